From an optimization exercise on the open Yosys and OpenROAD flow, aimed at small area; shortcuts taken in it are not production practice.
Where RTL was checked, it was by simulation tests only, not by an equivalence proof against the original.
Order is by start time. A run may have started before the one above it ended, and the first run may already hold edits.
The series may have gaps, and a smaller design here may also do less where the tests do not look.
Only the layout flow was run in runs 1, 2, 5, 8 to 11, 19, 20 and 22; the RTL was not checked for function there.

<file path="design/flow/run.sh">
#!/bin/bash
# synth_recipe.tcl (not shown) runs the flow's synth.tcl, then flattens the netlist and writes it again
# the make line also repeats each setting of config.mk as NAME=value (left out here)
make -C /OpenROAD-flow-scripts/flow DESIGN_CONFIG=/design/flow/config.mk WORK_HOME=/design/flow/orfs CLKGATE_MAP_FILE= SYNTH_SCRIPT=/design/flow/synth_recipe.tcl finish
</file>
<file path="design/flow/config.mk">
export PLATFORM = sky130hd
export DESIGN_NAME = muldiv_unit
export DESIGN_NICKNAME = muldiv_unit
export VERILOG_FILES = /design/flow/design.v
export SDC_FILE = /design/flow/constraint.sdc
export NUM_CORES = 4
export LEC_CHECK = 0
export CAP_MARGIN = 20
export CORE_MARGIN = 2
export CORE_UTILIZATION = 60
export GPL_TIMING_DRIVEN = 0
export SLEW_MARGIN = 20
</file>
<file path="design/flow/constraint.sdc">
create_clock -name core_clock -period 10.5 [get_ports {clk}]
set_input_delay 2.1000 -clock core_clock [delete_from_list [all_inputs] [get_ports {clk}]]
set_output_delay 2.1000 -clock core_clock [all_outputs]
set_load 0.01 [all_outputs]
</file>
<file path="design/flow/design.v">
module muldiv_unit #(
    parameter int unsigned MUL_CYCLES = 2,
    parameter int unsigned DIV_ITERS  = 32
) (
    input  logic        clk,
    input  logic        rst,
    input  logic        start,
    input  logic [1:0]  op,
    input  logic        flush,
    input  logic [31:0] srca,
    input  logic [31:0] srcb,
    output logic        stall,
    output logic        busy,
    output logic        done,
    output logic [31:0] hi,
    output logic [31:0] lo
);
    logic        act_q;           
    logic [5:0]  cnt_q;           
    logic [33:0] h_q;             
    logic [31:0] l_q;             
    logic        is_div, is_signed;
    logic [5:0]  ph;
    logic        sa, sb;
    logic [35:0] xa;              
    logic [32:0] bm;              
    logic        bzero;
    logic        ph0, ph1, ph2, div_last, div_end;
    assign is_div    = op[1];
    assign is_signed = ~op[0];
    assign ph        = act_q ? cnt_q : 6'd0;
    assign ph0       = ~act_q;
    assign ph1       = act_q & (cnt_q == 6'd1);
    assign ph2       = act_q & (cnt_q == 6'd2);
    assign sa        = is_signed & srca[31];
    assign sb        = is_signed & srcb[31];
    assign xa        = {sa, sa, sa, sa, srca};
    assign bm        = {sb, srcb};
    assign bzero     = (srcb == 32'd0);
    assign div_last  = is_div & act_q & (cnt_q == 6'd33);
    assign div_end   = act_q & (cnt_q == 6'd32);
    logic [12:0] xw;
    always_comb begin
        if (ph1)      xw = xa[23:11];
        else if (ph2) xw = xa[35:23];
        else          xw = {xa[11:0], 1'b0};
    end
    logic [5:0] rone, rtwo, rneg;
    always_comb begin
        for (int j = 0; j < 6; j++) begin
            rone[j] = xw[2*j+1] ^ xw[2*j];
            rtwo[j] = (xw[2*j+2] & ~xw[2*j+1] & ~xw[2*j]) | (~xw[2*j+2] & xw[2*j+1] & xw[2*j]);
            rneg[j] = xw[2*j+2] & ~(xw[2*j+1] & xw[2*j]);
        end
        if (is_div) begin
            rone = '0;
            rtwo = '0;
            rneg = '0;
            if (div_last) begin
                rtwo[0] = h_q[33];
                rneg[0] = h_q[33] & (sb ^ sa);
            end else if (!ph0) begin
                rone[0] = 1'b1;
                rneg[0] = ~(h_q[33] ^ sb);
            end
        end
    end
    logic [33:0] ppx0, ppx1, ppx2, ppx3, ppx4, ppx5;
    logic [33:0] bsel [6];
    always_comb begin
        for (int j = 0; j < 6; j++) begin
            bsel[j] = ({34{rone[j]}} & {bm[32], bm}) | ({34{rtwo[j]}} & {bm, 1'b0});
        end
    end
    assign ppx0 = bsel[0] ^ {34{rneg[0]}};
    assign ppx1 = bsel[1] ^ {34{rneg[1]}};
    assign ppx2 = bsel[2] ^ {34{rneg[2]}};
    assign ppx3 = bsel[3] ^ {34{rneg[3]}};
    assign ppx4 = bsel[4] ^ {34{rneg[4]}};
    assign ppx5 = bsel[5] ^ {34{rneg[5]}};
    logic [33:0] acc;
    logic        cin;
    assign cin = is_div & sa & (ph0 | div_last);
    assign acc = (ph0 ? (is_div ? {sa, sa, srca} : 34'd0) : h_q) ^ {34{cin}};
    logic [45:0] cpa_a, cpa_b, t;
    logic s1;
    logic c2;
    logic s3;
    logic c4;
    logic s5;
    logic c6;
    logic s7;
    logic c8;
    logic s9;
    logic c10;
    logic s11;
    logic c12;
    logic s13;
    logic c14;
    logic s15;
    logic c16;
    logic s17;
    logic c18;
    logic s19;
    logic c20;
    logic s21;
    logic c22;
    logic s23;
    logic c24;
    logic s25;
    logic c26;
    logic s27;
    logic c28;
    logic s29;
    logic c30;
    logic s31;
    logic c32;
    logic s33;
    logic c34;
    logic s35;
    logic c36;
    logic s37;
    logic c38;
    logic s39;
    logic c40;
    logic s41;
    logic c42;
    logic s43;
    logic c44;
    logic s45;
    logic c46;
    logic s47;
    logic c48;
    logic s49;
    logic c50;
    logic s51;
    logic c52;
    logic s53;
    logic c54;
    logic s55;
    logic c56;
    logic s57;
    logic c58;
    logic s59;
    logic c60;
    logic s61;
    logic c62;
    logic s63;
    logic c64;
    logic s65;
    logic c66;
    logic s67;
    logic c68;
    logic s69;
    logic c70;
    logic s71;
    logic c72;
    logic s73;
    logic c74;
    logic s75;
    logic c76;
    logic s77;
    logic c78;
    logic s79;
    logic c80;
    logic s81;
    logic c82;
    logic s83;
    logic c84;
    logic s85;
    logic c86;
    logic s87;
    logic c88;
    logic s89;
    logic c90;
    logic s91;
    logic c92;
    logic s93;
    logic c94;
    logic s95;
    logic c96;
    logic s97;
    logic c98;
    logic s99;
    logic c100;
    logic s101;
    logic c102;
    logic s103;
    logic c104;
    logic s105;
    logic c106;
    logic s107;
    logic c108;
    logic s109;
    logic c110;
    logic s111;
    logic c112;
    logic s113;
    logic c114;
    logic s115;
    logic c116;
    logic s117;
    logic c118;
    logic s119;
    logic c120;
    logic s121;
    logic c122;
    logic s123;
    logic c124;
    logic s125;
    logic c126;
    logic s127;
    logic c128;
    logic s129;
    logic c130;
    logic s131;
    logic c132;
    logic s133;
    logic c134;
    logic s135;
    logic c136;
    logic s137;
    logic c138;
    logic s139;
    logic c140;
    logic s141;
    logic c142;
    logic s143;
    logic c144;
    logic s145;
    logic c146;
    logic s147;
    logic c148;
    logic s149;
    logic c150;
    logic s151;
    logic c152;
    logic s153;
    logic c154;
    logic s155;
    logic c156;
    logic s157;
    logic c158;
    logic s159;
    logic c160;
    logic s161;
    logic c162;
    logic s163;
    logic c164;
    logic s165;
    logic c166;
    logic s167;
    logic c168;
    logic s169;
    logic c170;
    logic s171;
    logic c172;
    logic s173;
    logic c174;
    logic s175;
    logic c176;
    logic s177;
    logic c178;
    logic s179;
    logic c180;
    logic s181;
    logic c182;
    logic s183;
    logic c184;
    logic s185;
    logic c186;
    logic s187;
    logic c188;
    logic s189;
    logic c190;
    logic s191;
    logic c192;
    logic s193;
    logic c194;
    logic s195;
    logic c196;
    logic s197;
    logic c198;
    logic s199;
    logic c200;
    logic s201;
    logic c202;
    logic s203;
    logic c204;
    logic s205;
    logic c206;
    logic s207;
    logic c208;
    logic s209;
    logic c210;
    logic s211;
    logic c212;
    logic s213;
    logic c214;
    logic s215;
    logic c216;
    logic s217;
    logic c218;
    logic s219;
    logic c220;
    logic s221;
    logic c222;
    logic s223;
    logic c224;
    logic s225;
    logic c226;
    logic s227;
    logic c228;
    logic s229;
    logic c230;
    logic s231;
    logic c232;
    logic s233;
    logic c234;
    logic s235;
    logic c236;
    logic s237;
    logic c238;
    logic s239;
    logic c240;
    logic s241;
    logic c242;
    logic s243;
    logic c244;
    logic s245;
    logic c246;
    logic s247;
    logic c248;
    logic s249;
    logic c250;
    logic s251;
    logic c252;
    logic s253;
    logic c254;
    logic s255;
    logic c256;
    logic s257;
    logic c258;
    logic s259;
    logic c260;
    logic s261;
    logic c262;
    logic s263;
    logic c264;
    logic s265;
    logic c266;
    logic s267;
    logic c268;
    logic s269;
    logic c270;
    logic s271;
    logic c272;
    logic s273;
    logic c274;
    logic s275;
    logic c276;
    logic s277;
    logic c278;
    logic s279;
    logic c280;
    logic s281;
    logic c282;
    logic s283;
    logic c284;
    logic s285;
    logic c286;
    logic s287;
    logic c288;
    logic s289;
    logic c290;
    logic s291;
    logic c292;
    logic s293;
    logic c294;
    logic s295;
    logic c296;
    logic s297;
    logic c298;
    logic s299;
    logic c300;
    logic s301;
    logic c302;
    logic s303;
    logic c304;
    logic s305;
    logic c306;
    logic s307;
    logic c308;
    logic s309;
    logic c310;
    logic s311;
    logic c312;
    logic s313;
    logic c314;
    logic s315;
    logic c316;
    logic s317;
    logic c318;
    logic s319;
    logic c320;
    logic s321;
    logic c322;
    logic s323;
    logic c324;
    logic s325;
    logic c326;
    logic s327;
    logic c328;
    logic s329;
    logic c330;
    logic s331;
    logic c332;
    logic s333;
    logic c334;
    logic s335;
    logic c336;
    logic s337;
    logic c338;
    logic s339;
    logic c340;
    logic s341;
    logic c342;
    logic s343;
    logic c344;
    logic s345;
    logic c346;
    logic s347;
    logic c348;
    logic s349;
    logic c350;
    logic s351;
    logic c352;
    logic s353;
    logic c354;
    logic s355;
    logic c356;
    logic s357;
    logic c358;
    logic s359;
    logic c360;
    logic s361;
    logic c362;
    logic s363;
    logic c364;
    logic s365;
    logic c366;
    logic s367;
    logic c368;
    logic s369;
    logic c370;
    logic s371;
    logic c372;
    logic s373;
    logic c374;
    logic s375;
    logic c376;
    logic s377;
    logic c378;
    logic s379;
    logic c380;
    logic s381;
    logic c382;
    logic s383;
    logic c384;
    logic s385;
    logic c386;
    logic s387;
    logic c388;
    logic s389;
    logic c390;
    logic s391;
    logic c392;
    logic s393;
    logic c394;
    logic s395;
    logic c396;
    logic s397;
    logic c398;
    logic s399;
    logic c400;
    logic g401;
    logic p402;
    logic g403;
    logic p404;
    logic g405;
    logic p406;
    logic g407;
    logic p408;
    logic g409;
    logic p410;
    logic g411;
    logic p412;
    logic g413;
    logic p414;
    logic g415;
    logic p416;
    logic g417;
    logic p418;
    logic g419;
    logic p420;
    logic g421;
    logic p422;
    logic g423;
    logic p424;
    logic g425;
    logic p426;
    logic g427;
    logic p428;
    logic g429;
    logic p430;
    logic g431;
    logic p432;
    logic g433;
    logic p434;
    logic g435;
    logic p436;
    logic g437;
    logic p438;
    logic g439;
    logic p440;
    logic g441;
    logic p442;
    logic g443;
    logic p444;
    logic g445;
    logic p446;
    logic g447;
    logic p448;
    logic g449;
    logic p450;
    logic g451;
    logic p452;
    logic g453;
    logic p454;
    logic g455;
    logic p456;
    logic g457;
    logic p458;
    logic g459;
    logic p460;
    logic g461;
    logic p462;
    logic g463;
    logic p464;
    logic g465;
    logic p466;
    logic g467;
    logic p468;
    logic g469;
    logic p470;
    logic g471;
    logic p472;
    logic g473;
    logic p474;
    logic g475;
    logic p476;
    logic g477;
    logic p478;
    logic g479;
    logic p480;
    logic g481;
    logic p482;
    logic g483;
    logic p484;
    logic g485;
    logic p486;
    logic g487;
    logic p488;
    logic g489;
    logic p490;
    logic g491;
    logic p492;
    logic g493;
    logic p494;
    logic g495;
    logic p496;
    logic g497;
    logic p498;
    logic g499;
    logic p500;
    logic g501;
    logic p502;
    logic g503;
    logic p504;
    logic g505;
    logic p506;
    logic g507;
    logic p508;
    logic g509;
    logic p510;
    logic g511;
    logic p512;
    logic g513;
    logic p514;
    logic g515;
    logic p516;
    logic g517;
    logic p518;
    logic g519;
    logic p520;
    logic g521;
    logic p522;
    logic g523;
    logic p524;
    logic g525;
    logic p526;
    logic g527;
    logic p528;
    logic g529;
    logic p530;
    logic g531;
    logic p532;
    logic g533;
    logic p534;
    logic g535;
    logic p536;
    logic g537;
    logic p538;
    logic g539;
    logic p540;
    logic g541;
    logic p542;
    logic g543;
    logic p544;
    logic g545;
    logic p546;
    logic g547;
    logic p548;
    logic g549;
    logic p550;
    logic g551;
    logic p552;
    logic g553;
    logic p554;
    logic g555;
    logic p556;
    logic g557;
    logic p558;
    logic g559;
    logic p560;
    logic g561;
    logic p562;
    logic g563;
    logic p564;
    logic g565;
    logic p566;
    logic g567;
    logic p568;
    logic g569;
    logic p570;
    logic g571;
    logic p572;
    logic g573;
    logic p574;
    logic g575;
    logic p576;
    logic g577;
    logic p578;
    logic g579;
    logic p580;
    logic g581;
    logic p582;
    logic g583;
    logic p584;
    logic g585;
    logic p586;
    logic g587;
    logic p588;
    logic g589;
    logic p590;
    logic g591;
    logic p592;
    logic g593;
    logic p594;
    logic g595;
    logic p596;
    logic g597;
    logic p598;
    logic g599;
    logic p600;
    logic g601;
    logic p602;
    logic g603;
    logic p604;
    logic g605;
    logic p606;
    logic g607;
    logic p608;
    logic g609;
    logic p610;
    logic g611;
    logic p612;
    logic g613;
    logic p614;
    logic g615;
    logic p616;
    logic g617;
    logic p618;
    logic g619;
    logic p620;
    logic g621;
    logic p622;
    logic g623;
    logic p624;
    logic g625;
    logic p626;
    logic g627;
    logic p628;
    logic g629;
    logic p630;
    logic g631;
    logic p632;
    logic g633;
    logic p634;
    logic g635;
    logic p636;
    logic g637;
    logic p638;
    logic g639;
    logic p640;
    logic g641;
    logic p642;
    logic g643;
    logic p644;
    logic g645;
    logic p646;
    logic g647;
    logic p648;
    logic g649;
    logic p650;
    logic g651;
    logic p652;
    logic g653;
    logic p654;
    logic g655;
    logic p656;
    assign s1 = acc[8] ^ ppx0[8];
    assign c2 = acc[8] & ppx0[8];
    assign s3 = acc[9] ^ ppx0[9];
    assign c4 = acc[9] & ppx0[9];
    assign s5 = acc[10] ^ ppx0[10] ^ ppx1[8];
    assign c6 = (acc[10] & ppx0[10]) | (acc[10] & ppx1[8]) | (ppx0[10] & ppx1[8]);
    assign s7 = ppx2[6] ^ ppx3[4];
    assign c8 = ppx2[6] & ppx3[4];
    assign s9 = acc[11] ^ ppx0[11] ^ ppx1[9];
    assign c10 = (acc[11] & ppx0[11]) | (acc[11] & ppx1[9]) | (ppx0[11] & ppx1[9]);
    assign s11 = ppx2[7] ^ ppx3[5];
    assign c12 = ppx2[7] & ppx3[5];
    assign s13 = acc[12] ^ ppx0[12] ^ ppx1[10];
    assign c14 = (acc[12] & ppx0[12]) | (acc[12] & ppx1[10]) | (ppx0[12] & ppx1[10]);
    assign s15 = ppx2[8] ^ ppx3[6];
    assign c16 = ppx2[8] & ppx3[6];
    assign s17 = acc[13] ^ ppx0[13] ^ ppx1[11];
    assign c18 = (acc[13] & ppx0[13]) | (acc[13] & ppx1[11]) | (ppx0[13] & ppx1[11]);
    assign s19 = ppx2[9] ^ ppx3[7];
    assign c20 = ppx2[9] & ppx3[7];
    assign s21 = acc[14] ^ ppx0[14] ^ ppx1[12];
    assign c22 = (acc[14] & ppx0[14]) | (acc[14] & ppx1[12]) | (ppx0[14] & ppx1[12]);
    assign s23 = ppx2[10] ^ ppx3[8];
    assign c24 = ppx2[10] & ppx3[8];
    assign s25 = acc[15] ^ ppx0[15] ^ ppx1[13];
    assign c26 = (acc[15] & ppx0[15]) | (acc[15] & ppx1[13]) | (ppx0[15] & ppx1[13]);
    assign s27 = ppx2[11] ^ ppx3[9];
    assign c28 = ppx2[11] & ppx3[9];
    assign s29 = acc[16] ^ ppx0[16] ^ ppx1[14];
    assign c30 = (acc[16] & ppx0[16]) | (acc[16] & ppx1[14]) | (ppx0[16] & ppx1[14]);
    assign s31 = ppx2[12] ^ ppx3[10];
    assign c32 = ppx2[12] & ppx3[10];
    assign s33 = acc[17] ^ ppx0[17] ^ ppx1[15];
    assign c34 = (acc[17] & ppx0[17]) | (acc[17] & ppx1[15]) | (ppx0[17] & ppx1[15]);
    assign s35 = ppx2[13] ^ ppx3[11];
    assign c36 = ppx2[13] & ppx3[11];
    assign s37 = acc[18] ^ ppx0[18] ^ ppx1[16];
    assign c38 = (acc[18] & ppx0[18]) | (acc[18] & ppx1[16]) | (ppx0[18] & ppx1[16]);
    assign s39 = ppx2[14] ^ ppx3[12];
    assign c40 = ppx2[14] & ppx3[12];
    assign s41 = acc[19] ^ ppx0[19] ^ ppx1[17];
    assign c42 = (acc[19] & ppx0[19]) | (acc[19] & ppx1[17]) | (ppx0[19] & ppx1[17]);
    assign s43 = ppx2[15] ^ ppx3[13];
    assign c44 = ppx2[15] & ppx3[13];
    assign s45 = acc[20] ^ ppx0[20] ^ ppx1[18];
    assign c46 = (acc[20] & ppx0[20]) | (acc[20] & ppx1[18]) | (ppx0[20] & ppx1[18]);
    assign s47 = ppx2[16] ^ ppx3[14];
    assign c48 = ppx2[16] & ppx3[14];
    assign s49 = acc[21] ^ ppx0[21] ^ ppx1[19];
    assign c50 = (acc[21] & ppx0[21]) | (acc[21] & ppx1[19]) | (ppx0[21] & ppx1[19]);
    assign s51 = ppx2[17] ^ ppx3[15];
    assign c52 = ppx2[17] & ppx3[15];
    assign s53 = acc[22] ^ ppx0[22] ^ ppx1[20];
    assign c54 = (acc[22] & ppx0[22]) | (acc[22] & ppx1[20]) | (ppx0[22] & ppx1[20]);
    assign s55 = ppx2[18] ^ ppx3[16];
    assign c56 = ppx2[18] & ppx3[16];
    assign s57 = acc[23] ^ ppx0[23] ^ ppx1[21];
    assign c58 = (acc[23] & ppx0[23]) | (acc[23] & ppx1[21]) | (ppx0[23] & ppx1[21]);
    assign s59 = ppx2[19] ^ ppx3[17];
    assign c60 = ppx2[19] & ppx3[17];
    assign s61 = acc[24] ^ ppx0[24] ^ ppx1[22];
    assign c62 = (acc[24] & ppx0[24]) | (acc[24] & ppx1[22]) | (ppx0[24] & ppx1[22]);
    assign s63 = ppx2[20] ^ ppx3[18];
    assign c64 = ppx2[20] & ppx3[18];
    assign s65 = acc[25] ^ ppx0[25] ^ ppx1[23];
    assign c66 = (acc[25] & ppx0[25]) | (acc[25] & ppx1[23]) | (ppx0[25] & ppx1[23]);
    assign s67 = ppx2[21] ^ ppx3[19];
    assign c68 = ppx2[21] & ppx3[19];
    assign s69 = acc[26] ^ ppx0[26] ^ ppx1[24];
    assign c70 = (acc[26] & ppx0[26]) | (acc[26] & ppx1[24]) | (ppx0[26] & ppx1[24]);
    assign s71 = ppx2[22] ^ ppx3[20];
    assign c72 = ppx2[22] & ppx3[20];
    assign s73 = acc[27] ^ ppx0[27] ^ ppx1[25];
    assign c74 = (acc[27] & ppx0[27]) | (acc[27] & ppx1[25]) | (ppx0[27] & ppx1[25]);
    assign s75 = ppx2[23] ^ ppx3[21];
    assign c76 = ppx2[23] & ppx3[21];
    assign s77 = acc[28] ^ ppx0[28] ^ ppx1[26];
    assign c78 = (acc[28] & ppx0[28]) | (acc[28] & ppx1[26]) | (ppx0[28] & ppx1[26]);
    assign s79 = ppx2[24] ^ ppx3[22];
    assign c80 = ppx2[24] & ppx3[22];
    assign s81 = acc[29] ^ ppx0[29] ^ ppx1[27];
    assign c82 = (acc[29] & ppx0[29]) | (acc[29] & ppx1[27]) | (ppx0[29] & ppx1[27]);
    assign s83 = ppx2[25] ^ ppx3[23];
    assign c84 = ppx2[25] & ppx3[23];
    assign s85 = acc[30] ^ ppx0[30] ^ ppx1[28];
    assign c86 = (acc[30] & ppx0[30]) | (acc[30] & ppx1[28]) | (ppx0[30] & ppx1[28]);
    assign s87 = ppx2[26] ^ ppx3[24];
    assign c88 = ppx2[26] & ppx3[24];
    assign s89 = acc[31] ^ ppx0[31] ^ ppx1[29];
    assign c90 = (acc[31] & ppx0[31]) | (acc[31] & ppx1[29]) | (ppx0[31] & ppx1[29]);
    assign s91 = ppx2[27] ^ ppx3[25];
    assign c92 = ppx2[27] & ppx3[25];
    assign s93 = acc[32] ^ ppx0[32] ^ ppx1[30];
    assign c94 = (acc[32] & ppx0[32]) | (acc[32] & ppx1[30]) | (ppx0[32] & ppx1[30]);
    assign s95 = ppx2[28] ^ ppx3[26];
    assign c96 = ppx2[28] & ppx3[26];
    assign s97 = ~acc[33] ^ ~ppx0[33] ^ ppx1[31];
    assign c98 = (~acc[33] & ~ppx0[33]) | (~acc[33] & ppx1[31]) | (~ppx0[33] & ppx1[31]);
    assign s99 = ppx2[29] ^ ppx3[27];
    assign c100 = ppx2[29] & ppx3[27];
    assign s101 = ppx1[32] ^ ppx2[30] ^ ppx3[28];
    assign c102 = (ppx1[32] & ppx2[30]) | (ppx1[32] & ppx3[28]) | (ppx2[30] & ppx3[28]);
    assign s103 = acc[4] ^ ppx0[4];
    assign c104 = acc[4] & ppx0[4];
    assign s105 = acc[5] ^ ppx0[5];
    assign c106 = acc[5] & ppx0[5];
    assign s107 = acc[6] ^ ppx0[6] ^ ppx1[4];
    assign c108 = (acc[6] & ppx0[6]) | (acc[6] & ppx1[4]) | (ppx0[6] & ppx1[4]);
    assign s109 = ppx2[2] ^ ppx3[0];
    assign c110 = ppx2[2] & ppx3[0];
    assign s111 = acc[7] ^ ppx0[7] ^ ppx1[5];
    assign c112 = (acc[7] & ppx0[7]) | (acc[7] & ppx1[5]) | (ppx0[7] & ppx1[5]);
    assign s113 = ppx2[3] ^ ppx3[1];
    assign c114 = ppx2[3] & ppx3[1];
    assign s115 = s1 ^ ppx1[6] ^ ppx2[4];
    assign c116 = (s1 & ppx1[6]) | (s1 & ppx2[4]) | (ppx1[6] & ppx2[4]);
    assign s117 = ppx3[2] ^ ppx4[0] ^ rneg[4];
    assign c118 = (ppx3[2] & ppx4[0]) | (ppx3[2] & rneg[4]) | (ppx4[0] & rneg[4]);
    assign s119 = c2 ^ s3 ^ ppx1[7];
    assign c120 = (c2 & s3) | (c2 & ppx1[7]) | (s3 & ppx1[7]);
    assign s121 = ppx2[5] ^ ppx3[3] ^ ppx4[1];
    assign c122 = (ppx2[5] & ppx3[3]) | (ppx2[5] & ppx4[1]) | (ppx3[3] & ppx4[1]);
    assign s123 = c4 ^ s5 ^ s7;
    assign c124 = (c4 & s5) | (c4 & s7) | (s5 & s7);
    assign s125 = ppx4[2] ^ ppx5[0] ^ rneg[5];
    assign c126 = (ppx4[2] & ppx5[0]) | (ppx4[2] & rneg[5]) | (ppx5[0] & rneg[5]);
    assign s127 = c6 ^ c8 ^ s9;
    assign c128 = (c6 & c8) | (c6 & s9) | (c8 & s9);
    assign s129 = s11 ^ ppx4[3] ^ ppx5[1];
    assign c130 = (s11 & ppx4[3]) | (s11 & ppx5[1]) | (ppx4[3] & ppx5[1]);
    assign s131 = c10 ^ c12 ^ s13;
    assign c132 = (c10 & c12) | (c10 & s13) | (c12 & s13);
    assign s133 = s15 ^ ppx4[4] ^ ppx5[2];
    assign c134 = (s15 & ppx4[4]) | (s15 & ppx5[2]) | (ppx4[4] & ppx5[2]);
    assign s135 = c14 ^ c16 ^ s17;
    assign c136 = (c14 & c16) | (c14 & s17) | (c16 & s17);
    assign s137 = s19 ^ ppx4[5] ^ ppx5[3];
    assign c138 = (s19 & ppx4[5]) | (s19 & ppx5[3]) | (ppx4[5] & ppx5[3]);
    assign s139 = c18 ^ c20 ^ s21;
    assign c140 = (c18 & c20) | (c18 & s21) | (c20 & s21);
    assign s141 = s23 ^ ppx4[6] ^ ppx5[4];
    assign c142 = (s23 & ppx4[6]) | (s23 & ppx5[4]) | (ppx4[6] & ppx5[4]);
    assign s143 = c22 ^ c24 ^ s25;
    assign c144 = (c22 & c24) | (c22 & s25) | (c24 & s25);
    assign s145 = s27 ^ ppx4[7] ^ ppx5[5];
    assign c146 = (s27 & ppx4[7]) | (s27 & ppx5[5]) | (ppx4[7] & ppx5[5]);
    assign s147 = c26 ^ c28 ^ s29;
    assign c148 = (c26 & c28) | (c26 & s29) | (c28 & s29);
    assign s149 = s31 ^ ppx4[8] ^ ppx5[6];
    assign c150 = (s31 & ppx4[8]) | (s31 & ppx5[6]) | (ppx4[8] & ppx5[6]);
    assign s151 = c30 ^ c32 ^ s33;
    assign c152 = (c30 & c32) | (c30 & s33) | (c32 & s33);
    assign s153 = s35 ^ ppx4[9] ^ ppx5[7];
    assign c154 = (s35 & ppx4[9]) | (s35 & ppx5[7]) | (ppx4[9] & ppx5[7]);
    assign s155 = c34 ^ c36 ^ s37;
    assign c156 = (c34 & c36) | (c34 & s37) | (c36 & s37);
    assign s157 = s39 ^ ppx4[10] ^ ppx5[8];
    assign c158 = (s39 & ppx4[10]) | (s39 & ppx5[8]) | (ppx4[10] & ppx5[8]);
    assign s159 = c38 ^ c40 ^ s41;
    assign c160 = (c38 & c40) | (c38 & s41) | (c40 & s41);
    assign s161 = s43 ^ ppx4[11] ^ ppx5[9];
    assign c162 = (s43 & ppx4[11]) | (s43 & ppx5[9]) | (ppx4[11] & ppx5[9]);
    assign s163 = c42 ^ c44 ^ s45;
    assign c164 = (c42 & c44) | (c42 & s45) | (c44 & s45);
    assign s165 = s47 ^ ppx4[12] ^ ppx5[10];
    assign c166 = (s47 & ppx4[12]) | (s47 & ppx5[10]) | (ppx4[12] & ppx5[10]);
    assign s167 = c46 ^ c48 ^ s49;
    assign c168 = (c46 & c48) | (c46 & s49) | (c48 & s49);
    assign s169 = s51 ^ ppx4[13] ^ ppx5[11];
    assign c170 = (s51 & ppx4[13]) | (s51 & ppx5[11]) | (ppx4[13] & ppx5[11]);
    assign s171 = c50 ^ c52 ^ s53;
    assign c172 = (c50 & c52) | (c50 & s53) | (c52 & s53);
    assign s173 = s55 ^ ppx4[14] ^ ppx5[12];
    assign c174 = (s55 & ppx4[14]) | (s55 & ppx5[12]) | (ppx4[14] & ppx5[12]);
    assign s175 = c54 ^ c56 ^ s57;
    assign c176 = (c54 & c56) | (c54 & s57) | (c56 & s57);
    assign s177 = s59 ^ ppx4[15] ^ ppx5[13];
    assign c178 = (s59 & ppx4[15]) | (s59 & ppx5[13]) | (ppx4[15] & ppx5[13]);
    assign s179 = c58 ^ c60 ^ s61;
    assign c180 = (c58 & c60) | (c58 & s61) | (c60 & s61);
    assign s181 = s63 ^ ppx4[16] ^ ppx5[14];
    assign c182 = (s63 & ppx4[16]) | (s63 & ppx5[14]) | (ppx4[16] & ppx5[14]);
    assign s183 = c62 ^ c64 ^ s65;
    assign c184 = (c62 & c64) | (c62 & s65) | (c64 & s65);
    assign s185 = s67 ^ ppx4[17] ^ ppx5[15];
    assign c186 = (s67 & ppx4[17]) | (s67 & ppx5[15]) | (ppx4[17] & ppx5[15]);
    assign s187 = c66 ^ c68 ^ s69;
    assign c188 = (c66 & c68) | (c66 & s69) | (c68 & s69);
    assign s189 = s71 ^ ppx4[18] ^ ppx5[16];
    assign c190 = (s71 & ppx4[18]) | (s71 & ppx5[16]) | (ppx4[18] & ppx5[16]);
    assign s191 = c70 ^ c72 ^ s73;
    assign c192 = (c70 & c72) | (c70 & s73) | (c72 & s73);
    assign s193 = s75 ^ ppx4[19] ^ ppx5[17];
    assign c194 = (s75 & ppx4[19]) | (s75 & ppx5[17]) | (ppx4[19] & ppx5[17]);
    assign s195 = c74 ^ c76 ^ s77;
    assign c196 = (c74 & c76) | (c74 & s77) | (c76 & s77);
    assign s197 = s79 ^ ppx4[20] ^ ppx5[18];
    assign c198 = (s79 & ppx4[20]) | (s79 & ppx5[18]) | (ppx4[20] & ppx5[18]);
    assign s199 = c78 ^ c80 ^ s81;
    assign c200 = (c78 & c80) | (c78 & s81) | (c80 & s81);
    assign s201 = s83 ^ ppx4[21] ^ ppx5[19];
    assign c202 = (s83 & ppx4[21]) | (s83 & ppx5[19]) | (ppx4[21] & ppx5[19]);
    assign s203 = c82 ^ c84 ^ s85;
    assign c204 = (c82 & c84) | (c82 & s85) | (c84 & s85);
    assign s205 = s87 ^ ppx4[22] ^ ppx5[20];
    assign c206 = (s87 & ppx4[22]) | (s87 & ppx5[20]) | (ppx4[22] & ppx5[20]);
    assign s207 = c86 ^ c88 ^ s89;
    assign c208 = (c86 & c88) | (c86 & s89) | (c88 & s89);
    assign s209 = s91 ^ ppx4[23] ^ ppx5[21];
    assign c210 = (s91 & ppx4[23]) | (s91 & ppx5[21]) | (ppx4[23] & ppx5[21]);
    assign s211 = c90 ^ c92 ^ s93;
    assign c212 = (c90 & c92) | (c90 & s93) | (c92 & s93);
    assign s213 = s95 ^ ppx4[24] ^ ppx5[22];
    assign c214 = (s95 & ppx4[24]) | (s95 & ppx5[22]) | (ppx4[24] & ppx5[22]);
    assign s215 = c94 ^ c96 ^ s97;
    assign c216 = (c94 & c96) | (c94 & s97) | (c96 & s97);
    assign s217 = s99 ^ ppx4[25] ^ ppx5[23];
    assign c218 = (s99 & ppx4[25]) | (s99 & ppx5[23]) | (ppx4[25] & ppx5[23]);
    assign s219 = c98 ^ c100 ^ s101;
    assign c220 = (c98 & c100) | (c98 & s101) | (c100 & s101);
    assign s221 = ppx4[26] ^ ppx5[24] ^ 1'b1;
    assign c222 = (ppx4[26] & ppx5[24]) | (ppx4[26] & 1'b1) | (ppx5[24] & 1'b1);
    assign s223 = c102 ^ ~ppx1[33] ^ ppx2[31];
    assign c224 = (c102 & ~ppx1[33]) | (c102 & ppx2[31]) | (~ppx1[33] & ppx2[31]);
    assign s225 = ppx3[29] ^ ppx4[27] ^ ppx5[25];
    assign c226 = (ppx3[29] & ppx4[27]) | (ppx3[29] & ppx5[25]) | (ppx4[27] & ppx5[25]);
    assign s227 = ppx2[32] ^ ppx3[30] ^ ppx4[28];
    assign c228 = (ppx2[32] & ppx3[30]) | (ppx2[32] & ppx4[28]) | (ppx3[30] & ppx4[28]);
    assign s229 = ppx5[26] ^ 1'b1;
    assign c230 = ppx5[26] & 1'b1;
    assign s231 = ~ppx2[33] ^ ppx3[31] ^ ppx4[29];
    assign c232 = (~ppx2[33] & ppx3[31]) | (~ppx2[33] & ppx4[29]) | (ppx3[31] & ppx4[29]);
    assign s233 = ppx3[32] ^ ppx4[30];
    assign c234 = ppx3[32] & ppx4[30];
    assign s235 = acc[0] ^ ppx0[0];
    assign c236 = acc[0] & ppx0[0];
    assign s237 = acc[2] ^ ppx0[2];
    assign c238 = acc[2] & ppx0[2];
    assign s239 = acc[3] ^ ppx0[3];
    assign c240 = acc[3] & ppx0[3];
    assign s241 = s103 ^ ppx1[2] ^ ppx2[0];
    assign c242 = (s103 & ppx1[2]) | (s103 & ppx2[0]) | (ppx1[2] & ppx2[0]);
    assign s243 = c104 ^ s105 ^ ppx1[3];
    assign c244 = (c104 & s105) | (c104 & ppx1[3]) | (s105 & ppx1[3]);
    assign s245 = c106 ^ s107 ^ s109;
    assign c246 = (c106 & s107) | (c106 & s109) | (s107 & s109);
    assign s247 = c108 ^ c110 ^ s111;
    assign c248 = (c108 & c110) | (c108 & s111) | (c110 & s111);
    assign s249 = c112 ^ c114 ^ s115;
    assign c250 = (c112 & c114) | (c112 & s115) | (c114 & s115);
    assign s251 = c116 ^ c118 ^ s119;
    assign c252 = (c116 & c118) | (c116 & s119) | (c118 & s119);
    assign s253 = c120 ^ c122 ^ s123;
    assign c254 = (c120 & c122) | (c120 & s123) | (c122 & s123);
    assign s255 = c124 ^ c126 ^ s127;
    assign c256 = (c124 & c126) | (c124 & s127) | (c126 & s127);
    assign s257 = c128 ^ c130 ^ s131;
    assign c258 = (c128 & c130) | (c128 & s131) | (c130 & s131);
    assign s259 = c132 ^ c134 ^ s135;
    assign c260 = (c132 & c134) | (c132 & s135) | (c134 & s135);
    assign s261 = c136 ^ c138 ^ s139;
    assign c262 = (c136 & c138) | (c136 & s139) | (c138 & s139);
    assign s263 = c140 ^ c142 ^ s143;
    assign c264 = (c140 & c142) | (c140 & s143) | (c142 & s143);
    assign s265 = c144 ^ c146 ^ s147;
    assign c266 = (c144 & c146) | (c144 & s147) | (c146 & s147);
    assign s267 = c148 ^ c150 ^ s151;
    assign c268 = (c148 & c150) | (c148 & s151) | (c150 & s151);
    assign s269 = c152 ^ c154 ^ s155;
    assign c270 = (c152 & c154) | (c152 & s155) | (c154 & s155);
    assign s271 = c156 ^ c158 ^ s159;
    assign c272 = (c156 & c158) | (c156 & s159) | (c158 & s159);
    assign s273 = c160 ^ c162 ^ s163;
    assign c274 = (c160 & c162) | (c160 & s163) | (c162 & s163);
    assign s275 = c164 ^ c166 ^ s167;
    assign c276 = (c164 & c166) | (c164 & s167) | (c166 & s167);
    assign s277 = c168 ^ c170 ^ s171;
    assign c278 = (c168 & c170) | (c168 & s171) | (c170 & s171);
    assign s279 = c172 ^ c174 ^ s175;
    assign c280 = (c172 & c174) | (c172 & s175) | (c174 & s175);
    assign s281 = c176 ^ c178 ^ s179;
    assign c282 = (c176 & c178) | (c176 & s179) | (c178 & s179);
    assign s283 = c180 ^ c182 ^ s183;
    assign c284 = (c180 & c182) | (c180 & s183) | (c182 & s183);
    assign s285 = c184 ^ c186 ^ s187;
    assign c286 = (c184 & c186) | (c184 & s187) | (c186 & s187);
    assign s287 = c188 ^ c190 ^ s191;
    assign c288 = (c188 & c190) | (c188 & s191) | (c190 & s191);
    assign s289 = c192 ^ c194 ^ s195;
    assign c290 = (c192 & c194) | (c192 & s195) | (c194 & s195);
    assign s291 = c196 ^ c198 ^ s199;
    assign c292 = (c196 & c198) | (c196 & s199) | (c198 & s199);
    assign s293 = c200 ^ c202 ^ s203;
    assign c294 = (c200 & c202) | (c200 & s203) | (c202 & s203);
    assign s295 = c204 ^ c206 ^ s207;
    assign c296 = (c204 & c206) | (c204 & s207) | (c206 & s207);
    assign s297 = c208 ^ c210 ^ s211;
    assign c298 = (c208 & c210) | (c208 & s211) | (c210 & s211);
    assign s299 = c212 ^ c214 ^ s215;
    assign c300 = (c212 & c214) | (c212 & s215) | (c214 & s215);
    assign s301 = c216 ^ c218 ^ s219;
    assign c302 = (c216 & c218) | (c216 & s219) | (c218 & s219);
    assign s303 = c220 ^ c222 ^ s223;
    assign c304 = (c220 & c222) | (c220 & s223) | (c222 & s223);
    assign s305 = c224 ^ c226 ^ s227;
    assign c306 = (c224 & c226) | (c224 & s227) | (c226 & s227);
    assign s307 = c228 ^ c230 ^ s231;
    assign c308 = (c228 & c230) | (c228 & s231) | (c230 & s231);
    assign s309 = c232 ^ s233 ^ ppx5[28];
    assign c310 = (c232 & s233) | (c232 & ppx5[28]) | (s233 & ppx5[28]);
    assign s311 = c234 ^ ~ppx3[33] ^ ppx4[31];
    assign c312 = (c234 & ~ppx3[33]) | (c234 & ppx4[31]) | (~ppx3[33] & ppx4[31]);
    assign s313 = ppx4[32] ^ ppx5[30];
    assign c314 = ppx4[32] & ppx5[30];
    assign s315 = s235 ^ rneg[0];
    assign c316 = s235 & rneg[0];
    assign s317 = c236 ^ acc[1] ^ ppx0[1];
    assign c318 = (c236 & acc[1]) | (c236 & ppx0[1]) | (acc[1] & ppx0[1]);
    assign s319 = s237 ^ ppx1[0] ^ rneg[1];
    assign c320 = (s237 & ppx1[0]) | (s237 & rneg[1]) | (ppx1[0] & rneg[1]);
    assign s321 = c238 ^ s239 ^ ppx1[1];
    assign c322 = (c238 & s239) | (c238 & ppx1[1]) | (s239 & ppx1[1]);
    assign s323 = c240 ^ s241 ^ rneg[2];
    assign c324 = (c240 & s241) | (c240 & rneg[2]) | (s241 & rneg[2]);
    assign s325 = c242 ^ s243 ^ ppx2[1];
    assign c326 = (c242 & s243) | (c242 & ppx2[1]) | (s243 & ppx2[1]);
    assign s327 = c244 ^ s245 ^ rneg[3];
    assign c328 = (c244 & s245) | (c244 & rneg[3]) | (s245 & rneg[3]);
    assign s329 = c246 ^ s247 ^ s113;
    assign c330 = (c246 & s247) | (c246 & s113) | (s247 & s113);
    assign s331 = c248 ^ s249 ^ s117;
    assign c332 = (c248 & s249) | (c248 & s117) | (s249 & s117);
    assign s333 = c250 ^ s251 ^ s121;
    assign c334 = (c250 & s251) | (c250 & s121) | (s251 & s121);
    assign s335 = c252 ^ s253 ^ s125;
    assign c336 = (c252 & s253) | (c252 & s125) | (s253 & s125);
    assign s337 = c254 ^ s255 ^ s129;
    assign c338 = (c254 & s255) | (c254 & s129) | (s255 & s129);
    assign s339 = c256 ^ s257 ^ s133;
    assign c340 = (c256 & s257) | (c256 & s133) | (s257 & s133);
    assign s341 = c258 ^ s259 ^ s137;
    assign c342 = (c258 & s259) | (c258 & s137) | (s259 & s137);
    assign s343 = c260 ^ s261 ^ s141;
    assign c344 = (c260 & s261) | (c260 & s141) | (s261 & s141);
    assign s345 = c262 ^ s263 ^ s145;
    assign c346 = (c262 & s263) | (c262 & s145) | (s263 & s145);
    assign s347 = c264 ^ s265 ^ s149;
    assign c348 = (c264 & s265) | (c264 & s149) | (s265 & s149);
    assign s349 = c266 ^ s267 ^ s153;
    assign c350 = (c266 & s267) | (c266 & s153) | (s267 & s153);
    assign s351 = c268 ^ s269 ^ s157;
    assign c352 = (c268 & s269) | (c268 & s157) | (s269 & s157);
    assign s353 = c270 ^ s271 ^ s161;
    assign c354 = (c270 & s271) | (c270 & s161) | (s271 & s161);
    assign s355 = c272 ^ s273 ^ s165;
    assign c356 = (c272 & s273) | (c272 & s165) | (s273 & s165);
    assign s357 = c274 ^ s275 ^ s169;
    assign c358 = (c274 & s275) | (c274 & s169) | (s275 & s169);
    assign s359 = c276 ^ s277 ^ s173;
    assign c360 = (c276 & s277) | (c276 & s173) | (s277 & s173);
    assign s361 = c278 ^ s279 ^ s177;
    assign c362 = (c278 & s279) | (c278 & s177) | (s279 & s177);
    assign s363 = c280 ^ s281 ^ s181;
    assign c364 = (c280 & s281) | (c280 & s181) | (s281 & s181);
    assign s365 = c282 ^ s283 ^ s185;
    assign c366 = (c282 & s283) | (c282 & s185) | (s283 & s185);
    assign s367 = c284 ^ s285 ^ s189;
    assign c368 = (c284 & s285) | (c284 & s189) | (s285 & s189);
    assign s369 = c286 ^ s287 ^ s193;
    assign c370 = (c286 & s287) | (c286 & s193) | (s287 & s193);
    assign s371 = c288 ^ s289 ^ s197;
    assign c372 = (c288 & s289) | (c288 & s197) | (s289 & s197);
    assign s373 = c290 ^ s291 ^ s201;
    assign c374 = (c290 & s291) | (c290 & s201) | (s291 & s201);
    assign s375 = c292 ^ s293 ^ s205;
    assign c376 = (c292 & s293) | (c292 & s205) | (s293 & s205);
    assign s377 = c294 ^ s295 ^ s209;
    assign c378 = (c294 & s295) | (c294 & s209) | (s295 & s209);
    assign s379 = c296 ^ s297 ^ s213;
    assign c380 = (c296 & s297) | (c296 & s213) | (s297 & s213);
    assign s381 = c298 ^ s299 ^ s217;
    assign c382 = (c298 & s299) | (c298 & s217) | (s299 & s217);
    assign s383 = c300 ^ s301 ^ s221;
    assign c384 = (c300 & s301) | (c300 & s221) | (s301 & s221);
    assign s385 = c302 ^ s303 ^ s225;
    assign c386 = (c302 & s303) | (c302 & s225) | (s303 & s225);
    assign s387 = c304 ^ s305 ^ s229;
    assign c388 = (c304 & s305) | (c304 & s229) | (s305 & s229);
    assign s389 = c306 ^ s307 ^ ppx5[27];
    assign c390 = (c306 & s307) | (c306 & ppx5[27]) | (s307 & ppx5[27]);
    assign s391 = c308 ^ s309 ^ 1'b1;
    assign c392 = (c308 & s309) | (c308 & 1'b1) | (s309 & 1'b1);
    assign s393 = c310 ^ s311 ^ ppx5[29];
    assign c394 = (c310 & s311) | (c310 & ppx5[29]) | (s311 & ppx5[29]);
    assign s395 = c312 ^ s313 ^ 1'b1;
    assign c396 = (c312 & s313) | (c312 & 1'b1) | (s313 & 1'b1);
    assign s397 = c314 ^ ~ppx4[33] ^ ppx5[31];
    assign c398 = (c314 & ~ppx4[33]) | (c314 & ppx5[31]) | (~ppx4[33] & ppx5[31]);
    assign s399 = ppx5[32] ^ 1'b1;
    assign c400 = ppx5[32] & 1'b1;
    assign cpa_a = {1'b1, 1'b1, c400, c398, c396, c394, c392, c390, c388, c386, c384, c382, c380, c378, c376, c374, c372, c370, c368, c366, c364, c362, c360, c358, c356, c354, c352, c350, c348, c346, c344, c342, c340, c338, c336, c334, c332, c330, c328, c326, c324, c322, c320, c318, c316, s315};
    assign cpa_b = {1'b0, 1'b0, ~ppx5[33], s399, s397, s395, s393, s391, s389, s387, s385, s383, s381, s379, s377, s375, s373, s371, s369, s367, s365, s363, s361, s359, s357, s355, s353, s351, s349, s347, s345, s343, s341, s339, s337, s335, s333, s331, s329, s327, s325, s323, s321, s319, s317, cin};
    assign g401 = (cpa_a[0] & cpa_b[0]);
    assign p402 = (cpa_a[0] ^ cpa_b[0]);
    assign g403 = (cpa_a[1] & cpa_b[1]);
    assign p404 = (cpa_a[1] ^ cpa_b[1]);
    assign g405 = (cpa_a[2] & cpa_b[2]);
    assign p406 = (cpa_a[2] ^ cpa_b[2]);
    assign g407 = (cpa_a[3] & cpa_b[3]);
    assign p408 = (cpa_a[3] ^ cpa_b[3]);
    assign g409 = (cpa_a[4] & cpa_b[4]);
    assign p410 = (cpa_a[4] ^ cpa_b[4]);
    assign g411 = (cpa_a[5] & cpa_b[5]);
    assign p412 = (cpa_a[5] ^ cpa_b[5]);
    assign g413 = (cpa_a[6] & cpa_b[6]);
    assign p414 = (cpa_a[6] ^ cpa_b[6]);
    assign g415 = (cpa_a[7] & cpa_b[7]);
    assign p416 = (cpa_a[7] ^ cpa_b[7]);
    assign g417 = (cpa_a[8] & cpa_b[8]);
    assign p418 = (cpa_a[8] ^ cpa_b[8]);
    assign g419 = (cpa_a[9] & cpa_b[9]);
    assign p420 = (cpa_a[9] ^ cpa_b[9]);
    assign g421 = (cpa_a[10] & cpa_b[10]);
    assign p422 = (cpa_a[10] ^ cpa_b[10]);
    assign g423 = (cpa_a[11] & cpa_b[11]);
    assign p424 = (cpa_a[11] ^ cpa_b[11]);
    assign g425 = (cpa_a[12] & cpa_b[12]);
    assign p426 = (cpa_a[12] ^ cpa_b[12]);
    assign g427 = (cpa_a[13] & cpa_b[13]);
    assign p428 = (cpa_a[13] ^ cpa_b[13]);
    assign g429 = (cpa_a[14] & cpa_b[14]);
    assign p430 = (cpa_a[14] ^ cpa_b[14]);
    assign g431 = (cpa_a[15] & cpa_b[15]);
    assign p432 = (cpa_a[15] ^ cpa_b[15]);
    assign g433 = (cpa_a[16] & cpa_b[16]);
    assign p434 = (cpa_a[16] ^ cpa_b[16]);
    assign g435 = (cpa_a[17] & cpa_b[17]);
    assign p436 = (cpa_a[17] ^ cpa_b[17]);
    assign g437 = (cpa_a[18] & cpa_b[18]);
    assign p438 = (cpa_a[18] ^ cpa_b[18]);
    assign g439 = (cpa_a[19] & cpa_b[19]);
    assign p440 = (cpa_a[19] ^ cpa_b[19]);
    assign g441 = (cpa_a[20] & cpa_b[20]);
    assign p442 = (cpa_a[20] ^ cpa_b[20]);
    assign g443 = (cpa_a[21] & cpa_b[21]);
    assign p444 = (cpa_a[21] ^ cpa_b[21]);
    assign g445 = (cpa_a[22] & cpa_b[22]);
    assign p446 = (cpa_a[22] ^ cpa_b[22]);
    assign g447 = (cpa_a[23] & cpa_b[23]);
    assign p448 = (cpa_a[23] ^ cpa_b[23]);
    assign g449 = (cpa_a[24] & cpa_b[24]);
    assign p450 = (cpa_a[24] ^ cpa_b[24]);
    assign g451 = (cpa_a[25] & cpa_b[25]);
    assign p452 = (cpa_a[25] ^ cpa_b[25]);
    assign g453 = (cpa_a[26] & cpa_b[26]);
    assign p454 = (cpa_a[26] ^ cpa_b[26]);
    assign g455 = (cpa_a[27] & cpa_b[27]);
    assign p456 = (cpa_a[27] ^ cpa_b[27]);
    assign g457 = (cpa_a[28] & cpa_b[28]);
    assign p458 = (cpa_a[28] ^ cpa_b[28]);
    assign g459 = (cpa_a[29] & cpa_b[29]);
    assign p460 = (cpa_a[29] ^ cpa_b[29]);
    assign g461 = (cpa_a[30] & cpa_b[30]);
    assign p462 = (cpa_a[30] ^ cpa_b[30]);
    assign g463 = (cpa_a[31] & cpa_b[31]);
    assign p464 = (cpa_a[31] ^ cpa_b[31]);
    assign g465 = (cpa_a[32] & cpa_b[32]);
    assign p466 = (cpa_a[32] ^ cpa_b[32]);
    assign g467 = (cpa_a[33] & cpa_b[33]);
    assign p468 = (cpa_a[33] ^ cpa_b[33]);
    assign g469 = (cpa_a[34] & cpa_b[34]);
    assign p470 = (cpa_a[34] ^ cpa_b[34]);
    assign g471 = (cpa_a[35] & cpa_b[35]);
    assign p472 = (cpa_a[35] ^ cpa_b[35]);
    assign g473 = (cpa_a[36] & cpa_b[36]);
    assign p474 = (cpa_a[36] ^ cpa_b[36]);
    assign g475 = (cpa_a[37] & cpa_b[37]);
    assign p476 = (cpa_a[37] ^ cpa_b[37]);
    assign g477 = (cpa_a[38] & cpa_b[38]);
    assign p478 = (cpa_a[38] ^ cpa_b[38]);
    assign g479 = (cpa_a[39] & cpa_b[39]);
    assign p480 = (cpa_a[39] ^ cpa_b[39]);
    assign g481 = (cpa_a[40] & cpa_b[40]);
    assign p482 = (cpa_a[40] ^ cpa_b[40]);
    assign g483 = (cpa_a[41] & cpa_b[41]);
    assign p484 = (cpa_a[41] ^ cpa_b[41]);
    assign g485 = (cpa_a[42] & cpa_b[42]);
    assign p486 = (cpa_a[42] ^ cpa_b[42]);
    assign g487 = (cpa_a[43] & cpa_b[43]);
    assign p488 = (cpa_a[43] ^ cpa_b[43]);
    assign g489 = (cpa_a[44] & cpa_b[44]);
    assign p490 = (cpa_a[44] ^ cpa_b[44]);
    assign g491 = (cpa_a[45] & cpa_b[45]);
    assign p492 = (cpa_a[45] ^ cpa_b[45]);
    assign g493 = g403 | (p404 & g401);
    assign p494 = p404 & p402;
    assign g495 = g407 | (p408 & g405);
    assign p496 = p408 & p406;
    assign g497 = g411 | (p412 & g409);
    assign p498 = p412 & p410;
    assign g499 = g415 | (p416 & g413);
    assign p500 = p416 & p414;
    assign g501 = g419 | (p420 & g417);
    assign p502 = p420 & p418;
    assign g503 = g423 | (p424 & g421);
    assign p504 = p424 & p422;
    assign g505 = g427 | (p428 & g425);
    assign p506 = p428 & p426;
    assign g507 = g431 | (p432 & g429);
    assign p508 = p432 & p430;
    assign g509 = g435 | (p436 & g433);
    assign p510 = p436 & p434;
    assign g511 = g439 | (p440 & g437);
    assign p512 = p440 & p438;
    assign g513 = g443 | (p444 & g441);
    assign p514 = p444 & p442;
    assign g515 = g447 | (p448 & g445);
    assign p516 = p448 & p446;
    assign g517 = g451 | (p452 & g449);
    assign p518 = p452 & p450;
    assign g519 = g455 | (p456 & g453);
    assign p520 = p456 & p454;
    assign g521 = g459 | (p460 & g457);
    assign p522 = p460 & p458;
    assign g523 = g463 | (p464 & g461);
    assign p524 = p464 & p462;
    assign g525 = g467 | (p468 & g465);
    assign p526 = p468 & p466;
    assign g527 = g471 | (p472 & g469);
    assign p528 = p472 & p470;
    assign g529 = g475 | (p476 & g473);
    assign p530 = p476 & p474;
    assign g531 = g479 | (p480 & g477);
    assign p532 = p480 & p478;
    assign g533 = g483 | (p484 & g481);
    assign p534 = p484 & p482;
    assign g535 = g487 | (p488 & g485);
    assign p536 = p488 & p486;
    assign g537 = g491 | (p492 & g489);
    assign p538 = p492 & p490;
    assign g539 = g495 | (p496 & g493);
    assign p540 = p496 & p494;
    assign g541 = g499 | (p500 & g497);
    assign p542 = p500 & p498;
    assign g543 = g503 | (p504 & g501);
    assign p544 = p504 & p502;
    assign g545 = g507 | (p508 & g505);
    assign p546 = p508 & p506;
    assign g547 = g511 | (p512 & g509);
    assign p548 = p512 & p510;
    assign g549 = g515 | (p516 & g513);
    assign p550 = p516 & p514;
    assign g551 = g519 | (p520 & g517);
    assign p552 = p520 & p518;
    assign g553 = g523 | (p524 & g521);
    assign p554 = p524 & p522;
    assign g555 = g527 | (p528 & g525);
    assign p556 = p528 & p526;
    assign g557 = g531 | (p532 & g529);
    assign p558 = p532 & p530;
    assign g559 = g535 | (p536 & g533);
    assign p560 = p536 & p534;
    assign g561 = g541 | (p542 & g539);
    assign p562 = p542 & p540;
    assign g563 = g545 | (p546 & g543);
    assign p564 = p546 & p544;
    assign g565 = g549 | (p550 & g547);
    assign p566 = p550 & p548;
    assign g567 = g553 | (p554 & g551);
    assign p568 = p554 & p552;
    assign g569 = g557 | (p558 & g555);
    assign p570 = p558 & p556;
    assign g571 = g563 | (p564 & g561);
    assign p572 = p564 & p562;
    assign g573 = g567 | (p568 & g565);
    assign p574 = p568 & p566;
    assign g575 = g573 | (p574 & g571);
    assign p576 = p574 & p572;
    assign g577 = g565 | (p566 & g571);
    assign p578 = p566 & p572;
    assign g579 = g569 | (p570 & g575);
    assign p580 = p570 & p576;
    assign g581 = g543 | (p544 & g561);
    assign p582 = p544 & p562;
    assign g583 = g547 | (p548 & g571);
    assign p584 = p548 & p572;
    assign g585 = g551 | (p552 & g577);
    assign p586 = p552 & p578;
    assign g587 = g555 | (p556 & g575);
    assign p588 = p556 & p576;
    assign g589 = g559 | (p560 & g579);
    assign p590 = p560 & p580;
    assign g591 = g497 | (p498 & g539);
    assign p592 = p498 & p540;
    assign g593 = g501 | (p502 & g561);
    assign p594 = p502 & p562;
    assign g595 = g505 | (p506 & g581);
    assign p596 = p506 & p582;
    assign g597 = g509 | (p510 & g571);
    assign p598 = p510 & p572;
    assign g599 = g513 | (p514 & g583);
    assign p600 = p514 & p584;
    assign g601 = g517 | (p518 & g577);
    assign p602 = p518 & p578;
    assign g603 = g521 | (p522 & g585);
    assign p604 = p522 & p586;
    assign g605 = g525 | (p526 & g575);
    assign p606 = p526 & p576;
    assign g607 = g529 | (p530 & g587);
    assign p608 = p530 & p588;
    assign g609 = g533 | (p534 & g579);
    assign p610 = p534 & p580;
    assign g611 = g537 | (p538 & g589);
    assign p612 = p538 & p590;
    assign g613 = g405 | (p406 & g493);
    assign p614 = p406 & p494;
    assign g615 = g409 | (p410 & g539);
    assign p616 = p410 & p540;
    assign g617 = g413 | (p414 & g591);
    assign p618 = p414 & p592;
    assign g619 = g417 | (p418 & g561);
    assign p620 = p418 & p562;
    assign g621 = g421 | (p422 & g593);
    assign p622 = p422 & p594;
    assign g623 = g425 | (p426 & g581);
    assign p624 = p426 & p582;
    assign g625 = g429 | (p430 & g595);
    assign p626 = p430 & p596;
    assign g627 = g433 | (p434 & g571);
    assign p628 = p434 & p572;
    assign g629 = g437 | (p438 & g597);
    assign p630 = p438 & p598;
    assign g631 = g441 | (p442 & g583);
    assign p632 = p442 & p584;
    assign g633 = g445 | (p446 & g599);
    assign p634 = p446 & p600;
    assign g635 = g449 | (p450 & g577);
    assign p636 = p450 & p578;
    assign g637 = g453 | (p454 & g601);
    assign p638 = p454 & p602;
    assign g639 = g457 | (p458 & g585);
    assign p640 = p458 & p586;
    assign g641 = g461 | (p462 & g603);
    assign p642 = p462 & p604;
    assign g643 = g465 | (p466 & g575);
    assign p644 = p466 & p576;
    assign g645 = g469 | (p470 & g605);
    assign p646 = p470 & p606;
    assign g647 = g473 | (p474 & g587);
    assign p648 = p474 & p588;
    assign g649 = g477 | (p478 & g607);
    assign p650 = p478 & p608;
    assign g651 = g481 | (p482 & g579);
    assign p652 = p482 & p580;
    assign g653 = g485 | (p486 & g609);
    assign p654 = p486 & p610;
    assign g655 = g489 | (p490 & g589);
    assign p656 = p490 & p590;
    assign t[0] = p402;
    assign t[1] = p404 ^ g401;
    assign t[2] = p406 ^ g493;
    assign t[3] = p408 ^ g613;
    assign t[4] = p410 ^ g539;
    assign t[5] = p412 ^ g615;
    assign t[6] = p414 ^ g591;
    assign t[7] = p416 ^ g617;
    assign t[8] = p418 ^ g561;
    assign t[9] = p420 ^ g619;
    assign t[10] = p422 ^ g593;
    assign t[11] = p424 ^ g621;
    assign t[12] = p426 ^ g581;
    assign t[13] = p428 ^ g623;
    assign t[14] = p430 ^ g595;
    assign t[15] = p432 ^ g625;
    assign t[16] = p434 ^ g571;
    assign t[17] = p436 ^ g627;
    assign t[18] = p438 ^ g597;
    assign t[19] = p440 ^ g629;
    assign t[20] = p442 ^ g583;
    assign t[21] = p444 ^ g631;
    assign t[22] = p446 ^ g599;
    assign t[23] = p448 ^ g633;
    assign t[24] = p450 ^ g577;
    assign t[25] = p452 ^ g635;
    assign t[26] = p454 ^ g601;
    assign t[27] = p456 ^ g637;
    assign t[28] = p458 ^ g585;
    assign t[29] = p460 ^ g639;
    assign t[30] = p462 ^ g603;
    assign t[31] = p464 ^ g641;
    assign t[32] = p466 ^ g575;
    assign t[33] = p468 ^ g643;
    assign t[34] = p470 ^ g605;
    assign t[35] = p472 ^ g645;
    assign t[36] = p474 ^ g587;
    assign t[37] = p476 ^ g647;
    assign t[38] = p478 ^ g607;
    assign t[39] = p480 ^ g649;
    assign t[40] = p482 ^ g579;
    assign t[41] = p484 ^ g651;
    assign t[42] = p486 ^ g609;
    assign t[43] = p488 ^ g653;
    assign t[44] = p490 ^ g589;
    assign t[45] = p492 ^ g655;
    logic [31:0] q_out, r_out;
    assign r_out = t[32:1];
    logic        qneg;
    logic [31:0] lor;
    assign qneg = is_signed & (srca[31] ^ srcb[31]) & ~bzero;
    always_comb begin
        lor[0] = 1'b0;
        for (int i = 1; i < 32; i++) lor[i] = lor[i-1] | l_q[i-1];
    end
    assign q_out = l_q ^ ({32{qneg}} & lor);
    logic done_c;
    assign done_c = act_q & (is_div ? (cnt_q == 6'd33) : (cnt_q == 6'd2));
    always_ff @(posedge clk) begin
        if (rst) begin
            act_q <= 1'b0;
        end else begin
            act_q <= start & ~flush & ~done_c;
        end
        cnt_q <= act_q ? cnt_q + 6'd1 : 6'd1;
        if (is_div) begin
            if (ph0) begin
                h_q <= {33'd0, t[31]};
                l_q <= t[31:0];
            end else begin
                h_q <= {t[32:0], div_end ? 1'b0 : l_q[30]};
                l_q <= {l_q[30:0], ~t[33]};
            end
        end else begin
            h_q <= t[45:12];
            l_q <= {t[11:0], l_q[31:12]};
        end
    end
    assign done  = done_c;
    assign busy  = act_q & ~done_c;
    assign stall = start & ~done_c;
    assign hi    = is_div ? r_out : t[39:8];
    assign lo    = is_div ? q_out : {t[7:0], l_q[31:8]};
endmodule
</file>
==> run_results.csv, run 1 <==
group,metric,value,unit
status,status,"finished with violations",
status,so_faults,"negative setup slack",
critical_path,slowest_delay,0.48,ns
grt,grt_start_max_net_pins,14,
yosys,synth_compound_area_frac,0.209,
critical_path,worst_ep_arrival_time,8.87,ns
yosys,synth-simple-area-share,0.119,
yosys,ys_seq_area_frac,0.0908,
clocking,clockRootBuffer,"clkbuf_16",
route,wire_per_inst,29.0,um
yosys,synthXorXnorAreaFrac,0.145,
yosys,synth_warnings,2,
grt,grt_pass1_vias,17084,
yosys,synthFlopType,"dfxtp_1",
clocking,cts_buffer_depth,2,
finish,syn_to_final_growth,31.1,%
sta,whs,0.439,ns
grt,grt_pass1_wl,105,mm
route,avgViaCountPerCell,6.92,
critical_path,cp_max_fo,10,
critical_path,cp_slowest_cell,"fa_2",
place,pre_cts_slack,-2.65,ns
finish,final_common_cell,"inv_1",
sta,maxSlewHeadroom,0.410,
yosys,synth_comb_area_leader,"adder cells",
route,drtPass1Iterations,9,
sta,tightest_slew,0.876,ns
yosys,syn_inst,1957,
yosys,synth_area,16100,sq um
grt,grt_overflow,0,
place,post-dp-hpwl,52.4,mm
critical_path,cp.required,8.40,ns
clocking,cts.sinks,73,
finish,final_cell_mix,"inv_1 (207), nor2_1 (172), a22oi_1 (165), fa_1 (135), a21oi_1 (123)",
clocking,worstSkewPairLatency,0.34,ns
yosys,ys_types,70,
sta,finalHoldViolations,0,
sta,final-setup-viol-count,23,
yosys,syn_nets,2297,
yosys,syn_area_per_cell,8.23,sq um
critical_path,cp-end-kind,"primary output",
die,io_pins,137,
sta,max_freq,0.0912,GHz
run,cap_viol_max_count,0,
critical_path,start_kind,"primary input",
yosys,synth_mux_area_frac,0.0362,
route,routed_wl,73.9,mm
die,dieHeight,168,um
route,drc,0,
finish,drive_gt1_frac,0.263,
place,port_buffers,132,
die,initial_core_util,0.614,
die,rows,59,
sta,layout_setup_ws,-0.469,ns
critical_path,crit_type,"primary input to primary output",
route,drtIter0Drc,2725,
sta,finalMaxSlewViolations,0,
place,place.gp.congestion,1.10,
clocking,cts_buffers,9,
route,ant_nets,0,
yosys,ys_async_sr_fraction,0,
die,die_x,168,um
finish,nets,2548,
die,die_area,28200,sq um
hold_path,hold_class,"flip-flop to flip-flop",
yosys,synthAdderAreaFrac,0.293,
clocking,h-tree-depth,3,
clocking,cts_tree,"built",
yosys,ys_seq_elements,73,
sta,rsz0062_at_grt,"true",
grt,grtUsageTotal,0.501,
yosys,synth-edff-count,0,
clocking,cts_hold_buf,0,
sta,post-route-period-util,1.04,
grt,antenna_found_initial,1,
clocking,path_clk_slew,0.06,ns
critical_path,reg2reg_slack,1.89,ns
route,vias,17626,
sta,skew,0.0110,ns
die,core_area,26200,sq um
sta,period_minus_slack,10.97,ns
critical_path,cpMostUsedCell,"fa_1",
-- area by class of cell --
class	instances	area, sq um
Clock inverter	6	68.8
Timing Repair Buffer	248	2230
Sequential cell	73	1460
Clock buffer	9	225
Tap cell	335	419
Buffer	160	1210
Inverter	230	871
Fill cell	1670	5100
Multi-Input combinational cell	1486	14600
Antenna cell	1	2.50
-- path summary, 6_finish.rpt --
check | startpoint | end | cells past startpoint
worst min register to register | cnt_q[0] | cnt_q[0] | 1
worst max register to register | cnt_q[0] | h_q[25] | 37
worst min-delay path | cnt_q[0] | cnt_q[0] | 1
worst max-delay path | srca[31] | hi[30] | 29
-- synth_stat cells (all sizes together) (10+ instances only) --
cell type	count	area (sq um)
inv	229	860
nor4	11	68.8
nor3	21	110
xor2	140	1230
nand2	62	235
o22ai	24	164
clkbuf	79	297
and2	13	81.3
xnor2	127	1110
a31oi	15	170
nor2b	47	294
nor2	186	713
buf	89	554
ha	92	1150
o21ai	53	273
o21a	10	75.1
mux2i	52	546
a22oi	216	1720
nand3	20	100
fa	178	3560
a21oi	139	696
dfxtp	73	1460
-- sequential cells by signal, summed over array words and instances (netlist names) --
signal	flops
l_q	32
act_q	1
h_q	34
cnt_q	6
-- routing by layer --
layer  GRT usage  wire, um  share of wire
met5           0         0              0
met3       0.169     11400           0.15
met2       0.772     30700           0.42
met4       0.337      7550           0.10
met1       0.595     24300           0.33
-- stage by stage --
step | util | cells | TNS [ns] | area (sq um)
2_1_floorplan | - | 1957 | 0 | 16100
3_3_place_gp | 0.681 | 2424 | -64.23 | 17800
3_5_place_dp | 0.681 | 2424 | -65.91 | 17800
4_1_cts | 0.777 | 2516 | -0.0355 | 20400
5_1_grt | 0.805 | 2547 | -6.59 | 21100
6_report | 0.805 | 2548 | -4.83 | 21100
-- logic make-up after synthesis --
family	count (synthesis)
AO/OA/AOI/OAI	490
flip-flops	73
AND/OR/NAND/NOR	404
multiplexers	55
buffers and inverters	398
XOR/XNOR	267
adder cells (fa/ha/maj)	270
-- worst max-delay path: cells and delay by family --
kind / cells / cell delay [ns]
simple gates: 5 / 1.13
compound gates: 9 / 2.01
mux: 2 / 0.39
buf+inv: 7 / 1.03
fa+ha+maj: 5 / 2.08
xor+xnor: 1 / 0.10
-- what timing repair did --
item	in CTS	in global routing
setup endpoints to repair	35	30
hold endpoints to repair	0	0
resized for setup	519	140
pin swaps	137	112
cloned	1	1
setup buffers	83	32
Power of run 1 is not shown: default switching activity piles up to over one toggle a cycle in this logic, so the estimate is an artifact.
==> run 2, diff against run 1 <==
--- a/design/flow/config.mk
+++ b/design/flow/config.mk
@@ -8,5 +8,4 @@
 export CAP_MARGIN = 20
 export CORE_MARGIN = 2
 export CORE_UTILIZATION = 60
-export GPL_TIMING_DRIVEN = 0
 export SLEW_MARGIN = 20
==> run_results.csv, run 2 <==
group,metric,value,unit
route,drtPass1Iterations,7,
clocking,cts.sinks,73,
yosys,synth_area,16100,sq um
die,die_area,28200,sq um
yosys,synthXorXnorAreaFrac,0.145,
yosys,synth-simple-area-share,0.119,
clocking,clockRootBuffer,"clkbuf_16",
finish,final_cell_mix,"buf_4 (390), inv_1 (211), nor2_1 (174), a22oi_1 (158), fa_1 (147)",
sta,maxSlewHeadroom,0.356,
die,rows,59,
route,avgViaCountPerCell,6.73,
sta,finalHoldViolations,0,
finish,largest_register_ffs,34,
place,pre_cts_slack,-1.49,ns
place,placed_cell_area,19900,sq um
hold_path,hold_class,"flip-flop to flip-flop",
finish,drive_gt1_frac,0.327,
yosys,synth_compound_area_frac,0.209,
place,port_buffers,136,
yosys,syn_area_per_cell,8.23,sq um
sta,layout_setup_ws,-0.487,ns
grt,grt_overflow,0,
clocking,worstSkewPairLatency,0.34,ns
route,drtIter0Drc,2957,
grt,grt_pass1_vias,17458,
route,vias,18285,
sta,period_minus_slack,10.99,ns
critical_path,cp_slowest_cell,"fa_2",
sta,whs,0.448,ns
sta,max_freq,0.0910,GHz
finish,n_antenna_cell,0,
grt,grt_start_max_net_pins,82,
critical_path,cp-end-kind,"primary output",
grt,grt_pass1_wl,97.4,mm
die,dieHeight,168,um
sta,finalMaxSlewViolations,0,
grt,grtUsageTotal,0.445,
finish,reg_top3,"h_q: 34 flops, l_q: 32 flops, cnt_q: 6 flops",
yosys,synth-edff-count,0,
yosys,synth_comb_area_leader,"adder cells",
sta,skew,0.0111,ns
route,routed_wl,71.3,mm
yosys,syn_nets,2297,
die,io_pins,137,
yosys,synth_area_leaders,"fa_1 (22%), a22oi_1 (9.1%), dfxtp_1 (9.1%), xor2_1 (7.6%), ha_1 (7.1%)",
yosys,synth_top_area_cell,"fa_1",
yosys,synth_most_common_cell,"inv_1",
route,drc,0,
yosys,synth_mux_area_frac,0.0362,
die,die_x,168,um
yosys,ys_seq_elements,73,
critical_path,crit_type,"primary input to primary output",
finish,regMostFlops,"h_q",
finish,nets,2716,
yosys,yosysTopAreaCellShare,0.221,
finish,design_area,22300,sq um
finish,fin_util,0.850,
sta,rsz0062_at_grt,"true",
die,core_area,26200,sq um
yosys,ys_async_sr_fraction,0,
clocking,cts_buffers,9,
yosys,synthAdderAreaFrac,0.293,
critical_path,worst_ep_arrival_time,8.89,ns
critical_path,start_kind,"primary input",
clocking,path_clk_slew,0.06,ns
run,cap_viol_max_count,0,
place,post-dp-hpwl,47.4,mm
yosys,synthFlopType,"dfxtp_1",
status,status,"finished with violations",
sta,post-route-period-util,1.05,
critical_path,reg2regPathDepth,32,
place,place.gp.congestion,1.03,
yosys,synth_warnings,2,
route,ant_nets,0,
critical_path,slowest_delay,0.54,ns
critical_path,cp.required,8.40,ns
clocking,h-tree-depth,3,
status,so_faults,"negative setup slack",
route,wire_per_inst,26.3,um
yosys,ys_types,70,
yosys,ys_seq_area_frac,0.0908,
clocking,cts_tree,"built",
hold_path,holdPathStages,1,
sta,tightest_slew,0.957,ns
finish,syn_to_final_growth,38.3,%
sta,final-setup-viol-count,26,
finish,final_common_cell,"buf_4",
die,initial_core_util,0.614,
clocking,cts_buffer_depth,2,
critical_path,cp_max_fo,5,
yosys,netlist_top_cells_count,"inv_1 (227), a22oi_1 (196), nor2_1 (180)",
yosys,syn_inst,1957,
grt,antenna_found_initial,1,
run 2: cell types whose count changed in the layout (fill, tap and decap cells not counted), moves of 9 or more:
cell | previous run | this run
buf_1 | 9 | 0
buf_2 | 46 | 24
buf_4 | 110 | 390
clkbuf_1 | 39 | 0
clkbuf_4 | 18 | 0
fa_1 | 135 | 147
fa_2 | 43 | 31
xor2_1 | 113 | 127
run 2: kinds of logic (layout without fill, tap and decap cells):
family / count (synthesis) / after routing
compound gates: 490 / 491
simple gates: 404 / 404
buf+inv: 398 / 821
fa+ha+maj: 270 / 270
xor+xnor: 267 / 267
flops: 73 / 73
mux: 55 / 55
run 2: area by class of cell:
| cell class | count | area, sq um |
|---|---|---|
| Fill cell | 1483 | 3940 |
| Inverter | 230 | 866 |
| Clock inverter | 7 | 83.8 |
| Sequential cell | 73 | 1470 |
| Tap cell | 335 | 419 |
| Clock buffer | 9 | 225 |
| Timing Repair Buffer | 575 | 4840 |
| Multi-Input combinational cell | 1487 | 14400 |
run 2: repair_timing:
action	4_1_cts	5_1_grt
resized for setup	334	167
gates cloned	3	1
endpoints found under the setup margin	32	29
setup buffers	55	33
hold buffers	0	0
pin swaps	162	92
run 2: critical path: cells and delay by family:
kind                       cells  cell delay [ns]
muxes                          2             0.46
xor gates and xnor gates       1             0.22
and+or+nand+nor                3             0.62
buffers and inverters          7             1.10
adders and majority gates      6             2.72
AOI/OAI and AO/OA              8             1.66
run 2: path summary, 6_finish.rpt:
path | to | from | slack [ns]
worst max-delay path | hi[21] | srca[23] | -0.49
worst min-delay path | cnt_q[0] | cnt_q[0] | 0.45
worst max register to register | l_q[23] | cnt_q[3] | 2.32
worst min register to register | cnt_q[0] | cnt_q[0] | 0.45
run 2: through the flow:
| stage | setup TNS, ns | std cells |
|---|---|---|
| detailed placement | -29.92 | 2621 |
| global route | -7.53 | 2716 |
| floorplan | 0 | 1957 |
| finish | -7.45 | 2716 |
| global placement | -26.96 | 2621 |
| CTS | 0 | 2690 |
run 2: metal layers:
metal / up-vias / global-route usage / share of wire
met4: 0 / 0.232 / 0.090
met2: 1759 / 0.709 / 0.43
li1: 7391 / - / -
met3: 571 / 0.115 / 0.14
met5: - / 0 / 0
met1: 8564 / 0.560 / 0.34
Power of run 2 is left out for the same reason.
==> run 3, diff against run 2 <==
==> design/flow/design.v (replaced) <==
module muldiv_unit #(
    parameter int unsigned MUL_CYCLES = 2,
    parameter int unsigned DIV_ITERS  = 32
) (
    input  logic        clk,
    input  logic        rst,
    input  logic        start,
    input  logic [1:0]  op,
    input  logic        flush,
    input  logic [31:0] srca,
    input  logic [31:0] srcb,
    output logic        stall,
    output logic        busy,
    output logic        done,
    output logic [31:0] hi,
    output logic [31:0] lo
);
    logic        act_q;           
    logic [5:0]  cnt_q;           
    logic [33:0] h_q;             
    logic [31:0] l_q;             
    logic        is_div, is_signed;
    logic [5:0]  ph;
    logic        sa, sb;
    logic [35:0] xa;              
    logic [32:0] bm;              
    logic        bzero;
    logic        ph0, ph1, ph2, div_last, div_end;
    assign is_div    = op[1];
    assign is_signed = ~op[0];
    assign ph        = act_q ? cnt_q : 6'd0;
    assign ph0       = ~act_q;
    assign ph1       = act_q & (cnt_q == 6'd1);
    assign ph2       = act_q & (cnt_q == 6'd2);
    assign sa        = is_signed & srca[31];
    assign sb        = is_signed & srcb[31];
    assign xa        = {sa, sa, sa, sa, srca};
    assign bm        = {sb, srcb};
    assign bzero     = (srcb == 32'd0);
    assign div_last  = div_q & act_q & (cnt_q == 6'd33);
    assign div_end   = act_q & (cnt_q == 6'd32);
    function automatic logic [2:0] booth(input logic [2:0] x);
        booth[0] = x[1] ^ x[0];                                             
        booth[1] = (x[2] & ~x[1] & ~x[0]) | (~x[2] & x[1] & x[0]);           
        booth[2] = x[2] & ~(x[1] & x[0]);                                   
    endfunction
    logic [12:0] xw0, xwn;
    logic [17:0] enc0, encn, enc_q;
    logic        div_q;           
    logic        sa_q, sb_q;      
    assign xw0 = {xa[11:0], 1'b0};
    assign xwn = ph0 ? xa[23:11] : xa[35:23];
    always_comb begin
        for (int j = 0; j < 6; j++) begin
            enc0[3*j +: 3] = is_div ? 3'b000 : booth(xw0[2*j +: 3]);
            encn[3*j +: 3] = is_div ? 3'b000 : booth(xwn[2*j +: 3]);
        end
    end
    logic [5:0] rone, rtwo, rneg;
    always_comb begin
        for (int j = 0; j < 6; j++) begin
            rone[j] = ph0 ? enc0[3*j]   : enc_q[3*j];
            rtwo[j] = ph0 ? enc0[3*j+1] : enc_q[3*j+1];
            rneg[j] = ph0 ? enc0[3*j+2] : enc_q[3*j+2];
        end
        if (~ph0 & div_q) begin
            rone[0] = ~div_last;
            rtwo[0] = div_last & h_q[33];
            rneg[0] = div_last ? (h_q[33] & (sb_q ^ sa_q)) : ~(h_q[33] ^ sb_q);
        end
    end
    logic [33:0] ppx0, ppx1, ppx2, ppx3, ppx4, ppx5;
    logic [33:0] bsel [6];
    always_comb begin
        for (int j = 0; j < 6; j++) begin
            bsel[j] = ({34{rone[j]}} & {bm[32], bm}) | ({34{rtwo[j]}} & {bm, 1'b0});
        end
    end
    assign ppx0 = bsel[0] ^ {34{rneg[0]}};
    assign ppx1 = bsel[1] ^ {34{rneg[1]}};
    assign ppx2 = bsel[2] ^ {34{rneg[2]}};
    assign ppx3 = bsel[3] ^ {34{rneg[3]}};
    assign ppx4 = bsel[4] ^ {34{rneg[4]}};
    assign ppx5 = bsel[5] ^ {34{rneg[5]}};
    logic [33:0] acc;
    logic        cin;
    assign cin = ph0 ? (is_div & sa) : (div_last & sa_q);
    assign acc = (ph0 ? (is_div ? {sa, sa, srca} : 34'd0) : h_q) ^ {34{cin}};
    logic [45:0] cpa_a, cpa_b, t;
    logic s1;
    logic c2;
    logic s3;
    logic c4;
    logic s5;
    logic c6;
    logic s7;
    logic c8;
    logic s9;
    logic c10;
    logic s11;
    logic c12;
    logic s13;
    logic c14;
    logic s15;
    logic c16;
    logic s17;
    logic c18;
    logic s19;
    logic c20;
    logic s21;
    logic c22;
    logic s23;
    logic c24;
    logic s25;
    logic c26;
    logic s27;
    logic c28;
    logic s29;
    logic c30;
    logic s31;
    logic c32;
    logic s33;
    logic c34;
    logic s35;
    logic c36;
    logic s37;
    logic c38;
    logic s39;
    logic c40;
    logic s41;
    logic c42;
    logic s43;
    logic c44;
    logic s45;
    logic c46;
    logic s47;
    logic c48;
    logic s49;
    logic c50;
    logic s51;
    logic c52;
    logic s53;
    logic c54;
    logic s55;
    logic c56;
    logic s57;
    logic c58;
    logic s59;
    logic c60;
    logic s61;
    logic c62;
    logic s63;
    logic c64;
    logic s65;
    logic c66;
    logic s67;
    logic c68;
    logic s69;
    logic c70;
    logic s71;
    logic c72;
    logic s73;
    logic c74;
    logic s75;
    logic c76;
    logic s77;
    logic c78;
    logic s79;
    logic c80;
    logic s81;
    logic c82;
    logic s83;
    logic c84;
    logic s85;
    logic c86;
    logic s87;
    logic c88;
    logic s89;
    logic c90;
    logic s91;
    logic c92;
    logic s93;
    logic c94;
    logic s95;
    logic c96;
    logic s97;
    logic c98;
    logic s99;
    logic c100;
    logic s101;
    logic c102;
    logic s103;
    logic c104;
    logic s105;
    logic c106;
    logic s107;
    logic c108;
    logic s109;
    logic c110;
    logic s111;
    logic c112;
    logic s113;
    logic c114;
    logic s115;
    logic c116;
    logic s117;
    logic c118;
    logic s119;
    logic c120;
    logic s121;
    logic c122;
    logic s123;
    logic c124;
    logic s125;
    logic c126;
    logic s127;
    logic c128;
    logic s129;
    logic c130;
    logic s131;
    logic c132;
    logic s133;
    logic c134;
    logic s135;
    logic c136;
    logic s137;
    logic c138;
    logic s139;
    logic c140;
    logic s141;
    logic c142;
    logic s143;
    logic c144;
    logic s145;
    logic c146;
    logic s147;
    logic c148;
    logic s149;
    logic c150;
    logic s151;
    logic c152;
    logic s153;
    logic c154;
    logic s155;
    logic c156;
    logic s157;
    logic c158;
    logic s159;
    logic c160;
    logic s161;
    logic c162;
    logic s163;
    logic c164;
    logic s165;
    logic c166;
    logic s167;
    logic c168;
    logic s169;
    logic c170;
    logic s171;
    logic c172;
    logic s173;
    logic c174;
    logic s175;
    logic c176;
    logic s177;
    logic c178;
    logic s179;
    logic c180;
    logic s181;
    logic c182;
    logic s183;
    logic c184;
    logic s185;
    logic c186;
    logic s187;
    logic c188;
    logic s189;
    logic c190;
    logic s191;
    logic c192;
    logic s193;
    logic c194;
    logic s195;
    logic c196;
    logic s197;
    logic c198;
    logic s199;
    logic c200;
    logic s201;
    logic c202;
    logic s203;
    logic c204;
    logic s205;
    logic c206;
    logic s207;
    logic c208;
    logic s209;
    logic c210;
    logic s211;
    logic c212;
    logic s213;
    logic c214;
    logic s215;
    logic c216;
    logic s217;
    logic c218;
    logic s219;
    logic c220;
    logic s221;
    logic c222;
    logic s223;
    logic c224;
    logic s225;
    logic c226;
    logic s227;
    logic c228;
    logic s229;
    logic c230;
    logic s231;
    logic c232;
    logic s233;
    logic c234;
    logic s235;
    logic c236;
    logic s237;
    logic c238;
    logic s239;
    logic c240;
    logic s241;
    logic c242;
    logic s243;
    logic c244;
    logic s245;
    logic c246;
    logic s247;
    logic c248;
    logic s249;
    logic c250;
    logic s251;
    logic c252;
    logic s253;
    logic c254;
    logic s255;
    logic c256;
    logic s257;
    logic c258;
    logic s259;
    logic c260;
    logic s261;
    logic c262;
    logic s263;
    logic c264;
    logic s265;
    logic c266;
    logic s267;
    logic c268;
    logic s269;
    logic c270;
    logic s271;
    logic c272;
    logic s273;
    logic c274;
    logic s275;
    logic c276;
    logic s277;
    logic c278;
    logic s279;
    logic c280;
    logic s281;
    logic c282;
    logic s283;
    logic c284;
    logic s285;
    logic c286;
    logic s287;
    logic c288;
    logic s289;
    logic c290;
    logic s291;
    logic c292;
    logic s293;
    logic c294;
    logic s295;
    logic c296;
    logic s297;
    logic c298;
    logic s299;
    logic c300;
    logic s301;
    logic c302;
    logic s303;
    logic c304;
    logic s305;
    logic c306;
    logic s307;
    logic c308;
    logic s309;
    logic c310;
    logic s311;
    logic c312;
    logic s313;
    logic c314;
    logic s315;
    logic c316;
    logic s317;
    logic c318;
    logic s319;
    logic c320;
    logic s321;
    logic c322;
    logic s323;
    logic c324;
    logic s325;
    logic c326;
    logic s327;
    logic c328;
    logic s329;
    logic c330;
    logic s331;
    logic c332;
    logic s333;
    logic c334;
    logic s335;
    logic c336;
    logic s337;
    logic c338;
    logic s339;
    logic c340;
    logic s341;
    logic c342;
    logic s343;
    logic c344;
    logic s345;
    logic c346;
    logic s347;
    logic c348;
    logic s349;
    logic c350;
    logic s351;
    logic c352;
    logic s353;
    logic c354;
    logic s355;
    logic c356;
    logic s357;
    logic c358;
    logic s359;
    logic c360;
    logic s361;
    logic c362;
    logic s363;
    logic c364;
    logic s365;
    logic c366;
    logic s367;
    logic c368;
    logic s369;
    logic c370;
    logic s371;
    logic c372;
    logic s373;
    logic c374;
    logic s375;
    logic c376;
    logic s377;
    logic c378;
    logic s379;
    logic c380;
    logic s381;
    logic c382;
    logic s383;
    logic c384;
    logic s385;
    logic c386;
    logic s387;
    logic c388;
    logic s389;
    logic c390;
    logic s391;
    logic c392;
    logic s393;
    logic c394;
    logic s395;
    logic c396;
    logic s397;
    logic c398;
    logic s399;
    logic c400;
    assign s1 = acc[8] ^ ppx0[8];
    assign c2 = acc[8] & ppx0[8];
    assign s3 = acc[9] ^ ppx0[9];
    assign c4 = acc[9] & ppx0[9];
    assign s5 = acc[10] ^ ppx0[10] ^ ppx1[8];
    assign c6 = (acc[10] & ppx0[10]) | (ppx1[8] & (acc[10] ^ ppx0[10]));
    assign s7 = ppx2[6] ^ ppx3[4];
    assign c8 = ppx2[6] & ppx3[4];
    assign s9 = acc[11] ^ ppx0[11] ^ ppx1[9];
    assign c10 = (acc[11] & ppx0[11]) | (ppx1[9] & (acc[11] ^ ppx0[11]));
    assign s11 = ppx2[7] ^ ppx3[5];
    assign c12 = ppx2[7] & ppx3[5];
    assign s13 = acc[12] ^ ppx0[12] ^ ppx1[10];
    assign c14 = (acc[12] & ppx0[12]) | (ppx1[10] & (acc[12] ^ ppx0[12]));
    assign s15 = ppx2[8] ^ ppx3[6];
    assign c16 = ppx2[8] & ppx3[6];
    assign s17 = acc[13] ^ ppx0[13] ^ ppx1[11];
    assign c18 = (acc[13] & ppx0[13]) | (ppx1[11] & (acc[13] ^ ppx0[13]));
    assign s19 = ppx2[9] ^ ppx3[7];
    assign c20 = ppx2[9] & ppx3[7];
    assign s21 = acc[14] ^ ppx0[14] ^ ppx1[12];
    assign c22 = (acc[14] & ppx0[14]) | (ppx1[12] & (acc[14] ^ ppx0[14]));
    assign s23 = ppx2[10] ^ ppx3[8];
    assign c24 = ppx2[10] & ppx3[8];
    assign s25 = acc[15] ^ ppx0[15] ^ ppx1[13];
    assign c26 = (acc[15] & ppx0[15]) | (ppx1[13] & (acc[15] ^ ppx0[15]));
    assign s27 = ppx2[11] ^ ppx3[9];
    assign c28 = ppx2[11] & ppx3[9];
    assign s29 = acc[16] ^ ppx0[16] ^ ppx1[14];
    assign c30 = (acc[16] & ppx0[16]) | (ppx1[14] & (acc[16] ^ ppx0[16]));
    assign s31 = ppx2[12] ^ ppx3[10];
    assign c32 = ppx2[12] & ppx3[10];
    assign s33 = acc[17] ^ ppx0[17] ^ ppx1[15];
    assign c34 = (acc[17] & ppx0[17]) | (ppx1[15] & (acc[17] ^ ppx0[17]));
    assign s35 = ppx2[13] ^ ppx3[11];
    assign c36 = ppx2[13] & ppx3[11];
    assign s37 = acc[18] ^ ppx0[18] ^ ppx1[16];
    assign c38 = (acc[18] & ppx0[18]) | (ppx1[16] & (acc[18] ^ ppx0[18]));
    assign s39 = ppx2[14] ^ ppx3[12];
    assign c40 = ppx2[14] & ppx3[12];
    assign s41 = acc[19] ^ ppx0[19] ^ ppx1[17];
    assign c42 = (acc[19] & ppx0[19]) | (ppx1[17] & (acc[19] ^ ppx0[19]));
    assign s43 = ppx2[15] ^ ppx3[13];
    assign c44 = ppx2[15] & ppx3[13];
    assign s45 = acc[20] ^ ppx0[20] ^ ppx1[18];
    assign c46 = (acc[20] & ppx0[20]) | (ppx1[18] & (acc[20] ^ ppx0[20]));
    assign s47 = ppx2[16] ^ ppx3[14];
    assign c48 = ppx2[16] & ppx3[14];
    assign s49 = acc[21] ^ ppx0[21] ^ ppx1[19];
    assign c50 = (acc[21] & ppx0[21]) | (ppx1[19] & (acc[21] ^ ppx0[21]));
    assign s51 = ppx2[17] ^ ppx3[15];
    assign c52 = ppx2[17] & ppx3[15];
    assign s53 = acc[22] ^ ppx0[22] ^ ppx1[20];
    assign c54 = (acc[22] & ppx0[22]) | (ppx1[20] & (acc[22] ^ ppx0[22]));
    assign s55 = ppx2[18] ^ ppx3[16];
    assign c56 = ppx2[18] & ppx3[16];
    assign s57 = acc[23] ^ ppx0[23] ^ ppx1[21];
    assign c58 = (acc[23] & ppx0[23]) | (ppx1[21] & (acc[23] ^ ppx0[23]));
    assign s59 = ppx2[19] ^ ppx3[17];
    assign c60 = ppx2[19] & ppx3[17];
    assign s61 = acc[24] ^ ppx0[24] ^ ppx1[22];
    assign c62 = (acc[24] & ppx0[24]) | (ppx1[22] & (acc[24] ^ ppx0[24]));
    assign s63 = ppx2[20] ^ ppx3[18];
    assign c64 = ppx2[20] & ppx3[18];
    assign s65 = acc[25] ^ ppx0[25] ^ ppx1[23];
    assign c66 = (acc[25] & ppx0[25]) | (ppx1[23] & (acc[25] ^ ppx0[25]));
    assign s67 = ppx2[21] ^ ppx3[19];
    assign c68 = ppx2[21] & ppx3[19];
    assign s69 = acc[26] ^ ppx0[26] ^ ppx1[24];
    assign c70 = (acc[26] & ppx0[26]) | (ppx1[24] & (acc[26] ^ ppx0[26]));
    assign s71 = ppx2[22] ^ ppx3[20];
    assign c72 = ppx2[22] & ppx3[20];
    assign s73 = acc[27] ^ ppx0[27] ^ ppx1[25];
    assign c74 = (acc[27] & ppx0[27]) | (ppx1[25] & (acc[27] ^ ppx0[27]));
    assign s75 = ppx2[23] ^ ppx3[21];
    assign c76 = ppx2[23] & ppx3[21];
    assign s77 = acc[28] ^ ppx0[28] ^ ppx1[26];
    assign c78 = (acc[28] & ppx0[28]) | (ppx1[26] & (acc[28] ^ ppx0[28]));
    assign s79 = ppx2[24] ^ ppx3[22];
    assign c80 = ppx2[24] & ppx3[22];
    assign s81 = acc[29] ^ ppx0[29] ^ ppx1[27];
    assign c82 = (acc[29] & ppx0[29]) | (ppx1[27] & (acc[29] ^ ppx0[29]));
    assign s83 = ppx2[25] ^ ppx3[23];
    assign c84 = ppx2[25] & ppx3[23];
    assign s85 = acc[30] ^ ppx0[30] ^ ppx1[28];
    assign c86 = (acc[30] & ppx0[30]) | (ppx1[28] & (acc[30] ^ ppx0[30]));
    assign s87 = ppx2[26] ^ ppx3[24];
    assign c88 = ppx2[26] & ppx3[24];
    assign s89 = acc[31] ^ ppx0[31] ^ ppx1[29];
    assign c90 = (acc[31] & ppx0[31]) | (ppx1[29] & (acc[31] ^ ppx0[31]));
    assign s91 = ppx2[27] ^ ppx3[25];
    assign c92 = ppx2[27] & ppx3[25];
    assign s93 = acc[32] ^ ppx0[32] ^ ppx1[30];
    assign c94 = (acc[32] & ppx0[32]) | (ppx1[30] & (acc[32] ^ ppx0[32]));
    assign s95 = ppx2[28] ^ ppx3[26];
    assign c96 = ppx2[28] & ppx3[26];
    assign s97 = ~acc[33] ^ ~ppx0[33] ^ ppx1[31];
    assign c98 = (~acc[33] & ~ppx0[33]) | (ppx1[31] & (~acc[33] ^ ~ppx0[33]));
    assign s99 = ppx2[29] ^ ppx3[27];
    assign c100 = ppx2[29] & ppx3[27];
    assign s101 = ppx1[32] ^ ppx2[30] ^ ppx3[28];
    assign c102 = (ppx1[32] & ppx2[30]) | (ppx3[28] & (ppx1[32] ^ ppx2[30]));
    assign s103 = acc[4] ^ ppx0[4];
    assign c104 = acc[4] & ppx0[4];
    assign s105 = acc[5] ^ ppx0[5];
    assign c106 = acc[5] & ppx0[5];
    assign s107 = acc[6] ^ ppx0[6] ^ ppx1[4];
    assign c108 = (acc[6] & ppx0[6]) | (ppx1[4] & (acc[6] ^ ppx0[6]));
    assign s109 = ppx2[2] ^ ppx3[0];
    assign c110 = ppx2[2] & ppx3[0];
    assign s111 = acc[7] ^ ppx0[7] ^ ppx1[5];
    assign c112 = (acc[7] & ppx0[7]) | (ppx1[5] & (acc[7] ^ ppx0[7]));
    assign s113 = ppx2[3] ^ ppx3[1];
    assign c114 = ppx2[3] & ppx3[1];
    assign s115 = s1 ^ ppx1[6] ^ ppx2[4];
    assign c116 = (s1 & ppx1[6]) | (ppx2[4] & (s1 ^ ppx1[6]));
    assign s117 = ppx3[2] ^ ppx4[0] ^ rneg[4];
    assign c118 = (ppx3[2] & ppx4[0]) | (rneg[4] & (ppx3[2] ^ ppx4[0]));
    assign s119 = c2 ^ s3 ^ ppx1[7];
    assign c120 = (c2 & s3) | (ppx1[7] & (c2 ^ s3));
    assign s121 = ppx2[5] ^ ppx3[3] ^ ppx4[1];
    assign c122 = (ppx2[5] & ppx3[3]) | (ppx4[1] & (ppx2[5] ^ ppx3[3]));
    assign s123 = c4 ^ s5 ^ s7;
    assign c124 = (c4 & s5) | (s7 & (c4 ^ s5));
    assign s125 = ppx4[2] ^ ppx5[0] ^ rneg[5];
    assign c126 = (ppx4[2] & ppx5[0]) | (rneg[5] & (ppx4[2] ^ ppx5[0]));
    assign s127 = c6 ^ c8 ^ s9;
    assign c128 = (c6 & c8) | (s9 & (c6 ^ c8));
    assign s129 = s11 ^ ppx4[3] ^ ppx5[1];
    assign c130 = (s11 & ppx4[3]) | (ppx5[1] & (s11 ^ ppx4[3]));
    assign s131 = c10 ^ c12 ^ s13;
    assign c132 = (c10 & c12) | (s13 & (c10 ^ c12));
    assign s133 = s15 ^ ppx4[4] ^ ppx5[2];
    assign c134 = (s15 & ppx4[4]) | (ppx5[2] & (s15 ^ ppx4[4]));
    assign s135 = c14 ^ c16 ^ s17;
    assign c136 = (c14 & c16) | (s17 & (c14 ^ c16));
    assign s137 = s19 ^ ppx4[5] ^ ppx5[3];
    assign c138 = (s19 & ppx4[5]) | (ppx5[3] & (s19 ^ ppx4[5]));
    assign s139 = c18 ^ c20 ^ s21;
    assign c140 = (c18 & c20) | (s21 & (c18 ^ c20));
    assign s141 = s23 ^ ppx4[6] ^ ppx5[4];
    assign c142 = (s23 & ppx4[6]) | (ppx5[4] & (s23 ^ ppx4[6]));
    assign s143 = c22 ^ c24 ^ s25;
    assign c144 = (c22 & c24) | (s25 & (c22 ^ c24));
    assign s145 = s27 ^ ppx4[7] ^ ppx5[5];
    assign c146 = (s27 & ppx4[7]) | (ppx5[5] & (s27 ^ ppx4[7]));
    assign s147 = c26 ^ c28 ^ s29;
    assign c148 = (c26 & c28) | (s29 & (c26 ^ c28));
    assign s149 = s31 ^ ppx4[8] ^ ppx5[6];
    assign c150 = (s31 & ppx4[8]) | (ppx5[6] & (s31 ^ ppx4[8]));
    assign s151 = c30 ^ c32 ^ s33;
    assign c152 = (c30 & c32) | (s33 & (c30 ^ c32));
    assign s153 = s35 ^ ppx4[9] ^ ppx5[7];
    assign c154 = (s35 & ppx4[9]) | (ppx5[7] & (s35 ^ ppx4[9]));
    assign s155 = c34 ^ c36 ^ s37;
    assign c156 = (c34 & c36) | (s37 & (c34 ^ c36));
    assign s157 = s39 ^ ppx4[10] ^ ppx5[8];
    assign c158 = (s39 & ppx4[10]) | (ppx5[8] & (s39 ^ ppx4[10]));
    assign s159 = c38 ^ c40 ^ s41;
    assign c160 = (c38 & c40) | (s41 & (c38 ^ c40));
    assign s161 = s43 ^ ppx4[11] ^ ppx5[9];
    assign c162 = (s43 & ppx4[11]) | (ppx5[9] & (s43 ^ ppx4[11]));
    assign s163 = c42 ^ c44 ^ s45;
    assign c164 = (c42 & c44) | (s45 & (c42 ^ c44));
    assign s165 = s47 ^ ppx4[12] ^ ppx5[10];
    assign c166 = (s47 & ppx4[12]) | (ppx5[10] & (s47 ^ ppx4[12]));
    assign s167 = c46 ^ c48 ^ s49;
    assign c168 = (c46 & c48) | (s49 & (c46 ^ c48));
    assign s169 = s51 ^ ppx4[13] ^ ppx5[11];
    assign c170 = (s51 & ppx4[13]) | (ppx5[11] & (s51 ^ ppx4[13]));
    assign s171 = c50 ^ c52 ^ s53;
    assign c172 = (c50 & c52) | (s53 & (c50 ^ c52));
    assign s173 = s55 ^ ppx4[14] ^ ppx5[12];
    assign c174 = (s55 & ppx4[14]) | (ppx5[12] & (s55 ^ ppx4[14]));
    assign s175 = c54 ^ c56 ^ s57;
    assign c176 = (c54 & c56) | (s57 & (c54 ^ c56));
    assign s177 = s59 ^ ppx4[15] ^ ppx5[13];
    assign c178 = (s59 & ppx4[15]) | (ppx5[13] & (s59 ^ ppx4[15]));
    assign s179 = c58 ^ c60 ^ s61;
    assign c180 = (c58 & c60) | (s61 & (c58 ^ c60));
    assign s181 = s63 ^ ppx4[16] ^ ppx5[14];
    assign c182 = (s63 & ppx4[16]) | (ppx5[14] & (s63 ^ ppx4[16]));
    assign s183 = c62 ^ c64 ^ s65;
    assign c184 = (c62 & c64) | (s65 & (c62 ^ c64));
    assign s185 = s67 ^ ppx4[17] ^ ppx5[15];
    assign c186 = (s67 & ppx4[17]) | (ppx5[15] & (s67 ^ ppx4[17]));
    assign s187 = c66 ^ c68 ^ s69;
    assign c188 = (c66 & c68) | (s69 & (c66 ^ c68));
    assign s189 = s71 ^ ppx4[18] ^ ppx5[16];
    assign c190 = (s71 & ppx4[18]) | (ppx5[16] & (s71 ^ ppx4[18]));
    assign s191 = c70 ^ c72 ^ s73;
    assign c192 = (c70 & c72) | (s73 & (c70 ^ c72));
    assign s193 = s75 ^ ppx4[19] ^ ppx5[17];
    assign c194 = (s75 & ppx4[19]) | (ppx5[17] & (s75 ^ ppx4[19]));
    assign s195 = c74 ^ c76 ^ s77;
    assign c196 = (c74 & c76) | (s77 & (c74 ^ c76));
    assign s197 = s79 ^ ppx4[20] ^ ppx5[18];
    assign c198 = (s79 & ppx4[20]) | (ppx5[18] & (s79 ^ ppx4[20]));
    assign s199 = c78 ^ c80 ^ s81;
    assign c200 = (c78 & c80) | (s81 & (c78 ^ c80));
    assign s201 = s83 ^ ppx4[21] ^ ppx5[19];
    assign c202 = (s83 & ppx4[21]) | (ppx5[19] & (s83 ^ ppx4[21]));
    assign s203 = c82 ^ c84 ^ s85;
    assign c204 = (c82 & c84) | (s85 & (c82 ^ c84));
    assign s205 = s87 ^ ppx4[22] ^ ppx5[20];
    assign c206 = (s87 & ppx4[22]) | (ppx5[20] & (s87 ^ ppx4[22]));
    assign s207 = c86 ^ c88 ^ s89;
    assign c208 = (c86 & c88) | (s89 & (c86 ^ c88));
    assign s209 = s91 ^ ppx4[23] ^ ppx5[21];
    assign c210 = (s91 & ppx4[23]) | (ppx5[21] & (s91 ^ ppx4[23]));
    assign s211 = c90 ^ c92 ^ s93;
    assign c212 = (c90 & c92) | (s93 & (c90 ^ c92));
    assign s213 = s95 ^ ppx4[24] ^ ppx5[22];
    assign c214 = (s95 & ppx4[24]) | (ppx5[22] & (s95 ^ ppx4[24]));
    assign s215 = c94 ^ c96 ^ s97;
    assign c216 = (c94 & c96) | (s97 & (c94 ^ c96));
    assign s217 = s99 ^ ppx4[25] ^ ppx5[23];
    assign c218 = (s99 & ppx4[25]) | (ppx5[23] & (s99 ^ ppx4[25]));
    assign s219 = c98 ^ c100 ^ s101;
    assign c220 = (c98 & c100) | (s101 & (c98 ^ c100));
    assign s221 = ppx4[26] ^ ppx5[24] ^ 1'b1;
    assign c222 = (ppx4[26] & ppx5[24]) | (1'b1 & (ppx4[26] ^ ppx5[24]));
    assign s223 = c102 ^ ~ppx1[33] ^ ppx2[31];
    assign c224 = (c102 & ~ppx1[33]) | (ppx2[31] & (c102 ^ ~ppx1[33]));
    assign s225 = ppx3[29] ^ ppx4[27] ^ ppx5[25];
    assign c226 = (ppx3[29] & ppx4[27]) | (ppx5[25] & (ppx3[29] ^ ppx4[27]));
    assign s227 = ppx2[32] ^ ppx3[30] ^ ppx4[28];
    assign c228 = (ppx2[32] & ppx3[30]) | (ppx4[28] & (ppx2[32] ^ ppx3[30]));
    assign s229 = ppx5[26] ^ 1'b1;
    assign c230 = ppx5[26] & 1'b1;
    assign s231 = ~ppx2[33] ^ ppx3[31] ^ ppx4[29];
    assign c232 = (~ppx2[33] & ppx3[31]) | (ppx4[29] & (~ppx2[33] ^ ppx3[31]));
    assign s233 = ppx3[32] ^ ppx4[30];
    assign c234 = ppx3[32] & ppx4[30];
    assign s235 = acc[0] ^ ppx0[0];
    assign c236 = acc[0] & ppx0[0];
    assign s237 = acc[2] ^ ppx0[2];
    assign c238 = acc[2] & ppx0[2];
    assign s239 = acc[3] ^ ppx0[3];
    assign c240 = acc[3] & ppx0[3];
    assign s241 = s103 ^ ppx1[2] ^ ppx2[0];
    assign c242 = (s103 & ppx1[2]) | (ppx2[0] & (s103 ^ ppx1[2]));
    assign s243 = c104 ^ s105 ^ ppx1[3];
    assign c244 = (c104 & s105) | (ppx1[3] & (c104 ^ s105));
    assign s245 = c106 ^ s107 ^ s109;
    assign c246 = (c106 & s107) | (s109 & (c106 ^ s107));
    assign s247 = c108 ^ c110 ^ s111;
    assign c248 = (c108 & c110) | (s111 & (c108 ^ c110));
    assign s249 = c112 ^ c114 ^ s115;
    assign c250 = (c112 & c114) | (s115 & (c112 ^ c114));
    assign s251 = c116 ^ c118 ^ s119;
    assign c252 = (c116 & c118) | (s119 & (c116 ^ c118));
    assign s253 = c120 ^ c122 ^ s123;
    assign c254 = (c120 & c122) | (s123 & (c120 ^ c122));
    assign s255 = c124 ^ c126 ^ s127;
    assign c256 = (c124 & c126) | (s127 & (c124 ^ c126));
    assign s257 = c128 ^ c130 ^ s131;
    assign c258 = (c128 & c130) | (s131 & (c128 ^ c130));
    assign s259 = c132 ^ c134 ^ s135;
    assign c260 = (c132 & c134) | (s135 & (c132 ^ c134));
    assign s261 = c136 ^ c138 ^ s139;
    assign c262 = (c136 & c138) | (s139 & (c136 ^ c138));
    assign s263 = c140 ^ c142 ^ s143;
    assign c264 = (c140 & c142) | (s143 & (c140 ^ c142));
    assign s265 = c144 ^ c146 ^ s147;
    assign c266 = (c144 & c146) | (s147 & (c144 ^ c146));
    assign s267 = c148 ^ c150 ^ s151;
    assign c268 = (c148 & c150) | (s151 & (c148 ^ c150));
    assign s269 = c152 ^ c154 ^ s155;
    assign c270 = (c152 & c154) | (s155 & (c152 ^ c154));
    assign s271 = c156 ^ c158 ^ s159;
    assign c272 = (c156 & c158) | (s159 & (c156 ^ c158));
    assign s273 = c160 ^ c162 ^ s163;
    assign c274 = (c160 & c162) | (s163 & (c160 ^ c162));
    assign s275 = c164 ^ c166 ^ s167;
    assign c276 = (c164 & c166) | (s167 & (c164 ^ c166));
    assign s277 = c168 ^ c170 ^ s171;
    assign c278 = (c168 & c170) | (s171 & (c168 ^ c170));
    assign s279 = c172 ^ c174 ^ s175;
    assign c280 = (c172 & c174) | (s175 & (c172 ^ c174));
    assign s281 = c176 ^ c178 ^ s179;
    assign c282 = (c176 & c178) | (s179 & (c176 ^ c178));
    assign s283 = c180 ^ c182 ^ s183;
    assign c284 = (c180 & c182) | (s183 & (c180 ^ c182));
    assign s285 = c184 ^ c186 ^ s187;
    assign c286 = (c184 & c186) | (s187 & (c184 ^ c186));
    assign s287 = c188 ^ c190 ^ s191;
    assign c288 = (c188 & c190) | (s191 & (c188 ^ c190));
    assign s289 = c192 ^ c194 ^ s195;
    assign c290 = (c192 & c194) | (s195 & (c192 ^ c194));
    assign s291 = c196 ^ c198 ^ s199;
    assign c292 = (c196 & c198) | (s199 & (c196 ^ c198));
    assign s293 = c200 ^ c202 ^ s203;
    assign c294 = (c200 & c202) | (s203 & (c200 ^ c202));
    assign s295 = c204 ^ c206 ^ s207;
    assign c296 = (c204 & c206) | (s207 & (c204 ^ c206));
    assign s297 = c208 ^ c210 ^ s211;
    assign c298 = (c208 & c210) | (s211 & (c208 ^ c210));
    assign s299 = c212 ^ c214 ^ s215;
    assign c300 = (c212 & c214) | (s215 & (c212 ^ c214));
    assign s301 = c216 ^ c218 ^ s219;
    assign c302 = (c216 & c218) | (s219 & (c216 ^ c218));
    assign s303 = c220 ^ c222 ^ s223;
    assign c304 = (c220 & c222) | (s223 & (c220 ^ c222));
    assign s305 = c224 ^ c226 ^ s227;
    assign c306 = (c224 & c226) | (s227 & (c224 ^ c226));
    assign s307 = c228 ^ c230 ^ s231;
    assign c308 = (c228 & c230) | (s231 & (c228 ^ c230));
    assign s309 = c232 ^ s233 ^ ppx5[28];
    assign c310 = (c232 & s233) | (ppx5[28] & (c232 ^ s233));
    assign s311 = c234 ^ ~ppx3[33] ^ ppx4[31];
    assign c312 = (c234 & ~ppx3[33]) | (ppx4[31] & (c234 ^ ~ppx3[33]));
    assign s313 = ppx4[32] ^ ppx5[30];
    assign c314 = ppx4[32] & ppx5[30];
    assign s315 = s235 ^ rneg[0];
    assign c316 = s235 & rneg[0];
    assign s317 = c236 ^ acc[1] ^ ppx0[1];
    assign c318 = (c236 & acc[1]) | (ppx0[1] & (c236 ^ acc[1]));
    assign s319 = s237 ^ ppx1[0] ^ rneg[1];
    assign c320 = (s237 & ppx1[0]) | (rneg[1] & (s237 ^ ppx1[0]));
    assign s321 = c238 ^ s239 ^ ppx1[1];
    assign c322 = (c238 & s239) | (ppx1[1] & (c238 ^ s239));
    assign s323 = c240 ^ s241 ^ rneg[2];
    assign c324 = (c240 & s241) | (rneg[2] & (c240 ^ s241));
    assign s325 = c242 ^ s243 ^ ppx2[1];
    assign c326 = (c242 & s243) | (ppx2[1] & (c242 ^ s243));
    assign s327 = c244 ^ s245 ^ rneg[3];
    assign c328 = (c244 & s245) | (rneg[3] & (c244 ^ s245));
    assign s329 = c246 ^ s247 ^ s113;
    assign c330 = (c246 & s247) | (s113 & (c246 ^ s247));
    assign s331 = c248 ^ s249 ^ s117;
    assign c332 = (c248 & s249) | (s117 & (c248 ^ s249));
    assign s333 = c250 ^ s251 ^ s121;
    assign c334 = (c250 & s251) | (s121 & (c250 ^ s251));
    assign s335 = c252 ^ s253 ^ s125;
    assign c336 = (c252 & s253) | (s125 & (c252 ^ s253));
    assign s337 = c254 ^ s255 ^ s129;
    assign c338 = (c254 & s255) | (s129 & (c254 ^ s255));
    assign s339 = c256 ^ s257 ^ s133;
    assign c340 = (c256 & s257) | (s133 & (c256 ^ s257));
    assign s341 = c258 ^ s259 ^ s137;
    assign c342 = (c258 & s259) | (s137 & (c258 ^ s259));
    assign s343 = c260 ^ s261 ^ s141;
    assign c344 = (c260 & s261) | (s141 & (c260 ^ s261));
    assign s345 = c262 ^ s263 ^ s145;
    assign c346 = (c262 & s263) | (s145 & (c262 ^ s263));
    assign s347 = c264 ^ s265 ^ s149;
    assign c348 = (c264 & s265) | (s149 & (c264 ^ s265));
    assign s349 = c266 ^ s267 ^ s153;
    assign c350 = (c266 & s267) | (s153 & (c266 ^ s267));
    assign s351 = c268 ^ s269 ^ s157;
    assign c352 = (c268 & s269) | (s157 & (c268 ^ s269));
    assign s353 = c270 ^ s271 ^ s161;
    assign c354 = (c270 & s271) | (s161 & (c270 ^ s271));
    assign s355 = c272 ^ s273 ^ s165;
    assign c356 = (c272 & s273) | (s165 & (c272 ^ s273));
    assign s357 = c274 ^ s275 ^ s169;
    assign c358 = (c274 & s275) | (s169 & (c274 ^ s275));
    assign s359 = c276 ^ s277 ^ s173;
    assign c360 = (c276 & s277) | (s173 & (c276 ^ s277));
    assign s361 = c278 ^ s279 ^ s177;
    assign c362 = (c278 & s279) | (s177 & (c278 ^ s279));
    assign s363 = c280 ^ s281 ^ s181;
    assign c364 = (c280 & s281) | (s181 & (c280 ^ s281));
    assign s365 = c282 ^ s283 ^ s185;
    assign c366 = (c282 & s283) | (s185 & (c282 ^ s283));
    assign s367 = c284 ^ s285 ^ s189;
    assign c368 = (c284 & s285) | (s189 & (c284 ^ s285));
    assign s369 = c286 ^ s287 ^ s193;
    assign c370 = (c286 & s287) | (s193 & (c286 ^ s287));
    assign s371 = c288 ^ s289 ^ s197;
    assign c372 = (c288 & s289) | (s197 & (c288 ^ s289));
    assign s373 = c290 ^ s291 ^ s201;
    assign c374 = (c290 & s291) | (s201 & (c290 ^ s291));
    assign s375 = c292 ^ s293 ^ s205;
    assign c376 = (c292 & s293) | (s205 & (c292 ^ s293));
    assign s377 = c294 ^ s295 ^ s209;
    assign c378 = (c294 & s295) | (s209 & (c294 ^ s295));
    assign s379 = c296 ^ s297 ^ s213;
    assign c380 = (c296 & s297) | (s213 & (c296 ^ s297));
    assign s381 = c298 ^ s299 ^ s217;
    assign c382 = (c298 & s299) | (s217 & (c298 ^ s299));
    assign s383 = c300 ^ s301 ^ s221;
    assign c384 = (c300 & s301) | (s221 & (c300 ^ s301));
    assign s385 = c302 ^ s303 ^ s225;
    assign c386 = (c302 & s303) | (s225 & (c302 ^ s303));
    assign s387 = c304 ^ s305 ^ s229;
    assign c388 = (c304 & s305) | (s229 & (c304 ^ s305));
    assign s389 = c306 ^ s307 ^ ppx5[27];
    assign c390 = (c306 & s307) | (ppx5[27] & (c306 ^ s307));
    assign s391 = c308 ^ s309 ^ 1'b1;
    assign c392 = (c308 & s309) | (1'b1 & (c308 ^ s309));
    assign s393 = c310 ^ s311 ^ ppx5[29];
    assign c394 = (c310 & s311) | (ppx5[29] & (c310 ^ s311));
    assign s395 = c312 ^ s313 ^ 1'b1;
    assign c396 = (c312 & s313) | (1'b1 & (c312 ^ s313));
    assign s397 = c314 ^ ~ppx4[33] ^ ppx5[31];
    assign c398 = (c314 & ~ppx4[33]) | (ppx5[31] & (c314 ^ ~ppx4[33]));
    assign s399 = ppx5[32] ^ 1'b1;
    assign c400 = ppx5[32] & 1'b1;
    assign cpa_a = {1'b1, 1'b1, c400, c398, c396, c394, c392, c390, c388, c386, c384, c382, c380, c378, c376, c374, c372, c370, c368, c366, c364, c362, c360, c358, c356, c354, c352, c350, c348, c346, c344, c342, c340, c338, c336, c334, c332, c330, c328, c326, c324, c322, c320, c318, c316, s315};
    assign cpa_b = {1'b0, 1'b0, ~ppx5[33], s399, s397, s395, s393, s391, s389, s387, s385, s383, s381, s379, s377, s375, s373, s371, s369, s367, s365, s363, s361, s359, s357, s355, s353, s351, s349, s347, s345, s343, s341, s339, s337, s335, s333, s331, s329, s327, s325, s323, s321, s319, s317, cin};
    assign t = cpa_a + cpa_b;
    logic [31:0] q_out, r_out;
    assign r_out = t[32:1];
    logic        qneg;
    logic [31:0] lor;
    assign qneg = is_signed & (srca[31] ^ srcb[31]) & ~bzero;
    always_comb begin
        lor[0] = 1'b0;
        for (int i = 1; i < 32; i++) lor[i] = lor[i-1] | l_q[i-1];
    end
    assign q_out = l_q ^ ({32{qneg}} & lor);
    logic done_c;
    assign done_c = act_q & (is_div ? (cnt_q == 6'd33) : (cnt_q == 6'd2));
    always_ff @(posedge clk) begin
        if (rst) begin
            act_q <= 1'b0;
        end else begin
            act_q <= start & ~flush & ~done_c;
        end
        cnt_q <= act_q ? cnt_q + 6'd1 : 6'd1;
        enc_q <= encn;
        div_q <= is_div;
        sa_q  <= sa;
        sb_q  <= sb;
        if (is_div) begin
            if (ph0) begin
                h_q <= {33'd0, t[31]};
                l_q <= t[31:0];
            end else begin
                h_q <= {t[32:0], div_end ? 1'b0 : l_q[30]};
                l_q <= {l_q[30:0], ~t[33]};
            end
        end else begin
            h_q <= t[45:12];
            l_q <= {t[11:0], l_q[31:12]};
        end
    end
    assign done  = done_c;
    assign busy  = act_q & ~done_c;
    assign stall = start & ~done_c;
    assign hi    = is_div ? r_out : t[39:8];
    assign lo    = is_div ? q_out : {t[7:0], l_q[31:8]};
endmodule
--- a/design/flow/config.mk
+++ b/design/flow/config.mk
@@ -7,5 +7,5 @@
 export LEC_CHECK = 0
 export CAP_MARGIN = 20
 export CORE_MARGIN = 2
-export CORE_UTILIZATION = 60
+export CORE_UTILIZATION = 50
 export SLEW_MARGIN = 20
==> run_results.csv, run 3 <==
group,metric,value,unit
finish,reg_top3,"h_q: 34 flops, l_q: 32 flops, enc_q: 18 flops",
critical_path,cp_max_fo,11,
sta,max_freq,0.0951,GHz
critical_path,cp-end-kind,"primary output",
route,vias,16060,
sta,maxSlewHeadroom,0.418,
sta,finalHoldViolations,0,
grt,antenna_found_initial,0,
critical_path,slowest_delay,0.56,ns
sta,tightest_slew,0.874,ns
yosys,ys_types,68,
route,wire_per_inst,22.3,um
yosys,ys_seq_area_frac,0.117,
sta,skew,0.0130,ns
critical_path,critPathTopFamily,"adder cells",
grt,grt_pass1_wl,90.8,mm
route,routed_wl,59.5,mm
clocking,cts_buffers,9,
route,avgViaCountPerCell,6.03,
grt,grt_start_max_net_pins,92,
clocking,cts.sinks,94,
sta,post-route-period-util,1.00,
yosys,synthFlopType,"dfxtp_1",
finish,largest_register_ffs,34,
run,cap_viol_max_count,0,
critical_path,crit_buf_inv,9,
finish,nets,2580,
finish,n_antenna_cell,0,
clocking,h-tree-depth,3,
yosys,synth_area_leaders,"fa_1 (20%), dfxtp_1 (12%), a22oi_1 (10%), xnor2_1 (9.9%), ha_1 (7.6%)",
status,status,"finished with violations",
sta,final-setup-viol-count,1,
finish,regMostFlops,"h_q",
route,ant_nets,0,
place,post-dp-hpwl,47.5,mm
die,die_area,33600,sq um
finish,fill_cells,2724,
critical_path,cpMostUsedCell,"buf_4",
yosys,netlist_top_cells_count,"a22oi_1 (216), inv_1 (188), xnor2_1 (182)",
finish,syn_to_final_growth,30.9,%
route,drc,0,
clocking,worstSkewPairLatency,0.35,ns
yosys,syn_nets,2259,
sta,finalMaxSlewViolations,0,
sta,layout_setup_ws,-0.0158,ns
critical_path,cp.required,8.40,ns
die,io_pins,137,
finish,final_cell_mix,"buf_4 (310), a22oi_1 (205), inv_1 (187), xnor2_1 (176), fa_1 (152)",
place,port_buffers,136,
yosys,syn_area_per_cell,8.32,sq um
route,drtIter0Drc,1769,
critical_path,start_kind,"primary input",
grt,grt_overflow,0,
place,place.gp.congestion,0.964,
finish,drive_gt1_frac,0.208,
yosys,synth_warnings,2,
place,pre_cts_slack,-0.643,ns
yosys,synth_most_common_cell,"a22oi_1",
clocking,cts_tree,"built",
sta,rsz0062_at_grt,"true",
grt,grt_pass1_vias,15270,
die,dieHeight,183,um
finish,fin_util,0.666,
yosys,ys_async_sr_fraction,0,
route,drtPass1Iterations,6,
yosys,synth-edff-count,0,
hold_path,hold_class,"flip-flop to flip-flop",
yosys,synth_top_area_cell,"fa_1",
yosys,yosysTopAreaCellShare,0.195,
clocking,cts_buffer_depth,2,
die,initial_core_util,0.509,
sta,period_minus_slack,10.52,ns
die,die_x,183,um
critical_path,crit_type,"primary input to primary output",
sta,final.setup.tns,-0.0158,ns
clocking,path_clk_slew,0.07,ns
clocking,clockRootBuffer,"clkbuf_16",
grt,grtUsageTotal,0.351,
critical_path,cp_slowest_cell,"fa_1",
die,rows,65,
status,so_faults,"negative setup slack",
yosys,syn_inst,1934,
critical_path,worst_ep_arrival_time,8.42,ns
die,core_area,31600,sq um
yosys,ys_seq_elements,94,
yosys,synth_area,16100,sq um
finish,final_common_cell,"buf_4",
run 3: cell types whose count changed after synthesis, moves of 21 or more:
cell,previous run,this run
buf_2,44,1
clkbuf_1,79,135
dfxtp_1,73,94
fa_1,178,157
inv_1,227,188
nor2_1,180,86
nor2b_1,47,24
o21ai_0,44,73
xnor2_1,127,182
run 3: through the flow:
step           cells  hold slack, ns  cell area [sq um]
3_3_place_gp    2628           0.429              20000
5_1_grt         2662           0.509              21100
3_5_place_dp    2628           0.445              20000
2_1_floorplan   1934           0.408              16100
6_report        2662           0.467              21100
4_1_cts         2648           0.464              20500
run 3: what timing repair did:
item	4_1_cts	5_1_grt
gates cloned	0	2
pin swaps	15	46
endpoints found under the setup margin	25	25
setup buffers	4	12
hold buffers	0	0
gates resized for setup	52	80
run 3: cell families (layout without fill, tap and decap cells):
kind of cell,after synthesis,in the layout,share of synthesized area
and+or+nand+nor,316,316,0.0987
muxes,41,41,0.0264
DFF,94,94,0.117
AOI/OAI and AO/OA,563,563,0.234
adders and majority gates,255,255,0.272
buffers and inverters,353,679,0.0825
xor gates and xnor gates,312,312,0.170
run 3: final cells by class:
cell class | instances | area (sq um) | area share
Clock buffer | 10 | 239 | 0.0113
Clock inverter | 6 | 73.8 | 0.00351
Inverter | 191 | 717 | 0.0340
Multi-Input combinational cell | 1487 | 13500 | 0.641
Sequential cell | 94 | 1890 | 0.0895
Tap cell | 402 | 503 | 0.0239
Timing Repair Buffer | 472 | 4150 | 0.197
run 3: worst paths after layout:
kind	startpoint	to	slack (ns)	cells past startpoint
setup / recovery	srca[31]	hi[29]	-0.02	26
hold reg to reg	cnt_q[0]	cnt_q[0]	0.47	1
hold / removal	cnt_q[0]	cnt_q[0]	0.47	1
setup reg to reg	cnt_q[4]	h_q[32]	3.39	25
run 3: routing by layer:
layer / up-vias / wire length, um / global-route usage
met4: 0 / 1320 / 0.0659
met3: 80 / 5850 / 0.0467
met1: 7794 / 26800 / 0.543
li1: 7326 / - / -
met5: - / 0 / 0
met2: 860 / 25500 / 0.523
Power of run 3 is left out for the same reason.
==> run 4, diff against run 3 <==
==> design/flow/flow/run.sh (new file) <==
#!/bin/bash
# Standard synthesis and layout (standard.sh), with faster port buffers than the
# resizer's default pick, so the input-to-output paths of the last multiply pass
# need less timing repair.
set -euo pipefail
export BUFFER_PORTS_ARGS="-buffer_cell sky130_fd_sc_hd__buf_2"
bash standard.sh synth > synth.log 2>&1
bash standard.sh finish > layout.log 2>&1
==> design/flow/standard.sh (new file) <==
#!/bin/bash
# synth_recipe.tcl (not shown) runs the flow's synth.tcl, then flattens the netlist and writes it again
# the make line also repeats each setting of config.mk as NAME=value (left out here)
make -C /OpenROAD-flow-scripts/flow DESIGN_CONFIG=/design/flow/config.mk WORK_HOME=/design/flow/orfs CLKGATE_MAP_FILE= SYNTH_SCRIPT=/design/flow/synth_recipe.tcl "${@:-finish}"
removed: design/flow/run.sh
==> run_results.csv, run 4 <==
group,metric,value,unit
yosys,netlist_top_cells_count,"a22oi_1 (216), inv_1 (188), xnor2_1 (182)",
clocking,cts_tree,"built",
yosys,synth-edff-count,0,
yosys,ys_seq_elements,94,
critical_path,cp_max_fo,17,
route,drtIter0Drc,1665,
place,placed_cell_area,17800,sq um
yosys,ys_types,68,
sta,tightest_slew,1.03,ns
route,drtPass1Iterations,8,
die,die_area,33600,sq um
sta,skew,0.0110,ns
critical_path,crit_type,"primary input to primary output",
finish,largest_register_ffs,34,
route,vias,15282,
route,wire_per_inst,23.6,um
critical_path,start_kind,"primary input",
yosys,yosysTopAreaCellShare,0.195,
yosys,synth_area_leaders,"fa_1 (20%), dfxtp_1 (12%), a22oi_1 (10%), xnor2_1 (9.9%), ha_1 (7.6%)",
die,dieHeight,183,um
clocking,h-tree-depth,3,
route,avgViaCountPerCell,6.24,
yosys,ys_seq_area_frac,0.117,
critical_path,cp.required,8.40,ns
clocking,path_clk_slew,0.07,ns
sta,period_minus_slack,10.35,ns
place,port_buffers,136,
place,post-dp-hpwl,44.8,mm
finish,syn_to_final_growth,13.4,%
die,rows,65,
sta,maxSlewHeadroom,0.299,
grt,grt_pass1_wl,89.6,mm
clocking,cts_hold_buf,0,
hold_path,hold_class,"flip-flop to flip-flop",
status,status,"no timing/DRC/antenna violations",
sta,rsz0062_at_grt,"false",
die,core_area,31600,sq um
yosys,syn_inst,1934,
route,ant_nets,0,
finish,drive_gt1_frac,0.158,
finish,design_area,18200,sq um
finish,reg_top3,"h_q: 34 flops, l_q: 32 flops, enc_q: 18 flops",
clocking,worstSkewPairLatency,0.35,ns
die,initial_core_util,0.509,
yosys,synth_area,16100,sq um
sta,max_freq,0.0966,GHz
yosys,synth_top_area_cell,"fa_1",
grt,antenna_found_initial,2,
yosys,syn_area_per_cell,8.32,sq um
die,die_x,183,um
critical_path,worst_ep_arrival_time,8.25,ns
yosys,synth_most_common_cell,"a22oi_1",
yosys,ys_async_sr_fraction,0,
grt,grt_start_max_net_pins,80,
yosys,synthFlopType,"dfxtp_1",
finish,final_common_cell,"a22oi_1",
finish,fin_util,0.577,
run,cap_viol_max_count,0,
grt,grtUsageTotal,0.347,
sta,finalMaxSlewViolations,0,
finish,nets,2367,
die,io_pins,137,
sta,finalHoldViolations,0,
finish,regMostFlops,"h_q",
route,routed_wl,57.9,mm
clocking,cts.sinks,94,
yosys,syn_nets,2259,
yosys,synth_warnings,2,
critical_path,cp-end-kind,"primary output",
sta,post-route-period-util,0.986,
finish,final_cell_mix,"a22oi_1 (216), inv_1 (188), xnor2_1 (181), fa_1 (157), buf_2 (135)",
clocking,clockRootBuffer,"clkbuf_16",
place,place.gp.congestion,0.954,
route,drc,0,
clocking,cts_buffer_depth,2,
grt,grt_pass1_vias,14721,
sta,final-setup-viol-count,0,
clocking,cts_buffers,9,
grt,grt_overflow,0,
-- run 4: metrics by stage --
| step | setup TNS [ns] | hold WS [ns] | cells | setup WS [ns] |
|---|---|---|---|---|
| floorplan | 0 | 0.408 | 1934 | 0.0519 |
| global placement | 0 | 0.427 | 2428 | 0.0449 |
| detailed placement | -0.0374 | 0.431 | 2428 | -0.0374 |
| CTS | -0.00690 | 0.448 | 2444 | -0.00690 |
| global route | 0 | 0.476 | 2449 | 0.00448 |
| finish | 0 | 0.456 | 2451 | 0.147 |
-- run 4: cell type report --
type                            count  area (sq um)
Fill cell                        2954         13400
Multi-Input combinational cell   1487         13000
Sequential cell                    94          1890
Timing Repair Buffer              259          1810
Inverter                          191           717
Tap cell                          402           503
Clock buffer                       10           239
Clock inverter                      6          90.1
Antenna cell                        2          5.00
-- run 4: worst paths after layout --
path                            depth (start not counted)      from  endpoint  slack, ns
worst max-delay path                                   23   srca[1]    hi[13]       0.15
worst min-delay path                                    1  cnt_q[0]  cnt_q[0]       0.46
worst max register to register                         22     act_q   h_q[32]       2.95
worst min register to register                          1  cnt_q[0]  cnt_q[0]       0.46
-- run 4: what timing repair did --
item,in CTS,in global routing
endpoints found under the setup margin,2,14
resized for setup,1,16
setup buffers,0,4
pin swaps,0,1
cloned,0,1
hold endpoints to repair,0,0
-- run 4: critical path, cell delays in order --
cell and delay, ns:
buf_2 0.13, inv_1 0.09, or3_1 0.45, a21oi_4 0.22
buf_12 0.21, xor2_1 0.21, fa_1 0.45, inv_1 0.09
fa_1 0.44, fa_1 0.58, fa_1 0.44, ha_1 0.38
nand3_1 0.10, a211o_1 0.37, a21o_1 0.23, a311oi_1 0.32
buf_4 0.20, a41oi_1 0.15, xnor2_1 0.37, buf_4 0.24
nand2_1 0.08, o21ai_0 0.17, buf_2 0.21
-- run 4: logic make-up (layout without fill, tap and decap cells) --
family                     after synthesis  in the layout  synth area share
DFF                                     94             94             0.117
and+or+nand+nor                        316            316            0.0987
other                                    0              2                 0
xor gates and xnor gates               312            312             0.170
muxes                                   41             41            0.0264
adders and majority gates              255            255             0.272
AOI/OAI and AO/OA                      563            563             0.234
buffers and inverters                  353            466            0.0825
-- run 4: layer usage --
metal	global-route usage	wire [um]
met1	0.524	26000
met3	0.0475	5430
met4	0.0733	1090
met2	0.527	25400
met5	0	0
Power of run 4 is left out for the same reason.
==> run 5, diff against run 4 <==
--- a/design/flow/design.v
+++ b/design/flow/design.v
@@ -25,20 +25,20 @@
     logic [35:0] xa;              
     logic [32:0] bm;              
     logic        bzero;
-    logic        ph0, ph1, ph2, div_last, div_end;
+    logic        ph0, div_abs, div_end, div_last;
+    logic        p0_q, e33_q, e34_q;    
     assign is_div    = op[1];
     assign is_signed = ~op[0];
     assign ph        = act_q ? cnt_q : 6'd0;
     assign ph0       = ~act_q;
-    assign ph1       = act_q & (cnt_q == 6'd1);
-    assign ph2       = act_q & (cnt_q == 6'd2);
     assign sa        = is_signed & srca[31];
     assign sb        = is_signed & srcb[31];
     assign xa        = {sa, sa, sa, sa, srca};
     assign bm        = {sb, srcb};
     assign bzero     = (srcb == 32'd0);
-    assign div_last  = div_q & act_q & (cnt_q == 6'd33);
-    assign div_end   = act_q & (cnt_q == 6'd32);
+    assign div_abs   = act_q & p0_q;
+    assign div_end   = act_q & e33_q;
+    assign div_last  = div_q & act_q & e34_q;
     function automatic logic [2:0] booth(input logic [2:0] x);
         booth[0] = x[1] ^ x[0];                                             
         booth[1] = (x[2] & ~x[1] & ~x[0]) | (~x[2] & x[1] & x[0]);           
@@ -52,7 +52,7 @@
     assign xwn = ph0 ? xa[23:11] : xa[35:23];
     always_comb begin
         for (int j = 0; j < 6; j++) begin
-            enc0[3*j +: 3] = is_div ? 3'b000 : booth(xw0[2*j +: 3]);
+            enc0[3*j +: 3] = booth(xw0[2*j +: 3]);
             encn[3*j +: 3] = is_div ? 3'b000 : booth(xwn[2*j +: 3]);
         end
     end
@@ -64,9 +64,9 @@
             rneg[j] = ph0 ? enc0[3*j+2] : enc_q[3*j+2];
         end
         if (~ph0 & div_q) begin
-            rone[0] = ~div_last;
+            rone[0] = ~div_last & ~div_abs;
             rtwo[0] = div_last & h_q[33];
-            rneg[0] = div_last ? (h_q[33] & (sb_q ^ sa_q)) : ~(h_q[33] ^ sb_q);
+            rneg[0] = div_last ? (h_q[33] & (sb_q ^ sa_q)) : (~div_abs & ~(h_q[33] ^ sb_q));
         end
     end
     logic [33:0] ppx0, ppx1, ppx2, ppx3, ppx4, ppx5;
@@ -84,8 +84,8 @@
     assign ppx5 = bsel[5] ^ {34{rneg[5]}};
     logic [33:0] acc;
     logic        cin;
-    assign cin = ph0 ? (is_div & sa) : (div_last & sa_q);
-    assign acc = (ph0 ? (is_div ? {sa, sa, srca} : 34'd0) : h_q) ^ {34{cin}};
+    assign cin = div_q & sa_q & (div_abs | div_last);
+    assign acc = (ph0 ? 34'd0 : h_q) ^ {34{cin}};
     logic [45:0] cpa_a, cpa_b, t;
     logic s1;
     logic c2;
@@ -901,7 +901,7 @@
     end
     assign q_out = l_q ^ ({32{qneg}} & lor);
     logic done_c;
-    assign done_c = act_q & (is_div ? (cnt_q == 6'd33) : (cnt_q == 6'd2));
+    assign done_c = act_q & (is_div ? (cnt_q == 6'd34) : (cnt_q == 6'd2));
     always_ff @(posedge clk) begin
         if (rst) begin
             act_q <= 1'b0;
@@ -909,12 +909,18 @@
             act_q <= start & ~flush & ~done_c;
         end
         cnt_q <= act_q ? cnt_q + 6'd1 : 6'd1;
+        p0_q  <= ~act_q;
+        e33_q <= act_q & (cnt_q == 6'd32);
+        e34_q <= act_q & (cnt_q == 6'd33);
         enc_q <= encn;
         div_q <= is_div;
         sa_q  <= sa;
         sb_q  <= sb;
         if (is_div) begin
             if (ph0) begin
+                h_q <= {2'b00, srca};
+                l_q <= {l_q[30:0], ~t[33]};
+            end else if (div_abs) begin
                 h_q <= {33'd0, t[31]};
                 l_q <= t[31:0];
             end else begin
==> run_results.csv, run 5 <==
group,metric,value,unit
finish,n_antenna_cell,0,
critical_path,cpMostUsedCell,"fa_1",
finish,regMostFlops,"h_q",
sta,maxSlewHeadroom,0.309,
critical_path,cp-end-kind,"primary output",
critical_path,cp_max_fo,15,
run,cap_viol_max_count,0,
route,drc,0,
clocking,cts_buffer_depth,2,
route,drtIter0Drc,1631,
die,rows,66,
clocking,path_clk_slew,0.08,ns
sta,post-route-period-util,0.971,
clocking,cts_tree,"built",
yosys,synth-edff-count,0,
yosys,ys_async_sr_fraction,0,
clocking,cts_hold_buf,0,
grt,grt_start_max_net_pins,105,
yosys,syn_area_per_cell,8.06,sq um
yosys,synth_area_leaders,"fa_1 (19%), dfxtp_1 (12%), xor2_1 (9.2%), a22oi_1 (8.6%), ha_1 (7.5%)",
finish,syn_to_final_growth,11.0,%
place,place.gp.congestion,0.934,
clocking,cts.sinks,97,
finish,largest_register_ffs,34,
yosys,ys_seq_area_frac,0.119,
die,initial_core_util,0.505,
die,io_pins,137,
clocking,clockRootBuffer,"clkbuf_16",
die,die_x,185,um
route,avgViaCountPerCell,6.07,
finish,final_common_cell,"inv_1",
sta,rsz0062_at_grt,"true",
sta,max_freq,0.0980,GHz
route,wire_per_inst,22.6,um
finish,drive_gt1_frac,0.137,
grt,grt_pass1_wl,88.5,mm
critical_path,cp_slowest_cell,"fa_1",
yosys,netlist_top_cells_count,"inv_1 (195), a22oi_1 (188), xor2_1 (171)",
finish,final-seq-area,1950,sq um
yosys,yosysTopAreaCellShare,0.192,
die,dieHeight,185,um
die,die_area,34200,sq um
place,port_buffers,136,
critical_path,slowest_delay,0.58,ns
sta,final.setup.tns,0,ns
critical_path,path_cells,"buf_2, ha_1, mux2_4, buf_4, a22oi_1, xnor2_1, fa_1, inv_1, fa_1, fa_1, fa_1, ha_1, buf_4, o2111ai_1, nor3_1, o21ai_1, a211oi_1, o2111ai_1, a21oi_1, xor2_1, buf_4, nor2_1, a21oi_1, buf_2",
grt,antenna_found_initial,1,
place,post-dp-hpwl,44.2,mm
sta,tightest_slew,1.03,ns
route,ant_nets,0,
clocking,worstSkewPairLatency,0.36,ns
clocking,cts_buffers,9,
route,vias,15406,
sta,final-setup-viol-count,0,
sta,finalMaxSlewViolations,0,
yosys,syn_inst,2028,
yosys,synth_most_common_cell,"inv_1",
route,routed_wl,57.4,mm
critical_path,reg2reg_slack,3.23,ns
yosys,syn_nets,2353,
critical_path,critPathTopFamily,"adder cells",
grt,grt_pass1_vias,14720,
clocking,h-tree-depth,3,
hold_path,hold_class,"flip-flop to flip-flop",
yosys,synth_area,16300,sq um
finish,reg_top3,"h_q: 34 flops, l_q: 32 flops, enc_q: 18 flops",
grt,grtUsageTotal,0.341,
finish,final_cell_mix,"inv_1 (195), a22oi_1 (187), nand2_1 (170), xor2_1 (170), fa_1 (157)",
status,status,"no timing/DRC/antenna violations",
yosys,synth_warnings,2,
grt,grt_overflow,0,
yosys,ys_seq_elements,97,
critical_path,worst_ep_arrival_time,8.10,ns
critical_path,start_kind,"primary input",
finish,fill_cells,3110,
sta,finalHoldViolations,0,
critical_path,cp.required,8.40,ns
critical_path,crit_buf_inv,6,
route,drtPass1Iterations,6,
yosys,ys_types,67,
sta,skew,0.0127,ns
die,core_area,32400,sq um
yosys,synth_top_area_cell,"fa_1",
finish,nets,2418,
finish,multi_input_comb_area,13200,sq um
sta,period_minus_slack,10.20,ns
yosys,synthFlopType,"dfxtp_1",
critical_path,crit_type,"primary input to primary output",
[run 5: cell count changes after synthesis, sizes merged, moves of 11 or more]
cell and delta:
xnor2 -42, xor2 +41, o22ai -20, nand2 +92, o21ai +21, nor2 +12, a21o +11, a22oi -28
mux2i -14, a31oi +20
[run 5: cell type report]
type | count | area share
Multi-Input combinational cell | 1576 | 0.730
Sequential cell | 97 | 0.107
Timing Repair Buffer | 213 | 0.0759
Inverter | 196 | 0.0405
Tap cell | 442 | 0.0305
Clock buffer | 9 | 0.0124
Clock inverter | 7 | 0.00338
[run 5: per-stage QoR]
| stage | setup slack [ns] | std cells | util | hold slack [ns] | area (sq um) |
|---|---|---|---|---|---|
| after floorplan | 0.666 | 2028 | - | 0.408 | 16300 |
| after global placement | 0.176 | 2523 | 0.549 | 0.436 | 17800 |
| after detailed placement | 0.153 | 2523 | 0.549 | 0.439 | 17800 |
| after CTS | 0.113 | 2539 | 0.558 | 0.456 | 18000 |
| after global routing | 0.00366 | 2540 | 0.561 | 0.498 | 18100 |
| final | 0.301 | 2540 | 0.561 | 0.453 | 18100 |
[run 5: layer usage]
layer  up-vias  GRT usage  wire (um)
li1       7020          -          -
met1      7461      0.523      25900
met2       847      0.498      24400
met3        76     0.0554       5980
met4         2     0.0797       1080
met5         -          0         13
[run 5: logic make-up (layout without fill, tap and decap cells)]
kind of cell | count (synthesis) | count (layout) | share of synthesized area
compound gates | 561 | 561 | 0.227
simple gates | 422 | 422 | 0.121
buf+inv | 355 | 425 | 0.0825
xor+xnor | 311 | 311 | 0.167
fa+ha+maj | 255 | 255 | 0.267
flops | 97 | 97 | 0.119
mux | 27 | 27 | 0.0174
[run 5: worst register-to-register path, stage by stage, from the launching register on]
cell	delay [ns]
dfxtp_4	0.45
and2_1	0.23
mux2i_1	0.13
nand2_1	0.06
o21ai_0	0.07
a21oi_1	0.12
nand2_1	0.08
o21ai_0	0.13
o21ai_4	0.80
buf_4	0.40
xnor2_1	0.12
fa_1	0.51
inv_1	0.05
fa_1	0.55
inv_1	0.06
fa_1	0.57
fa_1	0.43
ha_1	0.35
a21o_1	0.20
a21o_1	0.16
a21oi_1	0.26
nor2b_1	0.22
o31a_1	0.13
o21ai_0	0.09
buf_4	0.19
a31oi_2	0.32
xor2_2	0.21
o221ai_1	0.21
[run 5: what timing repair did]
| item | CTS | global route |
|---|---|---|
| setup buffers | 0 | 1 |
| endpoints found under the hold margin | 0 | 0 |
| setup endpoints to repair | 0 | 12 |
| resized for setup | 0 | 17 |
[run 5: worst paths after layout]
path | startpoint | endpoint | cells after the start
setup / recovery | srca[2] | hi[18] | 24
hold / removal | cnt_q[0] | cnt_q[0] | 1
setup reg to reg | act_q | h_q[24] | 27
hold reg to reg | cnt_q[0] | cnt_q[0] | 1
Power of run 5 is left out for the same reason.
==> run 6, diff against run 5 <==
==> design/flow/design.v: back to that of run 3 <==
--- a/design/flow/config.mk
+++ b/design/flow/config.mk
@@ -5,7 +5,7 @@
 export SDC_FILE = /design/flow/constraint.sdc
 export NUM_CORES = 4
 export LEC_CHECK = 0
-export CAP_MARGIN = 20
+export CAP_MARGIN = 0
 export CORE_MARGIN = 2
 export CORE_UTILIZATION = 50
-export SLEW_MARGIN = 20
+export SLEW_MARGIN = 0
==> run_results.csv, run 6 <==
group,metric,value,unit
finish,drive_gt1_frac,0.158,
sta,post-route-period-util,0.986,
yosys,syn_area_per_cell,8.32,sq um
finish,final-seq-area,1890,sq um
die,io_pins,137,
run,cap_viol_max_count,0,
clocking,worstSkewPairLatency,0.35,ns
sta,skew,0.0110,ns
clocking,h-tree-depth,3,
sta,final.setup.tns,0,ns
sta,rsz0062_at_grt,"false",
finish,final_cell_mix,"a22oi_1 (216), inv_1 (188), xnor2_1 (181), fa_1 (157), buf_2 (135)",
yosys,synth-edff-count,0,
critical_path,cpMostUsedCell,"fa_1",
yosys,synth_most_common_cell,"a22oi_1",
yosys,synthFlopType,"dfxtp_1",
grt,grt_start_max_net_pins,80,
clocking,cts.sinks,94,
finish,fill_cells,2954,
sta,finalHoldViolations,0,
finish,regMostFlops,"h_q",
critical_path,start_kind,"primary input",
sta,tightest_slew,1.03,ns
sta,maxSlewHeadroom,0.299,
yosys,synth_area,16100,sq um
critical_path,slowest_delay,0.58,ns
finish,multi_input_comb_area,13000,sq um
yosys,synth_warnings,2,
yosys,ys_types,68,
critical_path,path_cells,"buf_2, inv_1, or3_1, a21oi_4, buf_12, xor2_1, fa_1, inv_1, fa_1, fa_1, fa_1, ha_1, nand3_1, a211o_1, a21o_1, a311oi_1, buf_4, a41oi_1, xnor2_1, buf_4, nand2_1, o21ai_0, buf_2",
grt,grt_pass1_vias,14721,
finish,nets,2367,
route,wire_per_inst,23.6,um
critical_path,cp_slowest_cell,"fa_1",
sta,final-setup-viol-count,0,
route,routed_wl,57.9,mm
route,vias,15282,
status,status,"no timing/DRC/antenna violations",
route,drc,0,
place,place.gp.congestion,0.954,
die,initial_core_util,0.509,
yosys,yosysTopAreaCellShare,0.195,
critical_path,crit_type,"primary input to primary output",
place,post-dp-hpwl,44.8,mm
grt,grt_pass1_wl,89.6,mm
grt,grt_overflow,0,
yosys,syn_inst,1934,
critical_path,worst_ep_arrival_time,8.25,ns
clocking,path_clk_slew,0.07,ns
die,rows,65,
clocking,clockRootBuffer,"clkbuf_16",
route,avgViaCountPerCell,6.24,
finish,syn_to_final_growth,13.4,%
place,port_buffers,136,
yosys,ys_seq_elements,94,
finish,largest_register_ffs,34,
yosys,ys_async_sr_fraction,0,
critical_path,cp-end-kind,"primary output",
route,drtPass1Iterations,8,
die,die_area,33600,sq um
die,dieHeight,183,um
route,drtIter0Drc,1665,
sta,finalMaxSlewViolations,0,
sta,period_minus_slack,10.35,ns
grt,grtUsageTotal,0.347,
clocking,cts_tree,"built",
finish,final_common_cell,"a22oi_1",
critical_path,cp.required,8.40,ns
die,core_area,31600,sq um
yosys,netlist_top_cells_count,"a22oi_1 (216), inv_1 (188), xnor2_1 (182)",
yosys,syn_nets,2259,
die,die_x,183,um
finish,reg_top3,"h_q: 34 flops, l_q: 32 flops, enc_q: 18 flops",
critical_path,cp_max_fo,17,
sta,max_freq,0.0966,GHz
hold_path,hold_class,"flip-flop to flip-flop",
route,ant_nets,0,
grt,antenna_found_initial,2,
clocking,cts_buffer_depth,2,
clocking,cts_buffers,9,
yosys,ys_seq_area_frac,0.117,
yosys,synth_top_area_cell,"fa_1",
yosys,synth_area_leaders,"fa_1 (20%), dfxtp_1 (12%), a22oi_1 (10%), xnor2_1 (9.9%), ha_1 (7.6%)",
[run 6: critical path, delay by kind of cell]
kind / cells / cell delay [ns]
xor gates and xnor gates: 2 / 0.58
adders and majority gates: 5 / 2.29
and+or+nand+nor: 3 / 0.63
AOI/OAI and AO/OA: 6 / 1.46
buffers and inverters: 7 / 1.17
[run 6: area by class of cell]
class | instances | area share
Antenna cell | 2 | 0.000274
Clock buffer | 10 | 0.0131
Clock inverter | 6 | 0.00494
Inverter | 191 | 0.0393
Multi-Input combinational cell | 1487 | 0.713
Sequential cell | 94 | 0.103
Tap cell | 402 | 0.0276
Timing Repair Buffer | 259 | 0.0990
[run 6: timing repair]
| item | 4_1_cts | 5_1_grt |
|---|---|---|
| resized for setup | 1 | 16 |
| gates cloned | 0 | 1 |
| hold endpoints to repair | 0 | 0 |
| setup buffers | 0 | 4 |
| hold buffers | 0 | 0 |
| endpoints found under the setup margin | 2 | 14 |
| pin swaps | 0 | 1 |
[run 6: per-stage QoR]
stage                     instances  utilization  setup slack, ns  hold WS (ns)  cell area (sq um)
after floorplan                1934            -           0.0519         0.408              16100
after global placement         2428        0.562           0.0449         0.427              17800
after detailed placement       2428        0.562          -0.0374         0.431              17800
after CTS                      2444        0.572         -0.00690         0.448              18100
after global routing           2449        0.577          0.00448         0.476              18200
final                          2451        0.577            0.147         0.456              18200
[run 6: metal layers]
metal / vias to the layer above / share of wire / routed length [um] / GRT usage
li1: 6920 / - / - / -
met1: 7503 / 0.45 / 26000 / 0.524
met2: 797 / 0.44 / 25400 / 0.527
met3: 62 / 0.094 / 5430 / 0.0475
met4: 0 / 0.019 / 1090 / 0.0733
met5: - / 0 / 0 / 0
[run 6: path summary, 6_finish.rpt]
kind	from	end	slack, ns	depth (start not counted)
worst min-delay path	cnt_q[0]	cnt_q[0]	0.46	1
worst max-delay path	srca[1]	hi[13]	0.15	23
worst max register to register	act_q	h_q[32]	2.95	22
worst min register to register	cnt_q[0]	cnt_q[0]	0.46	1
[run 6: cells by family after synthesis]
kind of cell / share of synthesized area
xor gates and xnor gates: 0.170
AOI/OAI and AO/OA: 0.234
and+or+nand+nor: 0.0987
buffers and inverters: 0.0825
adders and majority gates: 0.272
DFF: 0.117
muxes: 0.0264
Power of run 6 is left out for the same reason.
==> run 7, diff against run 6 <==
==> design/flow/design.v (replaced) <==
module muldiv_unit #(
    parameter int unsigned MUL_CYCLES = 2,
    parameter int unsigned DIV_ITERS  = 32
) (
    input  logic        clk,
    input  logic        rst,
    input  logic        start,
    input  logic [1:0]  op,
    input  logic        flush,
    input  logic [31:0] srca,
    input  logic [31:0] srcb,
    output logic        stall,
    output logic        busy,
    output logic        done,
    output logic [31:0] hi,
    output logic [31:0] lo
);
    logic        act_q;           
    logic [5:0]  cnt_q;           
    logic [33:0] h_q;             
    logic [31:0] l_q;             
    logic        is_div, is_signed;
    logic [5:0]  ph;
    logic        sa, sb;
    logic [35:0] xa;              
    logic [32:0] bm;              
    logic        bzero;
    logic        ph0, div_abs, div_end, div_last;
    logic        p0_q, e33_q, e34_q;    
    assign is_div    = op[1];
    assign is_signed = ~op[0];
    assign ph        = act_q ? cnt_q : 6'd0;
    assign ph0       = ~act_q;
    assign sa        = is_signed & srca[31];
    assign sb        = is_signed & srcb[31];
    assign xa        = {sa, sa, sa, sa, srca};
    assign bm        = {sb, srcb};
    assign bzero     = (srcb == 32'd0);
    assign div_abs   = act_q & p0_q;
    assign div_end   = act_q & e33_q;
    assign div_last  = div_q & act_q & e34_q;
    function automatic logic [2:0] booth(input logic [2:0] x);
        booth[0] = x[1] ^ x[0];                                             
        booth[1] = (x[2] & ~x[1] & ~x[0]) | (~x[2] & x[1] & x[0]);           
        booth[2] = x[2];                                                    
    endfunction
    logic [12:0] xw0, xwn;
    logic [17:0] enc0, encn, enc_q;
    logic        div_q;           
    logic        sa_q, sb_q;      
    assign xw0 = {xa[11:0], 1'b0};
    assign xwn = ph0 ? xa[23:11] : xa[35:23];
    always_comb begin
        for (int j = 0; j < 6; j++) begin
            enc0[3*j +: 3] = booth(xw0[2*j +: 3]);
            encn[3*j +: 3] = is_div ? 3'b000 : booth(xwn[2*j +: 3]);
        end
    end
    logic [5:0] rone, rtwo, rsgn, rneg;
    always_comb begin
        for (int j = 0; j < 6; j++) begin
            rone[j] = ph0 ? enc0[3*j]   : enc_q[3*j];
            rtwo[j] = ph0 ? enc0[3*j+1] : enc_q[3*j+1];
            rsgn[j] = ph0 ? enc0[3*j+2] : enc_q[3*j+2];
        end
        if (~ph0 & div_q) begin
            rone[0] = ~div_last & ~div_abs;
            rtwo[0] = div_last & h_q[33];
            rsgn[0] = div_last ? (sb_q ^ sa_q) : ~(h_q[33] ^ sb_q);
        end
        for (int j = 0; j < 6; j++) rneg[j] = rsgn[j] | ~(rone[j] | rtwo[j]);
    end
    logic [33:0] ppx0, ppx1, ppx2, ppx3, ppx4, ppx5;
    logic [34:0] bv;
    logic [34:0] cx [6];
    logic [33:0] px [6];
    assign bv = {bm[32], bm, 1'b0};
    always_comb begin
        for (int j = 0; j < 6; j++) begin
            cx[j] = ~(bv ^ {35{rsgn[j]}});
            px[j] = ~(({34{rone[j]}} & cx[j][34:1]) | ({34{rtwo[j]}} & cx[j][33:0]));
        end
    end
    assign ppx0 = px[0];
    assign ppx1 = px[1];
    assign ppx2 = px[2];
    assign ppx3 = px[3];
    assign ppx4 = px[4];
    assign ppx5 = px[5];
    logic [33:0] acc;
    logic        cin;
    assign cin = div_q & sa_q & (div_abs | div_last);
    assign acc = (ph0 ? 34'd0 : h_q) ^ {34{cin}};
    logic [45:0] cpa_a, cpa_b, t;
    logic s1;
    logic c2;
    logic s3;
    logic c4;
    logic s5;
    logic c6;
    logic s7;
    logic c8;
    logic s9;
    logic c10;
    logic s11;
    logic c12;
    logic s13;
    logic c14;
    logic s15;
    logic c16;
    logic s17;
    logic c18;
    logic s19;
    logic c20;
    logic s21;
    logic c22;
    logic s23;
    logic c24;
    logic s25;
    logic c26;
    logic s27;
    logic c28;
    logic s29;
    logic c30;
    logic s31;
    logic c32;
    logic s33;
    logic c34;
    logic s35;
    logic c36;
    logic s37;
    logic c38;
    logic s39;
    logic c40;
    logic s41;
    logic c42;
    logic s43;
    logic c44;
    logic s45;
    logic c46;
    logic s47;
    logic c48;
    logic s49;
    logic c50;
    logic s51;
    logic c52;
    logic s53;
    logic c54;
    logic s55;
    logic c56;
    logic s57;
    logic c58;
    logic s59;
    logic c60;
    logic s61;
    logic c62;
    logic s63;
    logic c64;
    logic s65;
    logic c66;
    logic s67;
    logic c68;
    logic s69;
    logic c70;
    logic s71;
    logic c72;
    logic s73;
    logic c74;
    logic s75;
    logic c76;
    logic s77;
    logic c78;
    logic s79;
    logic c80;
    logic s81;
    logic c82;
    logic s83;
    logic c84;
    logic s85;
    logic c86;
    logic s87;
    logic c88;
    logic s89;
    logic c90;
    logic s91;
    logic c92;
    logic s93;
    logic c94;
    logic s95;
    logic c96;
    logic s97;
    logic c98;
    logic s99;
    logic c100;
    logic s101;
    logic c102;
    logic s103;
    logic c104;
    logic s105;
    logic c106;
    logic s107;
    logic c108;
    logic s109;
    logic c110;
    logic s111;
    logic c112;
    logic s113;
    logic c114;
    logic s115;
    logic c116;
    logic s117;
    logic c118;
    logic s119;
    logic c120;
    logic s121;
    logic c122;
    logic s123;
    logic c124;
    logic s125;
    logic c126;
    logic s127;
    logic c128;
    logic s129;
    logic c130;
    logic s131;
    logic c132;
    logic s133;
    logic c134;
    logic s135;
    logic c136;
    logic s137;
    logic c138;
    logic s139;
    logic c140;
    logic s141;
    logic c142;
    logic s143;
    logic c144;
    logic s145;
    logic c146;
    logic s147;
    logic c148;
    logic s149;
    logic c150;
    logic s151;
    logic c152;
    logic s153;
    logic c154;
    logic s155;
    logic c156;
    logic s157;
    logic c158;
    logic s159;
    logic c160;
    logic s161;
    logic c162;
    logic s163;
    logic c164;
    logic s165;
    logic c166;
    logic s167;
    logic c168;
    logic s169;
    logic c170;
    logic s171;
    logic c172;
    logic s173;
    logic c174;
    logic s175;
    logic c176;
    logic s177;
    logic c178;
    logic s179;
    logic c180;
    logic s181;
    logic c182;
    logic s183;
    logic c184;
    logic s185;
    logic c186;
    logic s187;
    logic c188;
    logic s189;
    logic c190;
    logic s191;
    logic c192;
    logic s193;
    logic c194;
    logic s195;
    logic c196;
    logic s197;
    logic c198;
    logic s199;
    logic c200;
    logic s201;
    logic c202;
    logic s203;
    logic c204;
    logic s205;
    logic c206;
    logic s207;
    logic c208;
    logic s209;
    logic c210;
    logic s211;
    logic c212;
    logic s213;
    logic c214;
    logic s215;
    logic c216;
    logic s217;
    logic c218;
    logic s219;
    logic c220;
    logic s221;
    logic c222;
    logic s223;
    logic c224;
    logic s225;
    logic c226;
    logic s227;
    logic c228;
    logic s229;
    logic c230;
    logic s231;
    logic c232;
    logic s233;
    logic c234;
    logic s235;
    logic c236;
    logic s237;
    logic c238;
    logic s239;
    logic c240;
    logic s241;
    logic c242;
    logic s243;
    logic c244;
    logic s245;
    logic c246;
    logic s247;
    logic c248;
    logic s249;
    logic c250;
    logic s251;
    logic c252;
    logic s253;
    logic c254;
    logic s255;
    logic c256;
    logic s257;
    logic c258;
    logic s259;
    logic c260;
    logic s261;
    logic c262;
    logic s263;
    logic c264;
    logic s265;
    logic c266;
    logic s267;
    logic c268;
    logic s269;
    logic c270;
    logic s271;
    logic c272;
    logic s273;
    logic c274;
    logic s275;
    logic c276;
    logic s277;
    logic c278;
    logic s279;
    logic c280;
    logic s281;
    logic c282;
    logic s283;
    logic c284;
    logic s285;
    logic c286;
    logic s287;
    logic c288;
    logic s289;
    logic c290;
    logic s291;
    logic c292;
    logic s293;
    logic c294;
    logic s295;
    logic c296;
    logic s297;
    logic c298;
    logic s299;
    logic c300;
    logic s301;
    logic c302;
    logic s303;
    logic c304;
    logic s305;
    logic c306;
    logic s307;
    logic c308;
    logic s309;
    logic c310;
    logic s311;
    logic c312;
    logic s313;
    logic c314;
    logic s315;
    logic c316;
    logic s317;
    logic c318;
    logic s319;
    logic c320;
    logic s321;
    logic c322;
    logic s323;
    logic c324;
    logic s325;
    logic c326;
    logic s327;
    logic c328;
    logic s329;
    logic c330;
    logic s331;
    logic c332;
    logic s333;
    logic c334;
    logic s335;
    logic c336;
    logic s337;
    logic c338;
    logic s339;
    logic c340;
    logic s341;
    logic c342;
    logic s343;
    logic c344;
    logic s345;
    logic c346;
    logic s347;
    logic c348;
    logic s349;
    logic c350;
    logic s351;
    logic c352;
    logic s353;
    logic c354;
    logic s355;
    logic c356;
    logic s357;
    logic c358;
    logic s359;
    logic c360;
    logic s361;
    logic c362;
    logic s363;
    logic c364;
    logic s365;
    logic c366;
    logic s367;
    logic c368;
    logic s369;
    logic c370;
    logic s371;
    logic c372;
    logic s373;
    logic c374;
    logic s375;
    logic c376;
    logic s377;
    logic c378;
    logic s379;
    logic c380;
    logic s381;
    logic c382;
    logic s383;
    logic c384;
    logic s385;
    logic c386;
    logic s387;
    logic c388;
    logic s389;
    logic c390;
    logic s391;
    logic c392;
    logic s393;
    logic c394;
    logic s395;
    logic c396;
    logic s397;
    logic c398;
    assign s1 = acc[8] ^ ppx0[8] ^ ppx1[6];
    assign c2 = (acc[8] & ppx0[8]) | (ppx1[6] & (acc[8] ^ ppx0[8]));
    assign s3 = acc[9] ^ ppx0[9] ^ ppx1[7];
    assign c4 = (acc[9] & ppx0[9]) | (ppx1[7] & (acc[9] ^ ppx0[9]));
    assign s5 = acc[10] ^ ppx0[10] ^ ppx1[8];
    assign c6 = (acc[10] & ppx0[10]) | (ppx1[8] & (acc[10] ^ ppx0[10]));
    assign s7 = ppx2[6] ^ ppx3[4] ^ ppx4[2];
    assign c8 = (ppx2[6] & ppx3[4]) | (ppx4[2] & (ppx2[6] ^ ppx3[4]));
    assign s9 = acc[11] ^ ppx0[11] ^ ppx1[9];
    assign c10 = (acc[11] & ppx0[11]) | (ppx1[9] & (acc[11] ^ ppx0[11]));
    assign s11 = ppx2[7] ^ ppx3[5] ^ ppx4[3];
    assign c12 = (ppx2[7] & ppx3[5]) | (ppx4[3] & (ppx2[7] ^ ppx3[5]));
    assign s13 = acc[12] ^ ppx0[12] ^ ppx1[10];
    assign c14 = (acc[12] & ppx0[12]) | (ppx1[10] & (acc[12] ^ ppx0[12]));
    assign s15 = ppx2[8] ^ ppx3[6] ^ ppx4[4];
    assign c16 = (ppx2[8] & ppx3[6]) | (ppx4[4] & (ppx2[8] ^ ppx3[6]));
    assign s17 = acc[13] ^ ppx0[13] ^ ppx1[11];
    assign c18 = (acc[13] & ppx0[13]) | (ppx1[11] & (acc[13] ^ ppx0[13]));
    assign s19 = ppx2[9] ^ ppx3[7] ^ ppx4[5];
    assign c20 = (ppx2[9] & ppx3[7]) | (ppx4[5] & (ppx2[9] ^ ppx3[7]));
    assign s21 = acc[14] ^ ppx0[14] ^ ppx1[12];
    assign c22 = (acc[14] & ppx0[14]) | (ppx1[12] & (acc[14] ^ ppx0[14]));
    assign s23 = ppx2[10] ^ ppx3[8] ^ ppx4[6];
    assign c24 = (ppx2[10] & ppx3[8]) | (ppx4[6] & (ppx2[10] ^ ppx3[8]));
    assign s25 = acc[15] ^ ppx0[15] ^ ppx1[13];
    assign c26 = (acc[15] & ppx0[15]) | (ppx1[13] & (acc[15] ^ ppx0[15]));
    assign s27 = ppx2[11] ^ ppx3[9] ^ ppx4[7];
    assign c28 = (ppx2[11] & ppx3[9]) | (ppx4[7] & (ppx2[11] ^ ppx3[9]));
    assign s29 = acc[16] ^ ppx0[16] ^ ppx1[14];
    assign c30 = (acc[16] & ppx0[16]) | (ppx1[14] & (acc[16] ^ ppx0[16]));
    assign s31 = ppx2[12] ^ ppx3[10] ^ ppx4[8];
    assign c32 = (ppx2[12] & ppx3[10]) | (ppx4[8] & (ppx2[12] ^ ppx3[10]));
    assign s33 = acc[17] ^ ppx0[17] ^ ppx1[15];
    assign c34 = (acc[17] & ppx0[17]) | (ppx1[15] & (acc[17] ^ ppx0[17]));
    assign s35 = ppx2[13] ^ ppx3[11] ^ ppx4[9];
    assign c36 = (ppx2[13] & ppx3[11]) | (ppx4[9] & (ppx2[13] ^ ppx3[11]));
    assign s37 = acc[18] ^ ppx0[18] ^ ppx1[16];
    assign c38 = (acc[18] & ppx0[18]) | (ppx1[16] & (acc[18] ^ ppx0[18]));
    assign s39 = ppx2[14] ^ ppx3[12] ^ ppx4[10];
    assign c40 = (ppx2[14] & ppx3[12]) | (ppx4[10] & (ppx2[14] ^ ppx3[12]));
    assign s41 = acc[19] ^ ppx0[19] ^ ppx1[17];
    assign c42 = (acc[19] & ppx0[19]) | (ppx1[17] & (acc[19] ^ ppx0[19]));
    assign s43 = ppx2[15] ^ ppx3[13] ^ ppx4[11];
    assign c44 = (ppx2[15] & ppx3[13]) | (ppx4[11] & (ppx2[15] ^ ppx3[13]));
    assign s45 = acc[20] ^ ppx0[20] ^ ppx1[18];
    assign c46 = (acc[20] & ppx0[20]) | (ppx1[18] & (acc[20] ^ ppx0[20]));
    assign s47 = ppx2[16] ^ ppx3[14] ^ ppx4[12];
    assign c48 = (ppx2[16] & ppx3[14]) | (ppx4[12] & (ppx2[16] ^ ppx3[14]));
    assign s49 = acc[21] ^ ppx0[21] ^ ppx1[19];
    assign c50 = (acc[21] & ppx0[21]) | (ppx1[19] & (acc[21] ^ ppx0[21]));
    assign s51 = ppx2[17] ^ ppx3[15] ^ ppx4[13];
    assign c52 = (ppx2[17] & ppx3[15]) | (ppx4[13] & (ppx2[17] ^ ppx3[15]));
    assign s53 = acc[22] ^ ppx0[22] ^ ppx1[20];
    assign c54 = (acc[22] & ppx0[22]) | (ppx1[20] & (acc[22] ^ ppx0[22]));
    assign s55 = ppx2[18] ^ ppx3[16] ^ ppx4[14];
    assign c56 = (ppx2[18] & ppx3[16]) | (ppx4[14] & (ppx2[18] ^ ppx3[16]));
    assign s57 = acc[23] ^ ppx0[23] ^ ppx1[21];
    assign c58 = (acc[23] & ppx0[23]) | (ppx1[21] & (acc[23] ^ ppx0[23]));
    assign s59 = ppx2[19] ^ ppx3[17] ^ ppx4[15];
    assign c60 = (ppx2[19] & ppx3[17]) | (ppx4[15] & (ppx2[19] ^ ppx3[17]));
    assign s61 = acc[24] ^ ppx0[24] ^ ppx1[22];
    assign c62 = (acc[24] & ppx0[24]) | (ppx1[22] & (acc[24] ^ ppx0[24]));
    assign s63 = ppx2[20] ^ ppx3[18] ^ ppx4[16];
    assign c64 = (ppx2[20] & ppx3[18]) | (ppx4[16] & (ppx2[20] ^ ppx3[18]));
    assign s65 = acc[25] ^ ppx0[25] ^ ppx1[23];
    assign c66 = (acc[25] & ppx0[25]) | (ppx1[23] & (acc[25] ^ ppx0[25]));
    assign s67 = ppx2[21] ^ ppx3[19] ^ ppx4[17];
    assign c68 = (ppx2[21] & ppx3[19]) | (ppx4[17] & (ppx2[21] ^ ppx3[19]));
    assign s69 = acc[26] ^ ppx0[26] ^ ppx1[24];
    assign c70 = (acc[26] & ppx0[26]) | (ppx1[24] & (acc[26] ^ ppx0[26]));
    assign s71 = ppx2[22] ^ ppx3[20] ^ ppx4[18];
    assign c72 = (ppx2[22] & ppx3[20]) | (ppx4[18] & (ppx2[22] ^ ppx3[20]));
    assign s73 = acc[27] ^ ppx0[27] ^ ppx1[25];
    assign c74 = (acc[27] & ppx0[27]) | (ppx1[25] & (acc[27] ^ ppx0[27]));
    assign s75 = ppx2[23] ^ ppx3[21] ^ ppx4[19];
    assign c76 = (ppx2[23] & ppx3[21]) | (ppx4[19] & (ppx2[23] ^ ppx3[21]));
    assign s77 = acc[28] ^ ppx0[28] ^ ppx1[26];
    assign c78 = (acc[28] & ppx0[28]) | (ppx1[26] & (acc[28] ^ ppx0[28]));
    assign s79 = ppx2[24] ^ ppx3[22] ^ ppx4[20];
    assign c80 = (ppx2[24] & ppx3[22]) | (ppx4[20] & (ppx2[24] ^ ppx3[22]));
    assign s81 = acc[29] ^ ppx0[29] ^ ppx1[27];
    assign c82 = (acc[29] & ppx0[29]) | (ppx1[27] & (acc[29] ^ ppx0[29]));
    assign s83 = ppx2[25] ^ ppx3[23] ^ ppx4[21];
    assign c84 = (ppx2[25] & ppx3[23]) | (ppx4[21] & (ppx2[25] ^ ppx3[23]));
    assign s85 = acc[30] ^ ppx0[30] ^ ppx1[28];
    assign c86 = (acc[30] & ppx0[30]) | (ppx1[28] & (acc[30] ^ ppx0[30]));
    assign s87 = ppx2[26] ^ ppx3[24] ^ ppx4[22];
    assign c88 = (ppx2[26] & ppx3[24]) | (ppx4[22] & (ppx2[26] ^ ppx3[24]));
    assign s89 = acc[31] ^ ppx0[31] ^ ppx1[29];
    assign c90 = (acc[31] & ppx0[31]) | (ppx1[29] & (acc[31] ^ ppx0[31]));
    assign s91 = ppx2[27] ^ ppx3[25] ^ ppx4[23];
    assign c92 = (ppx2[27] & ppx3[25]) | (ppx4[23] & (ppx2[27] ^ ppx3[25]));
    assign s93 = acc[32] ^ ppx0[32] ^ ppx1[30];
    assign c94 = (acc[32] & ppx0[32]) | (ppx1[30] & (acc[32] ^ ppx0[32]));
    assign s95 = ppx2[28] ^ ppx3[26] ^ ppx4[24];
    assign c96 = (ppx2[28] & ppx3[26]) | (ppx4[24] & (ppx2[28] ^ ppx3[26]));
    assign s97 = ~acc[33] ^ ~ppx0[33] ^ ppx1[31];
    assign c98 = (~acc[33] & ~ppx0[33]) | (ppx1[31] & (~acc[33] ^ ~ppx0[33]));
    assign s99 = ppx2[29] ^ ppx3[27] ^ ppx4[25];
    assign c100 = (ppx2[29] & ppx3[27]) | (ppx4[25] & (ppx2[29] ^ ppx3[27]));
    assign s101 = ppx1[32] ^ ppx2[30] ^ ppx3[28];
    assign c102 = (ppx1[32] & ppx2[30]) | (ppx3[28] & (ppx1[32] ^ ppx2[30]));
    assign s103 = acc[4] ^ ppx0[4] ^ ppx1[2];
    assign c104 = (acc[4] & ppx0[4]) | (ppx1[2] & (acc[4] ^ ppx0[4]));
    assign s105 = acc[5] ^ ppx0[5] ^ ppx1[3];
    assign c106 = (acc[5] & ppx0[5]) | (ppx1[3] & (acc[5] ^ ppx0[5]));
    assign s107 = acc[6] ^ ppx0[6] ^ ppx1[4];
    assign c108 = (acc[6] & ppx0[6]) | (ppx1[4] & (acc[6] ^ ppx0[6]));
    assign s109 = ppx2[2] ^ ppx3[0] ^ rneg[3];
    assign c110 = (ppx2[2] & ppx3[0]) | (rneg[3] & (ppx2[2] ^ ppx3[0]));
    assign s111 = acc[7] ^ ppx0[7] ^ ppx1[5];
    assign c112 = (acc[7] & ppx0[7]) | (ppx1[5] & (acc[7] ^ ppx0[7]));
    assign s113 = ppx2[3] ^ ppx3[1];
    assign c114 = ppx2[3] & ppx3[1];
    assign s115 = s1 ^ ppx2[4] ^ ppx3[2];
    assign c116 = (s1 & ppx2[4]) | (ppx3[2] & (s1 ^ ppx2[4]));
    assign s117 = ppx4[0] ^ rneg[4];
    assign c118 = ppx4[0] & rneg[4];
    assign s119 = c2 ^ s3 ^ ppx2[5];
    assign c120 = (c2 & s3) | (ppx2[5] & (c2 ^ s3));
    assign s121 = ppx3[3] ^ ppx4[1];
    assign c122 = ppx3[3] & ppx4[1];
    assign s123 = c4 ^ s5 ^ s7;
    assign c124 = (c4 & s5) | (s7 & (c4 ^ s5));
    assign s125 = ppx5[0] ^ rneg[5];
    assign c126 = ppx5[0] & rneg[5];
    assign s127 = c6 ^ c8 ^ s9;
    assign c128 = (c6 & c8) | (s9 & (c6 ^ c8));
    assign s129 = s11 ^ ppx5[1];
    assign c130 = s11 & ppx5[1];
    assign s131 = c10 ^ c12 ^ s13;
    assign c132 = (c10 & c12) | (s13 & (c10 ^ c12));
    assign s133 = s15 ^ ppx5[2];
    assign c134 = s15 & ppx5[2];
    assign s135 = c14 ^ c16 ^ s17;
    assign c136 = (c14 & c16) | (s17 & (c14 ^ c16));
    assign s137 = s19 ^ ppx5[3];
    assign c138 = s19 & ppx5[3];
    assign s139 = c18 ^ c20 ^ s21;
    assign c140 = (c18 & c20) | (s21 & (c18 ^ c20));
    assign s141 = s23 ^ ppx5[4];
    assign c142 = s23 & ppx5[4];
    assign s143 = c22 ^ c24 ^ s25;
    assign c144 = (c22 & c24) | (s25 & (c22 ^ c24));
    assign s145 = s27 ^ ppx5[5];
    assign c146 = s27 & ppx5[5];
    assign s147 = c26 ^ c28 ^ s29;
    assign c148 = (c26 & c28) | (s29 & (c26 ^ c28));
    assign s149 = s31 ^ ppx5[6];
    assign c150 = s31 & ppx5[6];
    assign s151 = c30 ^ c32 ^ s33;
    assign c152 = (c30 & c32) | (s33 & (c30 ^ c32));
    assign s153 = s35 ^ ppx5[7];
    assign c154 = s35 & ppx5[7];
    assign s155 = c34 ^ c36 ^ s37;
    assign c156 = (c34 & c36) | (s37 & (c34 ^ c36));
    assign s157 = s39 ^ ppx5[8];
    assign c158 = s39 & ppx5[8];
    assign s159 = c38 ^ c40 ^ s41;
    assign c160 = (c38 & c40) | (s41 & (c38 ^ c40));
    assign s161 = s43 ^ ppx5[9];
    assign c162 = s43 & ppx5[9];
    assign s163 = c42 ^ c44 ^ s45;
    assign c164 = (c42 & c44) | (s45 & (c42 ^ c44));
    assign s165 = s47 ^ ppx5[10];
    assign c166 = s47 & ppx5[10];
    assign s167 = c46 ^ c48 ^ s49;
    assign c168 = (c46 & c48) | (s49 & (c46 ^ c48));
    assign s169 = s51 ^ ppx5[11];
    assign c170 = s51 & ppx5[11];
    assign s171 = c50 ^ c52 ^ s53;
    assign c172 = (c50 & c52) | (s53 & (c50 ^ c52));
    assign s173 = s55 ^ ppx5[12];
    assign c174 = s55 & ppx5[12];
    assign s175 = c54 ^ c56 ^ s57;
    assign c176 = (c54 & c56) | (s57 & (c54 ^ c56));
    assign s177 = s59 ^ ppx5[13];
    assign c178 = s59 & ppx5[13];
    assign s179 = c58 ^ c60 ^ s61;
    assign c180 = (c58 & c60) | (s61 & (c58 ^ c60));
    assign s181 = s63 ^ ppx5[14];
    assign c182 = s63 & ppx5[14];
    assign s183 = c62 ^ c64 ^ s65;
    assign c184 = (c62 & c64) | (s65 & (c62 ^ c64));
    assign s185 = s67 ^ ppx5[15];
    assign c186 = s67 & ppx5[15];
    assign s187 = c66 ^ c68 ^ s69;
    assign c188 = (c66 & c68) | (s69 & (c66 ^ c68));
    assign s189 = s71 ^ ppx5[16];
    assign c190 = s71 & ppx5[16];
    assign s191 = c70 ^ c72 ^ s73;
    assign c192 = (c70 & c72) | (s73 & (c70 ^ c72));
    assign s193 = s75 ^ ppx5[17];
    assign c194 = s75 & ppx5[17];
    assign s195 = c74 ^ c76 ^ s77;
    assign c196 = (c74 & c76) | (s77 & (c74 ^ c76));
    assign s197 = s79 ^ ppx5[18];
    assign c198 = s79 & ppx5[18];
    assign s199 = c78 ^ c80 ^ s81;
    assign c200 = (c78 & c80) | (s81 & (c78 ^ c80));
    assign s201 = s83 ^ ppx5[19];
    assign c202 = s83 & ppx5[19];
    assign s203 = c82 ^ c84 ^ s85;
    assign c204 = (c82 & c84) | (s85 & (c82 ^ c84));
    assign s205 = s87 ^ ppx5[20];
    assign c206 = s87 & ppx5[20];
    assign s207 = c86 ^ c88 ^ s89;
    assign c208 = (c86 & c88) | (s89 & (c86 ^ c88));
    assign s209 = s91 ^ ppx5[21];
    assign c210 = s91 & ppx5[21];
    assign s211 = c90 ^ c92 ^ s93;
    assign c212 = (c90 & c92) | (s93 & (c90 ^ c92));
    assign s213 = s95 ^ ppx5[22];
    assign c214 = s95 & ppx5[22];
    assign s215 = c94 ^ c96 ^ s97;
    assign c216 = (c94 & c96) | (s97 & (c94 ^ c96));
    assign s217 = s99 ^ ppx5[23];
    assign c218 = s99 & ppx5[23];
    assign s219 = c98 ^ c100 ^ s101;
    assign c220 = (c98 & c100) | (s101 & (c98 ^ c100));
    assign s221 = ppx4[26] ^ ppx5[24] ^ 1'b1;
    assign c222 = (ppx4[26] & ppx5[24]) | (1'b1 & (ppx4[26] ^ ppx5[24]));
    assign s223 = c102 ^ ~ppx1[33] ^ ppx2[31];
    assign c224 = (c102 & ~ppx1[33]) | (ppx2[31] & (c102 ^ ~ppx1[33]));
    assign s225 = ppx3[29] ^ ppx4[27] ^ ppx5[25];
    assign c226 = (ppx3[29] & ppx4[27]) | (ppx5[25] & (ppx3[29] ^ ppx4[27]));
    assign s227 = ppx2[32] ^ ppx3[30] ^ ppx4[28];
    assign c228 = (ppx2[32] & ppx3[30]) | (ppx4[28] & (ppx2[32] ^ ppx3[30]));
    assign s229 = ppx5[26] ^ 1'b1;
    assign c230 = ppx5[26] & 1'b1;
    assign s231 = ~ppx2[33] ^ ppx3[31] ^ ppx4[29];
    assign c232 = (~ppx2[33] & ppx3[31]) | (ppx4[29] & (~ppx2[33] ^ ppx3[31]));
    assign s233 = ppx3[32] ^ ppx4[30] ^ ppx5[28];
    assign c234 = (ppx3[32] & ppx4[30]) | (ppx5[28] & (ppx3[32] ^ ppx4[30]));
    assign s235 = acc[0] ^ ppx0[0] ^ rneg[0];
    assign c236 = (acc[0] & ppx0[0]) | (rneg[0] & (acc[0] ^ ppx0[0]));
    assign s237 = acc[2] ^ ppx0[2] ^ ppx1[0];
    assign c238 = (acc[2] & ppx0[2]) | (ppx1[0] & (acc[2] ^ ppx0[2]));
    assign s239 = acc[3] ^ ppx0[3] ^ ppx1[1];
    assign c240 = (acc[3] & ppx0[3]) | (ppx1[1] & (acc[3] ^ ppx0[3]));
    assign s241 = s103 ^ ppx2[0] ^ rneg[2];
    assign c242 = (s103 & ppx2[0]) | (rneg[2] & (s103 ^ ppx2[0]));
    assign s243 = c104 ^ s105 ^ ppx2[1];
    assign c244 = (c104 & s105) | (ppx2[1] & (c104 ^ s105));
    assign s245 = c106 ^ s107 ^ s109;
    assign c246 = (c106 & s107) | (s109 & (c106 ^ s107));
    assign s247 = c108 ^ c110 ^ s111;
    assign c248 = (c108 & c110) | (s111 & (c108 ^ c110));
    assign s249 = c112 ^ c114 ^ s115;
    assign c250 = (c112 & c114) | (s115 & (c112 ^ c114));
    assign s251 = c116 ^ c118 ^ s119;
    assign c252 = (c116 & c118) | (s119 & (c116 ^ c118));
    assign s253 = c120 ^ c122 ^ s123;
    assign c254 = (c120 & c122) | (s123 & (c120 ^ c122));
    assign s255 = c124 ^ c126 ^ s127;
    assign c256 = (c124 & c126) | (s127 & (c124 ^ c126));
    assign s257 = c128 ^ c130 ^ s131;
    assign c258 = (c128 & c130) | (s131 & (c128 ^ c130));
    assign s259 = c132 ^ c134 ^ s135;
    assign c260 = (c132 & c134) | (s135 & (c132 ^ c134));
    assign s261 = c136 ^ c138 ^ s139;
    assign c262 = (c136 & c138) | (s139 & (c136 ^ c138));
    assign s263 = c140 ^ c142 ^ s143;
    assign c264 = (c140 & c142) | (s143 & (c140 ^ c142));
    assign s265 = c144 ^ c146 ^ s147;
    assign c266 = (c144 & c146) | (s147 & (c144 ^ c146));
    assign s267 = c148 ^ c150 ^ s151;
    assign c268 = (c148 & c150) | (s151 & (c148 ^ c150));
    assign s269 = c152 ^ c154 ^ s155;
    assign c270 = (c152 & c154) | (s155 & (c152 ^ c154));
    assign s271 = c156 ^ c158 ^ s159;
    assign c272 = (c156 & c158) | (s159 & (c156 ^ c158));
    assign s273 = c160 ^ c162 ^ s163;
    assign c274 = (c160 & c162) | (s163 & (c160 ^ c162));
    assign s275 = c164 ^ c166 ^ s167;
    assign c276 = (c164 & c166) | (s167 & (c164 ^ c166));
    assign s277 = c168 ^ c170 ^ s171;
    assign c278 = (c168 & c170) | (s171 & (c168 ^ c170));
    assign s279 = c172 ^ c174 ^ s175;
    assign c280 = (c172 & c174) | (s175 & (c172 ^ c174));
    assign s281 = c176 ^ c178 ^ s179;
    assign c282 = (c176 & c178) | (s179 & (c176 ^ c178));
    assign s283 = c180 ^ c182 ^ s183;
    assign c284 = (c180 & c182) | (s183 & (c180 ^ c182));
    assign s285 = c184 ^ c186 ^ s187;
    assign c286 = (c184 & c186) | (s187 & (c184 ^ c186));
    assign s287 = c188 ^ c190 ^ s191;
    assign c288 = (c188 & c190) | (s191 & (c188 ^ c190));
    assign s289 = c192 ^ c194 ^ s195;
    assign c290 = (c192 & c194) | (s195 & (c192 ^ c194));
    assign s291 = c196 ^ c198 ^ s199;
    assign c292 = (c196 & c198) | (s199 & (c196 ^ c198));
    assign s293 = c200 ^ c202 ^ s203;
    assign c294 = (c200 & c202) | (s203 & (c200 ^ c202));
    assign s295 = c204 ^ c206 ^ s207;
    assign c296 = (c204 & c206) | (s207 & (c204 ^ c206));
    assign s297 = c208 ^ c210 ^ s211;
    assign c298 = (c208 & c210) | (s211 & (c208 ^ c210));
    assign s299 = c212 ^ c214 ^ s215;
    assign c300 = (c212 & c214) | (s215 & (c212 ^ c214));
    assign s301 = c216 ^ c218 ^ s219;
    assign c302 = (c216 & c218) | (s219 & (c216 ^ c218));
    assign s303 = c220 ^ c222 ^ s223;
    assign c304 = (c220 & c222) | (s223 & (c220 ^ c222));
    assign s305 = c224 ^ c226 ^ s227;
    assign c306 = (c224 & c226) | (s227 & (c224 ^ c226));
    assign s307 = c228 ^ c230 ^ s231;
    assign c308 = (c228 & c230) | (s231 & (c228 ^ c230));
    assign s309 = c232 ^ s233 ^ 1'b1;
    assign c310 = (c232 & s233) | (1'b1 & (c232 ^ s233));
    assign s311 = c234 ^ ~ppx3[33] ^ ppx4[31];
    assign c312 = (c234 & ~ppx3[33]) | (ppx4[31] & (c234 ^ ~ppx3[33]));
    assign s313 = ppx4[32] ^ ppx5[30] ^ 1'b1;
    assign c314 = (ppx4[32] & ppx5[30]) | (1'b1 & (ppx4[32] ^ ppx5[30]));
    assign s315 = c236 ^ acc[1] ^ ppx0[1];
    assign c316 = (c236 & acc[1]) | (ppx0[1] & (c236 ^ acc[1]));
    assign s317 = s237 ^ rneg[1];
    assign c318 = s237 & rneg[1];
    assign s319 = c238 ^ s239;
    assign c320 = c238 & s239;
    assign s321 = c240 ^ s241;
    assign c322 = c240 & s241;
    assign s323 = c242 ^ s243;
    assign c324 = c242 & s243;
    assign s325 = c244 ^ s245;
    assign c326 = c244 & s245;
    assign s327 = c246 ^ s247 ^ s113;
    assign c328 = (c246 & s247) | (s113 & (c246 ^ s247));
    assign s329 = c248 ^ s249 ^ s117;
    assign c330 = (c248 & s249) | (s117 & (c248 ^ s249));
    assign s331 = c250 ^ s251 ^ s121;
    assign c332 = (c250 & s251) | (s121 & (c250 ^ s251));
    assign s333 = c252 ^ s253 ^ s125;
    assign c334 = (c252 & s253) | (s125 & (c252 ^ s253));
    assign s335 = c254 ^ s255 ^ s129;
    assign c336 = (c254 & s255) | (s129 & (c254 ^ s255));
    assign s337 = c256 ^ s257 ^ s133;
    assign c338 = (c256 & s257) | (s133 & (c256 ^ s257));
    assign s339 = c258 ^ s259 ^ s137;
    assign c340 = (c258 & s259) | (s137 & (c258 ^ s259));
    assign s341 = c260 ^ s261 ^ s141;
    assign c342 = (c260 & s261) | (s141 & (c260 ^ s261));
    assign s343 = c262 ^ s263 ^ s145;
    assign c344 = (c262 & s263) | (s145 & (c262 ^ s263));
    assign s345 = c264 ^ s265 ^ s149;
    assign c346 = (c264 & s265) | (s149 & (c264 ^ s265));
    assign s347 = c266 ^ s267 ^ s153;
    assign c348 = (c266 & s267) | (s153 & (c266 ^ s267));
    assign s349 = c268 ^ s269 ^ s157;
    assign c350 = (c268 & s269) | (s157 & (c268 ^ s269));
    assign s351 = c270 ^ s271 ^ s161;
    assign c352 = (c270 & s271) | (s161 & (c270 ^ s271));
    assign s353 = c272 ^ s273 ^ s165;
    assign c354 = (c272 & s273) | (s165 & (c272 ^ s273));
    assign s355 = c274 ^ s275 ^ s169;
    assign c356 = (c274 & s275) | (s169 & (c274 ^ s275));
    assign s357 = c276 ^ s277 ^ s173;
    assign c358 = (c276 & s277) | (s173 & (c276 ^ s277));
    assign s359 = c278 ^ s279 ^ s177;
    assign c360 = (c278 & s279) | (s177 & (c278 ^ s279));
    assign s361 = c280 ^ s281 ^ s181;
    assign c362 = (c280 & s281) | (s181 & (c280 ^ s281));
    assign s363 = c282 ^ s283 ^ s185;
    assign c364 = (c282 & s283) | (s185 & (c282 ^ s283));
    assign s365 = c284 ^ s285 ^ s189;
    assign c366 = (c284 & s285) | (s189 & (c284 ^ s285));
    assign s367 = c286 ^ s287 ^ s193;
    assign c368 = (c286 & s287) | (s193 & (c286 ^ s287));
    assign s369 = c288 ^ s289 ^ s197;
    assign c370 = (c288 & s289) | (s197 & (c288 ^ s289));
    assign s371 = c290 ^ s291 ^ s201;
    assign c372 = (c290 & s291) | (s201 & (c290 ^ s291));
    assign s373 = c292 ^ s293 ^ s205;
    assign c374 = (c292 & s293) | (s205 & (c292 ^ s293));
    assign s375 = c294 ^ s295 ^ s209;
    assign c376 = (c294 & s295) | (s209 & (c294 ^ s295));
    assign s377 = c296 ^ s297 ^ s213;
    assign c378 = (c296 & s297) | (s213 & (c296 ^ s297));
    assign s379 = c298 ^ s299 ^ s217;
    assign c380 = (c298 & s299) | (s217 & (c298 ^ s299));
    assign s381 = c300 ^ s301 ^ s221;
    assign c382 = (c300 & s301) | (s221 & (c300 ^ s301));
    assign s383 = c302 ^ s303 ^ s225;
    assign c384 = (c302 & s303) | (s225 & (c302 ^ s303));
    assign s385 = c304 ^ s305 ^ s229;
    assign c386 = (c304 & s305) | (s229 & (c304 ^ s305));
    assign s387 = c306 ^ s307 ^ ppx5[27];
    assign c388 = (c306 & s307) | (ppx5[27] & (c306 ^ s307));
    assign s389 = c308 ^ s309;
    assign c390 = c308 & s309;
    assign s391 = c310 ^ s311 ^ ppx5[29];
    assign c392 = (c310 & s311) | (ppx5[29] & (c310 ^ s311));
    assign s393 = c312 ^ s313;
    assign c394 = c312 & s313;
    assign s395 = c314 ^ ~ppx4[33] ^ ppx5[31];
    assign c396 = (c314 & ~ppx4[33]) | (ppx5[31] & (c314 ^ ~ppx4[33]));
    assign s397 = ppx5[32] ^ 1'b1;
    assign c398 = ppx5[32] & 1'b1;
    assign cpa_a = {1'b1, 1'b1, c398, c396, c394, c392, c390, c388, c386, c384, c382, c380, c378, c376, c374, c372, c370, c368, c366, c364, c362, c360, c358, c356, c354, c352, c350, c348, c346, c344, c342, c340, c338, c336, c334, c332, c330, c328, c326, c324, c322, c320, c318, c316, s315, s235};
    assign cpa_b = {1'b0, 1'b0, ~ppx5[33], s397, s395, s393, s391, s389, s387, s385, s383, s381, s379, s377, s375, s373, s371, s369, s367, s365, s363, s361, s359, s357, s355, s353, s351, s349, s347, s345, s343, s341, s339, s337, s335, s333, s331, s329, s327, s325, s323, s321, s319, s317, 1'b0, cin};
    assign t = cpa_a + cpa_b;
    logic [31:0] q_out, r_out;
    assign r_out = t[32:1];
    logic        qneg;
    logic [31:0] lor;
    assign qneg = is_signed & (srca[31] ^ srcb[31]) & ~bzero;
    always_comb begin
        lor[0] = 1'b0;
        for (int i = 1; i < 32; i++) lor[i] = lor[i-1] | l_q[i-1];
    end
    assign q_out = l_q ^ ({32{qneg}} & lor);
    logic done_c;
    assign done_c = act_q & (is_div ? (cnt_q == 6'd34) : (cnt_q == 6'd2));
    always_ff @(posedge clk) begin
        if (rst) begin
            act_q <= 1'b0;
        end else begin
            act_q <= start & ~flush & ~done_c;
        end
        cnt_q <= act_q ? cnt_q + 6'd1 : 6'd1;
        p0_q  <= ~act_q;
        e33_q <= act_q & (cnt_q == 6'd32);
        e34_q <= act_q & (cnt_q == 6'd33);
        enc_q <= encn;
        div_q <= is_div;
        sa_q  <= sa;
        sb_q  <= sb;
        if (is_div) begin
            if (ph0) begin
                h_q <= {2'b00, srca};
                l_q <= {l_q[30:0], ~t[33]};
            end else if (div_abs) begin
                h_q <= {33'd0, t[31]};
                l_q <= t[31:0];
            end else begin
                h_q <= {t[32:0], div_end ? 1'b0 : l_q[30]};
                l_q <= {l_q[30:0], ~t[33]};
            end
        end else begin
            h_q <= t[45:12];
            l_q <= {t[11:0], l_q[31:12]};
        end
    end
    assign done  = done_c;
    assign busy  = act_q & ~done_c;
    assign stall = start & ~done_c;
    assign hi    = is_div ? r_out : t[39:8];
    assign lo    = is_div ? q_out : {t[7:0], l_q[31:8]};
endmodule
--- a/design/flow/config.mk
+++ b/design/flow/config.mk
@@ -5,7 +5,7 @@
 export SDC_FILE = /design/flow/constraint.sdc
 export NUM_CORES = 4
 export LEC_CHECK = 0
-export CAP_MARGIN = 0
+export CAP_MARGIN = 20
 export CORE_MARGIN = 2
 export CORE_UTILIZATION = 50
-export SLEW_MARGIN = 0
+export SLEW_MARGIN = 20
==> run_results.csv, run 7 <==
group,metric,value,unit
route,wire_per_inst,22.5,um
run,cap_viol_max_count,0,
route,ant_nets,0,
sta,maxSlewHeadroom,0.315,
die,io_pins,137,
clocking,cts.sinks,97,
sta,layout_setup_ws,0.287,ns
sta,skew,0.0108,ns
finish,regMostFlops,"h_q",
die,initial_core_util,0.509,
finish,syn_to_final_growth,10.2,%
critical_path,worst_ep_arrival_time,8.11,ns
yosys,netlist_top_cells_count,"xnor2_1 (262), inv_1 (173), fa_1 (160)",
clocking,cts_hold_buf,0,
sta,final.setup.tns,0,ns
grt,grt_overflow,0,
yosys,ys_seq_area_frac,0.120,
route,drc,0,
route,drtPass1Iterations,8,
place,port_buffers,136,
finish,fill_cells,3027,
critical_path,reg2reg_from,"act_q",
sta,finalMaxSlewViolations,0,
finish,final_common_cell,"xnor2_1",
yosys,synth_most_common_cell,"xnor2_1",
finish,drive_gt1_frac,0.130,
sta,rsz0062_at_grt,"false",
finish,design_area,17800,sq um
yosys,synth_warnings,3,
sta,tightest_slew,1.02,ns
route,routed_wl,55.4,mm
grt,antenna_found_initial,0,
clocking,cts_resized,0,
yosys,synth_area,16200,sq um
grt,grt_start_max_net_pins,101,
critical_path,crit_type,"primary input to primary output",
finish,n_antenna_cell,0,
hold_path,hold_end,"cnt_q[0]",
yosys,yosysTopAreaCellShare,0.198,
die,die_area,33800,sq um
place,place.gp.congestion,0.935,
yosys,synth_top_area_cell,"fa_1",
critical_path,regToRegEndpoint,"h_q[26]",
grt,grtUsageTotal,0.334,
route,avgViaCountPerCell,6.09,
clocking,worstSkewPairLatency,0.35,ns
clocking,cts_buffers,9,
finish,nets,2374,
critical_path,reg2regPathDepth,22,
hold_path,holdPathStages,1,
sta,post-route-period-util,0.973,
route,drtIter0Drc,1387,
yosys,syn_area_per_cell,8.05,sq um
die,rows,65,
die,dieHeight,184,um
place,post-dp-hpwl,44.8,mm
status,status,"no timing/DRC/antenna violations",
clocking,clockRootBuffer,"clkbuf_16",
yosys,syn_inst,2006,
sta,finalHoldViolations,0,
clocking,post_cts_buffers,0,
critical_path,reg2reg_slack,3.33,ns
die,die_x,184,um
grt,grt_pass1_vias,14867,
critical_path,cp_max_fo,19,
clocking,h-tree-depth,3,
clocking,cts_tree,"built",
sta,final-setup-viol-count,0,
sta,max_freq,0.0979,GHz
yosys,syn_nets,2321,
yosys,ys_seq_elements,97,
grt,grt_pass1_wl,86.6,mm
finish,final_cell_mix,"xnor2_1 (262), inv_1 (173), fa_1 (160), nand2_1 (159), buf_2 (135)",
yosys,synth_area_leaders,"fa_1 (20%), xnor2_1 (14%), dfxtp_1 (12%), ha_1 (6.6%), o22ai_1 (5.1%)",
yosys,ys_types,68,
critical_path,crit_start,"srca[1]",
place,placed_cell_area,17500,sq um
place,pre_cts_slack,0.407,ns
hold_path,hold_class,"flip-flop to flip-flop",
route,vias,15030,
finish,largest_register_ffs,34,
critical_path,cp.required,8.40,ns
finish,layoutNonFillerInstCount,2466,
critical_path,start_kind,"primary input",
yosys,synth-edff-count,0,
yosys,ys_async_sr_fraction,0,
finish,reg_top3,"h_q: 34 flops, l_q: 32 flops, enc_q: 18 flops",
sta,period_minus_slack,10.21,ns
critical_path,cp-end-kind,"primary output",
die,core_area,31700,sq um
clocking,path_clk_slew,0.06,ns
place,dp_cells,2450,
yosys,synthFlopType,"dfxtp_1",
clocking,cts_buffer_depth,2,
hold_path,worstHoldStart,"cnt_q[0]",
## run 7: cell families after synthesis
| group | Yosys count | synth area share |
|---|---|---|
| compound gates | 588 | 0.236 |
| xor+xnor | 324 | 0.176 |
| fa+ha+maj | 245 | 0.264 |
| buf+inv | 339 | 0.0788 |
| flops | 97 | 0.120 |
| mux | 23 | 0.0146 |
| simple gates | 390 | 0.111 |
## run 7: metal layers
metal | global-route usage | vias to the layer above | share of wire
met5 | 0 | - | 0
met4 | 0.101 | 0 | 0.029
met3 | 0.0606 | 85 | 0.085
met2 | 0.507 | 696 | 0.43
met1 | 0.482 | 7263 | 0.45
li1 | - | 6986 | -
## run 7: critical path, cell delays in order
cell,delay (ns)
buf_2,0.15
nor3b_1,0.16
a21oi_2,0.14
buf_4,0.28
buf_4,0.31
o22ai_1,0.13
fa_1,0.51
inv_1,0.06
fa_1,0.53
fa_1,0.58
fa_1,0.46
ha_1,0.40
a22o_1,0.27
nor4_1,0.20
o21ai_0,0.13
o22a_1,0.31
a21boi_0,0.36
o21ai_0,0.18
xnor2_1,0.18
buf_4,0.18
o21ai_0,0.26
buf_2,0.19
## run 7: how the worst max path moves through the flow
stage / end / cells past startpoint
2_1_floorplan: hi[30] / 22
3_3_place_gp: hi[29] / 22
3_5_place_dp: hi[31] / 22
4_1_cts: hi[31] / 22
5_1_grt: hi[10] / 27
6_report: hi[17] / 22
## run 7: stage by stage
step	hold slack [ns]	util
6_report	0.449	0.561
3_3_place_gp	0.431	0.552
5_1_grt	0.471	0.561
2_1_floorplan	0.408	-
4_1_cts	0.449	0.561
3_5_place_dp	0.433	0.552
## run 7: cell type report
cell class                      instances  area (sq um)  share of cell area
Inverter                              175           657              0.0369
Multi-Input combinational cell       1570         13100               0.735
Sequential cell                        97          1950               0.109
Timing Repair Buffer                  206          1330              0.0744
Clock buffer                           10           239              0.0134
Tap cell                              402           503              0.0282
Clock inverter                          6          42.5             0.00239
Power of run 7 is left out for the same reason.
==> run 8, diff against run 7 <==
--- a/design/flow/design.v
+++ b/design/flow/design.v
@@ -490,6 +490,262 @@
     logic c396;
     logic s397;
     logic c398;
+    logic g399;
+    logic p400;
+    logic g401;
+    logic p402;
+    logic g403;
+    logic p404;
+    logic g405;
+    logic p406;
+    logic g407;
+    logic p408;
+    logic g409;
+    logic p410;
+    logic g411;
+    logic p412;
+    logic g413;
+    logic p414;
+    logic g415;
+    logic p416;
+    logic g417;
+    logic p418;
+    logic g419;
+    logic p420;
+    logic g421;
+    logic p422;
+    logic g423;
+    logic p424;
+    logic g425;
+    logic p426;
+    logic g427;
+    logic p428;
+    logic g429;
+    logic p430;
+    logic g431;
+    logic p432;
+    logic g433;
+    logic p434;
+    logic g435;
+    logic p436;
+    logic g437;
+    logic p438;
+    logic g439;
+    logic p440;
+    logic g441;
+    logic p442;
+    logic g443;
+    logic p444;
+    logic g445;
+    logic p446;
+    logic g447;
+    logic p448;
+    logic g449;
+    logic p450;
+    logic g451;
+    logic p452;
+    logic g453;
+    logic p454;
+    logic g455;
+    logic p456;
+    logic g457;
+    logic p458;
+    logic g459;
+    logic p460;
+    logic g461;
+    logic p462;
+    logic g463;
+    logic p464;
+    logic g465;
+    logic p466;
+    logic g467;
+    logic p468;
+    logic g469;
+    logic p470;
+    logic g471;
+    logic p472;
+    logic g473;
+    logic p474;
+    logic g475;
+    logic p476;
+    logic g477;
+    logic p478;
+    logic g479;
+    logic p480;
+    logic g481;
+    logic p482;
+    logic g483;
+    logic p484;
+    logic g485;
+    logic p486;
+    logic g487;
+    logic p488;
+    logic g489;
+    logic p490;
+    logic g491;
+    logic p492;
+    logic g493;
+    logic p494;
+    logic g495;
+    logic p496;
+    logic g497;
+    logic p498;
+    logic g499;
+    logic p500;
+    logic g501;
+    logic p502;
+    logic g503;
+    logic p504;
+    logic g505;
+    logic p506;
+    logic g507;
+    logic p508;
+    logic g509;
+    logic p510;
+    logic g511;
+    logic p512;
+    logic g513;
+    logic p514;
+    logic g515;
+    logic p516;
+    logic g517;
+    logic p518;
+    logic g519;
+    logic p520;
+    logic g521;
+    logic p522;
+    logic g523;
+    logic p524;
+    logic g525;
+    logic p526;
+    logic g527;
+    logic p528;
+    logic g529;
+    logic p530;
+    logic g531;
+    logic p532;
+    logic g533;
+    logic p534;
+    logic g535;
+    logic p536;
+    logic g537;
+    logic p538;
+    logic g539;
+    logic p540;
+    logic g541;
+    logic p542;
+    logic g543;
+    logic p544;
+    logic g545;
+    logic p546;
+    logic g547;
+    logic p548;
+    logic g549;
+    logic p550;
+    logic g551;
+    logic p552;
+    logic g553;
+    logic p554;
+    logic g555;
+    logic p556;
+    logic g557;
+    logic p558;
+    logic g559;
+    logic p560;
+    logic g561;
+    logic p562;
+    logic g563;
+    logic p564;
+    logic g565;
+    logic p566;
+    logic g567;
+    logic p568;
+    logic g569;
+    logic p570;
+    logic g571;
+    logic p572;
+    logic g573;
+    logic p574;
+    logic g575;
+    logic p576;
+    logic g577;
+    logic p578;
+    logic g579;
+    logic p580;
+    logic g581;
+    logic p582;
+    logic g583;
+    logic p584;
+    logic g585;
+    logic p586;
+    logic g587;
+    logic p588;
+    logic g589;
+    logic p590;
+    logic g591;
+    logic p592;
+    logic g593;
+    logic p594;
+    logic g595;
+    logic p596;
+    logic g597;
+    logic p598;
+    logic g599;
+    logic p600;
+    logic g601;
+    logic p602;
+    logic g603;
+    logic p604;
+    logic g605;
+    logic p606;
+    logic g607;
+    logic p608;
+    logic g609;
+    logic p610;
+    logic g611;
+    logic p612;
+    logic g613;
+    logic p614;
+    logic g615;
+    logic p616;
+    logic g617;
+    logic p618;
+    logic g619;
+    logic p620;
+    logic g621;
+    logic p622;
+    logic g623;
+    logic p624;
+    logic g625;
+    logic p626;
+    logic g627;
+    logic p628;
+    logic g629;
+    logic p630;
+    logic g631;
+    logic p632;
+    logic g633;
+    logic p634;
+    logic g635;
+    logic p636;
+    logic g637;
+    logic p638;
+    logic g639;
+    logic p640;
+    logic g641;
+    logic p642;
+    logic g643;
+    logic p644;
+    logic g645;
+    logic p646;
+    logic g647;
+    logic p648;
+    logic g649;
+    logic p650;
+    logic g651;
+    logic p652;
+    logic g653;
+    logic p654;
     assign s1 = acc[8] ^ ppx0[8] ^ ppx1[6];
     assign c2 = (acc[8] & ppx0[8]) | (ppx1[6] & (acc[8] ^ ppx0[8]));
     assign s3 = acc[9] ^ ppx0[9] ^ ppx1[7];
@@ -890,7 +1146,308 @@
     assign c398 = ppx5[32] & 1'b1;
     assign cpa_a = {1'b1, 1'b1, c398, c396, c394, c392, c390, c388, c386, c384, c382, c380, c378, c376, c374, c372, c370, c368, c366, c364, c362, c360, c358, c356, c354, c352, c350, c348, c346, c344, c342, c340, c338, c336, c334, c332, c330, c328, c326, c324, c322, c320, c318, c316, s315, s235};
     assign cpa_b = {1'b0, 1'b0, ~ppx5[33], s397, s395, s393, s391, s389, s387, s385, s383, s381, s379, s377, s375, s373, s371, s369, s367, s365, s363, s361, s359, s357, s355, s353, s351, s349, s347, s345, s343, s341, s339, s337, s335, s333, s331, s329, s327, s325, s323, s321, s319, s317, 1'b0, cin};
-    assign t = cpa_a + cpa_b;
+    assign g399 = (cpa_a[0] & cpa_b[0]);
+    assign p400 = (cpa_a[0] ^ cpa_b[0]);
+    assign g401 = (cpa_a[1] & cpa_b[1]);
+    assign p402 = (cpa_a[1] ^ cpa_b[1]);
+    assign g403 = (cpa_a[2] & cpa_b[2]);
+    assign p404 = (cpa_a[2] ^ cpa_b[2]);
+    assign g405 = (cpa_a[3] & cpa_b[3]);
+    assign p406 = (cpa_a[3] ^ cpa_b[3]);
+    assign g407 = (cpa_a[4] & cpa_b[4]);
+    assign p408 = (cpa_a[4] ^ cpa_b[4]);
+    assign g409 = (cpa_a[5] & cpa_b[5]);
+    assign p410 = (cpa_a[5] ^ cpa_b[5]);
+    assign g411 = (cpa_a[6] & cpa_b[6]);
+    assign p412 = (cpa_a[6] ^ cpa_b[6]);
+    assign g413 = (cpa_a[7] & cpa_b[7]);
+    assign p414 = (cpa_a[7] ^ cpa_b[7]);
+    assign g415 = (cpa_a[8] & cpa_b[8]);
+    assign p416 = (cpa_a[8] ^ cpa_b[8]);
+    assign g417 = (cpa_a[9] & cpa_b[9]);
+    assign p418 = (cpa_a[9] ^ cpa_b[9]);
+    assign g419 = (cpa_a[10] & cpa_b[10]);
+    assign p420 = (cpa_a[10] ^ cpa_b[10]);
+    assign g421 = (cpa_a[11] & cpa_b[11]);
+    assign p422 = (cpa_a[11] ^ cpa_b[11]);
+    assign g423 = (cpa_a[12] & cpa_b[12]);
+    assign p424 = (cpa_a[12] ^ cpa_b[12]);
+    assign g425 = (cpa_a[13] & cpa_b[13]);
+    assign p426 = (cpa_a[13] ^ cpa_b[13]);
+    assign g427 = (cpa_a[14] & cpa_b[14]);
+    assign p428 = (cpa_a[14] ^ cpa_b[14]);
+    assign g429 = (cpa_a[15] & cpa_b[15]);
+    assign p430 = (cpa_a[15] ^ cpa_b[15]);
+    assign g431 = (cpa_a[16] & cpa_b[16]);
+    assign p432 = (cpa_a[16] ^ cpa_b[16]);
+    assign g433 = (cpa_a[17] & cpa_b[17]);
+    assign p434 = (cpa_a[17] ^ cpa_b[17]);
+    assign g435 = (cpa_a[18] & cpa_b[18]);
+    assign p436 = (cpa_a[18] ^ cpa_b[18]);
+    assign g437 = (cpa_a[19] & cpa_b[19]);
+    assign p438 = (cpa_a[19] ^ cpa_b[19]);
+    assign g439 = (cpa_a[20] & cpa_b[20]);
+    assign p440 = (cpa_a[20] ^ cpa_b[20]);
+    assign g441 = (cpa_a[21] & cpa_b[21]);
+    assign p442 = (cpa_a[21] ^ cpa_b[21]);
+    assign g443 = (cpa_a[22] & cpa_b[22]);
+    assign p444 = (cpa_a[22] ^ cpa_b[22]);
+    assign g445 = (cpa_a[23] & cpa_b[23]);
+    assign p446 = (cpa_a[23] ^ cpa_b[23]);
+    assign g447 = (cpa_a[24] & cpa_b[24]);
+    assign p448 = (cpa_a[24] ^ cpa_b[24]);
+    assign g449 = (cpa_a[25] & cpa_b[25]);
+    assign p450 = (cpa_a[25] ^ cpa_b[25]);
+    assign g451 = (cpa_a[26] & cpa_b[26]);
+    assign p452 = (cpa_a[26] ^ cpa_b[26]);
+    assign g453 = (cpa_a[27] & cpa_b[27]);
+    assign p454 = (cpa_a[27] ^ cpa_b[27]);
+    assign g455 = (cpa_a[28] & cpa_b[28]);
+    assign p456 = (cpa_a[28] ^ cpa_b[28]);
+    assign g457 = (cpa_a[29] & cpa_b[29]);
+    assign p458 = (cpa_a[29] ^ cpa_b[29]);
+    assign g459 = (cpa_a[30] & cpa_b[30]);
+    assign p460 = (cpa_a[30] ^ cpa_b[30]);
+    assign g461 = (cpa_a[31] & cpa_b[31]);
+    assign p462 = (cpa_a[31] ^ cpa_b[31]);
+    assign g463 = (cpa_a[32] & cpa_b[32]);
+    assign p464 = (cpa_a[32] ^ cpa_b[32]);
+    assign g465 = (cpa_a[33] & cpa_b[33]);
+    assign p466 = (cpa_a[33] ^ cpa_b[33]);
+    assign g467 = (cpa_a[34] & cpa_b[34]);
+    assign p468 = (cpa_a[34] ^ cpa_b[34]);
+    assign g469 = (cpa_a[35] & cpa_b[35]);
+    assign p470 = (cpa_a[35] ^ cpa_b[35]);
+    assign g471 = (cpa_a[36] & cpa_b[36]);
+    assign p472 = (cpa_a[36] ^ cpa_b[36]);
+    assign g473 = (cpa_a[37] & cpa_b[37]);
+    assign p474 = (cpa_a[37] ^ cpa_b[37]);
+    assign g475 = (cpa_a[38] & cpa_b[38]);
+    assign p476 = (cpa_a[38] ^ cpa_b[38]);
+    assign g477 = (cpa_a[39] & cpa_b[39]);
+    assign p478 = (cpa_a[39] ^ cpa_b[39]);
+    assign g479 = (cpa_a[40] & cpa_b[40]);
+    assign p480 = (cpa_a[40] ^ cpa_b[40]);
+    assign g481 = (cpa_a[41] & cpa_b[41]);
+    assign p482 = (cpa_a[41] ^ cpa_b[41]);
+    assign g483 = (cpa_a[42] & cpa_b[42]);
+    assign p484 = (cpa_a[42] ^ cpa_b[42]);
+    assign g485 = (cpa_a[43] & cpa_b[43]);
+    assign p486 = (cpa_a[43] ^ cpa_b[43]);
+    assign g487 = (cpa_a[44] & cpa_b[44]);
+    assign p488 = (cpa_a[44] ^ cpa_b[44]);
+    assign g489 = (cpa_a[45] & cpa_b[45]);
+    assign p490 = (cpa_a[45] ^ cpa_b[45]);
+    assign g491 = g401 | (p402 & g399);
+    assign p492 = p402 & p400;
+    assign g493 = g405 | (p406 & g403);
+    assign p494 = p406 & p404;
+    assign g495 = g409 | (p410 & g407);
+    assign p496 = p410 & p408;
+    assign g497 = g413 | (p414 & g411);
+    assign p498 = p414 & p412;
+    assign g499 = g417 | (p418 & g415);
+    assign p500 = p418 & p416;
+    assign g501 = g421 | (p422 & g419);
+    assign p502 = p422 & p420;
+    assign g503 = g425 | (p426 & g423);
+    assign p504 = p426 & p424;
+    assign g505 = g429 | (p430 & g427);
+    assign p506 = p430 & p428;
+    assign g507 = g433 | (p434 & g431);
+    assign p508 = p434 & p432;
+    assign g509 = g437 | (p438 & g435);
+    assign p510 = p438 & p436;
+    assign g511 = g441 | (p442 & g439);
+    assign p512 = p442 & p440;
+    assign g513 = g445 | (p446 & g443);
+    assign p514 = p446 & p444;
+    assign g515 = g449 | (p450 & g447);
+    assign p516 = p450 & p448;
+    assign g517 = g453 | (p454 & g451);
+    assign p518 = p454 & p452;
+    assign g519 = g457 | (p458 & g455);
+    assign p520 = p458 & p456;
+    assign g521 = g461 | (p462 & g459);
+    assign p522 = p462 & p460;
+    assign g523 = g465 | (p466 & g463);
+    assign p524 = p466 & p464;
+    assign g525 = g469 | (p470 & g467);
+    assign p526 = p470 & p468;
+    assign g527 = g473 | (p474 & g471);
+    assign p528 = p474 & p472;
+    assign g529 = g477 | (p478 & g475);
+    assign p530 = p478 & p476;
+    assign g531 = g481 | (p482 & g479);
+    assign p532 = p482 & p480;
+    assign g533 = g485 | (p486 & g483);
+    assign p534 = p486 & p484;
+    assign g535 = g489 | (p490 & g487);
+    assign p536 = p490 & p488;
+    assign g537 = g493 | (p494 & g491);
+    assign p538 = p494 & p492;
+    assign g539 = g497 | (p498 & g495);
+    assign p540 = p498 & p496;
+    assign g541 = g501 | (p502 & g499);
+    assign p542 = p502 & p500;
+    assign g543 = g505 | (p506 & g503);
+    assign p544 = p506 & p504;
+    assign g545 = g509 | (p510 & g507);
+    assign p546 = p510 & p508;
+    assign g547 = g513 | (p514 & g511);
+    assign p548 = p514 & p512;
+    assign g549 = g517 | (p518 & g515);
+    assign p550 = p518 & p516;
+    assign g551 = g521 | (p522 & g519);
+    assign p552 = p522 & p520;
+    assign g553 = g525 | (p526 & g523);
+    assign p554 = p526 & p524;
+    assign g555 = g529 | (p530 & g527);
+    assign p556 = p530 & p528;
+    assign g557 = g533 | (p534 & g531);
+    assign p558 = p534 & p532;
+    assign g559 = g539 | (p540 & g537);
+    assign p560 = p540 & p538;
+    assign g561 = g543 | (p544 & g541);
+    assign p562 = p544 & p542;
+    assign g563 = g547 | (p548 & g545);
+    assign p564 = p548 & p546;
+    assign g565 = g551 | (p552 & g549);
+    assign p566 = p552 & p550;
+    assign g567 = g555 | (p556 & g553);
+    assign p568 = p556 & p554;
+    assign g569 = g561 | (p562 & g559);
+    assign p570 = p562 & p560;
+    assign g571 = g565 | (p566 & g563);
+    assign p572 = p566 & p564;
+    assign g573 = g571 | (p572 & g569);
+    assign p574 = p572 & p570;
+    assign g575 = g563 | (p564 & g569);
+    assign p576 = p564 & p570;
+    assign g577 = g567 | (p568 & g573);
+    assign p578 = p568 & p574;
+    assign g579 = g541 | (p542 & g559);
+    assign p580 = p542 & p560;
+    assign g581 = g545 | (p546 & g569);
+    assign p582 = p546 & p570;
+    assign g583 = g549 | (p550 & g575);
+    assign p584 = p550 & p576;
+    assign g585 = g553 | (p554 & g573);
+    assign p586 = p554 & p574;
+    assign g587 = g557 | (p558 & g577);
+    assign p588 = p558 & p578;
+    assign g589 = g495 | (p496 & g537);
+    assign p590 = p496 & p538;
+    assign g591 = g499 | (p500 & g559);
+    assign p592 = p500 & p560;
+    assign g593 = g503 | (p504 & g579);
+    assign p594 = p504 & p580;
+    assign g595 = g507 | (p508 & g569);
+    assign p596 = p508 & p570;
+    assign g597 = g511 | (p512 & g581);
+    assign p598 = p512 & p582;
+    assign g599 = g515 | (p516 & g575);
+    assign p600 = p516 & p576;
+    assign g601 = g519 | (p520 & g583);
+    assign p602 = p520 & p584;
+    assign g603 = g523 | (p524 & g573);
+    assign p604 = p524 & p574;
+    assign g605 = g527 | (p528 & g585);
+    assign p606 = p528 & p586;
+    assign g607 = g531 | (p532 & g577);
+    assign p608 = p532 & p578;
+    assign g609 = g535 | (p536 & g587);
+    assign p610 = p536 & p588;
+    assign g611 = g403 | (p404 & g491);
+    assign p612 = p404 & p492;
+    assign g613 = g407 | (p408 & g537);
+    assign p614 = p408 & p538;
+    assign g615 = g411 | (p412 & g589);
+    assign p616 = p412 & p590;
+    assign g617 = g415 | (p416 & g559);
+    assign p618 = p416 & p560;
+    assign g619 = g419 | (p420 & g591);
+    assign p620 = p420 & p592;
+    assign g621 = g423 | (p424 & g579);
+    assign p622 = p424 & p580;
+    assign g623 = g427 | (p428 & g593);
+    assign p624 = p428 & p594;
+    assign g625 = g431 | (p432 & g569);
+    assign p626 = p432 & p570;
+    assign g627 = g435 | (p436 & g595);
+    assign p628 = p436 & p596;
+    assign g629 = g439 | (p440 & g581);
+    assign p630 = p440 & p582;
+    assign g631 = g443 | (p444 & g597);
+    assign p632 = p444 & p598;
+    assign g633 = g447 | (p448 & g575);
+    assign p634 = p448 & p576;
+    assign g635 = g451 | (p452 & g599);
+    assign p636 = p452 & p600;
+    assign g637 = g455 | (p456 & g583);
+    assign p638 = p456 & p584;
+    assign g639 = g459 | (p460 & g601);
+    assign p640 = p460 & p602;
+    assign g641 = g463 | (p464 & g573);
+    assign p642 = p464 & p574;
+    assign g643 = g467 | (p468 & g603);
+    assign p644 = p468 & p604;
+    assign g645 = g471 | (p472 & g585);
+    assign p646 = p472 & p586;
+    assign g647 = g475 | (p476 & g605);
+    assign p648 = p476 & p606;
+    assign g649 = g479 | (p480 & g577);
+    assign p650 = p480 & p578;
+    assign g651 = g483 | (p484 & g607);
+    assign p652 = p484 & p608;
+    assign g653 = g487 | (p488 & g587);
+    assign p654 = p488 & p588;
+    assign t[0] = p400;
+    assign t[1] = p402 ^ g399;
+    assign t[2] = p404 ^ g491;
+    assign t[3] = p406 ^ g611;
+    assign t[4] = p408 ^ g537;
+    assign t[5] = p410 ^ g613;
+    assign t[6] = p412 ^ g589;
+    assign t[7] = p414 ^ g615;
+    assign t[8] = p416 ^ g559;
+    assign t[9] = p418 ^ g617;
+    assign t[10] = p420 ^ g591;
+    assign t[11] = p422 ^ g619;
+    assign t[12] = p424 ^ g579;
+    assign t[13] = p426 ^ g621;
+    assign t[14] = p428 ^ g593;
+    assign t[15] = p430 ^ g623;
+    assign t[16] = p432 ^ g569;
+    assign t[17] = p434 ^ g625;
+    assign t[18] = p436 ^ g595;
+    assign t[19] = p438 ^ g627;
+    assign t[20] = p440 ^ g581;
+    assign t[21] = p442 ^ g629;
+    assign t[22] = p444 ^ g597;
+    assign t[23] = p446 ^ g631;
+    assign t[24] = p448 ^ g575;
+    assign t[25] = p450 ^ g633;
+    assign t[26] = p452 ^ g599;
+    assign t[27] = p454 ^ g635;
+    assign t[28] = p456 ^ g583;
+    assign t[29] = p458 ^ g637;
+    assign t[30] = p460 ^ g601;
+    assign t[31] = p462 ^ g639;
+    assign t[32] = p464 ^ g573;
+    assign t[33] = p466 ^ g641;
+    assign t[34] = p468 ^ g603;
+    assign t[35] = p470 ^ g643;
+    assign t[36] = p472 ^ g585;
+    assign t[37] = p474 ^ g645;
+    assign t[38] = p476 ^ g605;
+    assign t[39] = p478 ^ g647;
+    assign t[40] = p480 ^ g577;
+    assign t[41] = p482 ^ g649;
+    assign t[42] = p484 ^ g607;
+    assign t[43] = p486 ^ g651;
+    assign t[44] = p488 ^ g587;
+    assign t[45] = p490 ^ g653;
     logic [31:0] q_out, r_out;
     assign r_out = t[32:1];
     logic        qneg;
==> run_results.csv, run 8 <==
group,metric,value,unit
status,status,"no timing/DRC/antenna violations",
hold_path,hold_class,"flip-flop to flip-flop",
critical_path,reg2reg_slack,3.14,ns
yosys,synth_warnings,3,
clocking,cts_hold_buf,0,
finish,nets,2507,
route,routed_wl,55.2,mm
clocking,cts_buffers,9,
finish,fin_util,0.604,
yosys,ys_seq_elements,97,
clocking,clockRootBuffer,"clkbuf_16",
grt,grtUsageTotal,0.335,
yosys,syn_nets,2328,
sta,maxSlewHeadroom,0.339,
yosys,ys_async_sr_fraction,0,
clocking,h-tree-depth,3,
yosys,synth_area_leaders,"fa_1 (23%), xnor2_1 (13%), dfxtp_1 (12%), inv_1 (6.7%), ha_1 (6.6%)",
yosys,ys_seq_area_frac,0.121,
sta,finalHoldViolations,0,
yosys,synth_top_area_cell,"fa_1",
finish,drive_gt1_frac,0.199,
die,die_x,183,um
die,core_area,31600,sq um
critical_path,worst_ep_arrival_time,8.30,ns
finish,regMostFlops,"h_q",
sta,finalMaxSlewViolations,0,
yosys,synth_most_common_cell,"inv_1",
route,vias,14997,
sta,final-setup-viol-count,0,
sta,rsz0062_at_grt,"true",
finish,design_area,19000,sq um
yosys,synthFlopType,"dfxtp_1",
finish,fill_cells,2944,
die,io_pins,137,
place,port_buffers,136,
critical_path,reg2reg_from,"h_q[33]",
critical_path,cp-end-kind,"primary output",
clocking,worstSkewPairLatency,0.37,ns
critical_path,cp_max_fo,10,
die,initial_core_util,0.509,
finish,final_common_cell,"inv_1",
die,die_area,33600,sq um
yosys,netlist_top_cells_count,"inv_1 (286), xnor2_1 (232), fa_1 (181)",
yosys,yosysTopAreaCellShare,0.226,
grt,antenna_found_initial,1,
sta,max_freq,0.0962,GHz
clocking,cts.sinks,97,
route,drtIter0Drc,1182,
route,drc,0,
place,placed_cell_area,18200,sq um
grt,grt_overflow,0,
die,rows,65,
sta,final.setup.tns,0,ns
clocking,cts_buffer_depth,2,
place,place.gp.congestion,0.971,
grt,grt_pass1_wl,85.9,mm
finish,syn_to_final_growth,18.6,%
critical_path,regToRegEndpoint,"h_q[22]",
grt,grt_start_max_net_pins,135,
grt,grt_pass1_vias,15034,
finish,final_cell_mix,"inv_1 (286), xnor2_1 (228), fa_1 (173), buf_4 (162), nand2_1 (148)",
die,dieHeight,183,um
sta,tightest_slew,0.991,ns
route,ant_nets,0,
hold_path,worstHoldStart,"cnt_q[0]",
finish,reg_top3,"h_q: 34 flops, l_q: 32 flops, enc_q: 18 flops",
clocking,cts_tree,"built",
sta,whs,0.452,ns
place,post-dp-hpwl,45.2,mm
sta,post-route-period-util,0.990,
sta,period_minus_slack,10.40,ns
critical_path,start_kind,"primary input",
clocking,path_clk_slew,0.07,ns
critical_path,reg2regPathDepth,31,
route,avgViaCountPerCell,5.82,
yosys,synth_area,16100,sq um
route,drtPass1Iterations,5,
hold_path,holdPathStages,1,
critical_path,cp.required,8.40,ns
sta,skew,0.0189,ns
finish,largest_register_ffs,34,
route,wire_per_inst,21.4,um
hold_path,hold_end,"cnt_q[0]",
critical_path,crit_type,"primary input to primary output",
yosys,syn_area_per_cell,8.06,sq um
run,cap_viol_max_count,0,
yosys,synth-edff-count,0,
yosys,syn_inst,1992,
yosys,ys_types,66,
run 8: cell count changes in the layout (fill, tap and decap cells not counted), moves of 10 or more:
cell / previous run / this run
o21ai_0: 90 / 61
buf_6: 1 / 11
inv_1: 173 / 286
o22ai_1: 131 / 97
buf_4: 61 / 162
fa_1: 160 / 173
o22a_1: 62 / 87
nor2_1: 110 / 98
a21o_1: 33 / 7
xnor2_1: 262 / 228
o21bai_1: 12 / 2
nand2_1: 159 / 148
run 8: what timing repair did:
item,in CTS,in global routing
setup buffers,2,16
resized for setup,19,76
pin swaps,0,11
setup endpoints to repair,17,23
run 8: stage by stage:
step           cells  setup WS, ns
2_1_floorplan   1992       0.00876
3_3_place_gp    2544        -0.278
3_5_place_dp    2544        -0.329
4_1_cts         2562       0.00484
5_1_grt         2578        -0.137
6_report        2579         0.102
run 8: worst max path at each step:
stage / from / end / slack, ns / cells past startpoint
2_1_floorplan: srca[3] / hi[23] / 0.009 / 25
3_3_place_gp: srca[1] / hi[15] / -0.28 / 26
3_5_place_dp: srca[1] / hi[15] / -0.33 / 26
4_1_cts: srca[1] / hi[25] / 0.005 / 27
5_1_grt: srca[3] / hi[30] / -0.14 / 27
6_report: srca[7] / hi[25] / 0.10 / 27
run 8: logic make-up (layout without fill, tap and decap cells):
family          count (synthesis)  count (layout)  synth area share
fa+ha+maj                     266             266             0.292
flops                          97              97             0.121
other cells                     0               1                 0
compound gates                504             504             0.201
xor+xnor                      309             309             0.168
mux                            20              20            0.0129
buf+inv                       439             623             0.103
simple gates                  357             357             0.102
run 8: layout make-up:
cell class              count  area (sq um)  share of cell area
flip-flops and latches     97          1950               0.102
clock inverters             6          75.1             0.00394
well taps                 402           503              0.0264
repair buffers            320          2280               0.120
multi-input cells        1456         12900               0.679
diodes                      1          2.50            0.000131
clock buffers              10           229              0.0120
inverters                 287          1080              0.0566
run 8: worst max-delay path: stages:
cell      delay [ns]
buf_2           0.12
nor2b_2         0.17
a21oi_4         0.29
buf_8           0.19
buf_4           0.11
xnor2_1         0.15
buf_4           0.15
o22ai_1         0.09
fa_1            0.40
inv_1           0.10
fa_1            0.45
fa_1            0.54
inv_1           0.05
fa_1            0.50
inv_1           0.06
ha_1            0.29
nand4_1         0.16
nor2b_2         0.19
and2_4          0.16
buf_4           0.12
o2111a_2        0.31
nor2_4          0.05
o31a_1          0.33
fa_1            0.47
xor2_2          0.23
o21ai_0         0.28
buf_2           0.20
run 8: layer usage:
metal,part of all wire,track usage
met1,0.43,0.472
met2,0.45,0.522
met3,0.084,0.0532
met4,0.033,0.118
met5,0,0
Power of run 8 is left out for the same reason.
==> run 9, diff against run 8 <==
--- a/design/flow/design.v
+++ b/design/flow/design.v
@@ -490,262 +490,6 @@
     logic c396;
     logic s397;
     logic c398;
-    logic g399;
-    logic p400;
-    logic g401;
-    logic p402;
-    logic g403;
-    logic p404;
-    logic g405;
-    logic p406;
-    logic g407;
-    logic p408;
-    logic g409;
-    logic p410;
-    logic g411;
-    logic p412;
-    logic g413;
-    logic p414;
-    logic g415;
-    logic p416;
-    logic g417;
-    logic p418;
-    logic g419;
-    logic p420;
-    logic g421;
-    logic p422;
-    logic g423;
-    logic p424;
-    logic g425;
-    logic p426;
-    logic g427;
-    logic p428;
-    logic g429;
-    logic p430;
-    logic g431;
-    logic p432;
-    logic g433;
-    logic p434;
-    logic g435;
-    logic p436;
-    logic g437;
-    logic p438;
-    logic g439;
-    logic p440;
-    logic g441;
-    logic p442;
-    logic g443;
-    logic p444;
-    logic g445;
-    logic p446;
-    logic g447;
-    logic p448;
-    logic g449;
-    logic p450;
-    logic g451;
-    logic p452;
-    logic g453;
-    logic p454;
-    logic g455;
-    logic p456;
-    logic g457;
-    logic p458;
-    logic g459;
-    logic p460;
-    logic g461;
-    logic p462;
-    logic g463;
-    logic p464;
-    logic g465;
-    logic p466;
-    logic g467;
-    logic p468;
-    logic g469;
-    logic p470;
-    logic g471;
-    logic p472;
-    logic g473;
-    logic p474;
-    logic g475;
-    logic p476;
-    logic g477;
-    logic p478;
-    logic g479;
-    logic p480;
-    logic g481;
-    logic p482;
-    logic g483;
-    logic p484;
-    logic g485;
-    logic p486;
-    logic g487;
-    logic p488;
-    logic g489;
-    logic p490;
-    logic g491;
-    logic p492;
-    logic g493;
-    logic p494;
-    logic g495;
-    logic p496;
-    logic g497;
-    logic p498;
-    logic g499;
-    logic p500;
-    logic g501;
-    logic p502;
-    logic g503;
-    logic p504;
-    logic g505;
-    logic p506;
-    logic g507;
-    logic p508;
-    logic g509;
-    logic p510;
-    logic g511;
-    logic p512;
-    logic g513;
-    logic p514;
-    logic g515;
-    logic p516;
-    logic g517;
-    logic p518;
-    logic g519;
-    logic p520;
-    logic g521;
-    logic p522;
-    logic g523;
-    logic p524;
-    logic g525;
-    logic p526;
-    logic g527;
-    logic p528;
-    logic g529;
-    logic p530;
-    logic g531;
-    logic p532;
-    logic g533;
-    logic p534;
-    logic g535;
-    logic p536;
-    logic g537;
-    logic p538;
-    logic g539;
-    logic p540;
-    logic g541;
-    logic p542;
-    logic g543;
-    logic p544;
-    logic g545;
-    logic p546;
-    logic g547;
-    logic p548;
-    logic g549;
-    logic p550;
-    logic g551;
-    logic p552;
-    logic g553;
-    logic p554;
-    logic g555;
-    logic p556;
-    logic g557;
-    logic p558;
-    logic g559;
-    logic p560;
-    logic g561;
-    logic p562;
-    logic g563;
-    logic p564;
-    logic g565;
-    logic p566;
-    logic g567;
-    logic p568;
-    logic g569;
-    logic p570;
-    logic g571;
-    logic p572;
-    logic g573;
-    logic p574;
-    logic g575;
-    logic p576;
-    logic g577;
-    logic p578;
-    logic g579;
-    logic p580;
-    logic g581;
-    logic p582;
-    logic g583;
-    logic p584;
-    logic g585;
-    logic p586;
-    logic g587;
-    logic p588;
-    logic g589;
-    logic p590;
-    logic g591;
-    logic p592;
-    logic g593;
-    logic p594;
-    logic g595;
-    logic p596;
-    logic g597;
-    logic p598;
-    logic g599;
-    logic p600;
-    logic g601;
-    logic p602;
-    logic g603;
-    logic p604;
-    logic g605;
-    logic p606;
-    logic g607;
-    logic p608;
-    logic g609;
-    logic p610;
-    logic g611;
-    logic p612;
-    logic g613;
-    logic p614;
-    logic g615;
-    logic p616;
-    logic g617;
-    logic p618;
-    logic g619;
-    logic p620;
-    logic g621;
-    logic p622;
-    logic g623;
-    logic p624;
-    logic g625;
-    logic p626;
-    logic g627;
-    logic p628;
-    logic g629;
-    logic p630;
-    logic g631;
-    logic p632;
-    logic g633;
-    logic p634;
-    logic g635;
-    logic p636;
-    logic g637;
-    logic p638;
-    logic g639;
-    logic p640;
-    logic g641;
-    logic p642;
-    logic g643;
-    logic p644;
-    logic g645;
-    logic p646;
-    logic g647;
-    logic p648;
-    logic g649;
-    logic p650;
-    logic g651;
-    logic p652;
-    logic g653;
-    logic p654;
     assign s1 = acc[8] ^ ppx0[8] ^ ppx1[6];
     assign c2 = (acc[8] & ppx0[8]) | (ppx1[6] & (acc[8] ^ ppx0[8]));
     assign s3 = acc[9] ^ ppx0[9] ^ ppx1[7];
@@ -1146,308 +890,7 @@
     assign c398 = ppx5[32] & 1'b1;
     assign cpa_a = {1'b1, 1'b1, c398, c396, c394, c392, c390, c388, c386, c384, c382, c380, c378, c376, c374, c372, c370, c368, c366, c364, c362, c360, c358, c356, c354, c352, c350, c348, c346, c344, c342, c340, c338, c336, c334, c332, c330, c328, c326, c324, c322, c320, c318, c316, s315, s235};
     assign cpa_b = {1'b0, 1'b0, ~ppx5[33], s397, s395, s393, s391, s389, s387, s385, s383, s381, s379, s377, s375, s373, s371, s369, s367, s365, s363, s361, s359, s357, s355, s353, s351, s349, s347, s345, s343, s341, s339, s337, s335, s333, s331, s329, s327, s325, s323, s321, s319, s317, 1'b0, cin};
-    assign g399 = (cpa_a[0] & cpa_b[0]);
-    assign p400 = (cpa_a[0] ^ cpa_b[0]);
-    assign g401 = (cpa_a[1] & cpa_b[1]);
-    assign p402 = (cpa_a[1] ^ cpa_b[1]);
-    assign g403 = (cpa_a[2] & cpa_b[2]);
-    assign p404 = (cpa_a[2] ^ cpa_b[2]);
-    assign g405 = (cpa_a[3] & cpa_b[3]);
-    assign p406 = (cpa_a[3] ^ cpa_b[3]);
-    assign g407 = (cpa_a[4] & cpa_b[4]);
-    assign p408 = (cpa_a[4] ^ cpa_b[4]);
-    assign g409 = (cpa_a[5] & cpa_b[5]);
-    assign p410 = (cpa_a[5] ^ cpa_b[5]);
-    assign g411 = (cpa_a[6] & cpa_b[6]);
-    assign p412 = (cpa_a[6] ^ cpa_b[6]);
-    assign g413 = (cpa_a[7] & cpa_b[7]);
-    assign p414 = (cpa_a[7] ^ cpa_b[7]);
-    assign g415 = (cpa_a[8] & cpa_b[8]);
-    assign p416 = (cpa_a[8] ^ cpa_b[8]);
-    assign g417 = (cpa_a[9] & cpa_b[9]);
-    assign p418 = (cpa_a[9] ^ cpa_b[9]);
-    assign g419 = (cpa_a[10] & cpa_b[10]);
-    assign p420 = (cpa_a[10] ^ cpa_b[10]);
-    assign g421 = (cpa_a[11] & cpa_b[11]);
-    assign p422 = (cpa_a[11] ^ cpa_b[11]);
-    assign g423 = (cpa_a[12] & cpa_b[12]);
-    assign p424 = (cpa_a[12] ^ cpa_b[12]);
-    assign g425 = (cpa_a[13] & cpa_b[13]);
-    assign p426 = (cpa_a[13] ^ cpa_b[13]);
-    assign g427 = (cpa_a[14] & cpa_b[14]);
-    assign p428 = (cpa_a[14] ^ cpa_b[14]);
-    assign g429 = (cpa_a[15] & cpa_b[15]);
-    assign p430 = (cpa_a[15] ^ cpa_b[15]);
-    assign g431 = (cpa_a[16] & cpa_b[16]);
-    assign p432 = (cpa_a[16] ^ cpa_b[16]);
-    assign g433 = (cpa_a[17] & cpa_b[17]);
-    assign p434 = (cpa_a[17] ^ cpa_b[17]);
-    assign g435 = (cpa_a[18] & cpa_b[18]);
-    assign p436 = (cpa_a[18] ^ cpa_b[18]);
-    assign g437 = (cpa_a[19] & cpa_b[19]);
-    assign p438 = (cpa_a[19] ^ cpa_b[19]);
-    assign g439 = (cpa_a[20] & cpa_b[20]);
-    assign p440 = (cpa_a[20] ^ cpa_b[20]);
-    assign g441 = (cpa_a[21] & cpa_b[21]);
-    assign p442 = (cpa_a[21] ^ cpa_b[21]);
-    assign g443 = (cpa_a[22] & cpa_b[22]);
-    assign p444 = (cpa_a[22] ^ cpa_b[22]);
-    assign g445 = (cpa_a[23] & cpa_b[23]);
-    assign p446 = (cpa_a[23] ^ cpa_b[23]);
-    assign g447 = (cpa_a[24] & cpa_b[24]);
-    assign p448 = (cpa_a[24] ^ cpa_b[24]);
-    assign g449 = (cpa_a[25] & cpa_b[25]);
-    assign p450 = (cpa_a[25] ^ cpa_b[25]);
-    assign g451 = (cpa_a[26] & cpa_b[26]);
-    assign p452 = (cpa_a[26] ^ cpa_b[26]);
-    assign g453 = (cpa_a[27] & cpa_b[27]);
-    assign p454 = (cpa_a[27] ^ cpa_b[27]);
-    assign g455 = (cpa_a[28] & cpa_b[28]);
-    assign p456 = (cpa_a[28] ^ cpa_b[28]);
-    assign g457 = (cpa_a[29] & cpa_b[29]);
-    assign p458 = (cpa_a[29] ^ cpa_b[29]);
-    assign g459 = (cpa_a[30] & cpa_b[30]);
-    assign p460 = (cpa_a[30] ^ cpa_b[30]);
-    assign g461 = (cpa_a[31] & cpa_b[31]);
-    assign p462 = (cpa_a[31] ^ cpa_b[31]);
-    assign g463 = (cpa_a[32] & cpa_b[32]);
-    assign p464 = (cpa_a[32] ^ cpa_b[32]);
-    assign g465 = (cpa_a[33] & cpa_b[33]);
-    assign p466 = (cpa_a[33] ^ cpa_b[33]);
-    assign g467 = (cpa_a[34] & cpa_b[34]);
-    assign p468 = (cpa_a[34] ^ cpa_b[34]);
-    assign g469 = (cpa_a[35] & cpa_b[35]);
-    assign p470 = (cpa_a[35] ^ cpa_b[35]);
-    assign g471 = (cpa_a[36] & cpa_b[36]);
-    assign p472 = (cpa_a[36] ^ cpa_b[36]);
-    assign g473 = (cpa_a[37] & cpa_b[37]);
-    assign p474 = (cpa_a[37] ^ cpa_b[37]);
-    assign g475 = (cpa_a[38] & cpa_b[38]);
-    assign p476 = (cpa_a[38] ^ cpa_b[38]);
-    assign g477 = (cpa_a[39] & cpa_b[39]);
-    assign p478 = (cpa_a[39] ^ cpa_b[39]);
-    assign g479 = (cpa_a[40] & cpa_b[40]);
-    assign p480 = (cpa_a[40] ^ cpa_b[40]);
-    assign g481 = (cpa_a[41] & cpa_b[41]);
-    assign p482 = (cpa_a[41] ^ cpa_b[41]);
-    assign g483 = (cpa_a[42] & cpa_b[42]);
-    assign p484 = (cpa_a[42] ^ cpa_b[42]);
-    assign g485 = (cpa_a[43] & cpa_b[43]);
-    assign p486 = (cpa_a[43] ^ cpa_b[43]);
-    assign g487 = (cpa_a[44] & cpa_b[44]);
-    assign p488 = (cpa_a[44] ^ cpa_b[44]);
-    assign g489 = (cpa_a[45] & cpa_b[45]);
-    assign p490 = (cpa_a[45] ^ cpa_b[45]);
-    assign g491 = g401 | (p402 & g399);
-    assign p492 = p402 & p400;
-    assign g493 = g405 | (p406 & g403);
-    assign p494 = p406 & p404;
-    assign g495 = g409 | (p410 & g407);
-    assign p496 = p410 & p408;
-    assign g497 = g413 | (p414 & g411);
-    assign p498 = p414 & p412;
-    assign g499 = g417 | (p418 & g415);
-    assign p500 = p418 & p416;
-    assign g501 = g421 | (p422 & g419);
-    assign p502 = p422 & p420;
-    assign g503 = g425 | (p426 & g423);
-    assign p504 = p426 & p424;
-    assign g505 = g429 | (p430 & g427);
-    assign p506 = p430 & p428;
-    assign g507 = g433 | (p434 & g431);
-    assign p508 = p434 & p432;
-    assign g509 = g437 | (p438 & g435);
-    assign p510 = p438 & p436;
-    assign g511 = g441 | (p442 & g439);
-    assign p512 = p442 & p440;
-    assign g513 = g445 | (p446 & g443);
-    assign p514 = p446 & p444;
-    assign g515 = g449 | (p450 & g447);
-    assign p516 = p450 & p448;
-    assign g517 = g453 | (p454 & g451);
-    assign p518 = p454 & p452;
-    assign g519 = g457 | (p458 & g455);
-    assign p520 = p458 & p456;
-    assign g521 = g461 | (p462 & g459);
-    assign p522 = p462 & p460;
-    assign g523 = g465 | (p466 & g463);
-    assign p524 = p466 & p464;
-    assign g525 = g469 | (p470 & g467);
-    assign p526 = p470 & p468;
-    assign g527 = g473 | (p474 & g471);
-    assign p528 = p474 & p472;
-    assign g529 = g477 | (p478 & g475);
-    assign p530 = p478 & p476;
-    assign g531 = g481 | (p482 & g479);
-    assign p532 = p482 & p480;
-    assign g533 = g485 | (p486 & g483);
-    assign p534 = p486 & p484;
-    assign g535 = g489 | (p490 & g487);
-    assign p536 = p490 & p488;
-    assign g537 = g493 | (p494 & g491);
-    assign p538 = p494 & p492;
-    assign g539 = g497 | (p498 & g495);
-    assign p540 = p498 & p496;
-    assign g541 = g501 | (p502 & g499);
-    assign p542 = p502 & p500;
-    assign g543 = g505 | (p506 & g503);
-    assign p544 = p506 & p504;
-    assign g545 = g509 | (p510 & g507);
-    assign p546 = p510 & p508;
-    assign g547 = g513 | (p514 & g511);
-    assign p548 = p514 & p512;
-    assign g549 = g517 | (p518 & g515);
-    assign p550 = p518 & p516;
-    assign g551 = g521 | (p522 & g519);
-    assign p552 = p522 & p520;
-    assign g553 = g525 | (p526 & g523);
-    assign p554 = p526 & p524;
-    assign g555 = g529 | (p530 & g527);
-    assign p556 = p530 & p528;
-    assign g557 = g533 | (p534 & g531);
-    assign p558 = p534 & p532;
-    assign g559 = g539 | (p540 & g537);
-    assign p560 = p540 & p538;
-    assign g561 = g543 | (p544 & g541);
-    assign p562 = p544 & p542;
-    assign g563 = g547 | (p548 & g545);
-    assign p564 = p548 & p546;
-    assign g565 = g551 | (p552 & g549);
-    assign p566 = p552 & p550;
-    assign g567 = g555 | (p556 & g553);
-    assign p568 = p556 & p554;
-    assign g569 = g561 | (p562 & g559);
-    assign p570 = p562 & p560;
-    assign g571 = g565 | (p566 & g563);
-    assign p572 = p566 & p564;
-    assign g573 = g571 | (p572 & g569);
-    assign p574 = p572 & p570;
-    assign g575 = g563 | (p564 & g569);
-    assign p576 = p564 & p570;
-    assign g577 = g567 | (p568 & g573);
-    assign p578 = p568 & p574;
-    assign g579 = g541 | (p542 & g559);
-    assign p580 = p542 & p560;
-    assign g581 = g545 | (p546 & g569);
-    assign p582 = p546 & p570;
-    assign g583 = g549 | (p550 & g575);
-    assign p584 = p550 & p576;
-    assign g585 = g553 | (p554 & g573);
-    assign p586 = p554 & p574;
-    assign g587 = g557 | (p558 & g577);
-    assign p588 = p558 & p578;
-    assign g589 = g495 | (p496 & g537);
-    assign p590 = p496 & p538;
-    assign g591 = g499 | (p500 & g559);
-    assign p592 = p500 & p560;
-    assign g593 = g503 | (p504 & g579);
-    assign p594 = p504 & p580;
-    assign g595 = g507 | (p508 & g569);
-    assign p596 = p508 & p570;
-    assign g597 = g511 | (p512 & g581);
-    assign p598 = p512 & p582;
-    assign g599 = g515 | (p516 & g575);
-    assign p600 = p516 & p576;
-    assign g601 = g519 | (p520 & g583);
-    assign p602 = p520 & p584;
-    assign g603 = g523 | (p524 & g573);
-    assign p604 = p524 & p574;
-    assign g605 = g527 | (p528 & g585);
-    assign p606 = p528 & p586;
-    assign g607 = g531 | (p532 & g577);
-    assign p608 = p532 & p578;
-    assign g609 = g535 | (p536 & g587);
-    assign p610 = p536 & p588;
-    assign g611 = g403 | (p404 & g491);
-    assign p612 = p404 & p492;
-    assign g613 = g407 | (p408 & g537);
-    assign p614 = p408 & p538;
-    assign g615 = g411 | (p412 & g589);
-    assign p616 = p412 & p590;
-    assign g617 = g415 | (p416 & g559);
-    assign p618 = p416 & p560;
-    assign g619 = g419 | (p420 & g591);
-    assign p620 = p420 & p592;
-    assign g621 = g423 | (p424 & g579);
-    assign p622 = p424 & p580;
-    assign g623 = g427 | (p428 & g593);
-    assign p624 = p428 & p594;
-    assign g625 = g431 | (p432 & g569);
-    assign p626 = p432 & p570;
-    assign g627 = g435 | (p436 & g595);
-    assign p628 = p436 & p596;
-    assign g629 = g439 | (p440 & g581);
-    assign p630 = p440 & p582;
-    assign g631 = g443 | (p444 & g597);
-    assign p632 = p444 & p598;
-    assign g633 = g447 | (p448 & g575);
-    assign p634 = p448 & p576;
-    assign g635 = g451 | (p452 & g599);
-    assign p636 = p452 & p600;
-    assign g637 = g455 | (p456 & g583);
-    assign p638 = p456 & p584;
-    assign g639 = g459 | (p460 & g601);
-    assign p640 = p460 & p602;
-    assign g641 = g463 | (p464 & g573);
-    assign p642 = p464 & p574;
-    assign g643 = g467 | (p468 & g603);
-    assign p644 = p468 & p604;
-    assign g645 = g471 | (p472 & g585);
-    assign p646 = p472 & p586;
-    assign g647 = g475 | (p476 & g605);
-    assign p648 = p476 & p606;
-    assign g649 = g479 | (p480 & g577);
-    assign p650 = p480 & p578;
-    assign g651 = g483 | (p484 & g607);
-    assign p652 = p484 & p608;
-    assign g653 = g487 | (p488 & g587);
-    assign p654 = p488 & p588;
-    assign t[0] = p400;
-    assign t[1] = p402 ^ g399;
-    assign t[2] = p404 ^ g491;
-    assign t[3] = p406 ^ g611;
-    assign t[4] = p408 ^ g537;
-    assign t[5] = p410 ^ g613;
-    assign t[6] = p412 ^ g589;
-    assign t[7] = p414 ^ g615;
-    assign t[8] = p416 ^ g559;
-    assign t[9] = p418 ^ g617;
-    assign t[10] = p420 ^ g591;
-    assign t[11] = p422 ^ g619;
-    assign t[12] = p424 ^ g579;
-    assign t[13] = p426 ^ g621;
-    assign t[14] = p428 ^ g593;
-    assign t[15] = p430 ^ g623;
-    assign t[16] = p432 ^ g569;
-    assign t[17] = p434 ^ g625;
-    assign t[18] = p436 ^ g595;
-    assign t[19] = p438 ^ g627;
-    assign t[20] = p440 ^ g581;
-    assign t[21] = p442 ^ g629;
-    assign t[22] = p444 ^ g597;
-    assign t[23] = p446 ^ g631;
-    assign t[24] = p448 ^ g575;
-    assign t[25] = p450 ^ g633;
-    assign t[26] = p452 ^ g599;
-    assign t[27] = p454 ^ g635;
-    assign t[28] = p456 ^ g583;
-    assign t[29] = p458 ^ g637;
-    assign t[30] = p460 ^ g601;
-    assign t[31] = p462 ^ g639;
-    assign t[32] = p464 ^ g573;
-    assign t[33] = p466 ^ g641;
-    assign t[34] = p468 ^ g603;
-    assign t[35] = p470 ^ g643;
-    assign t[36] = p472 ^ g585;
-    assign t[37] = p474 ^ g645;
-    assign t[38] = p476 ^ g605;
-    assign t[39] = p478 ^ g647;
-    assign t[40] = p480 ^ g577;
-    assign t[41] = p482 ^ g649;
-    assign t[42] = p484 ^ g607;
-    assign t[43] = p486 ^ g651;
-    assign t[44] = p488 ^ g587;
-    assign t[45] = p490 ^ g653;
+    assign t = cpa_a + cpa_b;
     logic [31:0] q_out, r_out;
     assign r_out = t[32:1];
     logic        qneg;
@@ -1457,7 +900,7 @@
         lor[0] = 1'b0;
         for (int i = 1; i < 32; i++) lor[i] = lor[i-1] | l_q[i-1];
     end
-    assign q_out = l_q ^ ({32{qneg}} & lor);
+    assign q_out = l_q ^ ({32{qneg & is_div}} & lor);
     logic done_c;
     assign done_c = act_q & (is_div ? (cnt_q == 6'd34) : (cnt_q == 6'd2));
     always_ff @(posedge clk) begin
@@ -1487,12 +930,12 @@
             end
         end else begin
             h_q <= t[45:12];
-            l_q <= {t[11:0], l_q[31:12]};
+            l_q <= {t[19:12], t[11:0], l_q[23:12]};
         end
     end
     assign done  = done_c;
     assign busy  = act_q & ~done_c;
     assign stall = start & ~done_c;
     assign hi    = is_div ? r_out : t[39:8];
-    assign lo    = is_div ? q_out : {t[7:0], l_q[31:8]};
+    assign lo    = {is_div ? q_out[31:24] : t[7:0], q_out[23:0]};
 endmodule
==> run_results.csv, run 9 <==
group,metric,value,unit
finish,largest_register_ffs,34,
yosys,synth_area_leaders,"fa_1 (19%), xnor2_1 (15%), dfxtp_1 (12%), ha_1 (6.5%), o22ai_1 (4.9%)",
route,avgViaCountPerCell,6.08,
yosys,syn_nets,2375,
clocking,worstSkewPairLatency,0.36,ns
clocking,path_clk_slew,0.07,ns
finish,regMostFlops,"h_q",
place,post-dp-hpwl,45.5,mm
sta,rsz0062_at_grt,"false",
critical_path,worst_ep_arrival_time,8.10,ns
yosys,yosysTopAreaCellShare,0.194,
grt,antenna_found_initial,0,
finish,drive_gt1_frac,0.143,
hold_path,worstHoldStart,"cnt_q[0]",
sta,finalMaxSlewViolations,0,
route,routed_wl,56.5,mm
yosys,ys_seq_elements,97,
route,drc,0,
sta,tightest_slew,0.941,ns
sta,final-setup-viol-count,0,
critical_path,cp-end-kind,"primary output",
finish,design_area,18400,sq um
place,port_buffers,136,
die,initial_core_util,0.508,
route,drtIter0Drc,1507,
die,die_area,34400,sq um
clocking,cts_hold_buf,0,
clocking,cts_tree,"built",
route,ant_nets,0,
route,wire_per_inst,21.9,um
grt,grt_overflow,0,
yosys,synth_top_area_cell,"fa_1",
hold_path,hold_end,"cnt_q[0]",
sta,maxSlewHeadroom,0.373,
yosys,syn_area_per_cell,8.00,sq um
critical_path,crit_type,"primary input to primary output",
yosys,synth_most_common_cell,"xnor2_1",
grt,grt_start_max_net_pins,85,
yosys,synth-edff-count,0,
sta,post-route-period-util,0.972,
sta,period_minus_slack,10.20,ns
critical_path,reg2regPathDepth,20,
finish,final_cell_mix,"xnor2_1 (281), nand2_1 (198), inv_1 (171), fa_1 (160), buf_2 (135)",
status,status,"no timing/DRC/antenna violations",
finish,reg_top3,"h_q: 34 flops, l_q: 32 flops, enc_q: 18 flops",
sta,skew,0.0103,ns
yosys,ys_types,74,
hold_path,holdPathStages,1,
grt,grtUsageTotal,0.334,
place,dp_cells,2556,
sta,finalHoldViolations,0,
critical_path,start_kind,"primary input",
clocking,h-tree-depth,3,
run,cap_viol_max_count,0,
critical_path,reg2reg_slack,3.25,ns
clocking,cts_buffers,9,
finish,layoutNonFillerInstCount,2577,
yosys,synth_area,16500,sq um
clocking,cts.sinks,97,
finish,nets,2445,
finish,syn_to_final_growth,11.8,%
grt,grt_pass1_vias,14861,
yosys,synthFlopType,"dfxtp_1",
finish,final_common_cell,"xnor2_1",
clocking,clockRootBuffer,"clkbuf_16",
critical_path,cp_max_fo,18,
route,vias,15666,
grt,grt_pass1_wl,88.4,mm
yosys,netlist_top_cells_count,"xnor2_1 (282), nand2_1 (199), inv_1 (171)",
sta,max_freq,0.0980,GHz
yosys,synth_warnings,3,
yosys,ys_seq_area_frac,0.118,
yosys,syn_inst,2060,
hold_path,hold_class,"flip-flop to flip-flop",
yosys,ys_async_sr_fraction,0,
finish,n_antenna_cell,0,
sta,layout_setup_ws,0.297,ns
critical_path,regToRegEndpoint,"h_q[27]",
die,rows,66,
route,drtPass1Iterations,6,
critical_path,reg2reg_from,"act_q",
place,pre_cts_slack,-0.0713,ns
clocking,cts_buffer_depth,2,
sta,whs,0.453,ns
die,die_x,186,um
die,core_area,32500,sq um
critical_path,cp.required,8.40,ns
die,io_pins,137,
place,place.gp.congestion,0.932,
die,dieHeight,186,um
place,placed_cell_area,18000,sq um
==> run 9: worst max path at each step <==
stage,start,to,slack (ns),cells past startpoint
finish,srca[2],hi[31],0.30,25
global route,srca[2],hi[31],0.003,25
CTS,srca[2],hi[31],0.02,25
detailed placement,srca[2],hi[31],-0.07,25
global placement,srca[2],hi[31],-0.13,25
floorplan,srca[3],hi[31],0.12,21
==> run 9: area by class of cell <==
| class | instances | area [sq um] |
|---|---|---|
| Clock inverter | 5 | 66.3 |
| Clock buffer | 11 | 253 |
| Sequential cell | 97 | 1950 |
| Tap cell | 442 | 553 |
| Multi-Input combinational cell | 1616 | 13400 |
| Fill cell | 3130 | 14000 |
| Timing Repair Buffer | 234 | 1570 |
| Inverter | 172 | 646 |
==> run 9: layer usage <==
layer / global-route usage / vias to the layer above / part of all wire
met4: 0.0575 / 0 / 0.014
met3: 0.0286 / 51 / 0.084
met5: 0 / - / 0
met2: 0.508 / 752 / 0.44
met1: 0.517 / 7630 / 0.47
li1: - / 7233 / -
==> run 9: worst max-delay path, stage by stage <==
cell and delay (ns):
buf_2 0.12, nand2_1 0.06, nor2_1 0.03, a21oi_1 0.12
nor2_1 0.08, a21oi_4 0.36, buf_6 0.24, o22ai_1 0.11
fa_1 0.55, inv_1 0.06, fa_1 0.51, fa_1 0.57
fa_1 0.43, ha_1 0.34, nand2_1 0.08, or3_1 0.45
a211o_1 0.33, a211oi_2 0.26, buf_4 0.18, o21ai_1 0.13
nand2_1 0.12, xnor2_1 0.09, a2111oi_1 0.46, buf_4 0.18
buf_2 0.12
==> run 9: cell families (layout without fill, tap and decap cells) <==
logic type | Yosys count | in the layout | share of synthesized area
AOI/OAI and AO/OA | 566 | 566 | 0.231
xor gates and xnor gates | 315 | 315 | 0.167
adders and majority gates | 245 | 245 | 0.259
buffers and inverters | 347 | 422 | 0.0798
DFF | 97 | 97 | 0.118
muxes | 23 | 23 | 0.0146
and+or+nand+nor | 467 | 467 | 0.130
==> run 9: stage by stage <==
step	utilization	TNS, ns
after floorplan	-	0
after global placement	0.555	-0.130
after detailed placement	0.555	-0.0713
after CTS	0.565	0
after global routing	0.568	0
final	0.568	0
==> run 9: repair_timing <==
action | CTS | global route
endpoints found under the setup margin | 1 | 6
resized for setup | 2 | 12
setup buffers | 0 | 5
Power of run 9 is left out for the same reason.
==> run 10, diff against run 9 <==
==> design/flow/design.v (replaced) <==
module muldiv_unit #(
    parameter int unsigned MUL_CYCLES = 2,
    parameter int unsigned DIV_ITERS  = 32
) (
    input  logic        clk,
    input  logic        rst,
    input  logic        start,
    input  logic [1:0]  op,
    input  logic        flush,
    input  logic [31:0] srca,
    input  logic [31:0] srcb,
    output logic        stall,
    output logic        busy,
    output logic        done,
    output logic [31:0] hi,
    output logic [31:0] lo
);
    logic        act_q;           
    logic [5:0]  cnt_q;           
    logic [33:0] h_q;             
    logic [31:0] l_q;             
    logic        is_div, is_signed;
    logic [5:0]  ph;
    logic        sa, sb;
    logic [35:0] xa;              
    logic [32:0] bm;              
    logic        bzero;
    logic        ph0, div_abs, div_end, div_last;
    logic        p0_q, e33_q, e34_q;    
    assign is_div    = op[1];
    assign is_signed = ~op[0];
    assign ph        = act_q ? cnt_q : 6'd0;
    assign ph0       = ~act_q;
    assign sa        = is_signed & srca[31];
    assign sb        = is_signed & srcb[31];
    assign xa        = {sa, sa, sa, sa, srca};
    assign bm        = {sb, srcb};
    assign bzero     = (srcb == 32'd0);
    assign div_abs   = act_q & p0_q;
    assign div_end   = act_q & e33_q;
    assign div_last  = div_q & act_q & e34_q;
    function automatic logic [2:0] booth(input logic [2:0] x);
        booth[0] = x[1] ^ x[0];                                             
        booth[1] = (x[2] & ~x[1] & ~x[0]) | (~x[2] & x[1] & x[0]);           
        booth[2] = x[2];                                                    
    endfunction
    logic [12:0] xw0, xwn;
    logic [17:0] enc0, encn, enc_q;
    logic        div_q;           
    logic        sa_q, sb_q;      
    assign xw0 = {xa[11:0], 1'b0};
    assign xwn = ph0 ? xa[23:11] : xa[35:23];
    always_comb begin
        for (int j = 0; j < 6; j++) begin
            enc0[3*j +: 3] = booth(xw0[2*j +: 3]);
            encn[3*j +: 3] = is_div ? 3'b000 : booth(xwn[2*j +: 3]);
        end
    end
    logic [5:0] rone, rtwo, rsgn, rneg;
    always_comb begin
        for (int j = 0; j < 6; j++) begin
            rone[j] = ph0 ? enc0[3*j]   : enc_q[3*j];
            rtwo[j] = ph0 ? enc0[3*j+1] : enc_q[3*j+1];
            rsgn[j] = ph0 ? enc0[3*j+2] : enc_q[3*j+2];
        end
        if (~ph0 & div_q) begin
            rone[3] = 1'b0;
            rtwo[3] = ~div_last & ~div_abs;
            rsgn[3] = ~(h_q[33] ^ sb_q);
            rone[4] = div_last & h_q[33];
            rtwo[4] = 1'b0;
            rsgn[4] = sb_q ^ sa_q;
        end
        for (int j = 0; j < 6; j++) rneg[j] = rsgn[j] | ~(rone[j] | rtwo[j]);
    end
    logic [33:0] ppx0, ppx1, ppx2, ppx3, ppx4, ppx5;
    logic [34:0] bv;
    logic [34:0] cx [6];
    logic [33:0] px [6];
    assign bv = {bm[32], bm, 1'b0};
    always_comb begin
        for (int j = 0; j < 6; j++) begin
            cx[j] = ~(bv ^ {35{rsgn[j]}});
            px[j] = ~(({34{rone[j]}} & cx[j][34:1]) | ({34{rtwo[j]}} & cx[j][33:0]));
        end
    end
    assign ppx0 = px[0];
    assign ppx1 = px[1];
    assign ppx2 = px[2];
    assign ppx3 = px[3];
    assign ppx4 = px[4];
    assign ppx5 = px[5];
    logic [40:0] acc;
    logic        cin;
    assign cin = div_q & sa_q & (div_abs | div_last);
    assign acc = ph0 ? 41'd0 : {h_q ^ {34{cin}}, l_q[31:25]};
    logic [45:0] cpa_a, cpa_b, t;
    logic s1;
    logic c2;
    logic s3;
    logic c4;
    logic s5;
    logic c6;
    logic s7;
    logic c8;
    logic s9;
    logic c10;
    logic s11;
    logic c12;
    logic s13;
    logic c14;
    logic s15;
    logic c16;
    logic s17;
    logic c18;
    logic s19;
    logic c20;
    logic s21;
    logic c22;
    logic s23;
    logic c24;
    logic s25;
    logic c26;
    logic s27;
    logic c28;
    logic s29;
    logic c30;
    logic s31;
    logic c32;
    logic s33;
    logic c34;
    logic s35;
    logic c36;
    logic s37;
    logic c38;
    logic s39;
    logic c40;
    logic s41;
    logic c42;
    logic s43;
    logic c44;
    logic s45;
    logic c46;
    logic s47;
    logic c48;
    logic s49;
    logic c50;
    logic s51;
    logic c52;
    logic s53;
    logic c54;
    logic s55;
    logic c56;
    logic s57;
    logic c58;
    logic s59;
    logic c60;
    logic s61;
    logic c62;
    logic s63;
    logic c64;
    logic s65;
    logic c66;
    logic s67;
    logic c68;
    logic s69;
    logic c70;
    logic s71;
    logic c72;
    logic s73;
    logic c74;
    logic s75;
    logic c76;
    logic s77;
    logic c78;
    logic s79;
    logic c80;
    logic s81;
    logic c82;
    logic s83;
    logic c84;
    logic s85;
    logic c86;
    logic s87;
    logic c88;
    logic s89;
    logic c90;
    logic s91;
    logic c92;
    logic s93;
    logic c94;
    logic s95;
    logic c96;
    logic s97;
    logic c98;
    logic s99;
    logic c100;
    logic s101;
    logic c102;
    logic s103;
    logic c104;
    logic s105;
    logic c106;
    logic s107;
    logic c108;
    logic s109;
    logic c110;
    logic s111;
    logic c112;
    logic s113;
    logic c114;
    logic s115;
    logic c116;
    logic s117;
    logic c118;
    logic s119;
    logic c120;
    logic s121;
    logic c122;
    logic s123;
    logic c124;
    logic s125;
    logic c126;
    logic s127;
    logic c128;
    logic s129;
    logic c130;
    logic s131;
    logic c132;
    logic s133;
    logic c134;
    logic s135;
    logic c136;
    logic s137;
    logic c138;
    logic s139;
    logic c140;
    logic s141;
    logic c142;
    logic s143;
    logic c144;
    logic s145;
    logic c146;
    logic s147;
    logic c148;
    logic s149;
    logic c150;
    logic s151;
    logic c152;
    logic s153;
    logic c154;
    logic s155;
    logic c156;
    logic s157;
    logic c158;
    logic s159;
    logic c160;
    logic s161;
    logic c162;
    logic s163;
    logic c164;
    logic s165;
    logic c166;
    logic s167;
    logic c168;
    logic s169;
    logic c170;
    logic s171;
    logic c172;
    logic s173;
    logic c174;
    logic s175;
    logic c176;
    logic s177;
    logic c178;
    logic s179;
    logic c180;
    logic s181;
    logic c182;
    logic s183;
    logic c184;
    logic s185;
    logic c186;
    logic s187;
    logic c188;
    logic s189;
    logic c190;
    logic s191;
    logic c192;
    logic s193;
    logic c194;
    logic s195;
    logic c196;
    logic s197;
    logic c198;
    logic s199;
    logic c200;
    logic s201;
    logic c202;
    logic s203;
    logic c204;
    logic s205;
    logic c206;
    logic s207;
    logic c208;
    logic s209;
    logic c210;
    logic s211;
    logic c212;
    logic s213;
    logic c214;
    logic s215;
    logic c216;
    logic s217;
    logic c218;
    logic s219;
    logic c220;
    logic s221;
    logic c222;
    logic s223;
    logic c224;
    logic s225;
    logic c226;
    logic s227;
    logic c228;
    logic s229;
    logic c230;
    logic s231;
    logic c232;
    logic s233;
    logic c234;
    logic s235;
    logic c236;
    logic s237;
    logic c238;
    logic s239;
    logic c240;
    logic s241;
    logic c242;
    logic s243;
    logic c244;
    logic s245;
    logic c246;
    logic s247;
    logic c248;
    logic s249;
    logic c250;
    logic s251;
    logic c252;
    logic s253;
    logic c254;
    logic s255;
    logic c256;
    logic s257;
    logic c258;
    logic s259;
    logic c260;
    logic s261;
    logic c262;
    logic s263;
    logic c264;
    logic s265;
    logic c266;
    logic s267;
    logic c268;
    logic s269;
    logic c270;
    logic s271;
    logic c272;
    logic s273;
    logic c274;
    logic s275;
    logic c276;
    logic s277;
    logic c278;
    logic s279;
    logic c280;
    logic s281;
    logic c282;
    logic s283;
    logic c284;
    logic s285;
    logic c286;
    logic s287;
    logic c288;
    logic s289;
    logic c290;
    logic s291;
    logic c292;
    logic s293;
    logic c294;
    logic s295;
    logic c296;
    logic s297;
    logic c298;
    logic s299;
    logic c300;
    logic s301;
    logic c302;
    logic s303;
    logic c304;
    logic s305;
    logic c306;
    logic s307;
    logic c308;
    logic s309;
    logic c310;
    logic s311;
    logic c312;
    logic s313;
    logic c314;
    logic s315;
    logic c316;
    logic s317;
    logic c318;
    logic s319;
    logic c320;
    logic s321;
    logic c322;
    logic s323;
    logic c324;
    logic s325;
    logic c326;
    logic s327;
    logic c328;
    logic s329;
    logic c330;
    logic s331;
    logic c332;
    logic s333;
    logic c334;
    logic s335;
    logic c336;
    logic s337;
    logic c338;
    logic s339;
    logic c340;
    logic s341;
    logic c342;
    logic s343;
    logic c344;
    logic s345;
    logic c346;
    logic s347;
    logic c348;
    logic s349;
    logic c350;
    logic s351;
    logic c352;
    logic s353;
    logic c354;
    logic s355;
    logic c356;
    logic s357;
    logic c358;
    logic s359;
    logic c360;
    logic s361;
    logic c362;
    logic s363;
    logic c364;
    logic s365;
    logic c366;
    logic s367;
    logic c368;
    logic s369;
    logic c370;
    logic s371;
    logic c372;
    logic s373;
    logic c374;
    logic s375;
    logic c376;
    logic s377;
    logic c378;
    logic s379;
    logic c380;
    logic s381;
    logic c382;
    logic s383;
    logic c384;
    logic s385;
    logic c386;
    logic s387;
    logic c388;
    logic s389;
    logic c390;
    logic s391;
    logic c392;
    logic s393;
    logic c394;
    logic s395;
    logic c396;
    logic s397;
    logic c398;
    logic s399;
    logic c400;
    logic s401;
    logic c402;
    logic s403;
    logic c404;
    logic s405;
    logic c406;
    logic s407;
    logic c408;
    logic s409;
    logic c410;
    assign s1 = acc[8] ^ ppx0[8] ^ ppx1[6];
    assign c2 = (acc[8] & ppx0[8]) | (ppx1[6] & (acc[8] ^ ppx0[8]));
    assign s3 = acc[9] ^ ppx0[9] ^ ppx1[7];
    assign c4 = (acc[9] & ppx0[9]) | (ppx1[7] & (acc[9] ^ ppx0[9]));
    assign s5 = acc[10] ^ ppx0[10] ^ ppx1[8];
    assign c6 = (acc[10] & ppx0[10]) | (ppx1[8] & (acc[10] ^ ppx0[10]));
    assign s7 = ppx2[6] ^ ppx3[4] ^ ppx4[2];
    assign c8 = (ppx2[6] & ppx3[4]) | (ppx4[2] & (ppx2[6] ^ ppx3[4]));
    assign s9 = acc[11] ^ ppx0[11] ^ ppx1[9];
    assign c10 = (acc[11] & ppx0[11]) | (ppx1[9] & (acc[11] ^ ppx0[11]));
    assign s11 = ppx2[7] ^ ppx3[5] ^ ppx4[3];
    assign c12 = (ppx2[7] & ppx3[5]) | (ppx4[3] & (ppx2[7] ^ ppx3[5]));
    assign s13 = acc[12] ^ ppx0[12] ^ ppx1[10];
    assign c14 = (acc[12] & ppx0[12]) | (ppx1[10] & (acc[12] ^ ppx0[12]));
    assign s15 = ppx2[8] ^ ppx3[6] ^ ppx4[4];
    assign c16 = (ppx2[8] & ppx3[6]) | (ppx4[4] & (ppx2[8] ^ ppx3[6]));
    assign s17 = acc[13] ^ ppx0[13] ^ ppx1[11];
    assign c18 = (acc[13] & ppx0[13]) | (ppx1[11] & (acc[13] ^ ppx0[13]));
    assign s19 = ppx2[9] ^ ppx3[7] ^ ppx4[5];
    assign c20 = (ppx2[9] & ppx3[7]) | (ppx4[5] & (ppx2[9] ^ ppx3[7]));
    assign s21 = acc[14] ^ ppx0[14] ^ ppx1[12];
    assign c22 = (acc[14] & ppx0[14]) | (ppx1[12] & (acc[14] ^ ppx0[14]));
    assign s23 = ppx2[10] ^ ppx3[8] ^ ppx4[6];
    assign c24 = (ppx2[10] & ppx3[8]) | (ppx4[6] & (ppx2[10] ^ ppx3[8]));
    assign s25 = acc[15] ^ ppx0[15] ^ ppx1[13];
    assign c26 = (acc[15] & ppx0[15]) | (ppx1[13] & (acc[15] ^ ppx0[15]));
    assign s27 = ppx2[11] ^ ppx3[9] ^ ppx4[7];
    assign c28 = (ppx2[11] & ppx3[9]) | (ppx4[7] & (ppx2[11] ^ ppx3[9]));
    assign s29 = acc[16] ^ ppx0[16] ^ ppx1[14];
    assign c30 = (acc[16] & ppx0[16]) | (ppx1[14] & (acc[16] ^ ppx0[16]));
    assign s31 = ppx2[12] ^ ppx3[10] ^ ppx4[8];
    assign c32 = (ppx2[12] & ppx3[10]) | (ppx4[8] & (ppx2[12] ^ ppx3[10]));
    assign s33 = acc[17] ^ ppx0[17] ^ ppx1[15];
    assign c34 = (acc[17] & ppx0[17]) | (ppx1[15] & (acc[17] ^ ppx0[17]));
    assign s35 = ppx2[13] ^ ppx3[11] ^ ppx4[9];
    assign c36 = (ppx2[13] & ppx3[11]) | (ppx4[9] & (ppx2[13] ^ ppx3[11]));
    assign s37 = acc[18] ^ ppx0[18] ^ ppx1[16];
    assign c38 = (acc[18] & ppx0[18]) | (ppx1[16] & (acc[18] ^ ppx0[18]));
    assign s39 = ppx2[14] ^ ppx3[12] ^ ppx4[10];
    assign c40 = (ppx2[14] & ppx3[12]) | (ppx4[10] & (ppx2[14] ^ ppx3[12]));
    assign s41 = acc[19] ^ ppx0[19] ^ ppx1[17];
    assign c42 = (acc[19] & ppx0[19]) | (ppx1[17] & (acc[19] ^ ppx0[19]));
    assign s43 = ppx2[15] ^ ppx3[13] ^ ppx4[11];
    assign c44 = (ppx2[15] & ppx3[13]) | (ppx4[11] & (ppx2[15] ^ ppx3[13]));
    assign s45 = acc[20] ^ ppx0[20] ^ ppx1[18];
    assign c46 = (acc[20] & ppx0[20]) | (ppx1[18] & (acc[20] ^ ppx0[20]));
    assign s47 = ppx2[16] ^ ppx3[14] ^ ppx4[12];
    assign c48 = (ppx2[16] & ppx3[14]) | (ppx4[12] & (ppx2[16] ^ ppx3[14]));
    assign s49 = acc[21] ^ ppx0[21] ^ ppx1[19];
    assign c50 = (acc[21] & ppx0[21]) | (ppx1[19] & (acc[21] ^ ppx0[21]));
    assign s51 = ppx2[17] ^ ppx3[15] ^ ppx4[13];
    assign c52 = (ppx2[17] & ppx3[15]) | (ppx4[13] & (ppx2[17] ^ ppx3[15]));
    assign s53 = acc[22] ^ ppx0[22] ^ ppx1[20];
    assign c54 = (acc[22] & ppx0[22]) | (ppx1[20] & (acc[22] ^ ppx0[22]));
    assign s55 = ppx2[18] ^ ppx3[16] ^ ppx4[14];
    assign c56 = (ppx2[18] & ppx3[16]) | (ppx4[14] & (ppx2[18] ^ ppx3[16]));
    assign s57 = acc[23] ^ ppx0[23] ^ ppx1[21];
    assign c58 = (acc[23] & ppx0[23]) | (ppx1[21] & (acc[23] ^ ppx0[23]));
    assign s59 = ppx2[19] ^ ppx3[17] ^ ppx4[15];
    assign c60 = (ppx2[19] & ppx3[17]) | (ppx4[15] & (ppx2[19] ^ ppx3[17]));
    assign s61 = acc[24] ^ ppx0[24] ^ ppx1[22];
    assign c62 = (acc[24] & ppx0[24]) | (ppx1[22] & (acc[24] ^ ppx0[24]));
    assign s63 = ppx2[20] ^ ppx3[18] ^ ppx4[16];
    assign c64 = (ppx2[20] & ppx3[18]) | (ppx4[16] & (ppx2[20] ^ ppx3[18]));
    assign s65 = acc[25] ^ ppx0[25] ^ ppx1[23];
    assign c66 = (acc[25] & ppx0[25]) | (ppx1[23] & (acc[25] ^ ppx0[25]));
    assign s67 = ppx2[21] ^ ppx3[19] ^ ppx4[17];
    assign c68 = (ppx2[21] & ppx3[19]) | (ppx4[17] & (ppx2[21] ^ ppx3[19]));
    assign s69 = acc[26] ^ ppx0[26] ^ ppx1[24];
    assign c70 = (acc[26] & ppx0[26]) | (ppx1[24] & (acc[26] ^ ppx0[26]));
    assign s71 = ppx2[22] ^ ppx3[20] ^ ppx4[18];
    assign c72 = (ppx2[22] & ppx3[20]) | (ppx4[18] & (ppx2[22] ^ ppx3[20]));
    assign s73 = acc[27] ^ ppx0[27] ^ ppx1[25];
    assign c74 = (acc[27] & ppx0[27]) | (ppx1[25] & (acc[27] ^ ppx0[27]));
    assign s75 = ppx2[23] ^ ppx3[21] ^ ppx4[19];
    assign c76 = (ppx2[23] & ppx3[21]) | (ppx4[19] & (ppx2[23] ^ ppx3[21]));
    assign s77 = acc[28] ^ ppx0[28] ^ ppx1[26];
    assign c78 = (acc[28] & ppx0[28]) | (ppx1[26] & (acc[28] ^ ppx0[28]));
    assign s79 = ppx2[24] ^ ppx3[22] ^ ppx4[20];
    assign c80 = (ppx2[24] & ppx3[22]) | (ppx4[20] & (ppx2[24] ^ ppx3[22]));
    assign s81 = acc[29] ^ ppx0[29] ^ ppx1[27];
    assign c82 = (acc[29] & ppx0[29]) | (ppx1[27] & (acc[29] ^ ppx0[29]));
    assign s83 = ppx2[25] ^ ppx3[23] ^ ppx4[21];
    assign c84 = (ppx2[25] & ppx3[23]) | (ppx4[21] & (ppx2[25] ^ ppx3[23]));
    assign s85 = acc[30] ^ ppx0[30] ^ ppx1[28];
    assign c86 = (acc[30] & ppx0[30]) | (ppx1[28] & (acc[30] ^ ppx0[30]));
    assign s87 = ppx2[26] ^ ppx3[24] ^ ppx4[22];
    assign c88 = (ppx2[26] & ppx3[24]) | (ppx4[22] & (ppx2[26] ^ ppx3[24]));
    assign s89 = acc[31] ^ ppx0[31] ^ ppx1[29];
    assign c90 = (acc[31] & ppx0[31]) | (ppx1[29] & (acc[31] ^ ppx0[31]));
    assign s91 = ppx2[27] ^ ppx3[25] ^ ppx4[23];
    assign c92 = (ppx2[27] & ppx3[25]) | (ppx4[23] & (ppx2[27] ^ ppx3[25]));
    assign s93 = acc[32] ^ ppx0[32] ^ ppx1[30];
    assign c94 = (acc[32] & ppx0[32]) | (ppx1[30] & (acc[32] ^ ppx0[32]));
    assign s95 = ppx2[28] ^ ppx3[26] ^ ppx4[24];
    assign c96 = (ppx2[28] & ppx3[26]) | (ppx4[24] & (ppx2[28] ^ ppx3[26]));
    assign s97 = acc[33] ^ ~ppx0[33] ^ ppx1[31];
    assign c98 = (acc[33] & ~ppx0[33]) | (ppx1[31] & (acc[33] ^ ~ppx0[33]));
    assign s99 = ppx2[29] ^ ppx3[27] ^ ppx4[25];
    assign c100 = (ppx2[29] & ppx3[27]) | (ppx4[25] & (ppx2[29] ^ ppx3[27]));
    assign s101 = acc[34] ^ ppx1[32] ^ ppx2[30];
    assign c102 = (acc[34] & ppx1[32]) | (ppx2[30] & (acc[34] ^ ppx1[32]));
    assign s103 = ppx3[28] ^ ppx4[26] ^ ppx5[24];
    assign c104 = (ppx3[28] & ppx4[26]) | (ppx5[24] & (ppx3[28] ^ ppx4[26]));
    assign s105 = acc[35] ^ ~ppx1[33] ^ ppx2[31];
    assign c106 = (acc[35] & ~ppx1[33]) | (ppx2[31] & (acc[35] ^ ~ppx1[33]));
    assign s107 = acc[36] ^ ppx2[32] ^ ppx3[30];
    assign c108 = (acc[36] & ppx2[32]) | (ppx3[30] & (acc[36] ^ ppx2[32]));
    assign s109 = acc[4] ^ ppx0[4] ^ ppx1[2];
    assign c110 = (acc[4] & ppx0[4]) | (ppx1[2] & (acc[4] ^ ppx0[4]));
    assign s111 = acc[5] ^ ppx0[5] ^ ppx1[3];
    assign c112 = (acc[5] & ppx0[5]) | (ppx1[3] & (acc[5] ^ ppx0[5]));
    assign s113 = acc[6] ^ ppx0[6] ^ ppx1[4];
    assign c114 = (acc[6] & ppx0[6]) | (ppx1[4] & (acc[6] ^ ppx0[6]));
    assign s115 = ppx2[2] ^ ppx3[0] ^ rneg[3];
    assign c116 = (ppx2[2] & ppx3[0]) | (rneg[3] & (ppx2[2] ^ ppx3[0]));
    assign s117 = acc[7] ^ ppx0[7] ^ ppx1[5];
    assign c118 = (acc[7] & ppx0[7]) | (ppx1[5] & (acc[7] ^ ppx0[7]));
    assign s119 = ppx2[3] ^ ppx3[1] ^ cin;
    assign c120 = (ppx2[3] & ppx3[1]) | (cin & (ppx2[3] ^ ppx3[1]));
    assign s121 = s1 ^ ppx2[4] ^ ppx3[2];
    assign c122 = (s1 & ppx2[4]) | (ppx3[2] & (s1 ^ ppx2[4]));
    assign s123 = ppx4[0] ^ rneg[4];
    assign c124 = ppx4[0] & rneg[4];
    assign s125 = c2 ^ s3 ^ ppx2[5];
    assign c126 = (c2 & s3) | (ppx2[5] & (c2 ^ s3));
    assign s127 = ppx3[3] ^ ppx4[1];
    assign c128 = ppx3[3] & ppx4[1];
    assign s129 = c4 ^ s5 ^ s7;
    assign c130 = (c4 & s5) | (s7 & (c4 ^ s5));
    assign s131 = ppx5[0] ^ rneg[5];
    assign c132 = ppx5[0] & rneg[5];
    assign s133 = c6 ^ c8 ^ s9;
    assign c134 = (c6 & c8) | (s9 & (c6 ^ c8));
    assign s135 = s11 ^ ppx5[1];
    assign c136 = s11 & ppx5[1];
    assign s137 = c10 ^ c12 ^ s13;
    assign c138 = (c10 & c12) | (s13 & (c10 ^ c12));
    assign s139 = s15 ^ ppx5[2];
    assign c140 = s15 & ppx5[2];
    assign s141 = c14 ^ c16 ^ s17;
    assign c142 = (c14 & c16) | (s17 & (c14 ^ c16));
    assign s143 = s19 ^ ppx5[3];
    assign c144 = s19 & ppx5[3];
    assign s145 = c18 ^ c20 ^ s21;
    assign c146 = (c18 & c20) | (s21 & (c18 ^ c20));
    assign s147 = s23 ^ ppx5[4];
    assign c148 = s23 & ppx5[4];
    assign s149 = c22 ^ c24 ^ s25;
    assign c150 = (c22 & c24) | (s25 & (c22 ^ c24));
    assign s151 = s27 ^ ppx5[5];
    assign c152 = s27 & ppx5[5];
    assign s153 = c26 ^ c28 ^ s29;
    assign c154 = (c26 & c28) | (s29 & (c26 ^ c28));
    assign s155 = s31 ^ ppx5[6];
    assign c156 = s31 & ppx5[6];
    assign s157 = c30 ^ c32 ^ s33;
    assign c158 = (c30 & c32) | (s33 & (c30 ^ c32));
    assign s159 = s35 ^ ppx5[7];
    assign c160 = s35 & ppx5[7];
    assign s161 = c34 ^ c36 ^ s37;
    assign c162 = (c34 & c36) | (s37 & (c34 ^ c36));
    assign s163 = s39 ^ ppx5[8];
    assign c164 = s39 & ppx5[8];
    assign s165 = c38 ^ c40 ^ s41;
    assign c166 = (c38 & c40) | (s41 & (c38 ^ c40));
    assign s167 = s43 ^ ppx5[9];
    assign c168 = s43 & ppx5[9];
    assign s169 = c42 ^ c44 ^ s45;
    assign c170 = (c42 & c44) | (s45 & (c42 ^ c44));
    assign s171 = s47 ^ ppx5[10];
    assign c172 = s47 & ppx5[10];
    assign s173 = c46 ^ c48 ^ s49;
    assign c174 = (c46 & c48) | (s49 & (c46 ^ c48));
    assign s175 = s51 ^ ppx5[11];
    assign c176 = s51 & ppx5[11];
    assign s177 = c50 ^ c52 ^ s53;
    assign c178 = (c50 & c52) | (s53 & (c50 ^ c52));
    assign s179 = s55 ^ ppx5[12];
    assign c180 = s55 & ppx5[12];
    assign s181 = c54 ^ c56 ^ s57;
    assign c182 = (c54 & c56) | (s57 & (c54 ^ c56));
    assign s183 = s59 ^ ppx5[13];
    assign c184 = s59 & ppx5[13];
    assign s185 = c58 ^ c60 ^ s61;
    assign c186 = (c58 & c60) | (s61 & (c58 ^ c60));
    assign s187 = s63 ^ ppx5[14];
    assign c188 = s63 & ppx5[14];
    assign s189 = c62 ^ c64 ^ s65;
    assign c190 = (c62 & c64) | (s65 & (c62 ^ c64));
    assign s191 = s67 ^ ppx5[15];
    assign c192 = s67 & ppx5[15];
    assign s193 = c66 ^ c68 ^ s69;
    assign c194 = (c66 & c68) | (s69 & (c66 ^ c68));
    assign s195 = s71 ^ ppx5[16];
    assign c196 = s71 & ppx5[16];
    assign s197 = c70 ^ c72 ^ s73;
    assign c198 = (c70 & c72) | (s73 & (c70 ^ c72));
    assign s199 = s75 ^ ppx5[17];
    assign c200 = s75 & ppx5[17];
    assign s201 = c74 ^ c76 ^ s77;
    assign c202 = (c74 & c76) | (s77 & (c74 ^ c76));
    assign s203 = s79 ^ ppx5[18];
    assign c204 = s79 & ppx5[18];
    assign s205 = c78 ^ c80 ^ s81;
    assign c206 = (c78 & c80) | (s81 & (c78 ^ c80));
    assign s207 = s83 ^ ppx5[19];
    assign c208 = s83 & ppx5[19];
    assign s209 = c82 ^ c84 ^ s85;
    assign c210 = (c82 & c84) | (s85 & (c82 ^ c84));
    assign s211 = s87 ^ ppx5[20];
    assign c212 = s87 & ppx5[20];
    assign s213 = c86 ^ c88 ^ s89;
    assign c214 = (c86 & c88) | (s89 & (c86 ^ c88));
    assign s215 = s91 ^ ppx5[21];
    assign c216 = s91 & ppx5[21];
    assign s217 = c90 ^ c92 ^ s93;
    assign c218 = (c90 & c92) | (s93 & (c90 ^ c92));
    assign s219 = s95 ^ ppx5[22];
    assign c220 = s95 & ppx5[22];
    assign s221 = c94 ^ c96 ^ s97;
    assign c222 = (c94 & c96) | (s97 & (c94 ^ c96));
    assign s223 = s99 ^ ppx5[23] ^ 1'b1;
    assign c224 = (s99 & ppx5[23]) | (1'b1 & (s99 ^ ppx5[23]));
    assign s225 = c98 ^ c100 ^ s101;
    assign c226 = (c98 & c100) | (s101 & (c98 ^ c100));
    assign s227 = s103 ^ 1'b1;
    assign c228 = s103 & 1'b1;
    assign s229 = c102 ^ c104 ^ s105;
    assign c230 = (c102 & c104) | (s105 & (c102 ^ c104));
    assign s231 = ppx3[29] ^ ppx4[27] ^ ppx5[25];
    assign c232 = (ppx3[29] & ppx4[27]) | (ppx5[25] & (ppx3[29] ^ ppx4[27]));
    assign s233 = c106 ^ s107 ^ ppx4[28];
    assign c234 = (c106 & s107) | (ppx4[28] & (c106 ^ s107));
    assign s235 = ppx5[26] ^ 1'b1;
    assign c236 = ppx5[26] & 1'b1;
    assign s237 = c108 ^ acc[37] ^ ~ppx2[33];
    assign c238 = (c108 & acc[37]) | (~ppx2[33] & (c108 ^ acc[37]));
    assign s239 = ppx3[31] ^ ppx4[29] ^ ppx5[27];
    assign c240 = (ppx3[31] & ppx4[29]) | (ppx5[27] & (ppx3[31] ^ ppx4[29]));
    assign s241 = acc[38] ^ ppx3[32] ^ ppx4[30];
    assign c242 = (acc[38] & ppx3[32]) | (ppx4[30] & (acc[38] ^ ppx3[32]));
    assign s243 = ppx5[28] ^ 1'b1;
    assign c244 = ppx5[28] & 1'b1;
    assign s245 = acc[39] ^ ~ppx3[33] ^ ppx4[31];
    assign c246 = (acc[39] & ~ppx3[33]) | (ppx4[31] & (acc[39] ^ ~ppx3[33]));
    assign s247 = acc[2] ^ ppx0[2] ^ ppx1[0];
    assign c248 = (acc[2] & ppx0[2]) | (ppx1[0] & (acc[2] ^ ppx0[2]));
    assign s249 = acc[3] ^ ppx0[3] ^ ppx1[1];
    assign c250 = (acc[3] & ppx0[3]) | (ppx1[1] & (acc[3] ^ ppx0[3]));
    assign s251 = s109 ^ ppx2[0] ^ rneg[2];
    assign c252 = (s109 & ppx2[0]) | (rneg[2] & (s109 ^ ppx2[0]));
    assign s253 = c110 ^ s111 ^ ppx2[1];
    assign c254 = (c110 & s111) | (ppx2[1] & (c110 ^ s111));
    assign s255 = c112 ^ s113 ^ s115;
    assign c256 = (c112 & s113) | (s115 & (c112 ^ s113));
    assign s257 = c114 ^ c116 ^ s117;
    assign c258 = (c114 & c116) | (s117 & (c114 ^ c116));
    assign s259 = c118 ^ c120 ^ s121;
    assign c260 = (c118 & c120) | (s121 & (c118 ^ c120));
    assign s261 = c122 ^ c124 ^ s125;
    assign c262 = (c122 & c124) | (s125 & (c122 ^ c124));
    assign s263 = c126 ^ c128 ^ s129;
    assign c264 = (c126 & c128) | (s129 & (c126 ^ c128));
    assign s265 = c130 ^ c132 ^ s133;
    assign c266 = (c130 & c132) | (s133 & (c130 ^ c132));
    assign s267 = c134 ^ c136 ^ s137;
    assign c268 = (c134 & c136) | (s137 & (c134 ^ c136));
    assign s269 = c138 ^ c140 ^ s141;
    assign c270 = (c138 & c140) | (s141 & (c138 ^ c140));
    assign s271 = c142 ^ c144 ^ s145;
    assign c272 = (c142 & c144) | (s145 & (c142 ^ c144));
    assign s273 = c146 ^ c148 ^ s149;
    assign c274 = (c146 & c148) | (s149 & (c146 ^ c148));
    assign s275 = c150 ^ c152 ^ s153;
    assign c276 = (c150 & c152) | (s153 & (c150 ^ c152));
    assign s277 = c154 ^ c156 ^ s157;
    assign c278 = (c154 & c156) | (s157 & (c154 ^ c156));
    assign s279 = c158 ^ c160 ^ s161;
    assign c280 = (c158 & c160) | (s161 & (c158 ^ c160));
    assign s281 = c162 ^ c164 ^ s165;
    assign c282 = (c162 & c164) | (s165 & (c162 ^ c164));
    assign s283 = c166 ^ c168 ^ s169;
    assign c284 = (c166 & c168) | (s169 & (c166 ^ c168));
    assign s285 = c170 ^ c172 ^ s173;
    assign c286 = (c170 & c172) | (s173 & (c170 ^ c172));
    assign s287 = c174 ^ c176 ^ s177;
    assign c288 = (c174 & c176) | (s177 & (c174 ^ c176));
    assign s289 = c178 ^ c180 ^ s181;
    assign c290 = (c178 & c180) | (s181 & (c178 ^ c180));
    assign s291 = c182 ^ c184 ^ s185;
    assign c292 = (c182 & c184) | (s185 & (c182 ^ c184));
    assign s293 = c186 ^ c188 ^ s189;
    assign c294 = (c186 & c188) | (s189 & (c186 ^ c188));
    assign s295 = c190 ^ c192 ^ s193;
    assign c296 = (c190 & c192) | (s193 & (c190 ^ c192));
    assign s297 = c194 ^ c196 ^ s197;
    assign c298 = (c194 & c196) | (s197 & (c194 ^ c196));
    assign s299 = c198 ^ c200 ^ s201;
    assign c300 = (c198 & c200) | (s201 & (c198 ^ c200));
    assign s301 = c202 ^ c204 ^ s205;
    assign c302 = (c202 & c204) | (s205 & (c202 ^ c204));
    assign s303 = c206 ^ c208 ^ s209;
    assign c304 = (c206 & c208) | (s209 & (c206 ^ c208));
    assign s305 = c210 ^ c212 ^ s213;
    assign c306 = (c210 & c212) | (s213 & (c210 ^ c212));
    assign s307 = c214 ^ c216 ^ s217;
    assign c308 = (c214 & c216) | (s217 & (c214 ^ c216));
    assign s309 = c218 ^ c220 ^ s221;
    assign c310 = (c218 & c220) | (s221 & (c218 ^ c220));
    assign s311 = c222 ^ c224 ^ s225;
    assign c312 = (c222 & c224) | (s225 & (c222 ^ c224));
    assign s313 = c226 ^ c228 ^ s229;
    assign c314 = (c226 & c228) | (s229 & (c226 ^ c228));
    assign s315 = c230 ^ c232 ^ s233;
    assign c316 = (c230 & c232) | (s233 & (c230 ^ c232));
    assign s317 = c234 ^ c236 ^ s237;
    assign c318 = (c234 & c236) | (s237 & (c234 ^ c236));
    assign s319 = c238 ^ c240 ^ s241;
    assign c320 = (c238 & c240) | (s241 & (c238 ^ c240));
    assign s321 = c242 ^ c244 ^ s245;
    assign c322 = (c242 & c244) | (s245 & (c242 ^ c244));
    assign s323 = c246 ^ ~acc[40] ^ ppx4[32];
    assign c324 = (c246 & ~acc[40]) | (ppx4[32] & (c246 ^ ~acc[40]));
    assign s325 = acc[0] ^ ppx0[0] ^ rneg[0];
    assign c326 = (acc[0] & ppx0[0]) | (rneg[0] & (acc[0] ^ ppx0[0]));
    assign s327 = acc[1] ^ ppx0[1];
    assign c328 = acc[1] & ppx0[1];
    assign s329 = s247 ^ rneg[1];
    assign c330 = s247 & rneg[1];
    assign s331 = c248 ^ s249;
    assign c332 = c248 & s249;
    assign s333 = c250 ^ s251;
    assign c334 = c250 & s251;
    assign s335 = c252 ^ s253;
    assign c336 = c252 & s253;
    assign s337 = c254 ^ s255;
    assign c338 = c254 & s255;
    assign s339 = c256 ^ s257 ^ s119;
    assign c340 = (c256 & s257) | (s119 & (c256 ^ s257));
    assign s341 = c258 ^ s259 ^ s123;
    assign c342 = (c258 & s259) | (s123 & (c258 ^ s259));
    assign s343 = c260 ^ s261 ^ s127;
    assign c344 = (c260 & s261) | (s127 & (c260 ^ s261));
    assign s345 = c262 ^ s263 ^ s131;
    assign c346 = (c262 & s263) | (s131 & (c262 ^ s263));
    assign s347 = c264 ^ s265 ^ s135;
    assign c348 = (c264 & s265) | (s135 & (c264 ^ s265));
    assign s349 = c266 ^ s267 ^ s139;
    assign c350 = (c266 & s267) | (s139 & (c266 ^ s267));
    assign s351 = c268 ^ s269 ^ s143;
    assign c352 = (c268 & s269) | (s143 & (c268 ^ s269));
    assign s353 = c270 ^ s271 ^ s147;
    assign c354 = (c270 & s271) | (s147 & (c270 ^ s271));
    assign s355 = c272 ^ s273 ^ s151;
    assign c356 = (c272 & s273) | (s151 & (c272 ^ s273));
    assign s357 = c274 ^ s275 ^ s155;
    assign c358 = (c274 & s275) | (s155 & (c274 ^ s275));
    assign s359 = c276 ^ s277 ^ s159;
    assign c360 = (c276 & s277) | (s159 & (c276 ^ s277));
    assign s361 = c278 ^ s279 ^ s163;
    assign c362 = (c278 & s279) | (s163 & (c278 ^ s279));
    assign s363 = c280 ^ s281 ^ s167;
    assign c364 = (c280 & s281) | (s167 & (c280 ^ s281));
    assign s365 = c282 ^ s283 ^ s171;
    assign c366 = (c282 & s283) | (s171 & (c282 ^ s283));
    assign s367 = c284 ^ s285 ^ s175;
    assign c368 = (c284 & s285) | (s175 & (c284 ^ s285));
    assign s369 = c286 ^ s287 ^ s179;
    assign c370 = (c286 & s287) | (s179 & (c286 ^ s287));
    assign s371 = c288 ^ s289 ^ s183;
    assign c372 = (c288 & s289) | (s183 & (c288 ^ s289));
    assign s373 = c290 ^ s291 ^ s187;
    assign c374 = (c290 & s291) | (s187 & (c290 ^ s291));
    assign s375 = c292 ^ s293 ^ s191;
    assign c376 = (c292 & s293) | (s191 & (c292 ^ s293));
    assign s377 = c294 ^ s295 ^ s195;
    assign c378 = (c294 & s295) | (s195 & (c294 ^ s295));
    assign s379 = c296 ^ s297 ^ s199;
    assign c380 = (c296 & s297) | (s199 & (c296 ^ s297));
    assign s381 = c298 ^ s299 ^ s203;
    assign c382 = (c298 & s299) | (s203 & (c298 ^ s299));
    assign s383 = c300 ^ s301 ^ s207;
    assign c384 = (c300 & s301) | (s207 & (c300 ^ s301));
    assign s385 = c302 ^ s303 ^ s211;
    assign c386 = (c302 & s303) | (s211 & (c302 ^ s303));
    assign s387 = c304 ^ s305 ^ s215;
    assign c388 = (c304 & s305) | (s215 & (c304 ^ s305));
    assign s389 = c306 ^ s307 ^ s219;
    assign c390 = (c306 & s307) | (s219 & (c306 ^ s307));
    assign s391 = c308 ^ s309 ^ s223;
    assign c392 = (c308 & s309) | (s223 & (c308 ^ s309));
    assign s393 = c310 ^ s311 ^ s227;
    assign c394 = (c310 & s311) | (s227 & (c310 ^ s311));
    assign s395 = c312 ^ s313 ^ s231;
    assign c396 = (c312 & s313) | (s231 & (c312 ^ s313));
    assign s397 = c314 ^ s315 ^ s235;
    assign c398 = (c314 & s315) | (s235 & (c314 ^ s315));
    assign s399 = c316 ^ s317 ^ s239;
    assign c400 = (c316 & s317) | (s239 & (c316 ^ s317));
    assign s401 = c318 ^ s319 ^ s243;
    assign c402 = (c318 & s319) | (s243 & (c318 ^ s319));
    assign s403 = c320 ^ s321 ^ ppx5[29];
    assign c404 = (c320 & s321) | (ppx5[29] & (c320 ^ s321));
    assign s405 = c322 ^ s323 ^ ppx5[30];
    assign c406 = (c322 & s323) | (ppx5[30] & (c322 ^ s323));
    assign s407 = c324 ^ ~ppx4[33] ^ ppx5[31];
    assign c408 = (c324 & ~ppx4[33]) | (ppx5[31] & (c324 ^ ~ppx4[33]));
    assign s409 = ppx5[32] ^ 1'b1;
    assign c410 = ppx5[32] & 1'b1;
    assign cpa_a = {1'b1, 1'b1, c410, c408, c406, c404, c402, c400, c398, c396, c394, c392, c390, c388, c386, c384, c382, c380, c378, c376, c374, c372, c370, c368, c366, c364, c362, c360, c358, c356, c354, c352, c350, c348, c346, c344, c342, c340, c338, c336, c334, c332, c330, c328, c326, s325};
    assign cpa_b = {1'b0, 1'b0, ~ppx5[33], s409, s407, s405, s403, s401, s399, s397, s395, s393, s391, s389, s387, s385, s383, s381, s379, s377, s375, s373, s371, s369, s367, s365, s363, s361, s359, s357, s355, s353, s351, s349, s347, s345, s343, s341, s339, s337, s335, s333, s331, s329, s327, 1'b0};
    assign t = cpa_a + cpa_b;
    logic [31:0] q_out;
    logic        qneg;
    logic [31:0] lor;
    assign qneg = is_signed & (srca[31] ^ srcb[31]) & ~bzero;
    always_comb begin
        lor[0] = 1'b0;
        for (int i = 1; i < 32; i++) lor[i] = lor[i-1] | l_q[i-1];
    end
    assign q_out = l_q ^ ({32{qneg & is_div}} & lor);
    logic done_c;
    assign done_c = act_q & (is_div ? (cnt_q == 6'd34) : (cnt_q == 6'd2));
    always_ff @(posedge clk) begin
        if (rst) begin
            act_q <= 1'b0;
        end else begin
            act_q <= start & ~flush & ~done_c;
        end
        cnt_q <= act_q ? cnt_q + 6'd1 : 6'd1;
        p0_q  <= ~act_q;
        e33_q <= act_q & (cnt_q == 6'd32);
        e34_q <= act_q & (cnt_q == 6'd33);
        enc_q <= encn;
        div_q <= is_div;
        sa_q  <= sa;
        sb_q  <= sb;
        if (is_div) begin
            if (ph0) begin
                h_q <= {2'b00, srca};
                l_q <= {l_q[30:0], ~t[40]};
            end else if (div_abs) begin
                h_q <= {33'd0, t[38]};
                l_q <= t[38:7];
            end else begin
                h_q <= {t[39:7], div_end ? 1'b0 : l_q[30]};
                l_q <= {l_q[30:0], ~t[40]};
            end
        end else begin
            h_q <= {{7{t[45]}}, t[45:19]};
            l_q <= {t[18:12], t[19], t[11:0], l_q[23:12]};
        end
    end
    assign done  = done_c;
    assign busy  = act_q & ~done_c;
    assign stall = start & ~done_c;
    assign hi    = t[39:8];
    assign lo    = {is_div ? q_out[31:24] : t[7:0], q_out[23:0]};
endmodule
==> run_results.csv, run 10 <==
group,metric,value,unit
finish,final_cell_mix,"xnor2_1 (270), fa_1 (170), inv_1 (150), nand2_1 (148), buf_2 (135)",
route,drtPass1Iterations,7,
finish,multi_input_comb_area,13400,sq um
yosys,yosysTopAreaCellShare,0.208,
die,die_area,34200,sq um
critical_path,cp.required,8.40,ns
critical_path,worst_ep_arrival_time,8.21,ns
yosys,syn_area_per_cell,8.26,sq um
clocking,cts_tree,"built",
yosys,netlist_top_cells_count,"xnor2_1 (270), fa_1 (170), inv_1 (150)",
clocking,path_clk_slew,0.07,ns
critical_path,cp_max_fo,12,
sta,rsz0062_at_grt,"false",
grt,grt_overflow,0,
grt,grt_pass1_vias,15148,
grt,grt_start_max_net_pins,62,
finish,nets,2397,
clocking,cts_resized,0,
route,routed_wl,58.0,mm
yosys,synth_area_leaders,"fa_1 (21%), xnor2_1 (14%), dfxtp_1 (12%), ha_1 (6.0%), o22a_1 (5.3%)",
finish,regMostFlops,"h_q",
clocking,clockRootBuffer,"clkbuf_16",
yosys,synth-simple-area-share,0.130,
yosys,ys_seq_elements,97,
finish,final-seq-area,1950,sq um
yosys,synth-edff-count,0,
run,cap_viol_max_count,0,
critical_path,cp-end-kind,"primary output",
sta,post-route-period-util,0.982,
hold_path,hold_class,"flip-flop to flip-flop",
yosys,ys_seq_area_frac,0.119,
yosys,synth_comb_area_leader,"adder cells",
critical_path,start_kind,"primary input",
die,io_pins,137,
clocking,worstSkewPairLatency,0.35,ns
yosys,synth_warnings,3,
place,place.gp.congestion,0.956,
sta,maxSlewHeadroom,0.307,
sta,final.setup.tns,0,ns
sta,skew,0.00986,ns
sta,period_minus_slack,10.31,ns
sta,max_freq,0.0970,GHz
yosys,ys_types,87,
clocking,h-tree-depth,3,
sta,tightest_slew,1.04,ns
finish,fill_cells,3085,
yosys,synth_area,16400,sq um
critical_path,crit_type,"primary input to primary output",
route,drtIter0Drc,1786,
clocking,cts_buffers,9,
die,dieHeight,185,um
place,port_buffers,136,
sta,finalMaxSlewViolations,0,
clocking,cts.sinks,97,
finish,n_antenna_cell,0,
die,initial_core_util,0.506,
yosys,synth_top_area_cell,"fa_1",
status,status,"no timing/DRC/antenna violations",
yosys,synthFlopType,"dfxtp_1",
clocking,post_cts_buffers,0,
grt,grtUsageTotal,0.347,
die,core_area,32400,sq um
finish,reg_top3,"h_q: 34 flops, l_q: 32 flops, enc_q: 18 flops",
yosys,synth_mux_area_frac,0.00382,
route,drc,0,
sta,finalHoldViolations,0,
route,vias,15479,
clocking,cts_hold_buf,0,
grt,antenna_found_initial,0,
finish,syn_to_final_growth,12.2,%
finish,drive_gt1_frac,0.153,
yosys,syn_nets,2303,
yosys,syn_inst,1984,
route,ant_nets,0,
sta,final-setup-viol-count,0,
yosys,synth_most_common_cell,"xnor2_1",
clocking,cts_buffer_depth,2,
die,rows,66,
sta,whs,0.449,ns
yosys,synthAdderAreaFrac,0.268,
finish,final_common_cell,"xnor2_1",
finish,largest_register_ffs,34,
yosys,synth_compound_area_frac,0.237,
route,avgViaCountPerCell,6.13,
place,post-dp-hpwl,46.8,mm
yosys,ys_async_sr_fraction,0,
yosys,synthXorXnorAreaFrac,0.168,
die,die_x,185,um
route,wire_per_inst,23.0,um
grt,grt_pass1_wl,90.4,mm
-- run 10: metrics by stage --
| stage | std cells | area [sq um] | utilization | worst slack, ns |
|---|---|---|---|---|
| floorplan | 1984 | 16400 | - | 0.561 |
| global placement | 2509 | 18100 | 0.559 | 0.373 |
| detailed placement | 2509 | 18100 | 0.559 | 0.353 |
| CTS | 2525 | 18400 | 0.568 | 0.302 |
| global route | 2525 | 18400 | 0.568 | 0.0172 |
| finish | 2525 | 18400 | 0.568 | 0.190 |
-- run 10: layout make-up --
type	instances	area share
inverter	154	0.0314
timing repair buffer	245	0.0892
multi-input combinational	1571	0.728
clock inverter	7	0.00340
sequential	97	0.106
clock buffer	9	0.0123
tap	442	0.0301
-- run 10: layer usage --
metal | GRT usage | vias up | part of all wire
li1 | - | 7101 | -
met1 | 0.497 | 7519 | 0.45
met2 | 0.540 | 748 | 0.44
met3 | 0.0586 | 111 | 0.087
met4 | 0.0921 | 0 | 0.029
met5 | 0 | - | 0
-- run 10: worst max-delay path, stage by stage --
cell and delay [ns]:
buf_2 0.15, or3b_2 0.20, a21oi_1 0.06, a21oi_2 0.60
buf_4 0.31, o22ai_1 0.11, fa_1 0.52, fa_1 0.55
inv_1 0.05, fa_1 0.56, fa_1 0.44, ha_1 0.37
a21oi_2 0.22, o21ai_1 0.16, a311oi_2 0.43, nor2_1 0.11
or4_1 0.51, a31oi_1 0.22, xor2_1 0.20, buf_4 0.17
inv_1 0.04, buf_2 0.13
-- run 10: final timing paths --
| check | start | to | slack (ns) | cells past startpoint |
|---|---|---|---|---|
| setup / recovery | srca[3] | hi[25] | 0.19 | 22 |
| hold / removal | cnt_q[0] | cnt_q[0] | 0.45 | 1 |
| setup reg to reg | act_q | h_q[16] | 3.45 | 25 |
| hold reg to reg | cnt_q[0] | cnt_q[0] | 0.45 | 1 |
-- run 10: logic make-up (layout without fill, tap and decap cells) --
logic type               Yosys count  count (layout)
AND/OR/NAND/NOR                  444             444
AO/OA/AOI/OAI                    559             559
adder cells (fa/ha/maj)          249             249
multiplexers                       6               6
buffers and inverters            316             415
XOR/XNOR                         313             313
flip-flops                        97              97
Power of run 10 is left out for the same reason.
==> run 11, diff against run 10 <==
==> design/flow/design.v (replaced) <==
module muldiv_unit #(
    parameter int unsigned MUL_CYCLES = 2,
    parameter int unsigned DIV_ITERS  = 32
) (
    input  logic        clk,
    input  logic        rst,
    input  logic        start,
    input  logic [1:0]  op,
    input  logic        flush,
    input  logic [31:0] srca,
    input  logic [31:0] srcb,
    output logic        stall,
    output logic        busy,
    output logic        done,
    output logic [31:0] hi,
    output logic [31:0] lo
);
    logic        act_q;           
    logic [5:0]  cnt_q;           
    logic [33:0] h_q;             
    logic [31:0] l_q;             
    logic        is_div, is_signed;
    logic [5:0]  ph;
    logic        sa, sb;
    logic [35:0] xa;              
    logic [32:0] bm;              
    logic        bzero;
    logic        ph0, div_abs, div_end, div_last;
    logic        p0_q, e33_q, e34_q;    
    assign is_div    = op[1];
    assign is_signed = ~op[0];
    assign ph        = act_q ? cnt_q : 6'd0;
    assign ph0       = ~act_q;
    assign sa        = is_signed & srca[31];
    assign sb        = is_signed & srcb[31];
    assign xa        = {sa, sa, sa, sa, srca};
    assign bm        = {sb, srcb};
    assign bzero     = (srcb == 32'd0);
    assign div_abs   = act_q & p0_q;
    assign div_end   = act_q & e33_q;
    assign div_last  = div_q & act_q & e34_q;
    function automatic logic [2:0] booth(input logic [2:0] x);
        booth[0] = x[1] ^ x[0];                                             
        booth[1] = (x[2] & ~x[1] & ~x[0]) | (~x[2] & x[1] & x[0]);           
        booth[2] = x[2];                                                    
    endfunction
    logic [12:0] xw0, xwn;
    logic [17:0] enc0, encn, enc_q;
    logic        div_q;           
    logic        sa_q, sb_q;      
    assign xw0 = {xa[11:0], 1'b0};
    assign xwn = ph0 ? xa[23:11] : xa[35:23];
    always_comb begin
        for (int j = 0; j < 6; j++) begin
            enc0[3*j +: 3] = booth(xw0[2*j +: 3]);
            encn[3*j +: 3] = is_div ? 3'b000 : booth(xwn[2*j +: 3]);
        end
    end
    logic [5:0] rone, rtwo, rsgn, rneg;
    always_comb begin
        for (int j = 0; j < 6; j++) begin
            rone[j] = ph0 ? enc0[3*j]   : enc_q[3*j];
            rtwo[j] = ph0 ? enc0[3*j+1] : enc_q[3*j+1];
            rsgn[j] = ph0 ? enc0[3*j+2] : enc_q[3*j+2];
        end
        if (~ph0 & div_q) begin
            rone[0] = ~div_last & ~div_abs;
            rtwo[0] = div_last & h_q[33];
            rsgn[0] = div_last ? (sb_q ^ sa_q) : ~(h_q[33] ^ sb_q);
        end
        for (int j = 0; j < 6; j++) rneg[j] = rsgn[j] | ~(rone[j] | rtwo[j]);
    end
    logic [33:0] ppx0, ppx1, ppx2, ppx3, ppx4, ppx5;
    logic [34:0] bv;
    logic [34:0] cx [6];
    logic [33:0] px [6];
    assign bv = {bm[32], bm, 1'b0};
    always_comb begin
        for (int j = 0; j < 6; j++) begin
            cx[j] = ~(bv ^ {35{rsgn[j]}});
            px[j] = ~(({34{rone[j]}} & cx[j][34:1]) | ({34{rtwo[j]}} & cx[j][33:0]));
        end
    end
    assign ppx0 = px[0];
    assign ppx1 = px[1];
    assign ppx2 = px[2];
    assign ppx3 = px[3];
    assign ppx4 = px[4];
    assign ppx5 = px[5];
    logic [33:0] acc;
    logic        cin;
    assign cin = div_q & sa_q & (div_abs | div_last);
    assign acc = (ph0 ? 34'd0 : h_q) ^ {34{cin}};
    logic [45:0] cpa_a, cpa_b, t;
    logic s1;
    logic c2;
    logic s3;
    logic c4;
    logic s5;
    logic c6;
    logic s7;
    logic c8;
    logic s9;
    logic c10;
    logic s11;
    logic c12;
    logic s13;
    logic c14;
    logic s15;
    logic c16;
    logic s17;
    logic c18;
    logic s19;
    logic c20;
    logic s21;
    logic c22;
    logic s23;
    logic c24;
    logic s25;
    logic c26;
    logic s27;
    logic c28;
    logic s29;
    logic c30;
    logic s31;
    logic c32;
    logic s33;
    logic c34;
    logic s35;
    logic c36;
    logic s37;
    logic c38;
    logic s39;
    logic c40;
    logic s41;
    logic c42;
    logic s43;
    logic c44;
    logic s45;
    logic c46;
    logic s47;
    logic c48;
    logic s49;
    logic c50;
    logic s51;
    logic c52;
    logic s53;
    logic c54;
    logic s55;
    logic c56;
    logic s57;
    logic c58;
    logic s59;
    logic c60;
    logic s61;
    logic c62;
    logic s63;
    logic c64;
    logic s65;
    logic c66;
    logic s67;
    logic c68;
    logic s69;
    logic c70;
    logic s71;
    logic c72;
    logic s73;
    logic c74;
    logic s75;
    logic c76;
    logic s77;
    logic c78;
    logic s79;
    logic c80;
    logic s81;
    logic c82;
    logic s83;
    logic c84;
    logic s85;
    logic c86;
    logic s87;
    logic c88;
    logic s89;
    logic c90;
    logic s91;
    logic c92;
    logic s93;
    logic c94;
    logic s95;
    logic c96;
    logic s97;
    logic c98;
    logic s99;
    logic c100;
    logic s101;
    logic c102;
    logic s103;
    logic c104;
    logic s105;
    logic c106;
    logic s107;
    logic c108;
    logic s109;
    logic c110;
    logic s111;
    logic c112;
    logic s113;
    logic c114;
    logic s115;
    logic c116;
    logic s117;
    logic c118;
    logic s119;
    logic c120;
    logic s121;
    logic c122;
    logic s123;
    logic c124;
    logic s125;
    logic c126;
    logic s127;
    logic c128;
    logic s129;
    logic c130;
    logic s131;
    logic c132;
    logic s133;
    logic c134;
    logic s135;
    logic c136;
    logic s137;
    logic c138;
    logic s139;
    logic c140;
    logic s141;
    logic c142;
    logic s143;
    logic c144;
    logic s145;
    logic c146;
    logic s147;
    logic c148;
    logic s149;
    logic c150;
    logic s151;
    logic c152;
    logic s153;
    logic c154;
    logic s155;
    logic c156;
    logic s157;
    logic c158;
    logic s159;
    logic c160;
    logic s161;
    logic c162;
    logic s163;
    logic c164;
    logic s165;
    logic c166;
    logic s167;
    logic c168;
    logic s169;
    logic c170;
    logic s171;
    logic c172;
    logic s173;
    logic c174;
    logic s175;
    logic c176;
    logic s177;
    logic c178;
    logic s179;
    logic c180;
    logic s181;
    logic c182;
    logic s183;
    logic c184;
    logic s185;
    logic c186;
    logic s187;
    logic c188;
    logic s189;
    logic c190;
    logic s191;
    logic c192;
    logic s193;
    logic c194;
    logic s195;
    logic c196;
    logic s197;
    logic c198;
    logic s199;
    logic c200;
    logic s201;
    logic c202;
    logic s203;
    logic c204;
    logic s205;
    logic c206;
    logic s207;
    logic c208;
    logic s209;
    logic c210;
    logic s211;
    logic c212;
    logic s213;
    logic c214;
    logic s215;
    logic c216;
    logic s217;
    logic c218;
    logic s219;
    logic c220;
    logic s221;
    logic c222;
    logic s223;
    logic c224;
    logic s225;
    logic c226;
    logic s227;
    logic c228;
    logic s229;
    logic c230;
    logic s231;
    logic c232;
    logic s233;
    logic c234;
    logic s235;
    logic c236;
    logic s237;
    logic c238;
    logic s239;
    logic c240;
    logic s241;
    logic c242;
    logic s243;
    logic c244;
    logic s245;
    logic c246;
    logic s247;
    logic c248;
    logic s249;
    logic c250;
    logic s251;
    logic c252;
    logic s253;
    logic c254;
    logic s255;
    logic c256;
    logic s257;
    logic c258;
    logic s259;
    logic c260;
    logic s261;
    logic c262;
    logic s263;
    logic c264;
    logic s265;
    logic c266;
    logic s267;
    logic c268;
    logic s269;
    logic c270;
    logic s271;
    logic c272;
    logic s273;
    logic c274;
    logic s275;
    logic c276;
    logic s277;
    logic c278;
    logic s279;
    logic c280;
    logic s281;
    logic c282;
    logic s283;
    logic c284;
    logic s285;
    logic c286;
    logic s287;
    logic c288;
    logic s289;
    logic c290;
    logic s291;
    logic c292;
    logic s293;
    logic c294;
    logic s295;
    logic c296;
    logic s297;
    logic c298;
    logic s299;
    logic c300;
    logic s301;
    logic c302;
    logic s303;
    logic c304;
    logic s305;
    logic c306;
    logic s307;
    logic c308;
    logic s309;
    logic c310;
    logic s311;
    logic c312;
    logic s313;
    logic c314;
    logic s315;
    logic c316;
    logic s317;
    logic c318;
    logic s319;
    logic c320;
    logic s321;
    logic c322;
    logic s323;
    logic c324;
    logic s325;
    logic c326;
    logic s327;
    logic c328;
    logic s329;
    logic c330;
    logic s331;
    logic c332;
    logic s333;
    logic c334;
    logic s335;
    logic c336;
    logic s337;
    logic c338;
    logic s339;
    logic c340;
    logic s341;
    logic c342;
    logic s343;
    logic c344;
    logic s345;
    logic c346;
    logic s347;
    logic c348;
    logic s349;
    logic c350;
    logic s351;
    logic c352;
    logic s353;
    logic c354;
    logic s355;
    logic c356;
    logic s357;
    logic c358;
    logic s359;
    logic c360;
    logic s361;
    logic c362;
    logic s363;
    logic c364;
    logic s365;
    logic c366;
    logic s367;
    logic c368;
    logic s369;
    logic c370;
    logic s371;
    logic c372;
    logic s373;
    logic c374;
    logic s375;
    logic c376;
    logic s377;
    logic c378;
    logic s379;
    logic c380;
    logic s381;
    logic c382;
    logic s383;
    logic c384;
    logic s385;
    logic c386;
    logic s387;
    logic c388;
    logic s389;
    logic c390;
    logic s391;
    logic c392;
    logic s393;
    logic c394;
    logic s395;
    logic c396;
    logic s397;
    logic c398;
    logic g399;
    logic p400;
    logic g401;
    logic p402;
    logic g403;
    logic p404;
    logic g405;
    logic p406;
    logic g407;
    logic p408;
    logic g409;
    logic p410;
    logic g411;
    logic p412;
    logic g413;
    logic p414;
    logic g415;
    logic p416;
    logic g417;
    logic p418;
    logic g419;
    logic p420;
    logic g421;
    logic p422;
    logic g423;
    logic p424;
    logic g425;
    logic p426;
    logic g427;
    logic p428;
    logic g429;
    logic p430;
    logic g431;
    logic p432;
    logic g433;
    logic p434;
    logic g435;
    logic p436;
    logic g437;
    logic p438;
    logic g439;
    logic p440;
    logic g441;
    logic p442;
    logic g443;
    logic p444;
    logic g445;
    logic p446;
    logic g447;
    logic p448;
    logic g449;
    logic p450;
    logic g451;
    logic p452;
    logic g453;
    logic p454;
    logic g455;
    logic p456;
    logic g457;
    logic p458;
    logic g459;
    logic p460;
    logic g461;
    logic p462;
    logic g463;
    logic p464;
    logic g465;
    logic p466;
    logic g467;
    logic p468;
    logic g469;
    logic p470;
    logic g471;
    logic p472;
    logic g473;
    logic p474;
    logic g475;
    logic p476;
    logic g477;
    logic p478;
    logic g479;
    logic p480;
    logic g481;
    logic p482;
    logic g483;
    logic p484;
    logic g485;
    logic p486;
    logic g487;
    logic p488;
    logic g489;
    logic p490;
    logic g491;
    logic p492;
    logic g493;
    logic p494;
    logic g495;
    logic p496;
    logic g497;
    logic p498;
    logic g499;
    logic p500;
    logic g501;
    logic p502;
    logic g503;
    logic p504;
    logic g505;
    logic p506;
    logic g507;
    logic p508;
    logic g509;
    logic p510;
    logic g511;
    logic p512;
    logic g513;
    logic p514;
    logic g515;
    logic p516;
    logic g517;
    logic p518;
    logic g519;
    logic p520;
    logic g521;
    logic p522;
    logic g523;
    logic p524;
    logic g525;
    logic p526;
    logic g527;
    logic p528;
    logic g529;
    logic p530;
    logic g531;
    logic p532;
    logic g533;
    logic p534;
    logic g535;
    logic p536;
    logic g537;
    logic p538;
    logic g539;
    logic p540;
    logic g541;
    logic p542;
    logic g543;
    logic p544;
    logic g545;
    logic p546;
    logic g547;
    logic p548;
    logic g549;
    logic p550;
    logic g551;
    logic p552;
    logic g553;
    logic p554;
    logic g555;
    logic p556;
    logic g557;
    logic p558;
    logic g559;
    logic p560;
    logic g561;
    logic p562;
    logic g563;
    logic p564;
    logic g565;
    logic p566;
    logic g567;
    logic p568;
    logic g569;
    logic p570;
    logic g571;
    logic p572;
    logic g573;
    logic p574;
    logic g575;
    logic p576;
    logic g577;
    logic p578;
    logic g579;
    logic p580;
    logic g581;
    logic p582;
    logic g583;
    logic p584;
    logic g585;
    logic p586;
    logic g587;
    logic p588;
    logic g589;
    logic p590;
    logic g591;
    logic p592;
    logic g593;
    logic p594;
    logic g595;
    logic p596;
    logic g597;
    logic p598;
    logic g599;
    logic p600;
    logic g601;
    logic p602;
    logic g603;
    logic p604;
    logic g605;
    logic p606;
    logic g607;
    logic p608;
    logic g609;
    logic p610;
    logic g611;
    logic p612;
    logic g613;
    logic p614;
    logic g615;
    logic p616;
    logic g617;
    logic p618;
    logic g619;
    logic p620;
    logic g621;
    logic p622;
    logic g623;
    logic p624;
    logic g625;
    logic p626;
    logic g627;
    logic p628;
    logic g629;
    logic p630;
    logic g631;
    logic p632;
    logic g633;
    logic p634;
    logic g635;
    logic p636;
    logic g637;
    logic p638;
    logic g639;
    logic p640;
    logic g641;
    logic p642;
    logic g643;
    logic p644;
    logic g645;
    logic p646;
    logic g647;
    logic p648;
    logic g649;
    logic p650;
    logic g651;
    logic p652;
    logic g653;
    logic p654;
    logic g655;
    logic p656;
    logic g657;
    logic p658;
    logic g659;
    logic p660;
    logic g661;
    logic p662;
    logic g663;
    logic p664;
    logic g665;
    logic p666;
    logic g667;
    logic p668;
    logic g669;
    logic p670;
    logic g671;
    logic p672;
    logic g673;
    logic p674;
    logic g675;
    logic p676;
    logic g677;
    logic p678;
    logic g679;
    logic p680;
    logic g681;
    logic p682;
    logic g683;
    logic p684;
    logic g685;
    logic p686;
    logic g687;
    logic p688;
    logic g689;
    logic p690;
    logic g691;
    logic p692;
    logic g693;
    logic p694;
    logic g695;
    logic p696;
    logic g697;
    logic p698;
    logic g699;
    logic p700;
    logic g701;
    logic p702;
    logic g703;
    logic p704;
    logic g705;
    logic p706;
    logic g707;
    logic p708;
    logic g709;
    logic p710;
    logic g711;
    logic p712;
    logic g713;
    logic p714;
    logic g715;
    logic p716;
    logic g717;
    logic p718;
    logic g719;
    logic p720;
    logic g721;
    logic p722;
    logic g723;
    logic p724;
    logic g725;
    logic p726;
    logic g727;
    logic p728;
    assign s1 = acc[8] ^ ppx0[8] ^ ppx1[6];
    assign c2 = (acc[8] & ppx0[8]) | (ppx1[6] & (acc[8] ^ ppx0[8]));
    assign s3 = acc[9] ^ ppx0[9] ^ ppx1[7];
    assign c4 = (acc[9] & ppx0[9]) | (ppx1[7] & (acc[9] ^ ppx0[9]));
    assign s5 = acc[10] ^ ppx0[10] ^ ppx1[8];
    assign c6 = (acc[10] & ppx0[10]) | (ppx1[8] & (acc[10] ^ ppx0[10]));
    assign s7 = ppx2[6] ^ ppx3[4] ^ ppx4[2];
    assign c8 = (ppx2[6] & ppx3[4]) | (ppx4[2] & (ppx2[6] ^ ppx3[4]));
    assign s9 = acc[11] ^ ppx0[11] ^ ppx1[9];
    assign c10 = (acc[11] & ppx0[11]) | (ppx1[9] & (acc[11] ^ ppx0[11]));
    assign s11 = ppx2[7] ^ ppx3[5] ^ ppx4[3];
    assign c12 = (ppx2[7] & ppx3[5]) | (ppx4[3] & (ppx2[7] ^ ppx3[5]));
    assign s13 = acc[12] ^ ppx0[12] ^ ppx1[10];
    assign c14 = (acc[12] & ppx0[12]) | (ppx1[10] & (acc[12] ^ ppx0[12]));
    assign s15 = ppx2[8] ^ ppx3[6] ^ ppx4[4];
    assign c16 = (ppx2[8] & ppx3[6]) | (ppx4[4] & (ppx2[8] ^ ppx3[6]));
    assign s17 = acc[13] ^ ppx0[13] ^ ppx1[11];
    assign c18 = (acc[13] & ppx0[13]) | (ppx1[11] & (acc[13] ^ ppx0[13]));
    assign s19 = ppx2[9] ^ ppx3[7] ^ ppx4[5];
    assign c20 = (ppx2[9] & ppx3[7]) | (ppx4[5] & (ppx2[9] ^ ppx3[7]));
    assign s21 = acc[14] ^ ppx0[14] ^ ppx1[12];
    assign c22 = (acc[14] & ppx0[14]) | (ppx1[12] & (acc[14] ^ ppx0[14]));
    assign s23 = ppx2[10] ^ ppx3[8] ^ ppx4[6];
    assign c24 = (ppx2[10] & ppx3[8]) | (ppx4[6] & (ppx2[10] ^ ppx3[8]));
    assign s25 = acc[15] ^ ppx0[15] ^ ppx1[13];
    assign c26 = (acc[15] & ppx0[15]) | (ppx1[13] & (acc[15] ^ ppx0[15]));
    assign s27 = ppx2[11] ^ ppx3[9] ^ ppx4[7];
    assign c28 = (ppx2[11] & ppx3[9]) | (ppx4[7] & (ppx2[11] ^ ppx3[9]));
    assign s29 = acc[16] ^ ppx0[16] ^ ppx1[14];
    assign c30 = (acc[16] & ppx0[16]) | (ppx1[14] & (acc[16] ^ ppx0[16]));
    assign s31 = ppx2[12] ^ ppx3[10] ^ ppx4[8];
    assign c32 = (ppx2[12] & ppx3[10]) | (ppx4[8] & (ppx2[12] ^ ppx3[10]));
    assign s33 = acc[17] ^ ppx0[17] ^ ppx1[15];
    assign c34 = (acc[17] & ppx0[17]) | (ppx1[15] & (acc[17] ^ ppx0[17]));
    assign s35 = ppx2[13] ^ ppx3[11] ^ ppx4[9];
    assign c36 = (ppx2[13] & ppx3[11]) | (ppx4[9] & (ppx2[13] ^ ppx3[11]));
    assign s37 = acc[18] ^ ppx0[18] ^ ppx1[16];
    assign c38 = (acc[18] & ppx0[18]) | (ppx1[16] & (acc[18] ^ ppx0[18]));
    assign s39 = ppx2[14] ^ ppx3[12] ^ ppx4[10];
    assign c40 = (ppx2[14] & ppx3[12]) | (ppx4[10] & (ppx2[14] ^ ppx3[12]));
    assign s41 = acc[19] ^ ppx0[19] ^ ppx1[17];
    assign c42 = (acc[19] & ppx0[19]) | (ppx1[17] & (acc[19] ^ ppx0[19]));
    assign s43 = ppx2[15] ^ ppx3[13] ^ ppx4[11];
    assign c44 = (ppx2[15] & ppx3[13]) | (ppx4[11] & (ppx2[15] ^ ppx3[13]));
    assign s45 = acc[20] ^ ppx0[20] ^ ppx1[18];
    assign c46 = (acc[20] & ppx0[20]) | (ppx1[18] & (acc[20] ^ ppx0[20]));
    assign s47 = ppx2[16] ^ ppx3[14] ^ ppx4[12];
    assign c48 = (ppx2[16] & ppx3[14]) | (ppx4[12] & (ppx2[16] ^ ppx3[14]));
    assign s49 = acc[21] ^ ppx0[21] ^ ppx1[19];
    assign c50 = (acc[21] & ppx0[21]) | (ppx1[19] & (acc[21] ^ ppx0[21]));
    assign s51 = ppx2[17] ^ ppx3[15] ^ ppx4[13];
    assign c52 = (ppx2[17] & ppx3[15]) | (ppx4[13] & (ppx2[17] ^ ppx3[15]));
    assign s53 = acc[22] ^ ppx0[22] ^ ppx1[20];
    assign c54 = (acc[22] & ppx0[22]) | (ppx1[20] & (acc[22] ^ ppx0[22]));
    assign s55 = ppx2[18] ^ ppx3[16] ^ ppx4[14];
    assign c56 = (ppx2[18] & ppx3[16]) | (ppx4[14] & (ppx2[18] ^ ppx3[16]));
    assign s57 = acc[23] ^ ppx0[23] ^ ppx1[21];
    assign c58 = (acc[23] & ppx0[23]) | (ppx1[21] & (acc[23] ^ ppx0[23]));
    assign s59 = ppx2[19] ^ ppx3[17] ^ ppx4[15];
    assign c60 = (ppx2[19] & ppx3[17]) | (ppx4[15] & (ppx2[19] ^ ppx3[17]));
    assign s61 = acc[24] ^ ppx0[24] ^ ppx1[22];
    assign c62 = (acc[24] & ppx0[24]) | (ppx1[22] & (acc[24] ^ ppx0[24]));
    assign s63 = ppx2[20] ^ ppx3[18] ^ ppx4[16];
    assign c64 = (ppx2[20] & ppx3[18]) | (ppx4[16] & (ppx2[20] ^ ppx3[18]));
    assign s65 = acc[25] ^ ppx0[25] ^ ppx1[23];
    assign c66 = (acc[25] & ppx0[25]) | (ppx1[23] & (acc[25] ^ ppx0[25]));
    assign s67 = ppx2[21] ^ ppx3[19] ^ ppx4[17];
    assign c68 = (ppx2[21] & ppx3[19]) | (ppx4[17] & (ppx2[21] ^ ppx3[19]));
    assign s69 = acc[26] ^ ppx0[26] ^ ppx1[24];
    assign c70 = (acc[26] & ppx0[26]) | (ppx1[24] & (acc[26] ^ ppx0[26]));
    assign s71 = ppx2[22] ^ ppx3[20] ^ ppx4[18];
    assign c72 = (ppx2[22] & ppx3[20]) | (ppx4[18] & (ppx2[22] ^ ppx3[20]));
    assign s73 = acc[27] ^ ppx0[27] ^ ppx1[25];
    assign c74 = (acc[27] & ppx0[27]) | (ppx1[25] & (acc[27] ^ ppx0[27]));
    assign s75 = ppx2[23] ^ ppx3[21] ^ ppx4[19];
    assign c76 = (ppx2[23] & ppx3[21]) | (ppx4[19] & (ppx2[23] ^ ppx3[21]));
    assign s77 = acc[28] ^ ppx0[28] ^ ppx1[26];
    assign c78 = (acc[28] & ppx0[28]) | (ppx1[26] & (acc[28] ^ ppx0[28]));
    assign s79 = ppx2[24] ^ ppx3[22] ^ ppx4[20];
    assign c80 = (ppx2[24] & ppx3[22]) | (ppx4[20] & (ppx2[24] ^ ppx3[22]));
    assign s81 = acc[29] ^ ppx0[29] ^ ppx1[27];
    assign c82 = (acc[29] & ppx0[29]) | (ppx1[27] & (acc[29] ^ ppx0[29]));
    assign s83 = ppx2[25] ^ ppx3[23] ^ ppx4[21];
    assign c84 = (ppx2[25] & ppx3[23]) | (ppx4[21] & (ppx2[25] ^ ppx3[23]));
    assign s85 = acc[30] ^ ppx0[30] ^ ppx1[28];
    assign c86 = (acc[30] & ppx0[30]) | (ppx1[28] & (acc[30] ^ ppx0[30]));
    assign s87 = ppx2[26] ^ ppx3[24] ^ ppx4[22];
    assign c88 = (ppx2[26] & ppx3[24]) | (ppx4[22] & (ppx2[26] ^ ppx3[24]));
    assign s89 = acc[31] ^ ppx0[31] ^ ppx1[29];
    assign c90 = (acc[31] & ppx0[31]) | (ppx1[29] & (acc[31] ^ ppx0[31]));
    assign s91 = ppx2[27] ^ ppx3[25] ^ ppx4[23];
    assign c92 = (ppx2[27] & ppx3[25]) | (ppx4[23] & (ppx2[27] ^ ppx3[25]));
    assign s93 = acc[32] ^ ppx0[32] ^ ppx1[30];
    assign c94 = (acc[32] & ppx0[32]) | (ppx1[30] & (acc[32] ^ ppx0[32]));
    assign s95 = ppx2[28] ^ ppx3[26] ^ ppx4[24];
    assign c96 = (ppx2[28] & ppx3[26]) | (ppx4[24] & (ppx2[28] ^ ppx3[26]));
    assign s97 = ~acc[33] ^ ~ppx0[33] ^ ppx1[31];
    assign c98 = (~acc[33] & ~ppx0[33]) | (ppx1[31] & (~acc[33] ^ ~ppx0[33]));
    assign s99 = ppx2[29] ^ ppx3[27] ^ ppx4[25];
    assign c100 = (ppx2[29] & ppx3[27]) | (ppx4[25] & (ppx2[29] ^ ppx3[27]));
    assign s101 = ppx1[32] ^ ppx2[30] ^ ppx3[28];
    assign c102 = (ppx1[32] & ppx2[30]) | (ppx3[28] & (ppx1[32] ^ ppx2[30]));
    assign s103 = acc[4] ^ ppx0[4] ^ ppx1[2];
    assign c104 = (acc[4] & ppx0[4]) | (ppx1[2] & (acc[4] ^ ppx0[4]));
    assign s105 = acc[5] ^ ppx0[5] ^ ppx1[3];
    assign c106 = (acc[5] & ppx0[5]) | (ppx1[3] & (acc[5] ^ ppx0[5]));
    assign s107 = acc[6] ^ ppx0[6] ^ ppx1[4];
    assign c108 = (acc[6] & ppx0[6]) | (ppx1[4] & (acc[6] ^ ppx0[6]));
    assign s109 = ppx2[2] ^ ppx3[0] ^ rneg[3];
    assign c110 = (ppx2[2] & ppx3[0]) | (rneg[3] & (ppx2[2] ^ ppx3[0]));
    assign s111 = acc[7] ^ ppx0[7] ^ ppx1[5];
    assign c112 = (acc[7] & ppx0[7]) | (ppx1[5] & (acc[7] ^ ppx0[7]));
    assign s113 = ppx2[3] ^ ppx3[1];
    assign c114 = ppx2[3] & ppx3[1];
    assign s115 = s1 ^ ppx2[4] ^ ppx3[2];
    assign c116 = (s1 & ppx2[4]) | (ppx3[2] & (s1 ^ ppx2[4]));
    assign s117 = ppx4[0] ^ rneg[4];
    assign c118 = ppx4[0] & rneg[4];
    assign s119 = c2 ^ s3 ^ ppx2[5];
    assign c120 = (c2 & s3) | (ppx2[5] & (c2 ^ s3));
    assign s121 = ppx3[3] ^ ppx4[1];
    assign c122 = ppx3[3] & ppx4[1];
    assign s123 = c4 ^ s5 ^ s7;
    assign c124 = (c4 & s5) | (s7 & (c4 ^ s5));
    assign s125 = ppx5[0] ^ rneg[5];
    assign c126 = ppx5[0] & rneg[5];
    assign s127 = c6 ^ c8 ^ s9;
    assign c128 = (c6 & c8) | (s9 & (c6 ^ c8));
    assign s129 = s11 ^ ppx5[1];
    assign c130 = s11 & ppx5[1];
    assign s131 = c10 ^ c12 ^ s13;
    assign c132 = (c10 & c12) | (s13 & (c10 ^ c12));
    assign s133 = s15 ^ ppx5[2];
    assign c134 = s15 & ppx5[2];
    assign s135 = c14 ^ c16 ^ s17;
    assign c136 = (c14 & c16) | (s17 & (c14 ^ c16));
    assign s137 = s19 ^ ppx5[3];
    assign c138 = s19 & ppx5[3];
    assign s139 = c18 ^ c20 ^ s21;
    assign c140 = (c18 & c20) | (s21 & (c18 ^ c20));
    assign s141 = s23 ^ ppx5[4];
    assign c142 = s23 & ppx5[4];
    assign s143 = c22 ^ c24 ^ s25;
    assign c144 = (c22 & c24) | (s25 & (c22 ^ c24));
    assign s145 = s27 ^ ppx5[5];
    assign c146 = s27 & ppx5[5];
    assign s147 = c26 ^ c28 ^ s29;
    assign c148 = (c26 & c28) | (s29 & (c26 ^ c28));
    assign s149 = s31 ^ ppx5[6];
    assign c150 = s31 & ppx5[6];
    assign s151 = c30 ^ c32 ^ s33;
    assign c152 = (c30 & c32) | (s33 & (c30 ^ c32));
    assign s153 = s35 ^ ppx5[7];
    assign c154 = s35 & ppx5[7];
    assign s155 = c34 ^ c36 ^ s37;
    assign c156 = (c34 & c36) | (s37 & (c34 ^ c36));
    assign s157 = s39 ^ ppx5[8];
    assign c158 = s39 & ppx5[8];
    assign s159 = c38 ^ c40 ^ s41;
    assign c160 = (c38 & c40) | (s41 & (c38 ^ c40));
    assign s161 = s43 ^ ppx5[9];
    assign c162 = s43 & ppx5[9];
    assign s163 = c42 ^ c44 ^ s45;
    assign c164 = (c42 & c44) | (s45 & (c42 ^ c44));
    assign s165 = s47 ^ ppx5[10];
    assign c166 = s47 & ppx5[10];
    assign s167 = c46 ^ c48 ^ s49;
    assign c168 = (c46 & c48) | (s49 & (c46 ^ c48));
    assign s169 = s51 ^ ppx5[11];
    assign c170 = s51 & ppx5[11];
    assign s171 = c50 ^ c52 ^ s53;
    assign c172 = (c50 & c52) | (s53 & (c50 ^ c52));
    assign s173 = s55 ^ ppx5[12];
    assign c174 = s55 & ppx5[12];
    assign s175 = c54 ^ c56 ^ s57;
    assign c176 = (c54 & c56) | (s57 & (c54 ^ c56));
    assign s177 = s59 ^ ppx5[13];
    assign c178 = s59 & ppx5[13];
    assign s179 = c58 ^ c60 ^ s61;
    assign c180 = (c58 & c60) | (s61 & (c58 ^ c60));
    assign s181 = s63 ^ ppx5[14];
    assign c182 = s63 & ppx5[14];
    assign s183 = c62 ^ c64 ^ s65;
    assign c184 = (c62 & c64) | (s65 & (c62 ^ c64));
    assign s185 = s67 ^ ppx5[15];
    assign c186 = s67 & ppx5[15];
    assign s187 = c66 ^ c68 ^ s69;
    assign c188 = (c66 & c68) | (s69 & (c66 ^ c68));
    assign s189 = s71 ^ ppx5[16];
    assign c190 = s71 & ppx5[16];
    assign s191 = c70 ^ c72 ^ s73;
    assign c192 = (c70 & c72) | (s73 & (c70 ^ c72));
    assign s193 = s75 ^ ppx5[17];
    assign c194 = s75 & ppx5[17];
    assign s195 = c74 ^ c76 ^ s77;
    assign c196 = (c74 & c76) | (s77 & (c74 ^ c76));
    assign s197 = s79 ^ ppx5[18];
    assign c198 = s79 & ppx5[18];
    assign s199 = c78 ^ c80 ^ s81;
    assign c200 = (c78 & c80) | (s81 & (c78 ^ c80));
    assign s201 = s83 ^ ppx5[19];
    assign c202 = s83 & ppx5[19];
    assign s203 = c82 ^ c84 ^ s85;
    assign c204 = (c82 & c84) | (s85 & (c82 ^ c84));
    assign s205 = s87 ^ ppx5[20];
    assign c206 = s87 & ppx5[20];
    assign s207 = c86 ^ c88 ^ s89;
    assign c208 = (c86 & c88) | (s89 & (c86 ^ c88));
    assign s209 = s91 ^ ppx5[21];
    assign c210 = s91 & ppx5[21];
    assign s211 = c90 ^ c92 ^ s93;
    assign c212 = (c90 & c92) | (s93 & (c90 ^ c92));
    assign s213 = s95 ^ ppx5[22];
    assign c214 = s95 & ppx5[22];
    assign s215 = c94 ^ c96 ^ s97;
    assign c216 = (c94 & c96) | (s97 & (c94 ^ c96));
    assign s217 = s99 ^ ppx5[23];
    assign c218 = s99 & ppx5[23];
    assign s219 = c98 ^ c100 ^ s101;
    assign c220 = (c98 & c100) | (s101 & (c98 ^ c100));
    assign s221 = ppx4[26] ^ ppx5[24] ^ 1'b1;
    assign c222 = (ppx4[26] & ppx5[24]) | (1'b1 & (ppx4[26] ^ ppx5[24]));
    assign s223 = c102 ^ ~ppx1[33] ^ ppx2[31];
    assign c224 = (c102 & ~ppx1[33]) | (ppx2[31] & (c102 ^ ~ppx1[33]));
    assign s225 = ppx3[29] ^ ppx4[27] ^ ppx5[25];
    assign c226 = (ppx3[29] & ppx4[27]) | (ppx5[25] & (ppx3[29] ^ ppx4[27]));
    assign s227 = ppx2[32] ^ ppx3[30] ^ ppx4[28];
    assign c228 = (ppx2[32] & ppx3[30]) | (ppx4[28] & (ppx2[32] ^ ppx3[30]));
    assign s229 = ppx5[26] ^ 1'b1;
    assign c230 = ppx5[26] & 1'b1;
    assign s231 = ~ppx2[33] ^ ppx3[31] ^ ppx4[29];
    assign c232 = (~ppx2[33] & ppx3[31]) | (ppx4[29] & (~ppx2[33] ^ ppx3[31]));
    assign s233 = ppx3[32] ^ ppx4[30] ^ ppx5[28];
    assign c234 = (ppx3[32] & ppx4[30]) | (ppx5[28] & (ppx3[32] ^ ppx4[30]));
    assign s235 = acc[0] ^ ppx0[0] ^ rneg[0];
    assign c236 = (acc[0] & ppx0[0]) | (rneg[0] & (acc[0] ^ ppx0[0]));
    assign s237 = acc[2] ^ ppx0[2] ^ ppx1[0];
    assign c238 = (acc[2] & ppx0[2]) | (ppx1[0] & (acc[2] ^ ppx0[2]));
    assign s239 = acc[3] ^ ppx0[3] ^ ppx1[1];
    assign c240 = (acc[3] & ppx0[3]) | (ppx1[1] & (acc[3] ^ ppx0[3]));
    assign s241 = s103 ^ ppx2[0] ^ rneg[2];
    assign c242 = (s103 & ppx2[0]) | (rneg[2] & (s103 ^ ppx2[0]));
    assign s243 = c104 ^ s105 ^ ppx2[1];
    assign c244 = (c104 & s105) | (ppx2[1] & (c104 ^ s105));
    assign s245 = c106 ^ s107 ^ s109;
    assign c246 = (c106 & s107) | (s109 & (c106 ^ s107));
    assign s247 = c108 ^ c110 ^ s111;
    assign c248 = (c108 & c110) | (s111 & (c108 ^ c110));
    assign s249 = c112 ^ c114 ^ s115;
    assign c250 = (c112 & c114) | (s115 & (c112 ^ c114));
    assign s251 = c116 ^ c118 ^ s119;
    assign c252 = (c116 & c118) | (s119 & (c116 ^ c118));
    assign s253 = c120 ^ c122 ^ s123;
    assign c254 = (c120 & c122) | (s123 & (c120 ^ c122));
    assign s255 = c124 ^ c126 ^ s127;
    assign c256 = (c124 & c126) | (s127 & (c124 ^ c126));
    assign s257 = c128 ^ c130 ^ s131;
    assign c258 = (c128 & c130) | (s131 & (c128 ^ c130));
    assign s259 = c132 ^ c134 ^ s135;
    assign c260 = (c132 & c134) | (s135 & (c132 ^ c134));
    assign s261 = c136 ^ c138 ^ s139;
    assign c262 = (c136 & c138) | (s139 & (c136 ^ c138));
    assign s263 = c140 ^ c142 ^ s143;
    assign c264 = (c140 & c142) | (s143 & (c140 ^ c142));
    assign s265 = c144 ^ c146 ^ s147;
    assign c266 = (c144 & c146) | (s147 & (c144 ^ c146));
    assign s267 = c148 ^ c150 ^ s151;
    assign c268 = (c148 & c150) | (s151 & (c148 ^ c150));
    assign s269 = c152 ^ c154 ^ s155;
    assign c270 = (c152 & c154) | (s155 & (c152 ^ c154));
    assign s271 = c156 ^ c158 ^ s159;
    assign c272 = (c156 & c158) | (s159 & (c156 ^ c158));
    assign s273 = c160 ^ c162 ^ s163;
    assign c274 = (c160 & c162) | (s163 & (c160 ^ c162));
    assign s275 = c164 ^ c166 ^ s167;
    assign c276 = (c164 & c166) | (s167 & (c164 ^ c166));
    assign s277 = c168 ^ c170 ^ s171;
    assign c278 = (c168 & c170) | (s171 & (c168 ^ c170));
    assign s279 = c172 ^ c174 ^ s175;
    assign c280 = (c172 & c174) | (s175 & (c172 ^ c174));
    assign s281 = c176 ^ c178 ^ s179;
    assign c282 = (c176 & c178) | (s179 & (c176 ^ c178));
    assign s283 = c180 ^ c182 ^ s183;
    assign c284 = (c180 & c182) | (s183 & (c180 ^ c182));
    assign s285 = c184 ^ c186 ^ s187;
    assign c286 = (c184 & c186) | (s187 & (c184 ^ c186));
    assign s287 = c188 ^ c190 ^ s191;
    assign c288 = (c188 & c190) | (s191 & (c188 ^ c190));
    assign s289 = c192 ^ c194 ^ s195;
    assign c290 = (c192 & c194) | (s195 & (c192 ^ c194));
    assign s291 = c196 ^ c198 ^ s199;
    assign c292 = (c196 & c198) | (s199 & (c196 ^ c198));
    assign s293 = c200 ^ c202 ^ s203;
    assign c294 = (c200 & c202) | (s203 & (c200 ^ c202));
    assign s295 = c204 ^ c206 ^ s207;
    assign c296 = (c204 & c206) | (s207 & (c204 ^ c206));
    assign s297 = c208 ^ c210 ^ s211;
    assign c298 = (c208 & c210) | (s211 & (c208 ^ c210));
    assign s299 = c212 ^ c214 ^ s215;
    assign c300 = (c212 & c214) | (s215 & (c212 ^ c214));
    assign s301 = c216 ^ c218 ^ s219;
    assign c302 = (c216 & c218) | (s219 & (c216 ^ c218));
    assign s303 = c220 ^ c222 ^ s223;
    assign c304 = (c220 & c222) | (s223 & (c220 ^ c222));
    assign s305 = c224 ^ c226 ^ s227;
    assign c306 = (c224 & c226) | (s227 & (c224 ^ c226));
    assign s307 = c228 ^ c230 ^ s231;
    assign c308 = (c228 & c230) | (s231 & (c228 ^ c230));
    assign s309 = c232 ^ s233 ^ 1'b1;
    assign c310 = (c232 & s233) | (1'b1 & (c232 ^ s233));
    assign s311 = c234 ^ ~ppx3[33] ^ ppx4[31];
    assign c312 = (c234 & ~ppx3[33]) | (ppx4[31] & (c234 ^ ~ppx3[33]));
    assign s313 = ppx4[32] ^ ppx5[30] ^ 1'b1;
    assign c314 = (ppx4[32] & ppx5[30]) | (1'b1 & (ppx4[32] ^ ppx5[30]));
    assign s315 = c236 ^ acc[1] ^ ppx0[1];
    assign c316 = (c236 & acc[1]) | (ppx0[1] & (c236 ^ acc[1]));
    assign s317 = s237 ^ rneg[1];
    assign c318 = s237 & rneg[1];
    assign s319 = c238 ^ s239;
    assign c320 = c238 & s239;
    assign s321 = c240 ^ s241;
    assign c322 = c240 & s241;
    assign s323 = c242 ^ s243;
    assign c324 = c242 & s243;
    assign s325 = c244 ^ s245;
    assign c326 = c244 & s245;
    assign s327 = c246 ^ s247 ^ s113;
    assign c328 = (c246 & s247) | (s113 & (c246 ^ s247));
    assign s329 = c248 ^ s249 ^ s117;
    assign c330 = (c248 & s249) | (s117 & (c248 ^ s249));
    assign s331 = c250 ^ s251 ^ s121;
    assign c332 = (c250 & s251) | (s121 & (c250 ^ s251));
    assign s333 = c252 ^ s253 ^ s125;
    assign c334 = (c252 & s253) | (s125 & (c252 ^ s253));
    assign s335 = c254 ^ s255 ^ s129;
    assign c336 = (c254 & s255) | (s129 & (c254 ^ s255));
    assign s337 = c256 ^ s257 ^ s133;
    assign c338 = (c256 & s257) | (s133 & (c256 ^ s257));
    assign s339 = c258 ^ s259 ^ s137;
    assign c340 = (c258 & s259) | (s137 & (c258 ^ s259));
    assign s341 = c260 ^ s261 ^ s141;
    assign c342 = (c260 & s261) | (s141 & (c260 ^ s261));
    assign s343 = c262 ^ s263 ^ s145;
    assign c344 = (c262 & s263) | (s145 & (c262 ^ s263));
    assign s345 = c264 ^ s265 ^ s149;
    assign c346 = (c264 & s265) | (s149 & (c264 ^ s265));
    assign s347 = c266 ^ s267 ^ s153;
    assign c348 = (c266 & s267) | (s153 & (c266 ^ s267));
    assign s349 = c268 ^ s269 ^ s157;
    assign c350 = (c268 & s269) | (s157 & (c268 ^ s269));
    assign s351 = c270 ^ s271 ^ s161;
    assign c352 = (c270 & s271) | (s161 & (c270 ^ s271));
    assign s353 = c272 ^ s273 ^ s165;
    assign c354 = (c272 & s273) | (s165 & (c272 ^ s273));
    assign s355 = c274 ^ s275 ^ s169;
    assign c356 = (c274 & s275) | (s169 & (c274 ^ s275));
    assign s357 = c276 ^ s277 ^ s173;
    assign c358 = (c276 & s277) | (s173 & (c276 ^ s277));
    assign s359 = c278 ^ s279 ^ s177;
    assign c360 = (c278 & s279) | (s177 & (c278 ^ s279));
    assign s361 = c280 ^ s281 ^ s181;
    assign c362 = (c280 & s281) | (s181 & (c280 ^ s281));
    assign s363 = c282 ^ s283 ^ s185;
    assign c364 = (c282 & s283) | (s185 & (c282 ^ s283));
    assign s365 = c284 ^ s285 ^ s189;
    assign c366 = (c284 & s285) | (s189 & (c284 ^ s285));
    assign s367 = c286 ^ s287 ^ s193;
    assign c368 = (c286 & s287) | (s193 & (c286 ^ s287));
    assign s369 = c288 ^ s289 ^ s197;
    assign c370 = (c288 & s289) | (s197 & (c288 ^ s289));
    assign s371 = c290 ^ s291 ^ s201;
    assign c372 = (c290 & s291) | (s201 & (c290 ^ s291));
    assign s373 = c292 ^ s293 ^ s205;
    assign c374 = (c292 & s293) | (s205 & (c292 ^ s293));
    assign s375 = c294 ^ s295 ^ s209;
    assign c376 = (c294 & s295) | (s209 & (c294 ^ s295));
    assign s377 = c296 ^ s297 ^ s213;
    assign c378 = (c296 & s297) | (s213 & (c296 ^ s297));
    assign s379 = c298 ^ s299 ^ s217;
    assign c380 = (c298 & s299) | (s217 & (c298 ^ s299));
    assign s381 = c300 ^ s301 ^ s221;
    assign c382 = (c300 & s301) | (s221 & (c300 ^ s301));
    assign s383 = c302 ^ s303 ^ s225;
    assign c384 = (c302 & s303) | (s225 & (c302 ^ s303));
    assign s385 = c304 ^ s305 ^ s229;
    assign c386 = (c304 & s305) | (s229 & (c304 ^ s305));
    assign s387 = c306 ^ s307 ^ ppx5[27];
    assign c388 = (c306 & s307) | (ppx5[27] & (c306 ^ s307));
    assign s389 = c308 ^ s309;
    assign c390 = c308 & s309;
    assign s391 = c310 ^ s311 ^ ppx5[29];
    assign c392 = (c310 & s311) | (ppx5[29] & (c310 ^ s311));
    assign s393 = c312 ^ s313;
    assign c394 = c312 & s313;
    assign s395 = c314 ^ ~ppx4[33] ^ ppx5[31];
    assign c396 = (c314 & ~ppx4[33]) | (ppx5[31] & (c314 ^ ~ppx4[33]));
    assign s397 = ppx5[32] ^ 1'b1;
    assign c398 = ppx5[32] & 1'b1;
    assign cpa_a = {1'b1, 1'b1, c398, c396, c394, c392, c390, c388, c386, c384, c382, c380, c378, c376, c374, c372, c370, c368, c366, c364, c362, c360, c358, c356, c354, c352, c350, c348, c346, c344, c342, c340, c338, c336, c334, c332, c330, c328, c326, c324, c322, c320, c318, c316, s315, s235};
    assign cpa_b = {1'b0, 1'b0, ~ppx5[33], s397, s395, s393, s391, s389, s387, s385, s383, s381, s379, s377, s375, s373, s371, s369, s367, s365, s363, s361, s359, s357, s355, s353, s351, s349, s347, s345, s343, s341, s339, s337, s335, s333, s331, s329, s327, s325, s323, s321, s319, s317, 1'b0, cin};
    assign g399 = cpa_a[0] & cpa_b[0];
    assign p400 = cpa_a[0] ^ cpa_b[0];
    assign g401 = cpa_a[1] & cpa_b[1];
    assign p402 = cpa_a[1] ^ cpa_b[1];
    assign g403 = cpa_a[2] & cpa_b[2];
    assign p404 = cpa_a[2] ^ cpa_b[2];
    assign g405 = cpa_a[3] & cpa_b[3];
    assign p406 = cpa_a[3] ^ cpa_b[3];
    assign g407 = cpa_a[4] & cpa_b[4];
    assign p408 = cpa_a[4] ^ cpa_b[4];
    assign g409 = cpa_a[5] & cpa_b[5];
    assign p410 = cpa_a[5] ^ cpa_b[5];
    assign g411 = cpa_a[6] & cpa_b[6];
    assign p412 = cpa_a[6] ^ cpa_b[6];
    assign g413 = cpa_a[7] & cpa_b[7];
    assign p414 = cpa_a[7] ^ cpa_b[7];
    assign g415 = cpa_a[8] & cpa_b[8];
    assign p416 = cpa_a[8] ^ cpa_b[8];
    assign g417 = cpa_a[9] & cpa_b[9];
    assign p418 = cpa_a[9] ^ cpa_b[9];
    assign g419 = cpa_a[10] & cpa_b[10];
    assign p420 = cpa_a[10] ^ cpa_b[10];
    assign g421 = cpa_a[11] & cpa_b[11];
    assign p422 = cpa_a[11] ^ cpa_b[11];
    assign g423 = cpa_a[12] & cpa_b[12];
    assign p424 = cpa_a[12] ^ cpa_b[12];
    assign g425 = cpa_a[13] & cpa_b[13];
    assign p426 = cpa_a[13] ^ cpa_b[13];
    assign g427 = cpa_a[14] & cpa_b[14];
    assign p428 = cpa_a[14] ^ cpa_b[14];
    assign g429 = cpa_a[15] & cpa_b[15];
    assign p430 = cpa_a[15] ^ cpa_b[15];
    assign g431 = cpa_a[16] & cpa_b[16];
    assign p432 = cpa_a[16] ^ cpa_b[16];
    assign g433 = cpa_a[17] & cpa_b[17];
    assign p434 = cpa_a[17] ^ cpa_b[17];
    assign g435 = cpa_a[18] & cpa_b[18];
    assign p436 = cpa_a[18] ^ cpa_b[18];
    assign g437 = cpa_a[19] & cpa_b[19];
    assign p438 = cpa_a[19] ^ cpa_b[19];
    assign g439 = cpa_a[20] & cpa_b[20];
    assign p440 = cpa_a[20] ^ cpa_b[20];
    assign g441 = cpa_a[21] & cpa_b[21];
    assign p442 = cpa_a[21] ^ cpa_b[21];
    assign g443 = cpa_a[22] & cpa_b[22];
    assign p444 = cpa_a[22] ^ cpa_b[22];
    assign g445 = cpa_a[23] & cpa_b[23];
    assign p446 = cpa_a[23] ^ cpa_b[23];
    assign g447 = cpa_a[24] & cpa_b[24];
    assign p448 = cpa_a[24] ^ cpa_b[24];
    assign g449 = cpa_a[25] & cpa_b[25];
    assign p450 = cpa_a[25] ^ cpa_b[25];
    assign g451 = cpa_a[26] & cpa_b[26];
    assign p452 = cpa_a[26] ^ cpa_b[26];
    assign g453 = cpa_a[27] & cpa_b[27];
    assign p454 = cpa_a[27] ^ cpa_b[27];
    assign g455 = cpa_a[28] & cpa_b[28];
    assign p456 = cpa_a[28] ^ cpa_b[28];
    assign g457 = cpa_a[29] & cpa_b[29];
    assign p458 = cpa_a[29] ^ cpa_b[29];
    assign g459 = cpa_a[30] & cpa_b[30];
    assign p460 = cpa_a[30] ^ cpa_b[30];
    assign g461 = cpa_a[31] & cpa_b[31];
    assign p462 = cpa_a[31] ^ cpa_b[31];
    assign g463 = cpa_a[32] & cpa_b[32];
    assign p464 = cpa_a[32] ^ cpa_b[32];
    assign g465 = cpa_a[33] & cpa_b[33];
    assign p466 = cpa_a[33] ^ cpa_b[33];
    assign g467 = cpa_a[34] & cpa_b[34];
    assign p468 = cpa_a[34] ^ cpa_b[34];
    assign g469 = cpa_a[35] & cpa_b[35];
    assign p470 = cpa_a[35] ^ cpa_b[35];
    assign g471 = cpa_a[36] & cpa_b[36];
    assign p472 = cpa_a[36] ^ cpa_b[36];
    assign g473 = cpa_a[37] & cpa_b[37];
    assign p474 = cpa_a[37] ^ cpa_b[37];
    assign g475 = cpa_a[38] & cpa_b[38];
    assign p476 = cpa_a[38] ^ cpa_b[38];
    assign g477 = cpa_a[39] & cpa_b[39];
    assign p478 = cpa_a[39] ^ cpa_b[39];
    assign g479 = cpa_a[40] & cpa_b[40];
    assign p480 = cpa_a[40] ^ cpa_b[40];
    assign g481 = cpa_a[41] & cpa_b[41];
    assign p482 = cpa_a[41] ^ cpa_b[41];
    assign g483 = cpa_a[42] & cpa_b[42];
    assign p484 = cpa_a[42] ^ cpa_b[42];
    assign g485 = cpa_a[43] & cpa_b[43];
    assign p486 = cpa_a[43] ^ cpa_b[43];
    assign g487 = cpa_a[44] & cpa_b[44];
    assign p488 = cpa_a[44] ^ cpa_b[44];
    assign g489 = cpa_a[45] & cpa_b[45];
    assign p490 = cpa_a[45] ^ cpa_b[45];
    assign g491 = g401 | (p402 & g399);
    assign p492 = p402 & p400;
    assign g493 = g405 | (p406 & g403);
    assign p494 = p406 & p404;
    assign g495 = g409 | (p410 & g407);
    assign p496 = p410 & p408;
    assign g497 = g413 | (p414 & g411);
    assign p498 = p414 & p412;
    assign g499 = g417 | (p418 & g415);
    assign p500 = p418 & p416;
    assign g501 = g421 | (p422 & g419);
    assign p502 = p422 & p420;
    assign g503 = g425 | (p426 & g423);
    assign p504 = p426 & p424;
    assign g505 = g429 | (p430 & g427);
    assign p506 = p430 & p428;
    assign g507 = g433 | (p434 & g431);
    assign p508 = p434 & p432;
    assign g509 = g437 | (p438 & g435);
    assign p510 = p438 & p436;
    assign g511 = g441 | (p442 & g439);
    assign p512 = p442 & p440;
    assign g513 = g445 | (p446 & g443);
    assign p514 = p446 & p444;
    assign g515 = g449 | (p450 & g447);
    assign p516 = p450 & p448;
    assign g517 = g453 | (p454 & g451);
    assign p518 = p454 & p452;
    assign g519 = g457 | (p458 & g455);
    assign p520 = p458 & p456;
    assign g521 = g461 | (p462 & g459);
    assign p522 = p462 & p460;
    assign g523 = g465 | (p466 & g463);
    assign p524 = p466 & p464;
    assign g525 = g469 | (p470 & g467);
    assign p526 = p470 & p468;
    assign g527 = g473 | (p474 & g471);
    assign p528 = p474 & p472;
    assign g529 = g477 | (p478 & g475);
    assign p530 = p478 & p476;
    assign g531 = g481 | (p482 & g479);
    assign p532 = p482 & p480;
    assign g533 = g485 | (p486 & g483);
    assign p534 = p486 & p484;
    assign g535 = g489 | (p490 & g487);
    assign p536 = p490 & p488;
    assign g537 = g403 | (p404 & g491);
    assign p538 = p404 & p492;
    assign g539 = g493 | (p494 & g491);
    assign p540 = p494 & p492;
    assign g541 = g411 | (p412 & g495);
    assign p542 = p412 & p496;
    assign g543 = g497 | (p498 & g495);
    assign p544 = p498 & p496;
    assign g545 = g419 | (p420 & g499);
    assign p546 = p420 & p500;
    assign g547 = g501 | (p502 & g499);
    assign p548 = p502 & p500;
    assign g549 = g427 | (p428 & g503);
    assign p550 = p428 & p504;
    assign g551 = g505 | (p506 & g503);
    assign p552 = p506 & p504;
    assign g553 = g435 | (p436 & g507);
    assign p554 = p436 & p508;
    assign g555 = g509 | (p510 & g507);
    assign p556 = p510 & p508;
    assign g557 = g443 | (p444 & g511);
    assign p558 = p444 & p512;
    assign g559 = g513 | (p514 & g511);
    assign p560 = p514 & p512;
    assign g561 = g451 | (p452 & g515);
    assign p562 = p452 & p516;
    assign g563 = g517 | (p518 & g515);
    assign p564 = p518 & p516;
    assign g565 = g459 | (p460 & g519);
    assign p566 = p460 & p520;
    assign g567 = g521 | (p522 & g519);
    assign p568 = p522 & p520;
    assign g569 = g467 | (p468 & g523);
    assign p570 = p468 & p524;
    assign g571 = g525 | (p526 & g523);
    assign p572 = p526 & p524;
    assign g573 = g475 | (p476 & g527);
    assign p574 = p476 & p528;
    assign g575 = g529 | (p530 & g527);
    assign p576 = p530 & p528;
    assign g577 = g483 | (p484 & g531);
    assign p578 = p484 & p532;
    assign g579 = g533 | (p534 & g531);
    assign p580 = p534 & p532;
    assign g581 = g407 | (p408 & g539);
    assign p582 = p408 & p540;
    assign g583 = g495 | (p496 & g539);
    assign p584 = p496 & p540;
    assign g585 = g541 | (p542 & g539);
    assign p586 = p542 & p540;
    assign g587 = g543 | (p544 & g539);
    assign p588 = p544 & p540;
    assign g589 = g423 | (p424 & g547);
    assign p590 = p424 & p548;
    assign g591 = g503 | (p504 & g547);
    assign p592 = p504 & p548;
    assign g593 = g549 | (p550 & g547);
    assign p594 = p550 & p548;
    assign g595 = g551 | (p552 & g547);
    assign p596 = p552 & p548;
    assign g597 = g439 | (p440 & g555);
    assign p598 = p440 & p556;
    assign g599 = g511 | (p512 & g555);
    assign p600 = p512 & p556;
    assign g601 = g557 | (p558 & g555);
    assign p602 = p558 & p556;
    assign g603 = g559 | (p560 & g555);
    assign p604 = p560 & p556;
    assign g605 = g455 | (p456 & g563);
    assign p606 = p456 & p564;
    assign g607 = g519 | (p520 & g563);
    assign p608 = p520 & p564;
    assign g609 = g565 | (p566 & g563);
    assign p610 = p566 & p564;
    assign g611 = g567 | (p568 & g563);
    assign p612 = p568 & p564;
    assign g613 = g471 | (p472 & g571);
    assign p614 = p472 & p572;
    assign g615 = g527 | (p528 & g571);
    assign p616 = p528 & p572;
    assign g617 = g573 | (p574 & g571);
    assign p618 = p574 & p572;
    assign g619 = g575 | (p576 & g571);
    assign p620 = p576 & p572;
    assign g621 = g487 | (p488 & g579);
    assign p622 = p488 & p580;
    assign g623 = g535 | (p536 & g579);
    assign p624 = p536 & p580;
    assign g625 = g415 | (p416 & g587);
    assign p626 = p416 & p588;
    assign g627 = g499 | (p500 & g587);
    assign p628 = p500 & p588;
    assign g629 = g545 | (p546 & g587);
    assign p630 = p546 & p588;
    assign g631 = g547 | (p548 & g587);
    assign p632 = p548 & p588;
    assign g633 = g589 | (p590 & g587);
    assign p634 = p590 & p588;
    assign g635 = g591 | (p592 & g587);
    assign p636 = p592 & p588;
    assign g637 = g593 | (p594 & g587);
    assign p638 = p594 & p588;
    assign g639 = g595 | (p596 & g587);
    assign p640 = p596 & p588;
    assign g641 = g447 | (p448 & g603);
    assign p642 = p448 & p604;
    assign g643 = g515 | (p516 & g603);
    assign p644 = p516 & p604;
    assign g645 = g561 | (p562 & g603);
    assign p646 = p562 & p604;
    assign g647 = g563 | (p564 & g603);
    assign p648 = p564 & p604;
    assign g649 = g605 | (p606 & g603);
    assign p650 = p606 & p604;
    assign g651 = g607 | (p608 & g603);
    assign p652 = p608 & p604;
    assign g653 = g609 | (p610 & g603);
    assign p654 = p610 & p604;
    assign g655 = g611 | (p612 & g603);
    assign p656 = p612 & p604;
    assign g657 = g479 | (p480 & g619);
    assign p658 = p480 & p620;
    assign g659 = g531 | (p532 & g619);
    assign p660 = p532 & p620;
    assign g661 = g577 | (p578 & g619);
    assign p662 = p578 & p620;
    assign g663 = g579 | (p580 & g619);
    assign p664 = p580 & p620;
    assign g665 = g621 | (p622 & g619);
    assign p666 = p622 & p620;
    assign g667 = g623 | (p624 & g619);
    assign p668 = p624 & p620;
    assign g669 = g431 | (p432 & g639);
    assign p670 = p432 & p640;
    assign g671 = g507 | (p508 & g639);
    assign p672 = p508 & p640;
    assign g673 = g553 | (p554 & g639);
    assign p674 = p554 & p640;
    assign g675 = g555 | (p556 & g639);
    assign p676 = p556 & p640;
    assign g677 = g597 | (p598 & g639);
    assign p678 = p598 & p640;
    assign g679 = g599 | (p600 & g639);
    assign p680 = p600 & p640;
    assign g681 = g601 | (p602 & g639);
    assign p682 = p602 & p640;
    assign g683 = g603 | (p604 & g639);
    assign p684 = p604 & p640;
    assign g685 = g641 | (p642 & g639);
    assign p686 = p642 & p640;
    assign g687 = g643 | (p644 & g639);
    assign p688 = p644 & p640;
    assign g689 = g645 | (p646 & g639);
    assign p690 = p646 & p640;
    assign g691 = g647 | (p648 & g639);
    assign p692 = p648 & p640;
    assign g693 = g649 | (p650 & g639);
    assign p694 = p650 & p640;
    assign g695 = g651 | (p652 & g639);
    assign p696 = p652 & p640;
    assign g697 = g653 | (p654 & g639);
    assign p698 = p654 & p640;
    assign g699 = g655 | (p656 & g639);
    assign p700 = p656 & p640;
    assign g701 = g463 | (p464 & g699);
    assign p702 = p464 & p700;
    assign g703 = g523 | (p524 & g699);
    assign p704 = p524 & p700;
    assign g705 = g569 | (p570 & g699);
    assign p706 = p570 & p700;
    assign g707 = g571 | (p572 & g699);
    assign p708 = p572 & p700;
    assign g709 = g613 | (p614 & g699);
    assign p710 = p614 & p700;
    assign g711 = g615 | (p616 & g699);
    assign p712 = p616 & p700;
    assign g713 = g617 | (p618 & g699);
    assign p714 = p618 & p700;
    assign g715 = g619 | (p620 & g699);
    assign p716 = p620 & p700;
    assign g717 = g657 | (p658 & g699);
    assign p718 = p658 & p700;
    assign g719 = g659 | (p660 & g699);
    assign p720 = p660 & p700;
    assign g721 = g661 | (p662 & g699);
    assign p722 = p662 & p700;
    assign g723 = g663 | (p664 & g699);
    assign p724 = p664 & p700;
    assign g725 = g665 | (p666 & g699);
    assign p726 = p666 & p700;
    assign g727 = g667 | (p668 & g699);
    assign p728 = p668 & p700;
    assign t[0] = p400;
    assign t[1] = p402 ^ g399;
    assign t[2] = p404 ^ g491;
    assign t[3] = p406 ^ g537;
    assign t[4] = p408 ^ g539;
    assign t[5] = p410 ^ g581;
    assign t[6] = p412 ^ g583;
    assign t[7] = p414 ^ g585;
    assign t[8] = p416 ^ g587;
    assign t[9] = p418 ^ g625;
    assign t[10] = p420 ^ g627;
    assign t[11] = p422 ^ g629;
    assign t[12] = p424 ^ g631;
    assign t[13] = p426 ^ g633;
    assign t[14] = p428 ^ g635;
    assign t[15] = p430 ^ g637;
    assign t[16] = p432 ^ g639;
    assign t[17] = p434 ^ g669;
    assign t[18] = p436 ^ g671;
    assign t[19] = p438 ^ g673;
    assign t[20] = p440 ^ g675;
    assign t[21] = p442 ^ g677;
    assign t[22] = p444 ^ g679;
    assign t[23] = p446 ^ g681;
    assign t[24] = p448 ^ g683;
    assign t[25] = p450 ^ g685;
    assign t[26] = p452 ^ g687;
    assign t[27] = p454 ^ g689;
    assign t[28] = p456 ^ g691;
    assign t[29] = p458 ^ g693;
    assign t[30] = p460 ^ g695;
    assign t[31] = p462 ^ g697;
    assign t[32] = p464 ^ g699;
    assign t[33] = p466 ^ g701;
    assign t[34] = p468 ^ g703;
    assign t[35] = p470 ^ g705;
    assign t[36] = p472 ^ g707;
    assign t[37] = p474 ^ g709;
    assign t[38] = p476 ^ g711;
    assign t[39] = p478 ^ g713;
    assign t[40] = p480 ^ g715;
    assign t[41] = p482 ^ g717;
    assign t[42] = p484 ^ g719;
    assign t[43] = p486 ^ g721;
    assign t[44] = p488 ^ g723;
    assign t[45] = p490 ^ g725;
    logic [31:0] q_out, r_out;
    assign r_out = t[32:1];
    logic        qneg;
    logic [31:0] lor;
    assign qneg = is_signed & (srca[31] ^ srcb[31]) & ~bzero;
    always_comb begin
        lor[0] = 1'b0;
        for (int i = 1; i < 32; i++) lor[i] = lor[i-1] | l_q[i-1];
    end
    assign q_out = l_q ^ ({32{qneg}} & lor);
    logic done_c;
    assign done_c = act_q & (is_div ? (cnt_q == 6'd34) : (cnt_q == 6'd2));
    always_ff @(posedge clk) begin
        if (rst) begin
            act_q <= 1'b0;
        end else begin
            act_q <= start & ~flush & ~done_c;
        end
        cnt_q <= act_q ? cnt_q + 6'd1 : 6'd1;
        p0_q  <= ~act_q;
        e33_q <= act_q & (cnt_q == 6'd32);
        e34_q <= act_q & (cnt_q == 6'd33);
        enc_q <= encn;
        div_q <= is_div;
        sa_q  <= sa;
        sb_q  <= sb;
        if (is_div) begin
            if (ph0) begin
                h_q <= {2'b00, srca};
                l_q <= {l_q[30:0], ~t[33]};
            end else if (div_abs) begin
                h_q <= {33'd0, t[31]};
                l_q <= t[31:0];
            end else begin
                h_q <= {t[32:0], div_end ? 1'b0 : l_q[30]};
                l_q <= {l_q[30:0], ~t[33]};
            end
        end else begin
            h_q <= t[45:12];
            l_q <= {t[11:0], l_q[31:12]};
        end
    end
    assign done  = done_c;
    assign busy  = act_q & ~done_c;
    assign stall = start & ~done_c;
    assign hi    = is_div ? r_out : t[39:8];
    assign lo    = is_div ? q_out : {t[7:0], l_q[31:8]};
endmodule
==> run_results.csv, run 11 <==
group,metric,value,unit
critical_path,crit_start,"srca[3]",
route,drtPass1Iterations,6,
grt,grt_start_max_net_pins,105,
yosys,ys_seq_area_frac,0.121,
sta,final-setup-viol-count,0,
grt,grt_pass1_vias,14921,
die,die_area,33600,sq um
yosys,ys_types,66,
die,die_x,183,um
sta,final.setup.tns,0,ns
route,ant_nets,0,
finish,drive_gt1_frac,0.143,
die,dieHeight,183,um
route,drc,0,
yosys,synth_most_common_cell,"inv_1",
sta,post-route-period-util,0.973,
yosys,syn_nets,2335,
critical_path,reg2reg_from,"act_q",
critical_path,start_kind,"primary input",
critical_path,crit_type,"primary input to primary output",
sta,whs,0.453,ns
clocking,worstSkewPairLatency,0.36,ns
yosys,synth_area_leaders,"fa_1 (21%), xnor2_1 (14%), dfxtp_1 (12%), ha_1 (6.6%), inv_1 (6.3%)",
finish,final_cell_mix,"inv_1 (268), xnor2_1 (251), fa_1 (165), nand2_1 (143), buf_2 (135)",
sta,skew,0.0104,ns
route,routed_wl,56.3,mm
clocking,cts.sinks,97,
yosys,ys_seq_elements,97,
finish,regMostFlops,"h_q",
yosys,syn_inst,2015,
yosys,syn_area_per_cell,7.98,sq um
critical_path,cp_max_fo,14,
route,wire_per_inst,22.4,um
sta,rsz0062_at_grt,"false",
finish,nets,2427,
grt,grtUsageTotal,0.339,
yosys,ys_async_sr_fraction,0,
hold_path,hold_class,"flip-flop to flip-flop",
die,rows,65,
finish,largest_register_ffs,34,
die,core_area,31600,sq um
critical_path,cp-end-kind,"primary output",
sta,tightest_slew,1.09,ns
clocking,clockRootBuffer,"clkbuf_16",
sta,finalMaxSlewViolations,0,
critical_path,cp.required,8.40,ns
finish,reg_top3,"h_q: 34 flops, l_q: 32 flops, enc_q: 18 flops",
route,avgViaCountPerCell,6.01,
finish,final-seq-area,1950,sq um
yosys,synth-edff-count,0,
yosys,synth_top_area_cell,"fa_1",
place,place.gp.congestion,0.979,
finish,n_antenna_cell,0,
route,vias,15105,
die,initial_core_util,0.508,
sta,finalHoldViolations,0,
finish,syn_to_final_growth,13.3,%
run,cap_viol_max_count,0,
yosys,yosysTopAreaCellShare,0.205,
sta,max_freq,0.0979,GHz
place,port_buffers,136,
finish,multi_input_comb_area,12700,sq um
clocking,h-tree-depth,3,
status,status,"no timing/DRC/antenna violations",
yosys,synthFlopType,"dfxtp_1",
finish,final_common_cell,"inv_1",
place,post-dp-hpwl,44.3,mm
route,drtIter0Drc,1337,
clocking,cts_hold_buf,0,
sta,period_minus_slack,10.21,ns
grt,grt_overflow,0,
yosys,netlist_top_cells_count,"inv_1 (269), xnor2_1 (254), fa_1 (165)",
grt,antenna_found_initial,0,
clocking,cts_buffer_depth,2,
finish,fill_cells,3003,
clocking,cts_buffers,9,
sta,maxSlewHeadroom,0.268,
critical_path,worst_ep_arrival_time,8.11,ns
clocking,path_clk_slew,0.07,ns
die,io_pins,137,
hold_path,worstHoldStart,"cnt_q[0]",
yosys,synth_warnings,3,
yosys,synth_area,16100,sq um
grt,grt_pass1_wl,87.3,mm
clocking,cts_tree,"built",
==> run 11: cell count changes after synthesis, sizes merged, moves of 15 or more <==
cell | before | now
inv | 154 | 269
nand3 | 28 | 13
xnor2 | 271 | 254
o22ai | 90 | 118
xor2 | 42 | 64
o22a | 100 | 75
==> run 11: logic make-up after synthesis <==
group / synth area share
AO/OA/AOI/OAI: 0.220
flip-flops: 0.121
XOR/XNOR: 0.173
buffers and inverters: 0.100
multiplexers: 0.0103
AND/OR/NAND/NOR: 0.104
adder cells (fa/ha/maj): 0.272
==> run 11: final timing paths <==
path         slack [ns]  cells after the start        to
max                0.29                     25    hi[25]
min reg2reg        0.45                      1  cnt_q[0]
min                0.45                      1  cnt_q[0]
max reg2reg        3.16                     26   h_q[33]
==> run 11: timing repair <==
item | 4_1_cts | 5_1_grt
gates resized for setup | 0 | 17
setup endpoints to repair | 0 | 12
setup buffers | 0 | 3
==> run 11: worst max-delay path: stages <==
cell and delay (ns):
buf_2 0.14, nor2b_2 0.18, a21oi_4 0.19, buf_12 0.19
buf_4 0.18, xnor2_1 0.09, o22a_1 0.22, fa_1 0.58
fa_1 0.45, fa_1 0.54, inv_1 0.05, fa_1 0.49
inv_1 0.08, ha_1 0.29, o211ai_1 0.09, nor2_2 0.15
a41o_1 0.26, a31oi_1 0.15, o211ai_1 0.40, inv_2 0.11
fa_1 0.48, xor2_2 0.19, nor2_1 0.07, o21bai_1 0.25
buf_2 0.19
==> run 11: stage by stage <==
step | util | worst slack, ns | instances | area (sq um)
after floorplan | - | 0.271 | 2015 | 16100
after global placement | 0.561 | 0.217 | 2493 | 17700
after detailed placement | 0.561 | 0.138 | 2493 | 17700
after CTS | 0.571 | 0.120 | 2509 | 18100
after global routing | 0.576 | 0.0250 | 2514 | 18200
final | 0.576 | 0.287 | 2514 | 18200
==> run 11: area by class of cell <==
| type | instances | area share |
|---|---|---|
| Inverter | 270 | 0.0556 |
| Timing Repair Buffer | 239 | 0.0940 |
| Sequential cell | 97 | 0.107 |
| Tap cell | 402 | 0.0276 |
| Clock buffer | 10 | 0.0137 |
| Clock inverter | 6 | 0.00343 |
| Multi-Input combinational cell | 1490 | 0.699 |
==> run 11: routing by layer <==
metal / vias to the layer above / share of wire / GRT usage
met3: 126 / 0.086 / 0.0618
met1: 7293 / 0.44 / 0.474
met5: - / 0 / 0
met4: 0 / 0.044 / 0.134
met2: 762 / 0.43 / 0.520
li1: 6924 / - / -
Power of run 11 is left out for the same reason.
==> run 12, diff against run 11 <==
==> design/flow/design.v: back to that of run 7 <==
==> design/flow/flow/run.sh (replaced) <==
#!/bin/bash
# Standard synthesis and layout (standard.sh), with faster port buffers than the
# resizer's default pick, and power recovery (downsizing of gates off the critical
# paths) after global routing.
set -euo pipefail
export BUFFER_PORTS_ARGS="-buffer_cell sky130_fd_sc_hd__buf_2"
export RECOVER_POWER=100
bash standard.sh synth > synth.log 2>&1
bash standard.sh finish > layout.log 2>&1
==> run_results.csv, run 12 <==
group,metric,value,unit
grt,antenna_found_initial,0,
finish,n_antenna_cell,0,
yosys,netlist_top_cells_count,"xnor2_1 (262), inv_1 (173), fa_1 (160)",
finish,reg_top3,"h_q: 34 flops, l_q: 32 flops, enc_q: 18 flops",
finish,final_cell_mix,"xnor2_1 (262), inv_1 (174), fa_1 (160), nand2_1 (159), a21oi_1 (132)",
place,post-dp-hpwl,44.8,mm
yosys,ys_seq_area_frac,0.120,
sta,max_freq,0.0979,GHz
yosys,synth_warnings,3,
finish,largest_register_ffs,34,
yosys,ys_seq_elements,97,
die,die_area,33800,sq um
grt,grt_pass1_vias,14867,
yosys,syn_nets,2321,
clocking,worstSkewPairLatency,0.35,ns
die,core_area,31700,sq um
grt,grt_pass1_wl,86.6,mm
critical_path,worst_ep_arrival_time,8.11,ns
clocking,clockRootBuffer,"clkbuf_16",
critical_path,cpMostUsedCell,"fa_1",
finish,fill_cells,3076,
route,ant_nets,0,
die,io_pins,137,
place,place.gp.congestion,0.935,
critical_path,cp-end-kind,"primary output",
critical_path,crit_buf_inv,5,
route,routed_wl,55.4,mm
finish,syn_to_final_growth,9.31,%
yosys,syn_area_per_cell,8.05,sq um
clocking,cts_buffer_depth,2,
sta,tightest_slew,1.37,ns
grt,grt_start_max_net_pins,101,
critical_path,cp_max_fo,19,
place,port_buffers,136,
critical_path,cp.required,8.40,ns
critical_path,crit_type,"primary input to primary output",
clocking,h-tree-depth,3,
route,avgViaCountPerCell,6.11,
sta,finalHoldViolations,0,
critical_path,path_cells,"buf_2, nor3b_1, a21oi_2, buf_4, buf_4, o22ai_1, fa_1, inv_1, fa_1, fa_1, fa_1, ha_1, a21oi_1, o21ai_0, a21o_1, a211o_1, nand2_1, nand3_1, a221oi_1, xor2_1, o21ai_0, clkbuf_2",
route,drc,0,
yosys,synthFlopType,"dfxtp_1",
sta,maxSlewHeadroom,0.0893,
yosys,ys_async_sr_fraction,0,
clocking,cts_tree,"built",
sta,finalMaxSlewViolations,0,
yosys,ys_types,68,
yosys,synth_most_common_cell,"xnor2_1",
yosys,syn_inst,2006,
die,rows,65,
grt,grt_overflow,0,
finish,drive_gt1_frac,0.0916,
yosys,yosysTopAreaCellShare,0.198,
clocking,path_clk_slew,0.06,ns
die,die_x,184,um
sta,skew,0.0105,ns
grt,grtUsageTotal,0.334,
sta,rsz0062_at_grt,"false",
critical_path,start_kind,"primary input",
sta,period_minus_slack,10.21,ns
route,wire_per_inst,22.5,um
route,drtPass1Iterations,8,
clocking,cts_resized,0,
finish,regMostFlops,"h_q",
yosys,synth_area_leaders,"fa_1 (20%), xnor2_1 (14%), dfxtp_1 (12%), ha_1 (6.6%), o22ai_1 (5.1%)",
critical_path,critPathTopFamily,"adder cells",
sta,final.setup.tns,0,ns
sta,final-setup-viol-count,0,
clocking,cts.sinks,97,
route,vias,15070,
route,drtIter0Drc,1416,
die,initial_core_util,0.509,
finish,nets,2374,
clocking,cts_buffers,9,
finish,fin_util,0.557,
run,cap_viol_max_count,0,
finish,final_common_cell,"xnor2_1",
critical_path,slowest_delay,0.57,ns
yosys,synth_area,16200,sq um
die,dieHeight,184,um
clocking,cts_hold_buf,0,
hold_path,hold_class,"flip-flop to flip-flop",
sta,post-route-period-util,0.973,
yosys,synth_top_area_cell,"fa_1",
critical_path,cp_slowest_cell,"fa_1",
clocking,post_cts_buffers,0,
yosys,synth-edff-count,0,
status,status,"no timing/DRC/antenna violations",
==> run 12: routing by layer <==
metal | up-vias | global-route usage | wire length (um)
met2 | 725 | 0.507 | 24000
met5 | - | 0 | 0
met4 | 0 | 0.101 | 1610
met3 | 84 | 0.0606 | 4800
li1 | 7000 | - | -
met1 | 7261 | 0.482 | 25000
==> run 12: cells by family after synthesis <==
group                    Yosys count  share of synthesized area
XOR/XNOR                         324                      0.176
flip-flops                        97                      0.120
AND/OR/NAND/NOR                  390                      0.111
multiplexers                      23                     0.0146
buffers and inverters            339                     0.0788
adder cells (fa/ha/maj)          245                      0.264
AO/OA/AOI/OAI                    588                      0.236
==> run 12: worst reg2reg max path: stages (launching register included) <==
cell and delay, ns:
dfxtp_4 0.82, inv_1 0.60, nor2_1 0.33, a21oi_4 0.06
buf_12 0.21, xnor2_1 0.23, o22a_1 0.23, fa_1 0.51
inv_1 0.06, fa_1 0.51, inv_1 0.07, fa_1 0.61
fa_1 0.44, ha_1 0.38, nand2_1 0.12, nor4_1 0.31
a211oi_1 0.15, buf_4 0.17, o21a_1 0.18, a221oi_1 0.24
buf_4 0.19, o21bai_1 0.33, clkbuf_1 0.26, o21ai_0 0.12
a21o_1 0.20
==> run 12: cell type report <==
cell class / instances / area [sq um] / area share
Inverter: 175 / 657 / 0.0372
Tap cell: 402 / 503 / 0.0285
Clock inverter: 6 / 42.5 / 0.00241
Clock buffer: 10 / 239 / 0.0135
Timing Repair Buffer: 206 / 1180 / 0.0669
Multi-Input combinational cell: 1570 / 13100 / 0.741
Sequential cell: 97 / 1950 / 0.110
==> run 12: path summary, 6_finish.rpt <==
check | from | end | slack [ns] | cells past startpoint
worst min-delay path | cnt_q[0] | cnt_q[0] | 0.45 | 1
worst max-delay path | srca[1] | hi[25] | 0.29 | 22
worst min register to register | cnt_q[0] | cnt_q[0] | 0.45 | 1
worst max register to register | act_q | l_q[30] | 3.07 | 24
==> run 12: through the flow <==
stage               area (sq um)  std cells  hold WS (ns)  setup WS, ns
global placement           17500       2450         0.431         0.381
global route               17700       2466         0.471        0.0147
floorplan                  16200       2006         0.408         0.490
CTS                        17800       2466         0.449         0.387
detailed placement         17500       2450         0.433         0.407
finish                     17700       2466         0.449         0.285
Power of run 12 is left out for the same reason.
==> run 13, diff against run 12 <==
==> design/flow/flow/run.sh (replaced) <==
#!/bin/bash
# Standard synthesis and layout (standard.sh), with faster port buffers than the
# resizer's default pick, so the input-to-output paths of the last multiply pass
# need less timing repair.
set -euo pipefail
export BUFFER_PORTS_ARGS="-buffer_cell sky130_fd_sc_hd__buf_2"
bash standard.sh synth > synth.log 2>&1
bash standard.sh finish > layout.log 2>&1
--- a/design/flow/config.mk
+++ b/design/flow/config.mk
@@ -8,4 +8,5 @@
 export CAP_MARGIN = 20
 export CORE_MARGIN = 2
 export CORE_UTILIZATION = 50
+export CTS_BUF_LIST = sky130_fd_sc_hd__clkbuf_8
 export SLEW_MARGIN = 20
==> run_results.csv, run 13 <==
group,metric,value,unit
finish,drive_gt1_frac,0.130,
clocking,cts_buffer_depth,2,
die,io_pins,137,
grt,grt_overflow,0,
critical_path,cp_max_fo,19,
route,drtPass1Iterations,6,
grt,grt_pass1_vias,14846,
yosys,synth_warnings,3,
yosys,ys_types,68,
yosys,synth_top_area_cell,"fa_1",
sta,finalHoldViolations,0,
finish,regMostFlops,"h_q",
yosys,syn_inst,2006,
clocking,post_cts_buffers,0,
grt,grtUsageTotal,0.334,
yosys,synth-edff-count,0,
critical_path,cp.required,8.40,ns
clocking,cts_hold_buf,0,
place,post-dp-hpwl,44.8,mm
route,drc,0,
route,ant_nets,0,
route,avgViaCountPerCell,6.13,
critical_path,worst_ep_arrival_time,8.06,ns
route,wire_per_inst,22.4,um
sta,skew,0.0134,ns
sta,tightest_slew,0.992,ns
grt,grt_start_max_net_pins,101,
finish,nets,2374,
die,die_area,33800,sq um
yosys,synthFlopType,"dfxtp_1",
die,core_area,31700,sq um
clocking,clockRootBuffer,"clkbuf_8",
grt,antenna_found_initial,1,
clocking,worstSkewPairLatency,0.39,ns
route,routed_wl,55.3,mm
die,initial_core_util,0.509,
critical_path,start_kind,"primary input",
yosys,synth_area,16200,sq um
sta,max_freq,0.0984,GHz
status,status,"no timing/DRC/antenna violations",
sta,maxSlewHeadroom,0.334,
place,place.gp.congestion,0.935,
finish,syn_to_final_growth,9.62,%
sta,finalMaxSlewViolations,0,
yosys,synth_area_leaders,"fa_1 (20%), xnor2_1 (14%), dfxtp_1 (12%), ha_1 (6.6%), o22ai_1 (5.1%)",
yosys,syn_area_per_cell,8.05,sq um
yosys,ys_async_sr_fraction,0,
clocking,cts.sinks,97,
clocking,path_clk_slew,0.09,ns
clocking,cts_tree,"built",
yosys,ys_seq_elements,97,
die,rows,65,
yosys,ys_seq_area_frac,0.120,
die,die_x,184,um
clocking,cts_resized,0,
yosys,synth_most_common_cell,"xnor2_1",
sta,final-setup-viol-count,0,
clocking,h-tree-depth,3,
grt,grt_pass1_wl,86.7,mm
route,drtIter0Drc,1422,
sta,rsz0062_at_grt,"false",
sta,period_minus_slack,10.16,ns
finish,largest_register_ffs,34,
finish,final_cell_mix,"xnor2_1 (262), inv_1 (173), fa_1 (160), nand2_1 (159), buf_2 (135)",
finish,reg_top3,"h_q: 34 flops, l_q: 32 flops, enc_q: 18 flops",
die,dieHeight,184,um
finish,final_common_cell,"xnor2_1",
clocking,cts_buffers,9,
critical_path,cp-end-kind,"primary output",
run,cap_viol_max_count,0,
route,vias,15116,
place,port_buffers,136,
yosys,netlist_top_cells_count,"xnor2_1 (262), inv_1 (173), fa_1 (160)",
critical_path,crit_type,"primary input to primary output",
yosys,syn_nets,2321,
sta,post-route-period-util,0.968,
sta,final.setup.tns,0,ns
hold_path,hold_class,"flip-flop to flip-flop",
yosys,yosysTopAreaCellShare,0.198,
run 13: cell types whose count changed in the layout (fill, tap and decap cells not counted), sizes merged:
cell	delta
diode	+1
buf	+80
clkbuf	-80
run 13: final timing paths:
check / startpoint / end / slack (ns) / cells past startpoint
setup / recovery: srca[1] / hi[25] / 0.34 / 22
hold / removal: cnt_q[0] / cnt_q[0] / 0.46 / 1
setup reg to reg: act_q / l_q[30] / 3.39 / 24
hold reg to reg: cnt_q[0] / cnt_q[0] / 0.46 / 1
run 13: critical path, cell delays in order:
cell      delay (ns)
buf_2           0.15
nor3b_1         0.16
a21oi_2         0.14
buf_4           0.28
buf_4           0.31
o22ai_1         0.13
fa_1            0.52
inv_1           0.05
fa_1            0.51
fa_1            0.57
fa_1            0.44
ha_1            0.38
a21oi_1         0.29
o21ai_0         0.19
a21o_1          0.22
a211o_1         0.32
nand2_1         0.08
nand3_1         0.10
a221oi_1        0.34
xor2_1          0.17
o21ai_0         0.35
buf_2           0.21
run 13: layer usage:
layer | up-vias | global-route usage | part of all wire
met5 | - | 0 | 0
met4 | 0 | 0.103 | 0.030
met3 | 100 | 0.0515 | 0.084
met2 | 728 | 0.507 | 0.43
met1 | 7296 | 0.489 | 0.45
li1 | 6992 | - | -
run 13: layout make-up:
type | count | area (sq um)
multi-input cells | 1570 | 13100
clock buffers | 10 | 138
clock inverters | 6 | 42.5
inverters | 175 | 657
flip-flops and latches | 97 | 1950
diodes | 1 | 2.50
repair buffers | 206 | 1330
well taps | 402 | 503
fillers | 3041 | 14000
run 13: metrics by stage:
stage | instances | hold WS [ns] | worst slack, ns | area, sq um | utilization
after floorplan | 2006 | 0.408 | 0.490 | 16200 | -
after global placement | 2450 | 0.431 | 0.381 | 17500 | 0.552
after detailed placement | 2450 | 0.433 | 0.407 | 17500 | 0.552
after CTS | 2466 | 0.455 | 0.387 | 17700 | 0.558
after global routing | 2467 | 0.478 | 0.0175 | 17700 | 0.558
final | 2467 | 0.456 | 0.336 | 17700 | 0.558
run 13: logic make-up after synthesis:
group | Yosys count | share of synthesized area
muxes | 23 | 0.0146
adders and majority gates | 245 | 0.264
and+or+nand+nor | 390 | 0.111
AOI/OAI and AO/OA | 588 | 0.236
buffers and inverters | 339 | 0.0788
DFF | 97 | 0.120
xor gates and xnor gates | 324 | 0.176
Power of run 13 is left out for the same reason.
==> run 14, diff against run 13 <==
==> design/flow/flow/run.sh (replaced) <==
#!/bin/bash
# Standard synthesis and layout (standard.sh), with faster port buffers than the
# resizer's default pick, and power recovery (downsizing of gates off the critical
# paths) after global routing.
set -euo pipefail
export BUFFER_PORTS_ARGS="-buffer_cell sky130_fd_sc_hd__buf_1"
export RECOVER_POWER=100
bash standard.sh synth > synth.log 2>&1
bash standard.sh finish > layout.log 2>&1
==> run_results.csv, run 14 <==
group,metric,value,unit
status,status,"finished with violations",
status,so_faults,"max-capacitance violations, max-slew violations",
critical_path,cp.required,8.40,ns
critical_path,start_kind,"primary input",
finish,reg_top3,"h_q: 34 flops, l_q: 32 flops, enc_q: 18 flops",
route,drc,0,
route,avgViaCountPerCell,6.10,
die,core_area,31700,sq um
yosys,syn_inst,2006,
yosys,synth-edff-count,0,
yosys,synth_most_common_cell,"xnor2_1",
critical_path,worst_ep_arrival_time,8.11,ns
place,port_buffers,136,
sta,finalMaxSlewViolations,106,
clocking,cts.sinks,97,
route,routed_wl,56.7,mm
finish,fill_cells,3135,
clocking,cts_hold_buf,0,
critical_path,crit_type,"primary input to primary output",
finish,regMostFlops,"h_q",
sta,skew,0.0178,ns
yosys,netlist_top_cells_count,"xnor2_1 (262), inv_1 (173), fa_1 (160)",
sta,period_minus_slack,10.21,ns
route,drtPass1Iterations,6,
yosys,ys_types,68,
clocking,clockRootBuffer,"clkbuf_8",
finish,syn_to_final_growth,9.84,%
critical_path,cp-end-kind,"primary output",
finish,n_antenna_cell,0,
run,cap_viol_max_count,2,
yosys,ys_seq_elements,97,
finish,final_common_cell,"xnor2_1",
grt,grt_pass1_wl,88.5,mm
die,io_pins,137,
finish,largest_register_ffs,34,
finish,drive_gt1_frac,0.0684,
sta,rsz0062_at_grt,"false",
yosys,ys_async_sr_fraction,0,
sta,finalHoldViolations,0,
sta,max_freq,0.0980,GHz
place,placed_cell_area,17500,sq um
die,initial_core_util,0.509,
sta,post-route-period-util,0.972,
sta,maxSlewHeadroom,-0.750,
clocking,cts_tree,"built",
yosys,syn_area_per_cell,8.05,sq um
route,ant_nets,0,
finish,final-seq-area,1950,sq um
die,rows,65,
route,wire_per_inst,22.7,um
yosys,synth_area_leaders,"fa_1 (20%), xnor2_1 (14%), dfxtp_1 (12%), ha_1 (6.6%), o22ai_1 (5.1%)",
die,dieHeight,184,um
yosys,yosysTopAreaCellShare,0.198,
grt,grtUsageTotal,0.344,
finish,design_area,17700,sq um
clocking,h-tree-depth,3,
grt,grt_overflow,0,
place,place.gp.congestion,0.955,
sta,final-setup-viol-count,0,
sta,tightest_slew,2.62,ns
finish,multi_input_comb_area,13200,sq um
yosys,synthFlopType,"dfxtp_1",
place,post-dp-hpwl,46.2,mm
finish,nets,2401,
grt,antenna_found_initial,1,
clocking,cts_buffers,9,
die,die_area,33800,sq um
hold_path,hold_class,"flip-flop to flip-flop",
yosys,synth_warnings,3,
yosys,syn_nets,2321,
clocking,path_clk_slew,0.10,ns
yosys,synth_area,16200,sq um
clocking,cts_buffer_depth,2,
die,die_x,184,um
yosys,synth_top_area_cell,"fa_1",
route,vias,15219,
finish,final_cell_mix,"xnor2_1 (261), inv_1 (174), fa_1 (160), nand2_1 (159), buf_1 (133)",
yosys,ys_seq_area_frac,0.120,
clocking,worstSkewPairLatency,0.38,ns
route,drtIter0Drc,1447,
grt,grt_start_max_net_pins,77,
grt,grt_pass1_vias,14865,
critical_path,cp_max_fo,18,
==> run 14: cell counts after synthesis <==
Identical to the previous run, type by type.
==> run 14: worst paths after layout <==
check	start	endpoint	slack [ns]	cells past startpoint
worst max-delay path	srca[7]	hi[18]	0.29	23
worst max register to register	act_q	h_q[26]	2.78	21
worst min register to register	cnt_q[0]	cnt_q[0]	0.46	1
worst min-delay path	cnt_q[0]	cnt_q[0]	0.46	1
==> run 14: metal layers <==
| layer | GRT usage | part of all wire |
|---|---|---|
| met1 | 0.499 | 0.44 |
| met3 | 0.0697 | 0.10 |
| met5 | 0 | 0.00028 |
| met2 | 0.515 | 0.43 |
| met4 | 0.105 | 0.030 |
==> run 14: worst max-delay path, stage by stage <==
cell and delay [ns]:
clkbuf_1 0.24, xnor2_1 0.18, nor2_1 0.10, a21oi_2 0.28
buf_4 0.29, o22ai_1 0.16, fa_1 0.44, inv_1 0.10
fa_1 0.45, fa_1 0.62, fa_1 0.43, ha_1 0.40
nand2_1 0.13, o21bai_1 0.08, a211oi_1 0.29, buf_4 0.18
o211ai_1 0.14, and2_0 0.25, a21o_1 0.23, nor2_1 0.39
nor2_1 0.17, a21oi_1 0.26, buf_1 0.18
==> run 14: cell type report <==
type,instances,share of cell area
Clock buffer,11,0.00853
Clock inverter,5,0.00345
Inverter,175,0.0370
Multi-Input combinational cell,1570,0.742
Sequential cell,97,0.110
Tap cell,402,0.0283
Timing Repair Buffer,233,0.0715
==> run 14: per-stage QoR <==
| step | setup TNS [ns] | setup slack (ns) | instances | hold WS (ns) | util |
|---|---|---|---|---|---|
| detailed placement | -0.0133 | -0.0133 | 2473 | 0.441 | 0.551 |
| global route | 0 | 0.00257 | 2493 | 0.495 | 0.560 |
| finish | 0 | 0.293 | 2493 | 0.459 | 0.560 |
| global placement | 0 | 0.0207 | 2473 | 0.433 | 0.551 |
| CTS | 0 | 0.0409 | 2489 | 0.464 | 0.559 |
| floorplan | 0 | 0.490 | 2006 | 0.408 | - |
==> run 14: cell families after synthesis <==
logic type,synth area share
buffers and inverters,0.0788
adder cells (fa/ha/maj),0.264
flip-flops,0.120
multiplexers,0.0146
AO/OA/AOI/OAI,0.236
AND/OR/NAND/NOR,0.111
XOR/XNOR,0.176
==> run 14: what timing repair did <==
action / in CTS / in global routing
pin swaps: 0 / 1
setup buffers: 0 / 4
setup endpoints to repair: 1 / 7
gates resized for setup: 3 / 16
Power of run 14 is left out for the same reason.
==> run 15, diff against run 14 <==
==> design/flow/flow/run.sh (replaced) <==
#!/bin/bash
# Standard synthesis and layout (standard.sh), with faster port buffers than the
# resizer's default pick, and power recovery (downsizing of gates off the critical
# paths) after global routing.
set -euo pipefail
export BUFFER_PORTS_ARGS="-buffer_cell sky130_fd_sc_hd__buf_2"
export RECOVER_POWER=100
bash standard.sh synth > synth.log 2>&1
bash standard.sh finish > layout.log 2>&1
==> run_results.csv, run 15 <==
group,metric,value,unit
yosys,synth-simple-area-share,0.111,
place,pre_cts_slack,0.407,ns
finish,final_common_cell,"xnor2_1",
sta,max_freq,0.0980,GHz
clocking,cts_hold_buf,0,
die,initial_core_util,0.509,
sta,tightest_slew,1.39,ns
clocking,path_clk_slew,0.09,ns
sta,layout_setup_ws,0.291,ns
yosys,ys_seq_area_frac,0.120,
hold_path,hold_class,"flip-flop to flip-flop",
yosys,synth_area_leaders,"fa_1 (20%), xnor2_1 (14%), dfxtp_1 (12%), ha_1 (6.6%), o22ai_1 (5.1%)",
route,drtIter0Drc,1435,
yosys,synth_mux_area_frac,0.0146,
yosys,netlist_top_cells_count,"xnor2_1 (262), inv_1 (173), fa_1 (160)",
finish,final_cell_mix,"xnor2_1 (262), inv_1 (174), fa_1 (160), nand2_1 (159), a21oi_1 (132)",
yosys,synthFlopType,"dfxtp_1",
clocking,cts_buffer_depth,2,
route,avgViaCountPerCell,6.12,
finish,largest_register_ffs,34,
route,drtPass1Iterations,6,
sta,skew,0.0124,ns
critical_path,cp-end-kind,"primary output",
route,drc,0,
route,wl_met3,4.52,mm
clocking,cts_tree,"built",
clocking,h-tree-depth,3,
route,m1WireLength,25.1,mm
route,routed_wl,55.2,mm
yosys,synth_compound_area_frac,0.235,
finish,layoutNonFillerInstCount,2467,
clocking,worstSkewPairLatency,0.39,ns
yosys,ys_types,68,
yosys,synth_top_area_cell,"fa_1",
grt,grt_overflow,0,
yosys,synth-edff-count,0,
yosys,synth_area,16200,sq um
die,die_x,184,um
finish,drive_gt1_frac,0.0896,
yosys,synthAdderAreaFrac,0.264,
yosys,ys_seq_elements,97,
finish,syn_to_final_growth,8.65,%
yosys,yosysTopAreaCellShare,0.198,
clocking,post_cts_buffers,0,
die,io_pins,137,
sta,maxSlewHeadroom,0.0708,
route,ant_nets,0,
critical_path,crit_type,"primary input to primary output",
grt,grt_pass1_wl,86.7,mm
route,routed.top_layer,"met4",
sta,period_minus_slack,10.21,ns
yosys,synth_warnings,3,
yosys,syn_nets,2321,
finish,regMostFlops,"h_q",
place,dp_cells,2450,
yosys,synthXorXnorAreaFrac,0.176,
die,core_area,31700,sq um
yosys,syn_area_per_cell,8.05,sq um
place,port_buffers,136,
route,met2_length,24.0,mm
sta,finalHoldViolations,0,
route,wire_per_inst,22.4,um
grt,grt_pass1_vias,14846,
critical_path,start_kind,"primary input",
sta,final.setup.tns,0,ns
finish,final-seq-area,1950,sq um
grt,grt_start_max_net_pins,101,
die,dieHeight,184,um
clocking,cts_buffers,9,
sta,rsz0062_at_grt,"false",
yosys,synth_most_common_cell,"xnor2_1",
clocking,cts_resized,0,
yosys,syn_inst,2006,
critical_path,cp.required,8.40,ns
die,rows,65,
clocking,cts.sinks,97,
sta,whs,0.455,ns
place,post-dp-hpwl,44.8,mm
status,status,"no timing/DRC/antenna violations",
clocking,clockRootBuffer,"clkbuf_8",
finish,fill_cells,3095,
place,place.gp.congestion,0.935,
sta,finalMaxSlewViolations,0,
sta,final-setup-viol-count,0,
finish,nets,2374,
die,die_area,33800,sq um
yosys,ys_async_sr_fraction,0,
route,vias,15089,
critical_path,worst_ep_arrival_time,8.11,ns
sta,post-route-period-util,0.972,
finish,multi_input_comb_area,13100,sq um
finish,reg_top3,"h_q: 34 flops, l_q: 32 flops, enc_q: 18 flops",
grt,grtUsageTotal,0.334,
critical_path,cp_max_fo,19,
grt,antenna_found_initial,1,
yosys,synth_comb_area_leader,"adder cells",
run,cap_viol_max_count,0,
## run 15: final timing paths
path         startpoint        to  slack [ns]  cells after the start
max             srca[1]    hi[25]        0.29                     22
min            cnt_q[0]  cnt_q[0]        0.46                      1
max reg2reg       act_q   l_q[30]        3.09                     24
min reg2reg    cnt_q[0]  cnt_q[0]        0.46                      1
## run 15: cell families after synthesis
group           count (synthesis)
mux                            23
simple gates                  390
fa+ha+maj                     245
flops                          97
xor+xnor                      324
buf+inv                       339
compound gates                588
## run 15: through the flow
stage | util | cell area, sq um
floorplan | - | 16200
global placement | 0.552 | 17500
detailed placement | 0.552 | 17500
CTS | 0.558 | 17700
global route | 0.553 | 17600
finish | 0.553 | 17600
## run 15: critical path, stage by stage
cell and delay, ns:
buf_2 0.15, nor3b_1 0.16, a21oi_2 0.14, buf_4 0.29, buf_4 0.31, o22ai_1 0.14, fa_1 0.52, inv_1 0.05
fa_1 0.51, fa_1 0.57, fa_1 0.44, ha_1 0.39, a21oi_1 0.30, o21ai_0 0.19, a21o_1 0.22, a211o_1 0.32
nand2_1 0.08, nand3_1 0.11, a221oi_1 0.34, xor2_1 0.17, o21ai_0 0.35, clkbuf_2 0.21
## run 15: area by class of cell
type                            instances  area share
Multi-Input combinational cell       1570       0.746
Sequential cell                        97       0.111
Timing Repair Buffer                  206      0.0669
Inverter                              175      0.0374
Tap cell                              402      0.0287
Clock buffer                           10     0.00784
Clock inverter                          6     0.00242
Antenna cell                            1    0.000143
## run 15: metal layers
metal | global-route usage | vias up
li1 | - | 6987
met1 | 0.489 | 7306
met2 | 0.507 | 697
met3 | 0.0515 | 99
met4 | 0.103 | 0
met5 | 0 | -
Power of run 15 is left out for the same reason.
==> run 16, diff against run 15 <==
--- a/design/flow/config.mk
+++ b/design/flow/config.mk
@@ -7,6 +7,6 @@
 export LEC_CHECK = 0
 export CAP_MARGIN = 20
 export CORE_MARGIN = 2
-export CORE_UTILIZATION = 50
+export CORE_UTILIZATION = 65
 export CTS_BUF_LIST = sky130_fd_sc_hd__clkbuf_8
 export SLEW_MARGIN = 20
==> run_results.csv, run 16 <==
group,metric,value,unit
status,status,"finished with violations",
status,so_faults,"max-capacitance violations, max-slew violations",
hold_path,worstHoldStart,"cnt_q[0]",
critical_path,cp_max_fo,7,
yosys,ys_async_sr_fraction,0,
grt,grt_start_max_net_pins,111,
route,vias,15498,
finish,largest_register_ffs,34,
yosys,syn_inst,2006,
sta,final.setup.tns,0,ns
route,wire_per_inst,22.4,um
yosys,synth-edff-count,0,
yosys,ys_seq_elements,97,
clocking,cts_buffers,9,
sta,skew,0.0144,ns
clocking,path_clk_slew,0.09,ns
die,initial_core_util,0.662,
die,die_x,162,um
yosys,ys_seq_area_frac,0.120,
grt,grt_pass1_vias,15025,
die,die_area,26100,sq um
clocking,clockRootBuffer,"clkbuf_8",
yosys,synth_area,16200,sq um
yosys,synth_area_leaders,"fa_1 (20%), xnor2_1 (14%), dfxtp_1 (12%), ha_1 (6.6%), o22ai_1 (5.1%)",
yosys,synth_warnings,3,
finish,regMostFlops,"h_q",
sta,final-setup-viol-count,0,
place,place.gp.congestion,1.01,
grt,antenna_found_initial,0,
yosys,ys_types,68,
critical_path,start_kind,"primary input",
finish,reg_top3,"h_q: 34 flops, l_q: 32 flops, enc_q: 18 flops",
critical_path,cp-end-kind,"primary output",
die,io_pins,137,
sta,rsz0062_at_grt,"false",
clocking,cts_tree,"built",
route,drtIter0Drc,1884,
critical_path,worst_ep_arrival_time,8.10,ns
yosys,synth_top_area_cell,"fa_1",
yosys,synth_most_common_cell,"xnor2_1",
yosys,netlist_top_cells_count,"xnor2_1 (262), inv_1 (173), fa_1 (160)",
clocking,cts.sinks,97,
finish,final_cell_mix,"xnor2_1 (261), inv_1 (175), fa_1 (160), nand2_1 (159), a21oi_1 (132)",
clocking,cts_buffer_depth,2,
route,drtPass1Iterations,9,
finish,nets,2375,
route,ant_nets,0,
sta,tightest_slew,2.09,ns
sta,finalMaxSlewViolations,45,
hold_path,hold_class,"flip-flop to flip-flop",
die,rows,57,
finish,drive_gt1_frac,0.0949,
grt,grtUsageTotal,0.412,
route,routed_wl,53.6,mm
sta,maxSlewHeadroom,-0.390,
place,port_buffers,136,
critical_path,crit_start,"srca[9]",
grt,grt_overflow,0,
finish,multi_input_comb_area,13100,sq um
route,drc,0,
clocking,cts_hold_buf,0,
sta,period_minus_slack,10.20,ns
critical_path,reg2reg_from,"act_q",
die,dieHeight,162,um
run,cap_viol_max_count,1,
finish,syn_to_final_growth,8.72,%
grt,grt_pass1_wl,83.5,mm
finish,final_common_cell,"xnor2_1",
finish,fill_cells,2021,
clocking,worstSkewPairLatency,0.38,ns
sta,post-route-period-util,0.971,
yosys,syn_area_per_cell,8.05,sq um
yosys,synthFlopType,"dfxtp_1",
die,core_area,24400,sq um
critical_path,crit_type,"primary input to primary output",
finish,n_antenna_cell,0,
sta,max_freq,0.0981,GHz
clocking,h-tree-depth,3,
sta,finalHoldViolations,0,
place,post-dp-hpwl,43.1,mm
yosys,syn_nets,2321,
route,avgViaCountPerCell,6.49,
critical_path,cp.required,8.40,ns
finish,final-seq-area,1950,sq um
yosys,yosysTopAreaCellShare,0.198,
## run 16: final cells by class
cell class              instances  area share
inverters                     175      0.0374
multi-input cells            1570       0.748
clock buffers                  10     0.00784
clock inverters                 6     0.00235
repair buffers                207      0.0704
flip-flops and latches         97       0.111
well taps                     324      0.0231
## run 16: kinds of logic after synthesis
family          after synthesis  synth area share
flops                        97             0.120
buf+inv                     339            0.0788
fa+ha+maj                   245             0.264
simple gates                390             0.111
compound gates              588             0.236
xor+xnor                    324             0.176
mux                          23            0.0146
## run 16: path summary, 6_finish.rpt
path,endpoint,slack [ns],cells after the start
min,cnt_q[0],0.46,1
max reg2reg,h_q[26],3.12,18
min reg2reg,cnt_q[0],0.46,1
max,hi[26],0.30,22
## run 16: layer usage
metal  share of wire  track usage  vias up
met5               0            0        -
met4           0.038        0.143        0
met3            0.13       0.0988      167
met2            0.43        0.624     1072
met1            0.41        0.581     7277
li1                -            -     6982
## run 16: through the flow
step	cell area, sq um	setup slack (ns)	hold slack (ns)	instances	utilization
after floorplan	16200	0.490	0.408	2006	-
after global placement	17300	0.223	0.428	2360	0.710
after detailed placement	17300	0.199	0.445	2360	0.710
after CTS	17500	0.173	0.470	2376	0.718
after global routing	17600	0.000791	0.479	2389	0.720
final	17600	0.304	0.464	2389	0.720
## run 16: repair_timing
item | in CTS | in global routing
setup buffers | 0 | 13
resized for setup | 0 | 12
setup endpoints to repair | 0 | 10
## run 16: critical path, cell delays in order
cell and delay, ns:
buf_2 0.21, nor2_1 0.10, a21oi_1 0.17, nor2_1 0.07, a21oi_2 0.37, o22ai_1 0.20
fa_1 0.54, fa_1 0.55, inv_1 0.06, fa_1 0.57, fa_1 0.43, ha_1 0.39
nand2_1 0.12, nor4_1 0.36, a211oi_2 0.18, o21a_1 0.26, a221oi_2 0.41, a31o_2 0.21
a21oi_1 0.08, xnor2_1 0.32, a21o_1 0.22, clkbuf_1 0.16
Power of run 16 is left out for the same reason.
==> run 17, diff against run 16 <==
--- a/design/flow/config.mk
+++ b/design/flow/config.mk
@@ -7,6 +7,6 @@
 export LEC_CHECK = 0
 export CAP_MARGIN = 20
 export CORE_MARGIN = 2
-export CORE_UTILIZATION = 65
+export CORE_UTILIZATION = 35
 export CTS_BUF_LIST = sky130_fd_sc_hd__clkbuf_8
 export SLEW_MARGIN = 20
==> run_results.csv, run 17 <==
group,metric,value,unit
sta,layout_setup_ws,0.294,ns
yosys,synth_mux_area_frac,0.0146,
yosys,synthAdderAreaFrac,0.264,
yosys,netlist_top_cells_count,"xnor2_1 (262), inv_1 (173), fa_1 (160)",
finish,final_cell_mix,"xnor2_1 (262), inv_1 (175), fa_1 (160), nand2_1 (159), a21oi_1 (132)",
route,met2_length,25.3,mm
yosys,ys_seq_area_frac,0.120,
die,core_area,45500,sq um
sta,rsz0062_at_grt,"false",
grt,grt_pass1_wl,91.7,mm
finish,nets,2370,
critical_path,crit_type,"primary input to primary output",
route,ant_nets,0,
sta,max_freq,0.0980,GHz
yosys,synth_top_area_cell,"fa_1",
critical_path,reg2reg_slack,2.58,ns
run,cap_viol_max_count,3,
clocking,h-tree-depth,3,
critical_path,cp.required,8.40,ns
yosys,synth_most_common_cell,"xnor2_1",
yosys,syn_inst,2006,
route,m1WireLength,27.2,mm
finish,fin_util,0.391,
place,place.gp.congestion,0.947,
route,wire_per_inst,22.1,um
yosys,synth-simple-area-share,0.111,
yosys,synth_compound_area_frac,0.235,
clocking,clockRootBuffer,"clkbuf_8",
route,avgViaCountPerCell,5.74,
critical_path,start_kind,"primary input",
finish,largest_register_ffs,34,
place,pre_cts_slack,0.379,ns
sta,post-route-period-util,0.972,
grt,antenna_found_initial,2,
sta,maxSlewHeadroom,-1.33,
yosys,ys_types,68,
sta,final-setup-viol-count,0,
die,dieHeight,219,um
clocking,worstSkewPairLatency,0.40,ns
grt,grt_start_max_net_pins,79,
die,die_x,219,um
clocking,cts_buffers,9,
route,drtPass1Iterations,6,
die,die_area,47900,sq um
route,vias,15262,
finish,drive_gt1_frac,0.0903,
yosys,syn_nets,2321,
hold_path,hold_class,"flip-flop to flip-flop",
yosys,yosysTopAreaCellShare,0.198,
place,post-dp-hpwl,47.6,mm
yosys,synth_comb_area_leader,"adder cells",
die,io_pins,137,
grt,grtUsageTotal,0.248,
finish,regMostFlops,"h_q",
sta,final.setup.tns,0,ns
clocking,cts_hold_buf,0,
critical_path,worst_ep_arrival_time,8.11,ns
clocking,cts_buffer_depth,2,
yosys,synthXorXnorAreaFrac,0.176,
status,status,"finished with violations",
finish,reg_top3,"h_q: 34 flops, l_q: 32 flops, enc_q: 18 flops",
yosys,ys_seq_elements,97,
route,wl_met3,4.76,mm
route,drc,0,
finish,final_common_cell,"xnor2_1",
grt,grt_overflow,0,
clocking,path_clk_slew,0.10,ns
die,initial_core_util,0.355,
finish,syn_to_final_growth,10.1,%
finish,final-seq-area,1950,sq um
route,drtIter0Drc,1384,
yosys,synthFlopType,"dfxtp_1",
clocking,cts_tree,"built",
sta,finalMaxSlewViolations,136,
yosys,synth_warnings,3,
grt,grt_pass1_vias,14990,
clocking,cts.sinks,97,
place,port_buffers,136,
route,routed_wl,58.8,mm
route,routed.top_layer,"met5",
yosys,synth-edff-count,0,
finish,multi_input_comb_area,13100,sq um
critical_path,cp_max_fo,18,
yosys,synth_area_leaders,"fa_1 (20%), xnor2_1 (14%), dfxtp_1 (12%), ha_1 (6.6%), o22ai_1 (5.1%)",
sta,tightest_slew,3.49,ns
sta,finalHoldViolations,0,
sta,period_minus_slack,10.21,ns
yosys,syn_area_per_cell,8.05,sq um
yosys,ys_async_sr_fraction,0,
yosys,synth_area,16200,sq um
die,rows,78,
sta,skew,0.0320,ns
status,so_faults,"max-capacitance violations, max-slew violations",
critical_path,cp-end-kind,"primary output",
finish,fill_cells,4794,
## run 17: final timing paths
kind             from       end  depth (start not counted)
min          cnt_q[0]  cnt_q[0]                          1
max reg2reg     act_q   h_q[26]                         19
max           srca[0]    hi[29]                         19
min reg2reg  cnt_q[0]  cnt_q[0]                          1
## run 17: final cells by class
cell class	instances	area share
multi-input cells	1570	0.736
flip-flops and latches	97	0.109
repair buffers	202	0.0649
well taps	600	0.0422
inverters	175	0.0369
clock buffers	10	0.00774
clock inverters	6	0.00281
diodes	1	0.000141
## run 17: logic make-up after synthesis
group,Yosys count
adders and majority gates,245
DFF,97
AOI/OAI and AO/OA,588
and+or+nand+nor,390
buffers and inverters,339
muxes,23
xor gates and xnor gates,324
## run 17: metal layers
metal	up-vias	GRT usage
met5	-	0
met4	2	0.0529
met3	96	0.0334
met2	788	0.379
met1	7407	0.369
li1	6969	-
## run 17: per-stage QoR
step / hold WS (ns) / cell area (sq um) / cells
after floorplan: 0.408 / 16200 / 2006
after global placement: 0.425 / 17700 / 2643
after detailed placement: 0.435 / 17700 / 2643
after CTS: 0.461 / 17900 / 2659
after global routing: 0.483 / 17800 / 2661
final: 0.453 / 17800 / 2661
## run 17: worst max-delay path, stage by stage
cell	delay, ns
buf_2	0.14
o21ai_2	0.78
o22ai_1	0.25
fa_1	0.55
inv_1	0.06
fa_1	0.52
fa_1	0.60
fa_1	0.44
ha_1	0.39
nand2_1	0.13
o21bai_1	0.08
a211oi_1	0.28
clkbuf_1	0.21
o21a_1	0.18
clkbuf_1	0.20
a21oi_1	0.10
o21bai_1	0.65
mux2i_1	0.24
clkbuf_2	0.19
## run 17: what timing repair did
action,in CTS,in global routing
setup buffers,0,1
setup endpoints to repair,0,7
gates resized for setup,0,3
Power of run 17 is left out for the same reason.
==> run 18, diff against run 17 <==
==> design/flow/flow/run.sh (replaced) <==
#!/bin/bash
# Standard synthesis (standard.sh synth), then the standard layout with:
#  - faster port buffers (buf_2) than the resizer's default pick,
#  - power recovery (downsizing of gates off the critical paths) after global routing,
#  - the weakest buffers (buf_1, clkbuf_1) kept out of the layout steps, so that power
#    recovery cannot shrink a high-fanout buffer into a slew violation.
set -euo pipefail
bash standard.sh synth > synth.log 2>&1
export BUFFER_PORTS_ARGS="-buffer_cell sky130_fd_sc_hd__buf_2"
export RECOVER_POWER=100
export DONT_USE_CELLS="sky130_fd_sc_hd__buf_1 sky130_fd_sc_hd__clkbuf_1"
bash standard.sh finish > layout.log 2>&1
--- a/design/flow/config.mk
+++ b/design/flow/config.mk
@@ -7,6 +7,6 @@
 export LEC_CHECK = 0
 export CAP_MARGIN = 20
 export CORE_MARGIN = 2
-export CORE_UTILIZATION = 35
+export CORE_UTILIZATION = 65
 export CTS_BUF_LIST = sky130_fd_sc_hd__clkbuf_8
 export SLEW_MARGIN = 20
==> run_results.csv, run 18 <==
group,metric,value,unit
sta,rsz0062_at_grt,"false",
die,die_area,26100,sq um
die,core_area,24400,sq um
critical_path,worst_ep_arrival_time,8.10,ns
route,drc,0,
critical_path,cp-end-kind,"primary output",
finish,reg_top3,"h_q: 34 flops, l_q: 32 flops, enc_q: 18 flops",
die,rows,57,
clocking,cts.sinks,97,
critical_path,crit_buf_inv,3,
route,drtPass1Iterations,9,
yosys,synthFlopType,"dfxtp_1",
sta,skew,0.0144,ns
finish,n_antenna_cell,0,
yosys,synth_area_leaders,"fa_1 (20%), xnor2_1 (14%), dfxtp_1 (12%), ha_1 (6.6%), o22ai_1 (5.1%)",
die,initial_core_util,0.662,
die,io_pins,137,
run,cap_viol_max_count,1,
finish,syn_to_final_growth,8.72,%
sta,tightest_slew,2.09,ns
yosys,ys_seq_area_frac,0.120,
route,drtIter0Drc,1884,
yosys,synth_most_common_cell,"xnor2_1",
clocking,clockRootBuffer,"clkbuf_8",
status,so_faults,"max-capacitance violations, max-slew violations",
yosys,netlist_top_cells_count,"xnor2_1 (262), inv_1 (173), fa_1 (160)",
die,die_x,162,um
sta,final.setup.tns,0,ns
sta,max_freq,0.0981,GHz
clocking,worstSkewPairLatency,0.38,ns
sta,post-route-period-util,0.971,
grt,grtUsageTotal,0.412,
grt,grt_overflow,0,
critical_path,path_cells,"buf_2, nor2_1, a21oi_1, nor2_1, a21oi_2, o22ai_1, fa_1, fa_1, inv_1, fa_1, fa_1, ha_1, nand2_1, nor4_1, a211oi_2, o21a_1, a221oi_2, a31o_2, a21oi_1, xnor2_1, a21o_1, clkbuf_1",
yosys,syn_inst,2006,
yosys,synth_area,16200,sq um
yosys,yosysTopAreaCellShare,0.198,
yosys,synth_warnings,3,
grt,grt_pass1_vias,15025,
grt,antenna_found_initial,0,
route,vias,15498,
die,dieHeight,162,um
critical_path,critPathTopFamily,"adder cells",
route,avgViaCountPerCell,6.49,
critical_path,cp_max_fo,7,
sta,finalMaxSlewViolations,45,
finish,regMostFlops,"h_q",
sta,final-setup-viol-count,0,
status,status,"finished with violations",
finish,largest_register_ffs,34,
route,routed_wl,53.6,mm
finish,drive_gt1_frac,0.0949,
critical_path,crit_type,"primary input to primary output",
clocking,cts_buffers,9,
route,ant_nets,0,
clocking,h-tree-depth,3,
critical_path,start_kind,"primary input",
finish,final_cell_mix,"xnor2_1 (261), inv_1 (175), fa_1 (160), nand2_1 (159), a21oi_1 (132)",
critical_path,cp.required,8.40,ns
place,port_buffers,136,
clocking,path_clk_slew,0.09,ns
yosys,synth-edff-count,0,
yosys,synth_top_area_cell,"fa_1",
place,post-dp-hpwl,43.1,mm
critical_path,slowest_delay,0.57,ns
finish,final_common_cell,"xnor2_1",
yosys,syn_nets,2321,
critical_path,cp_slowest_cell,"fa_1",
sta,maxSlewHeadroom,-0.390,
clocking,cts_buffer_depth,2,
clocking,cts_tree,"built",
yosys,ys_seq_elements,97,
sta,finalHoldViolations,0,
yosys,ys_types,68,
grt,grt_start_max_net_pins,111,
critical_path,cpMostUsedCell,"fa_1",
sta,period_minus_slack,10.20,ns
grt,grt_pass1_wl,83.5,mm
clocking,cts_hold_buf,0,
hold_path,hold_class,"flip-flop to flip-flop",
yosys,syn_area_per_cell,8.05,sq um
yosys,ys_async_sr_fraction,0,
place,place.gp.congestion,1.01,
route,wire_per_inst,22.4,um
finish,nets,2375,
-- run 18: cell counts after synthesis --
Identical to the previous run, type by type.
-- run 18: logic make-up (layout without fill, tap and decap cells) --
| group | after synthesis | after routing | share of synthesized area |
|---|---|---|---|
| mux | 23 | 23 | 0.0146 |
| xor+xnor | 324 | 324 | 0.176 |
| compound gates | 588 | 588 | 0.236 |
| fa+ha+maj | 245 | 245 | 0.264 |
| flops | 97 | 97 | 0.120 |
| simple gates | 390 | 390 | 0.111 |
| buf+inv | 339 | 398 | 0.0788 |
-- run 18: final timing paths --
kind         cells after the start  startpoint  endpoint  slack, ns
max                             22     srca[9]    hi[26]       0.30
min                              1    cnt_q[0]  cnt_q[0]       0.46
max reg2reg                     18       act_q   h_q[26]       3.12
min reg2reg                      1    cnt_q[0]  cnt_q[0]       0.46
-- run 18: area by class of cell --
class	instances	area (sq um)
Multi-Input combinational cell	1570	13100
Fill cell	2021	6830
Sequential cell	97	1950
Timing Repair Buffer	207	1240
Inverter	175	657
Tap cell	324	405
Clock buffer	10	138
Clock inverter	6	41.3
-- run 18: timing repair --
item                                    4_1_cts  5_1_grt
resized for setup                             0       12
setup buffers                                 0       13
endpoints found under the setup margin        0       10
-- run 18: routing by layer --
layer / GRT usage / share of wire
met5: 0 / 0
met4: 0.143 / 0.038
met3: 0.0988 / 0.13
met2: 0.624 / 0.43
met1: 0.581 / 0.41
-- run 18: per-stage QoR --
step / utilization / area (sq um) / setup slack (ns) / hold WS (ns) / instances
6_report: 0.720 / 17600 / 0.304 / 0.464 / 2389
5_1_grt: 0.720 / 17600 / 0.000791 / 0.479 / 2389
4_1_cts: 0.718 / 17500 / 0.173 / 0.470 / 2376
3_5_place_dp: 0.710 / 17300 / 0.199 / 0.445 / 2360
3_3_place_gp: 0.710 / 17300 / 0.223 / 0.428 / 2360
2_1_floorplan: - / 16200 / 0.490 / 0.408 / 2006
Power of run 18 is left out for the same reason.
==> run 19, diff against run 18 <==
--- a/design/flow/design.v
+++ b/design/flow/design.v
@@ -44,24 +44,22 @@
         booth[1] = (x[2] & ~x[1] & ~x[0]) | (~x[2] & x[1] & x[0]);           
         booth[2] = x[2];                                                    
     endfunction
-    logic [12:0] xw0, xwn;
-    logic [17:0] enc0, encn, enc_q;
+    logic [12:0] xw0, xwn, xw_q, xw;
+    logic [17:0] enc;
     logic        div_q;           
     logic        sa_q, sb_q;      
     assign xw0 = {xa[11:0], 1'b0};
     assign xwn = ph0 ? xa[23:11] : xa[35:23];
+    assign xw = ph0 ? xw0 : xw_q;
     always_comb begin
-        for (int j = 0; j < 6; j++) begin
-            enc0[3*j +: 3] = booth(xw0[2*j +: 3]);
-            encn[3*j +: 3] = is_div ? 3'b000 : booth(xwn[2*j +: 3]);
-        end
+        for (int j = 0; j < 6; j++) enc[3*j +: 3] = booth(xw[2*j +: 3]);
     end
     logic [5:0] rone, rtwo, rsgn, rneg;
     always_comb begin
         for (int j = 0; j < 6; j++) begin
-            rone[j] = ph0 ? enc0[3*j]   : enc_q[3*j];
-            rtwo[j] = ph0 ? enc0[3*j+1] : enc_q[3*j+1];
-            rsgn[j] = ph0 ? enc0[3*j+2] : enc_q[3*j+2];
+            rone[j] = enc[3*j];
+            rtwo[j] = enc[3*j+1];
+            rsgn[j] = enc[3*j+2];
         end
         if (~ph0 & div_q) begin
             rone[0] = ~div_last & ~div_abs;
@@ -913,7 +911,7 @@
         p0_q  <= ~act_q;
         e33_q <= act_q & (cnt_q == 6'd32);
         e34_q <= act_q & (cnt_q == 6'd33);
-        enc_q <= encn;
+        xw_q  <= is_div ? 13'd0 : xwn;
         div_q <= is_div;
         sa_q  <= sa;
         sb_q  <= sb;
==> design/flow/flow/run.sh (replaced) <==
#!/bin/bash
# Standard synthesis and layout (standard.sh), with faster port buffers than the
# resizer's default pick, and power recovery (downsizing of gates off the critical
# paths) after global routing.
set -euo pipefail
export BUFFER_PORTS_ARGS="-buffer_cell sky130_fd_sc_hd__buf_2"
export RECOVER_POWER=100
bash standard.sh synth > synth.log 2>&1
bash standard.sh finish > layout.log 2>&1
--- a/design/flow/config.mk
+++ b/design/flow/config.mk
@@ -7,6 +7,7 @@
 export LEC_CHECK = 0
 export CAP_MARGIN = 20
 export CORE_MARGIN = 2
-export CORE_UTILIZATION = 65
+export CORE_UTILIZATION = 50
 export CTS_BUF_LIST = sky130_fd_sc_hd__clkbuf_8
+export PLACE_DENSITY = 0.7
 export SLEW_MARGIN = 20
==> run_results.csv, run 19 <==
group,metric,value,unit
status,status,"no timing/DRC/antenna violations",
clocking,path_clk_slew,0.09,ns
yosys,synth_top_area_cell,"fa_1",
finish,final_cell_mix,"nand2_1 (277), xnor2_1 (211), a21oi_1 (176), buf_4 (173), inv_1 (169)",
finish,syn_to_final_growth,17.0,%
route,wire_per_inst,22.2,um
sta,skew,0.00987,ns
yosys,synth_comb_area_leader,"adder cells",
die,core_area,33400,sq um
critical_path,cp_max_fo,10,
route,routed_wl,62.2,mm
critical_path,cpMostUsedCell,"buf_4",
finish,drive_gt1_frac,0.171,
yosys,ys_seq_area_frac,0.109,
sta,post-route-period-util,0.984,
critical_path,cp.required,8.40,ns
clocking,h-tree-depth,3,
die,die_area,35200,sq um
critical_path,slowest_delay,0.57,ns
sta,final-setup-viol-count,0,
critical_path,start_kind,"primary input",
place,post-dp-hpwl,50.1,mm
yosys,synth_mux_area_frac,0.0169,
sta,tightest_slew,0.907,ns
grt,antenna_found_initial,6,
run,cap_viol_max_count,0,
finish,nets,2657,
grt,grt_start_max_net_pins,100,
yosys,netlist_top_cells_count,"nand2_1 (279), xnor2_1 (221), a21oi_1 (183)",
route,drtIter0Drc,1876,
clocking,cts_tree,"built",
yosys,ys_types,72,
finish,final_common_cell,"nand2_1",
yosys,synth-edff-count,0,
yosys,synth_compound_area_frac,0.239,
yosys,synthFlopType,"dfxtp_1",
clocking,cts_buffer_depth,2,
sta,rsz0062_at_grt,"false",
yosys,syn_area_per_cell,7.72,sq um
route,vias,17060,
sta,maxSlewHeadroom,0.395,
hold_path,hold_class,"flip-flop to flip-flop",
sta,layout_setup_ws,0.169,ns
sta,finalHoldViolations,0,
die,initial_core_util,0.505,
finish,largest_register_ffs,34,
critical_path,cp_slowest_cell,"fa_1",
place,place.gp.congestion,0.998,
sta,period_minus_slack,10.33,ns
finish,reg_top3,"h_q: 34 flops, l_q: 32 flops, xw_q: 13 flops",
grt,grtUsageTotal,0.350,
yosys,synth_warnings,3,
clocking,cts.sinks,92,
sta,finalMaxSlewViolations,0,
sta,max_freq,0.0968,GHz
yosys,synth_area,16800,sq um
critical_path,worst_ep_arrival_time,8.23,ns
route,drc,0,
yosys,yosysTopAreaCellShare,0.190,
yosys,synth-simple-area-share,0.143,
place,pre_cts_slack,-0.247,ns
clocking,clockRootBuffer,"clkbuf_8",
yosys,ys_seq_elements,92,
die,die_x,188,um
route,drtPass1Iterations,6,
grt,grt_pass1_vias,16530,
clocking,cts_buffers,9,
finish,regMostFlops,"h_q",
route,ant_nets,0,
yosys,synthXorXnorAreaFrac,0.156,
die,dieHeight,188,um
critical_path,crit_type,"primary input to primary output",
yosys,syn_nets,2495,
critical_path,cp-end-kind,"primary output",
yosys,ys_async_sr_fraction,0,
yosys,synth_area_leaders,"fa_1 (19%), xnor2_1 (11%), dfxtp_1 (11%), ha_1 (6.3%), nand2_1 (6.2%)",
die,io_pins,137,
yosys,synthAdderAreaFrac,0.253,
yosys,syn_inst,2180,
grt,grt_overflow,0,
clocking,worstSkewPairLatency,0.39,ns
grt,grt_pass1_wl,96.0,mm
place,port_buffers,136,
yosys,synth_most_common_cell,"nand2_1",
route,avgViaCountPerCell,6.09,
die,rows,67,
[run 19: changes by cell type after synthesis, sizes merged, moves of 39 or more]
| cell | before | now |
|---|---|---|
| o221ai | 3 | 107 |
| o22a | 62 | 0 |
| nand2 | 159 | 279 |
| a21oi | 144 | 183 |
| o22ai | 131 | 43 |
| xnor2 | 262 | 221 |
[run 19: metal layers]
layer	routed length [um]	track usage
met5	0	0
met3	6250	0.0646
met2	27400	0.545
met1	25900	0.486
met4	2550	0.126
[run 19: cells by family (layout without fill, tap and decap cells)]
family / after synthesis / after routing
and+or+nand+nor: 541 / 541
adders and majority gates: 245 / 245
xor gates and xnor gates: 300 / 300
other: 0 / 7
AOI/OAI and AO/OA: 605 / 605
DFF: 92 / 92
muxes: 27 / 27
buffers and inverters: 370 / 537
[run 19: what timing repair did]
item | CTS | global route
hold buffers | 0 | 0
setup endpoints to repair | 7 | 20
gates resized for setup | 10 | 60
setup buffers | 1 | 4
pin swaps | 2 | 32
[run 19: final cells by class]
type	instances	area, sq um
inverters	170	638
diodes	7	17.5
clock inverters	7	76.3
fillers	3174	13700
clock buffers	9	124
repair buffers	351	2320
flip-flops and latches	92	1840
well taps	448	561
multi-input cells	1718	14100
[run 19: worst paths after layout]
path | from | endpoint | slack (ns) | depth (start not counted)
worst min register to register | cnt_q[0] | cnt_q[0] | 0.47 | 1
worst max-delay path | srca[1] | hi[31] | 0.17 | 31
worst min-delay path | cnt_q[0] | cnt_q[0] | 0.47 | 1
worst max register to register | act_q | h_q[31] | 2.97 | 24
[run 19: worst max-delay path, delay by kind of cell]
kind	cells	cell delay, ns
buffers and inverters	10	1.46
XOR/XNOR	1	0.25
adder cells (fa/ha/maj)	5	2.32
AND/OR/NAND/NOR	6	0.84
AO/OA/AOI/OAI	9	1.27
[run 19: metrics by stage]
stage / cell area (sq um) / hold WS, ns / setup TNS (ns) / utilization / std cells
final: 19700 / 0.469 / 0 / 0.591 / 2802
after global routing: 19700 / 0.498 / 0 / 0.590 / 2796
after CTS: 19500 / 0.473 / 0 / 0.583 / 2791
after detailed placement: 19200 / 0.447 / -0.652 / 0.575 / 2774
after global placement: 19200 / 0.429 / -0.395 / 0.575 / 2774
after floorplan: 16800 / 0.413 / 0 / - / 2180
Power of run 19 is left out for the same reason.
==> run 20, diff against run 19 <==
==> design/flow/design.v: back to that of run 10 <==
==> run_results.csv, run 20 <==
group,metric,value,unit
status,status,"finished with violations",
status,so_faults,"max-capacitance violations, max-slew violations",
sta,period_minus_slack,10.30,ns
sta,post-route-period-util,0.981,
sta,tightest_slew,2.58,ns
route,wire_per_inst,22.7,um
die,core_area,32400,sq um
yosys,synthFlopType,"dfxtp_1",
yosys,synth_area,16400,sq um
critical_path,crit_start,"srca[5]",
yosys,syn_nets,2303,
sta,skew,0.0157,ns
critical_path,regToRegEndpoint,"h_q[22]",
sta,max_freq,0.0971,GHz
clocking,post_cts_buffers,0,
finish,reg_top3,"h_q: 34 flops, l_q: 32 flops, enc_q: 18 flops",
sta,rsz0062_at_grt,"true",
clocking,h-tree-depth,3,
die,initial_core_util,0.506,
sta,finalHoldViolations,0,
place,pre_cts_slack,0.174,ns
grt,grt_start_max_net_pins,61,
clocking,cts.sinks,97,
run,cap_viol_max_count,4,
yosys,synth_top_area_cell,"fa_1",
route,routed_wl,56.8,mm
clocking,cts_buffer_depth,2,
grt,antenna_found_initial,0,
grt,grtUsageTotal,0.339,
route,drc,0,
clocking,clockRootBuffer,"clkbuf_8",
sta,whs,0.459,ns
critical_path,cp-end-kind,"primary output",
grt,grt_pass1_wl,88.3,mm
yosys,synth_area_leaders,"fa_1 (21%), xnor2_1 (14%), dfxtp_1 (12%), ha_1 (6.0%), o22a_1 (5.3%)",
yosys,yosysTopAreaCellShare,0.208,
place,post-dp-hpwl,46.1,mm
yosys,ys_seq_area_frac,0.119,
die,dieHeight,185,um
die,die_area,34200,sq um
route,drtPass1Iterations,6,
critical_path,worst_ep_arrival_time,8.20,ns
place,place.gp.congestion,0.985,
route,vias,15559,
critical_path,cp.required,8.40,ns
clocking,path_clk_slew,0.10,ns
sta,layout_setup_ws,0.197,ns
finish,nets,2375,
finish,n_antenna_cell,0,
clocking,cts_hold_buf,0,
critical_path,reg2regPathDepth,20,
sta,maxSlewHeadroom,-0.719,
yosys,netlist_top_cells_count,"xnor2_1 (270), fa_1 (170), inv_1 (150)",
yosys,ys_async_sr_fraction,0,
critical_path,crit_end,"hi[26]",
finish,final_cell_mix,"xnor2_1 (270), fa_1 (170), inv_1 (151), nand2_1 (148), a21oi_1 (122)",
finish,regMostFlops,"h_q",
yosys,syn_inst,1984,
yosys,synth_most_common_cell,"xnor2_1",
grt,grt_overflow,0,
finish,drive_gt1_frac,0.128,
critical_path,cp_max_fo,19,
route,ant_nets,0,
yosys,ys_types,87,
hold_path,hold_class,"flip-flop to flip-flop",
critical_path,crit_type,"primary input to primary output",
clocking,cts_tree,"built",
critical_path,reg2reg_from,"act_q",
finish,final_common_cell,"xnor2_1",
sta,final-setup-viol-count,0,
grt,grt_pass1_vias,15150,
route,drtIter0Drc,1784,
clocking,worstSkewPairLatency,0.38,ns
finish,fill_cells,3064,
finish,largest_register_ffs,34,
route,avgViaCountPerCell,6.22,
clocking,cts_buffers,9,
yosys,ys_seq_elements,97,
die,rows,66,
die,io_pins,137,
yosys,synth-edff-count,0,
finish,syn_to_final_growth,10.2,%
critical_path,start_kind,"primary input",
yosys,syn_area_per_cell,8.26,sq um
sta,finalMaxSlewViolations,159,
die,die_x,185,um
place,port_buffers,136,
yosys,synth_warnings,3,
critical_path,reg2reg_slack,2.98,ns
run 20: per-layer routing:
metal  up-vias  global-route usage  share of wire
li1       7040                   -              -
met1      7477               0.483           0.42
met2       909               0.514           0.44
met3       133              0.0625           0.11
met4         0               0.122          0.036
met5         -                   0              0
run 20: how the worst min path moves through the flow:
stage	startpoint	end	slack, ns	depth (start not counted)
2_1_floorplan	cnt_q[0]	cnt_q[0]	0.41	1
3_3_place_gp	cnt_q[0]	cnt_q[0]	0.43	1
3_5_place_dp	cnt_q[0]	cnt_q[0]	0.44	1
4_1_cts	cnt_q[0]	cnt_q[0]	0.46	1
5_1_grt	cnt_q[0]	cnt_q[0]	0.48	1
6_report	cnt_q[0]	cnt_q[0]	0.46	1
run 20: per-stage QoR:
stage / cell area, sq um / util / setup TNS, ns / instances
after detailed placement: 17900 / 0.553 / 0 / 2487
final: 18100 / 0.558 / 0 / 2503
after CTS: 18100 / 0.559 / 0 / 2503
after floorplan: 16400 / - / 0 / 1984
after global routing: 18100 / 0.558 / -0.0892 / 2503
after global placement: 17900 / 0.553 / 0 / 2487
run 20: layout make-up:
type	count	area [sq um]	share of cell area
well taps	442	553	0.0306
clock inverters	7	76.3	0.00423
multi-input cells	1571	13400	0.742
inverters	154	578	0.0320
flip-flops and latches	97	1950	0.108
clock buffers	9	124	0.00686
repair buffers	223	1390	0.0767
run 20: repair_timing:
action | in CTS | in global routing
setup endpoints to repair | 0 | 6
resized for setup | 0 | 6
endpoints found under the hold margin | 0 | 0
run 20: critical path, cell delays in order:
cell	delay (ns)
buf_2	0.15
or3b_2	0.20
a21oi_1	0.07
a21oi_2	0.86
o22ai_1	0.24
fa_1	0.44
fa_1	0.51
inv_1	0.05
fa_1	0.53
inv_1	0.06
fa_1	0.52
inv_1	0.05
ha_1	0.35
a21o_1	0.23
a221o_1	0.40
a211o_1	0.30
a31oi_4	0.26
o21ai_2	0.14
xnor2_2	0.41
inv_2	0.11
buf_2	0.17
run 20: cell families after synthesis:
kind of cell,after synthesis,share of synthesized area
AOI/OAI and AO/OA,559,0.237
buffers and inverters,316,0.0747
xor gates and xnor gates,313,0.168
and+or+nand+nor,444,0.130
DFF,97,0.119
adders and majority gates,249,0.268
muxes,6,0.00382
Power of run 20 is left out for the same reason.
==> run 21, diff against run 20 <==
==> design/flow/design.v: back to that of run 7 <==
==> run_results.csv, run 21 <==
group,metric,value,unit
hold_path,hold_class,"flip-flop to flip-flop",
place,place.gp.congestion,0.995,
yosys,syn_nets,2321,
finish,drive_gt1_frac,0.0868,
place,post-dp-hpwl,44.2,mm
die,die_x,184,um
route,vias,15263,
die,die_area,33800,sq um
critical_path,reg2reg_from,"act_q",
sta,maxSlewHeadroom,0.0810,
run,cap_viol_max_count,0,
sta,tightest_slew,1.38,ns
yosys,ys_seq_area_frac,0.120,
yosys,ys_types,68,
yosys,netlist_top_cells_count,"xnor2_1 (262), inv_1 (173), fa_1 (160)",
route,drtPass1Iterations,8,
critical_path,path_cells,"buf_2, o21ai_2, buf_4, o22ai_1, fa_1, inv_1, fa_1, fa_1, fa_1, ha_1, a21oi_1, o21ai_1, a211oi_2, and2_0, a221oi_1, buf_4, o21ai_0, xnor2_1, nand2_1, o21ai_0, clkbuf_2",
finish,fin_util,0.552,
route,wire_per_inst,22.1,um
yosys,syn_area_per_cell,8.05,sq um
finish,multi_input_comb_area,13100,sq um
finish,regMostFlops,"h_q",
sta,finalMaxSlewViolations,0,
sta,finalHoldViolations,0,
hold_path,worstHoldStart,"cnt_q[0]",
sta,period_minus_slack,10.24,ns
sta,final-setup-viol-count,0,
sta,skew,0.0203,ns
critical_path,cp_slowest_cell,"fa_1",
finish,syn_to_final_growth,8.37,%
yosys,synth_warnings,3,
critical_path,start_kind,"primary input",
finish,design_area,17500,sq um
status,status,"no timing/DRC/antenna violations",
route,drc,0,
yosys,ys_async_sr_fraction,0,
clocking,cts.sinks,97,
grt,grt_overflow,0,
die,dieHeight,184,um
yosys,synth_top_area_cell,"fa_1",
sta,post-route-period-util,0.975,
die,io_pins,137,
clocking,post_cts_buffers,0,
yosys,synth_most_common_cell,"xnor2_1",
critical_path,cpMostUsedCell,"fa_1",
yosys,ys_seq_elements,97,
die,rows,65,
critical_path,crit_type,"primary input to primary output",
yosys,yosysTopAreaCellShare,0.198,
critical_path,cp_max_fo,19,
finish,final_cell_mix,"xnor2_1 (260), inv_1 (174), fa_1 (160), nand2_1 (159), a21oi_1 (132)",
clocking,clockRootBuffer,"clkbuf_8",
finish,final-seq-area,1950,sq um
place,pre_cts_slack,0.157,ns
place,placed_cell_area,17300,sq um
yosys,synthFlopType,"dfxtp_1",
clocking,path_clk_slew,0.11,ns
finish,fill_cells,3006,
sta,rsz0062_at_grt,"false",
route,drtIter0Drc,1857,
clocking,h-tree-depth,3,
critical_path,reg2reg_slack,3.21,ns
critical_path,crit_buf_inv,5,
finish,reg_top3,"h_q: 34 flops, l_q: 32 flops, enc_q: 18 flops",
clocking,cts_tree,"built",
clocking,cts_buffers,9,
finish,final_common_cell,"xnor2_1",
die,core_area,31700,sq um
grt,grt_start_max_net_pins,115,
die,initial_core_util,0.509,
route,ant_nets,0,
yosys,syn_inst,2006,
sta,max_freq,0.0976,GHz
yosys,synth_area_leaders,"fa_1 (20%), xnor2_1 (14%), dfxtp_1 (12%), ha_1 (6.6%), o22ai_1 (5.1%)",
finish,largest_register_ffs,34,
critical_path,slowest_delay,0.58,ns
grt,grt_pass1_vias,15111,
grt,grtUsageTotal,0.328,
critical_path,crit_start,"srca[0]",
finish,n_antenna_cell,0,
sta,final.setup.tns,0,ns
grt,grt_pass1_wl,85.7,mm
clocking,cts_hold_buf,0,
critical_path,critPathTopFamily,"adder cells",
critical_path,cp.required,8.40,ns
route,avgViaCountPerCell,6.22,
grt,antenna_found_initial,0,
yosys,synth_area,16200,sq um
route,routed_wl,54.3,mm
place,port_buffers,136,
finish,nets,2360,
clocking,cts_buffer_depth,2,
critical_path,worst_ep_arrival_time,8.14,ns
yosys,synth-edff-count,0,
clocking,cts_resized,0,
sta,layout_setup_ws,0.259,ns
critical_path,cp-end-kind,"primary output",
clocking,worstSkewPairLatency,0.40,ns
[run 21: cell count changes after synthesis, sizes merged, moves of 10 or more]
| cell | before | now |
|---|---|---|
| mux2i | 4 | 18 |
| inv | 154 | 174 |
| o22ai | 90 | 131 |
| nand2 | 148 | 159 |
| clkbuf | 117 | 138 |
| a21o | 15 | 33 |
| o22a | 100 | 62 |
| buf | 45 | 26 |
| o21ai | 60 | 93 |
| xor2 | 42 | 62 |
| nor3 | 27 | 14 |
| fa | 170 | 160 |
| nand3 | 28 | 17 |
[run 21: final cells by class]
cell class,count,share of cell area
clock buffer,9,0.00707
clock inverter,7,0.00707
inverter,175,0.0375
multi-input combinational,1570,0.749
sequential,97,0.111
tap,402,0.0287
timing repair buffer,192,0.0590
[run 21: cells by family (layout without fill, tap and decap cells)]
logic type | Yosys count | after routing | share of synthesized area
AOI/OAI and AO/OA | 588 | 588 | 0.236
xor gates and xnor gates | 324 | 324 | 0.176
adders and majority gates | 245 | 245 | 0.264
buffers and inverters | 339 | 383 | 0.0788
DFF | 97 | 97 | 0.120
muxes | 23 | 23 | 0.0146
and+or+nand+nor | 390 | 390 | 0.111
[run 21: final timing paths]
check,endpoint,cells past startpoint
worst min-delay path,cnt_q[0],1
worst min register to register,cnt_q[0],1
worst max-delay path,hi[28],21
worst max register to register,h_q[26],21
[run 21: routing by layer]
metal,part of all wire,global-route usage,routed length (um),vias to the layer above
li1,-,-,-,6956
met1,0.42,0.464,23000,7314
met2,0.43,0.495,23300,876
met3,0.11,0.0652,5760,117
met4,0.040,0.121,2170,0
met5,0,0,0,-
[run 21: metrics by stage]
step,hold slack (ns),std cells
floorplan,0.408,2006
global placement,0.429,2435
detailed placement,0.439,2435
CTS,0.465,2451
global route,0.510,2452
finish,0.460,2452
[run 21: worst reg2reg max path, delay by kind of cell, from the launching register on]
kind | cells | cell delay (ns)
AO/OA/AOI/OAI | 8 | 1.92
XOR/XNOR | 2 | 0.49
adder cells (fa/ha/maj) | 5 | 2.46
buffers and inverters | 4 | 1.07
flip-flops | 1 | 0.62
multiplexers | 1 | 0.52
AND/OR/NAND/NOR | 1 | 0.14
Power of run 21 is left out for the same reason.
==> run 22, diff against run 21 <==
==> design/flow/design.v: back to that of run 11 <==
==> run_results.csv, run 22 <==
group,metric,value,unit
finish,syn_to_final_growth,11.8,%
critical_path,reg2reg_from,"act_q",
sta,final-setup-viol-count,0,
place,port_buffers,136,
yosys,syn_area_per_cell,7.98,sq um
finish,n_antenna_cell,0,
yosys,syn_inst,2015,
finish,drive_gt1_frac,0.138,
finish,nets,2410,
finish,fin_util,0.568,
sta,rsz0062_at_grt,"true",
critical_path,critPathTopFamily,"adder cells",
sta,finalMaxSlewViolations,0,
hold_path,hold_class,"flip-flop to flip-flop",
critical_path,cp-end-kind,"primary output",
die,dieHeight,183,um
yosys,syn_nets,2335,
route,vias,15378,
critical_path,crit_type,"primary input to primary output",
hold_path,worstHoldStart,"cnt_q[0]",
grt,grtUsageTotal,0.336,
die,initial_core_util,0.508,
critical_path,cp_max_fo,27,
status,status,"no timing/DRC/antenna violations",
yosys,synth_top_area_cell,"fa_1",
sta,whs,0.464,ns
yosys,ys_types,66,
route,routed_wl,55.7,mm
route,wire_per_inst,22.3,um
finish,reg_top3,"h_q: 34 flops, l_q: 32 flops, enc_q: 18 flops",
clocking,clockRootBuffer,"clkbuf_8",
finish,final_cell_mix,"inv_1 (268), xnor2_1 (252), fa_1 (164), nand2_1 (143), buf_2 (135)",
finish,design_area,18000,sq um
sta,tightest_slew,1.02,ns
sta,max_freq,0.0970,GHz
die,die_x,183,um
yosys,synth_area,16100,sq um
yosys,ys_seq_area_frac,0.121,
clocking,cts.sinks,97,
critical_path,cp_slowest_cell,"fa_1",
route,drtPass1Iterations,6,
yosys,yosysTopAreaCellShare,0.205,
yosys,netlist_top_cells_count,"inv_1 (269), xnor2_1 (254), fa_1 (165)",
sta,maxSlewHeadroom,0.321,
route,ant_nets,0,
critical_path,reg2regPathDepth,26,
route,drtIter0Drc,1596,
clocking,cts_buffers,9,
clocking,cts_buffer_depth,2,
yosys,synthFlopType,"dfxtp_1",
hold_path,hold_end,"cnt_q[0]",
route,drc,0,
yosys,synth-edff-count,0,
grt,antenna_found_initial,0,
finish,final_common_cell,"inv_1",
critical_path,cp.required,8.40,ns
place,pre_cts_slack,-0.0726,ns
sta,layout_setup_ws,0.186,ns
yosys,synth_area_leaders,"fa_1 (21%), xnor2_1 (14%), dfxtp_1 (12%), ha_1 (6.6%), inv_1 (6.3%)",
clocking,cts_tree,"built",
clocking,worstSkewPairLatency,0.40,ns
place,post-dp-hpwl,43.4,mm
die,rows,65,
critical_path,slowest_delay,0.57,ns
die,core_area,31600,sq um
sta,finalHoldViolations,0,
hold_path,holdPathStages,1,
finish,largest_register_ffs,34,
run,cap_viol_max_count,0,
die,die_area,33600,sq um
clocking,h-tree-depth,3,
sta,skew,0.0175,ns
grt,grt_overflow,0,
place,place.gp.congestion,0.998,
critical_path,start_kind,"primary input",
clocking,cts_hold_buf,0,
critical_path,cpMostUsedCell,"fa_1",
finish,regMostFlops,"h_q",
die,io_pins,137,
grt,grt_pass1_wl,87.0,mm
grt,grt_start_max_net_pins,110,
critical_path,regToRegEndpoint,"h_q[29]",
yosys,synth_most_common_cell,"inv_1",
critical_path,crit_buf_inv,9,
grt,grt_pass1_vias,15151,
sta,post-route-period-util,0.982,
place,placed_cell_area,17600,sq um
yosys,synth_warnings,3,
critical_path,worst_ep_arrival_time,8.21,ns
yosys,ys_seq_elements,97,
critical_path,reg2reg_slack,3.13,ns
clocking,path_clk_slew,0.11,ns
yosys,ys_async_sr_fraction,0,
finish,fill_cells,2948,
route,avgViaCountPerCell,6.16,
sta,period_minus_slack,10.31,ns
run 22: cell count changes after synthesis, moves of 6 or more:
cell      change
a21o_1       -13
and2_1        -6
buf_1         +7
clkbuf_1     -14
inv_1        +96
mux2i_1       -6
nand2_1      -16
nor2b_1       +7
o21ai_0      -24
o22a_1       +13
o22ai_1      -13
xnor2_1       -8
run 22: final cells by class:
class / count / area [sq um] / share of cell area
Multi-Input combinational cell: 1490 / 12800 / 0.711
Inverter: 270 / 1010 / 0.0564
Tap cell: 402 / 503 / 0.0280
Sequential cell: 97 / 1950 / 0.108
Clock buffer: 9 / 124 / 0.00689
Clock inverter: 7 / 71.3 / 0.00397
Timing Repair Buffer: 222 / 1550 / 0.0860
run 22: repair_timing:
item                       CTS  global route
pin swaps                    1             2
setup buffers                1             5
cloned                       0             1
resized for setup            1            24
setup endpoints to repair    4            14
run 22: cells by family after synthesis:
| group | count (synthesis) | share of synthesized area |
|---|---|---|
| XOR/XNOR | 318 | 0.173 |
| flip-flops | 97 | 0.121 |
| multiplexers | 16 | 0.0103 |
| buffers and inverters | 428 | 0.100 |
| adder cells (fa/ha/maj) | 250 | 0.272 |
| AO/OA/AOI/OAI | 538 | 0.220 |
| AND/OR/NAND/NOR | 368 | 0.104 |
run 22: through the flow:
step,instances,setup TNS (ns)
floorplan,2015,0
detailed placement,2474,-0.134
finish,2497,0
CTS,2491,0
global route,2497,-0.0790
global placement,2474,0
run 22: routing by layer:
layer | global-route usage | share of wire | vias to the layer above
met2 | 0.514 | 0.44 | 937
met1 | 0.481 | 0.41 | 7404
met3 | 0.0530 | 0.11 | 146
li1 | - | - | 6891
met5 | 0 | 0 | -
met4 | 0.117 | 0.039 | 0
run 22: how the worst max path moves through the flow:
stage                     startpoint  endpoint  slack (ns)  depth (start not counted)
after floorplan              srca[3]    hi[30]        0.27                         24
after detailed placement     srca[1]    hi[30]       -0.07                         25
after global placement       srca[0]    hi[30]        0.07                         22
after CTS                    srca[5]    hi[30]        0.03                         26
final                        srca[3]    hi[24]        0.19                         26
after global routing         srca[3]    hi[25]       -0.03                         27
Power of run 22 is left out for the same reason.
==> run 23, diff against run 22 <==
==> design/flow/design.v: back to that of run 7 <==
--- a/design/flow/config.mk
+++ b/design/flow/config.mk
@@ -7,7 +7,7 @@
 export LEC_CHECK = 0
 export CAP_MARGIN = 20
 export CORE_MARGIN = 2
-export CORE_UTILIZATION = 50
+export CORE_UTILIZATION = 55
 export CTS_BUF_LIST = sky130_fd_sc_hd__clkbuf_8
-export PLACE_DENSITY = 0.7
+export PLACE_DENSITY = 0.8
 export SLEW_MARGIN = 20
==> run_results.csv, run 23 <==
group,metric,value,unit
status,status,"finished with violations",
yosys,ys_types,68,
grt,grt_pass1_wl,83.6,mm
clocking,cts_buffers,9,
grt,grtUsageTotal,0.347,
die,die_area,30800,sq um
finish,n_antenna_cell,0,
critical_path,cp-end-kind,"primary output",
sta,skew,0.0167,ns
clocking,worstSkewPairLatency,0.39,ns
die,core_area,28800,sq um
grt,grt_pass1_vias,14823,
yosys,syn_area_per_cell,8.05,sq um
finish,reg_top3,"h_q: 34 flops, l_q: 32 flops, enc_q: 18 flops",
finish,drive_gt1_frac,0.110,
critical_path,cp_max_fo,23,
sta,finalHoldViolations,0,
yosys,yosysTopAreaCellShare,0.198,
critical_path,cp.required,8.40,ns
critical_path,start_kind,"primary input",
yosys,synth_area,16200,sq um
route,drtPass1Iterations,8,
route,avgViaCountPerCell,6.37,
grt,grt_start_max_net_pins,103,
clocking,h-tree-depth,3,
hold_path,worstHoldStart,"cnt_q[0]",
yosys,synth_top_area_cell,"fa_1",
hold_path,hold_end,"cnt_q[0]",
finish,final_cell_mix,"xnor2_1 (261), inv_1 (175), fa_1 (160), nand2_1 (159), a21oi_1 (132)",
die,rows,62,
sta,tightest_slew,1.88,ns
hold_path,holdPathStages,1,
run,cap_viol_max_count,1,
yosys,synth-edff-count,0,
yosys,synth_area_leaders,"fa_1 (20%), xnor2_1 (14%), dfxtp_1 (12%), ha_1 (6.6%), o22ai_1 (5.1%)",
critical_path,cpMostUsedCell,"fa_1",
sta,final.setup.tns,0,ns
critical_path,reg2reg_slack,3.30,ns
finish,syn_to_final_growth,9.54,%
critical_path,cp_slowest_cell,"xnor2_1",
route,drtIter0Drc,2032,
yosys,ys_async_sr_fraction,0,
sta,period_minus_slack,10.28,ns
place,post-dp-hpwl,43.0,mm
route,drc,0,
route,ant_nets,0,
route,routed_wl,53.6,mm
grt,grt_overflow,0,
yosys,ys_seq_area_frac,0.120,
clocking,cts.sinks,97,
yosys,ys_seq_elements,97,
finish,largest_register_ffs,34,
sta,post-route-period-util,0.979,
critical_path,path_cells,"buf_2, nor2_1, a21oi_1, nor2_1, a21oi_2, buf_4, buf_6, o22ai_1, fa_1, inv_1, fa_1, fa_1, fa_1, ha_1, a21oi_1, o21ai_0, a21o_1, a211o_1, nand2_1, nand3_1, xnor2_1, o21ai_0, buf_2",
clocking,cts_buffer_depth,2,
clocking,cts_tree,"built",
route,wire_per_inst,21.8,um
hold_path,hold_class,"flip-flop to flip-flop",
clocking,cts_hold_buf,0,
yosys,syn_nets,2321,
critical_path,reg2reg_from,"act_q",
grt,antenna_found_initial,0,
place,place.gp.congestion,0.985,
finish,final_common_cell,"xnor2_1",
sta,max_freq,0.0973,GHz
yosys,syn_inst,2006,
route,vias,15611,
sta,maxSlewHeadroom,-0.251,
yosys,synth_warnings,3,
critical_path,worst_ep_arrival_time,8.18,ns
status,so_faults,"max-capacitance violations, max-slew violations",
sta,rsz0062_at_grt,"false",
critical_path,slowest_delay,0.71,ns
die,dieHeight,175,um
sta,finalMaxSlewViolations,43,
critical_path,reg2regPathDepth,19,
yosys,netlist_top_cells_count,"xnor2_1 (262), inv_1 (173), fa_1 (160)",
clocking,clockRootBuffer,"clkbuf_8",
yosys,synthFlopType,"dfxtp_1",
die,die_x,175,um
clocking,path_clk_slew,0.10,ns
yosys,synth_most_common_cell,"xnor2_1",
finish,regMostFlops,"h_q",
sta,final-setup-viol-count,0,
die,io_pins,137,
place,port_buffers,136,
finish,nets,2378,
critical_path,crit_type,"primary input to primary output",
critical_path,regToRegEndpoint,"h_q[30]",
die,initial_core_util,0.561,
==> run 23: cell types whose count changed after synthesis, moves of 8 or more <==
cell / change
inv_1: -96
xnor2_1: +8
o22a_1: -13
nand2_1: +16
o21ai_0: +24
clkbuf_1: +14
o22ai_1: +13
a21o_1: +13
==> run 23: timing repair <==
action | in CTS | in global routing
setup buffers | 0 | 18
resized for setup | 0 | 9
setup endpoints to repair | 0 | 10
==> run 23: area by class of cell <==
class / count / area (sq um)
Clock inverter: 7 / 101
Fill cell: 2500 / 11100
Multi-Input combinational cell: 1570 / 13100
Sequential cell: 97 / 1950
Timing Repair Buffer: 210 / 1280
Tap cell: 384 / 480
Inverter: 175 / 657
Clock buffer: 9 / 124
==> run 23: how the worst max path moves through the flow <==
| stage | to | depth (start not counted) | from | slack [ns] |
|---|---|---|---|---|
| after floorplan | hi[30] | 22 | srca[3] | 0.49 |
| after global placement | hi[31] | 24 | srca[1] | 0.25 |
| after detailed placement | hi[28] | 25 | srca[1] | 0.21 |
| after CTS | hi[28] | 25 | srca[1] | 0.18 |
| after global routing | hi[31] | 24 | srca[9] | 0.0006 |
| final | hi[28] | 23 | srca[9] | 0.22 |
==> run 23: through the flow <==
step | hold WS [ns] | utilization | setup slack, ns | cell area (sq um) | std cells
detailed placement | 0.452 | 0.603 | 0.214 | 17300 | 2418
global route | 0.493 | 0.615 | 0.000612 | 17700 | 2452
CTS | 0.478 | 0.611 | 0.179 | 17600 | 2434
floorplan | 0.408 | - | 0.490 | 16200 | 2006
global placement | 0.429 | 0.603 | 0.252 | 17300 | 2418
finish | 0.475 | 0.615 | 0.224 | 17700 | 2452
==> run 23: cell families (layout without fill, tap and decap cells) <==
| group | count (synthesis) | in the layout | synth area share |
|---|---|---|---|
| compound gates | 588 | 588 | 0.236 |
| xor+xnor | 324 | 324 | 0.176 |
| fa+ha+maj | 245 | 245 | 0.264 |
| buf+inv | 339 | 401 | 0.0788 |
| flops | 97 | 97 | 0.120 |
| mux | 23 | 23 | 0.0146 |
| simple gates | 390 | 390 | 0.111 |
==> run 23: layer usage <==
layer	track usage	wire length [um]
met1	0.493	21700
met2	0.509	22400
met3	0.0749	6950
met4	0.148	2490
met5	0	0
==> run 23: worst max-delay path: cells and delay by family <==
kind	cells	cell delay [ns]
simple gates	4	0.35
xor+xnor	1	0.71
fa+ha+maj	5	2.31
buf+inv	5	0.98
compound gates	8	1.71
Power of run 23 is left out for the same reason.
==> run 24, diff against run 23 <==
--- a/design/flow/config.mk
+++ b/design/flow/config.mk
@@ -7,7 +7,7 @@
 export LEC_CHECK = 0
 export CAP_MARGIN = 20
 export CORE_MARGIN = 2
-export CORE_UTILIZATION = 55
+export CORE_UTILIZATION = 50
 export CTS_BUF_LIST = sky130_fd_sc_hd__clkbuf_8
-export PLACE_DENSITY = 0.8
+export PLACE_DENSITY = 0.75
 export SLEW_MARGIN = 20
==> run_results.csv, run 24 <==
group,metric,value,unit
status,status,"finished with violations",
status,so_faults,"max-capacitance violations, max-slew violations",
finish,final_cell_mix,"xnor2_1 (262), inv_1 (174), fa_1 (160), nand2_1 (159)",
die,core_area,31700,sq um
critical_path,crit_type,"primary input to primary output",
clocking,cts_tree,"built",
critical_path,slowest_delay,0.60,ns
yosys,synth_warnings,3,
sta,final-setup-viol-count,0,
clocking,cts_hold_buf,0,
critical_path,cp_max_fo,34,
finish,n_antenna_cell,0,
yosys,synth-edff-count,0,
yosys,ys_types,68,
place,placed_cell_area,17400,sq um
place,post-dp-hpwl,44.6,mm
grt,grt_pass1_wl,87.3,mm
grt,grtUsageTotal,0.333,
grt,antenna_found_initial,1,
finish,fin_util,0.552,
finish,reg_top3,"h_q: 34 flops, l_q: 32 flops, enc_q: 18 flops",
finish,largest_register_ffs,34,
sta,finalMaxSlewViolations,131,
yosys,ys_seq_elements,97,
critical_path,cpMostUsedCell,"fa_1",
clocking,cts_buffer_depth,2,
die,die_area,33800,sq um
yosys,synthFlopType,"dfxtp_1",
yosys,ys_async_sr_fraction,0,
finish,final_common_cell,"xnor2_1",
route,drtIter0Drc,1987,
yosys,synth_area,16200,sq um
sta,skew,0.0256,ns
yosys,syn_nets,2321,
route,ant_nets,0,
route,wire_per_inst,22.6,um
yosys,synth_area_leaders,"fa_1 (20%), xnor2_1 (14%), dfxtp_1 (12%), ha_1 (6.6%), o22ai_1 (5.1%)",
place,port_buffers,136,
clocking,clockRootBuffer,"clkbuf_8",
finish,fill_cells,2974,
die,dieHeight,184,um
route,vias,15436,
finish,regMostFlops,"h_q",
critical_path,cp.required,8.40,ns
critical_path,path_cells,"clkbuf_1, buf_4, nor2_1, a21oi_1, nor2_1, a21oi_2, buf_12, o22ai_1, fa_1, inv_1, fa_1, fa_1, fa_1, ha_1, a21oi_1, o21ai_0, a21o_1, a211o_1, a32o_1, o21ba_1, a31oi_1, xor2_1, mux2i_1, clkbuf_2",
sta,maxSlewHeadroom,-1.33,
finish,nets,2361,
route,drc,0,
die,die_x,184,um
hold_path,hold_class,"flip-flop to flip-flop",
die,rows,65,
finish,design_area,17500,sq um
clocking,h-tree-depth,3,
route,drtPass1Iterations,6,
route,avgViaCountPerCell,6.29,
yosys,syn_inst,2006,
grt,grt_pass1_vias,15190,
grt,grt_overflow,0,
place,place.gp.congestion,0.993,
clocking,path_clk_slew,0.12,ns
critical_path,crit_buf_inv,5,
clocking,cts_buffers,9,
sta,max_freq,0.0973,GHz
critical_path,critPathTopFamily,"adder cells",
finish,drive_gt1_frac,0.0902,
die,io_pins,137,
die,initial_core_util,0.509,
yosys,netlist_top_cells_count,"xnor2_1 (262), inv_1 (173), fa_1 (160)",
sta,final.setup.tns,0,ns
critical_path,cp_slowest_cell,"fa_1",
sta,finalHoldViolations,0,
clocking,worstSkewPairLatency,0.40,ns
finish,syn_to_final_growth,8.40,%
sta,post-route-period-util,0.979,
critical_path,worst_ep_arrival_time,8.18,ns
run,cap_viol_max_count,2,
clocking,cts.sinks,97,
critical_path,cp-end-kind,"primary output",
grt,grt_start_max_net_pins,105,
yosys,ys_seq_area_frac,0.120,
yosys,syn_area_per_cell,8.05,sq um
sta,tightest_slew,3.50,ns
yosys,yosysTopAreaCellShare,0.198,
sta,whs,0.463,ns
sta,period_minus_slack,10.28,ns
route,routed_wl,55.4,mm
yosys,synth_most_common_cell,"xnor2_1",
critical_path,start_kind,"primary input",
yosys,synth_top_area_cell,"fa_1",
run 24: layout make-up:
type	count	area [sq um]	share of cell area
clock inverter	7	90.1	0.00514
multi-input combinational	1570	13100	0.749
inverter	175	657	0.0375
sequential	97	1950	0.111
tap	402	503	0.0287
clock buffer	9	124	0.00707
timing repair buffer	193	1070	0.0612
run 24: worst paths after layout:
| path | slack, ns | cells after the start | to | from |
|---|---|---|---|---|
| max | 0.22 | 24 | hi[29] | srca[1] |
| min | 0.46 | 1 | cnt_q[0] | cnt_q[0] |
| max reg2reg | 3.17 | 21 | h_q[26] | act_q |
| min reg2reg | 0.46 | 1 | cnt_q[0] | cnt_q[0] |
run 24: cells by family after synthesis:
family                   count (synthesis)  share of synthesized area
AO/OA/AOI/OAI                          588                      0.236
XOR/XNOR                               324                      0.176
adder cells (fa/ha/maj)                245                      0.264
buffers and inverters                  339                     0.0788
flip-flops                              97                      0.120
multiplexers                            23                     0.0146
AND/OR/NAND/NOR                        390                      0.111
run 24: through the flow:
step | setup WS, ns | cells
final | 0.219 | 2453
after global routing | -0.00298 | 2453
after CTS | 0.0514 | 2451
after detailed placement | -0.116 | 2435
after global placement | 0.00865 | 2435
after floorplan | 0.490 | 2006
run 24: layer usage:
| metal | GRT usage | vias to the layer above | wire length, um |
|---|---|---|---|
| met1 | 0.474 | 7388 | 23700 |
| met4 | 0.111 | 2 | 2010 |
| met5 | 0 | - | 13 |
| li1 | - | 6977 | - |
| met3 | 0.0636 | 144 | 5610 |
| met2 | 0.508 | 925 | 24100 |
run 24: repair_timing:
action / in CTS / in global routing
gates resized for setup: 1 / 15
pin swaps: 0 / 1
endpoints found under the setup margin: 2 / 15
setup buffers: 0 / 2
Power of run 24 is left out for the same reason.

what the ideal ports hide:
No port has a modelled driver above. Below, the same layouts with a new extraction and two added sets of constraints.
Step 1 (the two cells are an assumption about what drives the block):
set clk [get_ports {clk}]
set_driving_cell -lib_cell sky130_fd_sc_hd__clkbuf_16 $clk
set_driving_cell -lib_cell sky130_fd_sc_hd__buf_2 [delete_from_list [all_inputs] $clk]
Step 2 adds t to the input delays and takes it off the output delays; t is the mean of the earliest and latest rising clock arrival at the registers after step 1. Input paths then give back, and output paths get back, about the clock's delay inside the block.
a / b / c = ideal / step 1 / step 2; a / b = the first two.
run	shift t [ns]	setup slack, ns	latest minus earliest clock arrival (ns)
run 1	0.373	-0.469 / -0.499 / -0.499	0.011 / 0.011
run 2	0.372	-0.487 / -0.518 / -0.518	0.011 / 0.012
run 3	0.390	-0.016 / -0.038 / -0.038	0.013 / 0.013
run 4	0.393	0.147 / 0.125 / 0.125	0.011 / 0.011
run 5	0.401	0.301 / 0.278 / 0.278	0.013 / 0.012
run 6	0.393	0.147 / 0.125 / 0.125	0.011 / 0.011
run 7	0.394	0.287 / 0.268 / 0.268	0.010 / 0.010
run 8	0.407	0.102 / 0.080 / 0.080	0.019 / 0.019
run 9	0.399	0.297 / 0.277 / 0.277	0.011 / 0.011
run 10	0.394	0.190 / 0.170 / 0.170	0.010 / 0.010
run 11	0.401	0.287 / 0.269 / 0.269	0.011 / 0.010
run 12	0.394	0.285 / 0.267 / 0.267	0.010 / 0.011
run 13	0.420	0.336 / 0.318 / 0.318	0.014 / 0.014
run 14	0.415	0.293 / 0.270 / 0.270	0.018 / 0.018
run 15	0.421	0.291 / 0.273 / 0.273	0.012 / 0.012
run 16	0.411	0.304 / 0.277 / 0.277	0.014 / 0.015
run 17	0.412	0.294 / 0.269 / 0.269	0.032 / 0.032
run 18	0.411	0.304 / 0.277 / 0.277	0.014 / 0.015
run 19	0.420	0.169 / 0.147 / 0.147	0.010 / 0.010
run 20	0.414	0.197 / 0.162 / 0.162	0.016 / 0.016
run 21	0.418	0.259 / 0.240 / 0.240	0.020 / 0.020
run 22	0.428	0.186 / 0.167 / 0.167	0.017 / 0.018
run 23	0.416	0.224 / 0.199 / 0.199	0.017 / 0.017
run 24	0.420	0.219 / 0.196 / 0.196	0.026 / 0.025
For run 20, which loses most, drivers alone change the setup slack by -0.035 ns; drivers and shift together by -0.035 ns.
